What follows belongs to an exercise in optimizing a design on an open flow for small area and a short achievable clock period; a production flow would make more cautious choices.
RTL that was checked went through simulation tests only; none was proved equivalent to the original.
The runs stand in the order in which they began. Some may have run side by side, so a run need not build on the results above it, and the first need not be the original design.
The series may have gaps, and a smaller design here may also do less where the tests do not look.
No functional check of the RTL was part of runs 3 to 5, 8, 9, 16, 17, 19, 20 and 25 to 28.
Power figures rest on the tool's default switching activity, not on a simulated workload.

### design/flow/config.mk
export PLATFORM = sky130hd
export DESIGN_NAME = sprite_addr_gen
export DESIGN_NICKNAME = sprite_addr_gen
export VERILOG_FILES = /design/flow/design.v
export SDC_FILE = /design/flow/constraint.sdc
export NUM_CORES = 4
export LEC_CHECK = 0
export CAP_MARGIN = 20
export CORE_MARGIN = 2
export CORE_UTILIZATION = 40
export SLEW_MARGIN = 20
### design/flow/constraint.sdc
create_clock -name core_clock -period 12.0 [get_ports {frame_Clk}]
set_input_delay 2.4000 -clock core_clock [delete_from_list [all_inputs] [get_ports {frame_Clk}]]
set_output_delay 2.4000 -clock core_clock [all_outputs]
set_load 0.01 [all_outputs]
### design/flow/design.v
`default_nettype none
module sprite_addr_gen #(
  parameter  int N_SPRITES = 4,
  parameter  int COORD_W   = 10,
  parameter  int ADDR_W    = 20,
  parameter  int FRAME_W   = 4,
  parameter  int ANIM_DIV  = 8,
  localparam int ID_W      = (N_SPRITES > 1) ? $clog2(N_SPRITES) : 1
) (
  input  logic                           frame_Clk,
  input  logic                           Reset,
  input  logic [COORD_W-1:0]             DrawX,
  input  logic [COORD_W-1:0]             DrawY,
  input  logic                           vsync_tick,
  input  logic [N_SPRITES-1:0]           anim_enable,
  input  logic [N_SPRITES-1:0]           anim_restart,
  input  logic [N_SPRITES-1:0]           sprite_flip,
  input  logic [N_SPRITES*COORD_W-1:0]   sprite_X,
  input  logic [N_SPRITES*COORD_W-1:0]   sprite_Y,
  input  logic [N_SPRITES*COORD_W-1:0]   sprite_W,
  input  logic [N_SPRITES*COORD_W-1:0]   sprite_H,
  input  logic [N_SPRITES*ADDR_W-1:0]    base_addr,
  input  logic [N_SPRITES*FRAME_W-1:0]   frame_count,
  output logic                           sprite_on,
  output logic [ID_W-1:0]                sprite_id,
  output logic [ADDR_W-1:0]              spriteAddress,
  output logic [N_SPRITES*FRAME_W-1:0]   frame_idx
);
  localparam int                DIV_W    = (ANIM_DIV > 1) ? $clog2(ANIM_DIV) : 1;
  localparam logic [DIV_W-1:0]  DIV_LAST = DIV_W'(ANIM_DIV - 1);
  logic [N_SPRITES-1:0] hit;
  logic [ADDR_W-1:0]    chan_addr [N_SPRITES];
  logic [DIV_W-1:0]     div_cnt;
  logic                 advance;
  logic                 any_hit;
  logic [ID_W-1:0]      win_id;
  logic [ADDR_W-1:0]    win_addr;
  assign advance = vsync_tick && (div_cnt == DIV_LAST);
  always_ff @(posedge frame_Clk) begin
    if (Reset) begin
      div_cnt <= '0;
    end else if (vsync_tick) begin
      div_cnt <= advance ? '0 : div_cnt + DIV_W'(1);
    end
  end
  for (genvar i = 0; i < N_SPRITES; i++) begin : g_chan
    logic [COORD_W-1:0] x, y, w, h, dx, dy, col;
    logic [COORD_W:0]   x_end, y_end;
    logic [ADDR_W-1:0]  base;
    logic [FRAME_W-1:0] count, eff_count, frame_q;
    logic [FRAME_W:0]   frame_inc;
    assign x     = sprite_X[i*COORD_W +: COORD_W];
    assign y     = sprite_Y[i*COORD_W +: COORD_W];
    assign w     = sprite_W[i*COORD_W +: COORD_W];
    assign h     = sprite_H[i*COORD_W +: COORD_W];
    assign base  = base_addr[i*ADDR_W +: ADDR_W];
    assign count = frame_count[i*FRAME_W +: FRAME_W];
    assign x_end = {1'b0, x} + {1'b0, w};
    assign y_end = {1'b0, y} + {1'b0, h};
    assign hit[i] = (w != '0) && (h != '0) &&
                    (DrawX >= x) && ({1'b0, DrawX} < x_end) &&
                    (DrawY >= y) && ({1'b0, DrawY} < y_end);
    assign dx  = DrawX - x;
    assign dy  = DrawY - y;
    assign col = sprite_flip[i] ? (w - COORD_W'(1) - dx) : dx;
    assign chan_addr[i] = base
                        + ADDR_W'(frame_q) * ADDR_W'(w) * ADDR_W'(h)
                        + ADDR_W'(dy) * ADDR_W'(w)
                        + ADDR_W'(col);
    assign eff_count = (count == '0) ? FRAME_W'(1) : count;
    assign frame_inc = {1'b0, frame_q} + (FRAME_W+1)'(1);
    always_ff @(posedge frame_Clk) begin
      if (Reset || anim_restart[i]) begin
        frame_q <= '0;
      end else if (advance && anim_enable[i]) begin
        frame_q <= (frame_inc >= {1'b0, eff_count}) ? '0 : frame_inc[FRAME_W-1:0];
      end
    end
    assign frame_idx[i*FRAME_W +: FRAME_W] = frame_q;
  end
  always_comb begin
    any_hit  = 1'b0;
    win_id   = '0;
    win_addr = '0;
    for (int i = N_SPRITES - 1; i >= 0; i--) begin
      if (hit[i]) begin
        any_hit  = 1'b1;
        win_id   = ID_W'(i);
        win_addr = chan_addr[i];
      end
    end
  end
  always_ff @(posedge frame_Clk) begin
    if (Reset) begin
      sprite_on     <= 1'b0;
      sprite_id     <= '0;
      spriteAddress <= '0;
    end else begin
      sprite_on <= any_hit;
      if (any_hit) begin
        sprite_id     <= win_id;
        spriteAddress <= win_addr;
      end
    end
  end
endmodule
`default_nettype wire
### design/flow/run.sh
#!/bin/bash
# synth_recipe.tcl (not shown) runs the flow's synth.tcl, then flattens the netlist and writes it again
# the make line also repeats each setting of config.mk as NAME=value (left out here)
make -C /OpenROAD-flow-scripts/flow DESIGN_CONFIG=/design/flow/config.mk WORK_HOME=/design/flow/orfs CLKGATE_MAP_FILE= SYNTH_SCRIPT=/design/flow/synth_recipe.tcl finish
==> flow_summary.ini, run 1 <==
[floorplan]
num_rows = 128
start_util_pct = 40.2
io_pins = 330
die_w_um = 353
core_um2 = 121000
die_h_um = 353
fp.dieArea_um2 = 125000

[yosys]
syn_area_per_cell_um2 = 8.64
synth-main-ff-cell = dfxtp_1
synth_compound_area_share_pct = 9.71
synthesis.area_um2 = 48800
synth_cells = 5646
syn_nets = 7559
synthesis.yosys.warnings = 2
synth_comb_area_leader = adder cells
yosys_register_bits = 42
synth_edf_count = 0
async_reset_ff_share_pct = 0
synthSimpleGateAreaFrac_pct = 15.9
ys_types = 85
ys_seq_area_share_pct = 1.72
synth_xor_area_share_pct = 5.63
yosys-mux-area-fraction_pct = 0.472
synth-adder-area-share_pct = 56.0

[timing]
drv_slew = 0
slew_headroom_pct = 27.3
min_period_over_period_pct = 96.5
max_freq_mhz = 86.4
skew_ns = 0.0126
finalSetupViolations = 0
hold_viol_final = 0
max_slew.worst_pin.slew_ns = 1.08
rsz0062_at_grt = false
finalCriticalPeriod_ns = 11.58

[drt]
dr.pass1.iters = 5
wire_per_inst_um = 19.9
drc = 0
drtIter0Drc = 2226
drtAntennaViolNets = 0
wl_um = 153000
via_per_inst = 5.16
via_count = 39700

[clocking]
cts_buffers = 5
clockBufferDepth = 2
clock_sinks = 42
htree_levels = 2
clk_pin_slew_ns = 0.09
root_buffer = clkbuf_16
worstSkewPairLatency_ns = 0.35
cts_tree = built

[grt]
grt_overflow = 0
grt_usage_pct = 24.9
grt_pass1_wl_um = 240000
antenna_found_initial = 8
grt_pass1_vias = 41800
grt_max_degree = 43

[status]
status = complete, no violations

[critical_path]
cp.arrival_ns = 11.80
worst_path_most_repeated_cell = fa_1
critPathTopFamily = adder cells
path_buf_inv = 10
critPathKind = input pin to flip-flop
slowest_stage = fa_1
startpoint_type = input pin
critPathMaxStageDelay_ns = 0.58
worstPathMaxFanout = 7
crit_path_end_kind = flip-flop
crit_required_ns = 12.22

[placement]
place_hpwl_um = 133000
gp_congestion = 0.943
port_buffers = 329

[layout]
fin_util_pct = 45.8
multiInputGateArea_um2 = 42900
syn_to_final_growth_pct = 14.0
seq_area_um2 = 841
drive_gt1_share_pct = 4.86
nets = 7977
nFillCells = 12000

[worst_hold_path]
min_path_type = flip-flop to flip-flop

[flow_run]
maxCapViolCount = 0
cells in the final DEF (no fill, tap or decap), drive strengths merged, types with 23 or more instances in the layout:
cell type / count
nand2b: 59
o21a: 32
buf: 233
clkdlybuf4s50: 324
and3: 51
and2: 404
nand3: 62
nor3: 45
nor2b: 59
nand2: 679
o21ai: 107
fa: 936
o21bai: 65
nor2: 149
inv: 1218
xor2: 83
xnor2: 212
nor4: 23
dfxtp: 42
ha: 686
a21oi: 216
a21o: 107
mux2i: 23
state kept, by name, summed over array words and instances, names as in the netlist:
signal / cells
div_cnt: 3
spriteAddress: 20
g_chan.frame_q: 16
sprite_on: 1
sprite_id: 2
cell usage after synthesis (7+ instances only):
cell type	count	area (um^2)
mux2i_1	23	230
ha_1	686	8580
a21oi_1	213	1070
a31oi_1	13	81.3
a22oi_1	20	150
nand3_1	62	310
a31o_2	7	61.3
dfxtp_1	42	841
nor4_1	22	138
o211ai_1	10	75.1
fa_1	936	18700
a211oi_1	17	128
and3_1	51	319
nand2_1	677	2540
xnor2_1	211	1850
inv_1	1217	4570
clkbuf_1	143	537
nor2b_1	58	363
a21o_1	107	803
a211o_1	8	70.1
a21boi_0	13	97.6
o21ai_0	98	490
xor2_1	83	727
o21bai_1	65	488
a221o_1	8	80.1
and2_1	404	2530
nand2b_1	59	369
nor2_1	149	559
or3_1	10	62.6
nor3_1	45	225
nand4_1	17	106
o21a_1	31	233
a221oi_1	9	78.8
o21ai_1	7	35.0
layer usage:
layer,global-route usage (%),part of all wire [%]
met5,0,0.022
met3,3.44,5.9
met4,9.03,4.2
met2,42.4,47
met1,32.3,42
path summary, 6_finish.rpt:
path | startpoint | to | slack [ns] | depth (start not counted)
setup / recovery | sprite_W[3] | spriteAddress[19]$_SDFFE_PP0P_ | 0.42 | 38
hold / removal | spriteAddress[17]$_SDFFE_PP0P_ | spriteAddress[17]$_SDFFE_PP0P_ | 0.52 | 2
setup reg to reg | g_chan[0].frame_q[2]$_SDFFE_PP0P_ | spriteAddress[19]$_SDFFE_PP0P_ | 2.19 | 35
hold reg to reg | spriteAddress[17]$_SDFFE_PP0P_ | spriteAddress[17]$_SDFFE_PP0P_ | 0.52 | 2
worst register-to-register path, delay by kind of cell (launching register included):
family,cells,cell delay (ns)
xor gates and xnor gates,4,0.86
and+or+nand+nor,8,1.29
adders and majority gates,11,5.17
AOI/OAI and AO/OA,5,0.85
buffers and inverters,7,0.80
DFF,1,0.71
metrics by stage:
stage	setup WS, ns	TNS [ns]	std cells	instance area [um^2]	hold WS (ns)
detailed placement	-0.278	-0.278	7681	55400	0.486
global placement	-0.135	-0.135	7681	55400	0.478
finish	0.420	0	7694	55600	0.516
floorplan	0.592	0	5646	48800	0.465
CTS	0.0901	0	7689	55500	0.501
global route	0.00444	0	7691	55600	0.535
cells by family (layout without fill, tap and decap cells):
logic type	count (synthesis)	count (layout)
AND/OR/NAND/NOR	1584	1584
adder cells (fa/ha/maj)	1622	1622
flip-flops	42	42
other	0	4
AO/OA/AOI/OAI	706	706
buffers and inverters	1367	1786
multiplexers	23	23
XOR/XNOR	302	302
timing repair:
action	CTS	global route
endpoints found under the setup margin	0	2
hold buffers	0	0
hold endpoints to repair	0	0
setup buffers	0	1
resized for setup	0	23
final cells by class:
cell class | instances | area share (%)
clock inverter | 3 | 0.0427
multi-input combinational | 4237 | 77.2
tap | 1625 | 3.66
sequential | 42 | 1.51
antenna | 4 | 0.0180
inverter | 1217 | 8.21
timing repair buffer | 561 | 9.17
clock buffer | 5 | 0.225
Power of run 1 is not shown: the default activity estimate is doubtful for this run.
==> run 2, diff against run 1 <==
--- a/design/flow/design.v
+++ b/design/flow/design.v
@@ -30,4 +30,6 @@
   localparam logic [DIV_W-1:0]  DIV_LAST = DIV_W'(ANIM_DIV - 1);
-  logic [N_SPRITES-1:0] hit;
-  logic [ADDR_W-1:0]    chan_addr [N_SPRITES];
+  logic [N_SPRITES-1:0] hit, sel;
+  logic [COORD_W-1:0]   dx_a [N_SPRITES];
+  logic [COORD_W-1:0]   dy_a [N_SPRITES];
+  logic [FRAME_W-1:0]   fq_a [N_SPRITES];
   logic [DIV_W-1:0]     div_cnt;
@@ -46,5 +48,4 @@
   for (genvar i = 0; i < N_SPRITES; i++) begin : g_chan
-    logic [COORD_W-1:0] x, y, w, h, dx, dy, col;
-    logic [COORD_W:0]   x_end, y_end;
-    logic [ADDR_W-1:0]  base;
+    logic [COORD_W-1:0] x, y, w, h;
+    logic [COORD_W:0]   dxe, dye;
     logic [FRAME_W-1:0] count, eff_count, frame_q;
@@ -55,16 +56,10 @@
     assign h     = sprite_H[i*COORD_W +: COORD_W];
-    assign base  = base_addr[i*ADDR_W +: ADDR_W];
     assign count = frame_count[i*FRAME_W +: FRAME_W];
-    assign x_end = {1'b0, x} + {1'b0, w};
-    assign y_end = {1'b0, y} + {1'b0, h};
-    assign hit[i] = (w != '0) && (h != '0) &&
-                    (DrawX >= x) && ({1'b0, DrawX} < x_end) &&
-                    (DrawY >= y) && ({1'b0, DrawY} < y_end);
-    assign dx  = DrawX - x;
-    assign dy  = DrawY - y;
-    assign col = sprite_flip[i] ? (w - COORD_W'(1) - dx) : dx;
-    assign chan_addr[i] = base
-                        + ADDR_W'(frame_q) * ADDR_W'(w) * ADDR_W'(h)
-                        + ADDR_W'(dy) * ADDR_W'(w)
-                        + ADDR_W'(col);
+    assign dxe = {1'b0, DrawX} - {1'b0, x};
+    assign dye = {1'b0, DrawY} - {1'b0, y};
+    assign hit[i] = !dxe[COORD_W] && (dxe[COORD_W-1:0] < w) &&
+                    !dye[COORD_W] && (dye[COORD_W-1:0] < h);
+    assign dx_a[i] = dxe[COORD_W-1:0];
+    assign dy_a[i] = dye[COORD_W-1:0];
+    assign fq_a[i] = frame_q;
     assign eff_count = (count == '0) ? FRAME_W'(1) : count;
@@ -81,13 +76,35 @@
   always_comb begin
-    any_hit  = 1'b0;
-    win_id   = '0;
-    win_addr = '0;
-    for (int i = N_SPRITES - 1; i >= 0; i--) begin
-      if (hit[i]) begin
-        any_hit  = 1'b1;
-        win_id   = ID_W'(i);
-        win_addr = chan_addr[i];
-      end
+    for (int i = 0; i < N_SPRITES; i++) begin
+      sel[i] = hit[i];
+      for (int j = 0; j < i; j++) sel[i] = sel[i] & ~hit[j];
     end
   end
+  assign any_hit = |hit;
+  always_comb begin
+    win_id = '0;
+    for (int i = 0; i < N_SPRITES; i++)
+      win_id = win_id | (sel[i] ? ID_W'(i) : '0);
+  end
+  logic [COORD_W-1:0] s_dx, s_dy, s_w, s_h;
+  logic [ADDR_W-1:0]  s_base;
+  logic [FRAME_W-1:0] s_f;
+  logic               s_flip;
+  always_comb begin
+    s_dx = '0; s_dy = '0; s_w = '0; s_h = '0; s_base = '0; s_f = '0; s_flip = 1'b0;
+    for (int i = 0; i < N_SPRITES; i++) begin
+      s_dx   = s_dx   | (dx_a[i] & {COORD_W{sel[i]}});
+      s_dy   = s_dy   | (dy_a[i] & {COORD_W{sel[i]}});
+      s_w    = s_w    | (sprite_W[i*COORD_W +: COORD_W] & {COORD_W{sel[i]}});
+      s_h    = s_h    | (sprite_H[i*COORD_W +: COORD_W] & {COORD_W{sel[i]}});
+      s_base = s_base | (base_addr[i*ADDR_W +: ADDR_W] & {ADDR_W{sel[i]}});
+      s_f    = s_f    | (fq_a[i] & {FRAME_W{sel[i]}});
+      s_flip = s_flip | (sprite_flip[i] & sel[i]);
+    end
+  end
+  localparam int M_W = FRAME_W + COORD_W;
+  logic [M_W-1:0]    m;
+  logic [ADDR_W-1:0] col_t;
+  assign m        = M_W'(s_f) * M_W'(s_h) + M_W'(s_dy) + M_W'(s_flip);
+  assign col_t    = ADDR_W'(s_dx) ^ {ADDR_W{s_flip}};
+  assign win_addr = s_base + ADDR_W'(m) * ADDR_W'(s_w) + col_t;
   always_ff @(posedge frame_Clk) begin
==> flow_summary.ini, run 2 <==
[drt]
drtIter0Drc = 1038
via_per_inst = 5.24
via_count = 18400
dr.pass1.iters = 6
drtAntennaViolNets = 0
wire_per_inst_um = 18.7
wl_um = 65600
drc = 0

[worst_hold_path]
min_delay_path_depth = 2
holdPathEnd = spriteAddress[13]$_SDFFE_PP0P_
hold_start = spriteAddress[13]$_SDFFE_PP0P_
min_path_type = flip-flop to flip-flop

[timing]
max_slew.worst_pin.slew_ns = 0.872
slew_headroom_pct = 41.9
skew_ns = 0.00924
finalCriticalPeriod_ns = 13.90
drv_slew = 0
worst_slack_ns = -1.90
finalSetupViolations = 15
min_period_over_period_pct = 116
rsz0062_at_grt = true
setup_tns_ns = -18.64
hold_viol_final = 0
max_freq_mhz = 71.9

[critical_path]
slowest_stage = fa_1
worstPathMaxFanout = 3
r2r-end = spriteAddress[19]$_SDFFE_PP0P_
r2r_slack_ns = 3.46
r2r-start = g_chan[2].frame_q[2]$_SDFFE_PP0P_
crit_path_end_kind = flip-flop
worst_path_most_repeated_cell = buf_4
rr_worst_depth = 35
critPathMaxStageDelay_ns = 0.49
startpoint_type = input pin
cp.arrival_ns = 14.12
crit_required_ns = 12.22
critPathKind = input pin to flip-flop

[layout]
layout_commonest_cell = buf_4
nFillCells = 2953
seq_area_um2 = 841
syn_to_final_growth_pct = 73.0
top_register = spriteAddress
reg_top3 = spriteAddress (20), g_chan.frame_q (16), div_cnt (3)
multiInputGateArea_um2 = 14600
mostFrequentLayoutCells = buf_4 (662), inv_1 (342), clkdlybuf4s50_1 (295), ha_1 (191), nor2_1 (163)
largest_register_ffs = 20
nets = 3690
drive_gt1_share_pct = 34.4
fin_util_pct = 70.5

[yosys]
ys_types = 70
synthesis.area_um2 = 15400
synth-main-ff-cell = dfxtp_1
synth_edf_count = 0
synth_top_cell_area_share_pct = 20.8
synth.area.top_cells = fa_1 (21%), ha_1 (19%), inv_1 (9.4%)
yosysMostFrequentCell = inv_1
synthesis.yosys.warnings = 4
synth_cells = 2014
syn_nets = 2704
ys_seq_area_share_pct = 5.47
async_reset_ff_share_pct = 0
yosys_register_bits = 42
syn_area_per_cell_um2 = 7.63
synth_common_cells = inv_1 (385), ha_1 (239), nor2_1 (179)
synth_top_area_cell = fa_1

[floorplan]
core_um2 = 37800
num_rows = 71
die_w_um = 200
io_pins = 330
die_h_um = 200
fp.dieArea_um2 = 40000
start_util_pct = 40.7

[pwr]
p_per_area_nw_per_um2 = 64.0
ir_drop_mv = 0.0621
leakage_nw = 12.8

[grt]
grt_usage_pct = 32.2
antenna_found_initial = 1
grt_overflow = 0
grt_pass1_vias = 19200
grt_max_degree = 54
grt_pass1_wl_um = 100000

[clocking]
clk_pin_slew_ns = 0.07
root_buffer = clkbuf_16
cts_buffers = 5
cts_hold_buf = 0
cts_tree = built
clockBufferDepth = 2
htree_levels = 2
worstSkewPairLatency_ns = 0.29
clock_sinks = 42

[placement]
port_buffers = 329
place_hpwl_um = 51400
gp_congestion = 0.936

[status]
so_faults = negative setup slack
status = finished with violations

[flow_run]
maxCapViolCount = 0
## run 2: worst max path at each step
stage | slack, ns | end | cells after the start | from
3_5_place_dp | -2.80 | spriteAddress[19]$_SDFFE_PP0P_ | 55 | DrawX[1]
5_1_grt | -2.13 | spriteAddress[19]$_SDFFE_PP0P_ | 60 | sprite_X[11]
3_3_place_gp | -2.53 | spriteAddress[19]$_SDFFE_PP0P_ | 53 | DrawX[1]
4_1_cts | -1.52 | spriteAddress[19]$_SDFFE_PP0P_ | 53 | sprite_X[22]
2_1_floorplan | -1.24 | spriteAddress[19]$_SDFFE_PP0P_ | 56 | sprite_Y[21]
6_report | -1.90 | spriteAddress[19]$_SDFFE_PP0P_ | 75 | sprite_X[20]
## run 2: layout make-up
cell class                 instances  area share, %
multi-input combinational       1527           55.0
timing repair buffer            1039           33.3
inverter                         385           5.53
sequential                        42           3.16
tap                              511           2.40
clock buffer                       7          0.499
clock inverter                     1          0.113
antenna                            1        0.00941
## run 2: routing by layer
layer / share of wire (%) / GRT usage (%) / vias to the layer above
met5: 0 / 0 / -
met4: 5.2 / 13.7 / 0
met3: 5.4 / 3.31 / 206
met2: 49 / 57.3 / 698
met1: 41 / 39.6 / 8794
li1: - / - / 8706
## run 2: what timing repair did
| item | 4_1_cts | 5_1_grt |
|---|---|---|
| endpoints found under the hold margin | 0 | 0 |
| gates resized for setup | 308 | 113 |
| gates cloned | 3 | 0 |
| endpoints found under the setup margin | 16 | 16 |
| pin swaps | 201 | 111 |
| setup buffers | 195 | 26 |
## run 2: cells by family after synthesis
kind of cell | synth area share [%]
compound gates | 19.3
xor+xnor | 5.53
fa+ha+maj | 40.3
buf+inv | 11.1
flops | 5.47
mux | 0.789
simple gates | 17.6
## run 2: critical path: cells and delay by family
| family | cells | cell delay [ns] |
|---|---|---|
| buffers and inverters | 49 | 6.44 |
| adder cells (fa/ha/maj) | 6 | 2.28 |
| AO/OA/AOI/OAI | 12 | 1.77 |
| AND/OR/NAND/NOR | 6 | 0.77 |
| XOR/XNOR | 2 | 0.46 |
## run 2: per-stage QoR
stage          cell area [um^2]  setup slack, ns  power [mW]  std cells  hold WS, ns
2_1_floorplan             15900            -1.24       0.697       2014        0.465
3_3_place_gp              23300            -2.53        1.24       3293        0.470
3_5_place_dp              23300            -2.80        1.26       3293        0.477
4_1_cts                   25900            -1.52        1.61       3490        0.494
5_1_grt                   26600            -2.13        1.82       3513        0.515
6_report                  26600            -1.90        1.70       3513        0.492
## run 2: report_power, final
group	internal [mW]	leakage, nW	switching, mW
Clock	0.0986	0.0781	0.0599
Combinational	0.741	12.4	0.653
Sequential	0.146	0.339	0.00363
==> run 3, diff against run 2 <==
==> design/flow/design.v (replaced) <==
`default_nettype none
module sprite_addr_gen #(
  parameter  int N_SPRITES = 4,
  parameter  int COORD_W   = 10,
  parameter  int ADDR_W    = 20,
  parameter  int FRAME_W   = 4,
  parameter  int ANIM_DIV  = 8,
  localparam int ID_W      = (N_SPRITES > 1) ? $clog2(N_SPRITES) : 1
) (
  input  logic                           frame_Clk,
  input  logic                           Reset,
  input  logic [COORD_W-1:0]             DrawX,
  input  logic [COORD_W-1:0]             DrawY,
  input  logic                           vsync_tick,
  input  logic [N_SPRITES-1:0]           anim_enable,
  input  logic [N_SPRITES-1:0]           anim_restart,
  input  logic [N_SPRITES-1:0]           sprite_flip,
  input  logic [N_SPRITES*COORD_W-1:0]   sprite_X,
  input  logic [N_SPRITES*COORD_W-1:0]   sprite_Y,
  input  logic [N_SPRITES*COORD_W-1:0]   sprite_W,
  input  logic [N_SPRITES*COORD_W-1:0]   sprite_H,
  input  logic [N_SPRITES*ADDR_W-1:0]    base_addr,
  input  logic [N_SPRITES*FRAME_W-1:0]   frame_count,
  output logic                           sprite_on,
  output logic [ID_W-1:0]                sprite_id,
  output logic [ADDR_W-1:0]              spriteAddress,
  output logic [N_SPRITES*FRAME_W-1:0]   frame_idx
);
  localparam int                DIV_W    = (ANIM_DIV > 1) ? $clog2(ANIM_DIV) : 1;
  localparam logic [DIV_W-1:0]  DIV_LAST = DIV_W'(ANIM_DIV - 1);
  logic [DIV_W-1:0]           div_cnt;
  logic                       advance;
  logic [N_SPRITES*FRAME_W-1:0] frame_q;
  logic                       any_hit;
  logic [ID_W-1:0]            win_id;
  logic [ADDR_W-1:0]          win_addr;
  assign advance = vsync_tick && (div_cnt == DIV_LAST);
  always_ff @(posedge frame_Clk) begin
    if (Reset) begin
      div_cnt <= '0;
    end else if (vsync_tick) begin
      div_cnt <= advance ? '0 : div_cnt + DIV_W'(1);
    end
  end
  for (genvar i = 0; i < N_SPRITES; i++) begin : g_chan
    logic [FRAME_W-1:0] count, eff_count, fq;
    logic [FRAME_W:0]   frame_inc;
    assign count     = frame_count[i*FRAME_W +: FRAME_W];
    assign fq        = frame_q[i*FRAME_W +: FRAME_W];
    assign eff_count = (count == '0) ? FRAME_W'(1) : count;
    assign frame_inc = {1'b0, fq} + (FRAME_W+1)'(1);
    always_ff @(posedge frame_Clk) begin
      if (Reset || anim_restart[i]) begin
        frame_q[i*FRAME_W +: FRAME_W] <= '0;
      end else if (advance && anim_enable[i]) begin
        frame_q[i*FRAME_W +: FRAME_W] <= (frame_inc >= {1'b0, eff_count}) ? '0 : frame_inc[FRAME_W-1:0];
      end
    end
  end
  assign frame_idx = frame_q;
  wire n0 = ~sprite_X[0];
  wire n1 = ~sprite_X[1];
  wire n2 = ~sprite_X[2];
  wire n3 = ~sprite_X[3];
  wire n4 = ~sprite_X[4];
  wire n5 = ~sprite_X[5];
  wire n6 = ~sprite_X[6];
  wire n7 = ~sprite_X[7];
  wire n8 = ~sprite_X[8];
  wire n9 = ~sprite_X[9];
  wire n10 = DrawX[0] & n0;
  wire n11 = DrawX[1] & n1;
  wire n12 = DrawX[2] & n2;
  wire n13 = DrawX[3] & n3;
  wire n14 = DrawX[4] & n4;
  wire n15 = DrawX[5] & n5;
  wire n16 = DrawX[6] & n6;
  wire n17 = DrawX[7] & n7;
  wire n18 = DrawX[8] & n8;
  wire n19 = DrawX[9] & n9;
  wire n20 = DrawX[0] ^ n0;
  wire n21 = DrawX[1] ^ n1;
  wire n22 = DrawX[2] ^ n2;
  wire n23 = DrawX[3] ^ n3;
  wire n24 = DrawX[4] ^ n4;
  wire n25 = DrawX[5] ^ n5;
  wire n26 = DrawX[6] ^ n6;
  wire n27 = DrawX[7] ^ n7;
  wire n28 = DrawX[8] ^ n8;
  wire n29 = DrawX[9] ^ n9;
  wire n30 = n10 | (n20 & 1'b1);
  wire n31 = n11 | (n21 & n30);
  wire n32 = n13 | (n23 & n12);
  wire n33 = n23 & n22;
  wire n34 = n15 | (n25 & n14);
  wire n35 = n25 & n24;
  wire n36 = n17 | (n27 & n16);
  wire n37 = n27 & n26;
  wire n38 = n19 | (n29 & n18);
  wire n39 = n29 & n28;
  wire n40 = n12 | (n22 & n31);
  wire n41 = n32 | (n33 & n31);
  wire n42 = n16 | (n26 & n34);
  wire n43 = n26 & n35;
  wire n44 = n36 | (n37 & n34);
  wire n45 = n37 & n35;
  wire n46 = n14 | (n24 & n41);
  wire n47 = n34 | (n35 & n41);
  wire n48 = n42 | (n43 & n41);
  wire n49 = n44 | (n45 & n41);
  wire n50 = n18 | (n28 & n49);
  wire n51 = n38 | (n39 & n49);
  wire n52 = ~n20;
  wire n53 = n21 ^ n30;
  wire n54 = n22 ^ n31;
  wire n55 = n23 ^ n40;
  wire n56 = n24 ^ n41;
  wire n57 = n25 ^ n46;
  wire n58 = n26 ^ n47;
  wire n59 = n27 ^ n48;
  wire n60 = n28 ^ n49;
  wire n61 = n29 ^ n50;
  wire n62 = ~sprite_Y[0];
  wire n63 = ~sprite_Y[1];
  wire n64 = ~sprite_Y[2];
  wire n65 = ~sprite_Y[3];
  wire n66 = ~sprite_Y[4];
  wire n67 = ~sprite_Y[5];
  wire n68 = ~sprite_Y[6];
  wire n69 = ~sprite_Y[7];
  wire n70 = ~sprite_Y[8];
  wire n71 = ~sprite_Y[9];
  wire n72 = DrawY[0] & n62;
  wire n73 = DrawY[1] & n63;
  wire n74 = DrawY[2] & n64;
  wire n75 = DrawY[3] & n65;
  wire n76 = DrawY[4] & n66;
  wire n77 = DrawY[5] & n67;
  wire n78 = DrawY[6] & n68;
  wire n79 = DrawY[7] & n69;
  wire n80 = DrawY[8] & n70;
  wire n81 = DrawY[9] & n71;
  wire n82 = DrawY[0] ^ n62;
  wire n83 = DrawY[1] ^ n63;
  wire n84 = DrawY[2] ^ n64;
  wire n85 = DrawY[3] ^ n65;
  wire n86 = DrawY[4] ^ n66;
  wire n87 = DrawY[5] ^ n67;
  wire n88 = DrawY[6] ^ n68;
  wire n89 = DrawY[7] ^ n69;
  wire n90 = DrawY[8] ^ n70;
  wire n91 = DrawY[9] ^ n71;
  wire n92 = n72 | (n82 & 1'b1);
  wire n93 = n73 | (n83 & n92);
  wire n94 = n75 | (n85 & n74);
  wire n95 = n85 & n84;
  wire n96 = n77 | (n87 & n76);
  wire n97 = n87 & n86;
  wire n98 = n79 | (n89 & n78);
  wire n99 = n89 & n88;
  wire n100 = n81 | (n91 & n80);
  wire n101 = n91 & n90;
  wire n102 = n74 | (n84 & n93);
  wire n103 = n94 | (n95 & n93);
  wire n104 = n78 | (n88 & n96);
  wire n105 = n88 & n97;
  wire n106 = n98 | (n99 & n96);
  wire n107 = n99 & n97;
  wire n108 = n76 | (n86 & n103);
  wire n109 = n96 | (n97 & n103);
  wire n110 = n104 | (n105 & n103);
  wire n111 = n106 | (n107 & n103);
  wire n112 = n80 | (n90 & n111);
  wire n113 = n100 | (n101 & n111);
  wire n114 = ~n82;
  wire n115 = n83 ^ n92;
  wire n116 = n84 ^ n93;
  wire n117 = n85 ^ n102;
  wire n118 = n86 ^ n103;
  wire n119 = n87 ^ n108;
  wire n120 = n88 ^ n109;
  wire n121 = n89 ^ n110;
  wire n122 = n90 ^ n111;
  wire n123 = n91 ^ n112;
  wire n124 = ~sprite_W[0];
  wire n125 = ~sprite_W[1];
  wire n126 = ~sprite_W[2];
  wire n127 = ~sprite_W[3];
  wire n128 = ~sprite_W[4];
  wire n129 = ~sprite_W[5];
  wire n130 = ~sprite_W[6];
  wire n131 = ~sprite_W[7];
  wire n132 = ~sprite_W[8];
  wire n133 = ~sprite_W[9];
  wire n134 = n52 & n124;
  wire n135 = n53 & n125;
  wire n136 = n54 & n126;
  wire n137 = n55 & n127;
  wire n138 = n56 & n128;
  wire n139 = n57 & n129;
  wire n140 = n58 & n130;
  wire n141 = n59 & n131;
  wire n142 = n60 & n132;
  wire n143 = n61 & n133;
  wire n144 = n52 | n124;
  wire n145 = n53 | n125;
  wire n146 = n54 | n126;
  wire n147 = n55 | n127;
  wire n148 = n56 | n128;
  wire n149 = n57 | n129;
  wire n150 = n58 | n130;
  wire n151 = n59 | n131;
  wire n152 = n60 | n132;
  wire n153 = n61 | n133;
  wire n154 = n134 | (n144 & 1'b1);
  wire n155 = n135 | (n145 & n154);
  wire n156 = n137 | (n147 & n136);
  wire n157 = n147 & n146;
  wire n158 = n139 | (n149 & n138);
  wire n159 = n149 & n148;
  wire n160 = n141 | (n151 & n140);
  wire n161 = n151 & n150;
  wire n162 = n143 | (n153 & n142);
  wire n163 = n153 & n152;
  wire n164 = n156 | (n157 & n155);
  wire n165 = n160 | (n161 & n158);
  wire n166 = n161 & n159;
  wire n167 = n165 | (n166 & n164);
  wire n168 = n162 | (n163 & n167);
  wire n169 = ~sprite_H[0];
  wire n170 = ~sprite_H[1];
  wire n171 = ~sprite_H[2];
  wire n172 = ~sprite_H[3];
  wire n173 = ~sprite_H[4];
  wire n174 = ~sprite_H[5];
  wire n175 = ~sprite_H[6];
  wire n176 = ~sprite_H[7];
  wire n177 = ~sprite_H[8];
  wire n178 = ~sprite_H[9];
  wire n179 = n114 & n169;
  wire n180 = n115 & n170;
  wire n181 = n116 & n171;
  wire n182 = n117 & n172;
  wire n183 = n118 & n173;
  wire n184 = n119 & n174;
  wire n185 = n120 & n175;
  wire n186 = n121 & n176;
  wire n187 = n122 & n177;
  wire n188 = n123 & n178;
  wire n189 = n114 | n169;
  wire n190 = n115 | n170;
  wire n191 = n116 | n171;
  wire n192 = n117 | n172;
  wire n193 = n118 | n173;
  wire n194 = n119 | n174;
  wire n195 = n120 | n175;
  wire n196 = n121 | n176;
  wire n197 = n122 | n177;
  wire n198 = n123 | n178;
  wire n199 = n179 | (n189 & 1'b1);
  wire n200 = n180 | (n190 & n199);
  wire n201 = n182 | (n192 & n181);
  wire n202 = n192 & n191;
  wire n203 = n184 | (n194 & n183);
  wire n204 = n194 & n193;
  wire n205 = n186 | (n196 & n185);
  wire n206 = n196 & n195;
  wire n207 = n188 | (n198 & n187);
  wire n208 = n198 & n197;
  wire n209 = n201 | (n202 & n200);
  wire n210 = n205 | (n206 & n203);
  wire n211 = n206 & n204;
  wire n212 = n210 | (n211 & n209);
  wire n213 = n207 | (n208 & n212);
  wire n214 = ~n168;
  wire n215 = ~n213;
  wire n216 = n51 & n113;
  wire n217 = n216 & n214;
  wire n218 = n217 & n215;
  wire n219 = ~sprite_X[10];
  wire n220 = ~sprite_X[11];
  wire n221 = ~sprite_X[12];
  wire n222 = ~sprite_X[13];
  wire n223 = ~sprite_X[14];
  wire n224 = ~sprite_X[15];
  wire n225 = ~sprite_X[16];
  wire n226 = ~sprite_X[17];
  wire n227 = ~sprite_X[18];
  wire n228 = ~sprite_X[19];
  wire n229 = DrawX[0] & n219;
  wire n230 = DrawX[1] & n220;
  wire n231 = DrawX[2] & n221;
  wire n232 = DrawX[3] & n222;
  wire n233 = DrawX[4] & n223;
  wire n234 = DrawX[5] & n224;
  wire n235 = DrawX[6] & n225;
  wire n236 = DrawX[7] & n226;
  wire n237 = DrawX[8] & n227;
  wire n238 = DrawX[9] & n228;
  wire n239 = DrawX[0] ^ n219;
  wire n240 = DrawX[1] ^ n220;
  wire n241 = DrawX[2] ^ n221;
  wire n242 = DrawX[3] ^ n222;
  wire n243 = DrawX[4] ^ n223;
  wire n244 = DrawX[5] ^ n224;
  wire n245 = DrawX[6] ^ n225;
  wire n246 = DrawX[7] ^ n226;
  wire n247 = DrawX[8] ^ n227;
  wire n248 = DrawX[9] ^ n228;
  wire n249 = n229 | (n239 & 1'b1);
  wire n250 = n230 | (n240 & n249);
  wire n251 = n232 | (n242 & n231);
  wire n252 = n242 & n241;
  wire n253 = n234 | (n244 & n233);
  wire n254 = n244 & n243;
  wire n255 = n236 | (n246 & n235);
  wire n256 = n246 & n245;
  wire n257 = n238 | (n248 & n237);
  wire n258 = n248 & n247;
  wire n259 = n231 | (n241 & n250);
  wire n260 = n251 | (n252 & n250);
  wire n261 = n235 | (n245 & n253);
  wire n262 = n245 & n254;
  wire n263 = n255 | (n256 & n253);
  wire n264 = n256 & n254;
  wire n265 = n233 | (n243 & n260);
  wire n266 = n253 | (n254 & n260);
  wire n267 = n261 | (n262 & n260);
  wire n268 = n263 | (n264 & n260);
  wire n269 = n237 | (n247 & n268);
  wire n270 = n257 | (n258 & n268);
  wire n271 = ~n239;
  wire n272 = n240 ^ n249;
  wire n273 = n241 ^ n250;
  wire n274 = n242 ^ n259;
  wire n275 = n243 ^ n260;
  wire n276 = n244 ^ n265;
  wire n277 = n245 ^ n266;
  wire n278 = n246 ^ n267;
  wire n279 = n247 ^ n268;
  wire n280 = n248 ^ n269;
  wire n281 = ~sprite_Y[10];
  wire n282 = ~sprite_Y[11];
  wire n283 = ~sprite_Y[12];
  wire n284 = ~sprite_Y[13];
  wire n285 = ~sprite_Y[14];
  wire n286 = ~sprite_Y[15];
  wire n287 = ~sprite_Y[16];
  wire n288 = ~sprite_Y[17];
  wire n289 = ~sprite_Y[18];
  wire n290 = ~sprite_Y[19];
  wire n291 = DrawY[0] & n281;
  wire n292 = DrawY[1] & n282;
  wire n293 = DrawY[2] & n283;
  wire n294 = DrawY[3] & n284;
  wire n295 = DrawY[4] & n285;
  wire n296 = DrawY[5] & n286;
  wire n297 = DrawY[6] & n287;
  wire n298 = DrawY[7] & n288;
  wire n299 = DrawY[8] & n289;
  wire n300 = DrawY[9] & n290;
  wire n301 = DrawY[0] ^ n281;
  wire n302 = DrawY[1] ^ n282;
  wire n303 = DrawY[2] ^ n283;
  wire n304 = DrawY[3] ^ n284;
  wire n305 = DrawY[4] ^ n285;
  wire n306 = DrawY[5] ^ n286;
  wire n307 = DrawY[6] ^ n287;
  wire n308 = DrawY[7] ^ n288;
  wire n309 = DrawY[8] ^ n289;
  wire n310 = DrawY[9] ^ n290;
  wire n311 = n291 | (n301 & 1'b1);
  wire n312 = n292 | (n302 & n311);
  wire n313 = n294 | (n304 & n293);
  wire n314 = n304 & n303;
  wire n315 = n296 | (n306 & n295);
  wire n316 = n306 & n305;
  wire n317 = n298 | (n308 & n297);
  wire n318 = n308 & n307;
  wire n319 = n300 | (n310 & n299);
  wire n320 = n310 & n309;
  wire n321 = n293 | (n303 & n312);
  wire n322 = n313 | (n314 & n312);
  wire n323 = n297 | (n307 & n315);
  wire n324 = n307 & n316;
  wire n325 = n317 | (n318 & n315);
  wire n326 = n318 & n316;
  wire n327 = n295 | (n305 & n322);
  wire n328 = n315 | (n316 & n322);
  wire n329 = n323 | (n324 & n322);
  wire n330 = n325 | (n326 & n322);
  wire n331 = n299 | (n309 & n330);
  wire n332 = n319 | (n320 & n330);
  wire n333 = ~n301;
  wire n334 = n302 ^ n311;
  wire n335 = n303 ^ n312;
  wire n336 = n304 ^ n321;
  wire n337 = n305 ^ n322;
  wire n338 = n306 ^ n327;
  wire n339 = n307 ^ n328;
  wire n340 = n308 ^ n329;
  wire n341 = n309 ^ n330;
  wire n342 = n310 ^ n331;
  wire n343 = ~sprite_W[10];
  wire n344 = ~sprite_W[11];
  wire n345 = ~sprite_W[12];
  wire n346 = ~sprite_W[13];
  wire n347 = ~sprite_W[14];
  wire n348 = ~sprite_W[15];
  wire n349 = ~sprite_W[16];
  wire n350 = ~sprite_W[17];
  wire n351 = ~sprite_W[18];
  wire n352 = ~sprite_W[19];
  wire n353 = n271 & n343;
  wire n354 = n272 & n344;
  wire n355 = n273 & n345;
  wire n356 = n274 & n346;
  wire n357 = n275 & n347;
  wire n358 = n276 & n348;
  wire n359 = n277 & n349;
  wire n360 = n278 & n350;
  wire n361 = n279 & n351;
  wire n362 = n280 & n352;
  wire n363 = n271 | n343;
  wire n364 = n272 | n344;
  wire n365 = n273 | n345;
  wire n366 = n274 | n346;
  wire n367 = n275 | n347;
  wire n368 = n276 | n348;
  wire n369 = n277 | n349;
  wire n370 = n278 | n350;
  wire n371 = n279 | n351;
  wire n372 = n280 | n352;
  wire n373 = n353 | (n363 & 1'b1);
  wire n374 = n354 | (n364 & n373);
  wire n375 = n356 | (n366 & n355);
  wire n376 = n366 & n365;
  wire n377 = n358 | (n368 & n357);
  wire n378 = n368 & n367;
  wire n379 = n360 | (n370 & n359);
  wire n380 = n370 & n369;
  wire n381 = n362 | (n372 & n361);
  wire n382 = n372 & n371;
  wire n383 = n375 | (n376 & n374);
  wire n384 = n379 | (n380 & n377);
  wire n385 = n380 & n378;
  wire n386 = n384 | (n385 & n383);
  wire n387 = n381 | (n382 & n386);
  wire n388 = ~sprite_H[10];
  wire n389 = ~sprite_H[11];
  wire n390 = ~sprite_H[12];
  wire n391 = ~sprite_H[13];
  wire n392 = ~sprite_H[14];
  wire n393 = ~sprite_H[15];
  wire n394 = ~sprite_H[16];
  wire n395 = ~sprite_H[17];
  wire n396 = ~sprite_H[18];
  wire n397 = ~sprite_H[19];
  wire n398 = n333 & n388;
  wire n399 = n334 & n389;
  wire n400 = n335 & n390;
  wire n401 = n336 & n391;
  wire n402 = n337 & n392;
  wire n403 = n338 & n393;
  wire n404 = n339 & n394;
  wire n405 = n340 & n395;
  wire n406 = n341 & n396;
  wire n407 = n342 & n397;
  wire n408 = n333 | n388;
  wire n409 = n334 | n389;
  wire n410 = n335 | n390;
  wire n411 = n336 | n391;
  wire n412 = n337 | n392;
  wire n413 = n338 | n393;
  wire n414 = n339 | n394;
  wire n415 = n340 | n395;
  wire n416 = n341 | n396;
  wire n417 = n342 | n397;
  wire n418 = n398 | (n408 & 1'b1);
  wire n419 = n399 | (n409 & n418);
  wire n420 = n401 | (n411 & n400);
  wire n421 = n411 & n410;
  wire n422 = n403 | (n413 & n402);
  wire n423 = n413 & n412;
  wire n424 = n405 | (n415 & n404);
  wire n425 = n415 & n414;
  wire n426 = n407 | (n417 & n406);
  wire n427 = n417 & n416;
  wire n428 = n420 | (n421 & n419);
  wire n429 = n424 | (n425 & n422);
  wire n430 = n425 & n423;
  wire n431 = n429 | (n430 & n428);
  wire n432 = n426 | (n427 & n431);
  wire n433 = ~n387;
  wire n434 = ~n432;
  wire n435 = n270 & n332;
  wire n436 = n435 & n433;
  wire n437 = n436 & n434;
  wire n438 = ~sprite_X[20];
  wire n439 = ~sprite_X[21];
  wire n440 = ~sprite_X[22];
  wire n441 = ~sprite_X[23];
  wire n442 = ~sprite_X[24];
  wire n443 = ~sprite_X[25];
  wire n444 = ~sprite_X[26];
  wire n445 = ~sprite_X[27];
  wire n446 = ~sprite_X[28];
  wire n447 = ~sprite_X[29];
  wire n448 = DrawX[0] & n438;
  wire n449 = DrawX[1] & n439;
  wire n450 = DrawX[2] & n440;
  wire n451 = DrawX[3] & n441;
  wire n452 = DrawX[4] & n442;
  wire n453 = DrawX[5] & n443;
  wire n454 = DrawX[6] & n444;
  wire n455 = DrawX[7] & n445;
  wire n456 = DrawX[8] & n446;
  wire n457 = DrawX[9] & n447;
  wire n458 = DrawX[0] ^ n438;
  wire n459 = DrawX[1] ^ n439;
  wire n460 = DrawX[2] ^ n440;
  wire n461 = DrawX[3] ^ n441;
  wire n462 = DrawX[4] ^ n442;
  wire n463 = DrawX[5] ^ n443;
  wire n464 = DrawX[6] ^ n444;
  wire n465 = DrawX[7] ^ n445;
  wire n466 = DrawX[8] ^ n446;
  wire n467 = DrawX[9] ^ n447;
  wire n468 = n448 | (n458 & 1'b1);
  wire n469 = n449 | (n459 & n468);
  wire n470 = n451 | (n461 & n450);
  wire n471 = n461 & n460;
  wire n472 = n453 | (n463 & n452);
  wire n473 = n463 & n462;
  wire n474 = n455 | (n465 & n454);
  wire n475 = n465 & n464;
  wire n476 = n457 | (n467 & n456);
  wire n477 = n467 & n466;
  wire n478 = n450 | (n460 & n469);
  wire n479 = n470 | (n471 & n469);
  wire n480 = n454 | (n464 & n472);
  wire n481 = n464 & n473;
  wire n482 = n474 | (n475 & n472);
  wire n483 = n475 & n473;
  wire n484 = n452 | (n462 & n479);
  wire n485 = n472 | (n473 & n479);
  wire n486 = n480 | (n481 & n479);
  wire n487 = n482 | (n483 & n479);
  wire n488 = n456 | (n466 & n487);
  wire n489 = n476 | (n477 & n487);
  wire n490 = ~n458;
  wire n491 = n459 ^ n468;
  wire n492 = n460 ^ n469;
  wire n493 = n461 ^ n478;
  wire n494 = n462 ^ n479;
  wire n495 = n463 ^ n484;
  wire n496 = n464 ^ n485;
  wire n497 = n465 ^ n486;
  wire n498 = n466 ^ n487;
  wire n499 = n467 ^ n488;
  wire n500 = ~sprite_Y[20];
  wire n501 = ~sprite_Y[21];
  wire n502 = ~sprite_Y[22];
  wire n503 = ~sprite_Y[23];
  wire n504 = ~sprite_Y[24];
  wire n505 = ~sprite_Y[25];
  wire n506 = ~sprite_Y[26];
  wire n507 = ~sprite_Y[27];
  wire n508 = ~sprite_Y[28];
  wire n509 = ~sprite_Y[29];
  wire n510 = DrawY[0] & n500;
  wire n511 = DrawY[1] & n501;
  wire n512 = DrawY[2] & n502;
  wire n513 = DrawY[3] & n503;
  wire n514 = DrawY[4] & n504;
  wire n515 = DrawY[5] & n505;
  wire n516 = DrawY[6] & n506;
  wire n517 = DrawY[7] & n507;
  wire n518 = DrawY[8] & n508;
  wire n519 = DrawY[9] & n509;
  wire n520 = DrawY[0] ^ n500;
  wire n521 = DrawY[1] ^ n501;
  wire n522 = DrawY[2] ^ n502;
  wire n523 = DrawY[3] ^ n503;
  wire n524 = DrawY[4] ^ n504;
  wire n525 = DrawY[5] ^ n505;
  wire n526 = DrawY[6] ^ n506;
  wire n527 = DrawY[7] ^ n507;
  wire n528 = DrawY[8] ^ n508;
  wire n529 = DrawY[9] ^ n509;
  wire n530 = n510 | (n520 & 1'b1);
  wire n531 = n511 | (n521 & n530);
  wire n532 = n513 | (n523 & n512);
  wire n533 = n523 & n522;
  wire n534 = n515 | (n525 & n514);
  wire n535 = n525 & n524;
  wire n536 = n517 | (n527 & n516);
  wire n537 = n527 & n526;
  wire n538 = n519 | (n529 & n518);
  wire n539 = n529 & n528;
  wire n540 = n512 | (n522 & n531);
  wire n541 = n532 | (n533 & n531);
  wire n542 = n516 | (n526 & n534);
  wire n543 = n526 & n535;
  wire n544 = n536 | (n537 & n534);
  wire n545 = n537 & n535;
  wire n546 = n514 | (n524 & n541);
  wire n547 = n534 | (n535 & n541);
  wire n548 = n542 | (n543 & n541);
  wire n549 = n544 | (n545 & n541);
  wire n550 = n518 | (n528 & n549);
  wire n551 = n538 | (n539 & n549);
  wire n552 = ~n520;
  wire n553 = n521 ^ n530;
  wire n554 = n522 ^ n531;
  wire n555 = n523 ^ n540;
  wire n556 = n524 ^ n541;
  wire n557 = n525 ^ n546;
  wire n558 = n526 ^ n547;
  wire n559 = n527 ^ n548;
  wire n560 = n528 ^ n549;
  wire n561 = n529 ^ n550;
  wire n562 = ~sprite_W[20];
  wire n563 = ~sprite_W[21];
  wire n564 = ~sprite_W[22];
  wire n565 = ~sprite_W[23];
  wire n566 = ~sprite_W[24];
  wire n567 = ~sprite_W[25];
  wire n568 = ~sprite_W[26];
  wire n569 = ~sprite_W[27];
  wire n570 = ~sprite_W[28];
  wire n571 = ~sprite_W[29];
  wire n572 = n490 & n562;
  wire n573 = n491 & n563;
  wire n574 = n492 & n564;
  wire n575 = n493 & n565;
  wire n576 = n494 & n566;
  wire n577 = n495 & n567;
  wire n578 = n496 & n568;
  wire n579 = n497 & n569;
  wire n580 = n498 & n570;
  wire n581 = n499 & n571;
  wire n582 = n490 | n562;
  wire n583 = n491 | n563;
  wire n584 = n492 | n564;
  wire n585 = n493 | n565;
  wire n586 = n494 | n566;
  wire n587 = n495 | n567;
  wire n588 = n496 | n568;
  wire n589 = n497 | n569;
  wire n590 = n498 | n570;
  wire n591 = n499 | n571;
  wire n592 = n572 | (n582 & 1'b1);
  wire n593 = n573 | (n583 & n592);
  wire n594 = n575 | (n585 & n574);
  wire n595 = n585 & n584;
  wire n596 = n577 | (n587 & n576);
  wire n597 = n587 & n586;
  wire n598 = n579 | (n589 & n578);
  wire n599 = n589 & n588;
  wire n600 = n581 | (n591 & n580);
  wire n601 = n591 & n590;
  wire n602 = n594 | (n595 & n593);
  wire n603 = n598 | (n599 & n596);
  wire n604 = n599 & n597;
  wire n605 = n603 | (n604 & n602);
  wire n606 = n600 | (n601 & n605);
  wire n607 = ~sprite_H[20];
  wire n608 = ~sprite_H[21];
  wire n609 = ~sprite_H[22];
  wire n610 = ~sprite_H[23];
  wire n611 = ~sprite_H[24];
  wire n612 = ~sprite_H[25];
  wire n613 = ~sprite_H[26];
  wire n614 = ~sprite_H[27];
  wire n615 = ~sprite_H[28];
  wire n616 = ~sprite_H[29];
  wire n617 = n552 & n607;
  wire n618 = n553 & n608;
  wire n619 = n554 & n609;
  wire n620 = n555 & n610;
  wire n621 = n556 & n611;
  wire n622 = n557 & n612;
  wire n623 = n558 & n613;
  wire n624 = n559 & n614;
  wire n625 = n560 & n615;
  wire n626 = n561 & n616;
  wire n627 = n552 | n607;
  wire n628 = n553 | n608;
  wire n629 = n554 | n609;
  wire n630 = n555 | n610;
  wire n631 = n556 | n611;
  wire n632 = n557 | n612;
  wire n633 = n558 | n613;
  wire n634 = n559 | n614;
  wire n635 = n560 | n615;
  wire n636 = n561 | n616;
  wire n637 = n617 | (n627 & 1'b1);
  wire n638 = n618 | (n628 & n637);
  wire n639 = n620 | (n630 & n619);
  wire n640 = n630 & n629;
  wire n641 = n622 | (n632 & n621);
  wire n642 = n632 & n631;
  wire n643 = n624 | (n634 & n623);
  wire n644 = n634 & n633;
  wire n645 = n626 | (n636 & n625);
  wire n646 = n636 & n635;
  wire n647 = n639 | (n640 & n638);
  wire n648 = n643 | (n644 & n641);
  wire n649 = n644 & n642;
  wire n650 = n648 | (n649 & n647);
  wire n651 = n645 | (n646 & n650);
  wire n652 = ~n606;
  wire n653 = ~n651;
  wire n654 = n489 & n551;
  wire n655 = n654 & n652;
  wire n656 = n655 & n653;
  wire n657 = ~sprite_X[30];
  wire n658 = ~sprite_X[31];
  wire n659 = ~sprite_X[32];
  wire n660 = ~sprite_X[33];
  wire n661 = ~sprite_X[34];
  wire n662 = ~sprite_X[35];
  wire n663 = ~sprite_X[36];
  wire n664 = ~sprite_X[37];
  wire n665 = ~sprite_X[38];
  wire n666 = ~sprite_X[39];
  wire n667 = DrawX[0] & n657;
  wire n668 = DrawX[1] & n658;
  wire n669 = DrawX[2] & n659;
  wire n670 = DrawX[3] & n660;
  wire n671 = DrawX[4] & n661;
  wire n672 = DrawX[5] & n662;
  wire n673 = DrawX[6] & n663;
  wire n674 = DrawX[7] & n664;
  wire n675 = DrawX[8] & n665;
  wire n676 = DrawX[9] & n666;
  wire n677 = DrawX[0] ^ n657;
  wire n678 = DrawX[1] ^ n658;
  wire n679 = DrawX[2] ^ n659;
  wire n680 = DrawX[3] ^ n660;
  wire n681 = DrawX[4] ^ n661;
  wire n682 = DrawX[5] ^ n662;
  wire n683 = DrawX[6] ^ n663;
  wire n684 = DrawX[7] ^ n664;
  wire n685 = DrawX[8] ^ n665;
  wire n686 = DrawX[9] ^ n666;
  wire n687 = n667 | (n677 & 1'b1);
  wire n688 = n668 | (n678 & n687);
  wire n689 = n670 | (n680 & n669);
  wire n690 = n680 & n679;
  wire n691 = n672 | (n682 & n671);
  wire n692 = n682 & n681;
  wire n693 = n674 | (n684 & n673);
  wire n694 = n684 & n683;
  wire n695 = n676 | (n686 & n675);
  wire n696 = n686 & n685;
  wire n697 = n669 | (n679 & n688);
  wire n698 = n689 | (n690 & n688);
  wire n699 = n673 | (n683 & n691);
  wire n700 = n683 & n692;
  wire n701 = n693 | (n694 & n691);
  wire n702 = n694 & n692;
  wire n703 = n671 | (n681 & n698);
  wire n704 = n691 | (n692 & n698);
  wire n705 = n699 | (n700 & n698);
  wire n706 = n701 | (n702 & n698);
  wire n707 = n675 | (n685 & n706);
  wire n708 = n695 | (n696 & n706);
  wire n709 = ~n677;
  wire n710 = n678 ^ n687;
  wire n711 = n679 ^ n688;
  wire n712 = n680 ^ n697;
  wire n713 = n681 ^ n698;
  wire n714 = n682 ^ n703;
  wire n715 = n683 ^ n704;
  wire n716 = n684 ^ n705;
  wire n717 = n685 ^ n706;
  wire n718 = n686 ^ n707;
  wire n719 = ~sprite_Y[30];
  wire n720 = ~sprite_Y[31];
  wire n721 = ~sprite_Y[32];
  wire n722 = ~sprite_Y[33];
  wire n723 = ~sprite_Y[34];
  wire n724 = ~sprite_Y[35];
  wire n725 = ~sprite_Y[36];
  wire n726 = ~sprite_Y[37];
  wire n727 = ~sprite_Y[38];
  wire n728 = ~sprite_Y[39];
  wire n729 = DrawY[0] & n719;
  wire n730 = DrawY[1] & n720;
  wire n731 = DrawY[2] & n721;
  wire n732 = DrawY[3] & n722;
  wire n733 = DrawY[4] & n723;
  wire n734 = DrawY[5] & n724;
  wire n735 = DrawY[6] & n725;
  wire n736 = DrawY[7] & n726;
  wire n737 = DrawY[8] & n727;
  wire n738 = DrawY[9] & n728;
  wire n739 = DrawY[0] ^ n719;
  wire n740 = DrawY[1] ^ n720;
  wire n741 = DrawY[2] ^ n721;
  wire n742 = DrawY[3] ^ n722;
  wire n743 = DrawY[4] ^ n723;
  wire n744 = DrawY[5] ^ n724;
  wire n745 = DrawY[6] ^ n725;
  wire n746 = DrawY[7] ^ n726;
  wire n747 = DrawY[8] ^ n727;
  wire n748 = DrawY[9] ^ n728;
  wire n749 = n729 | (n739 & 1'b1);
  wire n750 = n730 | (n740 & n749);
  wire n751 = n732 | (n742 & n731);
  wire n752 = n742 & n741;
  wire n753 = n734 | (n744 & n733);
  wire n754 = n744 & n743;
  wire n755 = n736 | (n746 & n735);
  wire n756 = n746 & n745;
  wire n757 = n738 | (n748 & n737);
  wire n758 = n748 & n747;
  wire n759 = n731 | (n741 & n750);
  wire n760 = n751 | (n752 & n750);
  wire n761 = n735 | (n745 & n753);
  wire n762 = n745 & n754;
  wire n763 = n755 | (n756 & n753);
  wire n764 = n756 & n754;
  wire n765 = n733 | (n743 & n760);
  wire n766 = n753 | (n754 & n760);
  wire n767 = n761 | (n762 & n760);
  wire n768 = n763 | (n764 & n760);
  wire n769 = n737 | (n747 & n768);
  wire n770 = n757 | (n758 & n768);
  wire n771 = ~n739;
  wire n772 = n740 ^ n749;
  wire n773 = n741 ^ n750;
  wire n774 = n742 ^ n759;
  wire n775 = n743 ^ n760;
  wire n776 = n744 ^ n765;
  wire n777 = n745 ^ n766;
  wire n778 = n746 ^ n767;
  wire n779 = n747 ^ n768;
  wire n780 = n748 ^ n769;
  wire n781 = ~sprite_W[30];
  wire n782 = ~sprite_W[31];
  wire n783 = ~sprite_W[32];
  wire n784 = ~sprite_W[33];
  wire n785 = ~sprite_W[34];
  wire n786 = ~sprite_W[35];
  wire n787 = ~sprite_W[36];
  wire n788 = ~sprite_W[37];
  wire n789 = ~sprite_W[38];
  wire n790 = ~sprite_W[39];
  wire n791 = n709 & n781;
  wire n792 = n710 & n782;
  wire n793 = n711 & n783;
  wire n794 = n712 & n784;
  wire n795 = n713 & n785;
  wire n796 = n714 & n786;
  wire n797 = n715 & n787;
  wire n798 = n716 & n788;
  wire n799 = n717 & n789;
  wire n800 = n718 & n790;
  wire n801 = n709 | n781;
  wire n802 = n710 | n782;
  wire n803 = n711 | n783;
  wire n804 = n712 | n784;
  wire n805 = n713 | n785;
  wire n806 = n714 | n786;
  wire n807 = n715 | n787;
  wire n808 = n716 | n788;
  wire n809 = n717 | n789;
  wire n810 = n718 | n790;
  wire n811 = n791 | (n801 & 1'b1);
  wire n812 = n792 | (n802 & n811);
  wire n813 = n794 | (n804 & n793);
  wire n814 = n804 & n803;
  wire n815 = n796 | (n806 & n795);
  wire n816 = n806 & n805;
  wire n817 = n798 | (n808 & n797);
  wire n818 = n808 & n807;
  wire n819 = n800 | (n810 & n799);
  wire n820 = n810 & n809;
  wire n821 = n813 | (n814 & n812);
  wire n822 = n817 | (n818 & n815);
  wire n823 = n818 & n816;
  wire n824 = n822 | (n823 & n821);
  wire n825 = n819 | (n820 & n824);
  wire n826 = ~sprite_H[30];
  wire n827 = ~sprite_H[31];
  wire n828 = ~sprite_H[32];
  wire n829 = ~sprite_H[33];
  wire n830 = ~sprite_H[34];
  wire n831 = ~sprite_H[35];
  wire n832 = ~sprite_H[36];
  wire n833 = ~sprite_H[37];
  wire n834 = ~sprite_H[38];
  wire n835 = ~sprite_H[39];
  wire n836 = n771 & n826;
  wire n837 = n772 & n827;
  wire n838 = n773 & n828;
  wire n839 = n774 & n829;
  wire n840 = n775 & n830;
  wire n841 = n776 & n831;
  wire n842 = n777 & n832;
  wire n843 = n778 & n833;
  wire n844 = n779 & n834;
  wire n845 = n780 & n835;
  wire n846 = n771 | n826;
  wire n847 = n772 | n827;
  wire n848 = n773 | n828;
  wire n849 = n774 | n829;
  wire n850 = n775 | n830;
  wire n851 = n776 | n831;
  wire n852 = n777 | n832;
  wire n853 = n778 | n833;
  wire n854 = n779 | n834;
  wire n855 = n780 | n835;
  wire n856 = n836 | (n846 & 1'b1);
  wire n857 = n837 | (n847 & n856);
  wire n858 = n839 | (n849 & n838);
  wire n859 = n849 & n848;
  wire n860 = n841 | (n851 & n840);
  wire n861 = n851 & n850;
  wire n862 = n843 | (n853 & n842);
  wire n863 = n853 & n852;
  wire n864 = n845 | (n855 & n844);
  wire n865 = n855 & n854;
  wire n866 = n858 | (n859 & n857);
  wire n867 = n862 | (n863 & n860);
  wire n868 = n863 & n861;
  wire n869 = n867 | (n868 & n866);
  wire n870 = n864 | (n865 & n869);
  wire n871 = ~n825;
  wire n872 = ~n870;
  wire n873 = n708 & n770;
  wire n874 = n873 & n871;
  wire n875 = n874 & n872;
  wire n876 = ~n218;
  wire n877 = n437 & n876;
  wire n878 = ~n218;
  wire n879 = n656 & n878;
  wire n880 = ~n437;
  wire n881 = n879 & n880;
  wire n882 = ~n218;
  wire n883 = n875 & n882;
  wire n884 = ~n437;
  wire n885 = n883 & n884;
  wire n886 = ~n656;
  wire n887 = n885 & n886;
  wire n888 = n218 & sprite_W[0];
  wire n889 = n877 & sprite_W[10];
  wire n890 = n888 | n889;
  wire n891 = n881 & sprite_W[20];
  wire n892 = n890 | n891;
  wire n893 = n887 & sprite_W[30];
  wire n894 = n892 | n893;
  wire n895 = n218 & sprite_W[1];
  wire n896 = n877 & sprite_W[11];
  wire n897 = n895 | n896;
  wire n898 = n881 & sprite_W[21];
  wire n899 = n897 | n898;
  wire n900 = n887 & sprite_W[31];
  wire n901 = n899 | n900;
  wire n902 = n218 & sprite_W[2];
  wire n903 = n877 & sprite_W[12];
  wire n904 = n902 | n903;
  wire n905 = n881 & sprite_W[22];
  wire n906 = n904 | n905;
  wire n907 = n887 & sprite_W[32];
  wire n908 = n906 | n907;
  wire n909 = n218 & sprite_W[3];
  wire n910 = n877 & sprite_W[13];
  wire n911 = n909 | n910;
  wire n912 = n881 & sprite_W[23];
  wire n913 = n911 | n912;
  wire n914 = n887 & sprite_W[33];
  wire n915 = n913 | n914;
  wire n916 = n218 & sprite_W[4];
  wire n917 = n877 & sprite_W[14];
  wire n918 = n916 | n917;
  wire n919 = n881 & sprite_W[24];
  wire n920 = n918 | n919;
  wire n921 = n887 & sprite_W[34];
  wire n922 = n920 | n921;
  wire n923 = n218 & sprite_W[5];
  wire n924 = n877 & sprite_W[15];
  wire n925 = n923 | n924;
  wire n926 = n881 & sprite_W[25];
  wire n927 = n925 | n926;
  wire n928 = n887 & sprite_W[35];
  wire n929 = n927 | n928;
  wire n930 = n218 & sprite_W[6];
  wire n931 = n877 & sprite_W[16];
  wire n932 = n930 | n931;
  wire n933 = n881 & sprite_W[26];
  wire n934 = n932 | n933;
  wire n935 = n887 & sprite_W[36];
  wire n936 = n934 | n935;
  wire n937 = n218 & sprite_W[7];
  wire n938 = n877 & sprite_W[17];
  wire n939 = n937 | n938;
  wire n940 = n881 & sprite_W[27];
  wire n941 = n939 | n940;
  wire n942 = n887 & sprite_W[37];
  wire n943 = n941 | n942;
  wire n944 = n218 & sprite_W[8];
  wire n945 = n877 & sprite_W[18];
  wire n946 = n944 | n945;
  wire n947 = n881 & sprite_W[28];
  wire n948 = n946 | n947;
  wire n949 = n887 & sprite_W[38];
  wire n950 = n948 | n949;
  wire n951 = n218 & sprite_W[9];
  wire n952 = n877 & sprite_W[19];
  wire n953 = n951 | n952;
  wire n954 = n881 & sprite_W[29];
  wire n955 = n953 | n954;
  wire n956 = n887 & sprite_W[39];
  wire n957 = n955 | n956;
  wire n958 = n218 & sprite_H[0];
  wire n959 = n877 & sprite_H[10];
  wire n960 = n958 | n959;
  wire n961 = n881 & sprite_H[20];
  wire n962 = n960 | n961;
  wire n963 = n887 & sprite_H[30];
  wire n964 = n962 | n963;
  wire n965 = n218 & sprite_H[1];
  wire n966 = n877 & sprite_H[11];
  wire n967 = n965 | n966;
  wire n968 = n881 & sprite_H[21];
  wire n969 = n967 | n968;
  wire n970 = n887 & sprite_H[31];
  wire n971 = n969 | n970;
  wire n972 = n218 & sprite_H[2];
  wire n973 = n877 & sprite_H[12];
  wire n974 = n972 | n973;
  wire n975 = n881 & sprite_H[22];
  wire n976 = n974 | n975;
  wire n977 = n887 & sprite_H[32];
  wire n978 = n976 | n977;
  wire n979 = n218 & sprite_H[3];
  wire n980 = n877 & sprite_H[13];
  wire n981 = n979 | n980;
  wire n982 = n881 & sprite_H[23];
  wire n983 = n981 | n982;
  wire n984 = n887 & sprite_H[33];
  wire n985 = n983 | n984;
  wire n986 = n218 & sprite_H[4];
  wire n987 = n877 & sprite_H[14];
  wire n988 = n986 | n987;
  wire n989 = n881 & sprite_H[24];
  wire n990 = n988 | n989;
  wire n991 = n887 & sprite_H[34];
  wire n992 = n990 | n991;
  wire n993 = n218 & sprite_H[5];
  wire n994 = n877 & sprite_H[15];
  wire n995 = n993 | n994;
  wire n996 = n881 & sprite_H[25];
  wire n997 = n995 | n996;
  wire n998 = n887 & sprite_H[35];
  wire n999 = n997 | n998;
  wire n1000 = n218 & sprite_H[6];
  wire n1001 = n877 & sprite_H[16];
  wire n1002 = n1000 | n1001;
  wire n1003 = n881 & sprite_H[26];
  wire n1004 = n1002 | n1003;
  wire n1005 = n887 & sprite_H[36];
  wire n1006 = n1004 | n1005;
  wire n1007 = n218 & sprite_H[7];
  wire n1008 = n877 & sprite_H[17];
  wire n1009 = n1007 | n1008;
  wire n1010 = n881 & sprite_H[27];
  wire n1011 = n1009 | n1010;
  wire n1012 = n887 & sprite_H[37];
  wire n1013 = n1011 | n1012;
  wire n1014 = n218 & sprite_H[8];
  wire n1015 = n877 & sprite_H[18];
  wire n1016 = n1014 | n1015;
  wire n1017 = n881 & sprite_H[28];
  wire n1018 = n1016 | n1017;
  wire n1019 = n887 & sprite_H[38];
  wire n1020 = n1018 | n1019;
  wire n1021 = n218 & sprite_H[9];
  wire n1022 = n877 & sprite_H[19];
  wire n1023 = n1021 | n1022;
  wire n1024 = n881 & sprite_H[29];
  wire n1025 = n1023 | n1024;
  wire n1026 = n887 & sprite_H[39];
  wire n1027 = n1025 | n1026;
  wire n1028 = n218 & base_addr[0];
  wire n1029 = n877 & base_addr[20];
  wire n1030 = n1028 | n1029;
  wire n1031 = n881 & base_addr[40];
  wire n1032 = n1030 | n1031;
  wire n1033 = n887 & base_addr[60];
  wire n1034 = n1032 | n1033;
  wire n1035 = n218 & base_addr[1];
  wire n1036 = n877 & base_addr[21];
  wire n1037 = n1035 | n1036;
  wire n1038 = n881 & base_addr[41];
  wire n1039 = n1037 | n1038;
  wire n1040 = n887 & base_addr[61];
  wire n1041 = n1039 | n1040;
  wire n1042 = n218 & base_addr[2];
  wire n1043 = n877 & base_addr[22];
  wire n1044 = n1042 | n1043;
  wire n1045 = n881 & base_addr[42];
  wire n1046 = n1044 | n1045;
  wire n1047 = n887 & base_addr[62];
  wire n1048 = n1046 | n1047;
  wire n1049 = n218 & base_addr[3];
  wire n1050 = n877 & base_addr[23];
  wire n1051 = n1049 | n1050;
  wire n1052 = n881 & base_addr[43];
  wire n1053 = n1051 | n1052;
  wire n1054 = n887 & base_addr[63];
  wire n1055 = n1053 | n1054;
  wire n1056 = n218 & base_addr[4];
  wire n1057 = n877 & base_addr[24];
  wire n1058 = n1056 | n1057;
  wire n1059 = n881 & base_addr[44];
  wire n1060 = n1058 | n1059;
  wire n1061 = n887 & base_addr[64];
  wire n1062 = n1060 | n1061;
  wire n1063 = n218 & base_addr[5];
  wire n1064 = n877 & base_addr[25];
  wire n1065 = n1063 | n1064;
  wire n1066 = n881 & base_addr[45];
  wire n1067 = n1065 | n1066;
  wire n1068 = n887 & base_addr[65];
  wire n1069 = n1067 | n1068;
  wire n1070 = n218 & base_addr[6];
  wire n1071 = n877 & base_addr[26];
  wire n1072 = n1070 | n1071;
  wire n1073 = n881 & base_addr[46];
  wire n1074 = n1072 | n1073;
  wire n1075 = n887 & base_addr[66];
  wire n1076 = n1074 | n1075;
  wire n1077 = n218 & base_addr[7];
  wire n1078 = n877 & base_addr[27];
  wire n1079 = n1077 | n1078;
  wire n1080 = n881 & base_addr[47];
  wire n1081 = n1079 | n1080;
  wire n1082 = n887 & base_addr[67];
  wire n1083 = n1081 | n1082;
  wire n1084 = n218 & base_addr[8];
  wire n1085 = n877 & base_addr[28];
  wire n1086 = n1084 | n1085;
  wire n1087 = n881 & base_addr[48];
  wire n1088 = n1086 | n1087;
  wire n1089 = n887 & base_addr[68];
  wire n1090 = n1088 | n1089;
  wire n1091 = n218 & base_addr[9];
  wire n1092 = n877 & base_addr[29];
  wire n1093 = n1091 | n1092;
  wire n1094 = n881 & base_addr[49];
  wire n1095 = n1093 | n1094;
  wire n1096 = n887 & base_addr[69];
  wire n1097 = n1095 | n1096;
  wire n1098 = n218 & base_addr[10];
  wire n1099 = n877 & base_addr[30];
  wire n1100 = n1098 | n1099;
  wire n1101 = n881 & base_addr[50];
  wire n1102 = n1100 | n1101;
  wire n1103 = n887 & base_addr[70];
  wire n1104 = n1102 | n1103;
  wire n1105 = n218 & base_addr[11];
  wire n1106 = n877 & base_addr[31];
  wire n1107 = n1105 | n1106;
  wire n1108 = n881 & base_addr[51];
  wire n1109 = n1107 | n1108;
  wire n1110 = n887 & base_addr[71];
  wire n1111 = n1109 | n1110;
  wire n1112 = n218 & base_addr[12];
  wire n1113 = n877 & base_addr[32];
  wire n1114 = n1112 | n1113;
  wire n1115 = n881 & base_addr[52];
  wire n1116 = n1114 | n1115;
  wire n1117 = n887 & base_addr[72];
  wire n1118 = n1116 | n1117;
  wire n1119 = n218 & base_addr[13];
  wire n1120 = n877 & base_addr[33];
  wire n1121 = n1119 | n1120;
  wire n1122 = n881 & base_addr[53];
  wire n1123 = n1121 | n1122;
  wire n1124 = n887 & base_addr[73];
  wire n1125 = n1123 | n1124;
  wire n1126 = n218 & base_addr[14];
  wire n1127 = n877 & base_addr[34];
  wire n1128 = n1126 | n1127;
  wire n1129 = n881 & base_addr[54];
  wire n1130 = n1128 | n1129;
  wire n1131 = n887 & base_addr[74];
  wire n1132 = n1130 | n1131;
  wire n1133 = n218 & base_addr[15];
  wire n1134 = n877 & base_addr[35];
  wire n1135 = n1133 | n1134;
  wire n1136 = n881 & base_addr[55];
  wire n1137 = n1135 | n1136;
  wire n1138 = n887 & base_addr[75];
  wire n1139 = n1137 | n1138;
  wire n1140 = n218 & base_addr[16];
  wire n1141 = n877 & base_addr[36];
  wire n1142 = n1140 | n1141;
  wire n1143 = n881 & base_addr[56];
  wire n1144 = n1142 | n1143;
  wire n1145 = n887 & base_addr[76];
  wire n1146 = n1144 | n1145;
  wire n1147 = n218 & base_addr[17];
  wire n1148 = n877 & base_addr[37];
  wire n1149 = n1147 | n1148;
  wire n1150 = n881 & base_addr[57];
  wire n1151 = n1149 | n1150;
  wire n1152 = n887 & base_addr[77];
  wire n1153 = n1151 | n1152;
  wire n1154 = n218 & base_addr[18];
  wire n1155 = n877 & base_addr[38];
  wire n1156 = n1154 | n1155;
  wire n1157 = n881 & base_addr[58];
  wire n1158 = n1156 | n1157;
  wire n1159 = n887 & base_addr[78];
  wire n1160 = n1158 | n1159;
  wire n1161 = n218 & base_addr[19];
  wire n1162 = n877 & base_addr[39];
  wire n1163 = n1161 | n1162;
  wire n1164 = n881 & base_addr[59];
  wire n1165 = n1163 | n1164;
  wire n1166 = n887 & base_addr[79];
  wire n1167 = n1165 | n1166;
  wire n1168 = n218 & frame_q[0];
  wire n1169 = n877 & frame_q[4];
  wire n1170 = n1168 | n1169;
  wire n1171 = n881 & frame_q[8];
  wire n1172 = n1170 | n1171;
  wire n1173 = n887 & frame_q[12];
  wire n1174 = n1172 | n1173;
  wire n1175 = n218 & frame_q[1];
  wire n1176 = n877 & frame_q[5];
  wire n1177 = n1175 | n1176;
  wire n1178 = n881 & frame_q[9];
  wire n1179 = n1177 | n1178;
  wire n1180 = n887 & frame_q[13];
  wire n1181 = n1179 | n1180;
  wire n1182 = n218 & frame_q[2];
  wire n1183 = n877 & frame_q[6];
  wire n1184 = n1182 | n1183;
  wire n1185 = n881 & frame_q[10];
  wire n1186 = n1184 | n1185;
  wire n1187 = n887 & frame_q[14];
  wire n1188 = n1186 | n1187;
  wire n1189 = n218 & frame_q[3];
  wire n1190 = n877 & frame_q[7];
  wire n1191 = n1189 | n1190;
  wire n1192 = n881 & frame_q[11];
  wire n1193 = n1191 | n1192;
  wire n1194 = n887 & frame_q[15];
  wire n1195 = n1193 | n1194;
  wire n1196 = n218 & sprite_flip[0];
  wire n1197 = n877 & sprite_flip[1];
  wire n1198 = n1196 | n1197;
  wire n1199 = n881 & sprite_flip[2];
  wire n1200 = n1198 | n1199;
  wire n1201 = n887 & sprite_flip[3];
  wire n1202 = n1200 | n1201;
  wire n1203 = n1174 & n964;
  wire n1204 = n1174 & n971;
  wire n1205 = n1174 & n978;
  wire n1206 = n1174 & n985;
  wire n1207 = n1174 & n992;
  wire n1208 = n1174 & n999;
  wire n1209 = n1174 & n1006;
  wire n1210 = n1174 & n1013;
  wire n1211 = n1174 & n1020;
  wire n1212 = n1174 & n1027;
  wire n1213 = n1181 & n964;
  wire n1214 = n1181 & n971;
  wire n1215 = n1181 & n978;
  wire n1216 = n1181 & n985;
  wire n1217 = n1181 & n992;
  wire n1218 = n1181 & n999;
  wire n1219 = n1181 & n1006;
  wire n1220 = n1181 & n1013;
  wire n1221 = n1181 & n1020;
  wire n1222 = n1181 & n1027;
  wire n1223 = n1188 & n964;
  wire n1224 = n1188 & n971;
  wire n1225 = n1188 & n978;
  wire n1226 = n1188 & n985;
  wire n1227 = n1188 & n992;
  wire n1228 = n1188 & n999;
  wire n1229 = n1188 & n1006;
  wire n1230 = n1188 & n1013;
  wire n1231 = n1188 & n1020;
  wire n1232 = n1188 & n1027;
  wire n1233 = n1195 & n964;
  wire n1234 = n1195 & n971;
  wire n1235 = n1195 & n978;
  wire n1236 = n1195 & n985;
  wire n1237 = n1195 & n992;
  wire n1238 = n1195 & n999;
  wire n1239 = n1195 & n1006;
  wire n1240 = n1195 & n1013;
  wire n1241 = n1195 & n1020;
  wire n1242 = n1195 & n1027;
  wire n1243 = n218 & n114;
  wire n1244 = n877 & n333;
  wire n1245 = n1243 | n1244;
  wire n1246 = n881 & n552;
  wire n1247 = n1245 | n1246;
  wire n1248 = n887 & n771;
  wire n1249 = n1247 | n1248;
  wire n1250 = n218 & n115;
  wire n1251 = n877 & n334;
  wire n1252 = n1250 | n1251;
  wire n1253 = n881 & n553;
  wire n1254 = n1252 | n1253;
  wire n1255 = n887 & n772;
  wire n1256 = n1254 | n1255;
  wire n1257 = n218 & n116;
  wire n1258 = n877 & n335;
  wire n1259 = n1257 | n1258;
  wire n1260 = n881 & n554;
  wire n1261 = n1259 | n1260;
  wire n1262 = n887 & n773;
  wire n1263 = n1261 | n1262;
  wire n1264 = n218 & n117;
  wire n1265 = n877 & n336;
  wire n1266 = n1264 | n1265;
  wire n1267 = n881 & n555;
  wire n1268 = n1266 | n1267;
  wire n1269 = n887 & n774;
  wire n1270 = n1268 | n1269;
  wire n1271 = n218 & n118;
  wire n1272 = n877 & n337;
  wire n1273 = n1271 | n1272;
  wire n1274 = n881 & n556;
  wire n1275 = n1273 | n1274;
  wire n1276 = n887 & n775;
  wire n1277 = n1275 | n1276;
  wire n1278 = n218 & n119;
  wire n1279 = n877 & n338;
  wire n1280 = n1278 | n1279;
  wire n1281 = n881 & n557;
  wire n1282 = n1280 | n1281;
  wire n1283 = n887 & n776;
  wire n1284 = n1282 | n1283;
  wire n1285 = n218 & n120;
  wire n1286 = n877 & n339;
  wire n1287 = n1285 | n1286;
  wire n1288 = n881 & n558;
  wire n1289 = n1287 | n1288;
  wire n1290 = n887 & n777;
  wire n1291 = n1289 | n1290;
  wire n1292 = n218 & n121;
  wire n1293 = n877 & n340;
  wire n1294 = n1292 | n1293;
  wire n1295 = n881 & n559;
  wire n1296 = n1294 | n1295;
  wire n1297 = n887 & n778;
  wire n1298 = n1296 | n1297;
  wire n1299 = n218 & n122;
  wire n1300 = n877 & n341;
  wire n1301 = n1299 | n1300;
  wire n1302 = n881 & n560;
  wire n1303 = n1301 | n1302;
  wire n1304 = n887 & n779;
  wire n1305 = n1303 | n1304;
  wire n1306 = n218 & n123;
  wire n1307 = n877 & n342;
  wire n1308 = n1306 | n1307;
  wire n1309 = n881 & n561;
  wire n1310 = n1308 | n1309;
  wire n1311 = n887 & n780;
  wire n1312 = n1310 | n1311;
  wire n1313 = n218 & n52;
  wire n1314 = n877 & n271;
  wire n1315 = n1313 | n1314;
  wire n1316 = n881 & n490;
  wire n1317 = n1315 | n1316;
  wire n1318 = n887 & n709;
  wire n1319 = n1317 | n1318;
  wire n1320 = n218 & n53;
  wire n1321 = n877 & n272;
  wire n1322 = n1320 | n1321;
  wire n1323 = n881 & n491;
  wire n1324 = n1322 | n1323;
  wire n1325 = n887 & n710;
  wire n1326 = n1324 | n1325;
  wire n1327 = n218 & n54;
  wire n1328 = n877 & n273;
  wire n1329 = n1327 | n1328;
  wire n1330 = n881 & n492;
  wire n1331 = n1329 | n1330;
  wire n1332 = n887 & n711;
  wire n1333 = n1331 | n1332;
  wire n1334 = n218 & n55;
  wire n1335 = n877 & n274;
  wire n1336 = n1334 | n1335;
  wire n1337 = n881 & n493;
  wire n1338 = n1336 | n1337;
  wire n1339 = n887 & n712;
  wire n1340 = n1338 | n1339;
  wire n1341 = n218 & n56;
  wire n1342 = n877 & n275;
  wire n1343 = n1341 | n1342;
  wire n1344 = n881 & n494;
  wire n1345 = n1343 | n1344;
  wire n1346 = n887 & n713;
  wire n1347 = n1345 | n1346;
  wire n1348 = n218 & n57;
  wire n1349 = n877 & n276;
  wire n1350 = n1348 | n1349;
  wire n1351 = n881 & n495;
  wire n1352 = n1350 | n1351;
  wire n1353 = n887 & n714;
  wire n1354 = n1352 | n1353;
  wire n1355 = n218 & n58;
  wire n1356 = n877 & n277;
  wire n1357 = n1355 | n1356;
  wire n1358 = n881 & n496;
  wire n1359 = n1357 | n1358;
  wire n1360 = n887 & n715;
  wire n1361 = n1359 | n1360;
  wire n1362 = n218 & n59;
  wire n1363 = n877 & n278;
  wire n1364 = n1362 | n1363;
  wire n1365 = n881 & n497;
  wire n1366 = n1364 | n1365;
  wire n1367 = n887 & n716;
  wire n1368 = n1366 | n1367;
  wire n1369 = n218 & n60;
  wire n1370 = n877 & n279;
  wire n1371 = n1369 | n1370;
  wire n1372 = n881 & n498;
  wire n1373 = n1371 | n1372;
  wire n1374 = n887 & n717;
  wire n1375 = n1373 | n1374;
  wire n1376 = n218 & n61;
  wire n1377 = n877 & n280;
  wire n1378 = n1376 | n1377;
  wire n1379 = n881 & n499;
  wire n1380 = n1378 | n1379;
  wire n1381 = n887 & n718;
  wire n1382 = n1380 | n1381;
  wire n1383 = n1249 ^ n1202 ^ n1203;
  wire n1384 = (n1249 & n1202) | (n1249 & n1203) | (n1202 & n1203);
  wire n1385 = n1256 ^ n1204 ^ n1213;
  wire n1386 = (n1256 & n1204) | (n1256 & n1213) | (n1204 & n1213);
  wire n1387 = n1263 ^ n1205 ^ n1214;
  wire n1388 = (n1263 & n1205) | (n1263 & n1214) | (n1205 & n1214);
  wire n1389 = n1223 ^ n1386 ^ n1387;
  wire n1390 = (n1223 & n1386) | (n1223 & n1387) | (n1386 & n1387);
  wire n1391 = n1270 ^ n1206 ^ n1215;
  wire n1392 = (n1270 & n1206) | (n1270 & n1215) | (n1206 & n1215);
  wire n1393 = n1224 ^ n1233 ^ n1388;
  wire n1394 = (n1224 & n1233) | (n1224 & n1388) | (n1233 & n1388);
  wire n1395 = n1391 ^ n1393 ^ n1390;
  wire n1396 = (n1391 & n1393) | (n1391 & n1390) | (n1393 & n1390);
  wire n1397 = n1277 ^ n1207 ^ n1216;
  wire n1398 = (n1277 & n1207) | (n1277 & n1216) | (n1207 & n1216);
  wire n1399 = n1225 ^ n1234 ^ n1392;
  wire n1400 = (n1225 & n1234) | (n1225 & n1392) | (n1234 & n1392);
  wire n1401 = n1397 ^ n1394 ^ n1399;
  wire n1402 = (n1397 & n1394) | (n1397 & n1399) | (n1394 & n1399);
  wire n1403 = n1284 ^ n1208 ^ n1217;
  wire n1404 = (n1284 & n1208) | (n1284 & n1217) | (n1208 & n1217);
  wire n1405 = n1226 ^ n1235 ^ n1398;
  wire n1406 = (n1226 & n1235) | (n1226 & n1398) | (n1235 & n1398);
  wire n1407 = n1403 ^ n1400 ^ n1405;
  wire n1408 = (n1403 & n1400) | (n1403 & n1405) | (n1400 & n1405);
  wire n1409 = n1291 ^ n1209 ^ n1218;
  wire n1410 = (n1291 & n1209) | (n1291 & n1218) | (n1209 & n1218);
  wire n1411 = n1227 ^ n1236 ^ n1404;
  wire n1412 = (n1227 & n1236) | (n1227 & n1404) | (n1236 & n1404);
  wire n1413 = n1409 ^ n1406 ^ n1411;
  wire n1414 = (n1409 & n1406) | (n1409 & n1411) | (n1406 & n1411);
  wire n1415 = n1298 ^ n1210 ^ n1219;
  wire n1416 = (n1298 & n1210) | (n1298 & n1219) | (n1210 & n1219);
  wire n1417 = n1228 ^ n1237 ^ n1410;
  wire n1418 = (n1228 & n1237) | (n1228 & n1410) | (n1237 & n1410);
  wire n1419 = n1415 ^ n1412 ^ n1417;
  wire n1420 = (n1415 & n1412) | (n1415 & n1417) | (n1412 & n1417);
  wire n1421 = n1305 ^ n1211 ^ n1220;
  wire n1422 = (n1305 & n1211) | (n1305 & n1220) | (n1211 & n1220);
  wire n1423 = n1229 ^ n1238 ^ n1416;
  wire n1424 = (n1229 & n1238) | (n1229 & n1416) | (n1238 & n1416);
  wire n1425 = n1421 ^ n1418 ^ n1423;
  wire n1426 = (n1421 & n1418) | (n1421 & n1423) | (n1418 & n1423);
  wire n1427 = n1312 ^ n1212 ^ n1221;
  wire n1428 = (n1312 & n1212) | (n1312 & n1221) | (n1212 & n1221);
  wire n1429 = n1230 ^ n1239 ^ n1422;
  wire n1430 = (n1230 & n1239) | (n1230 & n1422) | (n1239 & n1422);
  wire n1431 = n1427 ^ n1424 ^ n1429;
  wire n1432 = (n1427 & n1424) | (n1427 & n1429) | (n1424 & n1429);
  wire n1433 = n1222 ^ n1231 ^ n1240;
  wire n1434 = (n1222 & n1231) | (n1222 & n1240) | (n1231 & n1240);
  wire n1435 = n1428 ^ n1433 ^ n1430;
  wire n1436 = (n1428 & n1433) | (n1428 & n1430) | (n1433 & n1430);
  wire n1437 = n1232 ^ n1241 ^ n1434;
  wire n1438 = (n1232 & n1241) | (n1232 & n1434) | (n1241 & n1434);
  wire n1439 = n1384 & n1385;
  wire n1440 = n1396 & n1401;
  wire n1441 = n1402 & n1407;
  wire n1442 = n1408 & n1413;
  wire n1443 = n1414 & n1419;
  wire n1444 = n1420 & n1425;
  wire n1445 = n1426 & n1431;
  wire n1446 = n1432 & n1435;
  wire n1447 = n1436 & n1437;
  wire n1448 = n1242 & n1438;
  wire n1449 = n1384 ^ n1385;
  wire n1450 = n1396 ^ n1401;
  wire n1451 = n1402 ^ n1407;
  wire n1452 = n1408 ^ n1413;
  wire n1453 = n1414 ^ n1419;
  wire n1454 = n1420 ^ n1425;
  wire n1455 = n1426 ^ n1431;
  wire n1456 = n1432 ^ n1435;
  wire n1457 = n1436 ^ n1437;
  wire n1458 = n1242 ^ n1438;
  wire n1459 = n1395 & n1389;
  wire n1460 = n1441 | (n1451 & n1440);
  wire n1461 = n1451 & n1450;
  wire n1462 = n1443 | (n1453 & n1442);
  wire n1463 = n1453 & n1452;
  wire n1464 = n1445 | (n1455 & n1444);
  wire n1465 = n1455 & n1454;
  wire n1466 = n1447 | (n1457 & n1446);
  wire n1467 = n1457 & n1456;
  wire n1468 = n1389 & n1439;
  wire n1469 = n1459 & n1439;
  wire n1470 = n1442 | (n1452 & n1460);
  wire n1471 = n1452 & n1461;
  wire n1472 = n1462 | (n1463 & n1460);
  wire n1473 = n1463 & n1461;
  wire n1474 = n1446 | (n1456 & n1464);
  wire n1475 = n1456 & n1465;
  wire n1476 = n1466 | (n1467 & n1464);
  wire n1477 = n1467 & n1465;
  wire n1478 = n1440 | (n1450 & n1469);
  wire n1479 = n1460 | (n1461 & n1469);
  wire n1480 = n1470 | (n1471 & n1469);
  wire n1481 = n1472 | (n1473 & n1469);
  wire n1482 = n1448 | (n1458 & n1476);
  wire n1483 = n1458 & n1477;
  wire n1484 = n1444 | (n1454 & n1481);
  wire n1485 = n1464 | (n1465 & n1481);
  wire n1486 = n1474 | (n1475 & n1481);
  wire n1487 = n1476 | (n1477 & n1481);
  wire n1488 = n1482 | (n1483 & n1481);
  wire n1489 = n1389 ^ n1439;
  wire n1490 = n1395 ^ n1468;
  wire n1491 = n1450 ^ n1469;
  wire n1492 = n1451 ^ n1478;
  wire n1493 = n1452 ^ n1479;
  wire n1494 = n1453 ^ n1480;
  wire n1495 = n1454 ^ n1481;
  wire n1496 = n1455 ^ n1484;
  wire n1497 = n1456 ^ n1485;
  wire n1498 = n1457 ^ n1486;
  wire n1499 = n1458 ^ n1487;
  wire n1500 = n1319 ^ n1202;
  wire n1501 = n1326 ^ n1202;
  wire n1502 = n1333 ^ n1202;
  wire n1503 = n1340 ^ n1202;
  wire n1504 = n1347 ^ n1202;
  wire n1505 = n1354 ^ n1202;
  wire n1506 = n1361 ^ n1202;
  wire n1507 = n1368 ^ n1202;
  wire n1508 = n1375 ^ n1202;
  wire n1509 = n1382 ^ n1202;
  wire n1510 = ~n1202;
  wire n1511 = ~n894;
  wire n1512 = n901 & n1511;
  wire n1513 = ~n901;
  wire n1514 = n894 & n1383;
  wire n1515 = n1514 ^ n901;
  wire n1516 = n894 & n1449;
  wire n1517 = n1512 & n1383;
  wire n1518 = n1516 | n1517;
  wire n1519 = n1518 ^ n901;
  wire n1520 = n894 & n1489;
  wire n1521 = n1512 & n1449;
  wire n1522 = n1520 | n1521;
  wire n1523 = n1522 ^ n901;
  wire n1524 = n894 & n1490;
  wire n1525 = n1512 & n1489;
  wire n1526 = n1524 | n1525;
  wire n1527 = n1526 ^ n901;
  wire n1528 = n894 & n1491;
  wire n1529 = n1512 & n1490;
  wire n1530 = n1528 | n1529;
  wire n1531 = n1530 ^ n901;
  wire n1532 = n894 & n1492;
  wire n1533 = n1512 & n1491;
  wire n1534 = n1532 | n1533;
  wire n1535 = n1534 ^ n901;
  wire n1536 = n894 & n1493;
  wire n1537 = n1512 & n1492;
  wire n1538 = n1536 | n1537;
  wire n1539 = n1538 ^ n901;
  wire n1540 = n894 & n1494;
  wire n1541 = n1512 & n1493;
  wire n1542 = n1540 | n1541;
  wire n1543 = n1542 ^ n901;
  wire n1544 = n894 & n1495;
  wire n1545 = n1512 & n1494;
  wire n1546 = n1544 | n1545;
  wire n1547 = n1546 ^ n901;
  wire n1548 = n894 & n1496;
  wire n1549 = n1512 & n1495;
  wire n1550 = n1548 | n1549;
  wire n1551 = n1550 ^ n901;
  wire n1552 = n894 & n1497;
  wire n1553 = n1512 & n1496;
  wire n1554 = n1552 | n1553;
  wire n1555 = n1554 ^ n901;
  wire n1556 = n894 & n1498;
  wire n1557 = n1512 & n1497;
  wire n1558 = n1556 | n1557;
  wire n1559 = n1558 ^ n901;
  wire n1560 = n894 & n1499;
  wire n1561 = n1512 & n1498;
  wire n1562 = n1560 | n1561;
  wire n1563 = n1562 ^ n901;
  wire n1564 = n894 & n1488;
  wire n1565 = n1512 & n1499;
  wire n1566 = n1564 | n1565;
  wire n1567 = n1566 ^ n901;
  wire n1568 = n1512 & n1488;
  wire n1569 = n1568 ^ n901;
  wire n1570 = ~n901;
  wire n1571 = n908 ^ n901;
  wire n1572 = ~n908;
  wire n1573 = ~n901;
  wire n1574 = n1572 & n1573;
  wire n1575 = n915 & n1574;
  wire n1576 = ~n915;
  wire n1577 = n908 & n901;
  wire n1578 = n1576 & n1577;
  wire n1579 = n1575 | n1578;
  wire n1580 = n1571 & n1383;
  wire n1581 = n1580 ^ n915;
  wire n1582 = n1571 & n1449;
  wire n1583 = n1579 & n1383;
  wire n1584 = n1582 | n1583;
  wire n1585 = n1584 ^ n915;
  wire n1586 = n1571 & n1489;
  wire n1587 = n1579 & n1449;
  wire n1588 = n1586 | n1587;
  wire n1589 = n1588 ^ n915;
  wire n1590 = n1571 & n1490;
  wire n1591 = n1579 & n1489;
  wire n1592 = n1590 | n1591;
  wire n1593 = n1592 ^ n915;
  wire n1594 = n1571 & n1491;
  wire n1595 = n1579 & n1490;
  wire n1596 = n1594 | n1595;
  wire n1597 = n1596 ^ n915;
  wire n1598 = n1571 & n1492;
  wire n1599 = n1579 & n1491;
  wire n1600 = n1598 | n1599;
  wire n1601 = n1600 ^ n915;
  wire n1602 = n1571 & n1493;
  wire n1603 = n1579 & n1492;
  wire n1604 = n1602 | n1603;
  wire n1605 = n1604 ^ n915;
  wire n1606 = n1571 & n1494;
  wire n1607 = n1579 & n1493;
  wire n1608 = n1606 | n1607;
  wire n1609 = n1608 ^ n915;
  wire n1610 = n1571 & n1495;
  wire n1611 = n1579 & n1494;
  wire n1612 = n1610 | n1611;
  wire n1613 = n1612 ^ n915;
  wire n1614 = n1571 & n1496;
  wire n1615 = n1579 & n1495;
  wire n1616 = n1614 | n1615;
  wire n1617 = n1616 ^ n915;
  wire n1618 = n1571 & n1497;
  wire n1619 = n1579 & n1496;
  wire n1620 = n1618 | n1619;
  wire n1621 = n1620 ^ n915;
  wire n1622 = n1571 & n1498;
  wire n1623 = n1579 & n1497;
  wire n1624 = n1622 | n1623;
  wire n1625 = n1624 ^ n915;
  wire n1626 = n1571 & n1499;
  wire n1627 = n1579 & n1498;
  wire n1628 = n1626 | n1627;
  wire n1629 = n1628 ^ n915;
  wire n1630 = n1571 & n1488;
  wire n1631 = n1579 & n1499;
  wire n1632 = n1630 | n1631;
  wire n1633 = n1632 ^ n915;
  wire n1634 = n1579 & n1488;
  wire n1635 = n1634 ^ n915;
  wire n1636 = ~n915;
  wire n1637 = n922 ^ n915;
  wire n1638 = ~n922;
  wire n1639 = ~n915;
  wire n1640 = n1638 & n1639;
  wire n1641 = n929 & n1640;
  wire n1642 = ~n929;
  wire n1643 = n922 & n915;
  wire n1644 = n1642 & n1643;
  wire n1645 = n1641 | n1644;
  wire n1646 = n1637 & n1383;
  wire n1647 = n1646 ^ n929;
  wire n1648 = n1637 & n1449;
  wire n1649 = n1645 & n1383;
  wire n1650 = n1648 | n1649;
  wire n1651 = n1650 ^ n929;
  wire n1652 = n1637 & n1489;
  wire n1653 = n1645 & n1449;
  wire n1654 = n1652 | n1653;
  wire n1655 = n1654 ^ n929;
  wire n1656 = n1637 & n1490;
  wire n1657 = n1645 & n1489;
  wire n1658 = n1656 | n1657;
  wire n1659 = n1658 ^ n929;
  wire n1660 = n1637 & n1491;
  wire n1661 = n1645 & n1490;
  wire n1662 = n1660 | n1661;
  wire n1663 = n1662 ^ n929;
  wire n1664 = n1637 & n1492;
  wire n1665 = n1645 & n1491;
  wire n1666 = n1664 | n1665;
  wire n1667 = n1666 ^ n929;
  wire n1668 = n1637 & n1493;
  wire n1669 = n1645 & n1492;
  wire n1670 = n1668 | n1669;
  wire n1671 = n1670 ^ n929;
  wire n1672 = n1637 & n1494;
  wire n1673 = n1645 & n1493;
  wire n1674 = n1672 | n1673;
  wire n1675 = n1674 ^ n929;
  wire n1676 = n1637 & n1495;
  wire n1677 = n1645 & n1494;
  wire n1678 = n1676 | n1677;
  wire n1679 = n1678 ^ n929;
  wire n1680 = n1637 & n1496;
  wire n1681 = n1645 & n1495;
  wire n1682 = n1680 | n1681;
  wire n1683 = n1682 ^ n929;
  wire n1684 = n1637 & n1497;
  wire n1685 = n1645 & n1496;
  wire n1686 = n1684 | n1685;
  wire n1687 = n1686 ^ n929;
  wire n1688 = n1637 & n1498;
  wire n1689 = n1645 & n1497;
  wire n1690 = n1688 | n1689;
  wire n1691 = n1690 ^ n929;
  wire n1692 = n1637 & n1499;
  wire n1693 = n1645 & n1498;
  wire n1694 = n1692 | n1693;
  wire n1695 = n1694 ^ n929;
  wire n1696 = n1637 & n1488;
  wire n1697 = n1645 & n1499;
  wire n1698 = n1696 | n1697;
  wire n1699 = n1698 ^ n929;
  wire n1700 = n1645 & n1488;
  wire n1701 = n1700 ^ n929;
  wire n1702 = ~n929;
  wire n1703 = n936 ^ n929;
  wire n1704 = ~n936;
  wire n1705 = ~n929;
  wire n1706 = n1704 & n1705;
  wire n1707 = n943 & n1706;
  wire n1708 = ~n943;
  wire n1709 = n936 & n929;
  wire n1710 = n1708 & n1709;
  wire n1711 = n1707 | n1710;
  wire n1712 = n1703 & n1383;
  wire n1713 = n1712 ^ n943;
  wire n1714 = n1703 & n1449;
  wire n1715 = n1711 & n1383;
  wire n1716 = n1714 | n1715;
  wire n1717 = n1716 ^ n943;
  wire n1718 = n1703 & n1489;
  wire n1719 = n1711 & n1449;
  wire n1720 = n1718 | n1719;
  wire n1721 = n1720 ^ n943;
  wire n1722 = n1703 & n1490;
  wire n1723 = n1711 & n1489;
  wire n1724 = n1722 | n1723;
  wire n1725 = n1724 ^ n943;
  wire n1726 = n1703 & n1491;
  wire n1727 = n1711 & n1490;
  wire n1728 = n1726 | n1727;
  wire n1729 = n1728 ^ n943;
  wire n1730 = n1703 & n1492;
  wire n1731 = n1711 & n1491;
  wire n1732 = n1730 | n1731;
  wire n1733 = n1732 ^ n943;
  wire n1734 = n1703 & n1493;
  wire n1735 = n1711 & n1492;
  wire n1736 = n1734 | n1735;
  wire n1737 = n1736 ^ n943;
  wire n1738 = n1703 & n1494;
  wire n1739 = n1711 & n1493;
  wire n1740 = n1738 | n1739;
  wire n1741 = n1740 ^ n943;
  wire n1742 = n1703 & n1495;
  wire n1743 = n1711 & n1494;
  wire n1744 = n1742 | n1743;
  wire n1745 = n1744 ^ n943;
  wire n1746 = n1703 & n1496;
  wire n1747 = n1711 & n1495;
  wire n1748 = n1746 | n1747;
  wire n1749 = n1748 ^ n943;
  wire n1750 = n1703 & n1497;
  wire n1751 = n1711 & n1496;
  wire n1752 = n1750 | n1751;
  wire n1753 = n1752 ^ n943;
  wire n1754 = n1703 & n1498;
  wire n1755 = n1711 & n1497;
  wire n1756 = n1754 | n1755;
  wire n1757 = n1756 ^ n943;
  wire n1758 = n1703 & n1499;
  wire n1759 = n1711 & n1498;
  wire n1760 = n1758 | n1759;
  wire n1761 = n1760 ^ n943;
  wire n1762 = n1703 & n1488;
  wire n1763 = n1711 & n1499;
  wire n1764 = n1762 | n1763;
  wire n1765 = n1764 ^ n943;
  wire n1766 = n950 ^ n943;
  wire n1767 = ~n950;
  wire n1768 = ~n943;
  wire n1769 = n1767 & n1768;
  wire n1770 = n957 & n1769;
  wire n1771 = ~n957;
  wire n1772 = n950 & n943;
  wire n1773 = n1771 & n1772;
  wire n1774 = n1770 | n1773;
  wire n1775 = n1766 & n1383;
  wire n1776 = n1775 ^ n957;
  wire n1777 = n1766 & n1449;
  wire n1778 = n1774 & n1383;
  wire n1779 = n1777 | n1778;
  wire n1780 = n1779 ^ n957;
  wire n1781 = n1766 & n1489;
  wire n1782 = n1774 & n1449;
  wire n1783 = n1781 | n1782;
  wire n1784 = n1783 ^ n957;
  wire n1785 = n1766 & n1490;
  wire n1786 = n1774 & n1489;
  wire n1787 = n1785 | n1786;
  wire n1788 = n1787 ^ n957;
  wire n1789 = n1766 & n1491;
  wire n1790 = n1774 & n1490;
  wire n1791 = n1789 | n1790;
  wire n1792 = n1791 ^ n957;
  wire n1793 = n1766 & n1492;
  wire n1794 = n1774 & n1491;
  wire n1795 = n1793 | n1794;
  wire n1796 = n1795 ^ n957;
  wire n1797 = n1766 & n1493;
  wire n1798 = n1774 & n1492;
  wire n1799 = n1797 | n1798;
  wire n1800 = n1799 ^ n957;
  wire n1801 = n1766 & n1494;
  wire n1802 = n1774 & n1493;
  wire n1803 = n1801 | n1802;
  wire n1804 = n1803 ^ n957;
  wire n1805 = n1766 & n1495;
  wire n1806 = n1774 & n1494;
  wire n1807 = n1805 | n1806;
  wire n1808 = n1807 ^ n957;
  wire n1809 = n1766 & n1496;
  wire n1810 = n1774 & n1495;
  wire n1811 = n1809 | n1810;
  wire n1812 = n1811 ^ n957;
  wire n1813 = n1766 & n1497;
  wire n1814 = n1774 & n1496;
  wire n1815 = n1813 | n1814;
  wire n1816 = n1815 ^ n957;
  wire n1817 = n1766 & n1498;
  wire n1818 = n1774 & n1497;
  wire n1819 = n1817 | n1818;
  wire n1820 = n1819 ^ n957;
  wire n1821 = n957 & n1383;
  wire n1822 = n957 & n1449;
  wire n1823 = n957 & n1489;
  wire n1824 = n957 & n1490;
  wire n1825 = n957 & n1491;
  wire n1826 = n957 & n1492;
  wire n1827 = n957 & n1493;
  wire n1828 = n957 & n1494;
  wire n1829 = n957 & n1495;
  wire n1830 = n957 & n1496;
  wire n1831 = n1034 ^ n901 ^ n1500;
  wire n1832 = (n1034 & n901) | (n1034 & n1500) | (n901 & n1500);
  wire n1833 = n1041 ^ n1501 ^ n1832;
  wire n1834 = (n1041 & n1501) | (n1041 & n1832) | (n1501 & n1832);
  wire n1835 = n1048 ^ n915 ^ n1502;
  wire n1836 = (n1048 & n915) | (n1048 & n1502) | (n915 & n1502);
  wire n1837 = n1835 ^ n1581 ^ n1834;
  wire n1838 = (n1835 & n1581) | (n1835 & n1834) | (n1581 & n1834);
  wire n1839 = n1055 ^ n1503 ^ n1836;
  wire n1840 = (n1055 & n1503) | (n1055 & n1836) | (n1503 & n1836);
  wire n1841 = n1839 ^ n1585 ^ n1838;
  wire n1842 = (n1839 & n1585) | (n1839 & n1838) | (n1585 & n1838);
  wire n1843 = n1062 ^ n929 ^ n1504;
  wire n1844 = (n1062 & n929) | (n1062 & n1504) | (n929 & n1504);
  wire n1845 = n1843 ^ n1647 ^ n1840;
  wire n1846 = (n1843 & n1647) | (n1843 & n1840) | (n1647 & n1840);
  wire n1847 = n1845 ^ n1842 ^ n1589;
  wire n1848 = (n1845 & n1842) | (n1845 & n1589) | (n1842 & n1589);
  wire n1849 = n1069 ^ n1505 ^ n1844;
  wire n1850 = (n1069 & n1505) | (n1069 & n1844) | (n1505 & n1844);
  wire n1851 = n1849 ^ n1651 ^ n1846;
  wire n1852 = (n1849 & n1651) | (n1849 & n1846) | (n1651 & n1846);
  wire n1853 = n1851 ^ n1593 ^ n1848;
  wire n1854 = (n1851 & n1593) | (n1851 & n1848) | (n1593 & n1848);
  wire n1855 = n1076 ^ n943 ^ n1506;
  wire n1856 = (n1076 & n943) | (n1076 & n1506) | (n943 & n1506);
  wire n1857 = n1855 ^ n1713 ^ n1850;
  wire n1858 = (n1855 & n1713) | (n1855 & n1850) | (n1713 & n1850);
  wire n1859 = n1857 ^ n1852 ^ n1655;
  wire n1860 = (n1857 & n1852) | (n1857 & n1655) | (n1852 & n1655);
  wire n1861 = n1859 ^ n1597 ^ n1854;
  wire n1862 = (n1859 & n1597) | (n1859 & n1854) | (n1597 & n1854);
  wire n1863 = n1083 ^ n1507 ^ n1856;
  wire n1864 = (n1083 & n1507) | (n1083 & n1856) | (n1507 & n1856);
  wire n1865 = n1863 ^ n1717 ^ n1858;
  wire n1866 = (n1863 & n1717) | (n1863 & n1858) | (n1717 & n1858);
  wire n1867 = n1865 ^ n1659 ^ n1860;
  wire n1868 = (n1865 & n1659) | (n1865 & n1860) | (n1659 & n1860);
  wire n1869 = n1867 ^ n1601 ^ n1862;
  wire n1870 = (n1867 & n1601) | (n1867 & n1862) | (n1601 & n1862);
  wire n1871 = n1090 ^ n957 ^ n1508;
  wire n1872 = (n1090 & n957) | (n1090 & n1508) | (n957 & n1508);
  wire n1873 = n1871 ^ n1776 ^ n1864;
  wire n1874 = (n1871 & n1776) | (n1871 & n1864) | (n1776 & n1864);
  wire n1875 = n1873 ^ n1866 ^ n1721;
  wire n1876 = (n1873 & n1866) | (n1873 & n1721) | (n1866 & n1721);
  wire n1877 = n1875 ^ n1663 ^ n1868;
  wire n1878 = (n1875 & n1663) | (n1875 & n1868) | (n1663 & n1868);
  wire n1879 = n1605 ^ n1547 ^ n1877;
  wire n1880 = (n1605 & n1547) | (n1605 & n1877) | (n1547 & n1877);
  wire n1881 = n1097 ^ n1509 ^ n1872;
  wire n1882 = (n1097 & n1509) | (n1097 & n1872) | (n1509 & n1872);
  wire n1883 = n1881 ^ n1780 ^ n1874;
  wire n1884 = (n1881 & n1780) | (n1881 & n1874) | (n1780 & n1874);
  wire n1885 = n1883 ^ n1725 ^ n1876;
  wire n1886 = (n1883 & n1725) | (n1883 & n1876) | (n1725 & n1876);
  wire n1887 = n1885 ^ n1667 ^ n1878;
  wire n1888 = (n1885 & n1667) | (n1885 & n1878) | (n1667 & n1878);
  wire n1889 = n1609 ^ n1551 ^ n1880;
  wire n1890 = (n1609 & n1551) | (n1609 & n1880) | (n1551 & n1880);
  wire n1891 = ~(n1104 ^ n1510);
  wire n1892 = n1104 | n1510;
  wire n1893 = n1891 ^ n1821 ^ n1882;
  wire n1894 = (n1891 & n1821) | (n1891 & n1882) | (n1821 & n1882);
  wire n1895 = n1893 ^ n1884 ^ n1784;
  wire n1896 = (n1893 & n1884) | (n1893 & n1784) | (n1884 & n1784);
  wire n1897 = n1895 ^ n1729 ^ n1886;
  wire n1898 = (n1895 & n1729) | (n1895 & n1886) | (n1729 & n1886);
  wire n1899 = n1671 ^ n1613 ^ n1897;
  wire n1900 = (n1671 & n1613) | (n1671 & n1897) | (n1613 & n1897);
  wire n1901 = n1555 ^ n1888 ^ n1899;
  wire n1902 = (n1555 & n1888) | (n1555 & n1899) | (n1888 & n1899);
  wire n1903 = ~(n1111 ^ n1892);
  wire n1904 = n1111 | n1892;
  wire n1905 = n1903 ^ n1822 ^ n1894;
  wire n1906 = (n1903 & n1822) | (n1903 & n1894) | (n1822 & n1894);
  wire n1907 = n1905 ^ n1788 ^ n1896;
  wire n1908 = (n1905 & n1788) | (n1905 & n1896) | (n1788 & n1896);
  wire n1909 = n1907 ^ n1733 ^ n1898;
  wire n1910 = (n1907 & n1733) | (n1907 & n1898) | (n1733 & n1898);
  wire n1911 = n1675 ^ n1559 ^ n1617;
  wire n1912 = (n1675 & n1559) | (n1675 & n1617) | (n1559 & n1617);
  wire n1913 = n1900 ^ n1909 ^ n1911;
  wire n1914 = (n1900 & n1909) | (n1900 & n1911) | (n1909 & n1911);
  wire n1915 = ~(n1118 ^ n1904);
  wire n1916 = n1118 | n1904;
  wire n1917 = n1915 ^ n1823 ^ n1906;
  wire n1918 = (n1915 & n1823) | (n1915 & n1906) | (n1823 & n1906);
  wire n1919 = n1917 ^ n1792 ^ n1908;
  wire n1920 = (n1917 & n1792) | (n1917 & n1908) | (n1792 & n1908);
  wire n1921 = n1737 ^ n1679 ^ n1919;
  wire n1922 = (n1737 & n1679) | (n1737 & n1919) | (n1679 & n1919);
  wire n1923 = n1563 ^ n1621 ^ n1910;
  wire n1924 = (n1563 & n1621) | (n1563 & n1910) | (n1621 & n1910);
  wire n1925 = n1921 ^ n1912 ^ n1923;
  wire n1926 = (n1921 & n1912) | (n1921 & n1923) | (n1912 & n1923);
  wire n1927 = ~(n1125 ^ n1916);
  wire n1928 = n1125 | n1916;
  wire n1929 = n1927 ^ n1824 ^ n1918;
  wire n1930 = (n1927 & n1824) | (n1927 & n1918) | (n1824 & n1918);
  wire n1931 = n1929 ^ n1796 ^ n1920;
  wire n1932 = (n1929 & n1796) | (n1929 & n1920) | (n1796 & n1920);
  wire n1933 = n1741 ^ n1567 ^ n1625;
  wire n1934 = (n1741 & n1567) | (n1741 & n1625) | (n1567 & n1625);
  wire n1935 = n1683 ^ n1922 ^ n1931;
  wire n1936 = (n1683 & n1922) | (n1683 & n1931) | (n1922 & n1931);
  wire n1937 = n1933 ^ n1924 ^ n1935;
  wire n1938 = (n1933 & n1924) | (n1933 & n1935) | (n1924 & n1935);
  wire n1939 = ~(n1132 ^ n1928);
  wire n1940 = n1132 | n1928;
  wire n1941 = n1939 ^ n1825 ^ n1930;
  wire n1942 = (n1939 & n1825) | (n1939 & n1930) | (n1825 & n1930);
  wire n1943 = n1569 ^ n1800 ^ n1941;
  wire n1944 = (n1569 & n1800) | (n1569 & n1941) | (n1800 & n1941);
  wire n1945 = n1745 ^ n1629 ^ n1687;
  wire n1946 = (n1745 & n1629) | (n1745 & n1687) | (n1629 & n1687);
  wire n1947 = n1932 ^ n1943 ^ n1934;
  wire n1948 = (n1932 & n1943) | (n1932 & n1934) | (n1943 & n1934);
  wire n1949 = n1945 ^ n1936 ^ n1947;
  wire n1950 = (n1945 & n1936) | (n1945 & n1947) | (n1936 & n1947);
  wire n1951 = n1139 ^ n1570 ^ n1940;
  wire n1952 = (n1139 & n1570) | (n1139 & n1940) | (n1570 & n1940);
  wire n1953 = n1951 ^ n1826 ^ n1942;
  wire n1954 = (n1951 & n1826) | (n1951 & n1942) | (n1826 & n1942);
  wire n1955 = n1804 ^ n1633 ^ n1691;
  wire n1956 = (n1804 & n1633) | (n1804 & n1691) | (n1633 & n1691);
  wire n1957 = n1749 ^ n1944 ^ n1953;
  wire n1958 = (n1749 & n1944) | (n1749 & n1953) | (n1944 & n1953);
  wire n1959 = n1946 ^ n1955 ^ n1957;
  wire n1960 = (n1946 & n1955) | (n1946 & n1957) | (n1955 & n1957);
  wire n1961 = n1948 ^ n1959 ^ n1950;
  wire n1962 = (n1948 & n1959) | (n1948 & n1950) | (n1959 & n1950);
  wire n1963 = ~(n1146 ^ n1952);
  wire n1964 = n1146 | n1952;
  wire n1965 = n1963 ^ n1827 ^ n1635;
  wire n1966 = (n1963 & n1827) | (n1963 & n1635) | (n1827 & n1635);
  wire n1967 = n1808 ^ n1695 ^ n1753;
  wire n1968 = (n1808 & n1695) | (n1808 & n1753) | (n1695 & n1753);
  wire n1969 = n1954 ^ n1965 ^ n1956;
  wire n1970 = (n1954 & n1965) | (n1954 & n1956) | (n1965 & n1956);
  wire n1971 = n1967 ^ n1958 ^ n1969;
  wire n1972 = (n1967 & n1958) | (n1967 & n1969) | (n1958 & n1969);
  wire n1973 = n1960 ^ n1971 ^ n1962;
  wire n1974 = (n1960 & n1971) | (n1960 & n1962) | (n1971 & n1962);
  wire n1975 = n1153 ^ n1636 ^ n1964;
  wire n1976 = (n1153 & n1636) | (n1153 & n1964) | (n1636 & n1964);
  wire n1977 = n1975 ^ n1828 ^ n1699;
  wire n1978 = (n1975 & n1828) | (n1975 & n1699) | (n1828 & n1699);
  wire n1979 = n1757 ^ n1812 ^ n1966;
  wire n1980 = (n1757 & n1812) | (n1757 & n1966) | (n1812 & n1966);
  wire n1981 = n1968 ^ n1977 ^ n1979;
  wire n1982 = (n1968 & n1977) | (n1968 & n1979) | (n1977 & n1979);
  wire n1983 = n1970 ^ n1981 ^ n1972;
  wire n1984 = (n1970 & n1981) | (n1970 & n1972) | (n1981 & n1972);
  wire n1985 = ~(n1160 ^ n1976);
  wire n1986 = n1160 | n1976;
  wire n1987 = n1985 ^ n1829 ^ n1701;
  wire n1988 = (n1985 & n1829) | (n1985 & n1701) | (n1829 & n1701);
  wire n1989 = n1761 ^ n1816 ^ n1987;
  wire n1990 = (n1761 & n1816) | (n1761 & n1987) | (n1816 & n1987);
  wire n1991 = n1978 ^ n1980 ^ n1989;
  wire n1992 = (n1978 & n1980) | (n1978 & n1989) | (n1980 & n1989);
  wire n1993 = n1982 ^ n1991 ^ n1984;
  wire n1994 = (n1982 & n1991) | (n1982 & n1984) | (n1991 & n1984);
  wire n1995 = n1167 ^ n1702 ^ n1986;
  wire n1996 = (n1167 & n1702) | (n1167 & n1986) | (n1702 & n1986);
  wire n1997 = n1995 ^ n1830 ^ n1765;
  wire n1998 = (n1995 & n1830) | (n1995 & n1765) | (n1830 & n1765);
  wire n1999 = n1820 ^ n1988 ^ n1990;
  wire n2000 = (n1820 & n1988) | (n1820 & n1990) | (n1988 & n1990);
  wire n2001 = n1997 ^ n1992 ^ n1999;
  wire n2002 = (n1997 & n1992) | (n1997 & n1999) | (n1992 & n1999);
  wire n2003 = n1515 & n1831;
  wire n2004 = n1519 & n1833;
  wire n2005 = n1523 & n1837;
  wire n2006 = n1527 & n1841;
  wire n2007 = n1531 & n1847;
  wire n2008 = n1535 & n1853;
  wire n2009 = n1539 & n1861;
  wire n2010 = n1543 & n1869;
  wire n2011 = n1870 & n1879;
  wire n2012 = n1887 & n1889;
  wire n2013 = n1890 & n1901;
  wire n2014 = n1902 & n1913;
  wire n2015 = n1914 & n1925;
  wire n2016 = n1926 & n1937;
  wire n2017 = n1938 & n1949;
  wire n2018 = n1974 & n1983;
  wire n2019 = n1994 & n2001;
  wire n2020 = n1515 ^ n1831;
  wire n2021 = n1519 ^ n1833;
  wire n2022 = n1523 ^ n1837;
  wire n2023 = n1527 ^ n1841;
  wire n2024 = n1531 ^ n1847;
  wire n2025 = n1535 ^ n1853;
  wire n2026 = n1539 ^ n1861;
  wire n2027 = n1543 ^ n1869;
  wire n2028 = n1870 ^ n1879;
  wire n2029 = n1887 ^ n1889;
  wire n2030 = n1890 ^ n1901;
  wire n2031 = n1902 ^ n1913;
  wire n2032 = n1914 ^ n1925;
  wire n2033 = n1926 ^ n1937;
  wire n2034 = n1938 ^ n1949;
  wire n2035 = n1974 ^ n1983;
  wire n2036 = n1994 ^ n2001;
  wire n2037 = n2004 | (n2021 & n2003);
  wire n2038 = n2006 | (n2023 & n2005);
  wire n2039 = n2023 & n2022;
  wire n2040 = n2008 | (n2025 & n2007);
  wire n2041 = n2025 & n2024;
  wire n2042 = n2010 | (n2027 & n2009);
  wire n2043 = n2027 & n2026;
  wire n2044 = n2012 | (n2029 & n2011);
  wire n2045 = n2029 & n2028;
  wire n2046 = n2014 | (n2031 & n2013);
  wire n2047 = n2031 & n2030;
  wire n2048 = n2016 | (n2033 & n2015);
  wire n2049 = n2033 & n2032;
  wire n2050 = n1961 & n2017;
  wire n2051 = n1961 & n2034;
  wire n2052 = n2035 & n1973;
  wire n2053 = n2036 & n1993;
  wire n2054 = n2005 | (n2022 & n2037);
  wire n2055 = n2038 | (n2039 & n2037);
  wire n2056 = n2009 | (n2026 & n2040);
  wire n2057 = n2026 & n2041;
  wire n2058 = n2042 | (n2043 & n2040);
  wire n2059 = n2043 & n2041;
  wire n2060 = n2013 | (n2030 & n2044);
  wire n2061 = n2030 & n2045;
  wire n2062 = n2046 | (n2047 & n2044);
  wire n2063 = n2047 & n2045;
  wire n2064 = n2017 | (n2034 & n2048);
  wire n2065 = n2034 & n2049;
  wire n2066 = n2050 | (n2051 & n2048);
  wire n2067 = n2051 & n2049;
  wire n2068 = n1993 & n2018;
  wire n2069 = n1993 & n2052;
  wire n2070 = n2019 | (n2053 & n2018);
  wire n2071 = n2053 & n2052;
  wire n2072 = n2007 | (n2024 & n2055);
  wire n2073 = n2040 | (n2041 & n2055);
  wire n2074 = n2056 | (n2057 & n2055);
  wire n2075 = n2058 | (n2059 & n2055);
  wire n2076 = n2015 | (n2032 & n2062);
  wire n2077 = n2032 & n2063;
  wire n2078 = n2048 | (n2049 & n2062);
  wire n2079 = n2049 & n2063;
  wire n2080 = n2064 | (n2065 & n2062);
  wire n2081 = n2065 & n2063;
  wire n2082 = n2066 | (n2067 & n2062);
  wire n2083 = n2067 & n2063;
  wire n2084 = n2011 | (n2028 & n2075);
  wire n2085 = n2044 | (n2045 & n2075);
  wire n2086 = n2060 | (n2061 & n2075);
  wire n2087 = n2062 | (n2063 & n2075);
  wire n2088 = n2076 | (n2077 & n2075);
  wire n2089 = n2078 | (n2079 & n2075);
  wire n2090 = n2080 | (n2081 & n2075);
  wire n2091 = n2082 | (n2083 & n2075);
  wire n2092 = n1973 & n2091;
  wire n2093 = n2018 | (n2052 & n2091);
  wire n2094 = n2068 | (n2069 & n2091);
  wire n2095 = n2070 | (n2071 & n2091);
  wire n2096 = n2021 ^ n2003;
  wire n2097 = n2022 ^ n2037;
  wire n2098 = n2023 ^ n2054;
  wire n2099 = n2024 ^ n2055;
  wire n2100 = n2025 ^ n2072;
  wire n2101 = n2026 ^ n2073;
  wire n2102 = n2027 ^ n2074;
  wire n2103 = n2028 ^ n2075;
  wire n2104 = n2029 ^ n2084;
  wire n2105 = n2030 ^ n2085;
  wire n2106 = n2031 ^ n2086;
  wire n2107 = n2032 ^ n2087;
  wire n2108 = n2033 ^ n2088;
  wire n2109 = n2034 ^ n2089;
  wire n2110 = n1961 ^ n2090;
  wire n2111 = n1973 ^ n2091;
  wire n2112 = n2035 ^ n2092;
  wire n2113 = n1993 ^ n2093;
  wire n2114 = n2036 ^ n2094;
  wire n2115 = n218 | n437;
  wire n2116 = n656 | n875;
  wire n2117 = n2115 | n2116;
  wire n2118 = n877 | n887;
  wire n2119 = n881 | n887;
  assign any_hit = n2117;
  assign win_id  = {n2119, n2118};
  assign win_addr = {n2114, n2113, n2112, n2111, n2110, n2109, n2108, n2107, n2106, n2105, n2104, n2103, n2102, n2101, n2100, n2099, n2098, n2097, n2096, n2020};
  always_ff @(posedge frame_Clk) begin
    if (Reset) begin
      sprite_on     <= 1'b0;
      sprite_id     <= '0;
      spriteAddress <= '0;
    end else begin
      sprite_on <= any_hit;
      if (any_hit) begin
        sprite_id     <= win_id;
        spriteAddress <= win_addr;
      end
    end
  end
endmodule
`default_nettype wire
==> flow_summary.ini, run 3 <==
[clocking]
root_buffer = clkbuf_16
clk_pin_slew_ns = 0.07
htree_levels = 2
clock_sinks = 42
worstSkewPairLatency_ns = 0.31
clockBufferDepth = 2
cts_buffers = 5
cts_tree = built

[critical_path]
startpoint_type = input pin
critPathKind = input pin to flip-flop
critPathMaxStageDelay_ns = 0.58
cp.depth = 51
crit_path_end_kind = flip-flop
slowest_stage = fa_2
cp.arrival_ns = 13.20
rr_worst_depth = 34
r2r-start = frame_q[0]$_SDFFE_PP0P_
r2r_slack_ns = 4.28
path_buf_inv = 11
critPathTopFamily = adder cells
crit_required_ns = 12.23
worstPathMaxFanout = 6
worst_path_most_repeated_cell = fa_2
r2r-end = spriteAddress[19]$_SDFFE_PP0P_

[pwr]
p_total_mw = 1.77
ir_drop_mv = 0.123
leakage_nw = 9.66
p_per_area_nw_per_um2 = 79.0

[drt]
dr.pass1.iters = 5
wl_met2_um = 28000
drtIter0Drc = 1118
drc = 0
drtAntennaViolNets = 0
via_count = 16000
wl_met3_um = 3820
met1_length_um = 25000
wire_per_inst_um = 20.5
via_per_inst = 5.62
routed.top_layer = met5
wl_um = 58500

[floorplan]
die_h_um = 188
num_rows = 67
io_pins = 330
fp.dieArea_um2 = 35200
die_w_um = 188
core_um2 = 33400
start_util_pct = 40.4

[status]
so_faults = negative setup slack
status = finished with violations

[layout]
nets = 2972
reg_top3 = spriteAddress (20), frame_q (16), div_cnt (3)
mostFrequentLayoutCells = buf_4 (443), clkdlybuf4s50_1 (301), inv_1 (195), nand2_1 (116), ha_1 (106)
seq_area_um2 = 841
nFillCells = 2792
diodes = 0
fin_util_pct = 67.2
stdcell_count = 2853
multiInputGateArea_um2 = 12800
drive_gt1_share_pct = 31.8
largest_register_ffs = 20
syn_to_final_growth_pct = 66.4
layout_commonest_cell = buf_4
top_register = spriteAddress

[worst_hold_path]
holdPathEnd = div_cnt[2]$_SDFFE_PP0P_
min_delay_path_depth = 2
hold_start = div_cnt[2]$_SDFFE_PP0P_
min_path_type = flip-flop to flip-flop

[timing]
skew_ns = 0.0106
max_freq_mhz = 77.1
finalSetupViolations = 8
rsz0062_at_grt = true
worst_slack_ns = -0.976
finalCriticalPeriod_ns = 12.98
slew_headroom_pct = 33.4
min_period_over_period_pct = 108
setup_tns_ns = -3.70
max_slew.worst_pin.slew_ns = 1.00
hold_viol_final = 0
drv_slew = 0

[yosys]
synthesis.yosys.warnings = 1
synth_edf_count = 0
ys_seq_area_share_pct = 6.24
yosysMostFrequentCell = inv_1
synthesis.area_um2 = 13500
yosys-mux-area-fraction_pct = 1.57
synth.area.top_cells = fa_1 (21%), ha_1 (13%), dfxtp_1 (6.2%)
syn_nets = 2243
synth_cells = 1675
synth_compound_area_share_pct = 29.3
ys_types = 83
synth-adder-area-share_pct = 34.2
yosys_register_bits = 42
synth_xor_area_share_pct = 6.64
synth_top_area_cell = fa_1
synth-main-ff-cell = dfxtp_1
synthSimpleGateAreaFrac_pct = 13.4
synth_comb_area_leader = adder cells
synth_common_cells = inv_1 (218), fa_1 (141), ha_1 (136)
async_reset_ff_share_pct = 0
synth_top_cell_area_share_pct = 20.9
syn_area_per_cell_um2 = 8.05

[placement]
port_buffers = 329
dp_cells = 2775
place_hpwl_um = 48400
gp_congestion = 0.973

[flow_run]
maxCapViolCount = 0

[grt]
grt_pass1_wl_um = 89000
grt_usage_pct = 32.1
grt_pass1_vias = 16200
grt_overflow = 0
grt_max_degree = 43
antenna_found_initial = 1
run 3: cell types whose count changed after synthesis, moves of 17 or more:
cell	before	now
a22oi_1	11	98
nand2_1	162	123
o22ai_1	2	24
inv_1	385	218
ha_1	239	136
nand3_1	73	30
clkbuf_1	41	73
a221o_1	15	32
nor2_1	179	94
a21oi_1	136	68
a22o_1	2	23
a21boi_0	22	1
fa_1	160	141
o21a_1	27	4
run 3: worst max-delay path by stage:
stage | from | end
final | sprite_X[12] | spriteAddress[19]$_SDFFE_PP0P_
after global routing | DrawX[0] | spriteAddress[19]$_SDFFE_PP0P_
after CTS | DrawX[0] | spriteAddress[19]$_SDFFE_PP0P_
after detailed placement | DrawY[0] | spriteAddress[19]$_SDFFE_PP0P_
after global placement | DrawY[0] | spriteAddress[19]$_SDFFE_PP0P_
after floorplan | DrawX[0] | spriteAddress[19]$_SDFFE_PP0P_
run 3: what timing repair did:
item                       4_1_cts  5_1_grt
setup endpoints to repair       12       12
hold buffers                     0        0
pin swaps                      110      119
setup buffers                   43       28
cloned                           1        2
gates resized for setup        181      143
hold endpoints to repair         0        0
run 3: area by class of cell:
cell class / count / area share [%]
Timing Repair Buffer: 810 / 32.0
Sequential cell: 42 / 3.75
Clock buffer: 5 / 0.558
Tap cell: 448 / 2.50
Clock inverter: 3 / 0.218
Inverter: 223 / 3.83
Multi-Input combinational cell: 1322 / 57.1
run 3: kinds of logic (layout without fill, tap and decap cells):
kind of cell             Yosys count  in the layout
AO/OA/AOI/OAI                    541            541
AND/OR/NAND/NOR                  376            376
buffers and inverters            311           1041
adder cells (fa/ha/maj)          285            285
XOR/XNOR                          99             99
flip-flops                        42             42
multiplexers                      21             21
run 3: worst min-delay path: cells and delay by family, from the launching register on:
| kind | cells | cell delay (ns) |
|---|---|---|
| flops | 1 | 0.31 |
| compound gates | 1 | 0.05 |
| simple gates | 1 | 0.06 |
run 3: per-stage QoR:
step	setup WS, ns	instance area, um^2	hold WS [ns]
after CTS	-1.03	21600	0.485
after detailed placement	-1.93	20400	0.474
after floorplan	-0.884	13800	0.450
after global routing	-1.38	22400	0.518
final	-0.976	22400	0.478
after global placement	-1.66	20400	0.459
run 3: power by group:
part	internal (mW)	leakage (nW)	total [mW]	switching (mW)
Clock	0.0998	0.0819	0.167	0.0676
Sequential	0.149	0.340	0.156	0.00686
Combinational	0.735	9.24	1.45	0.712
Total	0.984	9.66	1.77	0.787
run 3: layer usage:
| metal | up-vias | GRT usage (%) |
|---|---|---|
| li1 | 7496 | - |
| met5 | - | 0 |
| met1 | 7697 | 42.2 |
| met4 | 2 | 8.96 |
| met2 | 714 | 55.4 |
| met3 | 116 | 3.82 |
## Run 4: large edit since run 3, in outline
design/flow/design.v: 2198 -> 2221 lines; modules unchanged: 0
  sprite_addr_gen: edited, 2196 -> 2219 lines, shown in part
==> module sprite_addr_gen, changes in run 4, first 63 of 4199 lines <==
@@ -79,12 +79,12 @@
   wire n19 = DrawX[9] & n9;
-  wire n20 = DrawX[0] ^ n0;
-  wire n21 = DrawX[1] ^ n1;
-  wire n22 = DrawX[2] ^ n2;
-  wire n23 = DrawX[3] ^ n3;
-  wire n24 = DrawX[4] ^ n4;
-  wire n25 = DrawX[5] ^ n5;
-  wire n26 = DrawX[6] ^ n6;
-  wire n27 = DrawX[7] ^ n7;
-  wire n28 = DrawX[8] ^ n8;
-  wire n29 = DrawX[9] ^ n9;
+  wire n20 = DrawX[0] | n0;
+  wire n21 = DrawX[1] | n1;
+  wire n22 = DrawX[2] | n2;
+  wire n23 = DrawX[3] | n3;
+  wire n24 = DrawX[4] | n4;
+  wire n25 = DrawX[5] | n5;
+  wire n26 = DrawX[6] | n6;
+  wire n27 = DrawX[7] | n7;
+  wire n28 = DrawX[8] | n8;
+  wire n29 = DrawX[9] | n9;
   wire n30 = n10 | (n20 & 1'b1);
@@ -99,213 +99,213 @@
   wire n39 = n29 & n28;
-  wire n40 = n12 | (n22 & n31);
-  wire n41 = n32 | (n33 & n31);
-  wire n42 = n16 | (n26 & n34);
-  wire n43 = n26 & n35;
-  wire n44 = n36 | (n37 & n34);
-  wire n45 = n37 & n35;
-  wire n46 = n14 | (n24 & n41);
-  wire n47 = n34 | (n35 & n41);
-  wire n48 = n42 | (n43 & n41);
-  wire n49 = n44 | (n45 & n41);
-  wire n50 = n18 | (n28 & n49);
-  wire n51 = n38 | (n39 & n49);
-  wire n52 = ~n20;
-  wire n53 = n21 ^ n30;
-  wire n54 = n22 ^ n31;
-  wire n55 = n23 ^ n40;
-  wire n56 = n24 ^ n41;
-  wire n57 = n25 ^ n46;
-  wire n58 = n26 ^ n47;
-  wire n59 = n27 ^ n48;
-  wire n60 = n28 ^ n49;
-  wire n61 = n29 ^ n50;
-  wire n62 = ~sprite_Y[0];
-  wire n63 = ~sprite_Y[1];
-  wire n64 = ~sprite_Y[2];
-  wire n65 = ~sprite_Y[3];
-  wire n66 = ~sprite_Y[4];
-  wire n67 = ~sprite_Y[5];
-  wire n68 = ~sprite_Y[6];
-  wire n69 = ~sprite_Y[7];
-  wire n70 = ~sprite_Y[8];
-  wire n71 = ~sprite_Y[9];
-  wire n72 = DrawY[0] & n62;
-  wire n73 = DrawY[1] & n63;
-  wire n74 = DrawY[2] & n64;
-  wire n75 = DrawY[3] & n65;
-  wire n76 = DrawY[4] & n66;
-  wire n77 = DrawY[5] & n67;
--- a/design/flow/config.mk
+++ b/design/flow/config.mk
@@ -9,3 +9,4 @@
 export CORE_MARGIN = 2
-export CORE_UTILIZATION = 40
+export CORE_UTILIZATION = 60
+export PLACE_DENSITY = 0.7
 export SLEW_MARGIN = 20
==> flow_summary.ini, run 4 <==
[status]
status = stopped before the end
lastStage = global routing (5_1_grt)
stop_error = [ERROR GRT-0116] Global routing finished with congestion. Check the congestion regions in the DRC Viewer.

[yosys]
synth_common_cells = inv_1 (213), fa_1 (197), a21oi_1 (149)
syn_nets = 2326
yosys_register_bits = 42
synth-main-ff-cell = dfxtp_1
ys_seq_area_share_pct = 5.89
synth_cells = 1770
async_reset_ff_share_pct = 0
synthesis.yosys.warnings = 1
yosysMostFrequentCell = inv_1
synth.area.top_cells = fa_1 (28%), ha_1 (6.0%), dfxtp_1 (5.9%)
synth_top_cell_area_share_pct = 27.6
syn_area_per_cell_um2 = 8.07
ys_types = 85
synthesis.area_um2 = 14300
synth_top_area_cell = fa_1
synth_edf_count = 0

[clocking]
root_buffer = clkbuf_16
clockBufferDepth = 2
htree_levels = 2
clock_sinks = 42
cts_hold_buf = 0
cts_buffers = 5

[placement]
port_buffers = 329
placed_area_um2 = 20600
gp_congestion = 1.19
place_hpwl_um = 50600

[grt]
grt_max_degree = 43
grt_overflow = 29
grt_pass1_vias = 22500
grt_usage_pct = 72.2
grt_pass1_wl_um = 133000

[floorplan]
num_rows = 56
start_util_pct = 61.0
die_h_um = 158
io_pins = 330
die_w_um = 158
-- run 4: cells by family after synthesis --
group	Yosys count	synth area share, %
flip-flops	42	5.89
AND/OR/NAND/NOR	472	16.4
AO/OA/AOI/OAI	564	28.7
adder cells (fa/ha/maj)	294	35.6
XOR/XNOR	42	2.77
buffers and inverters	331	8.87
multiplexers	25	1.78
-- run 4: routing by layer --
layer | global-route usage, % | GRT overflow
met5 | 23.0 | 0
met4 | 74.0 | 14
met3 | 57.5 | 0
met2 | 91.1 | 15
met1 | 69.0 | 0
-- run 4: worst max-delay path by stage --
stage                                     endpoint  slack, ns
floorplan           spriteAddress[19]$_SDFFE_PP0P_      -0.21
detailed placement  spriteAddress[19]$_SDFFE_PP0P_      -1.50
CTS                 spriteAddress[19]$_SDFFE_PP0P_      -0.37
global placement    spriteAddress[19]$_SDFFE_PP0P_      -1.17
-- run 4: metrics by stage --
step | setup TNS, ns | setup WS [ns] | cells
after CTS | -0.435 | -0.370 | 2746
after detailed placement | -8.96 | -1.50 | 2694
after global placement | -5.88 | -1.17 | 2694
after floorplan | -0.208 | -0.208 | 1770
-- run 4: timing repair --
action	in CTS
endpoints found under the hold margin	0
pin swaps	87
setup endpoints to repair	9
resized for setup	274
cloned	3
setup buffers	41
==> run 5, diff against run 4 <==
--- a/design/flow/design.v
+++ b/design/flow/design.v
@@ -2198,10 +2198,178 @@
   wire n2137 = (n2125 & n2134) | (n2125 & n2127) | (n2134 & n2127);
-  wire n2138 = n216 | n433;
-  wire n2139 = n650 | n867;
-  wire n2140 = n2138 | n2139;
-  wire n2141 = n869 | n879;
-  wire n2142 = n873 | n879;
-  assign any_hit = n2140;
-  assign win_id  = {n2142, n2141};
-  assign win_addr = {n2129, n2128, n2109, n2108, n2096, n2073, n2061, n2049, n2037, n2025, n2013, n2001, n1991, n1654, n1650, n1646, n1642, n1638, n1634, n1630} + {n2136, 1'b0, n2118, 1'b0, 1'b0, n2084, n2072, n2060, n2048, n2036, n2024, n2012, n2000, n1990, n1980, n1972, n1964, n1958, n1952, n1948};
+  wire n2138 = n1630 & n1948;
+  wire n2139 = n1634 & n1952;
+  wire n2140 = n1638 & n1958;
+  wire n2141 = n1642 & n1964;
+  wire n2142 = n1646 & n1972;
+  wire n2143 = n1650 & n1980;
+  wire n2144 = n1654 & n1990;
+  wire n2145 = n1991 & n2000;
+  wire n2146 = n2001 & n2012;
+  wire n2147 = n2013 & n2024;
+  wire n2148 = n2025 & n2036;
+  wire n2149 = n2037 & n2048;
+  wire n2150 = n2049 & n2060;
+  wire n2151 = n2061 & n2072;
+  wire n2152 = n2073 & n2084;
+  wire n2153 = n2109 & n2118;
+  wire n2154 = n2129 & n2136;
+  wire n2155 = n1630 ^ n1948;
+  wire n2156 = n1634 ^ n1952;
+  wire n2157 = n1638 ^ n1958;
+  wire n2158 = n1642 ^ n1964;
+  wire n2159 = n1646 ^ n1972;
+  wire n2160 = n1650 ^ n1980;
+  wire n2161 = n1654 ^ n1990;
+  wire n2162 = n1991 ^ n2000;
+  wire n2163 = n2001 ^ n2012;
+  wire n2164 = n2013 ^ n2024;
+  wire n2165 = n2025 ^ n2036;
+  wire n2166 = n2037 ^ n2048;
+  wire n2167 = n2049 ^ n2060;
+  wire n2168 = n2061 ^ n2072;
+  wire n2169 = n2073 ^ n2084;
+  wire n2170 = n2109 ^ n2118;
+  wire n2171 = n2129 ^ n2136;
+  wire n2172 = n2139 | (n2156 & n2138);
+  wire n2173 = n2140 | (n2157 & n2139);
+  wire n2174 = n2157 & n2156;
+  wire n2175 = n2141 | (n2158 & n2140);
+  wire n2176 = n2158 & n2157;
+  wire n2177 = n2142 | (n2159 & n2141);
+  wire n2178 = n2159 & n2158;
+  wire n2179 = n2143 | (n2160 & n2142);
+  wire n2180 = n2160 & n2159;
+  wire n2181 = n2144 | (n2161 & n2143);
+  wire n2182 = n2161 & n2160;
+  wire n2183 = n2145 | (n2162 & n2144);
+  wire n2184 = n2162 & n2161;
+  wire n2185 = n2146 | (n2163 & n2145);
+  wire n2186 = n2163 & n2162;
+  wire n2187 = n2147 | (n2164 & n2146);
+  wire n2188 = n2164 & n2163;
+  wire n2189 = n2148 | (n2165 & n2147);
+  wire n2190 = n2165 & n2164;
+  wire n2191 = n2149 | (n2166 & n2148);
+  wire n2192 = n2166 & n2165;
+  wire n2193 = n2150 | (n2167 & n2149);
+  wire n2194 = n2167 & n2166;
+  wire n2195 = n2151 | (n2168 & n2150);
+  wire n2196 = n2168 & n2167;
+  wire n2197 = n2152 | (n2169 & n2151);
+  wire n2198 = n2169 & n2168;
+  wire n2199 = n2096 & n2152;
+  wire n2200 = n2096 & n2169;
+  wire n2201 = n2108 & n2096;
+  wire n2202 = n2170 & n2108;
+  wire n2203 = n2128 & n2153;
+  wire n2204 = n2128 & n2170;
+  wire n2205 = n2171 & n2128;
+  wire n2206 = n2173 | (n2174 & n2138);
+  wire n2207 = n2175 | (n2176 & n2172);
+  wire n2208 = n2177 | (n2178 & n2173);
+  wire n2209 = n2178 & n2174;
+  wire n2210 = n2179 | (n2180 & n2175);
+  wire n2211 = n2180 & n2176;
+  wire n2212 = n2181 | (n2182 & n2177);
+  wire n2213 = n2182 & n2178;
+  wire n2214 = n2183 | (n2184 & n2179);
+  wire n2215 = n2184 & n2180;
+  wire n2216 = n2185 | (n2186 & n2181);
+  wire n2217 = n2186 & n2182;
+  wire n2218 = n2187 | (n2188 & n2183);
+  wire n2219 = n2188 & n2184;
+  wire n2220 = n2189 | (n2190 & n2185);
+  wire n2221 = n2190 & n2186;
+  wire n2222 = n2191 | (n2192 & n2187);
+  wire n2223 = n2192 & n2188;
+  wire n2224 = n2193 | (n2194 & n2189);
+  wire n2225 = n2194 & n2190;
+  wire n2226 = n2195 | (n2196 & n2191);
+  wire n2227 = n2196 & n2192;
+  wire n2228 = n2197 | (n2198 & n2193);
+  wire n2229 = n2198 & n2194;
+  wire n2230 = n2199 | (n2200 & n2195);
+  wire n2231 = n2200 & n2196;
+  wire n2232 = n2201 & n2197;
+  wire n2233 = n2201 & n2198;
+  wire n2234 = n2153 | (n2202 & n2199);
+  wire n2235 = n2202 & n2200;
+  wire n2236 = n2204 & n2201;
+  wire n2237 = n2154 | (n2205 & n2153);
+  wire n2238 = n2205 & n2202;
+  wire n2239 = n2208 | (n2209 & n2138);
+  wire n2240 = n2210 | (n2211 & n2172);
+  wire n2241 = n2212 | (n2213 & n2206);
+  wire n2242 = n2214 | (n2215 & n2207);
+  wire n2243 = n2216 | (n2217 & n2208);
+  wire n2244 = n2217 & n2209;
+  wire n2245 = n2218 | (n2219 & n2210);
+  wire n2246 = n2219 & n2211;
+  wire n2247 = n2220 | (n2221 & n2212);
+  wire n2248 = n2221 & n2213;
+  wire n2249 = n2222 | (n2223 & n2214);
+  wire n2250 = n2223 & n2215;
+  wire n2251 = n2224 | (n2225 & n2216);
+  wire n2252 = n2225 & n2217;
+  wire n2253 = n2226 | (n2227 & n2218);
+  wire n2254 = n2227 & n2219;
+  wire n2255 = n2228 | (n2229 & n2220);
+  wire n2256 = n2229 & n2221;
+  wire n2257 = n2230 | (n2231 & n2222);
+  wire n2258 = n2231 & n2223;
+  wire n2259 = n2232 | (n2233 & n2224);
+  wire n2260 = n2233 & n2225;
+  wire n2261 = n2234 | (n2235 & n2226);
+  wire n2262 = n2235 & n2227;
+  wire n2263 = n2203 | (n2236 & n2228);
+  wire n2264 = n2236 & n2229;
+  wire n2265 = n2237 | (n2238 & n2230);
+  wire n2266 = n2238 & n2231;
+  wire n2267 = n2243 | (n2244 & n2138);
+  wire n2268 = n2245 | (n2246 & n2172);
+  wire n2269 = n2247 | (n2248 & n2206);
+  wire n2270 = n2249 | (n2250 & n2207);
+  wire n2271 = n2251 | (n2252 & n2239);
+  wire n2272 = n2253 | (n2254 & n2240);
+  wire n2273 = n2255 | (n2256 & n2241);
+  wire n2274 = n2257 | (n2258 & n2242);
+  wire n2275 = n2259 | (n2260 & n2243);
+  wire n2276 = n2260 & n2244;
+  wire n2277 = n2261 | (n2262 & n2245);
+  wire n2278 = n2262 & n2246;
+  wire n2279 = n2263 | (n2264 & n2247);
+  wire n2280 = n2264 & n2248;
+  wire n2281 = n2265 | (n2266 & n2249);
+  wire n2282 = n2266 & n2250;
+  wire n2283 = n2275 | (n2276 & n2138);
+  wire n2284 = n2277 | (n2278 & n2172);
+  wire n2285 = n2279 | (n2280 & n2206);
+  wire n2286 = n2281 | (n2282 & n2207);
+  wire n2287 = n2156 ^ n2138;
+  wire n2288 = n2157 ^ n2172;
+  wire n2289 = n2158 ^ n2206;
+  wire n2290 = n2159 ^ n2207;
+  wire n2291 = n2160 ^ n2239;
+  wire n2292 = n2161 ^ n2240;
+  wire n2293 = n2162 ^ n2241;
+  wire n2294 = n2163 ^ n2242;
+  wire n2295 = n2164 ^ n2267;
+  wire n2296 = n2165 ^ n2268;
+  wire n2297 = n2166 ^ n2269;
+  wire n2298 = n2167 ^ n2270;
+  wire n2299 = n2168 ^ n2271;
+  wire n2300 = n2169 ^ n2272;
+  wire n2301 = n2096 ^ n2273;
+  wire n2302 = n2108 ^ n2274;
+  wire n2303 = n2170 ^ n2283;
+  wire n2304 = n2128 ^ n2284;
+  wire n2305 = n2171 ^ n2285;
+  wire n2306 = n216 | n433;
+  wire n2307 = n650 | n867;
+  wire n2308 = n2306 | n2307;
+  wire n2309 = n869 | n879;
+  wire n2310 = n873 | n879;
+  assign any_hit = n2308;
+  assign win_id  = {n2310, n2309};
+  assign win_addr = {n2305, n2304, n2303, n2302, n2301, n2300, n2299, n2298, n2297, n2296, n2295, n2294, n2293, n2292, n2291, n2290, n2289, n2288, n2287, n2155};
   always_ff @(posedge frame_Clk) begin
==> design/flow/flow/run.sh (new file) <==
#!/bin/bash
# Standard ORFS layout (standard.sh, standard synthesis unchanged), except that the
# port buffers that placement inserts on every input and output use sky130_fd_sc_hd__buf_1
# instead of the tool's default pick (clkdlybuf4s50_1, a slow delay cell).
# Each make step's full output goes to its own log in this folder; ORFS's per-step logs stay
# under orfs/logs/.
set -euo pipefail
bash standard.sh synth > synth.log 2>&1
bash standard.sh BUFFER_PORTS_ARGS="-buffer_cell sky130_fd_sc_hd__buf_1" finish > layout.log 2>&1
==> design/flow/standard.sh (new file) <==
#!/bin/bash
# synth_recipe.tcl (not shown) runs the flow's synth.tcl, then flattens the netlist and writes it again
# the make line also repeats each setting of config.mk as NAME=value (left out here)
make -C /OpenROAD-flow-scripts/flow DESIGN_CONFIG=/design/flow/config.mk WORK_HOME=/design/flow/orfs CLKGATE_MAP_FILE= SYNTH_SCRIPT=/design/flow/synth_recipe.tcl "${@:-finish}"
--- a/design/flow/config.mk
+++ b/design/flow/config.mk
@@ -9,4 +9,3 @@
 export CORE_MARGIN = 2
-export CORE_UTILIZATION = 60
-export PLACE_DENSITY = 0.7
+export CORE_UTILIZATION = 40
 export SLEW_MARGIN = 20
removed: design/flow/run.sh
==> flow_summary.ini, run 5 <==
[status]
status = finished with violations
so_faults = negative setup slack

[critical_path]
r2r-end = spriteAddress[19]$_SDFFE_PP0P_
r2r_slack_ns = 3.57
slowest_stage = fa_1
worst_path_most_repeated_cell = fa_1
crit_path_end_kind = flip-flop
startpoint_type = input pin
critPathKind = input pin to flip-flop
r2r-start = frame_q[8]$_SDFFE_PP0P_
critPathMaxStageDelay_ns = 0.59
critical_path.startpoint = DrawX[2]
crit_required_ns = 12.20
crit_path_end = spriteAddress[19]$_SDFFE_PP0P_
cp.arrival_ns = 12.69
rr_worst_depth = 30
worstPathMaxFanout = 7

[clocking]
cts_tree = built
cts_buffers = 5
clk_pin_slew_ns = 0.07
clockBufferDepth = 2
root_buffer = clkbuf_16
htree_levels = 2
cts_hold_buf = 0
clock_sinks = 42
worstSkewPairLatency_ns = 0.30

[floorplan]
core_um2 = 35300
start_util_pct = 40.3
num_rows = 69
die_w_um = 193
die_h_um = 193
fp.dieArea_um2 = 37100
io_pins = 330

[yosys]
async_reset_ff_share_pct = 0
ys_types = 81
synth.area.top_cells = fa_1 (28%), ha_1 (6.0%), dfxtp_1 (5.9%)
synth_compound_area_share_pct = 27.5
ys_seq_area_share_pct = 5.90
yosys-mux-area-fraction_pct = 2.35
synth-adder-area-share_pct = 35.9
synth_common_cells = inv_1 (219), fa_1 (197), a21oi_1 (157)
synth-main-ff-cell = dfxtp_1
synth_edf_count = 0
synthSimpleGateAreaFrac_pct = 16.7
synth_cells = 1783
synth_comb_area_leader = adder cells
syn_nets = 2339
synth_top_cell_area_share_pct = 27.7
synth_xor_area_share_pct = 2.71
yosys_register_bits = 42
synth_top_area_cell = fa_1
syn_area_per_cell_um2 = 7.99
synthesis.area_um2 = 14200
synthesis.yosys.warnings = 1
yosysMostFrequentCell = inv_1

[layout]
largest_register_ffs = 20
diodes = 0
mostFrequentLayoutCells = buf_4 (420), buf_1 (316), inv_1 (197), fa_1 (174), a21oi_1 (149)
reg_top3 = spriteAddress (20), frame_q (16), div_cnt (3)
nFillCells = 3346
top_register = spriteAddress
design_area_um2 = 20000
syn_to_final_growth_pct = 40.4
drive_gt1_share_pct = 26.2
nets = 3011
stdcell_count = 2917
layout_commonest_cell = buf_4

[drt]
wl_um = 59800
drc = 0
via_per_inst = 5.69
drtAntennaViolNets = 0
via_count = 16600
dr.pass1.iters = 8
drtIter0Drc = 1544
wire_per_inst_um = 20.5

[timing]
finalCriticalPeriod_ns = 12.49
worst_slack_ns = -0.487
rsz0062_at_grt = true
finalSetupViolations = 4
hold_viol_final = 0
slew_headroom_pct = 34.3
max_slew.worst_pin.slew_ns = 0.986
max_freq_mhz = 80.1
min_period_over_period_pct = 104
skew_ns = 0.0141
setup_tns_ns = -1.33
drv_slew = 0

[grt]
grt_usage_pct = 31.5
grt_pass1_wl_um = 89500
grt_overflow = 0
grt_pass1_vias = 16100
antenna_found_initial = 0
grt_max_degree = 77

[flow_run]
maxCapViolCount = 0

[placement]
gp_congestion = 1.04
place_hpwl_um = 50500
dp_cells = 2871
dp_slack_ns = -1.01
placed_area_um2 = 19000
port_buffers = 329

[worst_hold_path]
min_path_type = flip-flop to flip-flop
-- run 5: cell types whose count changed after synthesis, sizes merged, moves of 8 or more --
cell,previous run,this run
nand2,103,144
nor2,119,85
nand3,55,84
a22oi,32,48
a221o,42,30
and3,17,6
nor3,35,24
a221oi,82,72
clkbuf,88,80
mux2i,22,30
o21ai,69,61
-- run 5: layout make-up --
class	instances	area (um^2)	area share, %
Multi-Input combinational cell	1407	12800	63.9
Tap cell	461	577	2.88
Clock inverter	3	23.8	0.119
Timing Repair Buffer	774	4800	24.0
Clock buffer	5	125	0.626
Sequential cell	42	841	4.20
Inverter	225	862	4.31
-- run 5: per-stage QoR --
step | hold slack, ns | utilization (%)
6_report | 0.451 | 56.6
5_1_grt | 0.482 | 56.6
4_1_cts | 0.452 | 54.9
3_5_place_dp | 0.444 | 53.7
3_3_place_gp | 0.438 | 53.7
2_1_floorplan | 0.445 | -
-- run 5: kinds of logic after synthesis --
group / Yosys count
compound gates: 551
xor+xnor: 41
fa+ha+maj: 296
buf+inv: 334
flops: 42
mux: 33
simple gates: 486
-- run 5: per-layer routing --
layer  track usage (%)  vias up  part of all wire [%]
met5                 0        -                     0
met4              11.3        0                   3.9
met3              5.33      136                   8.1
met2              51.0      824                    46
met1              42.1     7956                    42
li1                  -     7692                     -
-- run 5: worst min path at each step --
stage	from	to	slack (ns)	cells after the start
floorplan	div_cnt[2]$_SDFFE_PP0P_	div_cnt[2]$_SDFFE_PP0P_	0.44	2
global placement	spriteAddress[7]$_SDFFE_PP0P_	spriteAddress[7]$_SDFFE_PP0P_	0.44	2
detailed placement	spriteAddress[9]$_SDFFE_PP0P_	spriteAddress[9]$_SDFFE_PP0P_	0.44	2
CTS	spriteAddress[9]$_SDFFE_PP0P_	spriteAddress[9]$_SDFFE_PP0P_	0.45	2
global route	spriteAddress[10]$_SDFFE_PP0P_	spriteAddress[10]$_SDFFE_PP0P_	0.48	2
finish	spriteAddress[9]$_SDFFE_PP0P_	spriteAddress[9]$_SDFFE_PP0P_	0.45	2
-- run 5: repair_timing --
action                     4_1_cts  5_1_grt
setup endpoints to repair        6        9
gates resized for setup         24      134
pin swaps                       10       69
cloned                           0        1
setup buffers                   20       18
-- run 5: worst max-delay path: cells and delay by family --
kind,cells,cell delay [ns]
compound gates,13,2.44
simple gates,5,1.19
buf+inv,10,1.18
xor+xnor,2,0.66
fa+ha+maj,11,4.79
Power of run 5 is left out: the tool's default activity adds up to more than one toggle a clock period on the data nets, which glitch-free logic cannot reach.
## Run 6: large edit since run 5, in outline
design/flow/design.v: 2389 -> 2863 lines; modules unchanged: 0
  sprite_addr_gen: edited, 2387 -> 2861 lines, shown in part
==> module sprite_addr_gen as of run 6, first 40 of 2861 lines <==
module sprite_addr_gen #(
  parameter  int N_SPRITES = 4,
  parameter  int COORD_W   = 10,
  parameter  int ADDR_W    = 20,
  parameter  int FRAME_W   = 4,
  parameter  int ANIM_DIV  = 8,
  localparam int ID_W      = (N_SPRITES > 1) ? $clog2(N_SPRITES) : 1
) (
  input  logic                           frame_Clk,
  input  logic                           Reset,
  input  logic [COORD_W-1:0]             DrawX,
  input  logic [COORD_W-1:0]             DrawY,
  input  logic                           vsync_tick,
  input  logic [N_SPRITES-1:0]           anim_enable,
  input  logic [N_SPRITES-1:0]           anim_restart,
  input  logic [N_SPRITES-1:0]           sprite_flip,
  input  logic [N_SPRITES*COORD_W-1:0]   sprite_X,
  input  logic [N_SPRITES*COORD_W-1:0]   sprite_Y,
  input  logic [N_SPRITES*COORD_W-1:0]   sprite_W,
  input  logic [N_SPRITES*COORD_W-1:0]   sprite_H,
  input  logic [N_SPRITES*ADDR_W-1:0]    base_addr,
  input  logic [N_SPRITES*FRAME_W-1:0]   frame_count,
  output logic                           sprite_on,
  output logic [ID_W-1:0]                sprite_id,
  output logic [ADDR_W-1:0]              spriteAddress,
  output logic [N_SPRITES*FRAME_W-1:0]   frame_idx
);
  localparam int                DIV_W    = (ANIM_DIV > 1) ? $clog2(ANIM_DIV) : 1;
  localparam logic [DIV_W-1:0]  DIV_LAST = DIV_W'(ANIM_DIV - 1);
  logic [DIV_W-1:0]           div_cnt;
  logic                       advance;
  logic [N_SPRITES*FRAME_W-1:0] frame_q;
  logic                       any_hit;
  logic [ID_W-1:0]            win_id;
  logic [ADDR_W-1:0]          win_addr;
  assign advance = vsync_tick && (div_cnt == DIV_LAST);
  always_ff @(posedge frame_Clk) begin
    if (Reset) begin
      div_cnt <= '0;
    end else if (vsync_tick) begin
==> flow_summary.ini, run 6 <==
[status]
status = complete, no violations

[yosys]
synth_top_cell_area_share_pct = 32.4
synth_edf_count = 0
synth.area.top_cells = fa_1 (32%), ha_1 (12%), inv_1 (8.6%)
synth_cells = 2365
async_reset_ff_share_pct = 0
synth-main-ff-cell = dfxtp_1
synthesis.area_um2 = 19600
syn_nets = 3158
yosys_register_bits = 42
ys_types = 89
yosysMostFrequentCell = inv_1
synth_common_cells = inv_1 (446), fa_1 (317), nand2_1 (219)
ys_seq_area_share_pct = 4.30
syn_area_per_cell_um2 = 8.27
synthesis.yosys.warnings = 1
synth_top_area_cell = fa_1

[floorplan]
start_util_pct = 40.2
io_pins = 330
die_h_um = 225
fp.dieArea_um2 = 50700
num_rows = 81
core_um2 = 48600
die_w_um = 225

[layout]
largest_register_ffs = 20
layout_commonest_cell = inv_1
reg_top3 = spriteAddress (20), frame_q (16), div_cnt (3)
top_register = spriteAddress
fin_util_pct = 44.9
syn_to_final_growth_pct = 11.8
drive_gt1_share_pct = 5.04
nFillCells = 5023
nets = 3451
design_area_um2 = 21900
mostFrequentLayoutCells = inv_1 (445), buf_1 (328), fa_1 (317), nand2_1 (219), ha_1 (185)

[drt]
dr.pass1.iters = 10
wire_per_inst_um = 21.5
drtAntennaViolNets = 0
via_per_inst = 5.62
drc = 0
wl_um = 70700
drtIter0Drc = 1649
via_count = 18500

[clocking]
cts_hold_buf = 0
root_buffer = clkbuf_16
htree_levels = 2
clk_pin_slew_ns = 0.06
cts_buffers = 5
clockBufferDepth = 2
cts_tree = built
clock_sinks = 42
worstSkewPairLatency_ns = 0.30

[grt]
grt_pass1_wl_um = 109000
grt_pass1_vias = 18500
grt_use_met1_pct = 39.9
grt_usage_pct = 28.0
use_met2_pct = 45.1
grt_max_degree = 43
gr-usage-met3_pct = 3.59
grt.busiest_layer = met2
antenna_found_initial = 5
grt_overflow = 0

[timing]
slew_headroom_pct = 37.6
worst_slack_ns = 0.400
skew_ns = 0.0167
setup_tns_ns = 0
finalCriticalPeriod_ns = 11.60
rsz0062_at_grt = false
hold_viol_final = 0
max_slew.worst_pin.slew_ns = 0.936
drv_slew = 0
min_period_over_period_pct = 96.7
finalSetupViolations = 0
max_freq_mhz = 86.2

[placement]
placed_area_um2 = 21700
port_buffers = 329
gp_congestion = 0.940
dp_slack_ns = 0.212
place_hpwl_um = 60600

[critical_path]
startpoint_type = input pin
slowest_stage = a211oi_1
critPathTopFamily = adder cells
critPathKind = input pin to flip-flop
worst_path_most_repeated_cell = fa_1
critPathMaxStageDelay_ns = 0.80
rr_worst_depth = 35
crit_required_ns = 12.17
cp.arrival_ns = 11.77
worstPathMaxFanout = 29
cp.depth = 34
path_buf_inv = 6
crit_path_end_kind = flip-flop

[worst_hold_path]
min_delay_path_depth = 2
min_path_type = flip-flop to flip-flop

[flow_run]
maxCapViolCount = 0
## run 6: cell types whose count changed after synthesis, sizes merged, moves of 22 or more
cell	change
ha	+117
a221oi	-38
and2	+91
nand2	+75
fa	+120
mux2i	-24
nand3	-38
nor2b	-22
inv	+226
## run 6: cells by family after synthesis
logic type               after synthesis  synth area share [%]
buffers and inverters                568                  11.1
adder cells (fa/ha/maj)              518                  45.1
multiplexers                          20                  1.13
AO/OA/AOI/OAI                        558                  20.4
AND/OR/NAND/NOR                      598                  15.1
flip-flops                            42                  4.30
XOR/XNOR                              61                  2.87
## run 6: layout make-up
type                       instances  area [um^2]  area share, %
multi-input combinational       1755        16600           75.8
timing repair buffer             404         1810           8.29
inverter                         450         1690           7.74
sequential                        42          841           3.85
tap                              622          778           3.56
clock buffer                       6          139          0.635
clock inverter                     2         12.5         0.0572
antenna                            2         5.00         0.0229
## run 6: final timing paths
path / startpoint / endpoint / slack [ns]
max: DrawX[2] / spriteAddress[19]$_SDFFE_PP0P_ / 0.40
min: spriteAddress[2]$_SDFFE_PP0P_ / spriteAddress[2]$_SDFFE_PP0P_ / 0.45
max reg2reg: frame_q[12]$_SDFFE_PP0P_ / spriteAddress[19]$_SDFFE_PP0P_ / 2.32
min reg2reg: spriteAddress[2]$_SDFFE_PP0P_ / spriteAddress[2]$_SDFFE_PP0P_ / 0.45
## run 6: metal layers
layer / up-vias / routed length [um] / share of wire [%]
met2: 757 / 32000 / 45
met3: 102 / 5440 / 7.7
met4: 6 / 1650 / 2.3
li1: 8456 / - / -
met1: 9137 / 31500 / 45
met5: - / 38 / 0.054
## run 6: what timing repair did
action,CTS,global route
setup buffers,0,5
resized for setup,0,1
endpoints found under the setup margin,0,2
## run 6: per-stage QoR
stage | hold slack (ns) | std cells
2_1_floorplan | 0.450 | 2365
3_3_place_gp | 0.444 | 3266
3_5_place_dp | 0.446 | 3268
4_1_cts | 0.453 | 3276
5_1_grt | 0.476 | 3281
6_report | 0.452 | 3283
## run 6: worst reg2reg max path: cells and delay by family (launching register included)
family / cells / cell delay [ns]
adders and majority gates: 10 / 3.36
AOI/OAI and AO/OA: 11 / 2.86
xor gates and xnor gates: 6 / 1.46
and+or+nand+nor: 4 / 0.85
DFF: 1 / 0.74
buffers and inverters: 4 / 0.30
Power of run 6 is not shown: the default activity estimate is doubtful for this run.
==> run 7, diff against run 6 <==
--- a/design/flow/config.mk
+++ b/design/flow/config.mk
@@ -10,2 +10,3 @@
 export CORE_UTILIZATION = 40
+export SETUP_SLACK_MARGIN = 1.5
 export SLEW_MARGIN = 20
==> flow_summary.ini, run 7 <==
[layout]
stdcell_count = 3336
nets = 3504
mostFrequentLayoutCells = inv_1 (430), buf_1 (314), fa_1 (308), nand2_1 (218), ha_1 (175)
largest_register_ffs = 20
seq_area_um2 = 841
syn_to_final_growth_pct = 16.5
reg_top3 = spriteAddress (20), frame_q (16), div_cnt (3)
top_register = spriteAddress
drive_gt1_share_pct = 10.5
layout_commonest_cell = inv_1
design_area_um2 = 22800
nFillCells = 4879
multiInputGateArea_um2 = 17000

[yosys]
synth_edf_count = 0
synthesis.area_um2 = 19600
synthesis.yosys.warnings = 1
synth_common_cells = inv_1 (446), fa_1 (317), nand2_1 (219)
synth_top_area_cell = fa_1
yosys_register_bits = 42
synth_top_cell_area_share_pct = 32.4
ys_seq_area_share_pct = 4.30
ys_types = 89
async_reset_ff_share_pct = 0
yosysMostFrequentCell = inv_1
syn_area_per_cell_um2 = 8.27
syn_nets = 3158
synth_cells = 2365
synth.area.top_cells = fa_1 (32%), ha_1 (12%), inv_1 (8.6%)
synth-main-ff-cell = dfxtp_1

[clocking]
htree_levels = 2
cts_tree = built
cts_buffers = 5
worstSkewPairLatency_ns = 0.30
clock_sinks = 42
clk_pin_slew_ns = 0.08
root_buffer = clkbuf_16
clockBufferDepth = 2

[drt]
drtAntennaViolNets = 0
drc = 0
wire_per_inst_um = 21.7
wl_um = 72500
dr.pass1.iters = 5
via_count = 18700
drtIter0Drc = 1692
via_per_inst = 5.60

[timing]
hold_viol_final = 0
max_slew.worst_pin.slew_ns = 1.09
finalSetupViolations = 0
rsz0062_at_grt = true
slew_headroom_pct = 27.2
skew_ns = 0.0222
setup_tns_ns = 0
finalCriticalPeriod_ns = 10.33
drv_slew = 0
min_period_over_period_pct = 86.1
max_freq_mhz = 96.8
worst_slack_ns = 1.67

[critical_path]
critPathKind = input pin to flip-flop
slowest_stage = fa_1
startpoint_type = input pin
path_buf_inv = 5
critPathTopFamily = adder cells
cp.arrival_ns = 10.52
worst_path_most_repeated_cell = fa_2
crit_required_ns = 12.19
critPathMaxStageDelay_ns = 0.45
crit_path_end_kind = flip-flop
worstPathMaxFanout = 7

[worst_hold_path]
min_path_type = flip-flop to flip-flop

[placement]
placed_area_um2 = 21700
port_buffers = 329
dp_slack_ns = 0.395
gp_congestion = 0.928
dp_cells = 3270
place_hpwl_um = 60700

[grt]
antenna_found_initial = 3
grt_overflow = 0
grt_pass1_vias = 18700
grt_pass1_wl_um = 110000
grt_max_degree = 49
grt_usage_pct = 28.5

[floorplan]
die_h_um = 225
die_w_um = 225
start_util_pct = 40.2
fp.dieArea_um2 = 50700
num_rows = 81
io_pins = 330
core_um2 = 48600

[flow_run]
maxCapViolCount = 0

[status]
status = complete, no violations
[run 7: cell types whose count changed in the layout (fill, tap and decap cells not counted), moves of 9 or more]
cell | before | now
clkbuf_2 | 1 | 11
a21oi_2 | 1 | 12
buf_6 | 0 | 11
inv_1 | 445 | 430
buf_1 | 328 | 314
fa_2 | 0 | 9
clkinvlp_4 | 2 | 11
a21oi_1 | 136 | 125
fa_1 | 317 | 308
ha_1 | 185 | 175
buf_4 | 74 | 111
[run 7: worst min-delay path, stage by stage, from the launching register on]
cell and delay, ns:
dfxtp_1 0.31, nand2_1 0.05, a21oi_1 0.05
[run 7: repair_timing]
action	4_1_cts	5_1_grt
resized for setup	37	103
cloned	0	1
hold buffers	0	0
setup buffers	17	38
setup endpoints to repair	10	8
pin swaps	1	45
[run 7: cell families after synthesis]
logic type / share of synthesized area, %
xor gates and xnor gates: 2.87
muxes: 1.13
adders and majority gates: 45.1
AOI/OAI and AO/OA: 20.4
and+or+nand+nor: 15.1
buffers and inverters: 11.1
DFF: 4.30
[run 7: stage by stage]
step | hold WS [ns] | utilization, %
floorplan | 0.450 | -
global placement | 0.440 | 44.6
detailed placement | 0.451 | 44.6
CTS | 0.458 | 45.5
global route | 0.476 | 46.8
finish | 0.458 | 46.9
[run 7: layout make-up]
class                      instances  area share [%]
antenna                            2          0.0220
clock buffer                       6           0.609
clock inverter                     2          0.0549
inverter                         450            7.61
multi-input combinational       1756            74.5
sequential                        42            3.69
tap                              622            3.41
timing repair buffer             456            10.1
[run 7: metal layers]
| layer | vias to the layer above | track usage (%) | wire length (um) |
|---|---|---|---|
| li1 | 8565 | - | - |
| met1 | 9302 | 40.3 | 32200 |
| met2 | 717 | 45.7 | 33000 |
| met3 | 87 | 4.22 | 5420 |
| met4 | 0 | 7.01 | 1870 |
| met5 | - | 0 | 0 |
[run 7: worst paths after layout]
check,start,end,slack (ns),cells past startpoint
max,sprite_H[31],spriteAddress[19]$_SDFFE_PP0P_,1.67,36
min,spriteAddress[12]$_SDFFE_PP0P_,spriteAddress[12]$_SDFFE_PP0P_,0.46,2
max reg2reg,frame_q[4]$_SDFFE_PP0P_,spriteAddress[19]$_SDFFE_PP0P_,3.27,34
min reg2reg,spriteAddress[12]$_SDFFE_PP0P_,spriteAddress[12]$_SDFFE_PP0P_,0.46,2
Power of run 7 is not shown: the default activity estimate is doubtful for this run.
--- run 8: outline of the changes from run 7 ---
design/flow/design.v: 2863 -> 2599 lines; modules unchanged: 0
  sprite_addr_gen: edited, 2861 -> 2597 lines, shown in part
==> module sprite_addr_gen, changes in run 8, first 47 of 5199 lines <==
@@ -79,12 +79,12 @@
   wire n19 = DrawX[9] & n9;
-  wire n20 = DrawX[0] | n0;
-  wire n21 = DrawX[1] | n1;
-  wire n22 = DrawX[2] | n2;
-  wire n23 = DrawX[3] | n3;
-  wire n24 = DrawX[4] | n4;
-  wire n25 = DrawX[5] | n5;
-  wire n26 = DrawX[6] | n6;
-  wire n27 = DrawX[7] | n7;
-  wire n28 = DrawX[8] | n8;
-  wire n29 = DrawX[9] | n9;
+  wire n20 = DrawX[0] ^ n0;
+  wire n21 = DrawX[1] ^ n1;
+  wire n22 = DrawX[2] ^ n2;
+  wire n23 = DrawX[3] ^ n3;
+  wire n24 = DrawX[4] ^ n4;
+  wire n25 = DrawX[5] ^ n5;
+  wire n26 = DrawX[6] ^ n6;
+  wire n27 = DrawX[7] ^ n7;
+  wire n28 = DrawX[8] ^ n8;
+  wire n29 = DrawX[9] ^ n9;
   wire n30 = n10 | (n20 & 1'b1);
@@ -99,213 +99,213 @@
   wire n39 = n29 & n28;
-  wire n40 = n32 | (n33 & n31);
-  wire n41 = n36 | (n37 & n34);
-  wire n42 = n37 & n35;
-  wire n43 = n41 | (n42 & n40);
-  wire n44 = n38 | (n39 & n43);
-  wire n45 = ~DrawX[0];
-  wire n46 = sprite_X[0] ^ sprite_W[0] ^ n45;
-  wire n47 = (sprite_X[0] & sprite_W[0]) | (sprite_X[0] & n45) | (sprite_W[0] & n45);
-  wire n48 = ~DrawX[1];
-  wire n49 = sprite_X[1] ^ sprite_W[1] ^ n48;
-  wire n50 = (sprite_X[1] & sprite_W[1]) | (sprite_X[1] & n48) | (sprite_W[1] & n48);
-  wire n51 = ~DrawX[2];
-  wire n52 = sprite_X[2] ^ sprite_W[2] ^ n51;
-  wire n53 = (sprite_X[2] & sprite_W[2]) | (sprite_X[2] & n51) | (sprite_W[2] & n51);
-  wire n54 = ~DrawX[3];
-  wire n55 = sprite_X[3] ^ sprite_W[3] ^ n54;
-  wire n56 = (sprite_X[3] & sprite_W[3]) | (sprite_X[3] & n54) | (sprite_W[3] & n54);
-  wire n57 = ~DrawX[4];
-  wire n58 = sprite_X[4] ^ sprite_W[4] ^ n57;
-  wire n59 = (sprite_X[4] & sprite_W[4]) | (sprite_X[4] & n57) | (sprite_W[4] & n57);
-  wire n60 = ~DrawX[5];
-  wire n61 = sprite_X[5] ^ sprite_W[5] ^ n60;
--- a/design/flow/config.mk
+++ b/design/flow/config.mk
@@ -10,3 +10,2 @@
 export CORE_UTILIZATION = 40
-export SETUP_SLACK_MARGIN = 1.5
 export SLEW_MARGIN = 20
==> flow_summary.ini, run 8 <==
[drt]
via_count = 17300
via_per_inst = 5.68
drc = 0
wl_um = 63500
drtIter0Drc = 1625
drtAntennaViolNets = 0
wire_per_inst_um = 20.9
dr.pass1.iters = 8

[worst_hold_path]
min_path_type = flip-flop to flip-flop

[yosys]
synth-main-ff-cell = dfxtp_1
syn_nets = 2847
synth.area.top_cells = fa_1 (27%), ha_1 (12%), inv_1 (7.7%)
syn_area_per_cell_um2 = 8.05
async_reset_ff_share_pct = 0
synthesis.area_um2 = 17400
yosys_register_bits = 42
synth_common_cells = inv_1 (355), fa_1 (231), nand2_1 (186)
synthesis.yosys.warnings = 1
ys_types = 84
yosysMostFrequentCell = inv_1
synth_top_cell_area_share_pct = 26.7
ys_seq_area_share_pct = 4.85
synth_top_area_cell = fa_1
synth_edf_count = 0
synth_cells = 2156

[floorplan]
core_um2 = 43000
die_w_um = 212
num_rows = 76
die_h_um = 212
start_util_pct = 40.4
fp.dieArea_um2 = 45100
io_pins = 330

[layout]
largest_register_ffs = 20
diodes = 0
drive_gt1_share_pct = 5.49
nets = 3151
layout_commonest_cell = inv_1
seq_area_um2 = 841
nFillCells = 4437
multiInputGateArea_um2 = 14800
mostFrequentLayoutCells = inv_1 (355), buf_1 (328), fa_1 (231), nand2_1 (186), ha_1 (168)
stdcell_count = 3046
syn_to_final_growth_pct = 13.3
reg_top3 = spriteAddress (20), frame_q (16), div_cnt (3)
top_register = spriteAddress

[critical_path]
crit_required_ns = 12.14
crit_path_end_kind = flip-flop
worst_path_most_repeated_cell = fa_1
cp.arrival_ns = 11.53
startpoint_type = input pin
slowest_stage = or4_1
critPathKind = input pin to flip-flop
worstPathMaxFanout = 13
critPathMaxStageDelay_ns = 0.52

[clocking]
htree_levels = 2
clockBufferDepth = 2
clock_sinks = 42
clk_pin_slew_ns = 0.07
worstSkewPairLatency_ns = 0.31
cts_hold_buf = 0
root_buffer = clkbuf_16
cts_buffers = 5
cts_tree = built

[timing]
skew_ns = 0.0199
max_freq_mhz = 87.8
holdWs_ns = 0.452
max_slew.worst_pin.slew_ns = 0.981
finalSetupViolations = 0
slew_headroom_pct = 34.6
hold_viol_final = 0
drv_slew = 0
min_period_over_period_pct = 94.9
finalCriticalPeriod_ns = 11.39
worst_slack_ns = 0.612

[pwr]
p_sw_share_pct = 53.8
p_per_area_nw_per_um2 = 81.2
leakage_nw = 8.95
ir_drop_mv = 0.0937
p_int_mw = 0.738
p_clk_share_pct = 9.2
seqPwrFrac_pct = 10.0
p_comb_share_pct = 80.8
p_sw_mw = 0.858

[grt]
grt_max_degree = 43
grt_pass1_wl_um = 96300
grt_overflow = 0
antenna_found_initial = 3
grt_pass1_vias = 16800
grt_usage_pct = 27.9

[placement]
place_hpwl_um = 54900
dp_cells = 3029
gp_congestion = 0.979
port_buffers = 329
dp_slack_ns = 0.00333

[flow_run]
maxCapViolCount = 0

[status]
status = complete, no violations
==> run 8: cell types whose count changed after synthesis, sizes merged, moves of 16 or more <==
cell | previous run | this run
xnor2 | 39 | 55
xor2 | 20 | 40
fa | 317 | 231
ha | 185 | 169
a21oi | 137 | 116
inv | 448 | 356
nand2 | 219 | 186
nand3 | 46 | 29
nor2 | 75 | 105
a22oi | 47 | 73
==> run 8: through the flow <==
step	utilization (%)	TNS, ns	area, um^2	power [mW]
global route	45.7	-0.00450	19700	1.75
CTS	45.5	0	19500	1.58
detailed placement	45.1	0	19400	1.43
floorplan	-	0	17400	1.01
finish	45.7	0	19700	1.60
global placement	45.1	0	19400	1.40
==> run 8: logic make-up (layout without fill, tap and decap cells) <==
| logic type | Yosys count | after routing | synth area share, % |
|---|---|---|---|
| fa+ha+maj | 409 | 409 | 39.4 |
| simple gates | 551 | 552 | 15.5 |
| xor+xnor | 95 | 95 | 4.80 |
| buf+inv | 463 | 767 | 10.3 |
| mux | 22 | 22 | 1.29 |
| flops | 42 | 42 | 4.85 |
| compound gates | 574 | 574 | 23.9 |
==> run 8: worst paths after layout <==
| check | endpoint | startpoint | depth (start not counted) | slack [ns] |
|---|---|---|---|---|
| setup / recovery | spriteAddress[18]$_SDFFE_PP0P_ | DrawY[0] | 38 | 0.61 |
| hold reg to reg | spriteAddress[8]$_SDFFE_PP0P_ | spriteAddress[8]$_SDFFE_PP0P_ | 2 | 0.45 |
| setup reg to reg | spriteAddress[19]$_SDFFE_PP0P_ | frame_q[4]$_SDFFE_PP0P_ | 35 | 2.69 |
| hold / removal | spriteAddress[8]$_SDFFE_PP0P_ | spriteAddress[8]$_SDFFE_PP0P_ | 2 | 0.45 |
==> run 8: power by group through the flow <==
stage | registers (mW) | clock network, mW | logic, mW
6_report | 0.160 | 0.147 | 1.29
5_1_grt | 0.161 | 0.157 | 1.43
4_1_cts | 0.160 | 0.154 | 1.27
3_5_place_dp | 0.163 | 0 | 1.26
3_3_place_gp | 0.163 | 0 | 1.24
2_1_floorplan | 0.166 | 0 | 0.843
==> run 8: timing repair <==
action / CTS / global route
setup endpoints to repair: 0 / 6
gates resized for setup: 0 / 15
setup buffers: 0 / 8
==> run 8: area by class of cell <==
cell class | count | area share (%)
Clock buffer | 5 | 0.636
Timing Repair Buffer | 402 | 9.09
Clock inverter | 3 | 0.121
Inverter | 357 | 6.83
Multi-Input combinational cell | 1652 | 75.3
Tap cell | 585 | 3.72
Sequential cell | 42 | 4.28
==> run 8: worst max-delay path, delay by kind of cell <==
kind | cells | cell delay (ns)
compound gates | 15 | 3.03
fa+ha+maj | 7 | 2.81
simple gates | 10 | 2.31
buf+inv | 5 | 0.69
xor+xnor | 1 | 0.29
==> run 8: routing by layer <==
layer	vias to the layer above	track usage, %	part of all wire, %
li1	8010	-	-
met1	8489	39.3	44
met2	716	43.9	45
met3	89	5.23	8.5
met4	6	7.26	2.9
met5	-	0	0.065
--- run 9: outline of the changes from run 8 ---
design/flow/design.v: 2599 -> 2333 lines; modules unchanged: 0
  sprite_addr_gen: edited, 2597 -> 2331 lines, shown in part
==> module sprite_addr_gen, changes in run 9, first 63 of 4688 lines <==
@@ -79,12 +79,12 @@
   wire n19 = DrawX[9] & n9;
-  wire n20 = DrawX[0] ^ n0;
-  wire n21 = DrawX[1] ^ n1;
-  wire n22 = DrawX[2] ^ n2;
-  wire n23 = DrawX[3] ^ n3;
-  wire n24 = DrawX[4] ^ n4;
-  wire n25 = DrawX[5] ^ n5;
-  wire n26 = DrawX[6] ^ n6;
-  wire n27 = DrawX[7] ^ n7;
-  wire n28 = DrawX[8] ^ n8;
-  wire n29 = DrawX[9] ^ n9;
+  wire n20 = DrawX[0] | n0;
+  wire n21 = DrawX[1] | n1;
+  wire n22 = DrawX[2] | n2;
+  wire n23 = DrawX[3] | n3;
+  wire n24 = DrawX[4] | n4;
+  wire n25 = DrawX[5] | n5;
+  wire n26 = DrawX[6] | n6;
+  wire n27 = DrawX[7] | n7;
+  wire n28 = DrawX[8] | n8;
+  wire n29 = DrawX[9] | n9;
   wire n30 = n10 | (n20 & 1'b1);
@@ -99,213 +99,213 @@
   wire n39 = n29 & n28;
-  wire n40 = n12 | (n22 & n31);
-  wire n41 = n32 | (n33 & n31);
-  wire n42 = n16 | (n26 & n34);
-  wire n43 = n26 & n35;
-  wire n44 = n36 | (n37 & n34);
-  wire n45 = n37 & n35;
-  wire n46 = n14 | (n24 & n41);
-  wire n47 = n34 | (n35 & n41);
-  wire n48 = n42 | (n43 & n41);
-  wire n49 = n44 | (n45 & n41);
-  wire n50 = n18 | (n28 & n49);
-  wire n51 = n38 | (n39 & n49);
-  wire n52 = ~n20;
-  wire n53 = n21 ^ n30;
-  wire n54 = n22 ^ n31;
-  wire n55 = n23 ^ n40;
-  wire n56 = n24 ^ n41;
-  wire n57 = n25 ^ n46;
-  wire n58 = n26 ^ n47;
-  wire n59 = n27 ^ n48;
-  wire n60 = n28 ^ n49;
-  wire n61 = n29 ^ n50;
-  wire n62 = ~sprite_Y[0];
-  wire n63 = ~sprite_Y[1];
-  wire n64 = ~sprite_Y[2];
-  wire n65 = ~sprite_Y[3];
-  wire n66 = ~sprite_Y[4];
-  wire n67 = ~sprite_Y[5];
-  wire n68 = ~sprite_Y[6];
-  wire n69 = ~sprite_Y[7];
-  wire n70 = ~sprite_Y[8];
-  wire n71 = ~sprite_Y[9];
-  wire n72 = DrawY[0] & n62;
-  wire n73 = DrawY[1] & n63;
-  wire n74 = DrawY[2] & n64;
-  wire n75 = DrawY[3] & n65;
-  wire n76 = DrawY[4] & n66;
-  wire n77 = DrawY[5] & n67;
--- a/design/flow/config.mk
+++ b/design/flow/config.mk
@@ -7,2 +7,3 @@
 export LEC_CHECK = 0
+export ABC_AREA = 1
 export CAP_MARGIN = 20
@@ -10,2 +11,3 @@
 export CORE_UTILIZATION = 40
+export SETUP_SLACK_MARGIN = 2
 export SLEW_MARGIN = 20
==> flow_summary.ini, run 9 <==
[drt]
drc = 0
via_count = 15700
dr.pass1.iters = 6
via_per_inst = 5.34
wire_per_inst_um = 19.6
drtIter0Drc = 863
wl_um = 57700
drtAntennaViolNets = 0

[clocking]
cts_tree = built
worstSkewPairLatency_ns = 0.29
cts_buffers = 5
root_buffer = clkbuf_16
clockBufferDepth = 2
clk_pin_slew_ns = 0.06
clock_sinks = 42
htree_levels = 2

[layout]
largest_register_ffs = 20
nets = 3041
design_area_um2 = 17800
mostFrequentLayoutCells = nand2_1 (528), inv_1 (341), buf_1 (308), fa_1 (174), nor2_1 (130)
seq_area_um2 = 841
drive_gt1_share_pct = 15.3
syn_to_final_growth_pct = 26.6
reg_top3 = spriteAddress (20), frame_q (16), div_cnt (3)
nFillCells = 3620
fin_util_pct = 51.5
top_register = spriteAddress
multiInputGateArea_um2 = 12200
layout_commonest_cell = nand2_1

[timing]
finalCriticalPeriod_ns = 11.13
rsz0062_at_grt = true
min_period_over_period_pct = 92.7
slew_headroom_pct = 48.7
finalSetupViolations = 0
max_slew.worst_pin.slew_ns = 0.769
max_freq_mhz = 89.9
holdWs_ns = 0.486
hold_viol_final = 0
skew_ns = 0.00399
setup_tns_ns = 0
drv_slew = 0

[grt]
grt_max_degree = 40
grt_pass1_vias = 15800
grt_pass1_wl_um = 87700
antenna_found_initial = 1
grt_usage_pct = 31.4
grt_overflow = 0

[yosys]
synth-main-ff-cell = dfxtp_1
yosys_register_bits = 42
ys_types = 55
ys_seq_area_share_pct = 5.98
synth_top_cell_area_share_pct = 28.5
synth_cells = 2078
synth_edf_count = 0
synth_top_area_cell = fa_1
syn_area_per_cell_um2 = 6.76
syn_nets = 2637
synthesis.yosys.warnings = 1
yosysMostFrequentCell = nand2_1
async_reset_ff_share_pct = 0
synthesis.area_um2 = 14100
synth.area.top_cells = fa_1 (28%), nand2_1 (15%), inv_1 (9.7%)
synth_common_cells = nand2_1 (555), inv_1 (364), fa_1 (200)

[floorplan]
die_w_um = 191
num_rows = 68
fp.dieArea_um2 = 36600
die_h_um = 191
io_pins = 330
core_um2 = 34500
start_util_pct = 40.7

[critical_path]
r2r-end = spriteAddress[19]$_SDFFE_PP0P_
crit_path_end_kind = flip-flop
critPathMaxStageDelay_ns = 0.57
cp.arrival_ns = 11.32
critPathKind = input pin to flip-flop
startpoint_type = input pin
crit_required_ns = 12.19
rr_worst_depth = 43
slowest_stage = fa_1
r2r_slack_ns = 4.21
r2r-start = frame_q[0]$_SDFFE_PP0P_
path_buf_inv = 11
worst_path_most_repeated_cell = nand2_1
critPathTopFamily = adder cells
worstPathMaxFanout = 6

[status]
status = complete, no violations

[flow_run]
maxCapViolCount = 0

[worst_hold_path]
min_delay_path_depth = 2
min_path_type = flip-flop to flip-flop
hold_start = sprite_id[0]$_SDFFE_PP0P_
holdPathEnd = sprite_id[0]$_SDFFE_PP0P_

[placement]
gp_congestion = 0.963
place_hpwl_um = 47800
port_buffers = 329
placed_area_um2 = 16200
## run 9: cell count changes after synthesis, moves of 55 or more
cell and change:
and2_1 -104, ha_1 -101, a22oi_1 -71, nand2_1 +369
nand3_1 +69, o22ai_1 +55
## run 9: logic make-up (layout without fill, tap and decap cells)
kind of cell / Yosys count / after routing / synth area share (%)
buffers and inverters: 449 / 854 / 12.2
muxes: 2 / 2 / 0.169
AOI/OAI and AO/OA: 372 / 372 / 16.3
DFF: 42 / 42 / 5.98
xor gates and xnor gates: 78 / 78 / 4.86
and+or+nand+nor: 867 / 867 / 26.0
adders and majority gates: 268 / 268 / 34.5
other: 0 / 1 / 0
## run 9: what timing repair did
item	in CTS	in global routing
hold buffers	0	0
setup endpoints to repair	12	13
setup buffers	39	22
cloned	3	0
pin swaps	50	64
gates resized for setup	121	117
## run 9: area by class of cell
type                            count  share of cell area (%)
Sequential cell                    42                    4.73
Tap cell                          455                    3.20
Timing Repair Buffer              453                    14.0
Inverter                          393                    8.71
Antenna cell                        1                  0.0141
Multi-Input combinational cell   1587                    68.6
Clock inverter                      3                   0.134
Clock buffer                        5                   0.703
## run 9: tightest hold or removal path: cells and delay by family (launching register included)
| kind | cells | cell delay, ns |
|---|---|---|
| AO/OA/AOI/OAI | 1 | 0.06 |
| AND/OR/NAND/NOR | 1 | 0.06 |
| flip-flops | 1 | 0.31 |
## run 9: worst max-delay path by stage
stage                     startpoint                              to  slack (ns)  cells after the start
after floorplan             DrawY[4]  spriteAddress[19]$_SDFFE_PP0P_        1.35                     51
after CTS                   DrawY[3]  spriteAddress[19]$_SDFFE_PP0P_        1.01                     57
after global placement      DrawX[8]  spriteAddress[19]$_SDFFE_PP0P_        0.02                     47
after global routing        DrawY[6]  spriteAddress[19]$_SDFFE_PP0P_        0.50                     52
final                       DrawY[4]  spriteAddress[19]$_SDFFE_PP0P_        0.87                     52
after detailed placement    DrawX[8]  spriteAddress[19]$_SDFFE_PP0P_       -0.06                     47
## run 9: per-layer routing
| layer | track usage (%) | part of all wire (%) |
|---|---|---|
| met1 | 38.9 | 41 |
| met2 | 57.2 | 49 |
| met3 | 2.61 | 5.9 |
| met4 | 10.3 | 3.7 |
| met5 | 0 | 0 |
## run 9: through the flow
step / setup WS (ns) / cells
after global routing: 0.500 / 2939
after floorplan: 1.35 / 2078
after detailed placement: -0.0557 / 2866
final: 0.873 / 2939
after CTS: 1.01 / 2916
after global placement: 0.0241 / 2866
Power of run 9 is not shown: default switching activity piles up to over one toggle a cycle in this logic, so the estimate is an artifact.
==> run 10, diff against run 9 <==
--- a/design/flow/design.v
+++ b/design/flow/design.v
@@ -1548,772 +1548,799 @@
   wire n1487 = ~n1466;
-  wire n1488 = n1405 & n1397;
-  wire n1489 = n1469 | (n1479 & n1468);
-  wire n1490 = n1479 & n1478;
-  wire n1491 = n1471 | (n1481 & n1470);
-  wire n1492 = n1481 & n1480;
-  wire n1493 = n1473 | (n1483 & n1472);
-  wire n1494 = n1483 & n1482;
-  wire n1495 = n1475 | (n1485 & n1474);
-  wire n1496 = n1485 & n1484;
-  wire n1497 = n1466 | (n1487 & n1476);
-  wire n1498 = n1487 & n1486;
-  wire n1499 = n1397 & n1467;
-  wire n1500 = n1488 & n1467;
-  wire n1501 = n1470 | (n1480 & n1489);
-  wire n1502 = n1480 & n1490;
-  wire n1503 = n1491 | (n1492 & n1489);
-  wire n1504 = n1492 & n1490;
-  wire n1505 = n1474 | (n1484 & n1493);
-  wire n1506 = n1484 & n1494;
-  wire n1507 = n1495 | (n1496 & n1493);
-  wire n1508 = n1496 & n1494;
-  wire n1509 = n1468 | (n1478 & n1500);
-  wire n1510 = n1489 | (n1490 & n1500);
-  wire n1511 = n1501 | (n1502 & n1500);
-  wire n1512 = n1503 | (n1504 & n1500);
-  wire n1513 = n1476 | (n1486 & n1507);
-  wire n1514 = n1486 & n1508;
-  wire n1515 = n1497 | (n1498 & n1507);
-  wire n1516 = n1498 & n1508;
-  wire n1517 = n1472 | (n1482 & n1512);
-  wire n1518 = n1493 | (n1494 & n1512);
-  wire n1519 = n1505 | (n1506 & n1512);
-  wire n1520 = n1507 | (n1508 & n1512);
-  wire n1521 = n1513 | (n1514 & n1512);
-  wire n1522 = n1515 | (n1516 & n1512);
-  wire n1523 = n1397 ^ n1467;
-  wire n1524 = n1405 ^ n1499;
-  wire n1525 = n1478 ^ n1500;
-  wire n1526 = n1479 ^ n1509;
-  wire n1527 = n1480 ^ n1510;
-  wire n1528 = n1481 ^ n1511;
-  wire n1529 = n1482 ^ n1512;
-  wire n1530 = n1483 ^ n1517;
-  wire n1531 = n1484 ^ n1518;
-  wire n1532 = n1485 ^ n1519;
-  wire n1533 = n1486 ^ n1520;
-  wire n1534 = n1487 ^ n1521;
-  wire n1535 = n1166 & n1321;
-  wire n1536 = ~n1166;
-  wire n1537 = n1536 & DrawX[0];
-  wire n1538 = n1535 | n1537;
-  wire n1539 = n1166 & DrawX[0];
-  wire n1540 = ~n1166;
-  wire n1541 = n1540 & n1321;
-  wire n1542 = n1539 | n1541;
-  wire n1543 = ~n1542;
-  wire n1544 = n1166 & n1328;
-  wire n1545 = ~n1166;
-  wire n1546 = n1545 & DrawX[1];
-  wire n1547 = n1544 | n1546;
-  wire n1548 = n1166 & DrawX[1];
-  wire n1549 = ~n1166;
-  wire n1550 = n1549 & n1328;
-  wire n1551 = n1548 | n1550;
-  wire n1552 = ~n1551;
-  wire n1553 = n1166 & n1335;
-  wire n1554 = ~n1166;
-  wire n1555 = n1554 & DrawX[2];
-  wire n1556 = n1553 | n1555;
-  wire n1557 = n1166 & DrawX[2];
-  wire n1558 = ~n1166;
-  wire n1559 = n1558 & n1335;
-  wire n1560 = n1557 | n1559;
-  wire n1561 = ~n1560;
-  wire n1562 = n1166 & n1342;
+  wire n1488 = n1397 & n1467;
+  wire n1489 = n1397 & n1477;
+  wire n1490 = n1405 & n1397;
+  wire n1491 = n1478 & n1405;
+  wire n1492 = n1469 | (n1479 & n1468);
+  wire n1493 = n1479 & n1478;
+  wire n1494 = n1470 | (n1480 & n1469);
+  wire n1495 = n1480 & n1479;
+  wire n1496 = n1471 | (n1481 & n1470);
+  wire n1497 = n1481 & n1480;
+  wire n1498 = n1472 | (n1482 & n1471);
+  wire n1499 = n1482 & n1481;
+  wire n1500 = n1473 | (n1483 & n1472);
+  wire n1501 = n1483 & n1482;
+  wire n1502 = n1474 | (n1484 & n1473);
+  wire n1503 = n1484 & n1483;
+  wire n1504 = n1475 | (n1485 & n1474);
+  wire n1505 = n1485 & n1484;
+  wire n1506 = n1476 | (n1486 & n1475);
+  wire n1507 = n1486 & n1485;
+  wire n1508 = n1466 | (n1487 & n1476);
+  wire n1509 = n1487 & n1486;
+  wire n1510 = n1490 & n1467;
+  wire n1511 = n1468 | (n1491 & n1488);
+  wire n1512 = n1491 & n1489;
+  wire n1513 = n1493 & n1490;
+  wire n1514 = n1494 | (n1495 & n1468);
+  wire n1515 = n1495 & n1491;
+  wire n1516 = n1496 | (n1497 & n1492);
+  wire n1517 = n1497 & n1493;
+  wire n1518 = n1498 | (n1499 & n1494);
+  wire n1519 = n1499 & n1495;
+  wire n1520 = n1500 | (n1501 & n1496);
+  wire n1521 = n1501 & n1497;
+  wire n1522 = n1502 | (n1503 & n1498);
+  wire n1523 = n1503 & n1499;
+  wire n1524 = n1504 | (n1505 & n1500);
+  wire n1525 = n1505 & n1501;
+  wire n1526 = n1506 | (n1507 & n1502);
+  wire n1527 = n1507 & n1503;
+  wire n1528 = n1508 | (n1509 & n1504);
+  wire n1529 = n1509 & n1505;
+  wire n1530 = n1492 | (n1513 & n1467);
+  wire n1531 = n1514 | (n1515 & n1488);
+  wire n1532 = n1516 | (n1517 & n1510);
+  wire n1533 = n1518 | (n1519 & n1511);
+  wire n1534 = n1519 & n1512;
+  wire n1535 = n1520 | (n1521 & n1492);
+  wire n1536 = n1521 & n1513;
+  wire n1537 = n1522 | (n1523 & n1514);
+  wire n1538 = n1523 & n1515;
+  wire n1539 = n1524 | (n1525 & n1516);
+  wire n1540 = n1525 & n1517;
+  wire n1541 = n1526 | (n1527 & n1518);
+  wire n1542 = n1527 & n1519;
+  wire n1543 = n1528 | (n1529 & n1520);
+  wire n1544 = n1529 & n1521;
+  wire n1545 = n1535 | (n1536 & n1467);
+  wire n1546 = n1537 | (n1538 & n1488);
+  wire n1547 = n1539 | (n1540 & n1510);
+  wire n1548 = n1541 | (n1542 & n1511);
+  wire n1549 = n1543 | (n1544 & n1530);
+  wire n1550 = n1397 ^ n1467;
+  wire n1551 = n1405 ^ n1488;
+  wire n1552 = n1478 ^ n1510;
+  wire n1553 = n1479 ^ n1511;
+  wire n1554 = n1480 ^ n1530;
+  wire n1555 = n1481 ^ n1531;
+  wire n1556 = n1482 ^ n1532;
+  wire n1557 = n1483 ^ n1533;
+  wire n1558 = n1484 ^ n1545;
+  wire n1559 = n1485 ^ n1546;
+  wire n1560 = n1486 ^ n1547;
+  wire n1561 = n1487 ^ n1548;
+  wire n1562 = n1166 & n1321;
   wire n1563 = ~n1166;
-  wire n1564 = n1563 & DrawX[3];
+  wire n1564 = n1563 & DrawX[0];
   wire n1565 = n1562 | n1564;
-  wire n1566 = n1166 & DrawX[3];
+  wire n1566 = n1166 & DrawX[0];
   wire n1567 = ~n1166;
-  wire n1568 = n1567 & n1342;
+  wire n1568 = n1567 & n1321;
   wire n1569 = n1566 | n1568;
   wire n1570 = ~n1569;
-  wire n1571 = n1166 & n1349;
+  wire n1571 = n1166 & n1328;
   wire n1572 = ~n1166;
-  wire n1573 = n1572 & DrawX[4];
+  wire n1573 = n1572 & DrawX[1];
   wire n1574 = n1571 | n1573;
-  wire n1575 = n1166 & DrawX[4];
+  wire n1575 = n1166 & DrawX[1];
   wire n1576 = ~n1166;
-  wire n1577 = n1576 & n1349;
+  wire n1577 = n1576 & n1328;
   wire n1578 = n1575 | n1577;
   wire n1579 = ~n1578;
-  wire n1580 = n1166 & n1356;
+  wire n1580 = n1166 & n1335;
   wire n1581 = ~n1166;
-  wire n1582 = n1581 & DrawX[5];
+  wire n1582 = n1581 & DrawX[2];
   wire n1583 = n1580 | n1582;
-  wire n1584 = n1166 & DrawX[5];
+  wire n1584 = n1166 & DrawX[2];
   wire n1585 = ~n1166;
-  wire n1586 = n1585 & n1356;
+  wire n1586 = n1585 & n1335;
   wire n1587 = n1584 | n1586;
   wire n1588 = ~n1587;
-  wire n1589 = n1166 & n1363;
+  wire n1589 = n1166 & n1342;
   wire n1590 = ~n1166;
-  wire n1591 = n1590 & DrawX[6];
+  wire n1591 = n1590 & DrawX[3];
   wire n1592 = n1589 | n1591;
-  wire n1593 = n1166 & DrawX[6];
+  wire n1593 = n1166 & DrawX[3];
   wire n1594 = ~n1166;
-  wire n1595 = n1594 & n1363;
+  wire n1595 = n1594 & n1342;
   wire n1596 = n1593 | n1595;
   wire n1597 = ~n1596;
-  wire n1598 = n1166 & n1370;
+  wire n1598 = n1166 & n1349;
   wire n1599 = ~n1166;
-  wire n1600 = n1599 & DrawX[7];
+  wire n1600 = n1599 & DrawX[4];
   wire n1601 = n1598 | n1600;
-  wire n1602 = n1166 & DrawX[7];
+  wire n1602 = n1166 & DrawX[4];
   wire n1603 = ~n1166;
-  wire n1604 = n1603 & n1370;
+  wire n1604 = n1603 & n1349;
   wire n1605 = n1602 | n1604;
   wire n1606 = ~n1605;
-  wire n1607 = n1166 & n1377;
+  wire n1607 = n1166 & n1356;
   wire n1608 = ~n1166;
-  wire n1609 = n1608 & DrawX[8];
+  wire n1609 = n1608 & DrawX[5];
   wire n1610 = n1607 | n1609;
-  wire n1611 = n1166 & DrawX[8];
+  wire n1611 = n1166 & DrawX[5];
   wire n1612 = ~n1166;
-  wire n1613 = n1612 & n1377;
+  wire n1613 = n1612 & n1356;
   wire n1614 = n1611 | n1613;
   wire n1615 = ~n1614;
-  wire n1616 = n1166 & n1384;
+  wire n1616 = n1166 & n1363;
   wire n1617 = ~n1166;
-  wire n1618 = n1617 & DrawX[9];
+  wire n1618 = n1617 & DrawX[6];
   wire n1619 = n1616 | n1618;
-  wire n1620 = n1166 & DrawX[9];
+  wire n1620 = n1166 & DrawX[6];
   wire n1621 = ~n1166;
-  wire n1622 = n1621 & n1384;
+  wire n1622 = n1621 & n1363;
   wire n1623 = n1620 | n1622;
   wire n1624 = ~n1623;
-  wire n1625 = ~n1166;
-  wire n1626 = ~n886;
-  wire n1627 = n893 & n1626;
-  wire n1628 = ~n893;
-  wire n1629 = n886 & n1387;
-  wire n1630 = n1629 ^ n893;
-  wire n1631 = n886 & n1477;
-  wire n1632 = n1627 & n1387;
-  wire n1633 = n1631 | n1632;
-  wire n1634 = n1633 ^ n893;
-  wire n1635 = n886 & n1523;
-  wire n1636 = n1627 & n1477;
-  wire n1637 = n1635 | n1636;
-  wire n1638 = n1637 ^ n893;
-  wire n1639 = n886 & n1524;
-  wire n1640 = n1627 & n1523;
-  wire n1641 = n1639 | n1640;
-  wire n1642 = n1641 ^ n893;
-  wire n1643 = n886 & n1525;
-  wire n1644 = n1627 & n1524;
-  wire n1645 = n1643 | n1644;
-  wire n1646 = n1645 ^ n893;
-  wire n1647 = n886 & n1526;
-  wire n1648 = n1627 & n1525;
-  wire n1649 = n1647 | n1648;
-  wire n1650 = n1649 ^ n893;
-  wire n1651 = n886 & n1527;
-  wire n1652 = n1627 & n1526;
-  wire n1653 = n1651 | n1652;
-  wire n1654 = n1653 ^ n893;
-  wire n1655 = n886 & n1528;
-  wire n1656 = n1627 & n1527;
-  wire n1657 = n1655 | n1656;
-  wire n1658 = n1657 ^ n893;
-  wire n1659 = n886 & n1529;
-  wire n1660 = n1627 & n1528;
-  wire n1661 = n1659 | n1660;
-  wire n1662 = n1661 ^ n893;
-  wire n1663 = n886 & n1530;
-  wire n1664 = n1627 & n1529;
-  wire n1665 = n1663 | n1664;
-  wire n1666 = n1665 ^ n893;
-  wire n1667 = n886 & n1531;
-  wire n1668 = n1627 & n1530;
-  wire n1669 = n1667 | n1668;
-  wire n1670 = n1669 ^ n893;
-  wire n1671 = n886 & n1532;
-  wire n1672 = n1627 & n1531;
-  wire n1673 = n1671 | n1672;
-  wire n1674 = n1673 ^ n893;
-  wire n1675 = n886 & n1533;
-  wire n1676 = n1627 & n1532;
-  wire n1677 = n1675 | n1676;
-  wire n1678 = n1677 ^ n893;
-  wire n1679 = n886 & n1534;
-  wire n1680 = n1627 & n1533;
-  wire n1681 = n1679 | n1680;
-  wire n1682 = n1681 ^ n893;
-  wire n1683 = n1627 & n1534;
-  wire n1684 = n1683 ^ n893;
-  wire n1685 = ~n893;
-  wire n1686 = n900 ^ n893;
-  wire n1687 = ~n900;
-  wire n1688 = ~n893;
-  wire n1689 = n1687 & n1688;
-  wire n1690 = n907 & n1689;
-  wire n1691 = ~n907;
-  wire n1692 = n900 & n893;
-  wire n1693 = n1691 & n1692;
-  wire n1694 = n1690 | n1693;
-  wire n1695 = n1686 & n1387;
-  wire n1696 = n1695 ^ n907;
-  wire n1697 = n1686 & n1477;
-  wire n1698 = n1694 & n1387;
-  wire n1699 = n1697 | n1698;
-  wire n1700 = n1699 ^ n907;
-  wire n1701 = n1686 & n1523;
-  wire n1702 = n1694 & n1477;
-  wire n1703 = n1701 | n1702;
-  wire n1704 = n1703 ^ n907;
-  wire n1705 = n1686 & n1524;
-  wire n1706 = n1694 & n1523;
-  wire n1707 = n1705 | n1706;
-  wire n1708 = n1707 ^ n907;
-  wire n1709 = n1686 & n1525;
-  wire n1710 = n1694 & n1524;
-  wire n1711 = n1709 | n1710;
-  wire n1712 = n1711 ^ n907;
-  wire n1713 = n1686 & n1526;
-  wire n1714 = n1694 & n1525;
-  wire n1715 = n1713 | n1714;
-  wire n1716 = n1715 ^ n907;
-  wire n1717 = n1686 & n1527;
-  wire n1718 = n1694 & n1526;
-  wire n1719 = n1717 | n1718;
-  wire n1720 = n1719 ^ n907;
-  wire n1721 = n1686 & n1528;
-  wire n1722 = n1694 & n1527;
-  wire n1723 = n1721 | n1722;
-  wire n1724 = n1723 ^ n907;
-  wire n1725 = n1686 & n1529;
-  wire n1726 = n1694 & n1528;
-  wire n1727 = n1725 | n1726;
-  wire n1728 = n1727 ^ n907;
-  wire n1729 = n1686 & n1530;
-  wire n1730 = n1694 & n1529;
-  wire n1731 = n1729 | n1730;
-  wire n1732 = n1731 ^ n907;
-  wire n1733 = n1686 & n1531;
-  wire n1734 = n1694 & n1530;
-  wire n1735 = n1733 | n1734;
-  wire n1736 = n1735 ^ n907;
-  wire n1737 = n1686 & n1532;
-  wire n1738 = n1694 & n1531;
-  wire n1739 = n1737 | n1738;
-  wire n1740 = n1739 ^ n907;
-  wire n1741 = n1686 & n1533;
-  wire n1742 = n1694 & n1532;
-  wire n1743 = n1741 | n1742;
-  wire n1744 = n1743 ^ n907;
-  wire n1745 = n1686 & n1534;
-  wire n1746 = n1694 & n1533;
-  wire n1747 = n1745 | n1746;
-  wire n1748 = n1747 ^ n907;
-  wire n1749 = n1694 & n1534;
-  wire n1750 = n1749 ^ n907;
-  wire n1751 = ~n907;
-  wire n1752 = n914 ^ n907;
-  wire n1753 = ~n914;
-  wire n1754 = ~n907;
-  wire n1755 = n1753 & n1754;
-  wire n1756 = n921 & n1755;
-  wire n1757 = ~n921;
-  wire n1758 = n914 & n907;
-  wire n1759 = n1757 & n1758;
-  wire n1760 = n1756 | n1759;
-  wire n1761 = n1752 & n1387;
-  wire n1762 = n1761 ^ n921;
-  wire n1763 = n1752 & n1477;
-  wire n1764 = n1760 & n1387;
-  wire n1765 = n1763 | n1764;
-  wire n1766 = n1765 ^ n921;
-  wire n1767 = n1752 & n1523;
-  wire n1768 = n1760 & n1477;
-  wire n1769 = n1767 | n1768;
-  wire n1770 = n1769 ^ n921;
-  wire n1771 = n1752 & n1524;
-  wire n1772 = n1760 & n1523;
-  wire n1773 = n1771 | n1772;
-  wire n1774 = n1773 ^ n921;
-  wire n1775 = n1752 & n1525;
-  wire n1776 = n1760 & n1524;
-  wire n1777 = n1775 | n1776;
-  wire n1778 = n1777 ^ n921;
-  wire n1779 = n1752 & n1526;
-  wire n1780 = n1760 & n1525;
-  wire n1781 = n1779 | n1780;
-  wire n1782 = n1781 ^ n921;
-  wire n1783 = n1752 & n1527;
-  wire n1784 = n1760 & n1526;
-  wire n1785 = n1783 | n1784;
-  wire n1786 = n1785 ^ n921;
-  wire n1787 = n1752 & n1528;
-  wire n1788 = n1760 & n1527;
-  wire n1789 = n1787 | n1788;
-  wire n1790 = n1789 ^ n921;
-  wire n1791 = n1752 & n1529;
-  wire n1792 = n1760 & n1528;
-  wire n1793 = n1791 | n1792;
-  wire n1794 = n1793 ^ n921;
-  wire n1795 = n1752 & n1530;
-  wire n1796 = n1760 & n1529;
-  wire n1797 = n1795 | n1796;
-  wire n1798 = n1797 ^ n921;
-  wire n1799 = n1752 & n1531;
-  wire n1800 = n1760 & n1530;
-  wire n1801 = n1799 | n1800;
-  wire n1802 = n1801 ^ n921;
-  wire n1803 = n1752 & n1532;
-  wire n1804 = n1760 & n1531;
-  wire n1805 = n1803 | n1804;
-  wire n1806 = n1805 ^ n921;
-  wire n1807 = n1752 & n1533;
-  wire n1808 = n1760 & n1532;
-  wire n1809 = n1807 | n1808;
-  wire n1810 = n1809 ^ n921;
-  wire n1811 = n1752 & n1534;
-  wire n1812 = n1760 & n1533;
-  wire n1813 = n1811 | n1812;
-  wire n1814 = n1813 ^ n921;
-  wire n1815 = n1760 & n1534;
-  wire n1816 = n1815 ^ n921;
-  wire n1817 = ~n921;
-  wire n1818 = n928 ^ n921;
-  wire n1819 = ~n928;
-  wire n1820 = ~n921;
-  wire n1821 = n1819 & n1820;
-  wire n1822 = n935 & n1821;
-  wire n1823 = ~n935;
-  wire n1824 = n928 & n921;
-  wire n1825 = n1823 & n1824;
-  wire n1826 = n1822 | n1825;
-  wire n1827 = n1818 & n1387;
-  wire n1828 = n1827 ^ n935;
-  wire n1829 = n1818 & n1477;
-  wire n1830 = n1826 & n1387;
-  wire n1831 = n1829 | n1830;
-  wire n1832 = n1831 ^ n935;
-  wire n1833 = n1818 & n1523;
-  wire n1834 = n1826 & n1477;
-  wire n1835 = n1833 | n1834;
-  wire n1836 = n1835 ^ n935;
-  wire n1837 = n1818 & n1524;
-  wire n1838 = n1826 & n1523;
-  wire n1839 = n1837 | n1838;
-  wire n1840 = n1839 ^ n935;
-  wire n1841 = n1818 & n1525;
-  wire n1842 = n1826 & n1524;
-  wire n1843 = n1841 | n1842;
-  wire n1844 = n1843 ^ n935;
-  wire n1845 = n1818 & n1526;
-  wire n1846 = n1826 & n1525;
-  wire n1847 = n1845 | n1846;
-  wire n1848 = n1847 ^ n935;
-  wire n1849 = n1818 & n1527;
-  wire n1850 = n1826 & n1526;
-  wire n1851 = n1849 | n1850;
-  wire n1852 = n1851 ^ n935;
-  wire n1853 = n1818 & n1528;
-  wire n1854 = n1826 & n1527;
-  wire n1855 = n1853 | n1854;
-  wire n1856 = n1855 ^ n935;
-  wire n1857 = n1818 & n1529;
-  wire n1858 = n1826 & n1528;
-  wire n1859 = n1857 | n1858;
-  wire n1860 = n1859 ^ n935;
-  wire n1861 = n1818 & n1530;
-  wire n1862 = n1826 & n1529;
-  wire n1863 = n1861 | n1862;
-  wire n1864 = n1863 ^ n935;
-  wire n1865 = n1818 & n1531;
-  wire n1866 = n1826 & n1530;
-  wire n1867 = n1865 | n1866;
-  wire n1868 = n1867 ^ n935;
-  wire n1869 = n1818 & n1532;
-  wire n1870 = n1826 & n1531;
-  wire n1871 = n1869 | n1870;
-  wire n1872 = n1871 ^ n935;
-  wire n1873 = n1818 & n1533;
-  wire n1874 = n1826 & n1532;
-  wire n1875 = n1873 | n1874;
-  wire n1876 = n1875 ^ n935;
-  wire n1877 = n1818 & n1534;
-  wire n1878 = n1826 & n1533;
-  wire n1879 = n1877 | n1878;
-  wire n1880 = n1879 ^ n935;
-  wire n1881 = n942 ^ n935;
-  wire n1882 = ~n942;
-  wire n1883 = ~n935;
-  wire n1884 = n1882 & n1883;
-  wire n1885 = n949 & n1884;
-  wire n1886 = ~n949;
-  wire n1887 = n942 & n935;
-  wire n1888 = n1886 & n1887;
-  wire n1889 = n1885 | n1888;
-  wire n1890 = n1881 & n1387;
-  wire n1891 = n1890 ^ n949;
-  wire n1892 = n1881 & n1477;
-  wire n1893 = n1889 & n1387;
+  wire n1625 = n1166 & n1370;
+  wire n1626 = ~n1166;
+  wire n1627 = n1626 & DrawX[7];
+  wire n1628 = n1625 | n1627;
+  wire n1629 = n1166 & DrawX[7];
+  wire n1630 = ~n1166;
+  wire n1631 = n1630 & n1370;
+  wire n1632 = n1629 | n1631;
+  wire n1633 = ~n1632;
+  wire n1634 = n1166 & n1377;
+  wire n1635 = ~n1166;
+  wire n1636 = n1635 & DrawX[8];
+  wire n1637 = n1634 | n1636;
+  wire n1638 = n1166 & DrawX[8];
+  wire n1639 = ~n1166;
+  wire n1640 = n1639 & n1377;
+  wire n1641 = n1638 | n1640;
+  wire n1642 = ~n1641;
+  wire n1643 = n1166 & n1384;
+  wire n1644 = ~n1166;
+  wire n1645 = n1644 & DrawX[9];
+  wire n1646 = n1643 | n1645;
+  wire n1647 = n1166 & DrawX[9];
+  wire n1648 = ~n1166;
+  wire n1649 = n1648 & n1384;
+  wire n1650 = n1647 | n1649;
+  wire n1651 = ~n1650;
+  wire n1652 = ~n1166;
+  wire n1653 = ~n886;
+  wire n1654 = n893 & n1653;
+  wire n1655 = ~n893;
+  wire n1656 = n886 & n1387;
+  wire n1657 = n1656 ^ n893;
+  wire n1658 = n886 & n1477;
+  wire n1659 = n1654 & n1387;
+  wire n1660 = n1658 | n1659;
+  wire n1661 = n1660 ^ n893;
+  wire n1662 = n886 & n1550;
+  wire n1663 = n1654 & n1477;
+  wire n1664 = n1662 | n1663;
+  wire n1665 = n1664 ^ n893;
+  wire n1666 = n886 & n1551;
+  wire n1667 = n1654 & n1550;
+  wire n1668 = n1666 | n1667;
+  wire n1669 = n1668 ^ n893;
+  wire n1670 = n886 & n1552;
+  wire n1671 = n1654 & n1551;
+  wire n1672 = n1670 | n1671;
+  wire n1673 = n1672 ^ n893;
+  wire n1674 = n886 & n1553;
+  wire n1675 = n1654 & n1552;
+  wire n1676 = n1674 | n1675;
+  wire n1677 = n1676 ^ n893;
+  wire n1678 = n886 & n1554;
+  wire n1679 = n1654 & n1553;
+  wire n1680 = n1678 | n1679;
+  wire n1681 = n1680 ^ n893;
+  wire n1682 = n886 & n1555;
+  wire n1683 = n1654 & n1554;
+  wire n1684 = n1682 | n1683;
+  wire n1685 = n1684 ^ n893;
+  wire n1686 = n886 & n1556;
+  wire n1687 = n1654 & n1555;
+  wire n1688 = n1686 | n1687;
+  wire n1689 = n1688 ^ n893;
+  wire n1690 = n886 & n1557;
+  wire n1691 = n1654 & n1556;
+  wire n1692 = n1690 | n1691;
+  wire n1693 = n1692 ^ n893;
+  wire n1694 = n886 & n1558;
+  wire n1695 = n1654 & n1557;
+  wire n1696 = n1694 | n1695;
+  wire n1697 = n1696 ^ n893;
+  wire n1698 = n886 & n1559;
+  wire n1699 = n1654 & n1558;
+  wire n1700 = n1698 | n1699;
+  wire n1701 = n1700 ^ n893;
+  wire n1702 = n886 & n1560;
+  wire n1703 = n1654 & n1559;
+  wire n1704 = n1702 | n1703;
+  wire n1705 = n1704 ^ n893;
+  wire n1706 = n886 & n1561;
+  wire n1707 = n1654 & n1560;
+  wire n1708 = n1706 | n1707;
+  wire n1709 = n1708 ^ n893;
+  wire n1710 = n1654 & n1561;
+  wire n1711 = n1710 ^ n893;
+  wire n1712 = ~n893;
+  wire n1713 = n900 ^ n893;
+  wire n1714 = ~n900;
+  wire n1715 = ~n893;
+  wire n1716 = n1714 & n1715;
+  wire n1717 = n907 & n1716;
+  wire n1718 = ~n907;
+  wire n1719 = n900 & n893;
+  wire n1720 = n1718 & n1719;
+  wire n1721 = n1717 | n1720;
+  wire n1722 = n1713 & n1387;
+  wire n1723 = n1722 ^ n907;
+  wire n1724 = n1713 & n1477;
+  wire n1725 = n1721 & n1387;
+  wire n1726 = n1724 | n1725;
+  wire n1727 = n1726 ^ n907;
+  wire n1728 = n1713 & n1550;
+  wire n1729 = n1721 & n1477;
+  wire n1730 = n1728 | n1729;
+  wire n1731 = n1730 ^ n907;
+  wire n1732 = n1713 & n1551;
+  wire n1733 = n1721 & n1550;
+  wire n1734 = n1732 | n1733;
+  wire n1735 = n1734 ^ n907;
+  wire n1736 = n1713 & n1552;
+  wire n1737 = n1721 & n1551;
+  wire n1738 = n1736 | n1737;
+  wire n1739 = n1738 ^ n907;
+  wire n1740 = n1713 & n1553;
+  wire n1741 = n1721 & n1552;
+  wire n1742 = n1740 | n1741;
+  wire n1743 = n1742 ^ n907;
+  wire n1744 = n1713 & n1554;
+  wire n1745 = n1721 & n1553;
+  wire n1746 = n1744 | n1745;
+  wire n1747 = n1746 ^ n907;
+  wire n1748 = n1713 & n1555;
+  wire n1749 = n1721 & n1554;
+  wire n1750 = n1748 | n1749;
+  wire n1751 = n1750 ^ n907;
+  wire n1752 = n1713 & n1556;
+  wire n1753 = n1721 & n1555;
+  wire n1754 = n1752 | n1753;
+  wire n1755 = n1754 ^ n907;
+  wire n1756 = n1713 & n1557;
+  wire n1757 = n1721 & n1556;
+  wire n1758 = n1756 | n1757;
+  wire n1759 = n1758 ^ n907;
+  wire n1760 = n1713 & n1558;
+  wire n1761 = n1721 & n1557;
+  wire n1762 = n1760 | n1761;
+  wire n1763 = n1762 ^ n907;
+  wire n1764 = n1713 & n1559;
+  wire n1765 = n1721 & n1558;
+  wire n1766 = n1764 | n1765;
+  wire n1767 = n1766 ^ n907;
+  wire n1768 = n1713 & n1560;
+  wire n1769 = n1721 & n1559;
+  wire n1770 = n1768 | n1769;
+  wire n1771 = n1770 ^ n907;
+  wire n1772 = n1713 & n1561;
+  wire n1773 = n1721 & n1560;
+  wire n1774 = n1772 | n1773;
+  wire n1775 = n1774 ^ n907;
+  wire n1776 = n1721 & n1561;
+  wire n1777 = n1776 ^ n907;
+  wire n1778 = ~n907;
+  wire n1779 = n914 ^ n907;
+  wire n1780 = ~n914;
+  wire n1781 = ~n907;
+  wire n1782 = n1780 & n1781;
+  wire n1783 = n921 & n1782;
+  wire n1784 = ~n921;
+  wire n1785 = n914 & n907;
+  wire n1786 = n1784 & n1785;
+  wire n1787 = n1783 | n1786;
+  wire n1788 = n1779 & n1387;
+  wire n1789 = n1788 ^ n921;
+  wire n1790 = n1779 & n1477;
+  wire n1791 = n1787 & n1387;
+  wire n1792 = n1790 | n1791;
+  wire n1793 = n1792 ^ n921;
+  wire n1794 = n1779 & n1550;
+  wire n1795 = n1787 & n1477;
+  wire n1796 = n1794 | n1795;
+  wire n1797 = n1796 ^ n921;
+  wire n1798 = n1779 & n1551;
+  wire n1799 = n1787 & n1550;
+  wire n1800 = n1798 | n1799;
+  wire n1801 = n1800 ^ n921;
+  wire n1802 = n1779 & n1552;
+  wire n1803 = n1787 & n1551;
+  wire n1804 = n1802 | n1803;
+  wire n1805 = n1804 ^ n921;
+  wire n1806 = n1779 & n1553;
+  wire n1807 = n1787 & n1552;
+  wire n1808 = n1806 | n1807;
+  wire n1809 = n1808 ^ n921;
+  wire n1810 = n1779 & n1554;
+  wire n1811 = n1787 & n1553;
+  wire n1812 = n1810 | n1811;
+  wire n1813 = n1812 ^ n921;
+  wire n1814 = n1779 & n1555;
+  wire n1815 = n1787 & n1554;
+  wire n1816 = n1814 | n1815;
+  wire n1817 = n1816 ^ n921;
+  wire n1818 = n1779 & n1556;
+  wire n1819 = n1787 & n1555;
+  wire n1820 = n1818 | n1819;
+  wire n1821 = n1820 ^ n921;
+  wire n1822 = n1779 & n1557;
+  wire n1823 = n1787 & n1556;
+  wire n1824 = n1822 | n1823;
+  wire n1825 = n1824 ^ n921;
+  wire n1826 = n1779 & n1558;
+  wire n1827 = n1787 & n1557;
+  wire n1828 = n1826 | n1827;
+  wire n1829 = n1828 ^ n921;
+  wire n1830 = n1779 & n1559;
+  wire n1831 = n1787 & n1558;
+  wire n1832 = n1830 | n1831;
+  wire n1833 = n1832 ^ n921;
+  wire n1834 = n1779 & n1560;
+  wire n1835 = n1787 & n1559;
+  wire n1836 = n1834 | n1835;
+  wire n1837 = n1836 ^ n921;
+  wire n1838 = n1779 & n1561;
+  wire n1839 = n1787 & n1560;
+  wire n1840 = n1838 | n1839;
+  wire n1841 = n1840 ^ n921;
+  wire n1842 = n1787 & n1561;
+  wire n1843 = n1842 ^ n921;
+  wire n1844 = ~n921;
+  wire n1845 = n928 ^ n921;
+  wire n1846 = ~n928;
+  wire n1847 = ~n921;
+  wire n1848 = n1846 & n1847;
+  wire n1849 = n935 & n1848;
+  wire n1850 = ~n935;
+  wire n1851 = n928 & n921;
+  wire n1852 = n1850 & n1851;
+  wire n1853 = n1849 | n1852;
+  wire n1854 = n1845 & n1387;
+  wire n1855 = n1854 ^ n935;
+  wire n1856 = n1845 & n1477;
+  wire n1857 = n1853 & n1387;
+  wire n1858 = n1856 | n1857;
+  wire n1859 = n1858 ^ n935;
+  wire n1860 = n1845 & n1550;
+  wire n1861 = n1853 & n1477;
+  wire n1862 = n1860 | n1861;
+  wire n1863 = n1862 ^ n935;
+  wire n1864 = n1845 & n1551;
+  wire n1865 = n1853 & n1550;
+  wire n1866 = n1864 | n1865;
+  wire n1867 = n1866 ^ n935;
+  wire n1868 = n1845 & n1552;
+  wire n1869 = n1853 & n1551;
+  wire n1870 = n1868 | n1869;
+  wire n1871 = n1870 ^ n935;
+  wire n1872 = n1845 & n1553;
+  wire n1873 = n1853 & n1552;
+  wire n1874 = n1872 | n1873;
+  wire n1875 = n1874 ^ n935;
+  wire n1876 = n1845 & n1554;
+  wire n1877 = n1853 & n1553;
+  wire n1878 = n1876 | n1877;
+  wire n1879 = n1878 ^ n935;
+  wire n1880 = n1845 & n1555;
+  wire n1881 = n1853 & n1554;
+  wire n1882 = n1880 | n1881;
+  wire n1883 = n1882 ^ n935;
+  wire n1884 = n1845 & n1556;
+  wire n1885 = n1853 & n1555;
+  wire n1886 = n1884 | n1885;
+  wire n1887 = n1886 ^ n935;
+  wire n1888 = n1845 & n1557;
+  wire n1889 = n1853 & n1556;
+  wire n1890 = n1888 | n1889;
+  wire n1891 = n1890 ^ n935;
+  wire n1892 = n1845 & n1558;
+  wire n1893 = n1853 & n1557;
   wire n1894 = n1892 | n1893;
-  wire n1895 = n1894 ^ n949;
-  wire n1896 = n1881 & n1523;
-  wire n1897 = n1889 & n1477;
+  wire n1895 = n1894 ^ n935;
+  wire n1896 = n1845 & n1559;
+  wire n1897 = n1853 & n1558;
   wire n1898 = n1896 | n1897;
-  wire n1899 = n1898 ^ n949;
-  wire n1900 = n1881 & n1524;
-  wire n1901 = n1889 & n1523;
+  wire n1899 = n1898 ^ n935;
+  wire n1900 = n1845 & n1560;
+  wire n1901 = n1853 & n1559;
   wire n1902 = n1900 | n1901;
-  wire n1903 = n1902 ^ n949;
-  wire n1904 = n1881 & n1525;
-  wire n1905 = n1889 & n1524;
+  wire n1903 = n1902 ^ n935;
+  wire n1904 = n1845 & n1561;
+  wire n1905 = n1853 & n1560;
   wire n1906 = n1904 | n1905;
-  wire n1907 = n1906 ^ n949;
-  wire n1908 = n1881 & n1526;
-  wire n1909 = n1889 & n1525;
-  wire n1910 = n1908 | n1909;
-  wire n1911 = n1910 ^ n949;
-  wire n1912 = n1881 & n1527;
-  wire n1913 = n1889 & n1526;
-  wire n1914 = n1912 | n1913;
-  wire n1915 = n1914 ^ n949;
-  wire n1916 = n1881 & n1528;
-  wire n1917 = n1889 & n1527;
-  wire n1918 = n1916 | n1917;
-  wire n1919 = n1918 ^ n949;
-  wire n1920 = n1881 & n1529;
-  wire n1921 = n1889 & n1528;
-  wire n1922 = n1920 | n1921;
-  wire n1923 = n1922 ^ n949;
-  wire n1924 = n1881 & n1530;
-  wire n1925 = n1889 & n1529;
-  wire n1926 = n1924 | n1925;
-  wire n1927 = n1926 ^ n949;
-  wire n1928 = n1881 & n1531;
-  wire n1929 = n1889 & n1530;
-  wire n1930 = n1928 | n1929;
-  wire n1931 = n1930 ^ n949;
-  wire n1932 = n1881 & n1532;
-  wire n1933 = n1889 & n1531;
-  wire n1934 = n1932 | n1933;
-  wire n1935 = n1934 ^ n949;
-  wire n1936 = n949 & n1387;
-  wire n1937 = n949 & n1477;
-  wire n1938 = n949 & n1523;
-  wire n1939 = n949 & n1524;
-  wire n1940 = n949 & n1525;
-  wire n1941 = n949 & n1526;
-  wire n1942 = n949 & n1527;
-  wire n1943 = n949 & n1528;
-  wire n1944 = n949 & n1529;
-  wire n1945 = n949 & n1530;
-  wire n1946 = n1026 ^ n893 ^ n1625;
-  wire n1947 = (n1026 & n893) | (n1026 & n1625) | (n893 & n1625);
-  wire n1948 = n1538 ^ n1543 ^ n1946;
-  wire n1949 = (n1538 & n1543) | (n1538 & n1946) | (n1543 & n1946);
-  wire n1950 = n1033 ^ n1547 ^ n1552;
-  wire n1951 = (n1033 & n1547) | (n1033 & n1552) | (n1547 & n1552);
-  wire n1952 = n1947 ^ n1950 ^ n1949;
-  wire n1953 = (n1947 & n1950) | (n1947 & n1949) | (n1950 & n1949);
-  wire n1954 = n1040 ^ n907 ^ n1556;
-  wire n1955 = (n1040 & n907) | (n1040 & n1556) | (n907 & n1556);
-  wire n1956 = n1561 ^ n1951 ^ n1954;
-  wire n1957 = (n1561 & n1951) | (n1561 & n1954) | (n1951 & n1954);
-  wire n1958 = n1696 ^ n1956 ^ n1953;
-  wire n1959 = (n1696 & n1956) | (n1696 & n1953) | (n1956 & n1953);
-  wire n1960 = n1047 ^ n1565 ^ n1570;
-  wire n1961 = (n1047 & n1565) | (n1047 & n1570) | (n1565 & n1570);
-  wire n1962 = n1955 ^ n1960 ^ n1957;
-  wire n1963 = (n1955 & n1960) | (n1955 & n1957) | (n1960 & n1957);
-  wire n1964 = n1962 ^ n1959 ^ n1700;
-  wire n1965 = (n1962 & n1959) | (n1962 & n1700) | (n1959 & n1700);
-  wire n1966 = n1054 ^ n921 ^ n1574;
-  wire n1967 = (n1054 & n921) | (n1054 & n1574) | (n921 & n1574);
-  wire n1968 = n1579 ^ n1961 ^ n1966;
-  wire n1969 = (n1579 & n1961) | (n1579 & n1966) | (n1961 & n1966);
-  wire n1970 = n1762 ^ n1968 ^ n1963;
-  wire n1971 = (n1762 & n1968) | (n1762 & n1963) | (n1968 & n1963);
-  wire n1972 = n1970 ^ n1704 ^ n1965;
-  wire n1973 = (n1970 & n1704) | (n1970 & n1965) | (n1704 & n1965);
-  wire n1974 = n1061 ^ n1583 ^ n1588;
-  wire n1975 = (n1061 & n1583) | (n1061 & n1588) | (n1583 & n1588);
-  wire n1976 = n1967 ^ n1974 ^ n1969;
-  wire n1977 = (n1967 & n1974) | (n1967 & n1969) | (n1974 & n1969);
-  wire n1978 = n1976 ^ n1766 ^ n1971;
-  wire n1979 = (n1976 & n1766) | (n1976 & n1971) | (n1766 & n1971);
-  wire n1980 = n1978 ^ n1708 ^ n1973;
-  wire n1981 = (n1978 & n1708) | (n1978 & n1973) | (n1708 & n1973);
-  wire n1982 = n1068 ^ n935 ^ n1592;
-  wire n1983 = (n1068 & n935) | (n1068 & n1592) | (n935 & n1592);
-  wire n1984 = n1597 ^ n1975 ^ n1982;
-  wire n1985 = (n1597 & n1975) | (n1597 & n1982) | (n1975 & n1982);
-  wire n1986 = n1828 ^ n1984 ^ n1977;
-  wire n1987 = (n1828 & n1984) | (n1828 & n1977) | (n1984 & n1977);
-  wire n1988 = n1986 ^ n1770 ^ n1979;
-  wire n1989 = (n1986 & n1770) | (n1986 & n1979) | (n1770 & n1979);
-  wire n1990 = n1988 ^ n1712 ^ n1981;
-  wire n1991 = (n1988 & n1712) | (n1988 & n1981) | (n1712 & n1981);
-  wire n1992 = n1075 ^ n1601 ^ n1606;
-  wire n1993 = (n1075 & n1601) | (n1075 & n1606) | (n1601 & n1606);
-  wire n1994 = n1983 ^ n1992 ^ n1985;
-  wire n1995 = (n1983 & n1992) | (n1983 & n1985) | (n1992 & n1985);
-  wire n1996 = n1994 ^ n1832 ^ n1987;
-  wire n1997 = (n1994 & n1832) | (n1994 & n1987) | (n1832 & n1987);
-  wire n1998 = n1996 ^ n1774 ^ n1989;
-  wire n1999 = (n1996 & n1774) | (n1996 & n1989) | (n1774 & n1989);
-  wire n2000 = n1716 ^ n1998 ^ n1658;
-  wire n2001 = (n1716 & n1998) | (n1716 & n1658) | (n1998 & n1658);
-  wire n2002 = n1082 ^ n949 ^ n1610;
-  wire n2003 = (n1082 & n949) | (n1082 & n1610) | (n949 & n1610);
-  wire n2004 = n1615 ^ n1993 ^ n2002;
-  wire n2005 = (n1615 & n1993) | (n1615 & n2002) | (n1993 & n2002);
-  wire n2006 = n1891 ^ n2004 ^ n1995;
-  wire n2007 = (n1891 & n2004) | (n1891 & n1995) | (n2004 & n1995);
-  wire n2008 = n2006 ^ n1836 ^ n1997;
-  wire n2009 = (n2006 & n1836) | (n2006 & n1997) | (n1836 & n1997);
-  wire n2010 = n2008 ^ n1778 ^ n1720;
-  wire n2011 = (n2008 & n1778) | (n2008 & n1720) | (n1778 & n1720);
-  wire n2012 = n1999 ^ n1662 ^ n2010;
-  wire n2013 = (n1999 & n1662) | (n1999 & n2010) | (n1662 & n2010);
-  wire n2014 = n1089 ^ n1619 ^ n1624;
-  wire n2015 = (n1089 & n1619) | (n1089 & n1624) | (n1619 & n1624);
-  wire n2016 = n2003 ^ n2014 ^ n2005;
-  wire n2017 = (n2003 & n2014) | (n2003 & n2005) | (n2014 & n2005);
-  wire n2018 = n2016 ^ n1895 ^ n2007;
-  wire n2019 = (n2016 & n1895) | (n2016 & n2007) | (n1895 & n2007);
-  wire n2020 = n2018 ^ n1840 ^ n2009;
-  wire n2021 = (n2018 & n1840) | (n2018 & n2009) | (n1840 & n2009);
-  wire n2022 = n1782 ^ n2020 ^ n1724;
-  wire n2023 = (n1782 & n2020) | (n1782 & n1724) | (n2020 & n1724);
-  wire n2024 = n1666 ^ n2011 ^ n2022;
-  wire n2025 = (n1666 & n2011) | (n1666 & n2022) | (n2011 & n2022);
-  wire n2026 = ~(n1096 ^ n2015);
-  wire n2027 = n1096 | n2015;
-  wire n2028 = n1936 ^ n2026 ^ n2017;
-  wire n2029 = (n1936 & n2026) | (n1936 & n2017) | (n2026 & n2017);
-  wire n2030 = n2028 ^ n1899 ^ n2019;
-  wire n2031 = (n2028 & n1899) | (n2028 & n2019) | (n1899 & n2019);
-  wire n2032 = n2030 ^ n1844 ^ n1786;
-  wire n2033 = (n2030 & n1844) | (n2030 & n1786) | (n1844 & n1786);
-  wire n2034 = n2021 ^ n1728 ^ n1670;
-  wire n2035 = (n2021 & n1728) | (n2021 & n1670) | (n1728 & n1670);
-  wire n2036 = n2032 ^ n2023 ^ n2034;
-  wire n2037 = (n2032 & n2023) | (n2032 & n2034) | (n2023 & n2034);
-  wire n2038 = ~(n1103 ^ n2027);
-  wire n2039 = n1103 | n2027;
-  wire n2040 = n2038 ^ n1937 ^ n2029;
-  wire n2041 = (n2038 & n1937) | (n2038 & n2029) | (n1937 & n2029);
-  wire n2042 = n2040 ^ n1903 ^ n2031;
-  wire n2043 = (n2040 & n1903) | (n2040 & n2031) | (n1903 & n2031);
-  wire n2044 = n1848 ^ n2042 ^ n1790;
-  wire n2045 = (n1848 & n2042) | (n1848 & n1790) | (n2042 & n1790);
-  wire n2046 = n1674 ^ n1732 ^ n2033;
-  wire n2047 = (n1674 & n1732) | (n1674 & n2033) | (n1732 & n2033);
-  wire n2048 = n2044 ^ n2035 ^ n2046;
-  wire n2049 = (n2044 & n2035) | (n2044 & n2046) | (n2035 & n2046);
-  wire n2050 = ~(n1110 ^ n2039);
-  wire n2051 = n1110 | n2039;
-  wire n2052 = n2050 ^ n1938 ^ n2041;
-  wire n2053 = (n2050 & n1938) | (n2050 & n2041) | (n1938 & n2041);
-  wire n2054 = n2052 ^ n1907 ^ n1852;
-  wire n2055 = (n2052 & n1907) | (n2052 & n1852) | (n1907 & n1852);
-  wire n2056 = n2043 ^ n1794 ^ n1678;
-  wire n2057 = (n2043 & n1794) | (n2043 & n1678) | (n1794 & n1678);
-  wire n2058 = n1736 ^ n2054 ^ n2045;
-  wire n2059 = (n1736 & n2054) | (n1736 & n2045) | (n2054 & n2045);
-  wire n2060 = n2047 ^ n2056 ^ n2058;
-  wire n2061 = (n2047 & n2056) | (n2047 & n2058) | (n2056 & n2058);
-  wire n2062 = ~(n1117 ^ n2051);
-  wire n2063 = n1117 | n2051;
-  wire n2064 = n2062 ^ n1939 ^ n2053;
-  wire n2065 = (n2062 & n1939) | (n2062 & n2053) | (n1939 & n2053);
-  wire n2066 = n1911 ^ n2064 ^ n1856;
-  wire n2067 = (n1911 & n2064) | (n1911 & n1856) | (n2064 & n1856);
-  wire n2068 = n1682 ^ n1740 ^ n1798;
-  wire n2069 = (n1682 & n1740) | (n1682 & n1798) | (n1740 & n1798);
-  wire n2070 = n2055 ^ n2066 ^ n2057;
-  wire n2071 = (n2055 & n2066) | (n2055 & n2057) | (n2066 & n2057);
-  wire n2072 = n2068 ^ n2059 ^ n2070;
-  wire n2073 = (n2068 & n2059) | (n2068 & n2070) | (n2059 & n2070);
-  wire n2074 = ~(n1124 ^ n2063);
-  wire n2075 = n1124 | n2063;
-  wire n2076 = n2074 ^ n1940 ^ n1915;
-  wire n2077 = (n2074 & n1940) | (n2074 & n1915) | (n1940 & n1915);
-  wire n2078 = n2065 ^ n1860 ^ n1684;
-  wire n2079 = (n2065 & n1860) | (n2065 & n1684) | (n1860 & n1684);
-  wire n2080 = n1744 ^ n1802 ^ n2076;
-  wire n2081 = (n1744 & n1802) | (n1744 & n2076) | (n1802 & n2076);
-  wire n2082 = n2067 ^ n2078 ^ n2069;
-  wire n2083 = (n2067 & n2078) | (n2067 & n2069) | (n2078 & n2069);
-  wire n2084 = n2080 ^ n2071 ^ n2082;
-  wire n2085 = (n2080 & n2071) | (n2080 & n2082) | (n2071 & n2082);
-  wire n2086 = n1131 ^ n1685 ^ n2075;
-  wire n2087 = (n1131 & n1685) | (n1131 & n2075) | (n1685 & n2075);
-  wire n2088 = n2086 ^ n1941 ^ n1919;
-  wire n2089 = (n2086 & n1941) | (n2086 & n1919) | (n1941 & n1919);
-  wire n2090 = n1748 ^ n1806 ^ n1864;
-  wire n2091 = (n1748 & n1806) | (n1748 & n1864) | (n1806 & n1864);
-  wire n2092 = n2077 ^ n2079 ^ n2088;
-  wire n2093 = (n2077 & n2079) | (n2077 & n2088) | (n2079 & n2088);
-  wire n2094 = n2090 ^ n2081 ^ n2092;
-  wire n2095 = (n2090 & n2081) | (n2090 & n2092) | (n2081 & n2092);
-  wire n2096 = n2083 ^ n2094 ^ n2085;
-  wire n2097 = (n2083 & n2094) | (n2083 & n2085) | (n2094 & n2085);
-  wire n2098 = ~(n1138 ^ n2087);
-  wire n2099 = n1138 | n2087;
-  wire n2100 = n2098 ^ n1942 ^ n1923;
-  wire n2101 = (n2098 & n1942) | (n2098 & n1923) | (n1942 & n1923);
-  wire n2102 = n1750 ^ n1810 ^ n1868;
-  wire n2103 = (n1750 & n1810) | (n1750 & n1868) | (n1810 & n1868);
-  wire n2104 = n2089 ^ n2100 ^ n2091;
-  wire n2105 = (n2089 & n2100) | (n2089 & n2091) | (n2100 & n2091);
-  wire n2106 = n2102 ^ n2093 ^ n2104;
-  wire n2107 = (n2102 & n2093) | (n2102 & n2104) | (n2093 & n2104);
-  wire n2108 = n2095 ^ n2106 ^ n2097;
-  wire n2109 = (n2095 & n2106) | (n2095 & n2097) | (n2106 & n2097);
-  wire n2110 = n1145 ^ n1751 ^ n2099;
-  wire n2111 = (n1145 & n1751) | (n1145 & n2099) | (n1751 & n2099);
-  wire n2112 = n2110 ^ n1943 ^ n1814;
-  wire n2113 = (n2110 & n1943) | (n2110 & n1814) | (n1943 & n1814);
-  wire n2114 = n1872 ^ n1927 ^ n2101;
-  wire n2115 = (n1872 & n1927) | (n1872 & n2101) | (n1927 & n2101);
-  wire n2116 = n2103 ^ n2112 ^ n2114;
-  wire n2117 = (n2103 & n2112) | (n2103 & n2114) | (n2112 & n2114);
-  wire n2118 = n2105 ^ n2116 ^ n2107;
-  wire n2119 = (n2105 & n2116) | (n2105 & n2107) | (n2116 & n2107);
-  wire n2120 = ~(n1152 ^ n2111);
-  wire n2121 = n1152 | n2111;
-  wire n2122 = n2120 ^ n1944 ^ n1816;
-  wire n2123 = (n2120 & n1944) | (n2120 & n1816) | (n1944 & n1816);
-  wire n2124 = n1876 ^ n1931 ^ n2122;
-  wire n2125 = (n1876 & n1931) | (n1876 & n2122) | (n1931 & n2122);
-  wire n2126 = n2113 ^ n2115 ^ n2124;
-  wire n2127 = (n2113 & n2115) | (n2113 & n2124) | (n2115 & n2124);
-  wire n2128 = n2117 ^ n2126 ^ n2119;
-  wire n2129 = (n2117 & n2126) | (n2117 & n2119) | (n2126 & n2119);
-  wire n2130 = n1159 ^ n1817 ^ n2121;
-  wire n2131 = (n1159 & n1817) | (n1159 & n2121) | (n1817 & n2121);
-  wire n2132 = n2130 ^ n1945 ^ n1880;
-  wire n2133 = (n2130 & n1945) | (n2130 & n1880) | (n1945 & n1880);
-  wire n2134 = n1935 ^ n2123 ^ n2132;
-  wire n2135 = (n1935 & n2123) | (n1935 & n2132) | (n2123 & n2132);
-  wire n2136 = n2125 ^ n2134 ^ n2127;
-  wire n2137 = (n2125 & n2134) | (n2125 & n2127) | (n2134 & n2127);
-  wire n2138 = n1630 & n1948;
-  wire n2139 = n1634 & n1952;
-  wire n2140 = n1638 & n1958;
-  wire n2141 = n1642 & n1964;
-  wire n2142 = n1646 & n1972;
-  wire n2143 = n1650 & n1980;
-  wire n2144 = n1654 & n1990;
-  wire n2145 = n1991 & n2000;
-  wire n2146 = n2001 & n2012;
-  wire n2147 = n2013 & n2024;
-  wire n2148 = n2025 & n2036;
-  wire n2149 = n2037 & n2048;
-  wire n2150 = n2049 & n2060;
-  wire n2151 = n2061 & n2072;
-  wire n2152 = n2073 & n2084;
-  wire n2153 = n2109 & n2118;
-  wire n2154 = n2129 & n2136;
-  wire n2155 = n1630 ^ n1948;
-  wire n2156 = n1634 ^ n1952;
-  wire n2157 = n1638 ^ n1958;
-  wire n2158 = n1642 ^ n1964;
-  wire n2159 = n1646 ^ n1972;
-  wire n2160 = n1650 ^ n1980;
-  wire n2161 = n1654 ^ n1990;
-  wire n2162 = n1991 ^ n2000;
-  wire n2163 = n2001 ^ n2012;
-  wire n2164 = n2013 ^ n2024;
-  wire n2165 = n2025 ^ n2036;
-  wire n2166 = n2037 ^ n2048;
-  wire n2167 = n2049 ^ n2060;
-  wire n2168 = n2061 ^ n2072;
-  wire n2169 = n2073 ^ n2084;
-  wire n2170 = n2109 ^ n2118;
-  wire n2171 = n2129 ^ n2136;
-  wire n2172 = n2139 | (n2156 & n2138);
-  wire n2173 = n2141 | (n2158 & n2140);
-  wire n2174 = n2158 & n2157;
-  wire n2175 = n2143 | (n2160 & n2142);
-  wire n2176 = n2160 & n2159;
-  wire n2177 = n2145 | (n2162 & n2144);
-  wire n2178 = n2162 & n2161;
-  wire n2179 = n2147 | (n2164 & n2146);
-  wire n2180 = n2164 & n2163;
-  wire n2181 = n2149 | (n2166 & n2148);
-  wire n2182 = n2166 & n2165;
-  wire n2183 = n2151 | (n2168 & n2150);
-  wire n2184 = n2168 & n2167;
-  wire n2185 = n2096 & n2152;
-  wire n2186 = n2096 & n2169;
-  wire n2187 = n2170 & n2108;
-  wire n2188 = n2171 & n2128;
-  wire n2189 = n2140 | (n2157 & n2172);
-  wire n2190 = n2173 | (n2174 & n2172);
-  wire n2191 = n2144 | (n2161 & n2175);
-  wire n2192 = n2161 & n2176;
-  wire n2193 = n2177 | (n2178 & n2175);
-  wire n2194 = n2178 & n2176;
-  wire n2195 = n2148 | (n2165 & n2179);
-  wire n2196 = n2165 & n2180;
-  wire n2197 = n2181 | (n2182 & n2179);
-  wire n2198 = n2182 & n2180;
-  wire n2199 = n2152 | (n2169 & n2183);
-  wire n2200 = n2169 & n2184;
-  wire n2201 = n2185 | (n2186 & n2183);
-  wire n2202 = n2186 & n2184;
-  wire n2203 = n2128 & n2153;
-  wire n2204 = n2128 & n2187;
-  wire n2205 = n2154 | (n2188 & n2153);
-  wire n2206 = n2188 & n2187;
-  wire n2207 = n2142 | (n2159 & n2190);
-  wire n2208 = n2175 | (n2176 & n2190);
-  wire n2209 = n2191 | (n2192 & n2190);
-  wire n2210 = n2193 | (n2194 & n2190);
-  wire n2211 = n2150 | (n2167 & n2197);
-  wire n2212 = n2167 & n2198;
-  wire n2213 = n2183 | (n2184 & n2197);
-  wire n2214 = n2184 & n2198;
-  wire n2215 = n2199 | (n2200 & n2197);
-  wire n2216 = n2200 & n2198;
-  wire n2217 = n2201 | (n2202 & n2197);
-  wire n2218 = n2202 & n2198;
-  wire n2219 = n2146 | (n2163 & n2210);
-  wire n2220 = n2179 | (n2180 & n2210);
-  wire n2221 = n2195 | (n2196 & n2210);
-  wire n2222 = n2197 | (n2198 & n2210);
-  wire n2223 = n2211 | (n2212 & n2210);
-  wire n2224 = n2213 | (n2214 & n2210);
-  wire n2225 = n2215 | (n2216 & n2210);
-  wire n2226 = n2217 | (n2218 & n2210);
-  wire n2227 = n2108 & n2226;
-  wire n2228 = n2153 | (n2187 & n2226);
-  wire n2229 = n2203 | (n2204 & n2226);
-  wire n2230 = n2205 | (n2206 & n2226);
-  wire n2231 = n2156 ^ n2138;
-  wire n2232 = n2157 ^ n2172;
-  wire n2233 = n2158 ^ n2189;
-  wire n2234 = n2159 ^ n2190;
-  wire n2235 = n2160 ^ n2207;
-  wire n2236 = n2161 ^ n2208;
-  wire n2237 = n2162 ^ n2209;
-  wire n2238 = n2163 ^ n2210;
-  wire n2239 = n2164 ^ n2219;
-  wire n2240 = n2165 ^ n2220;
-  wire n2241 = n2166 ^ n2221;
-  wire n2242 = n2167 ^ n2222;
-  wire n2243 = n2168 ^ n2223;
-  wire n2244 = n2169 ^ n2224;
-  wire n2245 = n2096 ^ n2225;
-  wire n2246 = n2108 ^ n2226;
-  wire n2247 = n2170 ^ n2227;
-  wire n2248 = n2128 ^ n2228;
-  wire n2249 = n2171 ^ n2229;
-  wire n2250 = n216 | n433;
-  wire n2251 = n650 | n867;
-  wire n2252 = n2250 | n2251;
-  wire n2253 = n869 | n879;
-  wire n2254 = n873 | n879;
-  assign any_hit = n2252;
-  assign win_id  = {n2254, n2253};
-  assign win_addr = {n2249, n2248, n2247, n2246, n2245, n2244, n2243, n2242, n2241, n2240, n2239, n2238, n2237, n2236, n2235, n2234, n2233, n2232, n2231, n2155};
+  wire n1907 = n1906 ^ n935;
+  wire n1908 = n942 ^ n935;
+  wire n1909 = ~n942;
+  wire n1910 = ~n935;
+  wire n1911 = n1909 & n1910;
+  wire n1912 = n949 & n1911;
+  wire n1913 = ~n949;
+  wire n1914 = n942 & n935;
+  wire n1915 = n1913 & n1914;
+  wire n1916 = n1912 | n1915;
+  wire n1917 = n1908 & n1387;
+  wire n1918 = n1917 ^ n949;
+  wire n1919 = n1908 & n1477;
+  wire n1920 = n1916 & n1387;
+  wire n1921 = n1919 | n1920;
+  wire n1922 = n1921 ^ n949;
+  wire n1923 = n1908 & n1550;
+  wire n1924 = n1916 & n1477;
+  wire n1925 = n1923 | n1924;
+  wire n1926 = n1925 ^ n949;
+  wire n1927 = n1908 & n1551;
+  wire n1928 = n1916 & n1550;
+  wire n1929 = n1927 | n1928;
+  wire n1930 = n1929 ^ n949;
+  wire n1931 = n1908 & n1552;
+  wire n1932 = n1916 & n1551;
+  wire n1933 = n1931 | n1932;
+  wire n1934 = n1933 ^ n949;
+  wire n1935 = n1908 & n1553;
+  wire n1936 = n1916 & n1552;
+  wire n1937 = n1935 | n1936;
+  wire n1938 = n1937 ^ n949;
+  wire n1939 = n1908 & n1554;
+  wire n1940 = n1916 & n1553;
+  wire n1941 = n1939 | n1940;
+  wire n1942 = n1941 ^ n949;
+  wire n1943 = n1908 & n1555;
+  wire n1944 = n1916 & n1554;
+  wire n1945 = n1943 | n1944;
+  wire n1946 = n1945 ^ n949;
+  wire n1947 = n1908 & n1556;
+  wire n1948 = n1916 & n1555;
+  wire n1949 = n1947 | n1948;
+  wire n1950 = n1949 ^ n949;
+  wire n1951 = n1908 & n1557;
+  wire n1952 = n1916 & n1556;
+  wire n1953 = n1951 | n1952;
+  wire n1954 = n1953 ^ n949;
+  wire n1955 = n1908 & n1558;
+  wire n1956 = n1916 & n1557;
+  wire n1957 = n1955 | n1956;
+  wire n1958 = n1957 ^ n949;
+  wire n1959 = n1908 & n1559;
+  wire n1960 = n1916 & n1558;
+  wire n1961 = n1959 | n1960;
+  wire n1962 = n1961 ^ n949;
+  wire n1963 = n949 & n1387;
+  wire n1964 = n949 & n1477;
+  wire n1965 = n949 & n1550;
+  wire n1966 = n949 & n1551;
+  wire n1967 = n949 & n1552;
+  wire n1968 = n949 & n1553;
+  wire n1969 = n949 & n1554;
+  wire n1970 = n949 & n1555;
+  wire n1971 = n949 & n1556;
+  wire n1972 = n949 & n1557;
+  wire n1973 = n1026 ^ n893 ^ n1652;
+  wire n1974 = (n1026 & n893) | (n1026 & n1652) | (n893 & n1652);
+  wire n1975 = n1565 ^ n1570 ^ n1973;
+  wire n1976 = (n1565 & n1570) | (n1565 & n1973) | (n1570 & n1973);
+  wire n1977 = n1033 ^ n1574 ^ n1579;
+  wire n1978 = (n1033 & n1574) | (n1033 & n1579) | (n1574 & n1579);
+  wire n1979 = n1974 ^ n1977 ^ n1976;
+  wire n1980 = (n1974 & n1977) | (n1974 & n1976) | (n1977 & n1976);
+  wire n1981 = n1040 ^ n907 ^ n1583;
+  wire n1982 = (n1040 & n907) | (n1040 & n1583) | (n907 & n1583);
+  wire n1983 = n1588 ^ n1978 ^ n1981;
+  wire n1984 = (n1588 & n1978) | (n1588 & n1981) | (n1978 & n1981);
+  wire n1985 = n1723 ^ n1983 ^ n1980;
+  wire n1986 = (n1723 & n1983) | (n1723 & n1980) | (n1983 & n1980);
+  wire n1987 = n1047 ^ n1592 ^ n1597;
+  wire n1988 = (n1047 & n1592) | (n1047 & n1597) | (n1592 & n1597);
+  wire n1989 = n1982 ^ n1987 ^ n1984;
+  wire n1990 = (n1982 & n1987) | (n1982 & n1984) | (n1987 & n1984);
+  wire n1991 = n1989 ^ n1986 ^ n1727;
+  wire n1992 = (n1989 & n1986) | (n1989 & n1727) | (n1986 & n1727);
+  wire n1993 = n1054 ^ n921 ^ n1601;
+  wire n1994 = (n1054 & n921) | (n1054 & n1601) | (n921 & n1601);
+  wire n1995 = n1606 ^ n1988 ^ n1993;
+  wire n1996 = (n1606 & n1988) | (n1606 & n1993) | (n1988 & n1993);
+  wire n1997 = n1789 ^ n1995 ^ n1990;
+  wire n1998 = (n1789 & n1995) | (n1789 & n1990) | (n1995 & n1990);
+  wire n1999 = n1997 ^ n1731 ^ n1992;
+  wire n2000 = (n1997 & n1731) | (n1997 & n1992) | (n1731 & n1992);
+  wire n2001 = n1061 ^ n1610 ^ n1615;
+  wire n2002 = (n1061 & n1610) | (n1061 & n1615) | (n1610 & n1615);
+  wire n2003 = n1994 ^ n2001 ^ n1996;
+  wire n2004 = (n1994 & n2001) | (n1994 & n1996) | (n2001 & n1996);
+  wire n2005 = n2003 ^ n1793 ^ n1998;
+  wire n2006 = (n2003 & n1793) | (n2003 & n1998) | (n1793 & n1998);
+  wire n2007 = n2005 ^ n1735 ^ n2000;
+  wire n2008 = (n2005 & n1735) | (n2005 & n2000) | (n1735 & n2000);
+  wire n2009 = n1068 ^ n935 ^ n1619;
+  wire n2010 = (n1068 & n935) | (n1068 & n1619) | (n935 & n1619);
+  wire n2011 = n1624 ^ n2002 ^ n2009;
+  wire n2012 = (n1624 & n2002) | (n1624 & n2009) | (n2002 & n2009);
+  wire n2013 = n1855 ^ n2011 ^ n2004;
+  wire n2014 = (n1855 & n2011) | (n1855 & n2004) | (n2011 & n2004);
+  wire n2015 = n2013 ^ n1797 ^ n2006;
+  wire n2016 = (n2013 & n1797) | (n2013 & n2006) | (n1797 & n2006);
+  wire n2017 = n2015 ^ n1739 ^ n2008;
+  wire n2018 = (n2015 & n1739) | (n2015 & n2008) | (n1739 & n2008);
+  wire n2019 = n1075 ^ n1628 ^ n1633;
+  wire n2020 = (n1075 & n1628) | (n1075 & n1633) | (n1628 & n1633);
+  wire n2021 = n2010 ^ n2019 ^ n2012;
+  wire n2022 = (n2010 & n2019) | (n2010 & n2012) | (n2019 & n2012);
+  wire n2023 = n2021 ^ n1859 ^ n2014;
+  wire n2024 = (n2021 & n1859) | (n2021 & n2014) | (n1859 & n2014);
+  wire n2025 = n2023 ^ n1801 ^ n2016;
+  wire n2026 = (n2023 & n1801) | (n2023 & n2016) | (n1801 & n2016);
+  wire n2027 = n1743 ^ n2025 ^ n1685;
+  wire n2028 = (n1743 & n2025) | (n1743 & n1685) | (n2025 & n1685);
+  wire n2029 = n1082 ^ n949 ^ n1637;
+  wire n2030 = (n1082 & n949) | (n1082 & n1637) | (n949 & n1637);
+  wire n2031 = n1642 ^ n2020 ^ n2029;
+  wire n2032 = (n1642 & n2020) | (n1642 & n2029) | (n2020 & n2029);
+  wire n2033 = n1918 ^ n2031 ^ n2022;
+  wire n2034 = (n1918 & n2031) | (n1918 & n2022) | (n2031 & n2022);
+  wire n2035 = n2033 ^ n1863 ^ n2024;
+  wire n2036 = (n2033 & n1863) | (n2033 & n2024) | (n1863 & n2024);
+  wire n2037 = n2035 ^ n1805 ^ n2026;
+  wire n2038 = (n2035 & n1805) | (n2035 & n2026) | (n1805 & n2026);
+  wire n2039 = n1689 ^ n1747 ^ n2037;
+  wire n2040 = (n1689 & n1747) | (n1689 & n2037) | (n1747 & n2037);
+  wire n2041 = n1089 ^ n1646 ^ n1651;
+  wire n2042 = (n1089 & n1646) | (n1089 & n1651) | (n1646 & n1651);
+  wire n2043 = n2030 ^ n2041 ^ n2032;
+  wire n2044 = (n2030 & n2041) | (n2030 & n2032) | (n2041 & n2032);
+  wire n2045 = n2043 ^ n1922 ^ n2034;
+  wire n2046 = (n2043 & n1922) | (n2043 & n2034) | (n1922 & n2034);
+  wire n2047 = n2045 ^ n1867 ^ n2036;
+  wire n2048 = (n2045 & n1867) | (n2045 & n2036) | (n1867 & n2036);
+  wire n2049 = n1809 ^ n2047 ^ n1751;
+  wire n2050 = (n1809 & n2047) | (n1809 & n1751) | (n2047 & n1751);
+  wire n2051 = n1693 ^ n2038 ^ n2049;
+  wire n2052 = (n1693 & n2038) | (n1693 & n2049) | (n2038 & n2049);
+  wire n2053 = ~(n1096 ^ n2042);
+  wire n2054 = n1096 | n2042;
+  wire n2055 = n1963 ^ n2053 ^ n2044;
+  wire n2056 = (n1963 & n2053) | (n1963 & n2044) | (n2053 & n2044);
+  wire n2057 = n2055 ^ n1926 ^ n2046;
+  wire n2058 = (n2055 & n1926) | (n2055 & n2046) | (n1926 & n2046);
+  wire n2059 = n2057 ^ n1871 ^ n2048;
+  wire n2060 = (n2057 & n1871) | (n2057 & n2048) | (n1871 & n2048);
+  wire n2061 = n1755 ^ n1813 ^ n1697;
+  wire n2062 = (n1755 & n1813) | (n1755 & n1697) | (n1813 & n1697);
+  wire n2063 = n2059 ^ n2050 ^ n2061;
+  wire n2064 = (n2059 & n2050) | (n2059 & n2061) | (n2050 & n2061);
+  wire n2065 = ~(n1103 ^ n2054);
+  wire n2066 = n1103 | n2054;
+  wire n2067 = n2065 ^ n1964 ^ n2056;
+  wire n2068 = (n2065 & n1964) | (n2065 & n2056) | (n1964 & n2056);
+  wire n2069 = n2067 ^ n1930 ^ n2058;
+  wire n2070 = (n2067 & n1930) | (n2067 & n2058) | (n1930 & n2058);
+  wire n2071 = n1875 ^ n2069 ^ n1817;
+  wire n2072 = (n1875 & n2069) | (n1875 & n1817) | (n2069 & n1817);
+  wire n2073 = n1759 ^ n1701 ^ n2060;
+  wire n2074 = (n1759 & n1701) | (n1759 & n2060) | (n1701 & n2060);
+  wire n2075 = n2071 ^ n2062 ^ n2073;
+  wire n2076 = (n2071 & n2062) | (n2071 & n2073) | (n2062 & n2073);
+  wire n2077 = ~(n1110 ^ n2066);
+  wire n2078 = n1110 | n2066;
+  wire n2079 = n2077 ^ n1965 ^ n2068;
+  wire n2080 = (n2077 & n1965) | (n2077 & n2068) | (n1965 & n2068);
+  wire n2081 = n2079 ^ n1934 ^ n2070;
+  wire n2082 = (n2079 & n1934) | (n2079 & n2070) | (n1934 & n2070);
+  wire n2083 = n1821 ^ n1879 ^ n1763;
+  wire n2084 = (n1821 & n1879) | (n1821 & n1763) | (n1879 & n1763);
+  wire n2085 = n1705 ^ n2081 ^ n2072;
+  wire n2086 = (n1705 & n2081) | (n1705 & n2072) | (n2081 & n2072);
+  wire n2087 = n2074 ^ n2083 ^ n2085;
+  wire n2088 = (n2074 & n2083) | (n2074 & n2085) | (n2083 & n2085);
+  wire n2089 = ~(n1117 ^ n2078);
+  wire n2090 = n1117 | n2078;
+  wire n2091 = n2089 ^ n1966 ^ n2080;
+  wire n2092 = (n2089 & n1966) | (n2089 & n2080) | (n1966 & n2080);
+  wire n2093 = n1938 ^ n2091 ^ n1883;
+  wire n2094 = (n1938 & n2091) | (n1938 & n1883) | (n2091 & n1883);
+  wire n2095 = n1825 ^ n1767 ^ n1709;
+  wire n2096 = (n1825 & n1767) | (n1825 & n1709) | (n1767 & n1709);
+  wire n2097 = n2082 ^ n2093 ^ n2084;
+  wire n2098 = (n2082 & n2093) | (n2082 & n2084) | (n2093 & n2084);
+  wire n2099 = n2095 ^ n2086 ^ n2097;
+  wire n2100 = (n2095 & n2086) | (n2095 & n2097) | (n2086 & n2097);
+  wire n2101 = ~(n1124 ^ n2090);
+  wire n2102 = n1124 | n2090;
+  wire n2103 = n2101 ^ n1967 ^ n2092;
+  wire n2104 = (n2101 & n1967) | (n2101 & n2092) | (n1967 & n2092);
+  wire n2105 = n1711 ^ n1887 ^ n1942;
+  wire n2106 = (n1711 & n1887) | (n1711 & n1942) | (n1887 & n1942);
+  wire n2107 = n1829 ^ n1771 ^ n2103;
+  wire n2108 = (n1829 & n1771) | (n1829 & n2103) | (n1771 & n2103);
+  wire n2109 = n2094 ^ n2105 ^ n2096;
+  wire n2110 = (n2094 & n2105) | (n2094 & n2096) | (n2105 & n2096);
+  wire n2111 = n2107 ^ n2098 ^ n2109;
+  wire n2112 = (n2107 & n2098) | (n2107 & n2109) | (n2098 & n2109);
+  wire n2113 = n1131 ^ n1712 ^ n2102;
+  wire n2114 = (n1131 & n1712) | (n1131 & n2102) | (n1712 & n2102);
+  wire n2115 = n2113 ^ n1968 ^ n1946;
+  wire n2116 = (n2113 & n1968) | (n2113 & n1946) | (n1968 & n1946);
+  wire n2117 = n1891 ^ n1833 ^ n1775;
+  wire n2118 = (n1891 & n1833) | (n1891 & n1775) | (n1833 & n1775);
+  wire n2119 = n2104 ^ n2106 ^ n2115;
+  wire n2120 = (n2104 & n2106) | (n2104 & n2115) | (n2106 & n2115);
+  wire n2121 = n2117 ^ n2108 ^ n2119;
+  wire n2122 = (n2117 & n2108) | (n2117 & n2119) | (n2108 & n2119);
+  wire n2123 = n2110 ^ n2121 ^ n2112;
+  wire n2124 = (n2110 & n2121) | (n2110 & n2112) | (n2121 & n2112);
+  wire n2125 = ~(n1138 ^ n2114);
+  wire n2126 = n1138 | n2114;
+  wire n2127 = n2125 ^ n1969 ^ n1777;
+  wire n2128 = (n2125 & n1969) | (n2125 & n1777) | (n1969 & n1777);
+  wire n2129 = n1950 ^ n1895 ^ n1837;
+  wire n2130 = (n1950 & n1895) | (n1950 & n1837) | (n1895 & n1837);
+  wire n2131 = n2116 ^ n2127 ^ n2118;
+  wire n2132 = (n2116 & n2127) | (n2116 & n2118) | (n2127 & n2118);
+  wire n2133 = n2129 ^ n2120 ^ n2131;
+  wire n2134 = (n2129 & n2120) | (n2129 & n2131) | (n2120 & n2131);
+  wire n2135 = n2122 ^ n2133 ^ n2124;
+  wire n2136 = (n2122 & n2133) | (n2122 & n2124) | (n2133 & n2124);
+  wire n2137 = n1145 ^ n1778 ^ n2126;
+  wire n2138 = (n1145 & n1778) | (n1145 & n2126) | (n1778 & n2126);
+  wire n2139 = n2137 ^ n1970 ^ n1954;
+  wire n2140 = (n2137 & n1970) | (n2137 & n1954) | (n1970 & n1954);
+  wire n2141 = n1899 ^ n1841 ^ n2128;
+  wire n2142 = (n1899 & n1841) | (n1899 & n2128) | (n1841 & n2128);
+  wire n2143 = n2139 ^ n2130 ^ n2141;
+  wire n2144 = (n2139 & n2130) | (n2139 & n2141) | (n2130 & n2141);
+  wire n2145 = n2132 ^ n2143 ^ n2134;
+  wire n2146 = (n2132 & n2143) | (n2132 & n2134) | (n2143 & n2134);
+  wire n2147 = ~(n1152 ^ n2138);
+  wire n2148 = n1152 | n2138;
+  wire n2149 = n2147 ^ n1971 ^ n1843;
+  wire n2150 = (n2147 & n1971) | (n2147 & n1843) | (n1971 & n1843);
+  wire n2151 = n1958 ^ n1903 ^ n2149;
+  wire n2152 = (n1958 & n1903) | (n1958 & n2149) | (n1903 & n2149);
+  wire n2153 = n2140 ^ n2142 ^ n2151;
+  wire n2154 = (n2140 & n2142) | (n2140 & n2151) | (n2142 & n2151);
+  wire n2155 = n2144 ^ n2153 ^ n2146;
+  wire n2156 = (n2144 & n2153) | (n2144 & n2146) | (n2153 & n2146);
+  wire n2157 = n1159 ^ n1844 ^ n2148;
+  wire n2158 = (n1159 & n1844) | (n1159 & n2148) | (n1844 & n2148);
+  wire n2159 = n1972 ^ n2157 ^ n1962;
+  wire n2160 = (n1972 & n2157) | (n1972 & n1962) | (n2157 & n1962);
+  wire n2161 = n1907 ^ n2150 ^ n2159;
+  wire n2162 = (n1907 & n2150) | (n1907 & n2159) | (n2150 & n2159);
+  wire n2163 = n2152 ^ n2161 ^ n2154;
+  wire n2164 = (n2152 & n2161) | (n2152 & n2154) | (n2161 & n2154);
+  wire n2165 = n1657 & n1975;
+  wire n2166 = n1661 & n1979;
+  wire n2167 = n1665 & n1985;
+  wire n2168 = n1669 & n1991;
+  wire n2169 = n1673 & n1999;
+  wire n2170 = n1677 & n2007;
+  wire n2171 = n1681 & n2017;
+  wire n2172 = n2018 & n2027;
+  wire n2173 = n2028 & n2039;
+  wire n2174 = n2040 & n2051;
+  wire n2175 = n2052 & n2063;
+  wire n2176 = n2064 & n2075;
+  wire n2177 = n2076 & n2087;
+  wire n2178 = n2088 & n2099;
+  wire n2179 = n2100 & n2111;
+  wire n2180 = n2136 & n2145;
+  wire n2181 = n2156 & n2163;
+  wire n2182 = n1657 ^ n1975;
+  wire n2183 = n1661 ^ n1979;
+  wire n2184 = n1665 ^ n1985;
+  wire n2185 = n1669 ^ n1991;
+  wire n2186 = n1673 ^ n1999;
+  wire n2187 = n1677 ^ n2007;
+  wire n2188 = n1681 ^ n2017;
+  wire n2189 = n2018 ^ n2027;
+  wire n2190 = n2028 ^ n2039;
+  wire n2191 = n2040 ^ n2051;
+  wire n2192 = n2052 ^ n2063;
+  wire n2193 = n2064 ^ n2075;
+  wire n2194 = n2076 ^ n2087;
+  wire n2195 = n2088 ^ n2099;
+  wire n2196 = n2100 ^ n2111;
+  wire n2197 = n2136 ^ n2145;
+  wire n2198 = n2156 ^ n2163;
+  wire n2199 = n2166 | (n2183 & n2165);
+  wire n2200 = n2168 | (n2185 & n2167);
+  wire n2201 = n2185 & n2184;
+  wire n2202 = n2170 | (n2187 & n2169);
+  wire n2203 = n2187 & n2186;
+  wire n2204 = n2172 | (n2189 & n2171);
+  wire n2205 = n2189 & n2188;
+  wire n2206 = n2174 | (n2191 & n2173);
+  wire n2207 = n2191 & n2190;
+  wire n2208 = n2176 | (n2193 & n2175);
+  wire n2209 = n2193 & n2192;
+  wire n2210 = n2178 | (n2195 & n2177);
+  wire n2211 = n2195 & n2194;
+  wire n2212 = n2123 & n2179;
+  wire n2213 = n2123 & n2196;
+  wire n2214 = n2197 & n2135;
+  wire n2215 = n2198 & n2155;
+  wire n2216 = n2167 | (n2184 & n2199);
+  wire n2217 = n2200 | (n2201 & n2199);
+  wire n2218 = n2171 | (n2188 & n2202);
+  wire n2219 = n2188 & n2203;
+  wire n2220 = n2204 | (n2205 & n2202);
+  wire n2221 = n2205 & n2203;
+  wire n2222 = n2175 | (n2192 & n2206);
+  wire n2223 = n2192 & n2207;
+  wire n2224 = n2208 | (n2209 & n2206);
+  wire n2225 = n2209 & n2207;
+  wire n2226 = n2179 | (n2196 & n2210);
+  wire n2227 = n2196 & n2211;
+  wire n2228 = n2212 | (n2213 & n2210);
+  wire n2229 = n2213 & n2211;
+  wire n2230 = n2155 & n2180;
+  wire n2231 = n2155 & n2214;
+  wire n2232 = n2181 | (n2215 & n2180);
+  wire n2233 = n2215 & n2214;
+  wire n2234 = n2169 | (n2186 & n2217);
+  wire n2235 = n2202 | (n2203 & n2217);
+  wire n2236 = n2218 | (n2219 & n2217);
+  wire n2237 = n2220 | (n2221 & n2217);
+  wire n2238 = n2177 | (n2194 & n2224);
+  wire n2239 = n2194 & n2225;
+  wire n2240 = n2210 | (n2211 & n2224);
+  wire n2241 = n2211 & n2225;
+  wire n2242 = n2226 | (n2227 & n2224);
+  wire n2243 = n2227 & n2225;
+  wire n2244 = n2228 | (n2229 & n2224);
+  wire n2245 = n2229 & n2225;
+  wire n2246 = n2173 | (n2190 & n2237);
+  wire n2247 = n2206 | (n2207 & n2237);
+  wire n2248 = n2222 | (n2223 & n2237);
+  wire n2249 = n2224 | (n2225 & n2237);
+  wire n2250 = n2238 | (n2239 & n2237);
+  wire n2251 = n2240 | (n2241 & n2237);
+  wire n2252 = n2242 | (n2243 & n2237);
+  wire n2253 = n2244 | (n2245 & n2237);
+  wire n2254 = n2135 & n2253;
+  wire n2255 = n2180 | (n2214 & n2253);
+  wire n2256 = n2230 | (n2231 & n2253);
+  wire n2257 = n2232 | (n2233 & n2253);
+  wire n2258 = n2183 ^ n2165;
+  wire n2259 = n2184 ^ n2199;
+  wire n2260 = n2185 ^ n2216;
+  wire n2261 = n2186 ^ n2217;
+  wire n2262 = n2187 ^ n2234;
+  wire n2263 = n2188 ^ n2235;
+  wire n2264 = n2189 ^ n2236;
+  wire n2265 = n2190 ^ n2237;
+  wire n2266 = n2191 ^ n2246;
+  wire n2267 = n2192 ^ n2247;
+  wire n2268 = n2193 ^ n2248;
+  wire n2269 = n2194 ^ n2249;
+  wire n2270 = n2195 ^ n2250;
+  wire n2271 = n2196 ^ n2251;
+  wire n2272 = n2123 ^ n2252;
+  wire n2273 = n2135 ^ n2253;
+  wire n2274 = n2197 ^ n2254;
+  wire n2275 = n2155 ^ n2255;
+  wire n2276 = n2198 ^ n2256;
+  wire n2277 = n216 | n433;
+  wire n2278 = n650 | n867;
+  wire n2279 = n2277 | n2278;
+  wire n2280 = n869 | n879;
+  wire n2281 = n873 | n879;
+  assign any_hit = n2279;
+  assign win_id  = {n2281, n2280};
+  assign win_addr = {n2276, n2275, n2274, n2273, n2272, n2271, n2270, n2269, n2268, n2267, n2266, n2265, n2264, n2263, n2262, n2261, n2260, n2259, n2258, n2182};
   always_ff @(posedge frame_Clk) begin
==> flow_summary.ini, run 10 <==
[yosys]
synthSimpleGateAreaFrac_pct = 24.3
synth_cells = 2021
syn_nets = 2578
synth_compound_area_share_pct = 18.2
synth_top_area_cell = fa_1
synth-adder-area-share_pct = 34.5
synth_xor_area_share_pct = 5.20
yosys-mux-area-fraction_pct = 0.322
synth_comb_area_leader = adder cells
synth_top_cell_area_share_pct = 28.4
yosys_register_bits = 42
synth.area.top_cells = fa_1 (28%), nand2_1 (14%), inv_1 (9.1%)
async_reset_ff_share_pct = 0
syn_area_per_cell_um2 = 6.91
synthesis.yosys.warnings = 1
yosysMostFrequentCell = nand2_1
ys_types = 57
ys_seq_area_share_pct = 6.02
synth_common_cells = nand2_1 (523), inv_1 (337), fa_1 (198)
synth-main-ff-cell = dfxtp_1
synthesis.area_um2 = 14000
synth_edf_count = 0

[drt]
dr.pass1.iters = 5
via_per_inst = 5.26
drtIter0Drc = 939
drc = 0
via_count = 15400
drtAntennaViolNets = 0
wl_um = 52600
wire_per_inst_um = 18.0

[placement]
dp_cells = 2806
placed_area_um2 = 16300
port_buffers = 329
place_hpwl_um = 43500
gp_congestion = 0.966
dp_slack_ns = 0.334

[timing]
drv_slew = 0
rsz0062_at_grt = true
setup_tns_ns = 0
skew_ns = 0.0134
finalSetupViolations = 0
hold_viol_final = 0
finalCriticalPeriod_ns = 10.76
min_period_over_period_pct = 89.7
worst_slack_ns = 1.24
max_slew.worst_pin.slew_ns = 0.755
slew_headroom_pct = 49.7
max_freq_mhz = 92.9

[critical_path]
startpoint_type = input pin
crit_path_end_kind = flip-flop
worst_path_most_repeated_cell = nand2_2
critPathMaxStageDelay_ns = 0.56
slowest_stage = fa_1
worstPathMaxFanout = 6
critPathKind = input pin to flip-flop
cp.arrival_ns = 10.95
rr_worst_depth = 29
crit_required_ns = 12.19

[layout]
reg_top3 = spriteAddress (20), frame_q (16), div_cnt (3)
drive_gt1_share_pct = 18.3
largest_register_ffs = 20
layout_commonest_cell = nand2_1
top_register = spriteAddress
diodes = 0
design_area_um2 = 18300
mostFrequentLayoutCells = nand2_1 (490), inv_1 (312), buf_1 (311), fa_1 (161), buf_4 (140)
nets = 3024
syn_to_final_growth_pct = 31.3
stdcell_count = 2923

[grt]
grt_overflow = 0
grt_pass1_vias = 15200
antenna_found_initial = 0
grt_usage_pct = 28.6
grt_pass1_wl_um = 81100
grt_max_degree = 38

[worst_hold_path]
min_delay_path_depth = 2
min_path_type = flip-flop to flip-flop

[clocking]
worstSkewPairLatency_ns = 0.29
clk_pin_slew_ns = 0.06
clockBufferDepth = 2
htree_levels = 2
cts_buffers = 5
root_buffer = clkbuf_16
cts_tree = built
cts_hold_buf = 0
clock_sinks = 42

[flow_run]
maxCapViolCount = 0

[floorplan]
num_rows = 68
die_w_um = 191
core_um2 = 34500
io_pins = 330
die_h_um = 191
start_util_pct = 40.5
fp.dieArea_um2 = 36400

[status]
status = complete, no violations
## run 10: cell families (layout without fill, tap and decap cells)
family / Yosys count / count (layout)
multiplexers: 2 / 2
AO/OA/AOI/OAI: 406 / 407
buffers and inverters: 415 / 861
flip-flops: 42 / 42
XOR/XNOR: 83 / 83
adder cells (fa/ha/maj): 266 / 266
AND/OR/NAND/NOR: 807 / 807
## run 10: path summary, 6_finish.rpt
path / from / slack, ns / end
max: DrawX[3] / 1.24 / spriteAddress[19]$_SDFFE_PP0P_
min: div_cnt[2]$_SDFFE_PP0P_ / 0.48 / div_cnt[2]$_SDFFE_PP0P_
max reg2reg: frame_q[8]$_SDFFE_PP0P_ / 4.74 / spriteAddress[19]$_SDFFE_PP0P_
min reg2reg: div_cnt[2]$_SDFFE_PP0P_ / 0.48 / div_cnt[2]$_SDFFE_PP0P_
## run 10: area by class of cell
class | count | area (um^2)
Clock buffer | 5 | 125
Tap cell | 455 | 569
Clock inverter | 3 | 28.8
Inverter | 363 | 1460
Multi-Input combinational cell | 1565 | 12600
Timing Repair Buffer | 490 | 2740
Sequential cell | 42 | 841
Fill cell | 3416 | 16100
## run 10: per-layer routing
metal	vias up	part of all wire (%)	GRT usage [%]	wire, um
li1	7398	-	-	-
met1	7336	44	39.0	23000
met2	575	46	47.3	24500
met3	79	7.3	4.40	3840
met4	0	2.5	7.33	1340
met5	-	0	0	0
## run 10: repair_timing
action,CTS,global route
setup endpoints to repair,13,12
setup buffers,89,15
gates cloned,5,0
hold endpoints to repair,0,0
gates resized for setup,196,41
pin swaps,84,44
## run 10: critical path, delay by kind of cell
kind                       cells  cell delay (ns)
adders and majority gates     10             4.38
and+or+nand+nor               27             2.15
buffers and inverters         14             1.09
AOI/OAI and AO/OA              4             0.73
xor gates and xnor gates       1             0.19
## run 10: metrics by stage
step | util (%) | hold WS, ns
detailed placement | 47.3 | 0.470
CTS | 52.4 | 0.480
global route | 53.2 | 0.519
global placement | 47.3 | 0.460
finish | 53.2 | 0.481
floorplan | - | 0.446
Power of run 10 is left out for the same reason.
==> run 11, diff against run 10 <==
--- a/design/flow/config.mk
+++ b/design/flow/config.mk
@@ -10,3 +10,3 @@
 export CORE_MARGIN = 2
-export CORE_UTILIZATION = 40
+export CORE_UTILIZATION = 55
 export SETUP_SLACK_MARGIN = 2
==> flow_summary.ini, run 11 <==
[status]
status = complete, no violations

[layout]
nets = 3028
stdcell_count = 2803
layout_commonest_cell = nand2_1
top_register = spriteAddress
reg_top3 = spriteAddress (20), frame_q (16), div_cnt (3)
syn_to_final_growth_pct = 31.8
mostFrequentLayoutCells = nand2_1 (486), buf_1 (304), inv_1 (303), fa_1 (154), buf_4 (138)
drive_gt1_share_pct = 20.4
largest_register_ffs = 20

[drt]
wl_um = 49800
drtIter0Drc = 1308
wire_per_inst_um = 17.8
via_count = 15700
drc = 0
via_per_inst = 5.59
dr.pass1.iters = 5
drtAntennaViolNets = 0

[yosys]
async_reset_ff_share_pct = 0
yosys_register_bits = 42
synthesis.area_um2 = 14000
yosysMostFrequentCell = nand2_1
synth-main-ff-cell = dfxtp_1
ys_seq_area_share_pct = 6.02
synth_cells = 2021
synthesis.yosys.warnings = 1
syn_area_per_cell_um2 = 6.91
syn_nets = 2578
synth_edf_count = 0
synth.area.top_cells = fa_1 (28%), nand2_1 (14%), inv_1 (9.1%)
synth_common_cells = nand2_1 (523), inv_1 (337), fa_1 (198)
ys_types = 57
synth_top_cell_area_share_pct = 28.4
synth_top_area_cell = fa_1

[worst_hold_path]
min_path_type = flip-flop to flip-flop

[timing]
finalCriticalPeriod_ns = 10.85
max_freq_mhz = 92.2
hold_viol_final = 0
worst_slack_ns = 1.15
setup_tns_ns = 0
drv_slew = 0
min_period_over_period_pct = 90.4
skew_ns = 0.00673
holdWs_ns = 0.481
finalSetupViolations = 0
rsz0062_at_grt = true
slew_headroom_pct = 51.7
max_slew.worst_pin.slew_ns = 0.725

[clocking]
clockBufferDepth = 2
clock_sinks = 42
cts_buffers = 5
htree_levels = 2
cts_hold_buf = 0
worstSkewPairLatency_ns = 0.29
cts_tree = built
clk_pin_slew_ns = 0.06
root_buffer = clkbuf_16

[floorplan]
start_util_pct = 55.8
fp.dieArea_um2 = 26700
die_h_um = 163
num_rows = 58
io_pins = 330
core_um2 = 25000
die_w_um = 163

[critical_path]
worstPathMaxFanout = 8
cp.arrival_ns = 11.01
crit_path_end_kind = flip-flop
critPathKind = input pin to flip-flop
crit_required_ns = 12.16
critPathMaxStageDelay_ns = 0.57
slowest_stage = fa_1
startpoint_type = input pin
worst_path_most_repeated_cell = nand2_1

[placement]
dp_slack_ns = 0.374
port_buffers = 329
gp_congestion = 0.986
place_hpwl_um = 40000
dp_cells = 2667

[grt]
grt_pass1_vias = 15100
antenna_found_initial = 1
grt_usage_pct = 36.5
grt_overflow = 0
grt_pass1_wl_um = 76500
grt_max_degree = 38

[flow_run]
maxCapViolCount = 0
run 11: cell counts after synthesis:
No cell type changed its count.
run 11: cell families (layout without fill, tap and decap cells):
kind of cell / after synthesis / count (layout) / share of synthesized area, %
flops: 42 / 42 / 6.02
buf+inv: 415 / 866 / 11.4
compound gates: 406 / 406 / 18.2
simple gates: 807 / 807 / 24.3
fa+ha+maj: 266 / 266 / 34.5
other cells: 0 / 1 / 0
xor+xnor: 83 / 83 / 5.20
mux: 2 / 2 / 0.322
run 11: worst paths after layout:
check                                                       to                       from  cells past startpoint  slack [ns]
worst max-delay path            spriteAddress[18]$_SDFFE_PP0P_                   DrawY[5]                     48        1.15
worst min-delay path                 sprite_id[1]$_SDFFE_PP0P_  sprite_id[1]$_SDFFE_PP0P_                      2        0.48
worst max register to register  spriteAddress[18]$_SDFFE_PP0P_    frame_q[8]$_SDFFE_PP0P_                     34        4.64
worst min register to register       sprite_id[1]$_SDFFE_PP0P_  sprite_id[1]$_SDFFE_PP0P_                      2        0.48
run 11: per-stage QoR:
step / utilization, % / cell area [um^2]
after detailed placement: 64.0 / 16000
final: 73.5 / 18400
after global placement: 64.0 / 16000
after floorplan: - / 14400
after global routing: 73.5 / 18400
after CTS: 70.4 / 17600
run 11: area by class of cell:
class                      count  area [um^2]
antenna                        1         2.50
clock buffer                   5          125
clock inverter                 3         25.0
fill                        2065         6630
inverter                     363         1500
multi-input combinational   1564        12700
sequential                    42          841
tap                          330          413
timing repair buffer         493         2790
timing repair inverter         2         15.0
run 11: metal layers:
metal / up-vias / global-route usage, % / wire, um
met5: - / 0 / 0
met4: 0 / 10.1 / 1400
met3: 108 / 5.49 / 4780
met2: 829 / 62.4 / 23400
met1: 7346 / 48.3 / 20300
li1: 7398 / - / -
run 11: worst max-delay path: cells and delay by family:
family / cells / cell delay [ns]
AO/OA/AOI/OAI: 12 / 1.95
buffers and inverters: 9 / 0.73
AND/OR/NAND/NOR: 16 / 1.63
adder cells (fa/ha/maj): 9 / 3.87
XOR/XNOR: 2 / 0.38
run 11: timing repair:
| action | 4_1_cts | 5_1_grt |
|---|---|---|
| gates cloned | 2 | 0 |
| setup buffers | 72 | 53 |
| pin swaps | 75 | 71 |
| gates resized for setup | 214 | 101 |
| endpoints found under the setup margin | 12 | 12 |
Power of run 11 is left out for the same reason.
==> run 12, diff against run 11 <==
--- a/design/flow/config.mk
+++ b/design/flow/config.mk
@@ -10,4 +10,5 @@
 export CORE_MARGIN = 2
-export CORE_UTILIZATION = 55
-export SETUP_SLACK_MARGIN = 2
+export CORE_UTILIZATION = 40
+export SETUP_SLACK_MARGIN = 3
 export SLEW_MARGIN = 20
+export TNS_END_PERCENT = 10
==> flow_summary.ini, run 12 <==
[yosys]
synth-main-ff-cell = dfxtp_1
synth_top_area_cell = fa_1
async_reset_ff_share_pct = 0
synthesis.yosys.warnings = 1
syn_nets = 2578
yosys_register_bits = 42
syn_area_per_cell_um2 = 6.91
synthesis.area_um2 = 14000
synth.area.top_cells = fa_1 (28%), nand2_1 (14%), inv_1 (9.1%)
ys_seq_area_share_pct = 6.02
synth_common_cells = nand2_1 (523), inv_1 (337), fa_1 (198)
synth_cells = 2021
yosysMostFrequentCell = nand2_1
synth_edf_count = 0
ys_types = 57
synth_top_cell_area_share_pct = 28.4

[layout]
mostFrequentLayoutCells = nand2_1 (503), inv_1 (325), buf_1 (313), fa_1 (173), nor2_1 (136)
seq_area_um2 = 841
fin_util_pct = 50.6
multiInputGateArea_um2 = 12100
top_register = spriteAddress
syn_to_final_growth_pct = 24.8
reg_top3 = spriteAddress (20), frame_q (16), div_cnt (3)
drive_gt1_share_pct = 13.4
nFillCells = 3562
largest_register_ffs = 20
nets = 2968
layout_commonest_cell = nand2_1

[drt]
via_count = 15300
via_per_inst = 5.34
wl_um = 54900
drc = 0
drtAntennaViolNets = 0
wire_per_inst_um = 19.1
dr.pass1.iters = 8
drtIter0Drc = 1048

[floorplan]
die_h_um = 191
core_um2 = 34500
num_rows = 68
fp.dieArea_um2 = 36400
die_w_um = 191
io_pins = 330
start_util_pct = 40.5

[timing]
slew_headroom_pct = 51.7
max_slew.worst_pin.slew_ns = 0.724
finalCriticalPeriod_ns = 10.79
skew_ns = 0.00712
drv_slew = 0
hold_viol_final = 0
finalSetupViolations = 0
max_freq_mhz = 92.6
setup_tns_ns = 0
worst_slack_ns = 1.21
rsz0062_at_grt = true
min_period_over_period_pct = 89.9

[critical_path]
startpoint_type = input pin
worst_path_most_repeated_cell = nand2_1
slowest_stage = fa_1
crit_required_ns = 12.19
critPathMaxStageDelay_ns = 0.59
worstPathMaxFanout = 13
crit_path_end_kind = flip-flop
critPathKind = input pin to flip-flop
cp.arrival_ns = 10.98

[clocking]
clk_pin_slew_ns = 0.06
cts_hold_buf = 0
root_buffer = clkbuf_16
cts_buffers = 5
clock_sinks = 42
clockBufferDepth = 2
htree_levels = 2
worstSkewPairLatency_ns = 0.29
cts_tree = built

[placement]
port_buffers = 329
place_hpwl_um = 45600
dp_slack_ns = 0.362
gp_congestion = 0.944

[grt]
grt_overflow = 0
gr-usage-met3_pct = 4.10
grt_usage_pct = 30.1
use_met2_pct = 52.4
grt_max_degree = 30
antenna_found_initial = 1
grt_pass1_wl_um = 83400
grt_pass1_vias = 15300
grt.busiest_layer = met2
grt_use_met1_pct = 36.6

[flow_run]
maxCapViolCount = 0

[status]
status = complete, no violations

[worst_hold_path]
min_path_type = flip-flop to flip-flop
-- run 12: cell counts after synthesis --
Identical to the previous run, type by type.
-- run 12: metrics by stage --
stage / hold WS (ns) / cells / cell area (um^2)
CTS: 0.480 / 2850 / 17200
global route: 0.506 / 2867 / 17400
floorplan: 0.446 / 2021 / 14300
detailed placement: 0.469 / 2790 / 16100
global placement: 0.458 / 2789 / 16100
finish: 0.480 / 2868 / 17400
-- run 12: worst paths after layout --
kind | endpoint | startpoint | cells past startpoint | slack (ns)
max | spriteAddress[19]$_SDFFE_PP0P_ | DrawX[4] | 54 | 1.21
min | div_cnt[2]$_SDFFE_PP0P_ | div_cnt[2]$_SDFFE_PP0P_ | 2 | 0.48
max reg2reg | spriteAddress[19]$_SDFFE_PP0P_ | frame_q[0]$_SDFFE_PP0P_ | 38 | 4.75
min reg2reg | div_cnt[2]$_SDFFE_PP0P_ | div_cnt[2]$_SDFFE_PP0P_ | 2 | 0.48
-- run 12: final cells by class --
cell class | instances | share of cell area (%)
clock buffers | 5 | 0.718
well taps | 455 | 3.26
clock inverters | 3 | 0.136
repair buffers | 433 | 13.0
multi-input cells | 1564 | 69.6
repair inverters | 2 | 0.115
flip-flops and latches | 42 | 4.82
inverters | 363 | 8.34
diodes | 1 | 0.0144
-- run 12: kinds of logic after synthesis --
logic type,count (synthesis),synth area share [%]
AND/OR/NAND/NOR,807,24.3
XOR/XNOR,83,5.20
AO/OA/AOI/OAI,406,18.2
flip-flops,42,6.02
adder cells (fa/ha/maj),266,34.5
buffers and inverters,415,11.4
multiplexers,2,0.322
-- run 12: layer usage --
layer / wire, um / vias up / share of wire, %
met5: 16 / - / 0.029
met4: 2990 / 2 / 5.4
met3: 4730 / 163 / 8.6
met2: 25900 / 745 / 47
met1: 21300 / 7136 / 39
li1: - / 7270 / -
-- run 12: critical path: cells and delay by family --
family / cells / cell delay [ns]
adders and majority gates: 9 / 3.90
and+or+nand+nor: 26 / 2.26
buffers and inverters: 11 / 1.12
AOI/OAI and AO/OA: 7 / 1.10
xor gates and xnor gates: 1 / 0.17
-- run 12: timing repair --
action / 4_1_cts / 5_1_grt
gates cloned: 5 / 1
pin swaps: 50 / 24
setup endpoints to repair: 15 / 16
resized for setup: 107 / 28
setup buffers: 47 / 16
Power of run 12 is left out for the same reason.
==> run 13, diff against run 12 <==
--- a/design/flow/config.mk
+++ b/design/flow/config.mk
@@ -11,4 +11,4 @@
 export CORE_UTILIZATION = 40
-export SETUP_SLACK_MARGIN = 3
+export SETUP_SLACK_MARGIN = 2
 export SLEW_MARGIN = 20
-export TNS_END_PERCENT = 10
+export TNS_END_PERCENT = 5
==> flow_summary.ini, run 13 <==
[drt]
via_count = 15300
drtAntennaViolNets = 0
dr.pass1.iters = 8
wl_um = 54900
via_per_inst = 5.34
drtIter0Drc = 1048
drc = 0
wire_per_inst_um = 19.1

[critical_path]
cp.arrival_ns = 10.98
crit_path_end_kind = flip-flop
startpoint_type = input pin
worst_path_most_repeated_cell = nand2_1
critPathKind = input pin to flip-flop
r2r_slack_ns = 4.75
path_buf_inv = 11
r2r-start = frame_q[0]$_SDFFE_PP0P_
crit_required_ns = 12.19
rr_worst_depth = 38
worstPathMaxFanout = 13
critPathMaxStageDelay_ns = 0.59
critPathTopFamily = adder cells
r2r-end = spriteAddress[19]$_SDFFE_PP0P_
slowest_stage = fa_1

[clocking]
cts_hold_buf = 0
worstSkewPairLatency_ns = 0.29
htree_levels = 2
clock_sinks = 42
cts_buffers = 5
cts_tree = built
clk_pin_slew_ns = 0.06
clockBufferDepth = 2
root_buffer = clkbuf_16

[layout]
drive_gt1_share_pct = 13.4
mostFrequentLayoutCells = nand2_1 (503), inv_1 (325), buf_1 (313), fa_1 (173), nor2_1 (136)
layout_commonest_cell = nand2_1
stdcell_count = 2868
syn_to_final_growth_pct = 24.8
largest_register_ffs = 20
reg_top3 = spriteAddress (20), frame_q (16), div_cnt (3)
nets = 2968
nFillCells = 3562
top_register = spriteAddress

[yosys]
synth_top_area_cell = fa_1
ys_seq_area_share_pct = 6.02
synthesis.area_um2 = 14000
syn_area_per_cell_um2 = 6.91
syn_nets = 2578
synth.area.top_cells = fa_1 (28%), nand2_1 (14%), inv_1 (9.1%)
synth-main-ff-cell = dfxtp_1
yosys_register_bits = 42
async_reset_ff_share_pct = 0
ys_types = 57
synth_top_cell_area_share_pct = 28.4
yosysMostFrequentCell = nand2_1
synth_common_cells = nand2_1 (523), inv_1 (337), fa_1 (198)
synth_edf_count = 0
synth_cells = 2021
synthesis.yosys.warnings = 1

[timing]
hold_viol_final = 0
setup_tns_ns = 0
max_freq_mhz = 92.6
drv_slew = 0
slew_headroom_pct = 51.7
rsz0062_at_grt = true
skew_ns = 0.00712
finalSetupViolations = 0
max_slew.worst_pin.slew_ns = 0.724
min_period_over_period_pct = 89.9
finalCriticalPeriod_ns = 10.79

[grt]
use_met2_pct = 52.4
grt.busiest_layer = met2
gr-usage-met3_pct = 4.10
grt_overflow = 0
antenna_found_initial = 1
grt_usage_pct = 30.1
grt_use_met1_pct = 36.6
grt_max_degree = 30
grt_pass1_vias = 15300
grt_pass1_wl_um = 83400

[placement]
place_hpwl_um = 45600
dp_cells = 2790
port_buffers = 329
gp_congestion = 0.944

[floorplan]
num_rows = 68
io_pins = 330
die_h_um = 191
fp.dieArea_um2 = 36400
start_util_pct = 40.5
core_um2 = 34500
die_w_um = 191

[worst_hold_path]
holdPathEnd = div_cnt[2]$_SDFFE_PP0P_
hold_start = div_cnt[2]$_SDFFE_PP0P_
min_path_type = flip-flop to flip-flop
min_delay_path_depth = 2

[flow_run]
maxCapViolCount = 0

[status]
status = complete, no violations
[run 13: cell counts in the layout (fill, tap and decap cells not counted)]
Identical to the previous run, type by type.
[run 13: per-layer routing]
layer | routed length (um) | vias to the layer above
li1 | - | 7270
met1 | 21300 | 7136
met2 | 25900 | 745
met3 | 4730 | 163
met4 | 2990 | 2
met5 | 16 | -
[run 13: final cells by class]
cell class / instances / area, um^2 / share of cell area (%)
Clock buffer: 5 / 125 / 0.718
Multi-Input combinational cell: 1564 / 12100 / 69.6
Tap cell: 455 / 569 / 3.26
Antenna cell: 1 / 2.50 / 0.0144
Timing Repair Buffer: 433 / 2260 / 13.0
Clock inverter: 3 / 23.8 / 0.136
Timing Repair inverter: 2 / 20.0 / 0.115
Sequential cell: 42 / 841 / 4.82
Inverter: 363 / 1450 / 8.34
[run 13: logic make-up (layout without fill, tap and decap cells)]
logic type / count (synthesis) / count (layout) / synth area share, %
other cells: 0 / 1 / 0
flops: 42 / 42 / 6.02
xor+xnor: 83 / 83 / 5.20
fa+ha+maj: 266 / 266 / 34.5
simple gates: 807 / 807 / 24.3
buf+inv: 415 / 806 / 11.4
mux: 2 / 2 / 0.322
compound gates: 406 / 406 / 18.2
[run 13: repair_timing]
action | CTS | global route
endpoints found under the setup margin | 12 | 12
setup buffers | 47 | 16
pin swaps | 50 | 24
resized for setup | 107 | 28
cloned | 5 | 1
[run 13: how the worst max path moves through the flow]
stage                     cells past startpoint  slack, ns                        endpoint  startpoint
after floorplan                              55       1.54  spriteAddress[19]$_SDFFE_PP0P_    DrawX[4]
after global placement                       48       0.45  spriteAddress[19]$_SDFFE_PP0P_    DrawX[8]
after detailed placement                     49       0.36  spriteAddress[19]$_SDFFE_PP0P_    DrawX[7]
after CTS                                    57       1.33  spriteAddress[19]$_SDFFE_PP0P_    DrawX[4]
after global routing                         56       0.67  spriteAddress[19]$_SDFFE_PP0P_    DrawX[4]
final                                        54       1.21  spriteAddress[19]$_SDFFE_PP0P_    DrawX[4]
[run 13: worst register-to-register path, delay by kind of cell (launching register included)]
kind,cells,cell delay [ns]
flops,1,0.61
buf+inv,6,0.40
fa+ha+maj,8,3.37
simple gates,16,1.51
compound gates,7,1.12
xor+xnor,1,0.17
[run 13: metrics by stage]
stage | instance area (um^2) | utilization [%] | hold WS (ns) | setup slack, ns
detailed placement | 16100 | 46.8 | 0.469 | 0.362
finish | 17400 | 50.6 | 0.480 | 1.21
global placement | 16100 | 46.8 | 0.458 | 0.453
global route | 17400 | 50.6 | 0.506 | 0.673
floorplan | 14300 | - | 0.446 | 1.54
CTS | 17200 | 49.9 | 0.480 | 1.33
Power of run 13 is left out for the same reason.
==> run 14, diff against run 13 <==
==> design/flow/flow/run.sh (replaced) <==
#!/bin/bash
# Layout flow: standard.sh with two changes.
#  1. After the standard synthesis, flow/faflip.py removes inverters around full-adder
#     cells by flipping adder polarity (a full adder is self-dual), then the synthesis
#     database is rebuilt from that netlist. Registers and their names are untouched.
#  2. The port buffers placement inserts on every input and output are
#     sky130_fd_sc_hd__buf_1 instead of the tool's default pick (clkdlybuf4s50_1).
# Each step's full output goes to its own log in this folder; ORFS's per-step logs stay
# under orfs/logs/.
set -euo pipefail
R=orfs/results/${FLOW_PLATFORM}/sprite_addr_gen/base
bash standard.sh synth > synth.log 2>&1
cp $R/1_2_yosys.v 1_2_yosys.standard.v
python3 flow/faflip.py 1_2_yosys.standard.v $R/1_2_yosys.v > faflip.log 2>&1
rm -f $R/1_synth.odb $R/1_synth.sdc
bash standard.sh synth > synth_odb.log 2>&1
bash standard.sh BUFFER_PORTS_ARGS="-buffer_cell sky130_fd_sc_hd__buf_1" finish > layout.log 2>&1
==> design/flow/flow/faflip.py (new file) <==
#!/usr/bin/env python3
"""Remove inverters around full-adder cells by flipping adder polarity.

A full adder is self-dual: FA(~a, ~b, ~c) = (~sum, ~cout). Flipping an adder cell
means feeding it the complement of each input and complementing each output; where
an input already comes through an inverter, or an output already feeds inverters,
those inverters drop out. Adders are flipped greedily while the inverter count falls.

usage: faflip.py IN.v OUT.v   (a flat gate-level netlist as Yosys writes it)
"""
import re
import sys
from collections import defaultdict

INV = re.compile(r'sky130_fd_sc_hd__(inv|clkinv)_\d+$')
FA = re.compile(r'sky130_fd_sc_hd__fa_\d+$')
OUTPINS = {'X', 'Y', 'Q', 'Q_N', 'SUM', 'COUT', 'HI', 'LO'}


def parse(text):
    m = re.search(r'\bmodule\s+(\w+)\s*\((.*?)\);(.*)\bendmodule', text, re.S)
    name, ports, body = m.group(1), m.group(2), m.group(3)
    stmts = [s.strip() for s in body.split(';')]
    decls, assigns, cells = [], [], []
    for s in stmts:
        if not s:
            continue
        if re.match(r'(input|output|inout|wire)\b', s):
            decls.append(s)
        elif s.startswith('assign'):
            assigns.append(s)
        else:
            c = re.match(r'(\S+)\s+(\S+)\s*\((.*)\)\s*$', s, re.S)
            if not c:
                raise SystemExit('cannot parse: ' + s[:80])
            pins = {p: n.strip() for p, n in re.findall(r'\.(\w+)\(([^()]*)\)', c.group(3))}
            cells.append([c.group(1), c.group(2), pins])
    return name, ports, decls, assigns, cells


def main():
    src, dst = sys.argv[1], sys.argv[2]
    name, ports, decls, assigns, cells = parse(open(src).read())
    fixed = set()
    for d in decls:
        if re.match(r'(input|output|inout)\b', d):
            for nm in re.findall(r'(\w+)\s*$', d):
                fixed.add(nm)
    for a in assigns:
        for tok in re.findall(r'[\\\w$.\[\]]+', a[len('assign'):]):
            fixed.add(tok)

    def base(n):
        return n.split('[')[0].strip()

    def is_fixed(n):
        return n in fixed or base(n) in fixed or n.startswith("1'b")

    nid = [0]

    def newnet():
        nid[0] += 1
        return f'faflip_n{nid[0]}'

    live = {}  # cell name -> cell
    for c in cells:
        live[c[1]] = c
    drv = {}
    loads = defaultdict(set)  # net -> set of (cellname, pin)

    def index():
        drv.clear()
        loads.clear()
        for cn, (t, _, pins) in live.items():
            for p, n in pins.items():
                if p in OUTPINS:
                    drv[n] = cn
                else:
                    loads[n].add((cn, p))

    index()
    inv_type = next((c[0] for c in cells if INV.match(c[0])), 'sky130_fd_sc_hd__inv_1')
    ninv0 = sum(1 for c in live.values() if INV.match(c[0]))
    new_wires = []

    def inv_of(net):
        """an existing inverter whose input is net"""
        for cn, p in loads.get(net, ()):
            if INV.match(live[cn][0]) and p == 'A':
                return cn
        return None

    def delta(fa):
        """change in inverter count if fa is flipped (estimate)"""
        t, _, pins = live[fa]
        d = 0
        for p in ('A', 'B', 'CIN'):
            n = pins[p]
            dc = drv.get(n)
            if dc and INV.match(live[dc][0]):
                # bypass; the inverter dies if fa was its only load (counting other pins of fa)
                others = [x for x in loads[n] if x[0] != fa]
                if not others:
                    d -= 1
            else:
                if not inv_of(n):
                    d += 1
        for p in ('SUM', 'COUT'):
            o = pins[p]
            ls = loads.get(o, set())
            invs = [cn for cn, q in ls if INV.match(live[cn][0])]
            non = [x for x in ls if not INV.match(live[x[0]][0])]
            d -= len(invs)
            if non or is_fixed(o):
                d += 1
        return d

    def flip(fa):
        t, _, pins = live[fa]
        for p in ('A', 'B', 'CIN'):
            n = pins[p]
            dc = drv.get(n)
            if dc and INV.match(live[dc][0]):
                src_ = live[dc][2]['A']
                pins[p] = src_
                loads[n].discard((fa, p))
                loads[src_].add((fa, p))
                if not loads[n] and not is_fixed(n):
                    # inverter now unused
                    del live[dc]
                    loads[src_].discard((dc, 'A'))
                    del drv[n]
            else:
                ic = inv_of(n)
                if ic:
                    nn = live[ic][2]['Y']
                else:
                    nn = newnet()
                    new_wires.append(nn)
                    ic = f'faflip_i{nid[0]}'
                    live[ic] = [inv_type, ic, {'A': n, 'Y': nn}]
                    loads[n].add((ic, 'A'))
                    drv[nn] = ic
                loads[n].discard((fa, p))
                pins[p] = nn
                loads[nn].add((fa, p))
        for p in ('SUM', 'COUT'):
            o = pins[p]
            ls = list(loads.get(o, set()))
            on = newnet()
            new_wires.append(on)
            pins[p] = on
            drv[on] = fa
            del drv[o]
            invs = [cn for cn, q in ls if INV.match(live[cn][0])]
            non = [x for x in ls if not INV.match(live[x[0]][0])]
            for ic in invs:
                y = live[ic][2]['Y']
                if is_fixed(y):
                    # keep the inverter's output net: drive it with a buffer-free rename is not
                    # possible, so keep the inverter chain (double inversion) -- rare
                    live[ic][2]['A'] = on
                    loads[o].discard((ic, 'A'))
                    loads[on].add((ic, 'A'))
                    # ic now outputs ~on = o (wrong polarity for y): fix with another inverter
                    y2 = newnet(); new_wires.append(y2)
                    live[ic][2]['Y'] = y2
                    del drv[y]
                    drv[y2] = ic
                    jc = f'faflip_i{nid[0]}'
                    live[jc] = [inv_type, jc, {'A': y2, 'Y': y}]
                    drv[y] = jc
                    loads[y2].add((jc, 'A'))
                    continue
                # loads of y see ~o = on: move them to on
                for x in list(loads.get(y, ())):
                    c2 = live[x[0]]
                    c2[2][x[1]] = on
                    loads[on].add(x)
                loads.pop(y, None)
                del drv[y]
                del live[ic]
                loads[o].discard((ic, 'A'))
            if non or is_fixed(o):
                ic = f'faflip_i{nid[0]}o{p}'
                live[ic] = [inv_type, ic, {'A': on, 'Y': o}]
                drv[o] = ic
                loads[on].add((ic, 'A'))

    changed = True
    rounds = 0
    while changed and rounds < 20:
        changed = False
        rounds += 1
        for cn in list(live):
            if cn in live and FA.match(live[cn][0]) and delta(cn) < 0:
                flip(cn)
                changed = True
    ninv1 = sum(1 for c in live.values() if INV.match(c[0]))
    out = [f'module {name}({ports});']
    for d in decls:
        out.append(f'  {d} ;')
    for w in new_wires:
        out.append(f'  wire {w};')
    for a in assigns:
        out.append(f'  {a} ;')
    for cn, (t, nm, pins) in live.items():
        pl = ', '.join(f'.{p}({n} )' for p, n in pins.items())
        out.append(f'  {t} {nm} ({pl});')
    out.append('endmodule')
    open(dst, 'w').write('\n'.join(out) + '\n')
    print(f'faflip: inverters {ninv0} -> {ninv1}, rounds {rounds}', file=sys.stderr)


if __name__ == '__main__':
    main()
--- a/design/flow/config.mk
+++ b/design/flow/config.mk
@@ -13,2 +13,2 @@
 export SLEW_MARGIN = 20
-export TNS_END_PERCENT = 5
+export TNS_END_PERCENT = 10
==> flow_summary.ini, run 14 <==
[grt]
grt_pass1_vias = 15000
antenna_found_initial = 0
grt_usage_pct = 28.4
grt_overflow = 0
grt_pass1_wl_um = 80200
grt_max_degree = 38

[floorplan]
core_um2 = 33700
die_h_um = 189
start_util_pct = 40.7
io_pins = 330
fp.dieArea_um2 = 35800
die_w_um = 189
num_rows = 67

[drt]
drc = 0
dr.pass1.iters = 5
via_per_inst = 5.35
drtIter0Drc = 793
wire_per_inst_um = 18.6
wl_um = 52300
drtAntennaViolNets = 0
via_count = 15100

[critical_path]
rr_worst_depth = 31
critPathKind = input pin to flip-flop
crit_path_end_kind = flip-flop
worstPathMaxFanout = 7
r2r_slack_ns = 4.70
critPathMaxStageDelay_ns = 0.60
worst_path_most_repeated_cell = nand2_1
slowest_stage = fa_2
r2r-start = frame_q[8]$_SDFFE_PP0P_
crit_required_ns = 12.19
cp.arrival_ns = 10.96
startpoint_type = input pin
r2r-end = spriteAddress[19]$_SDFFE_PP0P_

[layout]
layout_commonest_cell = nand2_1
mostFrequentLayoutCells = nand2_1 (486), buf_1 (311), inv_1 (255), fa_1 (171), nor2_1 (136)
top_register = spriteAddress
diodes = 0
nFillCells = 3428
largest_register_ffs = 20
syn_to_final_growth_pct = 28.6
drive_gt1_share_pct = 16.5
reg_top3 = spriteAddress (20), frame_q (16), div_cnt (3)
nets = 2923

[timing]
setup_tns_ns = 0
max_slew.worst_pin.slew_ns = 1.20
max_freq_mhz = 92.9
skew_ns = 0.00709
min_period_over_period_pct = 89.7
hold_viol_final = 0
finalCriticalPeriod_ns = 10.77
rsz0062_at_grt = true
slew_headroom_pct = 19.8
drv_slew = 0
finalSetupViolations = 0

[clocking]
cts_tree = built
worstSkewPairLatency_ns = 0.29
clk_pin_slew_ns = 0.06
root_buffer = clkbuf_16
cts_buffers = 5
htree_levels = 2
clock_sinks = 42
clockBufferDepth = 2
cts_hold_buf = 0

[worst_hold_path]
hold_start = div_cnt[0]$_SDFFE_PP0P_
min_path_type = flip-flop to flip-flop
holdPathEnd = div_cnt[0]$_SDFFE_PP0P_
min_delay_path_depth = 1

[yosys]
synthesis.area_um2 = 13700
synth_cells = 1957
syn_nets = 2514
synthesis.yosys.warnings = 1
syn_area_per_cell_um2 = 7.01

[flow_run]
maxCapViolCount = 0

[placement]
gp_congestion = 0.933
port_buffers = 329
place_hpwl_um = 43000

[status]
status = complete, no violations
run 14: changes by cell type in the layout (fill, tap and decap cells not counted), sizes merged, moves of 2 or more:
cell / previous run / this run
bufbuf: 3 / 1
clkinv: 9 / 11
buf: 425 / 447
inv: 353 / 286
run 14: layout make-up:
type                    count  area [um^2]  area share, %
flip-flops and latches     42          841           4.76
multi-input cells        1565        12400           70.4
inverters                 299         1230           6.97
repair buffers            453         2460           13.9
clock buffers               6          129          0.730
clock inverters             2         13.8         0.0780
well taps                 448          561           3.17
run 14: repair_timing:
| action | 4_1_cts | 5_1_grt |
|---|---|---|
| setup buffers | 43 | 29 |
| gates resized for setup | 114 | 127 |
| gates cloned | 3 | 2 |
| setup endpoints to repair | 12 | 13 |
| pin swaps | 42 | 93 |
| endpoints found under the hold margin | 0 | 0 |
run 14: stage by stage:
| stage | instances | setup WS, ns | util (%) | instance area, um^2 | hold slack [ns] |
|---|---|---|---|---|---|
| floorplan | 1957 | 1.42 | - | 14100 | 0.446 |
| detailed placement | 2730 | 0.283 | 47.3 | 16000 | 0.471 |
| CTS | 2784 | 1.16 | 50.2 | 16900 | 0.477 |
| global placement | 2730 | 0.334 | 47.3 | 16000 | 0.458 |
| global route | 2815 | 0.785 | 52.4 | 17700 | 0.489 |
| finish | 2815 | 1.23 | 52.4 | 17700 | 0.470 |
run 14: worst max-delay path by stage:
stage / endpoint / from / depth (start not counted)
floorplan: spriteAddress[19]$_SDFFE_PP0P_ / DrawX[4] / 55
global placement: spriteAddress[19]$_SDFFE_PP0P_ / DrawX[1] / 43
detailed placement: spriteAddress[19]$_SDFFE_PP0P_ / DrawX[1] / 45
CTS: spriteAddress[19]$_SDFFE_PP0P_ / DrawY[4] / 44
global route: spriteAddress[19]$_SDFFE_PP0P_ / DrawX[2] / 53
finish: spriteAddress[19]$_SDFFE_PP0P_ / DrawY[4] / 43
run 14: critical path, delay by kind of cell:
kind	cells	cell delay, ns
AOI/OAI and AO/OA	4	0.58
adders and majority gates	11	4.75
buffers and inverters	9	0.90
and+or+nand+nor	19	2.31
run 14: layer usage:
layer,track usage (%),up-vias,share of wire (%)
li1,-,7205,-
met2,51.0,579,49
met1,36.8,7171,42
met4,7.96,0,3.5
met5,0,-,0
met3,1.82,104,5.6
Power of run 14 is left out for the same reason.
==> run 15, diff against run 14 <==
==> design/flow/flow/run.sh (replaced) <==
#!/bin/bash
# Standard ORFS layout (standard.sh, standard synthesis unchanged), except that the
# port buffers that placement inserts on every input and output use sky130_fd_sc_hd__buf_1
# instead of the tool's default pick (clkdlybuf4s50_1, a slow delay cell).
# Each make step's full output goes to its own log in this folder; ORFS's per-step logs stay
# under orfs/logs/.
set -euo pipefail
bash standard.sh synth > synth.log 2>&1
bash standard.sh BUFFER_PORTS_ARGS="-buffer_cell sky130_fd_sc_hd__buf_1" finish > layout.log 2>&1
removed: design/flow/flow/faflip.py
==> flow_summary.ini, run 15 <==
[status]
status = complete, no violations

[critical_path]
crit_path_end_kind = flip-flop
cp.arrival_ns = 10.98
startpoint_type = input pin
r2r-start = frame_q[0]$_SDFFE_PP0P_
slowest_stage = fa_1
crit_required_ns = 12.19
rr_worst_depth = 38
critPathKind = input pin to flip-flop
worst_path_most_repeated_cell = nand2_1
worstPathMaxFanout = 13
critical_path.startpoint = DrawX[4]
crit_path_end = spriteAddress[19]$_SDFFE_PP0P_
r2r_slack_ns = 4.75
r2r-end = spriteAddress[19]$_SDFFE_PP0P_
critPathMaxStageDelay_ns = 0.59

[yosys]
synth_edf_count = 0
ys_types = 57
synth_top_area_cell = fa_1
synth_common_cells = nand2_1 (523), inv_1 (337), fa_1 (198)
synth_cells = 2021
synth-main-ff-cell = dfxtp_1
async_reset_ff_share_pct = 0
syn_area_per_cell_um2 = 6.91
yosysMostFrequentCell = nand2_1
synth.area.top_cells = fa_1 (28%), nand2_1 (14%), inv_1 (9.1%)
ys_seq_area_share_pct = 6.02
synthesis.area_um2 = 14000
synthesis.yosys.warnings = 1
yosys_register_bits = 42
syn_nets = 2578
synth_top_cell_area_share_pct = 28.4

[placement]
port_buffers = 329
gp_congestion = 0.944
dp_slack_ns = 0.362
place_hpwl_um = 45600
placed_area_um2 = 16100

[layout]
nFillCells = 3562
top_register = spriteAddress
fin_util_pct = 50.6
nets = 2968
layout_commonest_cell = nand2_1
syn_to_final_growth_pct = 24.8
largest_register_ffs = 20
design_area_um2 = 17400
reg_top3 = spriteAddress (20), frame_q (16), div_cnt (3)
drive_gt1_share_pct = 13.4
mostFrequentLayoutCells = nand2_1 (503), inv_1 (325), buf_1 (313), fa_1 (173), nor2_1 (136)

[grt]
grt_usage_pct = 30.1
antenna_found_initial = 1
grt_pass1_wl_um = 83400
grt_pass1_vias = 15300
grt_overflow = 0
grt_max_degree = 30

[drt]
wire_per_inst_um = 19.1
drtAntennaViolNets = 0
via_count = 15300
wl_um = 54900
via_per_inst = 5.34
drc = 0
dr.pass1.iters = 8
drtIter0Drc = 1048

[clocking]
clock_sinks = 42
cts_tree = built
cts_hold_buf = 0
clockBufferDepth = 2
worstSkewPairLatency_ns = 0.29
htree_levels = 2
cts_buffers = 5
root_buffer = clkbuf_16
clk_pin_slew_ns = 0.06

[floorplan]
num_rows = 68
die_w_um = 191
start_util_pct = 40.5
die_h_um = 191
fp.dieArea_um2 = 36400
io_pins = 330
core_um2 = 34500

[flow_run]
maxCapViolCount = 0

[timing]
rsz0062_at_grt = true
setup_tns_ns = 0
min_period_over_period_pct = 89.9
worst_slack_ns = 1.21
finalCriticalPeriod_ns = 10.79
drv_slew = 0
hold_viol_final = 0
max_slew.worst_pin.slew_ns = 0.724
finalSetupViolations = 0
skew_ns = 0.00712
max_freq_mhz = 92.6
slew_headroom_pct = 51.7

[worst_hold_path]
min_path_type = flip-flop to flip-flop
-- run 15: per-stage QoR --
step / instances / hold WS, ns
finish: 2868 / 0.480
global route: 2867 / 0.506
CTS: 2850 / 0.480
detailed placement: 2790 / 0.469
global placement: 2789 / 0.458
floorplan: 2021 / 0.446
-- run 15: cell type report --
type                            instances  area (um^2)  area share [%]
Clock buffer                            5          125           0.718
Timing Repair inverter                  2         20.0           0.115
Multi-Input combinational cell       1564        12100            69.6
Clock inverter                          3         23.8           0.136
Sequential cell                        42          841            4.82
Tap cell                              455          569            3.26
Inverter                              363         1450            8.34
Timing Repair Buffer                  433         2260            13.0
Antenna cell                            1         2.50          0.0144
-- run 15: per-layer routing --
layer  vias to the layer above  wire [um]  track usage, %
li1                       7270          -               -
met4                         2       2990            14.4
met5                         -         16               0
met1                      7136      21300            36.6
met2                       745      25900            52.4
met3                       163       4730            4.10
-- run 15: how the worst min path moves through the flow --
stage | cells after the start | to | slack [ns] | startpoint
2_1_floorplan | 1 | div_cnt[0]$_SDFFE_PP0P_ | 0.45 | div_cnt[0]$_SDFFE_PP0P_
4_1_cts | 2 | div_cnt[2]$_SDFFE_PP0P_ | 0.48 | div_cnt[2]$_SDFFE_PP0P_
3_5_place_dp | 2 | sprite_id[0]$_SDFFE_PP0P_ | 0.47 | sprite_id[0]$_SDFFE_PP0P_
6_report | 2 | div_cnt[2]$_SDFFE_PP0P_ | 0.48 | div_cnt[2]$_SDFFE_PP0P_
3_3_place_gp | 2 | div_cnt[2]$_SDFFE_PP0P_ | 0.46 | div_cnt[2]$_SDFFE_PP0P_
5_1_grt | 2 | sprite_id[0]$_SDFFE_PP0P_ | 0.51 | sprite_id[0]$_SDFFE_PP0P_
-- run 15: kinds of logic after synthesis --
group	synth area share (%)
and+or+nand+nor	24.3
buffers and inverters	11.4
AOI/OAI and AO/OA	18.2
adders and majority gates	34.5
xor gates and xnor gates	5.20
DFF	6.02
muxes	0.322
-- run 15: repair_timing --
| item | 4_1_cts | 5_1_grt |
|---|---|---|
| cloned | 5 | 1 |
| setup buffers | 47 | 16 |
| gates resized for setup | 107 | 28 |
| endpoints found under the setup margin | 12 | 12 |
| pin swaps | 50 | 24 |
-- run 15: worst max-delay path: cells and delay by family --
family	cells	cell delay (ns)
and+or+nand+nor	26	2.26
buffers and inverters	11	1.12
adders and majority gates	9	3.90
xor gates and xnor gates	1	0.17
AOI/OAI and AO/OA	7	1.10
Power of run 15 is left out for the same reason.
==> run 16, diff against run 15 <==
--- a/design/flow/design.v
+++ b/design/flow/design.v
@@ -60,47 +60,47 @@
   assign frame_idx = frame_q;
-  wire n0 = ~sprite_X[0];
-  wire n1 = ~sprite_X[1];
-  wire n2 = ~sprite_X[2];
-  wire n3 = ~sprite_X[3];
-  wire n4 = ~sprite_X[4];
-  wire n5 = ~sprite_X[5];
-  wire n6 = ~sprite_X[6];
-  wire n7 = ~sprite_X[7];
-  wire n8 = ~sprite_X[8];
-  wire n9 = ~sprite_X[9];
-  wire n10 = DrawX[0] & n0;
-  wire n11 = DrawX[1] & n1;
-  wire n12 = DrawX[2] & n2;
-  wire n13 = DrawX[3] & n3;
-  wire n14 = DrawX[4] & n4;
-  wire n15 = DrawX[5] & n5;
-  wire n16 = DrawX[6] & n6;
-  wire n17 = DrawX[7] & n7;
-  wire n18 = DrawX[8] & n8;
-  wire n19 = DrawX[9] & n9;
-  wire n20 = DrawX[0] | n0;
-  wire n21 = DrawX[1] | n1;
-  wire n22 = DrawX[2] | n2;
-  wire n23 = DrawX[3] | n3;
-  wire n24 = DrawX[4] | n4;
-  wire n25 = DrawX[5] | n5;
-  wire n26 = DrawX[6] | n6;
-  wire n27 = DrawX[7] | n7;
-  wire n28 = DrawX[8] | n8;
-  wire n29 = DrawX[9] | n9;
-  wire n30 = n10 | (n20 & 1'b1);
-  wire n31 = n11 | (n21 & n30);
-  wire n32 = n13 | (n23 & n12);
-  wire n33 = n23 & n22;
-  wire n34 = n15 | (n25 & n14);
-  wire n35 = n25 & n24;
-  wire n36 = n17 | (n27 & n16);
-  wire n37 = n27 & n26;
-  wire n38 = n19 | (n29 & n18);
-  wire n39 = n29 & n28;
-  wire n40 = n32 | (n33 & n31);
-  wire n41 = n36 | (n37 & n34);
-  wire n42 = n37 & n35;
-  wire n43 = n41 | (n42 & n40);
-  wire n44 = n38 | (n39 & n43);
+  wire n0 = ~DrawX[0];
+  wire n1 = ~DrawX[1];
+  wire n2 = ~DrawX[2];
+  wire n3 = ~DrawX[3];
+  wire n4 = ~DrawX[4];
+  wire n5 = ~DrawX[5];
+  wire n6 = ~DrawX[6];
+  wire n7 = ~DrawX[7];
+  wire n8 = ~DrawX[8];
+  wire n9 = ~DrawX[9];
+  wire n10 = sprite_X[0] & n0;
+  wire n11 = sprite_X[1] & n1;
+  wire n12 = sprite_X[2] & n2;
+  wire n13 = sprite_X[3] & n3;
+  wire n14 = sprite_X[4] & n4;
+  wire n15 = sprite_X[5] & n5;
+  wire n16 = sprite_X[6] & n6;
+  wire n17 = sprite_X[7] & n7;
+  wire n18 = sprite_X[8] & n8;
+  wire n19 = sprite_X[9] & n9;
+  wire n20 = sprite_X[0] | n0;
+  wire n21 = sprite_X[1] | n1;
+  wire n22 = sprite_X[2] | n2;
+  wire n23 = sprite_X[3] | n3;
+  wire n24 = sprite_X[4] | n4;
+  wire n25 = sprite_X[5] | n5;
+  wire n26 = sprite_X[6] | n6;
+  wire n27 = sprite_X[7] | n7;
+  wire n28 = sprite_X[8] | n8;
+  wire n29 = sprite_X[9] | n9;
+  wire n30 = n11 | (n21 & n10);
+  wire n31 = n13 | (n23 & n12);
+  wire n32 = n23 & n22;
+  wire n33 = n15 | (n25 & n14);
+  wire n34 = n25 & n24;
+  wire n35 = n17 | (n27 & n16);
+  wire n36 = n27 & n26;
+  wire n37 = n19 | (n29 & n18);
+  wire n38 = n29 & n28;
+  wire n39 = n31 | (n32 & n30);
+  wire n40 = n35 | (n36 & n33);
+  wire n41 = n36 & n34;
+  wire n42 = n40 | (n41 & n39);
+  wire n43 = n37 | (n38 & n42);
+  wire n44 = ~n43;
   wire n45 = ~DrawX[0];
@@ -167,47 +167,47 @@
   wire n106 = n74 | n105;
-  wire n107 = ~sprite_Y[0];
-  wire n108 = ~sprite_Y[1];
-  wire n109 = ~sprite_Y[2];
-  wire n110 = ~sprite_Y[3];
-  wire n111 = ~sprite_Y[4];
-  wire n112 = ~sprite_Y[5];
-  wire n113 = ~sprite_Y[6];
-  wire n114 = ~sprite_Y[7];
-  wire n115 = ~sprite_Y[8];
-  wire n116 = ~sprite_Y[9];
-  wire n117 = DrawY[0] & n107;
-  wire n118 = DrawY[1] & n108;
-  wire n119 = DrawY[2] & n109;
-  wire n120 = DrawY[3] & n110;
-  wire n121 = DrawY[4] & n111;
-  wire n122 = DrawY[5] & n112;
-  wire n123 = DrawY[6] & n113;
-  wire n124 = DrawY[7] & n114;
-  wire n125 = DrawY[8] & n115;
-  wire n126 = DrawY[9] & n116;
-  wire n127 = DrawY[0] | n107;
-  wire n128 = DrawY[1] | n108;
-  wire n129 = DrawY[2] | n109;
-  wire n130 = DrawY[3] | n110;
-  wire n131 = DrawY[4] | n111;
-  wire n132 = DrawY[5] | n112;
-  wire n133 = DrawY[6] | n113;
-  wire n134 = DrawY[7] | n114;
-  wire n135 = DrawY[8] | n115;
-  wire n136 = DrawY[9] | n116;
-  wire n137 = n117 | (n127 & 1'b1);
-  wire n138 = n118 | (n128 & n137);
-  wire n139 = n120 | (n130 & n119);
-  wire n140 = n130 & n129;
-  wire n141 = n122 | (n132 & n121);
-  wire n142 = n132 & n131;
-  wire n143 = n124 | (n134 & n123);
-  wire n144 = n134 & n133;
-  wire n145 = n126 | (n136 & n125);
-  wire n146 = n136 & n135;
-  wire n147 = n139 | (n140 & n138);
-  wire n148 = n143 | (n144 & n141);
-  wire n149 = n144 & n142;
-  wire n150 = n148 | (n149 & n147);
-  wire n151 = n145 | (n146 & n150);
+  wire n107 = ~DrawY[0];
+  wire n108 = ~DrawY[1];
+  wire n109 = ~DrawY[2];
+  wire n110 = ~DrawY[3];
+  wire n111 = ~DrawY[4];
+  wire n112 = ~DrawY[5];
+  wire n113 = ~DrawY[6];
+  wire n114 = ~DrawY[7];
+  wire n115 = ~DrawY[8];
+  wire n116 = ~DrawY[9];
+  wire n117 = sprite_Y[0] & n107;
+  wire n118 = sprite_Y[1] & n108;
+  wire n119 = sprite_Y[2] & n109;
+  wire n120 = sprite_Y[3] & n110;
+  wire n121 = sprite_Y[4] & n111;
+  wire n122 = sprite_Y[5] & n112;
+  wire n123 = sprite_Y[6] & n113;
+  wire n124 = sprite_Y[7] & n114;
+  wire n125 = sprite_Y[8] & n115;
+  wire n126 = sprite_Y[9] & n116;
+  wire n127 = sprite_Y[0] | n107;
+  wire n128 = sprite_Y[1] | n108;
+  wire n129 = sprite_Y[2] | n109;
+  wire n130 = sprite_Y[3] | n110;
+  wire n131 = sprite_Y[4] | n111;
+  wire n132 = sprite_Y[5] | n112;
+  wire n133 = sprite_Y[6] | n113;
+  wire n134 = sprite_Y[7] | n114;
+  wire n135 = sprite_Y[8] | n115;
+  wire n136 = sprite_Y[9] | n116;
+  wire n137 = n118 | (n128 & n117);
+  wire n138 = n120 | (n130 & n119);
+  wire n139 = n130 & n129;
+  wire n140 = n122 | (n132 & n121);
+  wire n141 = n132 & n131;
+  wire n142 = n124 | (n134 & n123);
+  wire n143 = n134 & n133;
+  wire n144 = n126 | (n136 & n125);
+  wire n145 = n136 & n135;
+  wire n146 = n138 | (n139 & n137);
+  wire n147 = n142 | (n143 & n140);
+  wire n148 = n143 & n141;
+  wire n149 = n147 | (n148 & n146);
+  wire n150 = n144 | (n145 & n149);
+  wire n151 = ~n150;
   wire n152 = ~DrawY[0];
@@ -277,47 +277,47 @@
   wire n216 = n215 & n213;
-  wire n217 = ~sprite_X[10];
-  wire n218 = ~sprite_X[11];
-  wire n219 = ~sprite_X[12];
-  wire n220 = ~sprite_X[13];
-  wire n221 = ~sprite_X[14];
-  wire n222 = ~sprite_X[15];
-  wire n223 = ~sprite_X[16];
-  wire n224 = ~sprite_X[17];
-  wire n225 = ~sprite_X[18];
-  wire n226 = ~sprite_X[19];
-  wire n227 = DrawX[0] & n217;
-  wire n228 = DrawX[1] & n218;
-  wire n229 = DrawX[2] & n219;
-  wire n230 = DrawX[3] & n220;
-  wire n231 = DrawX[4] & n221;
-  wire n232 = DrawX[5] & n222;
-  wire n233 = DrawX[6] & n223;
-  wire n234 = DrawX[7] & n224;
-  wire n235 = DrawX[8] & n225;
-  wire n236 = DrawX[9] & n226;
-  wire n237 = DrawX[0] | n217;
-  wire n238 = DrawX[1] | n218;
-  wire n239 = DrawX[2] | n219;
-  wire n240 = DrawX[3] | n220;
-  wire n241 = DrawX[4] | n221;
-  wire n242 = DrawX[5] | n222;
-  wire n243 = DrawX[6] | n223;
-  wire n244 = DrawX[7] | n224;
-  wire n245 = DrawX[8] | n225;
-  wire n246 = DrawX[9] | n226;
-  wire n247 = n227 | (n237 & 1'b1);
-  wire n248 = n228 | (n238 & n247);
-  wire n249 = n230 | (n240 & n229);
-  wire n250 = n240 & n239;
-  wire n251 = n232 | (n242 & n231);
-  wire n252 = n242 & n241;
-  wire n253 = n234 | (n244 & n233);
-  wire n254 = n244 & n243;
-  wire n255 = n236 | (n246 & n235);
-  wire n256 = n246 & n245;
-  wire n257 = n249 | (n250 & n248);
-  wire n258 = n253 | (n254 & n251);
-  wire n259 = n254 & n252;
-  wire n260 = n258 | (n259 & n257);
-  wire n261 = n255 | (n256 & n260);
+  wire n217 = ~DrawX[0];
+  wire n218 = ~DrawX[1];
+  wire n219 = ~DrawX[2];
+  wire n220 = ~DrawX[3];
+  wire n221 = ~DrawX[4];
+  wire n222 = ~DrawX[5];
+  wire n223 = ~DrawX[6];
+  wire n224 = ~DrawX[7];
+  wire n225 = ~DrawX[8];
+  wire n226 = ~DrawX[9];
+  wire n227 = sprite_X[10] & n217;
+  wire n228 = sprite_X[11] & n218;
+  wire n229 = sprite_X[12] & n219;
+  wire n230 = sprite_X[13] & n220;
+  wire n231 = sprite_X[14] & n221;
+  wire n232 = sprite_X[15] & n222;
+  wire n233 = sprite_X[16] & n223;
+  wire n234 = sprite_X[17] & n224;
+  wire n235 = sprite_X[18] & n225;
+  wire n236 = sprite_X[19] & n226;
+  wire n237 = sprite_X[10] | n217;
+  wire n238 = sprite_X[11] | n218;
+  wire n239 = sprite_X[12] | n219;
+  wire n240 = sprite_X[13] | n220;
+  wire n241 = sprite_X[14] | n221;
+  wire n242 = sprite_X[15] | n222;
+  wire n243 = sprite_X[16] | n223;
+  wire n244 = sprite_X[17] | n224;
+  wire n245 = sprite_X[18] | n225;
+  wire n246 = sprite_X[19] | n226;
+  wire n247 = n228 | (n238 & n227);
+  wire n248 = n230 | (n240 & n229);
+  wire n249 = n240 & n239;
+  wire n250 = n232 | (n242 & n231);
+  wire n251 = n242 & n241;
+  wire n252 = n234 | (n244 & n233);
+  wire n253 = n244 & n243;
+  wire n254 = n236 | (n246 & n235);
+  wire n255 = n246 & n245;
+  wire n256 = n248 | (n249 & n247);
+  wire n257 = n252 | (n253 & n250);
+  wire n258 = n253 & n251;
+  wire n259 = n257 | (n258 & n256);
+  wire n260 = n254 | (n255 & n259);
+  wire n261 = ~n260;
   wire n262 = ~DrawX[0];
@@ -384,47 +384,47 @@
   wire n323 = n291 | n322;
-  wire n324 = ~sprite_Y[10];
-  wire n325 = ~sprite_Y[11];
-  wire n326 = ~sprite_Y[12];
-  wire n327 = ~sprite_Y[13];
-  wire n328 = ~sprite_Y[14];
-  wire n329 = ~sprite_Y[15];
-  wire n330 = ~sprite_Y[16];
-  wire n331 = ~sprite_Y[17];
-  wire n332 = ~sprite_Y[18];
-  wire n333 = ~sprite_Y[19];
-  wire n334 = DrawY[0] & n324;
-  wire n335 = DrawY[1] & n325;
-  wire n336 = DrawY[2] & n326;
-  wire n337 = DrawY[3] & n327;
-  wire n338 = DrawY[4] & n328;
-  wire n339 = DrawY[5] & n329;
-  wire n340 = DrawY[6] & n330;
-  wire n341 = DrawY[7] & n331;
-  wire n342 = DrawY[8] & n332;
-  wire n343 = DrawY[9] & n333;
-  wire n344 = DrawY[0] | n324;
-  wire n345 = DrawY[1] | n325;
-  wire n346 = DrawY[2] | n326;
-  wire n347 = DrawY[3] | n327;
-  wire n348 = DrawY[4] | n328;
-  wire n349 = DrawY[5] | n329;
-  wire n350 = DrawY[6] | n330;
-  wire n351 = DrawY[7] | n331;
-  wire n352 = DrawY[8] | n332;
-  wire n353 = DrawY[9] | n333;
-  wire n354 = n334 | (n344 & 1'b1);
-  wire n355 = n335 | (n345 & n354);
-  wire n356 = n337 | (n347 & n336);
-  wire n357 = n347 & n346;
-  wire n358 = n339 | (n349 & n338);
-  wire n359 = n349 & n348;
-  wire n360 = n341 | (n351 & n340);
-  wire n361 = n351 & n350;
-  wire n362 = n343 | (n353 & n342);
-  wire n363 = n353 & n352;
-  wire n364 = n356 | (n357 & n355);
-  wire n365 = n360 | (n361 & n358);
-  wire n366 = n361 & n359;
-  wire n367 = n365 | (n366 & n364);
-  wire n368 = n362 | (n363 & n367);
+  wire n324 = ~DrawY[0];
+  wire n325 = ~DrawY[1];
+  wire n326 = ~DrawY[2];
+  wire n327 = ~DrawY[3];
+  wire n328 = ~DrawY[4];
+  wire n329 = ~DrawY[5];
+  wire n330 = ~DrawY[6];
+  wire n331 = ~DrawY[7];
+  wire n332 = ~DrawY[8];
+  wire n333 = ~DrawY[9];
+  wire n334 = sprite_Y[10] & n324;
+  wire n335 = sprite_Y[11] & n325;
+  wire n336 = sprite_Y[12] & n326;
+  wire n337 = sprite_Y[13] & n327;
+  wire n338 = sprite_Y[14] & n328;
+  wire n339 = sprite_Y[15] & n329;
+  wire n340 = sprite_Y[16] & n330;
+  wire n341 = sprite_Y[17] & n331;
+  wire n342 = sprite_Y[18] & n332;
+  wire n343 = sprite_Y[19] & n333;
+  wire n344 = sprite_Y[10] | n324;
+  wire n345 = sprite_Y[11] | n325;
+  wire n346 = sprite_Y[12] | n326;
+  wire n347 = sprite_Y[13] | n327;
+  wire n348 = sprite_Y[14] | n328;
+  wire n349 = sprite_Y[15] | n329;
+  wire n350 = sprite_Y[16] | n330;
+  wire n351 = sprite_Y[17] | n331;
+  wire n352 = sprite_Y[18] | n332;
+  wire n353 = sprite_Y[19] | n333;
+  wire n354 = n335 | (n345 & n334);
+  wire n355 = n337 | (n347 & n336);
+  wire n356 = n347 & n346;
+  wire n357 = n339 | (n349 & n338);
+  wire n358 = n349 & n348;
+  wire n359 = n341 | (n351 & n340);
+  wire n360 = n351 & n350;
+  wire n361 = n343 | (n353 & n342);
+  wire n362 = n353 & n352;
+  wire n363 = n355 | (n356 & n354);
+  wire n364 = n359 | (n360 & n357);
+  wire n365 = n360 & n358;
+  wire n366 = n364 | (n365 & n363);
+  wire n367 = n361 | (n362 & n366);
+  wire n368 = ~n367;
   wire n369 = ~DrawY[0];
@@ -494,47 +494,47 @@
   wire n433 = n432 & n430;
-  wire n434 = ~sprite_X[20];
-  wire n435 = ~sprite_X[21];
-  wire n436 = ~sprite_X[22];
-  wire n437 = ~sprite_X[23];
-  wire n438 = ~sprite_X[24];
-  wire n439 = ~sprite_X[25];
-  wire n440 = ~sprite_X[26];
-  wire n441 = ~sprite_X[27];
-  wire n442 = ~sprite_X[28];
-  wire n443 = ~sprite_X[29];
-  wire n444 = DrawX[0] & n434;
-  wire n445 = DrawX[1] & n435;
-  wire n446 = DrawX[2] & n436;
-  wire n447 = DrawX[3] & n437;
-  wire n448 = DrawX[4] & n438;
-  wire n449 = DrawX[5] & n439;
-  wire n450 = DrawX[6] & n440;
-  wire n451 = DrawX[7] & n441;
-  wire n452 = DrawX[8] & n442;
-  wire n453 = DrawX[9] & n443;
-  wire n454 = DrawX[0] | n434;
-  wire n455 = DrawX[1] | n435;
-  wire n456 = DrawX[2] | n436;
-  wire n457 = DrawX[3] | n437;
-  wire n458 = DrawX[4] | n438;
-  wire n459 = DrawX[5] | n439;
-  wire n460 = DrawX[6] | n440;
-  wire n461 = DrawX[7] | n441;
-  wire n462 = DrawX[8] | n442;
-  wire n463 = DrawX[9] | n443;
-  wire n464 = n444 | (n454 & 1'b1);
-  wire n465 = n445 | (n455 & n464);
-  wire n466 = n447 | (n457 & n446);
-  wire n467 = n457 & n456;
-  wire n468 = n449 | (n459 & n448);
-  wire n469 = n459 & n458;
-  wire n470 = n451 | (n461 & n450);
-  wire n471 = n461 & n460;
-  wire n472 = n453 | (n463 & n452);
-  wire n473 = n463 & n462;
-  wire n474 = n466 | (n467 & n465);
-  wire n475 = n470 | (n471 & n468);
-  wire n476 = n471 & n469;
-  wire n477 = n475 | (n476 & n474);
-  wire n478 = n472 | (n473 & n477);
+  wire n434 = ~DrawX[0];
+  wire n435 = ~DrawX[1];
+  wire n436 = ~DrawX[2];
+  wire n437 = ~DrawX[3];
+  wire n438 = ~DrawX[4];
+  wire n439 = ~DrawX[5];
+  wire n440 = ~DrawX[6];
+  wire n441 = ~DrawX[7];
+  wire n442 = ~DrawX[8];
+  wire n443 = ~DrawX[9];
+  wire n444 = sprite_X[20] & n434;
+  wire n445 = sprite_X[21] & n435;
+  wire n446 = sprite_X[22] & n436;
+  wire n447 = sprite_X[23] & n437;
+  wire n448 = sprite_X[24] & n438;
+  wire n449 = sprite_X[25] & n439;
+  wire n450 = sprite_X[26] & n440;
+  wire n451 = sprite_X[27] & n441;
+  wire n452 = sprite_X[28] & n442;
+  wire n453 = sprite_X[29] & n443;
+  wire n454 = sprite_X[20] | n434;
+  wire n455 = sprite_X[21] | n435;
+  wire n456 = sprite_X[22] | n436;
+  wire n457 = sprite_X[23] | n437;
+  wire n458 = sprite_X[24] | n438;
+  wire n459 = sprite_X[25] | n439;
+  wire n460 = sprite_X[26] | n440;
+  wire n461 = sprite_X[27] | n441;
+  wire n462 = sprite_X[28] | n442;
+  wire n463 = sprite_X[29] | n443;
+  wire n464 = n445 | (n455 & n444);
+  wire n465 = n447 | (n457 & n446);
+  wire n466 = n457 & n456;
+  wire n467 = n449 | (n459 & n448);
+  wire n468 = n459 & n458;
+  wire n469 = n451 | (n461 & n450);
+  wire n470 = n461 & n460;
+  wire n471 = n453 | (n463 & n452);
+  wire n472 = n463 & n462;
+  wire n473 = n465 | (n466 & n464);
+  wire n474 = n469 | (n470 & n467);
+  wire n475 = n470 & n468;
+  wire n476 = n474 | (n475 & n473);
+  wire n477 = n471 | (n472 & n476);
+  wire n478 = ~n477;
   wire n479 = ~DrawX[0];
@@ -601,47 +601,47 @@
   wire n540 = n508 | n539;
-  wire n541 = ~sprite_Y[20];
-  wire n542 = ~sprite_Y[21];
-  wire n543 = ~sprite_Y[22];
-  wire n544 = ~sprite_Y[23];
-  wire n545 = ~sprite_Y[24];
-  wire n546 = ~sprite_Y[25];
-  wire n547 = ~sprite_Y[26];
-  wire n548 = ~sprite_Y[27];
-  wire n549 = ~sprite_Y[28];
-  wire n550 = ~sprite_Y[29];
-  wire n551 = DrawY[0] & n541;
-  wire n552 = DrawY[1] & n542;
-  wire n553 = DrawY[2] & n543;
-  wire n554 = DrawY[3] & n544;
-  wire n555 = DrawY[4] & n545;
-  wire n556 = DrawY[5] & n546;
-  wire n557 = DrawY[6] & n547;
-  wire n558 = DrawY[7] & n548;
-  wire n559 = DrawY[8] & n549;
-  wire n560 = DrawY[9] & n550;
-  wire n561 = DrawY[0] | n541;
-  wire n562 = DrawY[1] | n542;
-  wire n563 = DrawY[2] | n543;
-  wire n564 = DrawY[3] | n544;
-  wire n565 = DrawY[4] | n545;
-  wire n566 = DrawY[5] | n546;
-  wire n567 = DrawY[6] | n547;
-  wire n568 = DrawY[7] | n548;
-  wire n569 = DrawY[8] | n549;
-  wire n570 = DrawY[9] | n550;
-  wire n571 = n551 | (n561 & 1'b1);
-  wire n572 = n552 | (n562 & n571);
-  wire n573 = n554 | (n564 & n553);
-  wire n574 = n564 & n563;
-  wire n575 = n556 | (n566 & n555);
-  wire n576 = n566 & n565;
-  wire n577 = n558 | (n568 & n557);
-  wire n578 = n568 & n567;
-  wire n579 = n560 | (n570 & n559);
-  wire n580 = n570 & n569;
-  wire n581 = n573 | (n574 & n572);
-  wire n582 = n577 | (n578 & n575);
-  wire n583 = n578 & n576;
-  wire n584 = n582 | (n583 & n581);
-  wire n585 = n579 | (n580 & n584);
+  wire n541 = ~DrawY[0];
+  wire n542 = ~DrawY[1];
+  wire n543 = ~DrawY[2];
+  wire n544 = ~DrawY[3];
+  wire n545 = ~DrawY[4];
+  wire n546 = ~DrawY[5];
+  wire n547 = ~DrawY[6];
+  wire n548 = ~DrawY[7];
+  wire n549 = ~DrawY[8];
+  wire n550 = ~DrawY[9];
+  wire n551 = sprite_Y[20] & n541;
+  wire n552 = sprite_Y[21] & n542;
+  wire n553 = sprite_Y[22] & n543;
+  wire n554 = sprite_Y[23] & n544;
+  wire n555 = sprite_Y[24] & n545;
+  wire n556 = sprite_Y[25] & n546;
+  wire n557 = sprite_Y[26] & n547;
+  wire n558 = sprite_Y[27] & n548;
+  wire n559 = sprite_Y[28] & n549;
+  wire n560 = sprite_Y[29] & n550;
+  wire n561 = sprite_Y[20] | n541;
+  wire n562 = sprite_Y[21] | n542;
+  wire n563 = sprite_Y[22] | n543;
+  wire n564 = sprite_Y[23] | n544;
+  wire n565 = sprite_Y[24] | n545;
+  wire n566 = sprite_Y[25] | n546;
+  wire n567 = sprite_Y[26] | n547;
+  wire n568 = sprite_Y[27] | n548;
+  wire n569 = sprite_Y[28] | n549;
+  wire n570 = sprite_Y[29] | n550;
+  wire n571 = n552 | (n562 & n551);
+  wire n572 = n554 | (n564 & n553);
+  wire n573 = n564 & n563;
+  wire n574 = n556 | (n566 & n555);
+  wire n575 = n566 & n565;
+  wire n576 = n558 | (n568 & n557);
+  wire n577 = n568 & n567;
+  wire n578 = n560 | (n570 & n559);
+  wire n579 = n570 & n569;
+  wire n580 = n572 | (n573 & n571);
+  wire n581 = n576 | (n577 & n574);
+  wire n582 = n577 & n575;
+  wire n583 = n581 | (n582 & n580);
+  wire n584 = n578 | (n579 & n583);
+  wire n585 = ~n584;
   wire n586 = ~DrawY[0];
@@ -711,47 +711,47 @@
   wire n650 = n649 & n647;
-  wire n651 = ~sprite_X[30];
-  wire n652 = ~sprite_X[31];
-  wire n653 = ~sprite_X[32];
-  wire n654 = ~sprite_X[33];
-  wire n655 = ~sprite_X[34];
-  wire n656 = ~sprite_X[35];
-  wire n657 = ~sprite_X[36];
-  wire n658 = ~sprite_X[37];
-  wire n659 = ~sprite_X[38];
-  wire n660 = ~sprite_X[39];
-  wire n661 = DrawX[0] & n651;
-  wire n662 = DrawX[1] & n652;
-  wire n663 = DrawX[2] & n653;
-  wire n664 = DrawX[3] & n654;
-  wire n665 = DrawX[4] & n655;
-  wire n666 = DrawX[5] & n656;
-  wire n667 = DrawX[6] & n657;
-  wire n668 = DrawX[7] & n658;
-  wire n669 = DrawX[8] & n659;
-  wire n670 = DrawX[9] & n660;
-  wire n671 = DrawX[0] | n651;
-  wire n672 = DrawX[1] | n652;
-  wire n673 = DrawX[2] | n653;
-  wire n674 = DrawX[3] | n654;
-  wire n675 = DrawX[4] | n655;
-  wire n676 = DrawX[5] | n656;
-  wire n677 = DrawX[6] | n657;
-  wire n678 = DrawX[7] | n658;
-  wire n679 = DrawX[8] | n659;
-  wire n680 = DrawX[9] | n660;
-  wire n681 = n661 | (n671 & 1'b1);
-  wire n682 = n662 | (n672 & n681);
-  wire n683 = n664 | (n674 & n663);
-  wire n684 = n674 & n673;
-  wire n685 = n666 | (n676 & n665);
-  wire n686 = n676 & n675;
-  wire n687 = n668 | (n678 & n667);
-  wire n688 = n678 & n677;
-  wire n689 = n670 | (n680 & n669);
-  wire n690 = n680 & n679;
-  wire n691 = n683 | (n684 & n682);
-  wire n692 = n687 | (n688 & n685);
-  wire n693 = n688 & n686;
-  wire n694 = n692 | (n693 & n691);
-  wire n695 = n689 | (n690 & n694);
+  wire n651 = ~DrawX[0];
+  wire n652 = ~DrawX[1];
+  wire n653 = ~DrawX[2];
+  wire n654 = ~DrawX[3];
+  wire n655 = ~DrawX[4];
+  wire n656 = ~DrawX[5];
+  wire n657 = ~DrawX[6];
+  wire n658 = ~DrawX[7];
+  wire n659 = ~DrawX[8];
+  wire n660 = ~DrawX[9];
+  wire n661 = sprite_X[30] & n651;
+  wire n662 = sprite_X[31] & n652;
+  wire n663 = sprite_X[32] & n653;
+  wire n664 = sprite_X[33] & n654;
+  wire n665 = sprite_X[34] & n655;
+  wire n666 = sprite_X[35] & n656;
+  wire n667 = sprite_X[36] & n657;
+  wire n668 = sprite_X[37] & n658;
+  wire n669 = sprite_X[38] & n659;
+  wire n670 = sprite_X[39] & n660;
+  wire n671 = sprite_X[30] | n651;
+  wire n672 = sprite_X[31] | n652;
+  wire n673 = sprite_X[32] | n653;
+  wire n674 = sprite_X[33] | n654;
+  wire n675 = sprite_X[34] | n655;
+  wire n676 = sprite_X[35] | n656;
+  wire n677 = sprite_X[36] | n657;
+  wire n678 = sprite_X[37] | n658;
+  wire n679 = sprite_X[38] | n659;
+  wire n680 = sprite_X[39] | n660;
+  wire n681 = n662 | (n672 & n661);
+  wire n682 = n664 | (n674 & n663);
+  wire n683 = n674 & n673;
+  wire n684 = n666 | (n676 & n665);
+  wire n685 = n676 & n675;
+  wire n686 = n668 | (n678 & n667);
+  wire n687 = n678 & n677;
+  wire n688 = n670 | (n680 & n669);
+  wire n689 = n680 & n679;
+  wire n690 = n682 | (n683 & n681);
+  wire n691 = n686 | (n687 & n684);
+  wire n692 = n687 & n685;
+  wire n693 = n691 | (n692 & n690);
+  wire n694 = n688 | (n689 & n693);
+  wire n695 = ~n694;
   wire n696 = ~DrawX[0];
@@ -818,47 +818,47 @@
   wire n757 = n725 | n756;
-  wire n758 = ~sprite_Y[30];
-  wire n759 = ~sprite_Y[31];
-  wire n760 = ~sprite_Y[32];
-  wire n761 = ~sprite_Y[33];
-  wire n762 = ~sprite_Y[34];
-  wire n763 = ~sprite_Y[35];
-  wire n764 = ~sprite_Y[36];
-  wire n765 = ~sprite_Y[37];
-  wire n766 = ~sprite_Y[38];
-  wire n767 = ~sprite_Y[39];
-  wire n768 = DrawY[0] & n758;
-  wire n769 = DrawY[1] & n759;
-  wire n770 = DrawY[2] & n760;
-  wire n771 = DrawY[3] & n761;
-  wire n772 = DrawY[4] & n762;
-  wire n773 = DrawY[5] & n763;
-  wire n774 = DrawY[6] & n764;
-  wire n775 = DrawY[7] & n765;
-  wire n776 = DrawY[8] & n766;
-  wire n777 = DrawY[9] & n767;
-  wire n778 = DrawY[0] | n758;
-  wire n779 = DrawY[1] | n759;
-  wire n780 = DrawY[2] | n760;
-  wire n781 = DrawY[3] | n761;
-  wire n782 = DrawY[4] | n762;
-  wire n783 = DrawY[5] | n763;
-  wire n784 = DrawY[6] | n764;
-  wire n785 = DrawY[7] | n765;
-  wire n786 = DrawY[8] | n766;
-  wire n787 = DrawY[9] | n767;
-  wire n788 = n768 | (n778 & 1'b1);
-  wire n789 = n769 | (n779 & n788);
-  wire n790 = n771 | (n781 & n770);
-  wire n791 = n781 & n780;
-  wire n792 = n773 | (n783 & n772);
-  wire n793 = n783 & n782;
-  wire n794 = n775 | (n785 & n774);
-  wire n795 = n785 & n784;
-  wire n796 = n777 | (n787 & n776);
-  wire n797 = n787 & n786;
-  wire n798 = n790 | (n791 & n789);
-  wire n799 = n794 | (n795 & n792);
-  wire n800 = n795 & n793;
-  wire n801 = n799 | (n800 & n798);
-  wire n802 = n796 | (n797 & n801);
+  wire n758 = ~DrawY[0];
+  wire n759 = ~DrawY[1];
+  wire n760 = ~DrawY[2];
+  wire n761 = ~DrawY[3];
+  wire n762 = ~DrawY[4];
+  wire n763 = ~DrawY[5];
+  wire n764 = ~DrawY[6];
+  wire n765 = ~DrawY[7];
+  wire n766 = ~DrawY[8];
+  wire n767 = ~DrawY[9];
+  wire n768 = sprite_Y[30] & n758;
+  wire n769 = sprite_Y[31] & n759;
+  wire n770 = sprite_Y[32] & n760;
+  wire n771 = sprite_Y[33] & n761;
+  wire n772 = sprite_Y[34] & n762;
+  wire n773 = sprite_Y[35] & n763;
+  wire n774 = sprite_Y[36] & n764;
+  wire n775 = sprite_Y[37] & n765;
+  wire n776 = sprite_Y[38] & n766;
+  wire n777 = sprite_Y[39] & n767;
+  wire n778 = sprite_Y[30] | n758;
+  wire n779 = sprite_Y[31] | n759;
+  wire n780 = sprite_Y[32] | n760;
+  wire n781 = sprite_Y[33] | n761;
+  wire n782 = sprite_Y[34] | n762;
+  wire n783 = sprite_Y[35] | n763;
+  wire n784 = sprite_Y[36] | n764;
+  wire n785 = sprite_Y[37] | n765;
+  wire n786 = sprite_Y[38] | n766;
+  wire n787 = sprite_Y[39] | n767;
+  wire n788 = n769 | (n779 & n768);
+  wire n789 = n771 | (n781 & n770);
+  wire n790 = n781 & n780;
+  wire n791 = n773 | (n783 & n772);
+  wire n792 = n783 & n782;
+  wire n793 = n775 | (n785 & n774);
+  wire n794 = n785 & n784;
+  wire n795 = n777 | (n787 & n776);
+  wire n796 = n787 & n786;
+  wire n797 = n789 | (n790 & n788);
+  wire n798 = n793 | (n794 & n791);
+  wire n799 = n794 & n792;
+  wire n800 = n798 | (n799 & n797);
+  wire n801 = n795 | (n796 & n800);
+  wire n802 = ~n801;
   wire n803 = ~DrawY[0];
==> flow_summary.ini, run 16 <==
[timing]
worst_slack_ns = 0.954
slew_headroom_pct = 34.6
max_slew.worst_pin.slew_ns = 0.981
rsz0062_at_grt = true
drv_slew = 0
hold_viol_final = 0
finalCriticalPeriod_ns = 11.05
finalSetupViolations = 0
min_period_over_period_pct = 92.1
max_freq_mhz = 90.5
skew_ns = 0.00603

[placement]
dp_slack_ns = -0.0681
dp_cells = 2741
port_buffers = 329
gp_congestion = 0.926
place_hpwl_um = 42200

[layout]
largest_register_ffs = 20
syn_to_final_growth_pct = 29.0
top_register = spriteAddress
mostFrequentLayoutCells = nand2_1 (422), buf_1 (311), inv_1 (293), fa_1 (172), o21ai_0 (124)
nets = 2948
stdcell_count = 2849
layout_commonest_cell = nand2_1
reg_top3 = spriteAddress (20), frame_q (16), div_cnt (3)
drive_gt1_share_pct = 17.3
nFillCells = 3482

[critical_path]
critical_path.startpoint = DrawX[4]
r2r_slack_ns = 4.56
cp.arrival_ns = 11.23
r2r-start = frame_q[8]$_SDFFE_PP0P_
crit_path_end_kind = flip-flop
worstPathMaxFanout = 6
crit_required_ns = 12.19
startpoint_type = input pin
rr_worst_depth = 40
slowest_stage = fa_2
critPathKind = input pin to flip-flop
critPathMaxStageDelay_ns = 0.59
crit_path_end = spriteAddress[19]$_SDFFE_PP0P_
worst_path_most_repeated_cell = fa_1
r2r-end = spriteAddress[19]$_SDFFE_PP0P_

[grt]
antenna_found_initial = 1
grt_pass1_wl_um = 80800
grt_overflow = 0
grt_usage_pct = 28.5
grt_max_degree = 37
grt_pass1_vias = 15100

[drt]
via_per_inst = 5.35
dr.pass1.iters = 5
drtAntennaViolNets = 0
wire_per_inst_um = 18.3
wl_um = 52300
drc = 0
drtIter0Drc = 883
via_count = 15200

[yosys]
synth-main-ff-cell = dfxtp_1
ys_types = 57
yosysMostFrequentCell = nand2_1
synth_cells = 1970
synth_top_cell_area_share_pct = 28.5
syn_nets = 2527
ys_seq_area_share_pct = 6.05
syn_area_per_cell_um2 = 7.05
synth_top_area_cell = fa_1
synth.area.top_cells = fa_1 (29%), nand2_1 (12%), inv_1 (8.6%)
synth_edf_count = 0
async_reset_ff_share_pct = 0
synthesis.yosys.warnings = 1
synthesis.area_um2 = 13900
yosys_register_bits = 42
synth_common_cells = nand2_1 (462), inv_1 (319), fa_1 (198)

[clocking]
cts_tree = built
clk_pin_slew_ns = 0.06
cts_buffers = 5
clockBufferDepth = 2
cts_hold_buf = 0
worstSkewPairLatency_ns = 0.29
root_buffer = clkbuf_16
clock_sinks = 42
htree_levels = 2

[floorplan]
core_um2 = 34400
die_h_um = 190
io_pins = 330
die_w_um = 190
start_util_pct = 40.4
fp.dieArea_um2 = 36200
num_rows = 68

[flow_run]
maxCapViolCount = 0

[status]
status = complete, no violations

[worst_hold_path]
min_path_type = flip-flop to flip-flop
## run 16: cell count changes in the layout (fill, tap and decap cells not counted), sizes merged, moves of 7 or more
| cell | delta |
|---|---|
| nand2 | -62 |
| buf | +35 |
| nor2 | -19 |
| inv | -13 |
| a22oi | +11 |
| nand3 | +8 |
| or2 | +8 |
| o21ai | +7 |
## run 16: repair_timing
item,4_1_cts,5_1_grt
pin swaps,66,67
endpoints found under the setup margin,12,13
hold endpoints to repair,0,0
cloned,6,0
setup buffers,63,29
gates resized for setup,160,66
## run 16: per-layer routing
metal  share of wire, %  GRT usage [%]
met1                 41           36.5
met2                 48           50.2
met3                6.6           2.69
met4                3.5           9.78
met5              0.021              0
## run 16: worst min-delay path by stage
stage,from,endpoint,cells past startpoint
after detailed placement,div_cnt[2]$_SDFFE_PP0P_,div_cnt[2]$_SDFFE_PP0P_,2
after global routing,div_cnt[2]$_SDFFE_PP0P_,div_cnt[2]$_SDFFE_PP0P_,2
final,div_cnt[2]$_SDFFE_PP0P_,div_cnt[2]$_SDFFE_PP0P_,2
after CTS,div_cnt[2]$_SDFFE_PP0P_,div_cnt[2]$_SDFFE_PP0P_,2
after floorplan,div_cnt[0]$_SDFFE_PP0P_,div_cnt[0]$_SDFFE_PP0P_,1
after global placement,div_cnt[2]$_SDFFE_PP0P_,div_cnt[2]$_SDFFE_PP0P_,2
## run 16: cell families after synthesis
group | count (synthesis) | synth area share (%)
adder cells (fa/ha/maj) | 266 | 34.7
flip-flops | 42 | 6.05
AO/OA/AOI/OAI | 438 | 20.0
AND/OR/NAND/NOR | 736 | 22.5
buffers and inverters | 403 | 11.3
multiplexers | 2 | 0.324
XOR/XNOR | 83 | 5.23
## run 16: per-stage QoR
stage | util (%) | TNS [ns] | hold WS, ns | cell area [um^2]
after floorplan | - | 0 | 0.446 | 14200
after global placement | 46.6 | 0 | 0.457 | 16000
after detailed placement | 46.6 | -0.0681 | 0.471 | 16000
after CTS | 50.6 | 0 | 0.479 | 17400
after global routing | 52.1 | 0 | 0.504 | 17900
final | 52.1 | 0 | 0.479 | 17900
## run 16: worst max-delay path, delay by kind of cell
kind | cells | cell delay (ns)
AND/OR/NAND/NOR | 14 | 1.41
AO/OA/AOI/OAI | 7 | 1.18
adder cells (fa/ha/maj) | 12 | 4.92
buffers and inverters | 14 | 1.28
## run 16: layout make-up
| type | instances | area (um^2) | area share, % |
|---|---|---|---|
| flip-flops and latches | 42 | 841 | 4.69 |
| diodes | 2 | 5.00 | 0.0279 |
| clock inverters | 2 | 12.5 | 0.0698 |
| multi-input cells | 1525 | 12300 | 68.6 |
| inverters | 349 | 1410 | 7.85 |
| well taps | 455 | 569 | 3.18 |
| repair inverters | 2 | 20.0 | 0.112 |
| clock buffers | 6 | 139 | 0.775 |
| repair buffers | 466 | 2630 | 14.7 |
Power of run 16 is left out for the same reason.
==> run 17, diff against run 16 <==
==> design/flow/design.v: back to that of run 9 <==
==> flow_summary.ini, run 17 <==
[clocking]
root_buffer = clkbuf_16
clockBufferDepth = 2
cts_tree = built
clk_pin_slew_ns = 0.06
cts_hold_buf = 0
cts_buffers = 5
worstSkewPairLatency_ns = 0.29
htree_levels = 2
clock_sinks = 42

[worst_hold_path]
holdPathEnd = div_cnt[2]$_SDFFE_PP0P_
min_path_type = flip-flop to flip-flop
hold_start = div_cnt[2]$_SDFFE_PP0P_
min_delay_path_depth = 2

[yosys]
synthesis.area_um2 = 14100
syn_nets = 2637
yosys_register_bits = 42
synth_edf_count = 0
synth.area.top_cells = fa_1 (28%), nand2_1 (15%), inv_1 (9.7%)
yosysMostFrequentCell = nand2_1
synthesis.yosys.warnings = 1
synth_top_area_cell = fa_1
ys_types = 55
async_reset_ff_share_pct = 0
synth_common_cells = nand2_1 (555), inv_1 (364), fa_1 (200)
ys_seq_area_share_pct = 5.98
syn_area_per_cell_um2 = 6.76
synth-main-ff-cell = dfxtp_1
synth_cells = 2078
synth_top_cell_area_share_pct = 28.5

[placement]
place_hpwl_um = 46000
gp_congestion = 0.947
placed_area_um2 = 16200
dp_cells = 2867
port_buffers = 329

[critical_path]
cp.arrival_ns = 11.32
critPathTopFamily = adder cells
r2r-start = frame_q[0]$_SDFFE_PP0P_
critPathMaxStageDelay_ns = 0.51
startpoint_type = input pin
worstPathMaxFanout = 15
slowest_stage = fa_1
r2r-end = spriteAddress[19]$_SDFFE_PP0P_
critPathKind = input pin to flip-flop
path_buf_inv = 13
r2r_slack_ns = 4.40
crit_path_end_kind = flip-flop
rr_worst_depth = 44
worst_path_most_repeated_cell = fa_1
crit_required_ns = 12.19

[grt]
grt_pass1_vias = 15200
grt_overflow = 0
antenna_found_initial = 2
grt_usage_pct = 30.1
grt_max_degree = 38
grt_pass1_wl_um = 83800

[layout]
top_register = spriteAddress
stdcell_count = 2902
layout_commonest_cell = nand2_1
drive_gt1_share_pct = 9.94
nFillCells = 3635
nets = 3003
design_area_um2 = 17000
multiInputGateArea_um2 = 11800
reg_top3 = spriteAddress (20), frame_q (16), div_cnt (3)
seq_area_um2 = 841
largest_register_ffs = 20
syn_to_final_growth_pct = 20.8
mostFrequentLayoutCells = nand2_1 (541), inv_1 (356), buf_1 (315), fa_1 (189), nor2_1 (137)

[timing]
drv_slew = 0
max_freq_mhz = 89.9
slew_headroom_pct = 31.2
finalSetupViolations = 0
skew_ns = 0.00597
rsz0062_at_grt = true
min_period_over_period_pct = 92.7
finalCriticalPeriod_ns = 11.13
max_slew.worst_pin.slew_ns = 1.03
hold_viol_final = 0

[drt]
drtIter0Drc = 991
via_per_inst = 5.28
drtAntennaViolNets = 0
via_count = 15300
drc = 0
dr.pass1.iters = 6
wire_per_inst_um = 18.8
wl_um = 54600

[flow_run]
maxCapViolCount = 0

[floorplan]
io_pins = 330
die_h_um = 191
die_w_um = 191
fp.dieArea_um2 = 36600
start_util_pct = 40.7
core_um2 = 34500
num_rows = 68

[status]
status = complete, no violations
run 17: per-layer routing:
layer  GRT usage, %  wire length [um]
met1           37.5             22400
met3           2.48              3570
met4           12.1              2390
met2           53.4             26300
met5              0                 0
run 17: per-stage QoR:
stage | util [%] | hold slack, ns | worst slack, ns | setup TNS, ns
floorplan | - | 0.446 | 1.28 | 0
global placement | 46.9 | 0.461 | 0.107 | 0
global route | 49.1 | 0.504 | 0.398 | 0
CTS | 48.5 | 0.477 | 0.913 | 0
detailed placement | 46.9 | 0.467 | -0.0854 | -0.202
finish | 49.1 | 0.479 | 0.873 | 0
run 17: what timing repair did:
| action | 4_1_cts | 5_1_grt |
|---|---|---|
| cloned | 4 | 0 |
| gates resized for setup | 48 | 55 |
| pin swaps | 19 | 19 |
| endpoints found under the setup margin | 12 | 13 |
| setup buffers | 14 | 7 |
run 17: area by class of cell:
| type | count | share of cell area (%) |
|---|---|---|
| clock buffer | 6 | 0.818 |
| clock inverter | 2 | 0.0737 |
| tap | 455 | 3.35 |
| inverter | 393 | 8.92 |
| antenna | 2 | 0.0295 |
| sequential | 42 | 4.95 |
| timing repair buffer | 415 | 12.4 |
| multi-input combinational | 1587 | 69.5 |
run 17: how the worst max path moves through the flow:
stage	startpoint	to	slack [ns]	depth (start not counted)
floorplan	DrawY[4]	spriteAddress[19]$_SDFFE_PP0P_	1.28	51
global placement	DrawX[8]	spriteAddress[19]$_SDFFE_PP0P_	0.11	45
detailed placement	DrawX[8]	spriteAddress[19]$_SDFFE_PP0P_	-0.09	55
CTS	DrawY[5]	spriteAddress[19]$_SDFFE_PP0P_	0.91	58
global route	DrawY[5]	spriteAddress[19]$_SDFFE_PP0P_	0.40	59
finish	sprite_Y[3]	spriteAddress[19]$_SDFFE_PP0P_	0.87	47
run 17: kinds of logic (layout without fill, tap and decap cells):
family | Yosys count | count (layout) | synth area share (%)
and+or+nand+nor | 867 | 867 | 26.0
other | 0 | 2 | 0
buffers and inverters | 449 | 816 | 12.2
DFF | 42 | 42 | 5.98
adders and majority gates | 268 | 268 | 34.5
xor gates and xnor gates | 78 | 78 | 4.86
muxes | 2 | 2 | 0.169
AOI/OAI and AO/OA | 372 | 372 | 16.3
run 17: worst reg2reg max path: cells and delay by family, from the launching register on:
kind,cells,cell delay (ns)
buffers and inverters,8,0.59
DFF,1,0.44
adders and majority gates,8,3.38
and+or+nand+nor,16,1.39
AOI/OAI and AO/OA,12,1.72
Power of run 17 is left out for the same reason.
==> run 18, diff against run 17 <==
==> design/flow/design.v: back to that of run 10 <==
--- a/design/flow/config.mk
+++ b/design/flow/config.mk
@@ -11,2 +11,3 @@
 export CORE_UTILIZATION = 40
+export GPL_TIMING_DRIVEN = 0
 export SETUP_SLACK_MARGIN = 2
==> flow_summary.ini, run 18 <==
[status]
status = complete, no violations

[yosys]
synth.area.top_cells = fa_1 (28%), nand2_1 (14%), inv_1 (9.1%)
syn_area_per_cell_um2 = 6.91
synth_top_cell_area_share_pct = 28.4
synth_xor_area_share_pct = 5.20
synth_top_area_cell = fa_1
synthSimpleGateAreaFrac_pct = 24.3
synth_comb_area_leader = adder cells
synth_common_cells = nand2_1 (523), inv_1 (337), fa_1 (198)
synth_compound_area_share_pct = 18.2
synth_edf_count = 0
ys_types = 57
syn_nets = 2578
yosys-mux-area-fraction_pct = 0.322
synth_cells = 2021
async_reset_ff_share_pct = 0
yosysMostFrequentCell = nand2_1
synth-main-ff-cell = dfxtp_1
ys_seq_area_share_pct = 6.02
synthesis.area_um2 = 14000
synthesis.yosys.warnings = 1
yosys_register_bits = 42
synth-adder-area-share_pct = 34.5

[floorplan]
io_pins = 330
num_rows = 68
die_h_um = 191
core_um2 = 34500
start_util_pct = 40.5
fp.dieArea_um2 = 36400
die_w_um = 191

[layout]
reg_top3 = spriteAddress (20), frame_q (16), div_cnt (3)
fin_util_pct = 50.2
drive_gt1_share_pct = 12.5
syn_to_final_growth_pct = 23.8
layout_commonest_cell = nand2_1
largest_register_ffs = 20
mostFrequentLayoutCells = nand2_1 (503), inv_1 (324), buf_1 (316), fa_1 (182), nor2_1 (137)
nets = 2967
top_register = spriteAddress

[drt]
wire_per_inst_um = 20.3
via_per_inst = 5.39
drc = 0
dr.pass1.iters = 5
via_count = 15500
drtIter0Drc = 1073
drtAntennaViolNets = 0
wl_um = 58100

[timing]
slew_headroom_pct = 45.9
finalSetupViolations = 0
finalCriticalPeriod_ns = 11.40
skew_ns = 0.00670
max_freq_mhz = 87.7
min_period_over_period_pct = 95.0
max_slew.worst_pin.slew_ns = 0.812
worst_slack_ns = 0.596
drv_slew = 0
hold_viol_final = 0
holdWs_ns = 0.479
rsz0062_at_grt = true

[clocking]
clock_sinks = 42
clk_pin_slew_ns = 0.06
worstSkewPairLatency_ns = 0.29
cts_buffers = 5
htree_levels = 2
clockBufferDepth = 2
cts_hold_buf = 0
cts_tree = built
root_buffer = clkbuf_16

[critical_path]
worstPathMaxFanout = 10
rr_worst_depth = 41
crit_required_ns = 12.19
slowest_stage = fa_1
critPathKind = input pin to flip-flop
crit_path_end_kind = flip-flop
cp.arrival_ns = 11.59
critPathMaxStageDelay_ns = 0.50
r2r-start = frame_q[8]$_SDFFE_PP0P_
startpoint_type = input pin
worst_path_most_repeated_cell = nand2_1
critical_path.startpoint = DrawX[4]

[grt]
grt_pass1_vias = 15300
grt_overflow = 0
grt_usage_pct = 31.4
antenna_found_initial = 2
grt_max_degree = 16
grt_pass1_wl_um = 86000

[placement]
port_buffers = 328
place_hpwl_um = 48500
dp_slack_ns = -0.929
gp_congestion = 0.984

[worst_hold_path]
min_delay_path_depth = 1
hold_start = div_cnt[0]$_SDFFE_PP0P_
min_path_type = flip-flop to flip-flop

[flow_run]
maxCapViolCount = 0
-- run 18: changes by cell type after synthesis, sizes merged, moves of 6 or more --
| cell | delta |
|---|---|
| a21oi | +12 |
| nand2 | -32 |
| nand3 | -24 |
| a22o | +25 |
| inv | -34 |
| a22oi | +7 |
| o211ai | -6 |
| o22ai | -8 |
-- run 18: worst paths after layout --
| path | end | slack (ns) |
|---|---|---|
| min | div_cnt[0]$_SDFFE_PP0P_ | 0.48 |
| max reg2reg | spriteAddress[19]$_SDFFE_PP0P_ | 4.50 |
| max | spriteAddress[19]$_SDFFE_PP0P_ | 0.60 |
| min reg2reg | div_cnt[0]$_SDFFE_PP0P_ | 0.48 |
-- run 18: logic make-up after synthesis --
| group | count (synthesis) |
|---|---|
| AO/OA/AOI/OAI | 406 |
| XOR/XNOR | 83 |
| adder cells (fa/ha/maj) | 266 |
| buffers and inverters | 415 |
| flip-flops | 42 |
| multiplexers | 2 |
| AND/OR/NAND/NOR | 807 |
-- run 18: timing repair --
action	CTS	global route
endpoints found under the setup margin	15	13
pin swaps	22	39
setup buffers	32	21
resized for setup	79	83
-- run 18: worst max-delay path, delay by kind of cell --
family | cells | cell delay [ns]
adder cells (fa/ha/maj) | 9 | 3.68
AND/OR/NAND/NOR | 26 | 2.33
buffers and inverters | 17 | 1.74
AO/OA/AOI/OAI | 7 | 1.17
XOR/XNOR | 1 | 0.21
-- run 18: final cells by class --
cell class | count | area, um^2
Sequential cell | 42 | 841
Fill cell | 3565 | 17200
Clock inverter | 3 | 23.8
Antenna cell | 2 | 5.00
Timing Repair Buffer | 382 | 1700
Multi-Input combinational cell | 1564 | 12200
Inverter | 363 | 1420
Buffer | 52 | 460
Clock buffer | 5 | 125
Tap cell | 455 | 569
-- run 18: layer usage --
metal | vias to the layer above | wire [um] | track usage (%)
li1 | 7275 | - | -
met1 | 7372 | 23400 | 38.4
met2 | 702 | 28300 | 56.7
met3 | 120 | 3970 | 2.78
met4 | 0 | 2420 | 12.4
met5 | - | 0 | 0
-- run 18: metrics by stage --
stage                     cells  setup TNS, ns  instance area (um^2)
after detailed placement   2805          -4.94                 16100
after floorplan            2021              0                 14300
after global placement     2804          -4.73                 16100
after CTS                  2845              0                 16800
after global routing       2868              0                 17300
final                      2868              0                 17300
Power of run 18 is left out for the same reason.
## Run 19: large edit since run 18, in outline
design/flow/design.v: 2360 -> 2333 lines; modules unchanged: 0
  sprite_addr_gen: edited, 2358 -> 2331 lines, shown in part
==> module sprite_addr_gen, changes in run 19, first 63 of 2275 lines <==
@@ -59,47 +59,47 @@
   assign frame_idx = frame_q;
-  wire n0 = ~sprite_X[0];
-  wire n1 = ~sprite_X[1];
-  wire n2 = ~sprite_X[2];
-  wire n3 = ~sprite_X[3];
-  wire n4 = ~sprite_X[4];
-  wire n5 = ~sprite_X[5];
-  wire n6 = ~sprite_X[6];
-  wire n7 = ~sprite_X[7];
-  wire n8 = ~sprite_X[8];
-  wire n9 = ~sprite_X[9];
-  wire n10 = DrawX[0] & n0;
-  wire n11 = DrawX[1] & n1;
-  wire n12 = DrawX[2] & n2;
-  wire n13 = DrawX[3] & n3;
-  wire n14 = DrawX[4] & n4;
-  wire n15 = DrawX[5] & n5;
-  wire n16 = DrawX[6] & n6;
-  wire n17 = DrawX[7] & n7;
-  wire n18 = DrawX[8] & n8;
-  wire n19 = DrawX[9] & n9;
-  wire n20 = DrawX[0] | n0;
-  wire n21 = DrawX[1] | n1;
-  wire n22 = DrawX[2] | n2;
-  wire n23 = DrawX[3] | n3;
-  wire n24 = DrawX[4] | n4;
-  wire n25 = DrawX[5] | n5;
-  wire n26 = DrawX[6] | n6;
-  wire n27 = DrawX[7] | n7;
-  wire n28 = DrawX[8] | n8;
-  wire n29 = DrawX[9] | n9;
-  wire n30 = n10 | (n20 & 1'b1);
-  wire n31 = n11 | (n21 & n30);
-  wire n32 = n13 | (n23 & n12);
-  wire n33 = n23 & n22;
-  wire n34 = n15 | (n25 & n14);
-  wire n35 = n25 & n24;
-  wire n36 = n17 | (n27 & n16);
-  wire n37 = n27 & n26;
-  wire n38 = n19 | (n29 & n18);
-  wire n39 = n29 & n28;
-  wire n40 = n32 | (n33 & n31);
-  wire n41 = n36 | (n37 & n34);
-  wire n42 = n37 & n35;
-  wire n43 = n41 | (n42 & n40);
-  wire n44 = n38 | (n39 & n43);
+  wire n0 = ~DrawX[0];
+  wire n1 = ~DrawX[1];
+  wire n2 = ~DrawX[2];
+  wire n3 = ~DrawX[3];
+  wire n4 = ~DrawX[4];
+  wire n5 = ~DrawX[5];
+  wire n6 = ~DrawX[6];
+  wire n7 = ~DrawX[7];
+  wire n8 = ~DrawX[8];
+  wire n9 = ~DrawX[9];
+  wire n10 = sprite_X[0] & n0;
+  wire n11 = sprite_X[1] & n1;
+  wire n12 = sprite_X[2] & n2;
+  wire n13 = sprite_X[3] & n3;
+  wire n14 = sprite_X[4] & n4;
+  wire n15 = sprite_X[5] & n5;
--- a/design/flow/config.mk
+++ b/design/flow/config.mk
@@ -11,3 +11,2 @@
 export CORE_UTILIZATION = 40
-export GPL_TIMING_DRIVEN = 0
 export SETUP_SLACK_MARGIN = 2
==> flow_summary.ini, run 19 <==
[grt]
grt_max_degree = 37
grt_pass1_vias = 14900
grt_overflow = 0
grt_usage_pct = 29.5
grt_pass1_wl_um = 82700
antenna_found_initial = 5

[timing]
max_freq_mhz = 90.6
drv_slew = 0
min_period_over_period_pct = 92.0
skew_ns = 0.00668
finalSetupViolations = 0
slew_headroom_pct = 38.2
max_slew.worst_pin.slew_ns = 0.927
hold_viol_final = 0
rsz0062_at_grt = true
finalCriticalPeriod_ns = 11.04
setup_tns_ns = 0

[yosys]
syn_area_per_cell_um2 = 7.26
synth_top_cell_area_share_pct = 28.6
yosysMostFrequentCell = nand2_1
synth-main-ff-cell = dfxtp_1
synth.area.top_cells = fa_1 (29%), nand2_1 (12%), inv_1 (8.3%)
yosys_register_bits = 42
synth_edf_count = 0
synthesis.area_um2 = 14000
synthesis.yosys.warnings = 1
syn_nets = 2489
ys_types = 62
synth_common_cells = nand2_1 (442), inv_1 (311), fa_1 (200)
async_reset_ff_share_pct = 0
ys_seq_area_share_pct = 6.00
synth_cells = 1930
synth_top_area_cell = fa_1

[layout]
nFillCells = 3518
largest_register_ffs = 20
multiInputGateArea_um2 = 12100
reg_top3 = spriteAddress (20), frame_q (16), div_cnt (3)
seq_area_um2 = 841
layout_commonest_cell = nand2_1
mostFrequentLayoutCells = nand2_1 (418), buf_1 (316), inv_1 (296), fa_1 (183), buf_4 (116)
drive_gt1_share_pct = 16.1
nets = 2913
top_register = spriteAddress
syn_to_final_growth_pct = 25.2

[floorplan]
fp.dieArea_um2 = 36600
die_h_um = 191
die_w_um = 191
core_um2 = 34500
num_rows = 68
start_util_pct = 40.6
io_pins = 330

[placement]
gp_congestion = 0.959
port_buffers = 329
place_hpwl_um = 45900

[critical_path]
crit_required_ns = 12.20
critPathKind = input pin to flip-flop
cp.arrival_ns = 11.24
startpoint_type = input pin
critPathTopFamily = adder cells
critPathMaxStageDelay_ns = 0.54
slowest_stage = fa_1
path_buf_inv = 12
worstPathMaxFanout = 12
crit_path_end_kind = flip-flop

[flow_run]
maxCapViolCount = 0

[drt]
drc = 0
dr.pass1.iters = 7
drtAntennaViolNets = 0
drtIter0Drc = 779
wire_per_inst_um = 19.2
wl_um = 54100
via_count = 15000
via_per_inst = 5.34

[status]
status = complete, no violations

[clocking]
clock_sinks = 42
cts_buffers = 5
cts_hold_buf = 0
root_buffer = clkbuf_16
clk_pin_slew_ns = 0.07
clockBufferDepth = 2
worstSkewPairLatency_ns = 0.29
cts_tree = built
htree_levels = 2

[worst_hold_path]
min_path_type = flip-flop to flip-flop
==> run 19: cell count changes in the layout (fill, tap and decap cells not counted), moves of 14 or more <==
cell / change
inv_1: -28
buf_4: +65
nor2_1: -29
o21ai_0: -35
o22ai_2: +14
nand2_1: -85
==> run 19: path summary, 6_finish.rpt <==
path	start	endpoint	slack [ns]	cells past startpoint
worst max-delay path	DrawY[3]	spriteAddress[19]$_SDFFE_PP0P_	0.96	51
worst max register to register	frame_q[8]$_SDFFE_PP0P_	spriteAddress[19]$_SDFFE_PP0P_	4.40	34
worst min-delay path	div_cnt[0]$_SDFFE_PP0P_	div_cnt[0]$_SDFFE_PP0P_	0.48	1
worst min register to register	div_cnt[0]$_SDFFE_PP0P_	div_cnt[0]$_SDFFE_PP0P_	0.48	1
==> run 19: routing by layer <==
layer | wire length (um) | share of wire, % | global-route usage, %
met1 | 21800 | 40 | 35.8
met2 | 26500 | 49 | 53.9
met3 | 3440 | 6.4 | 2.90
met4 | 2400 | 4.4 | 10.9
met5 | 27 | 0.050 | 0
==> run 19: cells by family (layout without fill, tap and decap cells) <==
group / Yosys count / after routing / synth area share [%]
DFF: 42 / 42 / 6.00
adders and majority gates: 268 / 268 / 34.6
xor gates and xnor gates: 93 / 93 / 5.81
muxes: 2 / 2 / 0.259
AOI/OAI and AO/OA: 396 / 396 / 19.1
other: 0 / 3 / 0
buffers and inverters: 398 / 823 / 11.2
and+or+nand+nor: 731 / 731 / 23.0
==> run 19: repair_timing <==
item	in CTS	in global routing
gates cloned	1	0
resized for setup	104	63
setup buffers	37	32
setup endpoints to repair	12	12
hold endpoints to repair	0	0
pin swaps	62	58
==> run 19: layout make-up <==
class                   count  share of cell area (%)
inverters                 344                    7.75
diodes                      3                  0.0428
repair buffers            471                    14.4
well taps                 455                    3.24
multi-input cells        1490                    68.9
clock inverters             3                   0.135
clock buffers               5                   0.713
flip-flops and latches     42                    4.79
==> run 19: per-stage QoR <==
step / instance area [um^2] / utilization, % / setup WS, ns / hold WS (ns) / instances
floorplan: 14200 / - / 1.25 / 0.444 / 1930
global placement: 16200 / 47.0 / 0.337 / 0.458 / 2732
detailed placement: 16200 / 47.0 / 0.165 / 0.467 / 2732
CTS: 17100 / 49.5 / 0.992 / 0.479 / 2778
global route: 17500 / 50.8 / 0.512 / 0.509 / 2811
finish: 17600 / 50.8 / 0.960 / 0.477 / 2813
==> run 19: worst reg2reg max path, delay by kind of cell, from the launching register on <==
family / cells / cell delay (ns)
XOR/XNOR: 1 / 0.12
AO/OA/AOI/OAI: 6 / 1.28
adder cells (fa/ha/maj): 10 / 4.37
buffers and inverters: 8 / 0.65
AND/OR/NAND/NOR: 9 / 0.64
flip-flops: 1 / 0.45
Power of run 19 is left out for the same reason.
==> run 20, diff against run 19 <==
==> design/flow/flow/run.sh (replaced) <==
#!/bin/bash
# Layout flow: standard.sh with two changes.
#  1. After the standard synthesis, flow/faflip.py removes inverters around full-adder
#     cells by flipping adder polarity (a full adder is self-dual), then the synthesis
#     database is rebuilt from that netlist. Registers and their names are untouched.
#  2. The port buffers placement inserts on every input and output are
#     sky130_fd_sc_hd__buf_1 instead of the tool's default pick (clkdlybuf4s50_1).
# Each step's full output goes to its own log in this folder; ORFS's per-step logs stay
# under orfs/logs/.
set -euo pipefail
R=orfs/results/${FLOW_PLATFORM}/sprite_addr_gen/base
bash standard.sh synth > synth.log 2>&1
cp $R/1_2_yosys.v 1_2_yosys.standard.v
python3 flow/faflip.py 1_2_yosys.standard.v $R/1_2_yosys.v > faflip.log 2>&1
rm -f $R/1_synth.odb $R/1_synth.sdc
bash standard.sh synth > synth_odb.log 2>&1
bash standard.sh BUFFER_PORTS_ARGS="-buffer_cell sky130_fd_sc_hd__buf_1" finish > layout.log 2>&1
==> design/flow/flow/faflip.py: back to that of run 14 <==
==> flow_summary.ini, run 20 <==
[drt]
dr.pass1.iters = 5
wire_per_inst_um = 18.7
drc = 0
via_count = 14600
via_per_inst = 5.31
drtIter0Drc = 903
drtAntennaViolNets = 0
wl_um = 51400

[layout]
largest_register_ffs = 20
nFillCells = 3445
reg_top3 = spriteAddress (20), frame_q (16), div_cnt (3)
layout_commonest_cell = nand2_1
syn_to_final_growth_pct = 26.4
drive_gt1_share_pct = 16.9
top_register = spriteAddress
nets = 2850
mostFrequentLayoutCells = nand2_1 (424), buf_1 (315), inv_1 (233), fa_1 (172), buf_4 (122)

[critical_path]
critical_path.startpoint = DrawY[8]
cp.arrival_ns = 11.27
r2r-start = frame_q[8]$_SDFFE_PP0P_
startpoint_type = input pin
crit_path_end_kind = flip-flop
crit_required_ns = 12.20
worst_path_most_repeated_cell = fa_1
critPathMaxStageDelay_ns = 0.60
worstPathMaxFanout = 9
slowest_stage = fa_1
critPathKind = input pin to flip-flop

[status]
status = complete, no violations

[clocking]
root_buffer = clkbuf_16
cts_hold_buf = 0
clockBufferDepth = 2
clk_pin_slew_ns = 0.06
cts_tree = built
htree_levels = 2
cts_buffers = 5
clock_sinks = 42
worstSkewPairLatency_ns = 0.31

[timing]
rsz0062_at_grt = true
max_slew.worst_pin.slew_ns = 0.866
max_freq_mhz = 90.3
hold_viol_final = 0
drv_slew = 0
finalCriticalPeriod_ns = 11.07
min_period_over_period_pct = 92.2
skew_ns = 0.0164
slew_headroom_pct = 42.3
setup_tns_ns = 0
finalSetupViolations = 0

[yosys]
synth_cells = 1862
synthesis.yosys.warnings = 1
syn_nets = 2421
syn_area_per_cell_um2 = 7.39
synthesis.area_um2 = 13800

[grt]
grt_pass1_vias = 14800
antenna_found_initial = 3
grt_usage_pct = 28.7
grt_overflow = 0
grt_max_degree = 37
grt_pass1_wl_um = 80400

[floorplan]
num_rows = 67
core_um2 = 33700
fp.dieArea_um2 = 35900
io_pins = 330
die_h_um = 189
start_util_pct = 40.8
die_w_um = 189

[placement]
gp_congestion = 0.967
port_buffers = 329
place_hpwl_um = 42700

[flow_run]
maxCapViolCount = 0

[worst_hold_path]
hold_start = div_cnt[0]$_SDFFE_PP0P_
min_path_type = flip-flop to flip-flop
run 20: layout make-up:
cell class                 instances  area (um^2)  area share (%)
clock inverter                     2         13.8          0.0791
multi-input combinational       1490        12100            69.6
clock buffer                       6          129           0.741
timing repair buffer             475         2630            15.1
sequential                        42          841            4.83
inverter                         276         1100            6.35
tap                              448          561            3.22
antenna                            2         5.00          0.0288
timing repair inverter             1         11.3          0.0647
run 20: per-layer routing:
layer  vias up  global-route usage (%)  wire, um
li1       7005                       -         -
met1      6986                    40.0     22800
met2       510                    48.0     24200
met3        52                    3.80      3540
met4         2                    5.43       872
met5         -                       0        13
run 20: path summary, 6_finish.rpt:
check | slack, ns | cells past startpoint | end
setup reg to reg | 4.47 | 43 | spriteAddress[19]$_SDFFE_PP0P_
hold / removal | 0.48 | 1 | div_cnt[0]$_SDFFE_PP0P_
setup / recovery | 0.93 | 43 | spriteAddress[19]$_SDFFE_PP0P_
hold reg to reg | 0.48 | 1 | div_cnt[0]$_SDFFE_PP0P_
run 20: critical path, delay by kind of cell:
kind            cells  cell delay [ns]
compound gates      4             0.78
fa+ha+maj          12             5.34
buf+inv            12             1.22
simple gates       15             1.51
run 20: metrics by stage:
step	std cells	hold WS (ns)	setup slack (ns)	util [%]	area, um^2
final	2742	0.478	0.930	51.6	17400
after global routing	2742	0.498	0.508	51.6	17400
after CTS	2730	0.481	1.10	51.1	17200
after detailed placement	2652	0.463	0.0797	47.2	15900
after global placement	2652	0.459	0.209	47.2	15900
after floorplan	1862	0.444	0.998	-	13900
run 20: repair_timing:
| action | in CTS | in global routing |
|---|---|---|
| endpoints found under the setup margin | 12 | 12 |
| pin swaps | 81 | 30 |
| setup buffers | 66 | 10 |
| resized for setup | 142 | 25 |
| gates cloned | 4 | 0 |
Power of run 20 is left out for the same reason.
==> run 21, diff against run 20 <==
==> design/flow/design.v: back to that of run 10 <==
==> design/flow/flow/run.sh (replaced) <==
#!/bin/bash
# Standard ORFS layout (standard.sh, standard synthesis unchanged), except that:
#  - the port buffers that placement inserts on every input and output use
#    sky130_fd_sc_hd__buf_1 instead of the tool's default pick (clkdlybuf4s50_1);
#  - after global routing, ORFS's power-recovery step (repair_timing -recover_power)
#    downsizes gates off the critical paths.
# Each make step's full output goes to its own log in this folder; ORFS's per-step logs
# stay under orfs/logs/.
set -euo pipefail
bash standard.sh synth > synth.log 2>&1
bash standard.sh BUFFER_PORTS_ARGS="-buffer_cell sky130_fd_sc_hd__buf_1" RECOVER_POWER=100 finish > layout.log 2>&1
removed: design/flow/flow/faflip.py
==> flow_summary.ini, run 21 <==
[status]
status = complete, no violations

[yosys]
synthesis.area_um2 = 14000
async_reset_ff_share_pct = 0
yosys_register_bits = 42
synth_top_cell_area_share_pct = 28.4
synth-main-ff-cell = dfxtp_1
syn_area_per_cell_um2 = 6.91
ys_seq_area_share_pct = 6.02
synthesis.yosys.warnings = 1
syn_nets = 2578
synth.area.top_cells = fa_1 (28%), nand2_1 (14%), inv_1 (9.1%)
yosysMostFrequentCell = nand2_1
synth_edf_count = 0
synth_common_cells = nand2_1 (523), inv_1 (337), fa_1 (198)
synth_top_area_cell = fa_1
synth_cells = 2021
ys_types = 57

[grt]
grt_usage_pct = 30.1
grt_pass1_vias = 15300
grt_max_degree = 30
grt_overflow = 0
antenna_found_initial = 1
grt_pass1_wl_um = 83400

[critical_path]
startpoint_type = input pin
slowest_stage = fa_1
critPathMaxStageDelay_ns = 0.49
worstPathMaxFanout = 19
cp.arrival_ns = 11.33
crit_path_end_kind = flip-flop
critPathKind = input pin to flip-flop
worst_path_most_repeated_cell = fa_1
crit_required_ns = 12.17

[floorplan]
start_util_pct = 40.5
io_pins = 330
die_w_um = 191
num_rows = 68
fp.dieArea_um2 = 36400
core_um2 = 34500
die_h_um = 191

[placement]
gp_congestion = 0.944
place_hpwl_um = 45600
port_buffers = 329
placed_area_um2 = 16100

[flow_run]
maxCapViolCount = 0

[timing]
slew_headroom_pct = 51.5
min_period_over_period_pct = 92.9
finalCriticalPeriod_ns = 11.15
max_slew.worst_pin.slew_ns = 0.727
finalSetupViolations = 0
holdWs_ns = 0.480
setup_tns_ns = 0
hold_viol_final = 0
skew_ns = 0.00684
rsz0062_at_grt = true
max_freq_mhz = 89.7
drv_slew = 0

[drt]
drtAntennaViolNets = 0
via_per_inst = 5.37
drc = 0
dr.pass1.iters = 6
via_count = 15400
drtIter0Drc = 961
wire_per_inst_um = 19.2
wl_um = 55000

[clocking]
clockBufferDepth = 2
cts_hold_buf = 0
clock_sinks = 42
cts_buffers = 5
cts_tree = built
root_buffer = clkbuf_16
htree_levels = 2
worstSkewPairLatency_ns = 0.29
clk_pin_slew_ns = 0.06

[layout]
nets = 2968
syn_to_final_growth_pct = 24.6
largest_register_ffs = 20
top_register = spriteAddress
layout_commonest_cell = nand2_1
mostFrequentLayoutCells = nand2_1 (503), inv_1 (325), buf_1 (311), fa_1 (173), nor2_1 (137)
nFillCells = 3571
design_area_um2 = 17400
reg_top3 = spriteAddress (20), frame_q (16), div_cnt (3)
drive_gt1_share_pct = 13.2

[worst_hold_path]
min_path_type = flip-flop to flip-flop
## run 21: cell types whose count changed in the layout (fill, tap and decap cells not counted), moves of 8 or more
cell	before	now
a21oi_1	68	82
buf_4	122	87
buf_6	17	6
ha_1	63	55
inv_1	233	325
nand2_1	424	503
nand4_1	23	12
nor2_1	106	137
nor3_1	19	11
o21ai_0	92	118
o22ai_2	29	12
or2_1	12	1
## run 21: worst paths after layout
kind | depth (start not counted) | startpoint | endpoint | slack (ns)
max | 43 | DrawX[4] | spriteAddress[14]$_SDFFE_PP0P_ | 0.85
min | 2 | div_cnt[2]$_SDFFE_PP0P_ | div_cnt[2]$_SDFFE_PP0P_ | 0.48
max reg2reg | 38 | frame_q[0]$_SDFFE_PP0P_ | spriteAddress[19]$_SDFFE_PP0P_ | 4.76
min reg2reg | 2 | div_cnt[2]$_SDFFE_PP0P_ | div_cnt[2]$_SDFFE_PP0P_ | 0.48
## run 21: per-stage QoR
step,setup WS (ns),util [%],cells
finish,0.849,50.5,2868
floorplan,1.54,-,2021
CTS,1.33,49.9,2850
global placement,0.453,46.8,2789
detailed placement,0.362,46.8,2790
global route,0.346,50.5,2867
## run 21: kinds of logic (layout without fill, tap and decap cells)
| group | after synthesis | after routing | share of synthesized area, % |
|---|---|---|---|
| xor+xnor | 83 | 83 | 5.20 |
| fa+ha+maj | 266 | 266 | 34.5 |
| simple gates | 807 | 807 | 24.3 |
| mux | 2 | 2 | 0.322 |
| flops | 42 | 42 | 6.02 |
| other cells | 0 | 1 | 0 |
| buf+inv | 415 | 806 | 11.4 |
| compound gates | 406 | 406 | 18.2 |
## run 21: layout make-up
type	count	area [um^2]	share of cell area, %
multi-input combinational	1564	12100	69.6
timing repair buffer	433	2260	13.0
sequential	42	841	4.83
clock inverter	3	23.8	0.137
tap	455	569	3.27
timing repair inverter	2	20.0	0.115
inverter	363	1450	8.34
clock buffer	5	125	0.719
antenna	1	2.50	0.0144
## run 21: layer usage
| metal | track usage (%) | wire [um] | vias up |
|---|---|---|---|
| met5 | 0 | 16 | - |
| met4 | 14.4 | 2860 | 2 |
| met3 | 4.10 | 4410 | 152 |
| met2 | 52.4 | 26000 | 725 |
| met1 | 36.6 | 21600 | 7241 |
| li1 | - | - | 7274 |
## run 21: what timing repair did
action / 4_1_cts / 5_1_grt
setup buffers: 47 / 16
endpoints found under the setup margin: 12 / 12
gates resized for setup: 107 / 28
hold endpoints to repair: 0 / 0
cloned: 5 / 1
pin swaps: 50 / 24
## run 21: critical path, delay by kind of cell
family	cells	cell delay (ns)
XOR/XNOR	1	0.22
adder cells (fa/ha/maj)	12	4.63
AO/OA/AOI/OAI	8	1.38
buffers and inverters	11	1.62
AND/OR/NAND/NOR	11	1.04
Power of run 21 is left out for the same reason.
==> run 22, diff against run 21 <==
==> design/flow/flow/run.sh (replaced) <==
#!/bin/bash
# Standard ORFS layout (standard.sh, standard synthesis unchanged), except that the
# port buffers that placement inserts on every input and output use sky130_fd_sc_hd__buf_1
# instead of the tool's default pick (clkdlybuf4s50_1, a slow delay cell).
# Each make step's full output goes to its own log in this folder; ORFS's per-step logs stay
# under orfs/logs/.
set -euo pipefail
bash standard.sh synth > synth.log 2>&1
bash standard.sh BUFFER_PORTS_ARGS="-buffer_cell sky130_fd_sc_hd__buf_1" finish > layout.log 2>&1
--- a/design/flow/config.mk
+++ b/design/flow/config.mk
@@ -8,3 +8,3 @@
 export ABC_AREA = 1
-export CAP_MARGIN = 20
+export CAP_MARGIN = 5
 export CORE_MARGIN = 2
@@ -12,3 +12,3 @@
 export SETUP_SLACK_MARGIN = 2
-export SLEW_MARGIN = 20
+export SLEW_MARGIN = 5
 export TNS_END_PERCENT = 10
==> flow_summary.ini, run 22 <==
[status]
status = complete, no violations

[floorplan]
num_rows = 68
fp.dieArea_um2 = 36400
die_w_um = 191
io_pins = 330
start_util_pct = 40.5
core_um2 = 34500
die_h_um = 191

[clocking]
root_buffer = clkbuf_16
cts_buffers = 5
cts_hold_buf = 0
htree_levels = 2
clk_pin_slew_ns = 0.06
clockBufferDepth = 2
cts_tree = built
worstSkewPairLatency_ns = 0.28
clock_sinks = 42

[drt]
wl_um = 55700
via_count = 15500
drc = 0
dr.pass1.iters = 8
via_per_inst = 5.35
drtAntennaViolNets = 0
wire_per_inst_um = 19.3
drtIter0Drc = 1009

[critical_path]
cp.arrival_ns = 10.96
crit_required_ns = 12.18
path_buf_inv = 12
critPathMaxStageDelay_ns = 0.58
worst_path_most_repeated_cell = fa_1
critPathKind = input pin to flip-flop
critPathTopFamily = adder cells
startpoint_type = input pin
crit_path_end_kind = flip-flop
worstPathMaxFanout = 19
slowest_stage = fa_2

[yosys]
synthesis.yosys.warnings = 1
synthSimpleGateAreaFrac_pct = 24.3
synth-main-ff-cell = dfxtp_1
syn_nets = 2578
synth_xor_area_share_pct = 5.20
synth_cells = 2021
synth_top_cell_area_share_pct = 28.4
synth_comb_area_leader = adder cells
synth-adder-area-share_pct = 34.5
synth_common_cells = nand2_1 (523), inv_1 (337), fa_1 (198)
syn_area_per_cell_um2 = 6.91
ys_seq_area_share_pct = 6.02
synth.area.top_cells = fa_1 (28%), nand2_1 (14%), inv_1 (9.1%)
synth_compound_area_share_pct = 18.2
async_reset_ff_share_pct = 0
synth_edf_count = 0
yosysMostFrequentCell = nand2_1
synthesis.area_um2 = 14000
ys_types = 57
synth_top_area_cell = fa_1
yosys-mux-area-fraction_pct = 0.322
yosys_register_bits = 42

[grt]
grt_pass1_wl_um = 85500
grt_max_degree = 38
grt_pass1_vias = 15400
grt_overflow = 0
grt_usage_pct = 30.8
antenna_found_initial = 1

[timing]
rsz0062_at_grt = true
finalSetupViolations = 0
slew_headroom_pct = 19.1
setup_tns_ns = 0
finalCriticalPeriod_ns = 10.77
holdWs_ns = 0.474
max_slew.worst_pin.slew_ns = 1.21
drv_slew = 0
min_period_over_period_pct = 89.8
skew_ns = 0.00522
max_freq_mhz = 92.8
hold_viol_final = 0

[layout]
syn_to_final_growth_pct = 27.1
layout_commonest_cell = nand2_1
reg_top3 = spriteAddress (20), frame_q (16), div_cnt (3)
mostFrequentLayoutCells = nand2_1 (495), inv_1 (321), buf_1 (311), fa_1 (172), nor2_1 (137)
top_register = spriteAddress
drive_gt1_share_pct = 15.2
nFillCells = 3489
largest_register_ffs = 20
nets = 2991
stdcell_count = 2891

[placement]
gp_congestion = 0.944
port_buffers = 329
place_hpwl_um = 45600
dp_cells = 2789

[worst_hold_path]
min_path_type = flip-flop to flip-flop

[flow_run]
maxCapViolCount = 0
## run 22: cell types whose count changed in the layout (fill, tap and decap cells not counted), moves of 5 or more
cell / previous run / this run
a21oi_1: 82 / 77
buf_4: 87 / 106
buf_6: 6 / 11
nand2_1: 503 / 495
nand2_2: 21 / 27
## run 22: cell families (layout without fill, tap and decap cells)
| group | Yosys count | after routing |
|---|---|---|
| other | 0 | 1 |
| buffers and inverters | 415 | 827 |
| DFF | 42 | 42 |
| AOI/OAI and AO/OA | 406 | 407 |
| muxes | 2 | 2 |
| and+or+nand+nor | 807 | 808 |
| adders and majority gates | 266 | 266 |
| xor gates and xnor gates | 83 | 83 |
## run 22: final timing paths
path / from / endpoint / slack, ns / cells after the start
hold reg to reg: div_cnt[2]$_SDFFE_PP0P_ / div_cnt[2]$_SDFFE_PP0P_ / 0.47 / 2
setup reg to reg: frame_q[0]$_SDFFE_PP0P_ / spriteAddress[19]$_SDFFE_PP0P_ / 4.71 / 37
hold / removal: div_cnt[2]$_SDFFE_PP0P_ / div_cnt[2]$_SDFFE_PP0P_ / 0.47 / 2
setup / recovery: DrawX[8] / spriteAddress[19]$_SDFFE_PP0P_ / 1.23 / 40
## run 22: tightest hold or removal path, stage by stage (launching register included)
cell,delay [ns]
dfxtp_1,0.31
nand2_1,0.06
a21oi_1,0.05
## run 22: metal layers
| metal | global-route usage (%) | wire (um) | share of wire (%) | up-vias |
|---|---|---|---|---|
| met5 | 0 | 0 | 0 | - |
| met4 | 11.3 | 2330 | 4.2 | 0 |
| met3 | 2.67 | 4170 | 7.5 | 120 |
| met2 | 54.4 | 26800 | 48 | 706 |
| met1 | 38.9 | 22400 | 40 | 7312 |
| li1 | - | - | - | 7327 |
## run 22: cell type report
class,count,area [um^2],share of cell area [%]
diodes,1,2.50,0.0141
clock buffers,5,125,0.705
clock inverters,3,43.8,0.247
inverters,363,1460,8.23
multi-input cells,1566,12300,69.1
flip-flops and latches,42,841,4.74
well taps,455,569,3.21
repair buffers,453,2420,13.6
repair inverters,3,26.3,0.148
## run 22: repair_timing
| item | in CTS | in global routing |
|---|---|---|
| setup buffers | 59 | 26 |
| gates cloned | 8 | 0 |
| setup endpoints to repair | 12 | 12 |
| endpoints found under the hold margin | 0 | 0 |
| gates resized for setup | 129 | 51 |
| pin swaps | 55 | 63 |
## run 22: per-stage QoR
stage | util [%] | instance area [um^2] | worst slack [ns]
2_1_floorplan | - | 14300 | 1.54
6_report | 51.5 | 17800 | 1.23
3_5_place_dp | 46.8 | 16100 | 0.326
3_3_place_gp | 46.8 | 16100 | 0.453
4_1_cts | 50.4 | 17400 | 1.32
5_1_grt | 51.5 | 17800 | 0.721
Power of run 22 is left out for the same reason.
==> run 23, diff against run 22 <==
--- a/design/flow/config.mk
+++ b/design/flow/config.mk
@@ -8,7 +8,7 @@
 export ABC_AREA = 1
-export CAP_MARGIN = 5
+export CAP_MARGIN = 20
 export CORE_MARGIN = 2
-export CORE_UTILIZATION = 40
+export CORE_UTILIZATION = 33
 export SETUP_SLACK_MARGIN = 2
-export SLEW_MARGIN = 5
+export SLEW_MARGIN = 20
 export TNS_END_PERCENT = 10
==> flow_summary.ini, run 23 <==
[yosys]
synth_top_cell_area_share_pct = 28.4
synth_edf_count = 0
syn_area_per_cell_um2 = 6.91
yosys_register_bits = 42
synth_top_area_cell = fa_1
synthesis.yosys.warnings = 1
ys_seq_area_share_pct = 6.02
synth_cells = 2021
synth-main-ff-cell = dfxtp_1
synthesis.area_um2 = 14000
yosysMostFrequentCell = nand2_1
syn_nets = 2578
synth.area.top_cells = fa_1 (28%), nand2_1 (14%), inv_1 (9.1%)
synth_common_cells = nand2_1 (523), inv_1 (337), fa_1 (198)
async_reset_ff_share_pct = 0
ys_types = 57

[floorplan]
core_um2 = 41900
die_h_um = 210
io_pins = 330
start_util_pct = 33.4
fp.dieArea_um2 = 44000
num_rows = 75
die_w_um = 210

[drt]
routed.top_layer = met5
drc = 0
met1_length_um = 24400
via_per_inst = 5.10
wl_met2_um = 25100
dr.pass1.iters = 5
drtIter0Drc = 940
via_count = 15100
wire_per_inst_um = 18.7
wl_met3_um = 4320
wl_um = 55400
drtAntennaViolNets = 0

[timing]
skew_ns = 0.00564
setup_tns_ns = 0
rsz0062_at_grt = true
max_slew.worst_pin.slew_ns = 0.861
hold_viol_final = 0
finalSetupViolations = 0
finalCriticalPeriod_ns = 10.82
drv_slew = 0
slew_headroom_pct = 42.6
min_period_over_period_pct = 90.2
max_freq_mhz = 92.4

[placement]
dp_cells = 2883
gp_congestion = 1.01
port_buffers = 329
place_hpwl_um = 45300

[layout]
layout_commonest_cell = nand2_1
reg_top3 = spriteAddress (20), frame_q (16), div_cnt (3)
drive_gt1_share_pct = 13.9
top_register = spriteAddress
syn_to_final_growth_pct = 26.6
mostFrequentLayoutCells = nand2_1 (503), inv_1 (325), buf_1 (311), fa_1 (171), nor2_1 (138)
diodes = 0
stdcell_count = 2964
nFillCells = 4424
nets = 2982
seq_area_um2 = 841
multiInputGateArea_um2 = 12200
largest_register_ffs = 20

[critical_path]
startpoint_type = input pin
r2r-end = spriteAddress[19]$_SDFFE_PP0P_
r2r-start = frame_q[8]$_SDFFE_PP0P_
cp.arrival_ns = 11.01
crit_required_ns = 12.18
rr_worst_depth = 37
slowest_stage = fa_2
critical_path.startpoint = DrawX[4]
r2r_slack_ns = 4.69
crit_path_end = spriteAddress[19]$_SDFFE_PP0P_
worst_path_most_repeated_cell = nand2_1
critPathKind = input pin to flip-flop
critPathMaxStageDelay_ns = 0.61
crit_path_end_kind = flip-flop
worstPathMaxFanout = 6

[worst_hold_path]
min_path_type = flip-flop to flip-flop
min_delay_path_depth = 2

[grt]
grt_overflow = 0
grt_usage_pct = 25.1
antenna_found_initial = 1
grt_pass1_vias = 15300
grt_pass1_wl_um = 85400
grt_max_degree = 38

[clocking]
clock_sinks = 42
root_buffer = clkbuf_16
worstSkewPairLatency_ns = 0.28
cts_tree = built
clk_pin_slew_ns = 0.06
clockBufferDepth = 2
cts_buffers = 5
htree_levels = 2

[status]
status = complete, no violations

[flow_run]
maxCapViolCount = 0
[run 23: cell counts after synthesis]
Identical to the previous run, type by type.
[run 23: final cells by class]
type	instances	share of cell area (%)
clock buffers	5	0.707
clock inverters	2	0.0566
inverters	363	8.17
multi-input cells	1565	68.8
flip-flops and latches	42	4.75
well taps	539	3.81
repair buffers	446	13.6
repair inverters	2	0.113
[run 23: per-stage QoR]
stage | hold slack [ns] | instance area, um^2 | setup WS [ns] | utilization (%)
6_report | 0.480 | 17700 | 1.18 | 42.3
5_1_grt | 0.489 | 17700 | 0.673 | 42.3
4_1_cts | 0.481 | 17600 | 1.31 | 42.0
3_5_place_dp | 0.471 | 16300 | 0.367 | 39.0
3_3_place_gp | 0.459 | 16300 | 0.454 | 39.0
2_1_floorplan | 0.446 | 14300 | 1.54 | -
[run 23: per-layer routing]
layer | up-vias | track usage (%)
li1 | 7314 | -
met1 | 7148 | 33.1
met2 | 554 | 41.3
met3 | 94 | 5.39
met4 | 2 | 7.41
met5 | - | 0
[run 23: logic make-up after synthesis]
family                   Yosys count  share of synthesized area, %
flip-flops                        42                          6.02
XOR/XNOR                          83                          5.20
AO/OA/AOI/OAI                    406                          18.2
AND/OR/NAND/NOR                  807                          24.3
multiplexers                       2                         0.322
buffers and inverters            415                          11.4
adder cells (fa/ha/maj)          266                          34.5
[run 23: repair_timing]
action,CTS,global route
hold buffers,0,0
gates cloned,7,0
resized for setup,136,8
pin swaps,50,21
setup buffers,57,10
hold endpoints to repair,0,0
setup endpoints to repair,12,13
[run 23: worst min-delay path by stage]
stage                              startpoint  slack [ns]                   endpoint
floorplan             div_cnt[0]$_SDFFE_PP0P_        0.45    div_cnt[0]$_SDFFE_PP0P_
global placement      div_cnt[2]$_SDFFE_PP0P_        0.46    div_cnt[2]$_SDFFE_PP0P_
detailed placement    div_cnt[0]$_SDFFE_PP0P_        0.47    div_cnt[0]$_SDFFE_PP0P_
CTS                 sprite_id[0]$_SDFFE_PP0P_        0.48  sprite_id[0]$_SDFFE_PP0P_
global route        sprite_id[0]$_SDFFE_PP0P_        0.49  sprite_id[0]$_SDFFE_PP0P_
finish                div_cnt[2]$_SDFFE_PP0P_        0.48    div_cnt[2]$_SDFFE_PP0P_
[run 23: worst max-delay path: cells and delay by family]
| family | cells | cell delay (ns) |
|---|---|---|
| simple gates | 21 | 1.98 |
| buf+inv | 16 | 1.43 |
| compound gates | 8 | 1.39 |
| fa+ha+maj | 8 | 3.77 |
Power of run 23 is left out for the same reason.
==> run 24, diff against run 23 <==
--- a/design/flow/config.mk
+++ b/design/flow/config.mk
@@ -10,3 +10,3 @@
 export CORE_MARGIN = 2
-export CORE_UTILIZATION = 33
+export CORE_UTILIZATION = 47
 export SETUP_SLACK_MARGIN = 2
==> flow_summary.ini, run 24 <==
[drt]
via_per_inst = 5.54
drtIter0Drc = 1173
dr.pass1.iters = 6
wire_per_inst_um = 20.1
drc = 0
via_count = 16100
drtAntennaViolNets = 0
wl_um = 58600

[timing]
skew_ns = 0.00645
rsz0062_at_grt = true
max_freq_mhz = 90.8
holdWs_ns = 0.481
finalSetupViolations = 0
drv_slew = 0
slew_headroom_pct = 51.4
hold_viol_final = 0
max_slew.worst_pin.slew_ns = 0.728
min_period_over_period_pct = 91.7
finalCriticalPeriod_ns = 11.01
setup_tns_ns = 0

[yosys]
async_reset_ff_share_pct = 0
synthesis.area_um2 = 14000
synth-adder-area-share_pct = 34.5
synth.area.top_cells = fa_1 (28%), nand2_1 (14%), inv_1 (9.1%)
synthesis.yosys.warnings = 1
synth_edf_count = 0
ys_seq_area_share_pct = 6.02
synthSimpleGateAreaFrac_pct = 24.3
synth_comb_area_leader = adder cells
syn_nets = 2578
synth_top_cell_area_share_pct = 28.4
synth_cells = 2021
yosys_register_bits = 42
syn_area_per_cell_um2 = 6.91
synth_common_cells = nand2_1 (523), inv_1 (337), fa_1 (198)
synth_compound_area_share_pct = 18.2
yosysMostFrequentCell = nand2_1
synth_top_area_cell = fa_1
ys_types = 57
yosys-mux-area-fraction_pct = 0.322
synth_xor_area_share_pct = 5.20
synth-main-ff-cell = dfxtp_1

[floorplan]
io_pins = 330
fp.dieArea_um2 = 31100
core_um2 = 29500
die_h_um = 176
start_util_pct = 47.4
num_rows = 63
die_w_um = 176

[worst_hold_path]
hold_start = div_cnt[2]$_SDFFE_PP0P_
min_path_type = flip-flop to flip-flop

[critical_path]
cp.arrival_ns = 11.20
worstPathMaxFanout = 7
r2r-start = frame_q[8]$_SDFFE_PP0P_
critPathMaxStageDelay_ns = 0.56
startpoint_type = input pin
critPathKind = input pin to flip-flop
crit_path_end_kind = flip-flop
crit_required_ns = 12.19
critical_path.startpoint = DrawX[4]
slowest_stage = fa_2

[clocking]
htree_levels = 2
root_buffer = clkbuf_16
clk_pin_slew_ns = 0.06
worstSkewPairLatency_ns = 0.29
clockBufferDepth = 2
cts_tree = built
cts_buffers = 5
clock_sinks = 42

[layout]
nets = 3080
design_area_um2 = 18700
reg_top3 = spriteAddress (20), frame_q (16), div_cnt (3)
largest_register_ffs = 20
fin_util_pct = 63.6
layout_commonest_cell = nand2_1
syn_to_final_growth_pct = 34.2
drive_gt1_share_pct = 19.5
top_register = spriteAddress
mostFrequentLayoutCells = nand2_1 (487), inv_1 (312), buf_1 (308), fa_1 (165), nor2_1 (133)

[grt]
grt_overflow = 0
grt_pass1_vias = 15800
grt_max_degree = 38
grt_usage_pct = 36.6
grt_pass1_wl_um = 86300
antenna_found_initial = 0

[flow_run]
maxCapViolCount = 0

[placement]
place_hpwl_um = 44900
port_buffers = 329
gp_congestion = 0.970
placed_area_um2 = 16300

[status]
status = complete, no violations
[run 24: cell counts after synthesis]
Identical to the previous run, type by type.
[run 24: final cells by class]
type | instances | area, um^2
Clock buffer | 6 | 129
Multi-Input combinational cell | 1564 | 12300
Clock inverter | 2 | 13.8
Timing Repair Buffer | 547 | 3480
Fill cell | 2745 | 10700
Antenna cell | 1 | 2.50
Sequential cell | 42 | 841
Inverter | 363 | 1460
Tap cell | 390 | 488
[run 24: routing by layer]
metal	global-route usage (%)	routed length [um]	vias to the layer above
li1	-	-	7520
met1	43.6	22000	7513
met2	64.8	27600	865
met3	3.04	4420	250
met4	20.8	4530	0
met5	0	0	-
[run 24: what timing repair did]
| item | in CTS | in global routing |
|---|---|---|
| setup endpoints to repair | 12 | 23 |
| resized for setup | 160 | 132 |
| setup buffers | 116 | 25 |
| pin swaps | 80 | 80 |
| gates cloned | 5 | 1 |
| hold buffers | 0 | 0 |
[run 24: stage by stage]
stage	setup slack, ns	cells
global placement	0.266	2759
CTS	1.28	2888
global route	0.542	2914
floorplan	1.54	2021
finish	0.991	2915
detailed placement	0.131	2759
[run 24: worst paths after layout]
path,cells after the start,endpoint,slack (ns)
worst min register to register,2,div_cnt[2]$_SDFFE_PP0P_,0.48
worst max register to register,35,spriteAddress[19]$_SDFFE_PP0P_,4.69
worst min-delay path,2,div_cnt[2]$_SDFFE_PP0P_,0.48
worst max-delay path,50,spriteAddress[19]$_SDFFE_PP0P_,0.99
[run 24: kinds of logic after synthesis]
logic type,count (synthesis)
and+or+nand+nor,807
buffers and inverters,415
AOI/OAI and AO/OA,406
adders and majority gates,266
xor gates and xnor gates,83
DFF,42
muxes,2
[run 24: worst max-delay path: cells and delay by family]
family / cells / cell delay, ns
simple gates: 18 / 1.41
fa+ha+maj: 12 / 4.82
compound gates: 6 / 1.12
buf+inv: 14 / 1.44
Power of run 24 is left out for the same reason.
==> run 25: too many edits to list; what changed since run 24 <==
design/flow/design.v: 2360 -> 2599 lines; modules unchanged: 0
  sprite_addr_gen: edited, 2358 -> 2597 lines, shown in part
==> module sprite_addr_gen, changes in run 25, first 47 of 4717 lines <==
@@ -79,12 +79,12 @@
   wire n19 = DrawX[9] & n9;
-  wire n20 = DrawX[0] | n0;
-  wire n21 = DrawX[1] | n1;
-  wire n22 = DrawX[2] | n2;
-  wire n23 = DrawX[3] | n3;
-  wire n24 = DrawX[4] | n4;
-  wire n25 = DrawX[5] | n5;
-  wire n26 = DrawX[6] | n6;
-  wire n27 = DrawX[7] | n7;
-  wire n28 = DrawX[8] | n8;
-  wire n29 = DrawX[9] | n9;
+  wire n20 = DrawX[0] ^ n0;
+  wire n21 = DrawX[1] ^ n1;
+  wire n22 = DrawX[2] ^ n2;
+  wire n23 = DrawX[3] ^ n3;
+  wire n24 = DrawX[4] ^ n4;
+  wire n25 = DrawX[5] ^ n5;
+  wire n26 = DrawX[6] ^ n6;
+  wire n27 = DrawX[7] ^ n7;
+  wire n28 = DrawX[8] ^ n8;
+  wire n29 = DrawX[9] ^ n9;
   wire n30 = n10 | (n20 & 1'b1);
@@ -99,213 +99,213 @@
   wire n39 = n29 & n28;
-  wire n40 = n32 | (n33 & n31);
-  wire n41 = n36 | (n37 & n34);
-  wire n42 = n37 & n35;
-  wire n43 = n41 | (n42 & n40);
-  wire n44 = n38 | (n39 & n43);
-  wire n45 = ~DrawX[0];
-  wire n46 = sprite_X[0] ^ sprite_W[0] ^ n45;
-  wire n47 = (sprite_X[0] & sprite_W[0]) | (sprite_X[0] & n45) | (sprite_W[0] & n45);
-  wire n48 = ~DrawX[1];
-  wire n49 = sprite_X[1] ^ sprite_W[1] ^ n48;
-  wire n50 = (sprite_X[1] & sprite_W[1]) | (sprite_X[1] & n48) | (sprite_W[1] & n48);
-  wire n51 = ~DrawX[2];
-  wire n52 = sprite_X[2] ^ sprite_W[2] ^ n51;
-  wire n53 = (sprite_X[2] & sprite_W[2]) | (sprite_X[2] & n51) | (sprite_W[2] & n51);
-  wire n54 = ~DrawX[3];
-  wire n55 = sprite_X[3] ^ sprite_W[3] ^ n54;
-  wire n56 = (sprite_X[3] & sprite_W[3]) | (sprite_X[3] & n54) | (sprite_W[3] & n54);
-  wire n57 = ~DrawX[4];
-  wire n58 = sprite_X[4] ^ sprite_W[4] ^ n57;
-  wire n59 = (sprite_X[4] & sprite_W[4]) | (sprite_X[4] & n57) | (sprite_W[4] & n57);
-  wire n60 = ~DrawX[5];
-  wire n61 = sprite_X[5] ^ sprite_W[5] ^ n60;
--- a/design/flow/config.mk
+++ b/design/flow/config.mk
@@ -10,3 +10,3 @@
 export CORE_MARGIN = 2
-export CORE_UTILIZATION = 47
+export CORE_UTILIZATION = 40
 export SETUP_SLACK_MARGIN = 2
==> flow_summary.ini, run 25 <==
[status]
status = complete, no violations

[timing]
max_slew.worst_pin.slew_ns = 0.994
max_freq_mhz = 99.3
hold_viol_final = 0
skew_ns = 0.0143
finalSetupViolations = 0
finalCriticalPeriod_ns = 10.07
min_period_over_period_pct = 83.9
rsz0062_at_grt = true
setup_tns_ns = 0
drv_slew = 0
slew_headroom_pct = 33.7
holdWs_ns = 0.485

[clocking]
cts_hold_buf = 0
clock_sinks = 42
htree_levels = 2
clockBufferDepth = 2
cts_buffers = 5
worstSkewPairLatency_ns = 0.33
root_buffer = clkbuf_16
clk_pin_slew_ns = 0.06
cts_tree = built

[layout]
reg_top3 = spriteAddress (20), frame_q (16), div_cnt (3)
largest_register_ffs = 20
drive_gt1_share_pct = 12.3
top_register = spriteAddress
mostFrequentLayoutCells = inv_1 (622), nand2_1 (590), buf_1 (320), fa_1 (217), ha_1 (154)
syn_to_final_growth_pct = 22.1
nets = 3637
stdcell_count = 3534
layout_commonest_cell = inv_1

[pwr]
p_per_area_nw_per_um2 = 105
ir_drop_mv = 0.124
leakage_nw = 11.8

[placement]
place_hpwl_um = 52800
dp_cells = 3425
gp_congestion = 0.942
port_buffers = 329

[yosys]
async_reset_ff_share_pct = 0
ys_types = 58
syn_nets = 3237
ys_seq_area_share_pct = 4.80
synthesis.area_um2 = 17500
yosysMostFrequentCell = inv_1
synth-main-ff-cell = dfxtp_1
synth_top_area_cell = fa_1
synth_edf_count = 0
yosys_register_bits = 42
syn_area_per_cell_um2 = 6.89
synth_cells = 2546
synth.area.top_cells = fa_1 (26%), inv_1 (14%), nand2_1 (13%)
synth_top_cell_area_share_pct = 26.4
synthesis.yosys.warnings = 1
synth_common_cells = inv_1 (646), nand2_1 (609), fa_1 (231)

[drt]
via_count = 17600
drtAntennaViolNets = 0
drtIter0Drc = 1027
wl_um = 63100
wire_per_inst_um = 17.9
via_per_inst = 4.98
dr.pass1.iters = 6
drc = 0

[floorplan]
io_pins = 330
core_um2 = 43200
die_h_um = 213
die_w_um = 213
num_rows = 76
start_util_pct = 40.6
fp.dieArea_um2 = 45500

[critical_path]
critPathKind = input pin to flip-flop
critPathMaxStageDelay_ns = 0.55
cp.arrival_ns = 10.26
critPathTopFamily = adder cells
crit_required_ns = 12.19
worst_path_most_repeated_cell = nand2_1
startpoint_type = input pin
path_buf_inv = 12
slowest_stage = fa_1
crit_path_end_kind = flip-flop
worstPathMaxFanout = 9

[grt]
grt_pass1_wl_um = 95200
grt_max_degree = 37
antenna_found_initial = 5
grt_pass1_vias = 17500
grt_overflow = 0
grt_usage_pct = 27.5

[worst_hold_path]
min_path_type = flip-flop to flip-flop

[flow_run]
maxCapViolCount = 0
==> run 25: cell count changes after synthesis, moves of 43 or more <==
cell     delta
inv_1     +309
ha_1      +101
nand2_1    +86
o21ai_0    -52
nor2_1     -45
nand3_1    +43
==> run 25: final timing paths <==
check | startpoint | end | slack, ns | cells after the start
min reg2reg | spriteAddress[2]$_SDFFE_PP0P_ | spriteAddress[2]$_SDFFE_PP0P_ | 0.48 | 2
max reg2reg | frame_q[0]$_SDFFE_PP0P_ | spriteAddress[18]$_SDFFE_PP0P_ | 3.50 | 40
max | DrawY[0] | spriteAddress[18]$_SDFFE_PP0P_ | 1.93 | 41
min | spriteAddress[2]$_SDFFE_PP0P_ | spriteAddress[2]$_SDFFE_PP0P_ | 0.48 | 2
==> run 25: per-layer routing <==
layer | global-route usage, % | wire length [um] | vias up
met5 | 0 | 26 | -
met4 | 7.52 | 1690 | 4
met3 | 4.41 | 3930 | 85
met2 | 44.6 | 29200 | 541
met1 | 38.1 | 28200 | 8406
li1 | - | - | 8561
==> run 25: final cells by class <==
class                           instances  area [um^2]
Antenna cell                            2         5.00
Clock buffer                            5          125
Clock inverter                          3         25.0
Fill cell                            4493        21800
Inverter                              663         2570
Multi-Input combinational cell       1780        14700
Sequential cell                        42          841
Tap cell                              585          732
Timing Repair Buffer                  454         2420
==> run 25: worst reg2reg max path: cells and delay by family, from the launching register on <==
kind / cells / cell delay, ns
AO/OA/AOI/OAI: 8 / 1.19
AND/OR/NAND/NOR: 10 / 1.10
flip-flops: 1 / 0.74
buffers and inverters: 10 / 0.73
adder cells (fa/ha/maj): 10 / 4.28
XOR/XNOR: 2 / 0.32
==> run 25: timing repair <==
| item | CTS | global route |
|---|---|---|
| pin swaps | 37 | 60 |
| setup endpoints to repair | 12 | 11 |
| gates cloned | 1 | 0 |
| resized for setup | 159 | 107 |
| setup buffers | 61 | 37 |
==> run 25: cells by family (layout without fill, tap and decap cells) <==
logic type / Yosys count / in the layout / synth area share [%]
AND/OR/NAND/NOR: 913 / 913 / 22.1
buffers and inverters: 724 / 1125 / 15.9
adder cells (fa/ha/maj): 401 / 401 / 38.5
AO/OA/AOI/OAI: 331 / 331 / 11.9
XOR/XNOR: 135 / 135 / 6.74
flip-flops: 42 / 42 / 4.80
other: 0 / 2 / 0
==> run 25: where the power goes <==
| part | leakage (nW) | switching, mW | internal (mW) |
|---|---|---|---|
| Clock | 0.0704 | 0.0705 | 0.0784 |
| Sequential | 0.342 | 0.0104 | 0.160 |
| Combinational | 11.4 | 1.11 | 0.806 |
| Total | 11.8 | 1.19 | 1.04 |
==> run 25: stage by stage <==
step | setup slack, ns | utilization, % | instance area (um^2) | power [mW]
3_3_place_gp | 0.423 | 44.9 | 19400 | 1.70
2_1_floorplan | 2.02 | - | 17500 | 1.25
5_1_grt | 1.55 | 49.6 | 21400 | 2.46
4_1_cts | 2.01 | 48.0 | 20700 | 2.11
6_report | 1.93 | 49.6 | 21400 | 2.24
3_5_place_dp | 0.416 | 44.9 | 19400 | 1.72
## Run 26: large edit since run 25, in outline
design/flow/design.v: 2599 -> 2198 lines; modules unchanged: 0
  sprite_addr_gen: edited, 2597 -> 2196 lines, shown in part
==> module sprite_addr_gen as of run 26, first 40 of 2196 lines <==
module sprite_addr_gen #(
  parameter  int N_SPRITES = 4,
  parameter  int COORD_W   = 10,
  parameter  int ADDR_W    = 20,
  parameter  int FRAME_W   = 4,
  parameter  int ANIM_DIV  = 8,
  localparam int ID_W      = (N_SPRITES > 1) ? $clog2(N_SPRITES) : 1
) (
  input  logic                           frame_Clk,
  input  logic                           Reset,
  input  logic [COORD_W-1:0]             DrawX,
  input  logic [COORD_W-1:0]             DrawY,
  input  logic                           vsync_tick,
  input  logic [N_SPRITES-1:0]           anim_enable,
  input  logic [N_SPRITES-1:0]           anim_restart,
  input  logic [N_SPRITES-1:0]           sprite_flip,
  input  logic [N_SPRITES*COORD_W-1:0]   sprite_X,
  input  logic [N_SPRITES*COORD_W-1:0]   sprite_Y,
  input  logic [N_SPRITES*COORD_W-1:0]   sprite_W,
  input  logic [N_SPRITES*COORD_W-1:0]   sprite_H,
  input  logic [N_SPRITES*ADDR_W-1:0]    base_addr,
  input  logic [N_SPRITES*FRAME_W-1:0]   frame_count,
  output logic                           sprite_on,
  output logic [ID_W-1:0]                sprite_id,
  output logic [ADDR_W-1:0]              spriteAddress,
  output logic [N_SPRITES*FRAME_W-1:0]   frame_idx
);
  localparam int                DIV_W    = (ANIM_DIV > 1) ? $clog2(ANIM_DIV) : 1;
  localparam logic [DIV_W-1:0]  DIV_LAST = DIV_W'(ANIM_DIV - 1);
  logic [DIV_W-1:0]           div_cnt;
  logic                       advance;
  logic [N_SPRITES*FRAME_W-1:0] frame_q;
  logic                       any_hit;
  logic [ID_W-1:0]            win_id;
  logic [ADDR_W-1:0]          win_addr;
  assign advance = vsync_tick && (div_cnt == DIV_LAST);
  always_ff @(posedge frame_Clk) begin
    if (Reset) begin
      div_cnt <= '0;
    end else if (vsync_tick) begin
==> flow_summary.ini, run 26 <==
[placement]
place_hpwl_um = 41700
gp_congestion = 0.949
dp_cells = 2912
port_buffers = 329

[floorplan]
fp.dieArea_um2 = 35300
io_pins = 330
start_util_pct = 40.5
die_w_um = 188
core_um2 = 33400
num_rows = 67
die_h_um = 188

[yosys]
async_reset_ff_share_pct = 0
synth-main-ff-cell = dfxtp_1
syn_nets = 2516
synth_edf_count = 0
synth_comb_area_leader = adder cells
synthesis.area_um2 = 13500
ys_seq_area_share_pct = 6.22
ys_types = 59
synth_top_area_cell = fa_1
synthSimpleGateAreaFrac_pct = 23.6
synth.area.top_cells = fa_1 (21%), ha_1 (13%), nand2_1 (12%)
synthesis.yosys.warnings = 1
yosysMostFrequentCell = nand2_1
synth_xor_area_share_pct = 6.87
synth-adder-area-share_pct = 33.5
yosys-mux-area-fraction_pct = 0.167
synth_common_cells = nand2_1 (445), inv_1 (404), fa_1 (141)
synth_compound_area_share_pct = 16.4
yosys_register_bits = 42
syn_area_per_cell_um2 = 6.94
synth_top_cell_area_share_pct = 20.9
synth_cells = 1948

[drt]
drtIter0Drc = 710
via_per_inst = 5.03
via_count = 14900
dr.pass1.iters = 5
drc = 0
wire_per_inst_um = 16.2
wl_um = 48000
drtAntennaViolNets = 0

[pwr]
p_sw_share_pct = 49.9
p_per_area_nw_per_um2 = 101
p_clk_share_pct = 7.8
leakage_nw = 8.89
p_total_mw = 1.83
p_int_mw = 0.918
seqPwrFrac_pct = 9.1
p_comb_share_pct = 83.1
ir_drop_mv = 0.0895
p_sw_mw = 0.913

[layout]
reg_top3 = spriteAddress (20), frame_q (16), div_cnt (3)
mostFrequentLayoutCells = nand2_1 (412), inv_1 (385), buf_1 (329), buf_4 (247), ha_1 (127)
top_register = spriteAddress
nets = 3074
layout_commonest_cell = nand2_1
syn_to_final_growth_pct = 34.7
largest_register_ffs = 20
fin_util_pct = 54.5
stdcell_count = 2958
drive_gt1_share_pct = 20.5

[critical_path]
worstPathMaxFanout = 6
r2r_slack_ns = 4.37
startpoint_type = input pin
cp.arrival_ns = 12.21
rr_worst_depth = 41
critPathKind = input pin to flip-flop
r2r-end = spriteAddress[19]$_SDFFE_PP0P_
slowest_stage = fa_2
r2r-start = frame_q[0]$_SDFFE_PP0P_
worst_path_most_repeated_cell = buf_4
critPathMaxStageDelay_ns = 0.56
crit_path_end_kind = flip-flop
crit_required_ns = 12.19

[status]
status = finished with violations
so_faults = negative setup slack

[timing]
skew_ns = 0.0125
worst_slack_ns = -0.0172
setup_tns_ns = -0.0172
hold_viol_final = 0
min_period_over_period_pct = 100
finalSetupViolations = 1
finalCriticalPeriod_ns = 12.02
holdWs_ns = 0.479
max_freq_mhz = 83.2
slew_headroom_pct = 39.8
max_slew.worst_pin.slew_ns = 0.901
drv_slew = 0
rsz0062_at_grt = true

[clocking]
clk_pin_slew_ns = 0.06
root_buffer = clkbuf_16
clock_sinks = 42
cts_tree = built
clockBufferDepth = 2
cts_buffers = 5
worstSkewPairLatency_ns = 0.30
htree_levels = 2
cts_hold_buf = 0

[worst_hold_path]
hold_start = spriteAddress[2]$_SDFFE_PP0P_
min_delay_path_depth = 2
min_path_type = flip-flop to flip-flop
holdPathEnd = spriteAddress[2]$_SDFFE_PP0P_

[grt]
grt_pass1_vias = 15000
grt_overflow = 0
grt_pass1_wl_um = 76300
grt_usage_pct = 26.9
grt_max_degree = 36
antenna_found_initial = 1

[flow_run]
maxCapViolCount = 0
==> run 26: cell types whose count changed in the layout (fill, tap and decap cells not counted), moves of 11 or more <==
cell / delta
buf_4: +151
fa_1: -120
fa_2: +30
ha_1: -27
inv_1: -237
nand2_1: -178
nand3_2: +12
nor2_1: -27
o21ai_1: -16
o22ai_1: +27
xor2_1: -11
==> run 26: worst max-delay path by stage <==
stage	startpoint	end	depth (start not counted)	slack [ns]
6_report	DrawY[0]	spriteAddress[19]$_SDFFE_PP0P_	63	-0.02
2_1_floorplan	DrawX[0]	spriteAddress[19]$_SDFFE_PP0P_	61	0.47
5_1_grt	DrawY[0]	spriteAddress[19]$_SDFFE_PP0P_	70	-0.52
3_5_place_dp	DrawY[0]	spriteAddress[19]$_SDFFE_PP0P_	64	-0.65
4_1_cts	DrawY[0]	spriteAddress[19]$_SDFFE_PP0P_	70	0.09
3_3_place_gp	DrawY[0]	spriteAddress[19]$_SDFFE_PP0P_	66	-0.46
==> run 26: per-stage QoR <==
step           area [um^2]  setup WS [ns]
5_1_grt              18200         -0.523
3_3_place_gp         17100         -0.461
2_1_floorplan        13700          0.472
3_5_place_dp         17100         -0.653
6_report             18200        -0.0172
4_1_cts              17800         0.0878
==> run 26: per-layer routing <==
metal,part of all wire (%),GRT usage [%],wire length (um)
met3,5.1,2.26,2470
met1,44,35.1,21000
met5,0,0,0
met2,48,47.7,23200
met4,2.8,7.12,1320
==> run 26: kinds of logic (layout without fill, tap and decap cells) <==
family | count (synthesis) | after routing
other | 0 | 3
muxes | 1 | 1
adders and majority gates | 277 | 277
and+or+nand+nor | 724 | 724
DFF | 42 | 42
xor gates and xnor gates | 106 | 106
AOI/OAI and AO/OA | 334 | 334
buffers and inverters | 464 | 1023
==> run 26: repair_timing <==
action / CTS / global route
setup endpoints to repair: 13 / 16
resized for setup: 70 / 95
cloned: 0 / 0
hold endpoints to repair: 0 / 0
pin swaps: 44 / 69
setup buffers: 25 / 10
==> run 26: worst max-delay path: cells and delay by family <==
| kind | cells | cell delay (ns) |
|---|---|---|
| fa+ha+maj | 12 | 4.69 |
| simple gates | 25 | 2.14 |
| buf+inv | 20 | 1.89 |
| compound gates | 4 | 0.71 |
| xor+xnor | 2 | 0.34 |
==> run 26: cell type report <==
| cell class | instances | area [um^2] |
|---|---|---|
| Multi-Input combinational cell | 1442 | 11600 |
| Tap cell | 448 | 561 |
| Inverter | 418 | 1580 |
| Sequential cell | 42 | 841 |
| Antenna cell | 3 | 7.51 |
| Fill cell | 3311 | 15200 |
| Timing Repair Buffer | 597 | 3460 |
| Clock buffer | 5 | 125 |
| Clock inverter | 3 | 23.8 |
==> run 26: power by group through the flow <==
stage | combinational (mW) | sequential, mW | clock [mW]
after floorplan | 0.872 | 0.178 | 0
after global placement | 1.37 | 0.169 | 0
after detailed placement | 1.39 | 0.170 | 0
after CTS | 1.45 | 0.166 | 0.147
after global routing | 1.70 | 0.169 | 0.153
final | 1.52 | 0.166 | 0.143
--- run 27: outline of the changes from run 26 ---
design/flow/design.v: 2198 -> 2409 lines; modules unchanged: 0
  sprite_addr_gen: edited, 2196 -> 2407 lines, shown in part
==> module sprite_addr_gen, changes in run 27, first 64 of 4274 lines <==
@@ -79,12 +79,12 @@
   wire n19 = DrawX[9] & n9;
-  wire n20 = DrawX[0] ^ n0;
-  wire n21 = DrawX[1] ^ n1;
-  wire n22 = DrawX[2] ^ n2;
-  wire n23 = DrawX[3] ^ n3;
-  wire n24 = DrawX[4] ^ n4;
-  wire n25 = DrawX[5] ^ n5;
-  wire n26 = DrawX[6] ^ n6;
-  wire n27 = DrawX[7] ^ n7;
-  wire n28 = DrawX[8] ^ n8;
-  wire n29 = DrawX[9] ^ n9;
+  wire n20 = DrawX[0] | n0;
+  wire n21 = DrawX[1] | n1;
+  wire n22 = DrawX[2] | n2;
+  wire n23 = DrawX[3] | n3;
+  wire n24 = DrawX[4] | n4;
+  wire n25 = DrawX[5] | n5;
+  wire n26 = DrawX[6] | n6;
+  wire n27 = DrawX[7] | n7;
+  wire n28 = DrawX[8] | n8;
+  wire n29 = DrawX[9] | n9;
   wire n30 = n10 | (n20 & 1'b1);
@@ -99,213 +99,213 @@
   wire n39 = n29 & n28;
-  wire n40 = n12 | (n22 & n31);
-  wire n41 = n32 | (n33 & n31);
-  wire n42 = n16 | (n26 & n34);
-  wire n43 = n26 & n35;
-  wire n44 = n36 | (n37 & n34);
-  wire n45 = n37 & n35;
-  wire n46 = n14 | (n24 & n41);
-  wire n47 = n34 | (n35 & n41);
-  wire n48 = n42 | (n43 & n41);
-  wire n49 = n44 | (n45 & n41);
-  wire n50 = n18 | (n28 & n49);
-  wire n51 = n38 | (n39 & n49);
-  wire n52 = ~n20;
-  wire n53 = n21 ^ n30;
-  wire n54 = n22 ^ n31;
-  wire n55 = n23 ^ n40;
-  wire n56 = n24 ^ n41;
-  wire n57 = n25 ^ n46;
-  wire n58 = n26 ^ n47;
-  wire n59 = n27 ^ n48;
-  wire n60 = n28 ^ n49;
-  wire n61 = n29 ^ n50;
-  wire n62 = ~sprite_W[0];
-  wire n63 = ~sprite_W[1];
-  wire n64 = ~sprite_W[2];
-  wire n65 = ~sprite_W[3];
-  wire n66 = ~sprite_W[4];
-  wire n67 = ~sprite_W[5];
-  wire n68 = ~sprite_W[6];
-  wire n69 = ~sprite_W[7];
-  wire n70 = ~sprite_W[8];
-  wire n71 = ~sprite_W[9];
-  wire n72 = n52 & n62;
-  wire n73 = n53 & n63;
-  wire n74 = n54 & n64;
-  wire n75 = n55 & n65;
-  wire n76 = n56 & n66;
-  wire n77 = n57 & n67;
-  wire n78 = n58 & n68;
==> flow_summary.ini, run 27 <==
[status]
status = complete, no violations

[drt]
dr.pass1.iters = 5
drtAntennaViolNets = 0
wl_um = 54100
via_count = 15200
wire_per_inst_um = 18.8
drc = 0
drtIter0Drc = 915
via_per_inst = 5.26

[yosys]
synth.area.top_cells = fa_1 (28%), nand2_1 (15%), inv_1 (9.0%)
synth_top_area_cell = fa_1
synth_common_cells = nand2_1 (560), inv_1 (335), fa_1 (198)
synthesis.yosys.warnings = 1
synthesis.area_um2 = 14000
ys_types = 57
syn_nets = 2593
yosys_register_bits = 42
ys_seq_area_share_pct = 6.02
async_reset_ff_share_pct = 0
syn_area_per_cell_um2 = 6.86
synth_top_cell_area_share_pct = 28.4
synth_cells = 2036
synth-main-ff-cell = dfxtp_1
synth_edf_count = 0
yosysMostFrequentCell = nand2_1

[timing]
skew_ns = 0.0115
finalCriticalPeriod_ns = 10.85
max_slew.worst_pin.slew_ns = 0.862
rsz0062_at_grt = true
drv_slew = 0
min_period_over_period_pct = 90.4
slew_headroom_pct = 42.5
finalSetupViolations = 0
max_freq_mhz = 92.2
hold_viol_final = 0
setup_tns_ns = 0

[critical_path]
crit_path_end_kind = flip-flop
worstPathMaxFanout = 10
cp.arrival_ns = 11.08
crit_required_ns = 12.24
critPathMaxStageDelay_ns = 0.56
slowest_stage = fa_1
startpoint_type = input pin
critPathKind = input pin to flip-flop
worst_path_most_repeated_cell = inv_2

[layout]
reg_top3 = spriteAddress (20), frame_q (16), div_cnt (3)
drive_gt1_share_pct = 14.9
syn_to_final_growth_pct = 25.6
mostFrequentLayoutCells = nand2_1 (537), inv_1 (316), buf_1 (307), fa_1 (170), nor2_1 (118)
nets = 2985
nFillCells = 3578
largest_register_ffs = 20
seq_area_um2 = 841
top_register = spriteAddress
layout_commonest_cell = nand2_1
multiInputGateArea_um2 = 12200

[grt]
grt_max_degree = 27
gr-usage-met3_pct = 5.08
grt_overflow = 0
grt_pass1_wl_um = 82900
grt_pass1_vias = 15000
use_met2_pct = 49.0
grt_usage_pct = 29.8
grt.busiest_layer = met2
antenna_found_initial = 2
grt_use_met1_pct = 40.1

[clocking]
root_buffer = clkbuf_16
worstSkewPairLatency_ns = 0.31
clk_pin_slew_ns = 0.08
htree_levels = 2
clock_sinks = 42
clockBufferDepth = 2
cts_buffers = 5
cts_tree = built

[placement]
port_buffers = 329
place_hpwl_um = 44700
gp_congestion = 0.948

[floorplan]
die_w_um = 191
die_h_um = 191
io_pins = 330
start_util_pct = 40.5
core_um2 = 34500
num_rows = 68
fp.dieArea_um2 = 36400

[worst_hold_path]
min_path_type = flip-flop to flip-flop

[flow_run]
maxCapViolCount = 0
[run 27: cell count changes after synthesis, moves of 49 or more]
cell / before / now
nand3_1: 131 / 81
nand2_1: 445 / 560
nor2_1: 69 / 121
ha_1: 136 / 68
o21ai_0: 66 / 115
inv_1: 404 / 335
fa_1: 141 / 198
[run 27: cell type report]
cell class              instances  share of cell area [%]
diodes                          1                  0.0143
multi-input cells            1576                    69.5
clock buffers                   5                   0.713
repair buffers                430                    12.8
repair inverters                3                   0.107
clock inverters                 3                   0.392
well taps                     455                    3.24
inverters                     370                    8.42
flip-flops and latches         42                    4.79
[run 27: cell families (layout without fill, tap and decap cells)]
| kind of cell | count (synthesis) | after routing | synth area share (%) |
|---|---|---|---|
| simple gates | 846 | 846 | 25.7 |
| buf+inv | 419 | 811 | 11.6 |
| compound gates | 383 | 384 | 17.1 |
| fa+ha+maj | 266 | 266 | 34.5 |
| xor+xnor | 79 | 79 | 4.95 |
| flops | 42 | 42 | 6.02 |
| mux | 1 | 1 | 0.161 |
| other cells | 0 | 1 | 0 |
[run 27: path summary, 6_finish.rpt]
kind	from	endpoint	slack, ns	depth (start not counted)
worst max-delay path	DrawX[1]	spriteAddress[19]$_SDFF_PP0_	1.15	51
worst min-delay path	div_cnt[2]$_SDFFE_PP0P_	div_cnt[2]$_SDFFE_PP0P_	0.48	2
worst max register to register	frame_q[4]$_SDFFE_PP0P_	spriteAddress[19]$_SDFF_PP0_	4.67	41
worst min register to register	div_cnt[2]$_SDFFE_PP0P_	div_cnt[2]$_SDFFE_PP0P_	0.48	2
[run 27: through the flow]
stage	std cells	area [um^2]	setup slack, ns	hold WS [ns]	util, %
3_5_place_dp	2818	16100	0.130	0.465	46.8
2_1_floorplan	2036	14300	1.62	0.444	-
5_1_grt	2885	17500	0.744	0.498	50.9
4_1_cts	2870	17200	1.36	0.476	50.0
6_report	2885	17500	1.15	0.476	50.9
3_3_place_gp	2818	16100	0.205	0.461	46.8
[run 27: critical path: cells and delay by family]
| kind | cells | cell delay [ns] |
|---|---|---|
| adder cells (fa/ha/maj) | 9 | 3.83 |
| AND/OR/NAND/NOR | 18 | 1.73 |
| AO/OA/AOI/OAI | 10 | 1.64 |
| buffers and inverters | 13 | 1.28 |
| XOR/XNOR | 1 | 0.19 |
[run 27: repair_timing]
item,CTS,global route
pin swaps,41,48
setup buffers,37,14
cloned,7,0
setup endpoints to repair,13,13
hold buffers,0,0
resized for setup,140,49
[run 27: per-layer routing]
| metal | share of wire [%] | wire length, um |
|---|---|---|
| met1 | 44 | 23600 |
| met2 | 46 | 24900 |
| met3 | 7.8 | 4220 |
| met4 | 2.5 | 1350 |
| met5 | 0 | 0 |
Power of run 27 is not shown: default switching activity piles up to over one toggle a cycle in this logic, so the estimate is an artifact.
--- run 28: outline of the changes from run 27 ---
design/flow/design.v: 2409 -> 2424 lines; modules unchanged: 0
  sprite_addr_gen: edited, 2407 -> 2422 lines, shown in part
==> module sprite_addr_gen, changes in run 28, first 55 of 2763 lines <==
@@ -942,1463 +942,1478 @@
   wire n882 = n880 & n881;
-  wire n883 = n216 & sprite_W[0];
-  wire n884 = n872 & sprite_W[10];
-  wire n885 = n883 | n884;
-  wire n886 = n876 & sprite_W[20];
-  wire n887 = n885 | n886;
-  wire n888 = n882 & sprite_W[30];
-  wire n889 = n887 | n888;
-  wire n890 = n216 & sprite_W[1];
-  wire n891 = n872 & sprite_W[11];
+  wire n883 = ~Reset;
+  wire n884 = n216 & n883;
+  wire n885 = n872 & n883;
+  wire n886 = n876 & n883;
+  wire n887 = n882 & n883;
+  wire n888 = n884 & sprite_W[0];
+  wire n889 = n885 & sprite_W[10];
+  wire n890 = n888 | n889;
+  wire n891 = n886 & sprite_W[20];
   wire n892 = n890 | n891;
-  wire n893 = n876 & sprite_W[21];
+  wire n893 = n887 & sprite_W[30];
   wire n894 = n892 | n893;
-  wire n895 = n882 & sprite_W[31];
-  wire n896 = n894 | n895;
-  wire n897 = n216 & sprite_W[2];
-  wire n898 = n872 & sprite_W[12];
+  wire n895 = n884 & sprite_W[1];
+  wire n896 = n885 & sprite_W[11];
+  wire n897 = n895 | n896;
+  wire n898 = n886 & sprite_W[21];
   wire n899 = n897 | n898;
-  wire n900 = n876 & sprite_W[22];
+  wire n900 = n887 & sprite_W[31];
   wire n901 = n899 | n900;
-  wire n902 = n882 & sprite_W[32];
-  wire n903 = n901 | n902;
-  wire n904 = n216 & sprite_W[3];
-  wire n905 = n872 & sprite_W[13];
+  wire n902 = n884 & sprite_W[2];
+  wire n903 = n885 & sprite_W[12];
+  wire n904 = n902 | n903;
+  wire n905 = n886 & sprite_W[22];
   wire n906 = n904 | n905;
-  wire n907 = n876 & sprite_W[23];
+  wire n907 = n887 & sprite_W[32];
   wire n908 = n906 | n907;
-  wire n909 = n882 & sprite_W[33];
-  wire n910 = n908 | n909;
-  wire n911 = n216 & sprite_W[4];
-  wire n912 = n872 & sprite_W[14];
+  wire n909 = n884 & sprite_W[3];
+  wire n910 = n885 & sprite_W[13];
+  wire n911 = n909 | n910;
==> flow_summary.ini, run 28 <==
[status]
status = complete, no violations

[drt]
wl_um = 53100
drtIter0Drc = 871
drtAntennaViolNets = 0
via_count = 15000
via_per_inst = 5.22
drc = 0
dr.pass1.iters = 5
wire_per_inst_um = 18.5

[clocking]
cts_buffers = 5
clock_sinks = 42
worstSkewPairLatency_ns = 0.32
clockBufferDepth = 2
root_buffer = clkbuf_16
clk_pin_slew_ns = 0.06
htree_levels = 2
cts_tree = built

[layout]
layout_commonest_cell = nand2_1
nFillCells = 3539
multiInputGateArea_um2 = 11900
mostFrequentLayoutCells = nand2_1 (519), inv_1 (313), buf_1 (312), fa_1 (181), buf_4 (115)
syn_to_final_growth_pct = 25.5
seq_area_um2 = 841
drive_gt1_share_pct = 14.5
top_register = spriteAddress
reg_top3 = spriteAddress (20), frame_q (16), div_cnt (3)
nets = 2970
largest_register_ffs = 20

[worst_hold_path]
holdPathEnd = div_cnt[0]$_SDFFE_PP0P_
min_delay_path_depth = 1
min_path_type = flip-flop to flip-flop
hold_start = div_cnt[0]$_SDFFE_PP0P_

[critical_path]
r2r-start = frame_q[0]$_SDFFE_PP0P_
worstPathMaxFanout = 11
cp.arrival_ns = 11.25
critical_path.startpoint = DrawY[3]
critPathMaxStageDelay_ns = 0.61
r2r_slack_ns = 4.55
critPathKind = input pin to flip-flop
rr_worst_depth = 42
worst_path_most_repeated_cell = fa_1
slowest_stage = fa_1
r2r-end = spriteAddress[19]$_DFF_P_
startpoint_type = input pin
crit_required_ns = 12.21
crit_path_end_kind = flip-flop

[timing]
min_period_over_period_pct = 92.0
max_slew.worst_pin.slew_ns = 0.654
worst_slack_ns = 0.963
skew_ns = 0.00370
finalCriticalPeriod_ns = 11.04
drv_slew = 0
rsz0062_at_grt = true
max_freq_mhz = 90.6
slew_headroom_pct = 56.4
finalSetupViolations = 0
setup_tns_ns = 0
hold_viol_final = 0

[grt]
antenna_found_initial = 4
grt_usage_pct = 29.2
grt_pass1_vias = 14900
grt_max_degree = 32
grt_pass1_wl_um = 81000
grt_overflow = 0

[floorplan]
io_pins = 330
fp.dieArea_um2 = 36000
core_um2 = 34300
start_util_pct = 40.3
die_h_um = 190
die_w_um = 190
num_rows = 68

[yosys]
synthesis.yosys.warnings = 1
ys_types = 57
synth_common_cells = nand2_1 (544), inv_1 (338), fa_1 (198)
synth_top_area_cell = fa_1
synth_top_cell_area_share_pct = 28.7
synthesis.area_um2 = 13800
ys_seq_area_share_pct = 6.09
synth_cells = 1988
synth-main-ff-cell = dfxtp_1
async_reset_ff_share_pct = 0
synth.area.top_cells = fa_1 (29%), nand2_1 (15%), inv_1 (9.2%)
syn_area_per_cell_um2 = 6.95
yosysMostFrequentCell = nand2_1
synth_edf_count = 0
yosys_register_bits = 42
syn_nets = 2545

[placement]
place_hpwl_um = 44600
gp_congestion = 0.946
dp_slack_ns = 0.0887
port_buffers = 329

[flow_run]
maxCapViolCount = 0
run 28: metal layers:
metal | part of all wire [%] | global-route usage, % | vias to the layer above
met5 | 0.075 | 0 | -
met4 | 2.9 | 8.11 | 6
met3 | 6.8 | 3.97 | 84
met2 | 50 | 53.5 | 598
met1 | 41 | 35.8 | 7069
li1 | - | - | 7225
run 28: logic make-up (layout without fill, tap and decap cells):
logic type / Yosys count / after routing / synth area share [%]
AND/OR/NAND/NOR: 815 / 816 / 25.1
buffers and inverters: 413 / 838 / 11.5
AO/OA/AOI/OAI: 366 / 366 / 17.0
adder cells (fa/ha/maj): 266 / 266 / 34.8
XOR/XNOR: 86 / 86 / 5.45
flip-flops: 42 / 42 / 6.09
other: 0 / 1 / 0
run 28: through the flow:
step           util, %  area [um^2]  hold WS [ns]  std cells
2_1_floorplan        -        14100         0.446       1988
6_report          50.6        17300         0.485       2870
3_5_place_dp      47.0        16100         0.470       2792
5_1_grt           50.6        17300         0.516       2870
4_1_cts           50.0        17100         0.482       2854
3_3_place_gp      47.0        16100         0.461       2792
run 28: worst max-delay path by stage:
stage	end	slack (ns)	cells past startpoint
2_1_floorplan	spriteAddress[19]$_DFF_P_	1.21	56
3_3_place_gp	spriteAddress[19]$_DFF_P_	0.16	54
3_5_place_dp	spriteAddress[19]$_DFF_P_	0.09	56
4_1_cts	spriteAddress[19]$_DFF_P_	1.13	59
5_1_grt	spriteAddress[19]$_DFF_P_	0.46	58
6_report	spriteAddress[19]$_DFF_P_	0.96	50
run 28: cell type report:
class / instances / share of cell area (%)
flip-flops and latches: 42 / 4.85
well taps: 455 / 3.28
inverters: 369 / 8.51
clock inverters: 3 / 0.123
multi-input cells: 1534 / 68.8
repair buffers: 459 / 13.6
clock buffers: 5 / 0.722
diodes: 1 / 0.0144
repair inverters: 2 / 0.0722
run 28: timing repair:
| item | in CTS | in global routing |
|---|---|---|
| setup buffers | 49 | 14 |
| hold buffers | 0 | 0 |
| resized for setup | 138 | 23 |
| cloned | 5 | 1 |
| pin swaps | 79 | 30 |
| setup endpoints to repair | 12 | 12 |
run 28: critical path, delay by kind of cell:
family	cells	cell delay, ns
compound gates	6	1.03
fa+ha+maj	12	4.80
buf+inv	13	1.23
simple gates	19	1.78
Power of run 28 is not shown: the default activity estimate is doubtful for this run.

-- re-timing with driven ports --
How much do the figures lean on ideal ports? The routed layouts below were timed once more, with nothing changed but the port constraints.
Step 1 assumes that a clkbuf_16 drives the clock port and a buf_2 every other input.
Step 2 moves the port delays by t, midway between the first and last clock arrival at a register: inputs arrive t later, outputs are due t later. That takes back most of the time a late clock gives input paths.
Slacks: ideal ports / drivers / drivers and shift; pairs: ideal ports / drivers.
run | shift t [ns] | setup WS [ns] | hold WS [ns] | latest minus earliest clock arrival (ns)
run 1 | 0.401 | 0.420 / 0.412 / 0.011 | 0.516 / 0.516 / 0.516 | 0.014 / 0.014
run 2 | 0.331 | -1.904 / -1.905 / -2.236 | 0.492 / 0.492 / 0.492 | 0.010 / 0.009
run 3 | 0.346 | -0.976 / -0.982 / -1.327 | 0.478 / 0.478 / 0.478 | 0.010 / 0.011
run 5 | 0.338 | -0.487 / -0.497 / -0.835 | 0.451 / 0.451 / 0.451 | 0.015 / 0.015
run 6 | 0.332 | 0.400 / 0.417 / 0.086 | 0.452 / 0.452 / 0.452 | 0.018 / 0.019
run 7 | 0.337 | 1.667 / 1.692 / 1.355 | 0.458 / 0.458 / 0.458 | 0.024 / 0.024
run 8 | 0.350 | 0.612 / 0.637 / 0.287 | 0.452 / 0.452 / 0.452 | 0.020 / 0.020
run 9 | 0.328 | 0.873 / 0.851 / 0.523 | 0.486 / 0.486 / 0.486 | 0.004 / 0.004
run 10 | 0.325 | 1.241 / 1.211 / 0.886 | 0.481 / 0.481 / 0.481 | 0.013 / 0.013
run 11 | 0.332 | 1.153 / 1.153 / 0.821 | 0.481 / 0.481 / 0.481 | 0.007 / 0.007
run 12 | 0.320 | 1.206 / 1.220 / 0.901 | 0.480 / 0.481 / 0.481 | 0.007 / 0.007
run 13 | 0.320 | 1.206 / 1.220 / 0.901 | 0.480 / 0.481 / 0.481 | 0.007 / 0.007
run 14 | 0.309 | 1.234 / 1.235 / 0.925 | 0.470 / 0.470 / 0.470 | 0.007 / 0.007
run 15 | 0.320 | 1.206 / 1.220 / 0.901 | 0.480 / 0.481 / 0.481 | 0.007 / 0.007
run 16 | 0.321 | 0.954 / 0.919 / 0.598 | 0.479 / 0.479 / 0.479 | 0.006 / 0.006
run 17 | 0.326 | 0.873 / 0.881 / 0.555 | 0.479 / 0.479 / 0.479 | 0.006 / 0.006
run 18 | 0.322 | 0.596 / 0.607 / 0.286 | 0.479 / 0.479 / 0.479 | 0.007 / 0.007
run 19 | 0.338 | 0.960 / 0.946 / 0.608 | 0.477 / 0.477 / 0.477 | 0.009 / 0.009
run 20 | 0.345 | 0.930 / 0.948 / 0.603 | 0.478 / 0.478 / 0.478 | 0.022 / 0.022
run 21 | 0.320 | 0.849 / 0.863 / 0.544 | 0.480 / 0.481 / 0.481 | 0.006 / 0.007
run 22 | 0.316 | 1.226 / 1.240 / 0.924 | 0.474 / 0.474 / 0.474 | 0.005 / 0.006
run 23 | 0.318 | 1.176 / 1.190 / 0.872 | 0.480 / 0.480 / 0.480 | 0.006 / 0.006
run 24 | 0.325 | 0.991 / 0.963 / 0.638 | 0.481 / 0.481 / 0.481 | 0.007 / 0.007
run 25 | 0.370 | 1.927 / 1.950 / 1.580 | 0.485 / 0.485 / 0.485 | 0.015 / 0.014
run 26 | 0.339 | -0.017 / 0.003 / -0.336 | 0.479 / 0.479 / 0.479 | 0.015 / 0.014
run 27 | 0.354 | 1.154 / 1.183 / 0.829 | 0.476 / 0.476 / 0.476 | 0.012 / 0.012
run 28 | 0.370 | 0.963 / 0.988 / 0.618 | 0.485 / 0.485 / 0.485 | 0.004 / 0.004
The setup slack of run 1, which loses most, moves by -0.008 ns with the drivers and by -0.409 ns with both steps.
